From an optimization exercise on the open Yosys and OpenROAD flow, aimed at small area; shortcuts taken in it are not production practice.
At most, simulation tests tie the RTL to the original design; equivalence was not proved.
Order is by start time. A run may have started before the one above it ended, and the first run may already hold edits.
Not every run is shown, and edits may drop behaviour that the tests do not exercise.
Function not checked in runs 5, 7 to 11, 13 to 19, 22, 24 to 27 and 30: the RTL went through the layout flow alone.
Power and IR drop assume default switching activity.

--- flow/design.v ---
package matrix_pkg;
    localparam int ELEM_W = 4;                    
    localparam int RES_W  = 9;                    
    typedef logic signed [ELEM_W-1:0] elem_t;     
    typedef logic signed [RES_W-1:0]  res_t;      
    typedef struct packed {
        elem_t m11;                               
        elem_t m12;                               
        elem_t m21;                               
        elem_t m22;                               
    } mat_in_t;
    typedef struct packed {
        res_t m11;
        res_t m12;
        res_t m21;
        res_t m22;
    } mat_out_t;
    typedef enum logic [2:0] {
        OP_ADD       = 3'd0,                      
        OP_SUB       = 3'd1,                      
        OP_SCALE     = 3'd2,                      
        OP_MUL       = 3'd3,                      
        OP_TRANSPOSE = 3'd4,                      
        OP_ADJ       = 3'd5,                      
        OP_DET       = 3'd6                       
    } op_t;
    typedef struct packed {
        mat_out_t sum;                            
        mat_out_t diff;                           
        mat_out_t scaled;                         
    } ew_results_t;
    function automatic res_t widen(input elem_t e);
        res_t w;
        w = e;                                    
        widen = w;
    endfunction
    function automatic mat_out_t widen_mat(input mat_in_t m);
        mat_out_t w;
        w.m11 = widen(m.m11);
        w.m12 = widen(m.m12);
        w.m21 = widen(m.m21);
        w.m22 = widen(m.m22);
        widen_mat = w;
    endfunction
endpackage
`timescale 1ns/1ps
module matrix_alu (
    input  logic        clk,
    input  logic        reset,
    input  logic        start,
    input  logic [2:0]  op,
    input  logic [15:0] a,
    input  logic [15:0] b,
    input  logic [3:0]  scalar,
    output logic [35:0] result,
    output logic [8:0]  det,
    output logic        singular,
    output logic        done
);
    logic [2:0]  opr;       
    logic [15:0] ar;        
    logic [15:0] br;        
    always_ff @(posedge clk) begin
        if (reset) done <= 1'b0;
        else       done <= start;
    end
    always_ff @(posedge clk) begin
        if (reset) begin
            opr       <= 3'd7;
            ar[15:8]  <= 8'd0;
        end else if (start) begin
            opr       <= (op == 3'd7) ? 3'd6 : op;
            ar[15:8]  <= a[15:8];
        end
    end
    always_ff @(posedge clk) begin
        if (start) begin
            ar[7:0] <= a[7:0];
            br      <= (op == 3'd2) ? {scalar, 8'd0, scalar} : b;
        end
    end
    logic [3:0] a11, a12, a21, a22, b11, b12, b21, b22;
    assign {a11, a12, a21, a22} = ar;
    assign {b11, b12, b21, b22} = br;
    logic [8:0] p11, p12, p21, p22;
    logic [7:0] dv;
    wire p11_0 = (a11[0] & b11[0]) ^ (a12[0] & b21[0]);
    wire p11_1 = (a11[0] & b11[0]) & (a12[0] & b21[0]);
    wire p11_2 = (a11[0] & b11[1]) ^ (a11[1] & b11[0]) ^ (a12[0] & b21[1]);
    wire p11_3 = ((a11[0] & b11[1]) & (a11[1] & b11[0])) | ((a11[0] & b11[1]) & (a12[0] & b21[1])) | ((a11[1] & b11[0]) & (a12[0] & b21[1]));
    wire p11_4 = (a12[1] & b21[0]) ^ p11_1 ^ p11_2;
    wire p11_5 = ((a12[1] & b21[0]) & p11_1) | ((a12[1] & b21[0]) & p11_2) | (p11_1 & p11_2);
    wire p11_6 = (a11[0] & b11[2]) ^ (a11[1] & b11[1]) ^ (a11[2] & b11[0]);
    wire p11_7 = ((a11[0] & b11[2]) & (a11[1] & b11[1])) | ((a11[0] & b11[2]) & (a11[2] & b11[0])) | ((a11[1] & b11[1]) & (a11[2] & b11[0]));
    wire p11_8 = (a12[0] & b21[2]) ^ (a12[1] & b21[1]) ^ (a12[2] & b21[0]);
    wire p11_9 = ((a12[0] & b21[2]) & (a12[1] & b21[1])) | ((a12[0] & b21[2]) & (a12[2] & b21[0])) | ((a12[1] & b21[1]) & (a12[2] & b21[0]));
    wire p11_10 = p11_3 ^ p11_5 ^ p11_6;
    wire p11_11 = (p11_3 & p11_5) | (p11_3 & p11_6) | (p11_5 & p11_6);
    wire p11_12 = p11_8 ^ p11_10;
    wire p11_13 = p11_8 & p11_10;
    wire p11_14 = ~(a11[0] & b11[3]) ^ (a11[1] & b11[2]) ^ (a11[2] & b11[1]);
    wire p11_15 = (~(a11[0] & b11[3]) & (a11[1] & b11[2])) | (~(a11[0] & b11[3]) & (a11[2] & b11[1])) | ((a11[1] & b11[2]) & (a11[2] & b11[1]));
    wire p11_16 = ~(a11[3] & b11[0]) ^ ~(a12[0] & b21[3]) ^ (a12[1] & b21[2]);
    wire p11_17 = (~(a11[3] & b11[0]) & ~(a12[0] & b21[3])) | (~(a11[3] & b11[0]) & (a12[1] & b21[2])) | (~(a12[0] & b21[3]) & (a12[1] & b21[2]));
    wire p11_18 = (a12[2] & b21[1]) ^ ~(a12[3] & b21[0]) ^ p11_7;
    wire p11_19 = ((a12[2] & b21[1]) & ~(a12[3] & b21[0])) | ((a12[2] & b21[1]) & p11_7) | (~(a12[3] & b21[0]) & p11_7);
    wire p11_20 = p11_9 ^ p11_11 ^ p11_13;
    wire p11_21 = (p11_9 & p11_11) | (p11_9 & p11_13) | (p11_11 & p11_13);
    wire p11_22 = p11_14 ^ p11_16 ^ p11_18;
    wire p11_23 = (p11_14 & p11_16) | (p11_14 & p11_18) | (p11_16 & p11_18);
    wire p11_24 = p11_20 ^ p11_22;
    wire p11_25 = p11_20 & p11_22;
    wire p11_26 = ~(a11[1] & b11[3]) ^ (a11[2] & b11[2]) ^ ~(a11[3] & b11[1]);
    wire p11_27 = (~(a11[1] & b11[3]) & (a11[2] & b11[2])) | (~(a11[1] & b11[3]) & ~(a11[3] & b11[1])) | ((a11[2] & b11[2]) & ~(a11[3] & b11[1]));
    wire p11_28 = ~(a12[1] & b21[3]) ^ (a12[2] & b21[2]) ^ ~(a12[3] & b21[1]);
    wire p11_29 = (~(a12[1] & b21[3]) & (a12[2] & b21[2])) | (~(a12[1] & b21[3]) & ~(a12[3] & b21[1])) | ((a12[2] & b21[2]) & ~(a12[3] & b21[1]));
    wire p11_30 = p11_15 ^ p11_17 ^ p11_19;
    wire p11_31 = (p11_15 & p11_17) | (p11_15 & p11_19) | (p11_17 & p11_19);
    wire p11_32 = p11_21 ^ p11_23 ^ p11_25;
    wire p11_33 = (p11_21 & p11_23) | (p11_21 & p11_25) | (p11_23 & p11_25);
    wire p11_34 = p11_26 ^ p11_28 ^ p11_30;
    wire p11_35 = (p11_26 & p11_28) | (p11_26 & p11_30) | (p11_28 & p11_30);
    wire p11_36 = p11_32 ^ p11_34;
    wire p11_37 = p11_32 & p11_34;
    wire p11_38 = ~(~(a11[2] & b11[3]) ^ ~(a11[3] & b11[2]));
    wire p11_39 = ~(a11[2] & b11[3]) | ~(a11[3] & b11[2]);
    wire p11_40 = ~(a12[2] & b21[3]) ^ ~(a12[3] & b21[2]) ^ p11_27;
    wire p11_41 = (~(a12[2] & b21[3]) & ~(a12[3] & b21[2])) | (~(a12[2] & b21[3]) & p11_27) | (~(a12[3] & b21[2]) & p11_27);
    wire p11_42 = p11_29 ^ p11_31 ^ p11_33;
    wire p11_43 = (p11_29 & p11_31) | (p11_29 & p11_33) | (p11_31 & p11_33);
    wire p11_44 = p11_35 ^ p11_37 ^ p11_38;
    wire p11_45 = (p11_35 & p11_37) | (p11_35 & p11_38) | (p11_37 & p11_38);
    wire p11_46 = p11_40 ^ p11_42 ^ p11_44;
    wire p11_47 = (p11_40 & p11_42) | (p11_40 & p11_44) | (p11_42 & p11_44);
    wire p11_48 = (a11[3] & b11[3]) ^ (a12[3] & b21[3]) ^ p11_39;
    wire p11_49 = ((a11[3] & b11[3]) & (a12[3] & b21[3])) | ((a11[3] & b11[3]) & p11_39) | ((a12[3] & b21[3]) & p11_39);
    wire p11_50 = p11_41 ^ p11_43 ^ p11_45;
    wire p11_51 = (p11_41 & p11_43) | (p11_41 & p11_45) | (p11_43 & p11_45);
    wire p11_52 = p11_47 ^ p11_48 ^ p11_50;
    wire p11_53 = (p11_47 & p11_48) | (p11_47 & p11_50) | (p11_48 & p11_50);
    wire p11_54 = p11_49 ^ p11_51 ^ p11_53;
    wire p11_55 = (p11_49 & p11_51) | (p11_49 & p11_53) | (p11_51 & p11_53);
    wire p11_56 = ~p11_55;
    wire p12_57 = (a11[0] & b12[0]) ^ (a12[0] & b22[0]);
    wire p12_58 = (a11[0] & b12[0]) & (a12[0] & b22[0]);
    wire p12_59 = (a11[0] & b12[1]) ^ (a11[1] & b12[0]) ^ (a12[0] & b22[1]);
    wire p12_60 = ((a11[0] & b12[1]) & (a11[1] & b12[0])) | ((a11[0] & b12[1]) & (a12[0] & b22[1])) | ((a11[1] & b12[0]) & (a12[0] & b22[1]));
    wire p12_61 = (a12[1] & b22[0]) ^ p12_58 ^ p12_59;
    wire p12_62 = ((a12[1] & b22[0]) & p12_58) | ((a12[1] & b22[0]) & p12_59) | (p12_58 & p12_59);
    wire p12_63 = (a11[0] & b12[2]) ^ (a11[1] & b12[1]) ^ (a11[2] & b12[0]);
    wire p12_64 = ((a11[0] & b12[2]) & (a11[1] & b12[1])) | ((a11[0] & b12[2]) & (a11[2] & b12[0])) | ((a11[1] & b12[1]) & (a11[2] & b12[0]));
    wire p12_65 = (a12[0] & b22[2]) ^ (a12[1] & b22[1]) ^ (a12[2] & b22[0]);
    wire p12_66 = ((a12[0] & b22[2]) & (a12[1] & b22[1])) | ((a12[0] & b22[2]) & (a12[2] & b22[0])) | ((a12[1] & b22[1]) & (a12[2] & b22[0]));
    wire p12_67 = p12_60 ^ p12_62 ^ p12_63;
    wire p12_68 = (p12_60 & p12_62) | (p12_60 & p12_63) | (p12_62 & p12_63);
    wire p12_69 = p12_65 ^ p12_67;
    wire p12_70 = p12_65 & p12_67;
    wire p12_71 = ~(a11[0] & b12[3]) ^ (a11[1] & b12[2]) ^ (a11[2] & b12[1]);
    wire p12_72 = (~(a11[0] & b12[3]) & (a11[1] & b12[2])) | (~(a11[0] & b12[3]) & (a11[2] & b12[1])) | ((a11[1] & b12[2]) & (a11[2] & b12[1]));
    wire p12_73 = ~(a11[3] & b12[0]) ^ ~(a12[0] & b22[3]) ^ (a12[1] & b22[2]);
    wire p12_74 = (~(a11[3] & b12[0]) & ~(a12[0] & b22[3])) | (~(a11[3] & b12[0]) & (a12[1] & b22[2])) | (~(a12[0] & b22[3]) & (a12[1] & b22[2]));
    wire p12_75 = (a12[2] & b22[1]) ^ ~(a12[3] & b22[0]) ^ p12_64;
    wire p12_76 = ((a12[2] & b22[1]) & ~(a12[3] & b22[0])) | ((a12[2] & b22[1]) & p12_64) | (~(a12[3] & b22[0]) & p12_64);
    wire p12_77 = p12_66 ^ p12_68 ^ p12_70;
    wire p12_78 = (p12_66 & p12_68) | (p12_66 & p12_70) | (p12_68 & p12_70);
    wire p12_79 = p12_71 ^ p12_73 ^ p12_75;
    wire p12_80 = (p12_71 & p12_73) | (p12_71 & p12_75) | (p12_73 & p12_75);
    wire p12_81 = p12_77 ^ p12_79;
    wire p12_82 = p12_77 & p12_79;
    wire p12_83 = ~(a11[1] & b12[3]) ^ (a11[2] & b12[2]) ^ ~(a11[3] & b12[1]);
    wire p12_84 = (~(a11[1] & b12[3]) & (a11[2] & b12[2])) | (~(a11[1] & b12[3]) & ~(a11[3] & b12[1])) | ((a11[2] & b12[2]) & ~(a11[3] & b12[1]));
    wire p12_85 = ~(a12[1] & b22[3]) ^ (a12[2] & b22[2]) ^ ~(a12[3] & b22[1]);
    wire p12_86 = (~(a12[1] & b22[3]) & (a12[2] & b22[2])) | (~(a12[1] & b22[3]) & ~(a12[3] & b22[1])) | ((a12[2] & b22[2]) & ~(a12[3] & b22[1]));
    wire p12_87 = p12_72 ^ p12_74 ^ p12_76;
    wire p12_88 = (p12_72 & p12_74) | (p12_72 & p12_76) | (p12_74 & p12_76);
    wire p12_89 = p12_78 ^ p12_80 ^ p12_82;
    wire p12_90 = (p12_78 & p12_80) | (p12_78 & p12_82) | (p12_80 & p12_82);
    wire p12_91 = p12_83 ^ p12_85 ^ p12_87;
    wire p12_92 = (p12_83 & p12_85) | (p12_83 & p12_87) | (p12_85 & p12_87);
    wire p12_93 = p12_89 ^ p12_91;
    wire p12_94 = p12_89 & p12_91;
    wire p12_95 = ~(~(a11[2] & b12[3]) ^ ~(a11[3] & b12[2]));
    wire p12_96 = ~(a11[2] & b12[3]) | ~(a11[3] & b12[2]);
    wire p12_97 = ~(a12[2] & b22[3]) ^ ~(a12[3] & b22[2]) ^ p12_84;
    wire p12_98 = (~(a12[2] & b22[3]) & ~(a12[3] & b22[2])) | (~(a12[2] & b22[3]) & p12_84) | (~(a12[3] & b22[2]) & p12_84);
    wire p12_99 = p12_86 ^ p12_88 ^ p12_90;
    wire p12_100 = (p12_86 & p12_88) | (p12_86 & p12_90) | (p12_88 & p12_90);
    wire p12_101 = p12_92 ^ p12_94 ^ p12_95;
    wire p12_102 = (p12_92 & p12_94) | (p12_92 & p12_95) | (p12_94 & p12_95);
    wire p12_103 = p12_97 ^ p12_99 ^ p12_101;
    wire p12_104 = (p12_97 & p12_99) | (p12_97 & p12_101) | (p12_99 & p12_101);
    wire p12_105 = (a11[3] & b12[3]) ^ (a12[3] & b22[3]) ^ p12_96;
    wire p12_106 = ((a11[3] & b12[3]) & (a12[3] & b22[3])) | ((a11[3] & b12[3]) & p12_96) | ((a12[3] & b22[3]) & p12_96);
    wire p12_107 = p12_98 ^ p12_100 ^ p12_102;
    wire p12_108 = (p12_98 & p12_100) | (p12_98 & p12_102) | (p12_100 & p12_102);
    wire p12_109 = p12_104 ^ p12_105 ^ p12_107;
    wire p12_110 = (p12_104 & p12_105) | (p12_104 & p12_107) | (p12_105 & p12_107);
    wire p12_111 = p12_106 ^ p12_108 ^ p12_110;
    wire p12_112 = (p12_106 & p12_108) | (p12_106 & p12_110) | (p12_108 & p12_110);
    wire p12_113 = ~p12_112;
    wire p21_114 = (a21[0] & b11[0]) ^ (a22[0] & b21[0]);
    wire p21_115 = (a21[0] & b11[0]) & (a22[0] & b21[0]);
    wire p21_116 = (a21[0] & b11[1]) ^ (a21[1] & b11[0]) ^ (a22[0] & b21[1]);
    wire p21_117 = ((a21[0] & b11[1]) & (a21[1] & b11[0])) | ((a21[0] & b11[1]) & (a22[0] & b21[1])) | ((a21[1] & b11[0]) & (a22[0] & b21[1]));
    wire p21_118 = (a22[1] & b21[0]) ^ p21_115 ^ p21_116;
    wire p21_119 = ((a22[1] & b21[0]) & p21_115) | ((a22[1] & b21[0]) & p21_116) | (p21_115 & p21_116);
    wire p21_120 = (a21[0] & b11[2]) ^ (a21[1] & b11[1]) ^ (a21[2] & b11[0]);
    wire p21_121 = ((a21[0] & b11[2]) & (a21[1] & b11[1])) | ((a21[0] & b11[2]) & (a21[2] & b11[0])) | ((a21[1] & b11[1]) & (a21[2] & b11[0]));
    wire p21_122 = (a22[0] & b21[2]) ^ (a22[1] & b21[1]) ^ (a22[2] & b21[0]);
    wire p21_123 = ((a22[0] & b21[2]) & (a22[1] & b21[1])) | ((a22[0] & b21[2]) & (a22[2] & b21[0])) | ((a22[1] & b21[1]) & (a22[2] & b21[0]));
    wire p21_124 = p21_117 ^ p21_119 ^ p21_120;
    wire p21_125 = (p21_117 & p21_119) | (p21_117 & p21_120) | (p21_119 & p21_120);
    wire p21_126 = p21_122 ^ p21_124;
    wire p21_127 = p21_122 & p21_124;
    wire p21_128 = ~(a21[0] & b11[3]) ^ (a21[1] & b11[2]) ^ (a21[2] & b11[1]);
    wire p21_129 = (~(a21[0] & b11[3]) & (a21[1] & b11[2])) | (~(a21[0] & b11[3]) & (a21[2] & b11[1])) | ((a21[1] & b11[2]) & (a21[2] & b11[1]));
    wire p21_130 = ~(a21[3] & b11[0]) ^ ~(a22[0] & b21[3]) ^ (a22[1] & b21[2]);
    wire p21_131 = (~(a21[3] & b11[0]) & ~(a22[0] & b21[3])) | (~(a21[3] & b11[0]) & (a22[1] & b21[2])) | (~(a22[0] & b21[3]) & (a22[1] & b21[2]));
    wire p21_132 = (a22[2] & b21[1]) ^ ~(a22[3] & b21[0]) ^ p21_121;
    wire p21_133 = ((a22[2] & b21[1]) & ~(a22[3] & b21[0])) | ((a22[2] & b21[1]) & p21_121) | (~(a22[3] & b21[0]) & p21_121);
    wire p21_134 = p21_123 ^ p21_125 ^ p21_127;
    wire p21_135 = (p21_123 & p21_125) | (p21_123 & p21_127) | (p21_125 & p21_127);
    wire p21_136 = p21_128 ^ p21_130 ^ p21_132;
    wire p21_137 = (p21_128 & p21_130) | (p21_128 & p21_132) | (p21_130 & p21_132);
    wire p21_138 = p21_134 ^ p21_136;
    wire p21_139 = p21_134 & p21_136;
    wire p21_140 = ~(a21[1] & b11[3]) ^ (a21[2] & b11[2]) ^ ~(a21[3] & b11[1]);
    wire p21_141 = (~(a21[1] & b11[3]) & (a21[2] & b11[2])) | (~(a21[1] & b11[3]) & ~(a21[3] & b11[1])) | ((a21[2] & b11[2]) & ~(a21[3] & b11[1]));
    wire p21_142 = ~(a22[1] & b21[3]) ^ (a22[2] & b21[2]) ^ ~(a22[3] & b21[1]);
    wire p21_143 = (~(a22[1] & b21[3]) & (a22[2] & b21[2])) | (~(a22[1] & b21[3]) & ~(a22[3] & b21[1])) | ((a22[2] & b21[2]) & ~(a22[3] & b21[1]));
    wire p21_144 = p21_129 ^ p21_131 ^ p21_133;
    wire p21_145 = (p21_129 & p21_131) | (p21_129 & p21_133) | (p21_131 & p21_133);
    wire p21_146 = p21_135 ^ p21_137 ^ p21_139;
    wire p21_147 = (p21_135 & p21_137) | (p21_135 & p21_139) | (p21_137 & p21_139);
    wire p21_148 = p21_140 ^ p21_142 ^ p21_144;
    wire p21_149 = (p21_140 & p21_142) | (p21_140 & p21_144) | (p21_142 & p21_144);
    wire p21_150 = p21_146 ^ p21_148;
    wire p21_151 = p21_146 & p21_148;
    wire p21_152 = ~(~(a21[2] & b11[3]) ^ ~(a21[3] & b11[2]));
    wire p21_153 = ~(a21[2] & b11[3]) | ~(a21[3] & b11[2]);
    wire p21_154 = ~(a22[2] & b21[3]) ^ ~(a22[3] & b21[2]) ^ p21_141;
    wire p21_155 = (~(a22[2] & b21[3]) & ~(a22[3] & b21[2])) | (~(a22[2] & b21[3]) & p21_141) | (~(a22[3] & b21[2]) & p21_141);
    wire p21_156 = p21_143 ^ p21_145 ^ p21_147;
    wire p21_157 = (p21_143 & p21_145) | (p21_143 & p21_147) | (p21_145 & p21_147);
    wire p21_158 = p21_149 ^ p21_151 ^ p21_152;
    wire p21_159 = (p21_149 & p21_151) | (p21_149 & p21_152) | (p21_151 & p21_152);
    wire p21_160 = p21_154 ^ p21_156 ^ p21_158;
    wire p21_161 = (p21_154 & p21_156) | (p21_154 & p21_158) | (p21_156 & p21_158);
    wire p21_162 = (a21[3] & b11[3]) ^ (a22[3] & b21[3]) ^ p21_153;
    wire p21_163 = ((a21[3] & b11[3]) & (a22[3] & b21[3])) | ((a21[3] & b11[3]) & p21_153) | ((a22[3] & b21[3]) & p21_153);
    wire p21_164 = p21_155 ^ p21_157 ^ p21_159;
    wire p21_165 = (p21_155 & p21_157) | (p21_155 & p21_159) | (p21_157 & p21_159);
    wire p21_166 = p21_161 ^ p21_162 ^ p21_164;
    wire p21_167 = (p21_161 & p21_162) | (p21_161 & p21_164) | (p21_162 & p21_164);
    wire p21_168 = p21_163 ^ p21_165 ^ p21_167;
    wire p21_169 = (p21_163 & p21_165) | (p21_163 & p21_167) | (p21_165 & p21_167);
    wire p21_170 = ~p21_169;
    wire p22_171 = (a21[0] & b12[0]) ^ (a22[0] & b22[0]);
    wire p22_172 = (a21[0] & b12[0]) & (a22[0] & b22[0]);
    wire p22_173 = (a21[0] & b12[1]) ^ (a21[1] & b12[0]) ^ (a22[0] & b22[1]);
    wire p22_174 = ((a21[0] & b12[1]) & (a21[1] & b12[0])) | ((a21[0] & b12[1]) & (a22[0] & b22[1])) | ((a21[1] & b12[0]) & (a22[0] & b22[1]));
    wire p22_175 = (a22[1] & b22[0]) ^ p22_172 ^ p22_173;
    wire p22_176 = ((a22[1] & b22[0]) & p22_172) | ((a22[1] & b22[0]) & p22_173) | (p22_172 & p22_173);
    wire p22_177 = (a21[0] & b12[2]) ^ (a21[1] & b12[1]) ^ (a21[2] & b12[0]);
    wire p22_178 = ((a21[0] & b12[2]) & (a21[1] & b12[1])) | ((a21[0] & b12[2]) & (a21[2] & b12[0])) | ((a21[1] & b12[1]) & (a21[2] & b12[0]));
    wire p22_179 = (a22[0] & b22[2]) ^ (a22[1] & b22[1]) ^ (a22[2] & b22[0]);
    wire p22_180 = ((a22[0] & b22[2]) & (a22[1] & b22[1])) | ((a22[0] & b22[2]) & (a22[2] & b22[0])) | ((a22[1] & b22[1]) & (a22[2] & b22[0]));
    wire p22_181 = p22_174 ^ p22_176 ^ p22_177;
    wire p22_182 = (p22_174 & p22_176) | (p22_174 & p22_177) | (p22_176 & p22_177);
    wire p22_183 = p22_179 ^ p22_181;
    wire p22_184 = p22_179 & p22_181;
    wire p22_185 = ~(a21[0] & b12[3]) ^ (a21[1] & b12[2]) ^ (a21[2] & b12[1]);
    wire p22_186 = (~(a21[0] & b12[3]) & (a21[1] & b12[2])) | (~(a21[0] & b12[3]) & (a21[2] & b12[1])) | ((a21[1] & b12[2]) & (a21[2] & b12[1]));
    wire p22_187 = ~(a21[3] & b12[0]) ^ ~(a22[0] & b22[3]) ^ (a22[1] & b22[2]);
    wire p22_188 = (~(a21[3] & b12[0]) & ~(a22[0] & b22[3])) | (~(a21[3] & b12[0]) & (a22[1] & b22[2])) | (~(a22[0] & b22[3]) & (a22[1] & b22[2]));
    wire p22_189 = (a22[2] & b22[1]) ^ ~(a22[3] & b22[0]) ^ p22_178;
    wire p22_190 = ((a22[2] & b22[1]) & ~(a22[3] & b22[0])) | ((a22[2] & b22[1]) & p22_178) | (~(a22[3] & b22[0]) & p22_178);
    wire p22_191 = p22_180 ^ p22_182 ^ p22_184;
    wire p22_192 = (p22_180 & p22_182) | (p22_180 & p22_184) | (p22_182 & p22_184);
    wire p22_193 = p22_185 ^ p22_187 ^ p22_189;
    wire p22_194 = (p22_185 & p22_187) | (p22_185 & p22_189) | (p22_187 & p22_189);
    wire p22_195 = p22_191 ^ p22_193;
    wire p22_196 = p22_191 & p22_193;
    wire p22_197 = ~(a21[1] & b12[3]) ^ (a21[2] & b12[2]) ^ ~(a21[3] & b12[1]);
    wire p22_198 = (~(a21[1] & b12[3]) & (a21[2] & b12[2])) | (~(a21[1] & b12[3]) & ~(a21[3] & b12[1])) | ((a21[2] & b12[2]) & ~(a21[3] & b12[1]));
    wire p22_199 = ~(a22[1] & b22[3]) ^ (a22[2] & b22[2]) ^ ~(a22[3] & b22[1]);
    wire p22_200 = (~(a22[1] & b22[3]) & (a22[2] & b22[2])) | (~(a22[1] & b22[3]) & ~(a22[3] & b22[1])) | ((a22[2] & b22[2]) & ~(a22[3] & b22[1]));
    wire p22_201 = p22_186 ^ p22_188 ^ p22_190;
    wire p22_202 = (p22_186 & p22_188) | (p22_186 & p22_190) | (p22_188 & p22_190);
    wire p22_203 = p22_192 ^ p22_194 ^ p22_196;
    wire p22_204 = (p22_192 & p22_194) | (p22_192 & p22_196) | (p22_194 & p22_196);
    wire p22_205 = p22_197 ^ p22_199 ^ p22_201;
    wire p22_206 = (p22_197 & p22_199) | (p22_197 & p22_201) | (p22_199 & p22_201);
    wire p22_207 = p22_203 ^ p22_205;
    wire p22_208 = p22_203 & p22_205;
    wire p22_209 = ~(~(a21[2] & b12[3]) ^ ~(a21[3] & b12[2]));
    wire p22_210 = ~(a21[2] & b12[3]) | ~(a21[3] & b12[2]);
    wire p22_211 = ~(a22[2] & b22[3]) ^ ~(a22[3] & b22[2]) ^ p22_198;
    wire p22_212 = (~(a22[2] & b22[3]) & ~(a22[3] & b22[2])) | (~(a22[2] & b22[3]) & p22_198) | (~(a22[3] & b22[2]) & p22_198);
    wire p22_213 = p22_200 ^ p22_202 ^ p22_204;
    wire p22_214 = (p22_200 & p22_202) | (p22_200 & p22_204) | (p22_202 & p22_204);
    wire p22_215 = p22_206 ^ p22_208 ^ p22_209;
    wire p22_216 = (p22_206 & p22_208) | (p22_206 & p22_209) | (p22_208 & p22_209);
    wire p22_217 = p22_211 ^ p22_213 ^ p22_215;
    wire p22_218 = (p22_211 & p22_213) | (p22_211 & p22_215) | (p22_213 & p22_215);
    wire p22_219 = (a21[3] & b12[3]) ^ (a22[3] & b22[3]) ^ p22_210;
    wire p22_220 = ((a21[3] & b12[3]) & (a22[3] & b22[3])) | ((a21[3] & b12[3]) & p22_210) | ((a22[3] & b22[3]) & p22_210);
    wire p22_221 = p22_212 ^ p22_214 ^ p22_216;
    wire p22_222 = (p22_212 & p22_214) | (p22_212 & p22_216) | (p22_214 & p22_216);
    wire p22_223 = p22_218 ^ p22_219 ^ p22_221;
    wire p22_224 = (p22_218 & p22_219) | (p22_218 & p22_221) | (p22_219 & p22_221);
    wire p22_225 = p22_220 ^ p22_222 ^ p22_224;
    wire p22_226 = (p22_220 & p22_222) | (p22_220 & p22_224) | (p22_222 & p22_224);
    wire p22_227 = ~p22_226;
    wire d_228 = ~((a11[0] & a22[0]) ^ ~(a12[0] & a21[0]));
    wire d_229 = (a11[0] & a22[0]) | ~(a12[0] & a21[0]);
    wire d_230 = ~((a11[0] & a22[1]) ^ (a11[1] & a22[0]));
    wire d_231 = (a11[0] & a22[1]) | (a11[1] & a22[0]);
    wire d_232 = ~(a12[0] & a21[1]) ^ ~(a12[1] & a21[0]) ^ d_229;
    wire d_233 = (~(a12[0] & a21[1]) & ~(a12[1] & a21[0])) | (~(a12[0] & a21[1]) & d_229) | (~(a12[1] & a21[0]) & d_229);
    wire d_234 = d_230 ^ d_232;
    wire d_235 = d_230 & d_232;
    wire d_236 = ~((a11[0] & a22[2]) ^ (a11[1] & a22[1]));
    wire d_237 = (a11[0] & a22[2]) | (a11[1] & a22[1]);
    wire d_238 = (a11[2] & a22[0]) ^ ~(a12[0] & a21[2]) ^ ~(a12[1] & a21[1]);
    wire d_239 = ((a11[2] & a22[0]) & ~(a12[0] & a21[2])) | ((a11[2] & a22[0]) & ~(a12[1] & a21[1])) | (~(a12[0] & a21[2]) & ~(a12[1] & a21[1]));
    wire d_240 = ~(a12[2] & a21[0]) ^ d_231 ^ d_233;
    wire d_241 = (~(a12[2] & a21[0]) & d_231) | (~(a12[2] & a21[0]) & d_233) | (d_231 & d_233);
    wire d_242 = d_235 ^ d_236 ^ d_238;
    wire d_243 = (d_235 & d_236) | (d_235 & d_238) | (d_236 & d_238);
    wire d_244 = d_240 ^ d_242;
    wire d_245 = d_240 & d_242;
    wire d_246 = ~(~(a11[0] & a22[3]) ^ (a11[1] & a22[2]));
    wire d_247 = ~(a11[0] & a22[3]) | (a11[1] & a22[2]);
    wire d_248 = (a11[2] & a22[1]) ^ ~(a11[3] & a22[0]) ^ (a12[0] & a21[3]);
    wire d_249 = ((a11[2] & a22[1]) & ~(a11[3] & a22[0])) | ((a11[2] & a22[1]) & (a12[0] & a21[3])) | (~(a11[3] & a22[0]) & (a12[0] & a21[3]));
    wire d_250 = ~(a12[1] & a21[2]) ^ ~(a12[2] & a21[1]) ^ (a12[3] & a21[0]);
    wire d_251 = (~(a12[1] & a21[2]) & ~(a12[2] & a21[1])) | (~(a12[1] & a21[2]) & (a12[3] & a21[0])) | (~(a12[2] & a21[1]) & (a12[3] & a21[0]));
    wire d_252 = d_237 ^ d_239 ^ d_241;
    wire d_253 = (d_237 & d_239) | (d_237 & d_241) | (d_239 & d_241);
    wire d_254 = d_243 ^ d_245 ^ d_246;
    wire d_255 = (d_243 & d_245) | (d_243 & d_246) | (d_245 & d_246);
    wire d_256 = d_248 ^ d_250 ^ d_252;
    wire d_257 = (d_248 & d_250) | (d_248 & d_252) | (d_250 & d_252);
    wire d_258 = d_254 ^ d_256;
    wire d_259 = d_254 & d_256;
    wire d_260 = ~(~(a11[1] & a22[3]) ^ (a11[2] & a22[2]));
    wire d_261 = ~(a11[1] & a22[3]) | (a11[2] & a22[2]);
    wire d_262 = ~(a11[3] & a22[1]) ^ (a12[1] & a21[3]) ^ ~(a12[2] & a21[2]);
    wire d_263 = (~(a11[3] & a22[1]) & (a12[1] & a21[3])) | (~(a11[3] & a22[1]) & ~(a12[2] & a21[2])) | ((a12[1] & a21[3]) & ~(a12[2] & a21[2]));
    wire d_264 = (a12[3] & a21[1]) ^ d_247 ^ d_249;
    wire d_265 = ((a12[3] & a21[1]) & d_247) | ((a12[3] & a21[1]) & d_249) | (d_247 & d_249);
    wire d_266 = d_251 ^ d_253 ^ d_255;
    wire d_267 = (d_251 & d_253) | (d_251 & d_255) | (d_253 & d_255);
    wire d_268 = d_257 ^ d_259 ^ d_260;
    wire d_269 = (d_257 & d_259) | (d_257 & d_260) | (d_259 & d_260);
    wire d_270 = d_262 ^ d_264 ^ d_266;
    wire d_271 = (d_262 & d_264) | (d_262 & d_266) | (d_264 & d_266);
    wire d_272 = d_268 ^ d_270;
    wire d_273 = d_268 & d_270;
    wire d_274 = ~(a11[2] & a22[3]) ^ ~(a11[3] & a22[2]) ^ (a12[2] & a21[3]);
    wire d_275 = (~(a11[2] & a22[3]) & ~(a11[3] & a22[2])) | (~(a11[2] & a22[3]) & (a12[2] & a21[3])) | (~(a11[3] & a22[2]) & (a12[2] & a21[3]));
    wire d_276 = (a12[3] & a21[2]) ^ d_261 ^ d_263;
    wire d_277 = ((a12[3] & a21[2]) & d_261) | ((a12[3] & a21[2]) & d_263) | (d_261 & d_263);
    wire d_278 = d_265 ^ d_267 ^ d_269;
    wire d_279 = (d_265 & d_267) | (d_265 & d_269) | (d_267 & d_269);
    wire d_280 = d_271 ^ d_273 ^ d_274;
    wire d_281 = (d_271 & d_273) | (d_271 & d_274) | (d_273 & d_274);
    wire d_282 = d_276 ^ d_278 ^ d_280;
    wire d_283 = (d_276 & d_278) | (d_276 & d_280) | (d_278 & d_280);
    wire d_284 = (a11[3] & a22[3]) ^ ~(a12[3] & a21[3]) ^ d_275;
    wire d_285 = ((a11[3] & a22[3]) & ~(a12[3] & a21[3])) | ((a11[3] & a22[3]) & d_275) | (~(a12[3] & a21[3]) & d_275);
    wire d_286 = d_277 ^ d_279 ^ d_281;
    wire d_287 = (d_277 & d_279) | (d_277 & d_281) | (d_279 & d_281);
    wire d_288 = d_283 ^ d_284 ^ d_286;
    wire d_289 = (d_283 & d_284) | (d_283 & d_286) | (d_284 & d_286);
    wire d_290 = d_285 ^ d_287 ^ d_289;
    assign p11 = {p11_56, p11_54, p11_52, p11_46, p11_36, p11_24, p11_12, p11_4, p11_0};
    assign p12 = {p12_113, p12_111, p12_109, p12_103, p12_93, p12_81, p12_69, p12_61, p12_57};
    assign p21 = {p21_170, p21_168, p21_166, p21_160, p21_150, p21_138, p21_126, p21_118, p21_114};
    assign p22 = {p22_227, p22_225, p22_223, p22_217, p22_207, p22_195, p22_183, p22_175, p22_171};
    assign dv = {d_290, d_288, d_282, d_272, d_258, d_244, d_234, d_228};
    logic zero_det;
    assign zero_det = (dv == 8'd0);
    function automatic logic [8:0] sx(input logic [3:0] e);
        sx = {{5{e[3]}}, e};
    endfunction
    logic [8:0] s11, s12, s21, s22;
    always_comb begin
        if (opr[0]) begin
            s11 = sx(a11) - sx(b11); s12 = sx(a12) - sx(b12);
            s21 = sx(a21) - sx(b21); s22 = sx(a22) - sx(b22);
        end else begin
            s11 = sx(a11) + sx(b11); s12 = sx(a12) + sx(b12);
            s21 = sx(a21) + sx(b21); s22 = sx(a22) + sx(b22);
        end
    end
    logic [8:0] r11, r12, r21, r22;
    always_comb begin
        r11 = '0; r12 = '0; r21 = '0; r22 = '0;
        case (opr)
            3'd0, 3'd1: begin r11 = s11; r12 = s12; r21 = s21; r22 = s22; end
            3'd2, 3'd3: begin r11 = p11; r12 = p12; r21 = p21; r22 = p22; end
            3'd4: begin r11 = sx(a11); r12 = sx(a21); r21 = sx(a12); r22 = sx(a22); end
            3'd5: if (!zero_det) begin
                r11 = sx(a22); r12 = -sx(a12); r21 = -sx(a21); r22 = sx(a11);
            end
            default: ;
        endcase
    end
    assign result   = {r11, r12, r21, r22};
    assign det      = {dv[7], dv};
    assign singular = zero_det & (opr != 3'd7);
endmodule
--- flow/run.sh ---
#!/bin/bash
# synth_recipe.tcl (not shown) runs the flow's synth.tcl, then flattens the netlist and writes it again
# the make line also repeats each setting of config.mk as NAME=value (left out here)
make -C /OpenROAD-flow-scripts/flow DESIGN_CONFIG=/design/flow/config.mk WORK_HOME=/design/flow/orfs CLKGATE_MAP_FILE= SYNTH_SCRIPT=/design/flow/synth_recipe.tcl finish
--- flow/config.mk ---
export PLATFORM = sky130hd
export DESIGN_NAME = matrix_alu
export DESIGN_NICKNAME = matrix_alu
export VERILOG_FILES = /design/flow/design.v
export SDC_FILE = /design/flow/constraint.sdc
export NUM_CORES = 4
export LEC_CHECK = 0
export CAP_MARGIN = 20
export CORE_MARGIN = 2
export CORE_UTILIZATION = 40
export SLEW_MARGIN = 20
--- flow/constraint.sdc ---
create_clock -name core_clock -period 8.0 [get_ports {clk}]
set_input_delay 1.6000 -clock core_clock [delete_from_list [all_inputs] [get_ports {clk}]]
set_output_delay 1.6000 -clock core_clock [all_outputs]
set_load 0.01 [all_outputs]
==> impl_results.md, run 1 <==
- Status: failed layout checks
- Layout Check Fails: negative setup slack
- Slew Limit Headroom: roughly a quarter
- Die W: between 100 and 150 um
- Router iterations before antenna repair: 5
- First-pass GRT wire length: 35.8 mm
- Slowest stage delay, CP: between 0.5 and 0.6 ns
- Worst Tran Pin Value: 1.10 ns
- Setup CP Type: reg -> out
- Worst hold stages: 3
- HP Class: reg -> reg
- Most instantiated library cell after synthesis: inv_1
- Mux share of post-synthesis cell area: 2.55%
- Ys flop type: edfxtp_1
- ANT cells: 0
- Final hold violations: 0
- Port bufs: 88
- WL met1: about 10 mm
- Syn_area_per_cell: approximately 8.6 um2
- Setup ws final: -0.157 ns
- Worst EP required: between 6 and 7 ns
- Antenna Nets Post-Route: 0
- Synthesized area: 0.00726 mm2
- Distinct cells, synth: 49
- Compound-Gate Fraction of Synth Area: under 10%
- Dominant cell type by area after synthesis: fa_1
- Max-slew violations: 0
- Initial DRC count: roughly 340
- Placed cell count: ~1,200
- DRC: 0
- Post-DR wirelength/cell: about 19 um
- Synth Register Bits: 36
- Main combinational cell family by area after synthesis: adder cells
- Hold WS: about 0.75 ns
- Post-cts hold buffer count: 0
- Max Root-Sink Buffers: 2
- Setup violations, final: 30
- Layout cell share with drive strength beyond 1: between 10% and 20%
- CTS sink cnt: 36
- Number of max-cap violations: 0
- Yosys warning count: 1
- Pleak: 0.00427 uW
- EDFF count, synth: 24
- Via density: 5.04
- Die H: 139 um
- Top cells by count, synth: 151 x inv_1, 118 x fa_1, 108 x nand2_1
- Area Growth Syn to Fin: 23.1%
- Root Buffer: clkbuf_16
- Via Count: 5,964
- GRT Util Overall: roughly a quarter
- Metal3 WL: ~1.6 mm
- Peak supply drop: 0.175 mV
- Seq. cell area: roughly 960 um2
- R2r worst-path depth: 3
- CP Capture Type: primary output
- Clock slew seen by the registers of the worst setup and hold paths: roughly 0.050 ns
- Post-synthesis simple-gate area fraction: ~20%
- I/O pin count: 89
- Cell Count, Final, Fillers Out: 1,184
- Fin crit share: 102%
- Overflow left after global routing: 0
- Crit path time final: approximately 8.2 ns
- Placed Instance Area: 0.00865 mm2
- RSZ-0062 raised after global routing: yes
- CP Launch Type: flop
- Htree depth: 2
- Layout Cell Area excl Fill: 0.00895 mm2
- # rows: about 50
- Achievable Freq: about 0.12 GHz
- Syn_nets: around 1,100
- Filler cell count: approximately 1,700
- Multi-input logic area: 0.00569 mm2
- Largest net degree at the start of global routing: 40
- Most frequent CP cell: fa_1
- Number of global-route vias before repair: roughly 6,400
- Final Wtd Congestion: 0.902
- Slowest CP cell: fa_1
- Initial Utilization: between 40% and 50%
- Core area: about 0.018 mm2
- Power Density: 201 mW/mm2
- Met2 routed WL: slightly below 10 mm
- Clock latency on the worst-skew pair: about 0.27 ns
- Post-Synthesis Cells: roughly 840
- Critical path fanouts, max: 2
- Top cell type's share of synthesized area: about a third
- Total CTS buffers: 5
- Post-synthesis xor/xnor area fraction: roughly 2.5%
- Sequential element share of the synthesized area: 13.2%
- Synth area leaders: fa_1 33%, edfxtp_1 9.9%, ha_1 9.8%, inv_1 7.8%, and2_1 6.5%
- Ys async rst share: 0%
- Initial antenna violation count: 0
- Worst EP arrival: about 6.6 ns
- DR top layer: met4
- Worst Skew: 0 ns
- NumNets Final: 1,171
- CTS tree: done
- HPWL after DPL: about 17 mm
- Adder-cell share of the synthesized area: 42.3%
- Die area: 0.0193 mm2
- WL final: 22.3 mm
## state kept, by name, summed over array words and instances, names as in the netlist
name	flops
done	1
opr	3
ar	16
br	16
## per-layer routing
metal  up-vias  global-route usage, %
met5         -                      0
met2       205                   38.5
met1      2900                   33.1
met3        36                   4.52
met4         0                   5.69
li1       2823                      -
## stage by stage
stage               power (uW)  TNS [ns]  worst slack [ns]  utilization, %
floorplan                 1120         0            0.0246               -
global placement          1600    -31.51             -1.42            48.3
detailed placement        1610    -24.06            -0.944            48.3
CTS                       1800     -1.76            -0.134            49.9
global route              2000    -12.61            -0.463            50.0
finish                    1800     -2.39            -0.157            50.0
## worst paths after layout
check	startpoint	end	slack [ns]
worst max-delay path	ar[4]	result[13]	-0.16
worst min-delay path	ar[12]	ar[12]	0.75
worst max register to register	opr[0]	opr[0]	6.14
worst min register to register	ar[12]	ar[12]	0.75
## logic make-up after synthesis
| logic type | count (synthesis) |
|---|---|
| AND/OR/NAND/NOR | 315 |
| buffers and inverters | 206 |
| adder cells (fa/ha/maj) | 175 |
| AO/OA/AOI/OAI | 72 |
| flip-flops | 36 |
| XOR/XNOR | 19 |
| multiplexers | 18 |
## area by class of cell
class,instances,area share (%)
multi-input combinational,600,63.6
inverter,154,6.48
sequential,36,10.8
clock inverter,2,0.126
clock buffer,6,1.44
tap,229,3.20
timing repair buffer,157,14.4
## critical path, delay by kind of cell, from the launching register on
family | cells | cell delay (ns)
adders and majority gates | 12 | 4.23
AOI/OAI and AO/OA | 2 | 0.43
DFF | 1 | 0.40
and+or+nand+nor | 4 | 0.36
buffers and inverters | 10 | 0.88
## timing repair
| item | in CTS | in global routing |
|---|---|---|
| resized for setup | 189 | 10 |
| setup buffers | 8 | 0 |
| pin swaps | 20 | 2 |
| gates cloned | 1 | 0 |
| endpoints found under the setup margin | 39 | 39 |
## power breakdown
group	switching (uW)	internal [uW]
Sequential	26.2	215
Combinational	713	664
Clock	69.0	114
Total	808	993
## cells in the final DEF (no fill, tap or decap), types with 3 or more instances in the layout
cell | netlist | final
nor3_1 | 10 | 10
fa_1 | 118 | 113
xnor2_1 | 14 | 14
buf_4 | 9 | 58
nor2_2 | 0 | 4
buf_12 | 0 | 3
o221ai_2 | 0 | 6
clkdlybuf4s50_1 | 0 | 50
o21a_1 | 8 | 8
mux2i_1 | 14 | 14
edfxtp_1 | 24 | 24
and2_1 | 76 | 75
ha_1 | 57 | 55
inv_1 | 151 | 149
nor2b_1 | 12 | 10
a21oi_1 | 24 | 24
buf_6 | 2 | 9
nand3_1 | 11 | 11
dfxtp_1 | 12 | 11
a31oi_1 | 5 | 5
nand2b_1 | 5 | 5
nor2_1 | 80 | 75
o221ai_4 | 0 | 3
clkbuf_16 | 0 | 5
nand2_1 | 108 | 106
fa_2 | 0 | 5
inv_2 | 1 | 3
a21o_1 | 4 | 4
xor2_1 | 4 | 4
buf_2 | 8 | 34
mux2_2 | 4 | 4
a211oi_2 | 0 | 5
==> run 2: changes to the inputs <==
==> flow/design.v (replaced) <==
package matrix_pkg;
    localparam int ELEM_W = 4;                    
    localparam int RES_W  = 9;                    
    typedef logic signed [ELEM_W-1:0] elem_t;     
    typedef logic signed [RES_W-1:0]  res_t;      
    typedef struct packed {
        elem_t m11;                               
        elem_t m12;                               
        elem_t m21;                               
        elem_t m22;                               
    } mat_in_t;
    typedef struct packed {
        res_t m11;
        res_t m12;
        res_t m21;
        res_t m22;
    } mat_out_t;
    typedef enum logic [2:0] {
        OP_ADD       = 3'd0,                      
        OP_SUB       = 3'd1,                      
        OP_SCALE     = 3'd2,                      
        OP_MUL       = 3'd3,                      
        OP_TRANSPOSE = 3'd4,                      
        OP_ADJ       = 3'd5,                      
        OP_DET       = 3'd6                       
    } op_t;
    typedef struct packed {
        mat_out_t sum;                            
        mat_out_t diff;                           
        mat_out_t scaled;                         
    } ew_results_t;
    function automatic res_t widen(input elem_t e);
        res_t w;
        w = e;                                    
        widen = w;
    endfunction
    function automatic mat_out_t widen_mat(input mat_in_t m);
        mat_out_t w;
        w.m11 = widen(m.m11);
        w.m12 = widen(m.m12);
        w.m21 = widen(m.m21);
        w.m22 = widen(m.m22);
        widen_mat = w;
    endfunction
endpackage
`timescale 1ns/1ps
module csa_fa (
    input  logic a,
    input  logic b,
    input  logic c,
    output logic s,
    output logic co
);
    assign s  = a ^ b ^ c;
    assign co = (a & b) | (a & c) | (b & c);
endmodule
module csa_ha (
    input  logic a,
    input  logic b,
    output logic s,
    output logic co
);
    assign s  = a ^ b;
    assign co = a & b;
endmodule
`timescale 1ns/1ps
module matrix_alu (
    input  logic        clk,
    input  logic        reset,
    input  logic        start,
    input  logic [2:0]  op,
    input  logic [15:0] a,
    input  logic [15:0] b,
    input  logic [3:0]  scalar,
    output logic [35:0] result,
    output logic [8:0]  det,
    output logic        singular,
    output logic        done
);
    logic [2:0]  opr;       
    logic [15:0] ar;        
    logic [15:0] br;        
    always_ff @(posedge clk) begin
        if (reset) done <= 1'b0;
        else       done <= start;
    end
    always_ff @(posedge clk) begin
        if (reset) begin
            opr       <= 3'd7;
            ar[15:8]  <= 8'd0;
        end else if (start) begin
            opr       <= (op == 3'd7) ? 3'd6 : op;
            ar[15:8]  <= a[15:8];
        end
    end
    always_ff @(posedge clk) begin
        if (start) begin
            ar[7:0] <= a[7:0];
            br      <= (op == 3'd2) ? {scalar, 8'd0, scalar} : b;
        end
    end
    logic [3:0] a11, a12, a21, a22, b11, b12, b21, b22;
    assign {a11, a12, a21, a22} = ar;
    assign {b11, b12, b21, b22} = br;
    logic [8:0] p11, p12, p21, p22;
    logic [7:0] dv;
    logic [8:0] s11, s12, s21, s22;
    wire p11_0, p11_1;
    csa_ha u_p11_0 (.a((a11[0] & b11[0])), .b((a12[0] & b21[0])), .s(p11_0), .co(p11_1));
    wire p11_2, p11_3;
    csa_fa u_p11_2 (.a((a11[0] & b11[1])), .b((a11[1] & b11[0])), .c((a12[0] & b21[1])), .s(p11_2), .co(p11_3));
    wire p11_4, p11_5;
    csa_fa u_p11_4 (.a((a12[1] & b21[0])), .b(p11_1), .c(p11_2), .s(p11_4), .co(p11_5));
    wire p11_6, p11_7;
    csa_fa u_p11_6 (.a((a11[0] & b11[2])), .b((a11[1] & b11[1])), .c((a11[2] & b11[0])), .s(p11_6), .co(p11_7));
    wire p11_8, p11_9;
    csa_fa u_p11_8 (.a((a12[0] & b21[2])), .b((a12[1] & b21[1])), .c((a12[2] & b21[0])), .s(p11_8), .co(p11_9));
    wire p11_10, p11_11;
    csa_fa u_p11_10 (.a(p11_3), .b(p11_6), .c(p11_8), .s(p11_10), .co(p11_11));
    wire p11_12, p11_13;
    csa_ha u_p11_12 (.a(p11_5), .b(p11_10), .s(p11_12), .co(p11_13));
    wire p11_14, p11_15;
    csa_fa u_p11_14 (.a(~(a11[0] & b11[3])), .b((a11[1] & b11[2])), .c((a11[2] & b11[1])), .s(p11_14), .co(p11_15));
    wire p11_16, p11_17;
    csa_fa u_p11_16 (.a(~(a11[3] & b11[0])), .b(~(a12[0] & b21[3])), .c((a12[1] & b21[2])), .s(p11_16), .co(p11_17));
    wire p11_18, p11_19;
    csa_fa u_p11_18 (.a((a12[2] & b21[1])), .b(~(a12[3] & b21[0])), .c(p11_7), .s(p11_18), .co(p11_19));
    wire p11_20, p11_21;
    csa_fa u_p11_20 (.a(p11_9), .b(p11_14), .c(p11_16), .s(p11_20), .co(p11_21));
    wire p11_22, p11_23;
    csa_fa u_p11_22 (.a(p11_11), .b(p11_18), .c(p11_20), .s(p11_22), .co(p11_23));
    wire p11_24, p11_25;
    csa_ha u_p11_24 (.a(p11_13), .b(p11_22), .s(p11_24), .co(p11_25));
    wire p11_26, p11_27;
    csa_fa u_p11_26 (.a(~(a11[1] & b11[3])), .b((a11[2] & b11[2])), .c(~(a11[3] & b11[1])), .s(p11_26), .co(p11_27));
    wire p11_28, p11_29;
    csa_fa u_p11_28 (.a(~(a12[1] & b21[3])), .b((a12[2] & b21[2])), .c(~(a12[3] & b21[1])), .s(p11_28), .co(p11_29));
    wire p11_30, p11_31;
    csa_fa u_p11_30 (.a(p11_15), .b(p11_17), .c(p11_26), .s(p11_30), .co(p11_31));
    wire p11_32, p11_33;
    csa_fa u_p11_32 (.a(p11_28), .b(p11_19), .c(p11_21), .s(p11_32), .co(p11_33));
    wire p11_34, p11_35;
    csa_fa u_p11_34 (.a(p11_30), .b(p11_32), .c(p11_23), .s(p11_34), .co(p11_35));
    wire p11_36, p11_37;
    csa_ha u_p11_36 (.a(p11_25), .b(p11_34), .s(p11_36), .co(p11_37));
    wire p11_38 = ~(~(a11[2] & b11[3]) ^ ~(a11[3] & b11[2]));
    wire p11_39 = ~(a11[2] & b11[3]) | ~(a11[3] & b11[2]);
    wire p11_40, p11_41;
    csa_fa u_p11_40 (.a(~(a12[2] & b21[3])), .b(~(a12[3] & b21[2])), .c(p11_38), .s(p11_40), .co(p11_41));
    wire p11_42, p11_43;
    csa_fa u_p11_42 (.a(p11_27), .b(p11_29), .c(p11_40), .s(p11_42), .co(p11_43));
    wire p11_44, p11_45;
    csa_fa u_p11_44 (.a(p11_31), .b(p11_42), .c(p11_33), .s(p11_44), .co(p11_45));
    wire p11_46, p11_47;
    csa_fa u_p11_46 (.a(p11_44), .b(p11_35), .c(p11_37), .s(p11_46), .co(p11_47));
    wire p11_48, p11_49;
    csa_fa u_p11_48 (.a((a11[3] & b11[3])), .b((a12[3] & b21[3])), .c(p11_39), .s(p11_48), .co(p11_49));
    wire p11_50, p11_51;
    csa_fa u_p11_50 (.a(p11_41), .b(p11_48), .c(p11_43), .s(p11_50), .co(p11_51));
    wire p11_52, p11_53;
    csa_fa u_p11_52 (.a(p11_50), .b(p11_45), .c(p11_47), .s(p11_52), .co(p11_53));
    wire p11_54, p11_55;
    csa_fa u_p11_54 (.a(p11_49), .b(p11_51), .c(p11_53), .s(p11_54), .co(p11_55));
    wire p11_56 = ~p11_55;
    wire p12_57, p12_58;
    csa_ha u_p12_57 (.a((a11[0] & b12[0])), .b((a12[0] & b22[0])), .s(p12_57), .co(p12_58));
    wire p12_59, p12_60;
    csa_fa u_p12_59 (.a((a11[0] & b12[1])), .b((a11[1] & b12[0])), .c((a12[0] & b22[1])), .s(p12_59), .co(p12_60));
    wire p12_61, p12_62;
    csa_fa u_p12_61 (.a((a12[1] & b22[0])), .b(p12_58), .c(p12_59), .s(p12_61), .co(p12_62));
    wire p12_63, p12_64;
    csa_fa u_p12_63 (.a((a11[0] & b12[2])), .b((a11[1] & b12[1])), .c((a11[2] & b12[0])), .s(p12_63), .co(p12_64));
    wire p12_65, p12_66;
    csa_fa u_p12_65 (.a((a12[0] & b22[2])), .b((a12[1] & b22[1])), .c((a12[2] & b22[0])), .s(p12_65), .co(p12_66));
    wire p12_67, p12_68;
    csa_fa u_p12_67 (.a(p12_60), .b(p12_63), .c(p12_65), .s(p12_67), .co(p12_68));
    wire p12_69, p12_70;
    csa_ha u_p12_69 (.a(p12_62), .b(p12_67), .s(p12_69), .co(p12_70));
    wire p12_71, p12_72;
    csa_fa u_p12_71 (.a(~(a11[0] & b12[3])), .b((a11[1] & b12[2])), .c((a11[2] & b12[1])), .s(p12_71), .co(p12_72));
    wire p12_73, p12_74;
    csa_fa u_p12_73 (.a(~(a11[3] & b12[0])), .b(~(a12[0] & b22[3])), .c((a12[1] & b22[2])), .s(p12_73), .co(p12_74));
    wire p12_75, p12_76;
    csa_fa u_p12_75 (.a((a12[2] & b22[1])), .b(~(a12[3] & b22[0])), .c(p12_64), .s(p12_75), .co(p12_76));
    wire p12_77, p12_78;
    csa_fa u_p12_77 (.a(p12_66), .b(p12_71), .c(p12_73), .s(p12_77), .co(p12_78));
    wire p12_79, p12_80;
    csa_fa u_p12_79 (.a(p12_68), .b(p12_75), .c(p12_77), .s(p12_79), .co(p12_80));
    wire p12_81, p12_82;
    csa_ha u_p12_81 (.a(p12_70), .b(p12_79), .s(p12_81), .co(p12_82));
    wire p12_83, p12_84;
    csa_fa u_p12_83 (.a(~(a11[1] & b12[3])), .b((a11[2] & b12[2])), .c(~(a11[3] & b12[1])), .s(p12_83), .co(p12_84));
    wire p12_85, p12_86;
    csa_fa u_p12_85 (.a(~(a12[1] & b22[3])), .b((a12[2] & b22[2])), .c(~(a12[3] & b22[1])), .s(p12_85), .co(p12_86));
    wire p12_87, p12_88;
    csa_fa u_p12_87 (.a(p12_72), .b(p12_74), .c(p12_83), .s(p12_87), .co(p12_88));
    wire p12_89, p12_90;
    csa_fa u_p12_89 (.a(p12_85), .b(p12_76), .c(p12_78), .s(p12_89), .co(p12_90));
    wire p12_91, p12_92;
    csa_fa u_p12_91 (.a(p12_87), .b(p12_89), .c(p12_80), .s(p12_91), .co(p12_92));
    wire p12_93, p12_94;
    csa_ha u_p12_93 (.a(p12_82), .b(p12_91), .s(p12_93), .co(p12_94));
    wire p12_95 = ~(~(a11[2] & b12[3]) ^ ~(a11[3] & b12[2]));
    wire p12_96 = ~(a11[2] & b12[3]) | ~(a11[3] & b12[2]);
    wire p12_97, p12_98;
    csa_fa u_p12_97 (.a(~(a12[2] & b22[3])), .b(~(a12[3] & b22[2])), .c(p12_95), .s(p12_97), .co(p12_98));
    wire p12_99, p12_100;
    csa_fa u_p12_99 (.a(p12_84), .b(p12_86), .c(p12_97), .s(p12_99), .co(p12_100));
    wire p12_101, p12_102;
    csa_fa u_p12_101 (.a(p12_88), .b(p12_99), .c(p12_90), .s(p12_101), .co(p12_102));
    wire p12_103, p12_104;
    csa_fa u_p12_103 (.a(p12_101), .b(p12_92), .c(p12_94), .s(p12_103), .co(p12_104));
    wire p12_105, p12_106;
    csa_fa u_p12_105 (.a((a11[3] & b12[3])), .b((a12[3] & b22[3])), .c(p12_96), .s(p12_105), .co(p12_106));
    wire p12_107, p12_108;
    csa_fa u_p12_107 (.a(p12_98), .b(p12_105), .c(p12_100), .s(p12_107), .co(p12_108));
    wire p12_109, p12_110;
    csa_fa u_p12_109 (.a(p12_107), .b(p12_102), .c(p12_104), .s(p12_109), .co(p12_110));
    wire p12_111, p12_112;
    csa_fa u_p12_111 (.a(p12_106), .b(p12_108), .c(p12_110), .s(p12_111), .co(p12_112));
    wire p12_113 = ~p12_112;
    wire p21_114, p21_115;
    csa_ha u_p21_114 (.a((a21[0] & b11[0])), .b((a22[0] & b21[0])), .s(p21_114), .co(p21_115));
    wire p21_116, p21_117;
    csa_fa u_p21_116 (.a((a21[0] & b11[1])), .b((a21[1] & b11[0])), .c((a22[0] & b21[1])), .s(p21_116), .co(p21_117));
    wire p21_118, p21_119;
    csa_fa u_p21_118 (.a((a22[1] & b21[0])), .b(p21_115), .c(p21_116), .s(p21_118), .co(p21_119));
    wire p21_120, p21_121;
    csa_fa u_p21_120 (.a((a21[0] & b11[2])), .b((a21[1] & b11[1])), .c((a21[2] & b11[0])), .s(p21_120), .co(p21_121));
    wire p21_122, p21_123;
    csa_fa u_p21_122 (.a((a22[0] & b21[2])), .b((a22[1] & b21[1])), .c((a22[2] & b21[0])), .s(p21_122), .co(p21_123));
    wire p21_124, p21_125;
    csa_fa u_p21_124 (.a(p21_117), .b(p21_120), .c(p21_122), .s(p21_124), .co(p21_125));
    wire p21_126, p21_127;
    csa_ha u_p21_126 (.a(p21_119), .b(p21_124), .s(p21_126), .co(p21_127));
    wire p21_128, p21_129;
    csa_fa u_p21_128 (.a(~(a21[0] & b11[3])), .b((a21[1] & b11[2])), .c((a21[2] & b11[1])), .s(p21_128), .co(p21_129));
    wire p21_130, p21_131;
    csa_fa u_p21_130 (.a(~(a21[3] & b11[0])), .b(~(a22[0] & b21[3])), .c((a22[1] & b21[2])), .s(p21_130), .co(p21_131));
    wire p21_132, p21_133;
    csa_fa u_p21_132 (.a((a22[2] & b21[1])), .b(~(a22[3] & b21[0])), .c(p21_121), .s(p21_132), .co(p21_133));
    wire p21_134, p21_135;
    csa_fa u_p21_134 (.a(p21_123), .b(p21_128), .c(p21_130), .s(p21_134), .co(p21_135));
    wire p21_136, p21_137;
    csa_fa u_p21_136 (.a(p21_125), .b(p21_132), .c(p21_134), .s(p21_136), .co(p21_137));
    wire p21_138, p21_139;
    csa_ha u_p21_138 (.a(p21_127), .b(p21_136), .s(p21_138), .co(p21_139));
    wire p21_140, p21_141;
    csa_fa u_p21_140 (.a(~(a21[1] & b11[3])), .b((a21[2] & b11[2])), .c(~(a21[3] & b11[1])), .s(p21_140), .co(p21_141));
    wire p21_142, p21_143;
    csa_fa u_p21_142 (.a(~(a22[1] & b21[3])), .b((a22[2] & b21[2])), .c(~(a22[3] & b21[1])), .s(p21_142), .co(p21_143));
    wire p21_144, p21_145;
    csa_fa u_p21_144 (.a(p21_129), .b(p21_131), .c(p21_140), .s(p21_144), .co(p21_145));
    wire p21_146, p21_147;
    csa_fa u_p21_146 (.a(p21_142), .b(p21_133), .c(p21_135), .s(p21_146), .co(p21_147));
    wire p21_148, p21_149;
    csa_fa u_p21_148 (.a(p21_144), .b(p21_146), .c(p21_137), .s(p21_148), .co(p21_149));
    wire p21_150, p21_151;
    csa_ha u_p21_150 (.a(p21_139), .b(p21_148), .s(p21_150), .co(p21_151));
    wire p21_152 = ~(~(a21[2] & b11[3]) ^ ~(a21[3] & b11[2]));
    wire p21_153 = ~(a21[2] & b11[3]) | ~(a21[3] & b11[2]);
    wire p21_154, p21_155;
    csa_fa u_p21_154 (.a(~(a22[2] & b21[3])), .b(~(a22[3] & b21[2])), .c(p21_152), .s(p21_154), .co(p21_155));
    wire p21_156, p21_157;
    csa_fa u_p21_156 (.a(p21_141), .b(p21_143), .c(p21_154), .s(p21_156), .co(p21_157));
    wire p21_158, p21_159;
    csa_fa u_p21_158 (.a(p21_145), .b(p21_156), .c(p21_147), .s(p21_158), .co(p21_159));
    wire p21_160, p21_161;
    csa_fa u_p21_160 (.a(p21_158), .b(p21_149), .c(p21_151), .s(p21_160), .co(p21_161));
    wire p21_162, p21_163;
    csa_fa u_p21_162 (.a((a21[3] & b11[3])), .b((a22[3] & b21[3])), .c(p21_153), .s(p21_162), .co(p21_163));
    wire p21_164, p21_165;
    csa_fa u_p21_164 (.a(p21_155), .b(p21_162), .c(p21_157), .s(p21_164), .co(p21_165));
    wire p21_166, p21_167;
    csa_fa u_p21_166 (.a(p21_164), .b(p21_159), .c(p21_161), .s(p21_166), .co(p21_167));
    wire p21_168, p21_169;
    csa_fa u_p21_168 (.a(p21_163), .b(p21_165), .c(p21_167), .s(p21_168), .co(p21_169));
    wire p21_170 = ~p21_169;
    wire p22_171, p22_172;
    csa_ha u_p22_171 (.a((a21[0] & b12[0])), .b((a22[0] & b22[0])), .s(p22_171), .co(p22_172));
    wire p22_173, p22_174;
    csa_fa u_p22_173 (.a((a21[0] & b12[1])), .b((a21[1] & b12[0])), .c((a22[0] & b22[1])), .s(p22_173), .co(p22_174));
    wire p22_175, p22_176;
    csa_fa u_p22_175 (.a((a22[1] & b22[0])), .b(p22_172), .c(p22_173), .s(p22_175), .co(p22_176));
    wire p22_177, p22_178;
    csa_fa u_p22_177 (.a((a21[0] & b12[2])), .b((a21[1] & b12[1])), .c((a21[2] & b12[0])), .s(p22_177), .co(p22_178));
    wire p22_179, p22_180;
    csa_fa u_p22_179 (.a((a22[0] & b22[2])), .b((a22[1] & b22[1])), .c((a22[2] & b22[0])), .s(p22_179), .co(p22_180));
    wire p22_181, p22_182;
    csa_fa u_p22_181 (.a(p22_174), .b(p22_177), .c(p22_179), .s(p22_181), .co(p22_182));
    wire p22_183, p22_184;
    csa_ha u_p22_183 (.a(p22_176), .b(p22_181), .s(p22_183), .co(p22_184));
    wire p22_185, p22_186;
    csa_fa u_p22_185 (.a(~(a21[0] & b12[3])), .b((a21[1] & b12[2])), .c((a21[2] & b12[1])), .s(p22_185), .co(p22_186));
    wire p22_187, p22_188;
    csa_fa u_p22_187 (.a(~(a21[3] & b12[0])), .b(~(a22[0] & b22[3])), .c((a22[1] & b22[2])), .s(p22_187), .co(p22_188));
    wire p22_189, p22_190;
    csa_fa u_p22_189 (.a((a22[2] & b22[1])), .b(~(a22[3] & b22[0])), .c(p22_178), .s(p22_189), .co(p22_190));
    wire p22_191, p22_192;
    csa_fa u_p22_191 (.a(p22_180), .b(p22_185), .c(p22_187), .s(p22_191), .co(p22_192));
    wire p22_193, p22_194;
    csa_fa u_p22_193 (.a(p22_182), .b(p22_189), .c(p22_191), .s(p22_193), .co(p22_194));
    wire p22_195, p22_196;
    csa_ha u_p22_195 (.a(p22_184), .b(p22_193), .s(p22_195), .co(p22_196));
    wire p22_197, p22_198;
    csa_fa u_p22_197 (.a(~(a21[1] & b12[3])), .b((a21[2] & b12[2])), .c(~(a21[3] & b12[1])), .s(p22_197), .co(p22_198));
    wire p22_199, p22_200;
    csa_fa u_p22_199 (.a(~(a22[1] & b22[3])), .b((a22[2] & b22[2])), .c(~(a22[3] & b22[1])), .s(p22_199), .co(p22_200));
    wire p22_201, p22_202;
    csa_fa u_p22_201 (.a(p22_186), .b(p22_188), .c(p22_197), .s(p22_201), .co(p22_202));
    wire p22_203, p22_204;
    csa_fa u_p22_203 (.a(p22_199), .b(p22_190), .c(p22_192), .s(p22_203), .co(p22_204));
    wire p22_205, p22_206;
    csa_fa u_p22_205 (.a(p22_201), .b(p22_203), .c(p22_194), .s(p22_205), .co(p22_206));
    wire p22_207, p22_208;
    csa_ha u_p22_207 (.a(p22_196), .b(p22_205), .s(p22_207), .co(p22_208));
    wire p22_209 = ~(~(a21[2] & b12[3]) ^ ~(a21[3] & b12[2]));
    wire p22_210 = ~(a21[2] & b12[3]) | ~(a21[3] & b12[2]);
    wire p22_211, p22_212;
    csa_fa u_p22_211 (.a(~(a22[2] & b22[3])), .b(~(a22[3] & b22[2])), .c(p22_209), .s(p22_211), .co(p22_212));
    wire p22_213, p22_214;
    csa_fa u_p22_213 (.a(p22_198), .b(p22_200), .c(p22_211), .s(p22_213), .co(p22_214));
    wire p22_215, p22_216;
    csa_fa u_p22_215 (.a(p22_202), .b(p22_213), .c(p22_204), .s(p22_215), .co(p22_216));
    wire p22_217, p22_218;
    csa_fa u_p22_217 (.a(p22_215), .b(p22_206), .c(p22_208), .s(p22_217), .co(p22_218));
    wire p22_219, p22_220;
    csa_fa u_p22_219 (.a((a21[3] & b12[3])), .b((a22[3] & b22[3])), .c(p22_210), .s(p22_219), .co(p22_220));
    wire p22_221, p22_222;
    csa_fa u_p22_221 (.a(p22_212), .b(p22_219), .c(p22_214), .s(p22_221), .co(p22_222));
    wire p22_223, p22_224;
    csa_fa u_p22_223 (.a(p22_221), .b(p22_216), .c(p22_218), .s(p22_223), .co(p22_224));
    wire p22_225, p22_226;
    csa_fa u_p22_225 (.a(p22_220), .b(p22_222), .c(p22_224), .s(p22_225), .co(p22_226));
    wire p22_227 = ~p22_226;
    wire d_228 = ~((a11[0] & a22[0]) ^ ~(a12[0] & a21[0]));
    wire d_229 = (a11[0] & a22[0]) | ~(a12[0] & a21[0]);
    wire d_230 = ~((a11[0] & a22[1]) ^ (a11[1] & a22[0]));
    wire d_231 = (a11[0] & a22[1]) | (a11[1] & a22[0]);
    wire d_232, d_233;
    csa_fa u_d_232 (.a(~(a12[0] & a21[1])), .b(~(a12[1] & a21[0])), .c(d_229), .s(d_232), .co(d_233));
    wire d_234, d_235;
    csa_ha u_d_234 (.a(d_230), .b(d_232), .s(d_234), .co(d_235));
    wire d_236 = ~((a11[0] & a22[2]) ^ (a11[1] & a22[1]));
    wire d_237 = (a11[0] & a22[2]) | (a11[1] & a22[1]);
    wire d_238, d_239;
    csa_fa u_d_238 (.a((a11[2] & a22[0])), .b(~(a12[0] & a21[2])), .c(~(a12[1] & a21[1])), .s(d_238), .co(d_239));
    wire d_240, d_241;
    csa_fa u_d_240 (.a(~(a12[2] & a21[0])), .b(d_231), .c(d_236), .s(d_240), .co(d_241));
    wire d_242, d_243;
    csa_fa u_d_242 (.a(d_238), .b(d_233), .c(d_240), .s(d_242), .co(d_243));
    wire d_244, d_245;
    csa_ha u_d_244 (.a(d_235), .b(d_242), .s(d_244), .co(d_245));
    wire d_246 = ~(~(a11[0] & a22[3]) ^ (a11[1] & a22[2]));
    wire d_247 = ~(a11[0] & a22[3]) | (a11[1] & a22[2]);
    wire d_248, d_249;
    csa_fa u_d_248 (.a((a11[2] & a22[1])), .b(~(a11[3] & a22[0])), .c((a12[0] & a21[3])), .s(d_248), .co(d_249));
    wire d_250, d_251;
    csa_fa u_d_250 (.a(~(a12[1] & a21[2])), .b(~(a12[2] & a21[1])), .c((a12[3] & a21[0])), .s(d_250), .co(d_251));
    wire d_252, d_253;
    csa_fa u_d_252 (.a(d_237), .b(d_246), .c(d_239), .s(d_252), .co(d_253));
    wire d_254, d_255;
    csa_fa u_d_254 (.a(d_248), .b(d_250), .c(d_241), .s(d_254), .co(d_255));
    wire d_256, d_257;
    csa_fa u_d_256 (.a(d_252), .b(d_254), .c(d_243), .s(d_256), .co(d_257));
    wire d_258, d_259;
    csa_ha u_d_258 (.a(d_245), .b(d_256), .s(d_258), .co(d_259));
    wire d_260 = ~(~(a11[1] & a22[3]) ^ (a11[2] & a22[2]));
    wire d_261 = ~(a11[1] & a22[3]) | (a11[2] & a22[2]);
    wire d_262, d_263;
    csa_fa u_d_262 (.a(~(a11[3] & a22[1])), .b((a12[1] & a21[3])), .c(~(a12[2] & a21[2])), .s(d_262), .co(d_263));
    wire d_264, d_265;
    csa_fa u_d_264 (.a((a12[3] & a21[1])), .b(d_247), .c(d_260), .s(d_264), .co(d_265));
    wire d_266, d_267;
    csa_fa u_d_266 (.a(d_249), .b(d_251), .c(d_262), .s(d_266), .co(d_267));
    wire d_268, d_269;
    csa_fa u_d_268 (.a(d_264), .b(d_253), .c(d_266), .s(d_268), .co(d_269));
    wire d_270, d_271;
    csa_fa u_d_270 (.a(d_255), .b(d_268), .c(d_257), .s(d_270), .co(d_271));
    wire d_272, d_273;
    csa_ha u_d_272 (.a(d_259), .b(d_270), .s(d_272), .co(d_273));
    wire d_274, d_275;
    csa_fa u_d_274 (.a(~(a11[2] & a22[3])), .b(~(a11[3] & a22[2])), .c((a12[2] & a21[3])), .s(d_274), .co(d_275));
    wire d_276, d_277;
    csa_fa u_d_276 (.a((a12[3] & a21[2])), .b(d_261), .c(d_263), .s(d_276), .co(d_277));
    wire d_278, d_279;
    csa_fa u_d_278 (.a(d_274), .b(d_265), .c(d_267), .s(d_278), .co(d_279));
    wire d_280, d_281;
    csa_fa u_d_280 (.a(d_276), .b(d_278), .c(d_269), .s(d_280), .co(d_281));
    wire d_282, d_283;
    csa_fa u_d_282 (.a(d_280), .b(d_271), .c(d_273), .s(d_282), .co(d_283));
    wire d_284, d_285;
    csa_fa u_d_284 (.a((a11[3] & a22[3])), .b(~(a12[3] & a21[3])), .c(d_275), .s(d_284), .co(d_285));
    wire d_286, d_287;
    csa_fa u_d_286 (.a(d_277), .b(d_284), .c(d_279), .s(d_286), .co(d_287));
    wire d_288, d_289;
    csa_fa u_d_288 (.a(d_286), .b(d_281), .c(d_283), .s(d_288), .co(d_289));
    wire d_290 = d_285 ^ d_287;
    wire d_291 = d_290 ^ d_289;
    wire s11_292 = b11[0] ^ opr[0];
    wire s11_293 = b11[1] ^ opr[0];
    wire s11_294 = b11[2] ^ opr[0];
    wire s11_295 = b11[3] ^ opr[0];
    wire s11_296, s11_297;
    csa_fa u_s11_296 (.a(a11[0]), .b(s11_292), .c(opr[0]), .s(s11_296), .co(s11_297));
    wire s11_298, s11_299;
    csa_fa u_s11_298 (.a(a11[1]), .b(s11_293), .c(s11_297), .s(s11_298), .co(s11_299));
    wire s11_300, s11_301;
    csa_fa u_s11_300 (.a(a11[2]), .b(s11_294), .c(s11_299), .s(s11_300), .co(s11_301));
    wire s11_302, s11_303;
    csa_fa u_s11_302 (.a(a11[3]), .b(s11_295), .c(s11_301), .s(s11_302), .co(s11_303));
    wire s11_304 = a11[3] ^ s11_295 ^ s11_303;
    wire s12_305 = b12[0] ^ opr[0];
    wire s12_306 = b12[1] ^ opr[0];
    wire s12_307 = b12[2] ^ opr[0];
    wire s12_308 = b12[3] ^ opr[0];
    wire s12_309, s12_310;
    csa_fa u_s12_309 (.a(a12[0]), .b(s12_305), .c(opr[0]), .s(s12_309), .co(s12_310));
    wire s12_311, s12_312;
    csa_fa u_s12_311 (.a(a12[1]), .b(s12_306), .c(s12_310), .s(s12_311), .co(s12_312));
    wire s12_313, s12_314;
    csa_fa u_s12_313 (.a(a12[2]), .b(s12_307), .c(s12_312), .s(s12_313), .co(s12_314));
    wire s12_315, s12_316;
    csa_fa u_s12_315 (.a(a12[3]), .b(s12_308), .c(s12_314), .s(s12_315), .co(s12_316));
    wire s12_317 = a12[3] ^ s12_308 ^ s12_316;
    wire s21_318 = b21[0] ^ opr[0];
    wire s21_319 = b21[1] ^ opr[0];
    wire s21_320 = b21[2] ^ opr[0];
    wire s21_321 = b21[3] ^ opr[0];
    wire s21_322, s21_323;
    csa_fa u_s21_322 (.a(a21[0]), .b(s21_318), .c(opr[0]), .s(s21_322), .co(s21_323));
    wire s21_324, s21_325;
    csa_fa u_s21_324 (.a(a21[1]), .b(s21_319), .c(s21_323), .s(s21_324), .co(s21_325));
    wire s21_326, s21_327;
    csa_fa u_s21_326 (.a(a21[2]), .b(s21_320), .c(s21_325), .s(s21_326), .co(s21_327));
    wire s21_328, s21_329;
    csa_fa u_s21_328 (.a(a21[3]), .b(s21_321), .c(s21_327), .s(s21_328), .co(s21_329));
    wire s21_330 = a21[3] ^ s21_321 ^ s21_329;
    wire s22_331 = b22[0] ^ opr[0];
    wire s22_332 = b22[1] ^ opr[0];
    wire s22_333 = b22[2] ^ opr[0];
    wire s22_334 = b22[3] ^ opr[0];
    wire s22_335, s22_336;
    csa_fa u_s22_335 (.a(a22[0]), .b(s22_331), .c(opr[0]), .s(s22_335), .co(s22_336));
    wire s22_337, s22_338;
    csa_fa u_s22_337 (.a(a22[1]), .b(s22_332), .c(s22_336), .s(s22_337), .co(s22_338));
    wire s22_339, s22_340;
    csa_fa u_s22_339 (.a(a22[2]), .b(s22_333), .c(s22_338), .s(s22_339), .co(s22_340));
    wire s22_341, s22_342;
    csa_fa u_s22_341 (.a(a22[3]), .b(s22_334), .c(s22_340), .s(s22_341), .co(s22_342));
    wire s22_343 = a22[3] ^ s22_334 ^ s22_342;
    assign p11 = {p11_56, p11_54, p11_52, p11_46, p11_36, p11_24, p11_12, p11_4, p11_0};
    assign p12 = {p12_113, p12_111, p12_109, p12_103, p12_93, p12_81, p12_69, p12_61, p12_57};
    assign p21 = {p21_170, p21_168, p21_166, p21_160, p21_150, p21_138, p21_126, p21_118, p21_114};
    assign p22 = {p22_227, p22_225, p22_223, p22_217, p22_207, p22_195, p22_183, p22_175, p22_171};
    assign dv = {d_291, d_288, d_282, d_272, d_258, d_244, d_234, d_228};
    assign s11 = {s11_304, s11_304, s11_304, s11_304, s11_304, s11_302, s11_300, s11_298, s11_296};
    assign s12 = {s12_317, s12_317, s12_317, s12_317, s12_317, s12_315, s12_313, s12_311, s12_309};
    assign s21 = {s21_330, s21_330, s21_330, s21_330, s21_330, s21_328, s21_326, s21_324, s21_322};
    assign s22 = {s22_343, s22_343, s22_343, s22_343, s22_343, s22_341, s22_339, s22_337, s22_335};
    logic zero_det;
    assign zero_det = (dv == 8'd0);
    function automatic logic [8:0] sx(input logic [3:0] e);
        sx = {{5{e[3]}}, e};
    endfunction
    logic [8:0] r11, r12, r21, r22;
    always_comb begin
        r11 = '0; r12 = '0; r21 = '0; r22 = '0;
        case (opr)
            3'd0, 3'd1: begin r11 = s11; r12 = s12; r21 = s21; r22 = s22; end
            3'd2, 3'd3: begin r11 = p11; r12 = p12; r21 = p21; r22 = p22; end
            3'd4: begin r11 = sx(a11); r12 = sx(a21); r21 = sx(a12); r22 = sx(a22); end
            3'd5: if (!zero_det) begin
                r11 = sx(a22); r12 = -sx(a12); r21 = -sx(a21); r22 = sx(a11);
            end
            default: ;
        endcase
    end
    assign result   = {r11, r12, r21, r22};
    assign det      = {dv[7], dv};
    assign singular = zero_det & (opr != 3'd7);
endmodule
--- a/flow/config.mk
+++ b/flow/config.mk
@@ -11 +11,2 @@
 export SLEW_MARGIN = 20
+export SYNTH_HIERARCHICAL = 1
==> run 2 against run 1 <==
The run now finishes clean. Clock skew did not move. Routed wire length is 14% lower. Maximum frequency grew 5.6%. Core utilization decreased by 2.2 points. Sequential power increased by 5%. Synthesized area down 7.5%. First-iteration DRC count up 27%. Sequential share of layout area up 1.4 points. Flip-flop and latch count stayed put. Non-clock buffer count decreased by 48. Combinational power fell by 14%. Critical path type unchanged. Critical endpoint is now result[32].
==> impl_results.md, run 2 <==
- Setup CP Type: reg -> out (unchanged)
- Achievable Freq: 0.130 GHz (was 0.123 GHz)
- Root Buffer: clkbuf_16 (unchanged)
- Final hold violations: 0 (unchanged)
- Critical path fanouts, max: 15 (was 2)
- Clock latency on the worst-skew pair: 0.27 ns (about the same)
- I/O pin count: 89 (unchanged)
- Worst slack at placement: 0.567 ns (was -0.944 ns)
- Max-slew violations: 0 (unchanged)
- Worst reg2reg endpoint: opr[1] (was opr[0])
- Port bufs: 88 (unchanged)
- GR Util met2: 39.0% (was 38.5%)
- Htree depth: 2 (unchanged)
- Routing usage on met3: 2.74% (was 4.52%)
- Slew Limit Headroom: 41.0% (was 26.3%)
- Worst Tran Pin Value: 0.884 ns (was 1.10 ns)
- Synth Register Bits: 36 (unchanged)
- Most common cell after layout, fill and taps aside: fa_1 (was inv_1)
- Post-Synthesis Cells: 652 (was 841)
- Ys async rst share: 0% (unchanged)
- Worst Skew: 0 ns (unchanged)
- CP Launch Type: flop (unchanged)
- Top cells by count, synth: 130 x fa_1, 104 x and2_1, 95 x nand2_1 (was 151 x inv_1, 118 x fa_1, 108 x nand2_1)
- Sequential element share of the synthesized area: 14.3% (was 13.2%)
- CTS tree: done (unchanged)
- DRC: 0 (unchanged)
- Setup violations, final: 0 (was 30)
- Pleak: 0.00323 uW (was 0.00427 uW)
- CP Capture Point: result[32] (was result[13])
- CP Capture Type: primary output (unchanged)
- Biggest regs: ar x16, br x16, opr x3 (unchanged)
- Final Wtd Congestion: 0.865 (was 0.902)
- Status: timing/DRC/antenna clean (was failed layout checks)
- Initial antenna violation count: 0 (unchanged)
- Core area: 0.0165 mm2 (was 0.0179 mm2)
- # resized after CTS: 0 (was 189)
- Max Root-Sink Buffers: 2 (unchanged)
- Post-cts hold buffer count: 0 (unchanged)
- Peak supply drop: 0.236 mV (was 0.175 mV)
- Fin crit share: 96.5% (was 102%)
- Post-layout util: 47.8% (was 50.0%)
- Setup ws final: 0.278 ns (was -0.157 ns)
- Worst EP required: 6.40 ns (about the same)
- Largest net degree at the start of global routing: 42 (was 40)
- Die W: 134 um (was 139 um)
- Placed Instance Area: 0.00775 mm2 (was 0.00865 mm2)
- Router iterations before antenna repair: 5 (unchanged)
- Yosys warning count: 7 (was 1)
- Clock slew seen by the registers of the worst setup and hold paths: 0.05 ns (about the same)
- Syn_nets: 859 (was 1,058)
- WL final: 19.1 mm (was 22.3 mm)
- Top cell type's share of synthesized area: 38.7% (was 32.5%)
- First-pass GRT wire length: 30.8 mm (was 35.8 mm)
- Syn_area_per_cell: 10.3 um2 (was 8.64 um2)
- Number of max-cap violations: 0 (unchanged)
- Register-to-register setup slack: 6.81 ns (was 6.14 ns)
- Number of global-route vias before repair: 5,404 (was 6,424)
- Layout cell share with drive strength beyond 1: 5.93% (was 17.2%)
- Via density: 5.39 (was 5.04)
- Power Density: 206 mW/mm2 (was 201 mW/mm2)
- Antenna Nets Post-Route: 0 (unchanged)
- Cell Count, Final, Fillers Out: 928 (was 1,184)
- NumNets Final: 914 (was 1,171)
- HPWL after DPL: 14.9 mm (was 17.3 mm)
- Initial Utilization: 40.7% (was 40.6%)
- Setup_tns: 0 ns (was -2.39 ns)
- Commonest cells after routing, fill and taps aside: 130 x fa_1, 104 x and2_1, 95 x nand2_1 (was 149 x inv_1, 113 x fa_1, 106 x nand2_1)
- Worst EP arrival: 6.12 ns (was 6.56 ns)
- Synthesized area: 0.00672 mm2 (was 0.00726 mm2)
- HP Class: reg -> reg (unchanged)
- GRT Util Overall: 22.6% (was 23.8%)
- Initial DRC count: 438 (was 344)
- Most instantiated library cell after synthesis: fa_1 (was inv_1)
- Post-CTS setup buffers: 0 (was 8)
- Crit path time final: 7.72 ns (was 8.16 ns)
- Via Count: 5,000 (was 5,964)
- Total CTS buffers: 5 (unchanged)
- Overflow left after global routing: 0 (unchanged)
- GR Util met1: 31.5% (was 33.1%)
- Post-DR wirelength/cell: 20.6 um (was 18.8 um)
- Synth area leaders: fa_1 39%, edfxtp_1 11%, and2_1 9.7%, ha_1 6.5%, nand2_1 5.3% (was fa_1 33%, edfxtp_1 9.9%, ha_1 9.8%, inv_1 7.8%, and2_1 6.5%)
- Crit. Startpoint: ar[1] (was ar[4])
- Dominant cell type by area after synthesis: fa_1 (unchanged)
- Die area: 0.0179 mm2 (was 0.0193 mm2)
- Ys flop type: edfxtp_1 (unchanged)
- CTS sink cnt: 36 (unchanged)
- Distinct cells, synth: 46 (was 49)
- Layout Cell Area excl Fill: 0.00789 mm2 (was 0.00895 mm2)
- EDFF count, synth: 24 (unchanged)
- GR peak layer: met2 (unchanged)
- ANT cells: 0 (unchanged)
- R2r worst-path depth: 3 (unchanged)
- Placed cell count: 920 (was 1,167)
- # rows: 47 (was 49)
- Die H: 134 um (was 139 um)
- RSZ-0062 raised after global routing: no (was yes)
- Area Growth Syn to Fin: 17.4% (was 23.1%)
- Reg-to-reg critical path startpoint: opr[1] (was opr[0])
## run 2: where the power goes
| group | internal [uW] | total, uW | switching (uW) |
|---|---|---|---|
| clock | 124 | 191 | 67.2 |
| combinational | 608 | 1180 | 569 |
| sequential | 216 | 254 | 38.6 |
## run 2: logic make-up after synthesis
| logic type | Yosys count | share of synthesized area [%] |
|---|---|---|
| XOR/XNOR | 27 | 4.26 |
| adder cells (fa/ha/maj) | 165 | 45.2 |
| AO/OA/AOI/OAI | 54 | 7.06 |
| multiplexers | 24 | 3.57 |
| AND/OR/NAND/NOR | 254 | 19.6 |
| buffers and inverters | 92 | 6.00 |
| flip-flops | 36 | 14.3 |
## run 2: stage by stage
step,hold slack (ns),power (uW)
2_1_floorplan,0.556,1050
3_3_place_gp,0.761,1420
3_5_place_dp,0.779,1440
4_1_cts,0.798,1640
5_1_grt,0.829,1770
6_report,0.808,1620
## run 2: cell type report
type	instances	area [um2]
fillers	1523	8630
well taps	220	275
clock buffers	8	146
multi-input cells	524	5360
repair buffers	109	1030
inverters	31	116
flip-flops and latches	36	962
## run 2: worst min-delay path by stage
stage / startpoint / endpoint / slack, ns / cells past startpoint
after global routing: opr[2] / opr[2] / 0.83 / 2
after CTS: opr[2] / opr[2] / 0.80 / 2
after floorplan: ar[8] / ar[8] / 0.56 / 2
final: opr[2] / opr[2] / 0.81 / 2
after detailed placement: opr[2] / opr[2] / 0.78 / 2
after global placement: opr[2] / opr[2] / 0.76 / 2
## run 2: metal layers
layer | vias to the layer above | wire (um)
met4 | 0 | 112
met2 | 168 | 9540
met5 | - | 0
li1 | 2215 | -
met3 | 10 | 1050
met1 | 2607 | 8420
## run 2: per-module statistics from Yosys (local to each module, per instance)
module      flip-flops and latches  times used
matrix_alu                      36           1
csa_ha                           0          20
csa_fa                           0         130
## run 2: worst max-delay path, stage by stage (launching register included)
cell,delay [ns]
edfxtp_1,0.74
nand2_1,0.12
ha_1,0.29
inv_1,0.04
fa_1,0.38
fa_1,0.47
fa_1,0.42
fa_1,0.44
ha_1,0.20
fa_1,0.38
fa_1,0.51
nor4b_4,0.35
a31oi_4,0.26
and2_0,0.36
a311o_2,0.40
clkdlybuf4s50_1,0.48
==> run 3: changes to the inputs <==
--- a/flow/config.mk
+++ b/flow/config.mk
@@ -7,6 +7,8 @@
 export LEC_CHECK = 0
-export CAP_MARGIN = 20
+export CAP_MARGIN = 0
 export CORE_MARGIN = 2
 export CORE_UTILIZATION = 40
-export SLEW_MARGIN = 20
+export CTS_BUF_LIST = sky130_fd_sc_hd__clkbuf_4
+export CTS_CLUSTER_SIZE = 40
+export SLEW_MARGIN = 0
 export SYNTH_HIERARCHICAL = 1
==> run 3 against run 2 <==
Die area unchanged. Hold slack better by 0.016 ns. Flip-flop and latch count did not move. Routed wire length is essentially flat.
==> impl_results.md, run 3 <==
- Die W: 134 um (unchanged)
- Placed Instance Area: 0.00775 mm2 (unchanged)
- Ys flop type: edfxtp_1 (unchanged)
- GRT Util Overall: 22.5% (was 22.6%)
- Initial DRC count: 386 (was 438)
- Via Count: 5,050 (was 5,000)
- HPWL after DPL: 14.9 mm (unchanged)
- Power Density: 195 mW/mm2 (was 206 mW/mm2)
- Crit path time final: 7.60 ns (was 7.72 ns)
- Slew Limit Headroom: 39.8% (was 41.0%)
- Hold WS: 0.824 ns (was 0.808 ns)
- First-pass GRT wire length: 30.7 mm (was 30.8 mm)
- Distinct cells, synth: 46 (unchanged)
- Cell Count, Final, Fillers Out: 931 (was 928)
- Via density: 5.42 (was 5.39)
- Post-layout util: 47.4% (was 47.8%)
- Area Growth Syn to Fin: 16.4% (was 17.4%)
- Die area: 0.0179 mm2 (unchanged)
- CP Launch Type: flop (unchanged)
- Mux share of post-synthesis cell area: 3.57% (unchanged)
- Most instantiated library cell after synthesis: fa_1 (unchanged)
- Synth area leaders: fa_1 39%, edfxtp_1 11%, and2_1 9.7%, ha_1 6.5%, nand2_1 5.3% (unchanged)
- Achievable Freq: 0.132 GHz (was 0.130 GHz)
- R2r worst-path depth: 3 (unchanged)
- Antenna Nets Post-Route: 0 (unchanged)
- Layout cell share with drive strength beyond 1: 6.47% (was 5.93%)
- Number of max-cap violations: 0 (unchanged)
- Worst Skew: 0 ns (unchanged)
- CP Capture Type: primary output (unchanged)
- Adder-cell share of the synthesized area: 45.2% (unchanged)
- ANT cells: 0 (unchanged)
- Die H: 134 um (unchanged)
- Initial antenna violation count: 0 (unchanged)
- Yosys warning count: 7 (unchanged)
- Setup violations, final: 0 (unchanged)
- EDFF count, synth: 24 (unchanged)
- Most common cell after layout, fill and taps aside: fa_1 (unchanged)
- CTS tree: done (unchanged)
- Post-DR wirelength/cell: 20.5 um (was 20.6 um)
- Router iterations before antenna repair: 5 (unchanged)
- Max Root-Sink Buffers: 2 (unchanged)
- Number of global-route vias before repair: 5,407 (was 5,404)
- Synth Register Bits: 36 (unchanged)
- Overflow left after global routing: 0 (unchanged)
- Layout Cell Area excl Fill: 0.00783 mm2 (was 0.00789 mm2)
- Critical path fanouts, max: 11 (was 15)
- Max-slew violations: 0 (unchanged)
- Largest net degree at the start of global routing: 42 (unchanged)
- Root Buffer: clkbuf_4 (was clkbuf_16)
- Synthesized area: 0.00672 mm2 (unchanged)
- Worst EP required: 6.40 ns (about the same)
- Initial Utilization: 40.7% (unchanged)
- Most frequent CP cell: fa_1 (unchanged)
- # resized after CTS: 0 (unchanged)
- Dominant cell type by area after synthesis: fa_1 (unchanged)
- Pleak: 0.00321 uW (was 0.00323 uW)
- WL final: 19.1 mm (about the same)
- Main combinational cell family by area after synthesis: adder cells (unchanged)
- Htree depth: 2 (unchanged)
- Port bufs: 88 (unchanged)
- CTS sink cnt: 36 (unchanged)
- Post-synthesis xor/xnor area fraction: 4.26% (unchanged)
- CP cell instances: inv_1 > nor2_1 > fa_1 > fa_1 > fa_1 > fa_1 > ha_1 > fa_1 > fa_1 > nor4b_4 > a31oi_4 > and2_0 > a311o_2 > clkdlybuf4s50_1 (was nand2_1 > ha_1 > inv_1 > fa_1 > fa_1 > fa_1 > fa_1 > ha_1 > fa_1 > fa_1 > nor4b_4 > a31oi_4 > and2_0 > a311o_2 > clkdlybuf4s50_1)
- Top cell type's share of synthesized area: 38.7% (unchanged)
- I/O pin count: 89 (unchanged)
- Slowest stage delay, CP: 0.54 ns (was 0.74 ns)
- Final Wtd Congestion: 0.865 (unchanged)
- Commonest cells after routing, fill and taps aside: 130 x fa_1, 104 x and2_1, 95 x nand2_1 (unchanged)
- Worst hold stages: 2 (unchanged)
- Post-Synthesis Cells: 652 (unchanged)
- Clock slew seen by the registers of the worst setup and hold paths: 0.11 ns (was 0.05 ns)
- Placed cell count: 920 (unchanged)
- Core area: 0.0165 mm2 (unchanged)
- Syn_nets: 859 (unchanged)
- Post-synthesis simple-gate area fraction: 19.6% (unchanged)
- Top cells by count, synth: 130 x fa_1, 104 x and2_1, 95 x nand2_1 (unchanged)
- Biggest regs: ar x16, br x16, opr x3 (unchanged)
- RSZ-0062 raised after global routing: no (unchanged)
- HP Class: reg -> reg (unchanged)
- Clock latency on the worst-skew pair: 0.34 ns (was 0.27 ns)
- Register-to-register setup slack: 6.81 ns (about the same)
- NumNets Final: 917 (was 914)
- Peak supply drop: 0.236 mV (about the same)
- Setup_tns: 0 ns (unchanged)
- Compound-Gate Fraction of Synth Area: 7.06% (unchanged)
- Worst Tran Pin Value: 0.902 ns (was 0.884 ns)
- DRC: 0 (unchanged)
- Total CTS buffers: 5 (unchanged)
- Worst EP arrival: 6.00 ns (was 6.12 ns)
- Sequential element share of the synthesized area: 14.3% (unchanged)
- # rows: 47 (unchanged)
- Ys async rst share: 0% (unchanged)
- Status: timing/DRC/antenna clean (unchanged)
- Slowest CP cell: dfxtp_1 (was edfxtp_1)
- Syn_area_per_cell: 10.3 um2 (unchanged)
- Fin crit share: 95.0% (was 96.5%)
- Final hold violations: 0 (unchanged)
- Setup CP Type: reg -> out (unchanged)
## run 3: Yosys stat by module (local to each module, per instance)
module / cells / flip-flops and latches / area [um2]
csa_fa: 1 / 0 / 20.0
csa_ha: 1 / 0 / 12.5
matrix_alu: 502 / 36 / 3870
## run 3: what timing repair did
item | in CTS | in global routing
hold buffers | 0 | 0
setup buffers | 0 | 3
setup endpoints to repair | 0 | 5
## run 3: final timing paths
check,startpoint,end
worst max-delay path,ar[9],result[32]
worst min-delay path,opr[2],opr[2]
worst max register to register,opr[1],opr[1]
worst min register to register,opr[2],opr[2]
## run 3: kinds of logic (layout without fill, tap and decap cells)
logic type | Yosys count | count (layout)
simple gates | 254 | 254
fa+ha+maj | 165 | 165
buf+inv | 92 | 151
compound gates | 54 | 54
flops | 36 | 36
xor+xnor | 27 | 27
mux | 24 | 24
## run 3: report_power, final
part / switching [uW] / internal (uW) / leakage (uW) / total, uW
Combinational: 570 / 609 / 0.00284 / 1180
Sequential: 36.6 / 215 / 0.000334 / 252
Clock: 57.0 / 40.6 / 0.0000338 / 97.6
Total: 664 / 864 / 0.00321 / 1530
## run 3: through the flow
step	power, uW	setup slack, ns
after floorplan	1050	1.36
after global placement	1420	0.649
after detailed placement	1440	0.567
after CTS	1550	0.168
after global routing	1680	0.171
final	1530	0.401
## run 3: area by class of cell
type                    count  area (um2)
clock buffers               7        52.6
well taps                 220         275
inverters                  31         116
clock inverters             1        3.75
repair buffers            112        1060
multi-input cells         524        5360
flip-flops and latches     36         962
fillers                  1525        8700
## run 3: critical path: cells and delay by family, from the launching register on
kind	cells	cell delay, ns
AOI/OAI and AO/OA	2	0.65
adders and majority gates	7	2.98
DFF	1	0.54
buffers and inverters	2	0.60
and+or+nand+nor	3	0.88
## run 3: routing by layer
metal  share of wire, %  vias to the layer above  track usage (%)
li1                   -                     2227                -
met1                 44                     2626             31.4
met2                 50                      189             39.0
met3                5.5                        8             2.63
met4               0.52                        0             2.54
met5                  0                        -                0
==> run 4: changes to the inputs <==
--- a/flow/config.mk
+++ b/flow/config.mk
@@ -10,4 +10,4 @@
 export CORE_UTILIZATION = 40
-export CTS_BUF_LIST = sky130_fd_sc_hd__clkbuf_4
-export CTS_CLUSTER_SIZE = 40
+export CTS_BUF_LIST = sky130_fd_sc_hd__clkbuf_8
+export GPL_TIMING_DRIVEN = 0
 export SLEW_MARGIN = 0
==> run 4 against run 3 <==
Final cell count up 4.8%. Combinational power up 11%. Sequential power down 7%. Synthesized cell count unchanged. Routed wire length up 4.2%. Clock power up 31%. Synthesized area unchanged. Still clean on timing, DRC and antenna.
==> impl_results.md, run 4 <==
- Peak supply drop: 0.196 mV (was 0.236 mV)
- Number of max-cap violations: 0 (unchanged)
- Commonest cells after routing, fill and taps aside: 130 x fa_1, 104 x and2_1, 95 x nand2_1 (unchanged)
- Crit path time final: 7.79 ns (was 7.60 ns)
- Filler cell count: 1,523 (was 1,525)
- RSZ-0062 raised after global routing: no (unchanged)
- Clk pwr share: 7.7% (was 6.4%)
- Largest net degree at the start of global routing: 31 (was 42)
- Pleak: 0.00333 uW (was 0.00321 uW)
- Metal3 WL: 1.40 mm (was 1.06 mm)
- I/O pin count: 89 (unchanged)
- Port bufs: 88 (unchanged)
- Initial Utilization: 40.7% (unchanged)
- Setup_tns: 0 ns (unchanged)
- Core area: 0.0165 mm2 (unchanged)
- Status: timing/DRC/antenna clean (unchanged)
- Most common cell after layout, fill and taps aside: fa_1 (unchanged)
- Seq. cell area: 967 um2 (was 962 um2)
- HPWL after DPL: 16.3 mm (was 14.9 mm)
- CTS tree: done (unchanged)
- Ys async rst share: 0% (unchanged)
- CP Launch Type: flop (unchanged)
- P_sw: 714 uW (was 664 uW)
- Layout cell share with drive strength beyond 1: 9.26% (was 6.47%)
- Top cells by count, synth: 130 x fa_1, 104 x and2_1, 95 x nand2_1 (unchanged)
- # rows: 47 (unchanged)
- CP cell instances: clkbuf_2 > nand2_1 > ha_1 > inv_1 > fa_1 > fa_1 > fa_1 > fa_1 > ha_1 > fa_1 > fa_1 > nor4b_4 > a31oi_4 > and2_0 > clkbuf_1 > a311o_2 > clkdlybuf4s50_1 (was inv_1 > nor2_1 > fa_1 > fa_1 > fa_1 > fa_1 > ha_1 > fa_1 > fa_1 > nor4b_4 > a31oi_4 > and2_0 > a311o_2 > clkdlybuf4s50_1)
- Final hold violations: 0 (unchanged)
- Post-Synthesis Cells: 652 (unchanged)
- Dominant cell type by area after synthesis: fa_1 (unchanged)
- Worst EP required: 6.40 ns (about the same)
- Slowest stage delay, CP: 0.51 ns (was 0.54 ns)
- WL met1: 8.59 mm (was 8.41 mm)
- Router iterations before antenna repair: 5 (unchanged)
- Logic gate share of total power: 78.3% (was 77.1%)
- Syn_nets: 859 (unchanged)
- EDFF count, synth: 24 (unchanged)
- Antenna Nets Post-Route: 0 (unchanged)
- Synth Register Bits: 36 (unchanged)
- Max-slew violations: 0 (unchanged)
- Layout Cell Area excl Fill: 0.00805 mm2 (was 0.00783 mm2)
- Synthesized area: 0.00672 mm2 (unchanged)
- Slowest CP cell: fa_1 (was dfxtp_1)
- Met2 routed WL: 9.39 mm (was 9.55 mm)
- Initial DRC count: 370 (was 386)
- Ys flop type: edfxtp_1 (unchanged)
- Critical path fanouts, max: 10 (was 11)
- Sequential element share of the synthesized area: 14.3% (unchanged)
- Total CTS buffers: 5 (unchanged)
- GRT Util Overall: 23.1% (was 22.5%)
- Worst Tran Pin Value: 0.796 ns (was 0.902 ns)
- DR top layer: met4 (unchanged)
- Syn_area_per_cell: 10.3 um2 (unchanged)
- Die H: 134 um (unchanged)
- ANT cells: 0 (unchanged)
- Final Wtd Congestion: 0.938 (was 0.865)
- Top cell type's share of synthesized area: 38.7% (unchanged)
- Initial antenna violation count: 0 (unchanged)
- Number of global-route vias before repair: 5,685 (was 5,407)
- Synth area leaders: fa_1 39%, edfxtp_1 11%, and2_1 9.7%, ha_1 6.5%, nand2_1 5.3% (unchanged)
- WL final: 19.9 mm (was 19.1 mm)
- Post-DR wirelength/cell: 20.4 um (was 20.5 um)
- Slew Limit Headroom: 46.7% (was 39.8%)
- Fin crit share: 97.4% (was 95.0%)
- Area Growth Syn to Fin: 19.8% (was 16.4%)
- Flop pwr share: 14.0% (was 16.5%)
- Register-to-register setup slack: 6.49 ns (was 6.81 ns)
- Post-cts hold buffer count: 0 (unchanged)
- Power Density: 208 mW/mm2 (was 195 mW/mm2)
- Cell internal pwr: 957 uW (was 864 uW)
- Achievable Freq: 0.128 GHz (was 0.132 GHz)
- Via Count: 5,304 (was 5,050)
- CTS sink cnt: 36 (unchanged)
- Biggest regs: ar x16, br x16, opr x3 (unchanged)
- Clock slew seen by the registers of the worst setup and hold paths: 0.07 ns (was 0.11 ns)
- DRC: 0 (unchanged)
- Die area: 0.0179 mm2 (unchanged)
- Distinct cells, synth: 46 (unchanged)
- Worst Skew: 0 ns (unchanged)
- HP Class: reg -> reg (unchanged)
- Max Root-Sink Buffers: 2 (unchanged)
- Root Buffer: clkbuf_8 (was clkbuf_4)
- First-pass GRT wire length: 31.7 mm (was 30.7 mm)
- NumNets Final: 962 (was 917)
- Die W: 134 um (unchanged)
- Overflow left after global routing: 0 (unchanged)
- Most instantiated library cell after synthesis: fa_1 (unchanged)
- Placed Instance Area: 0.00788 mm2 (was 0.00775 mm2)
- CP Capture Type: primary output (unchanged)
- Via density: 5.43 (was 5.42)
- Setup CP Type: reg -> out (unchanged)
- Htree depth: 2 (unchanged)
- Yosys warning count: 7 (unchanged)
- Multi-input logic area: 0.00536 mm2 (about the same)
- Worst EP arrival: 6.19 ns (was 6.00 ns)
- Setup violations, final: 0 (unchanged)
- Sw Share: 42.7% (was 43.5%)
- Clock latency on the worst-skew pair: 0.28 ns (was 0.34 ns)
- Most frequent CP cell: fa_1 (unchanged)
[run 4: cell counts after synthesis]
Identical to the previous run, type by type.
[run 4: Yosys stat by module (local to each module, per instance)]
module / area (um2) / copies in the design
csa_ha: 12.5 / 20
matrix_alu: 3870 / 1
csa_fa: 20.0 / 130
[run 4: metrics by stage]
| stage | setup slack [ns] | total power, uW | cells | util, % | hold slack (ns) |
|---|---|---|---|---|---|
| 2_1_floorplan | 1.36 | 1050 | 652 | - | 0.556 |
| 3_5_place_dp | -0.00278 | 1550 | 960 | 47.7 | 0.639 |
| 4_1_cts | 0.0235 | 1690 | 967 | 48.3 | 0.653 |
| 5_1_grt | 0.00132 | 1830 | 976 | 48.7 | 0.639 |
| 6_report | 0.209 | 1670 | 976 | 48.7 | 0.613 |
| 3_3_place_gp | 0.0855 | 1510 | 960 | 47.7 | 0.642 |
[run 4: logic make-up (layout without fill, tap and decap cells)]
kind of cell / after synthesis / count (layout) / synth area share (%)
buf+inv: 92 / 196 / 6.00
compound gates: 54 / 54 / 7.06
flops: 36 / 36 / 14.3
mux: 24 / 24 / 3.57
simple gates: 254 / 254 / 19.6
xor+xnor: 27 / 27 / 4.26
fa+ha+maj: 165 / 165 / 45.2
[run 4: cell type report]
cell class	instances	area share (%)
plain buffers	60	3.75
clock buffers	5	0.855
clock inverters	3	0.233
inverters	31	1.45
multi-input cells	524	66.6
flip-flops and latches	36	12.0
well taps	220	3.42
repair buffers	97	11.7
[run 4: path summary, 6_finish.rpt]
check             startpoint          to  cells after the start
hold reg to reg       ar[12]      ar[12]                      2
setup reg to reg      opr[1]      opr[1]                      4
hold / removal        ar[12]      ar[12]                      2
setup / recovery      ar[12]  result[34]                     17
[run 4: power by group through the flow]
stage	Combinational [uW]	Clock, uW	Sequential, uW
after detailed placement	1310	0	241
after global routing	1450	139	235
after global placement	1270	0	241
after CTS	1320	132	237
after floorplan	820	0	230
final	1310	128	234
[run 4: what timing repair did]
| item | in CTS | in global routing |
|---|---|---|
| resized for setup | 11 | 17 |
| setup endpoints to repair | 31 | 16 |
| setup buffers | 0 | 9 |
[run 4: worst max-delay path: cells and delay by family, from the launching register on]
kind | cells | cell delay [ns]
buffers and inverters | 4 | 1.04
AO/OA/AOI/OAI | 2 | 0.61
adder cells (fa/ha/maj) | 8 | 3.11
flip-flops | 1 | 0.45
AND/OR/NAND/NOR | 3 | 0.69
[run 4: layer usage]
| layer | up-vias | track usage (%) |
|---|---|---|
| li1 | 2318 | - |
| met1 | 2685 | 32.1 |
| met2 | 260 | 38.0 |
| met3 | 41 | 3.39 |
| met4 | 0 | 6.38 |
| met5 | - | 0 |
==> run 5: changes to the inputs <==
--- a/flow/design.v
+++ b/flow/design.v
@@ -86,2 +86,18 @@
     end
+    logic [15:0] a_in;
+    always_comb begin
+        case (op)
+            3'd4:    a_in = {a[15:12], a[7:4], a[11:8], a[3:0]};
+            3'd5:    a_in = {a[3:0], a[11:8], a[7:4], a[15:12]};
+            default: a_in = a;
+        endcase
+    end
+    logic [15:0] b_in;
+    always_comb begin
+        case (op)
+            3'd2:       b_in = {scalar, 8'd0, scalar};
+            3'd4, 3'd5: b_in = '0;
+            default:    b_in = b;
+        endcase
+    end
     always_ff @(posedge clk) begin
@@ -92,3 +108,3 @@
             opr       <= (op == 3'd7) ? 3'd6 : op;
-            ar[15:8]  <= a[15:8];
+            ar[15:8]  <= a_in[15:8];
         end
@@ -97,4 +113,4 @@
         if (start) begin
-            ar[7:0] <= a[7:0];
-            br      <= (op == 3'd2) ? {scalar, 8'd0, scalar} : b;
+            ar[7:0] <= a_in[7:0];
+            br      <= b_in;
         end
@@ -399,54 +415,67 @@
     wire d_291 = d_290 ^ d_289;
-    wire s11_292 = b11[0] ^ opr[0];
-    wire s11_293 = b11[1] ^ opr[0];
-    wire s11_294 = b11[2] ^ opr[0];
-    wire s11_295 = b11[3] ^ opr[0];
-    wire s11_296, s11_297;
-    csa_fa u_s11_296 (.a(a11[0]), .b(s11_292), .c(opr[0]), .s(s11_296), .co(s11_297));
-    wire s11_298, s11_299;
-    csa_fa u_s11_298 (.a(a11[1]), .b(s11_293), .c(s11_297), .s(s11_298), .co(s11_299));
-    wire s11_300, s11_301;
-    csa_fa u_s11_300 (.a(a11[2]), .b(s11_294), .c(s11_299), .s(s11_300), .co(s11_301));
-    wire s11_302, s11_303;
-    csa_fa u_s11_302 (.a(a11[3]), .b(s11_295), .c(s11_301), .s(s11_302), .co(s11_303));
-    wire s11_304 = a11[3] ^ s11_295 ^ s11_303;
-    wire s12_305 = b12[0] ^ opr[0];
-    wire s12_306 = b12[1] ^ opr[0];
-    wire s12_307 = b12[2] ^ opr[0];
-    wire s12_308 = b12[3] ^ opr[0];
-    wire s12_309, s12_310;
-    csa_fa u_s12_309 (.a(a12[0]), .b(s12_305), .c(opr[0]), .s(s12_309), .co(s12_310));
-    wire s12_311, s12_312;
-    csa_fa u_s12_311 (.a(a12[1]), .b(s12_306), .c(s12_310), .s(s12_311), .co(s12_312));
-    wire s12_313, s12_314;
-    csa_fa u_s12_313 (.a(a12[2]), .b(s12_307), .c(s12_312), .s(s12_313), .co(s12_314));
-    wire s12_315, s12_316;
-    csa_fa u_s12_315 (.a(a12[3]), .b(s12_308), .c(s12_314), .s(s12_315), .co(s12_316));
-    wire s12_317 = a12[3] ^ s12_308 ^ s12_316;
-    wire s21_318 = b21[0] ^ opr[0];
-    wire s21_319 = b21[1] ^ opr[0];
-    wire s21_320 = b21[2] ^ opr[0];
-    wire s21_321 = b21[3] ^ opr[0];
-    wire s21_322, s21_323;
-    csa_fa u_s21_322 (.a(a21[0]), .b(s21_318), .c(opr[0]), .s(s21_322), .co(s21_323));
-    wire s21_324, s21_325;
-    csa_fa u_s21_324 (.a(a21[1]), .b(s21_319), .c(s21_323), .s(s21_324), .co(s21_325));
-    wire s21_326, s21_327;
-    csa_fa u_s21_326 (.a(a21[2]), .b(s21_320), .c(s21_325), .s(s21_326), .co(s21_327));
-    wire s21_328, s21_329;
-    csa_fa u_s21_328 (.a(a21[3]), .b(s21_321), .c(s21_327), .s(s21_328), .co(s21_329));
-    wire s21_330 = a21[3] ^ s21_321 ^ s21_329;
-    wire s22_331 = b22[0] ^ opr[0];
-    wire s22_332 = b22[1] ^ opr[0];
-    wire s22_333 = b22[2] ^ opr[0];
-    wire s22_334 = b22[3] ^ opr[0];
-    wire s22_335, s22_336;
-    csa_fa u_s22_335 (.a(a22[0]), .b(s22_331), .c(opr[0]), .s(s22_335), .co(s22_336));
-    wire s22_337, s22_338;
-    csa_fa u_s22_337 (.a(a22[1]), .b(s22_332), .c(s22_336), .s(s22_337), .co(s22_338));
-    wire s22_339, s22_340;
-    csa_fa u_s22_339 (.a(a22[2]), .b(s22_333), .c(s22_338), .s(s22_339), .co(s22_340));
-    wire s22_341, s22_342;
-    csa_fa u_s22_341 (.a(a22[3]), .b(s22_334), .c(s22_340), .s(s22_341), .co(s22_342));
-    wire s22_343 = a22[3] ^ s22_334 ^ s22_342;
+    wire sub_292 = opr[0] & ~opr[2];
+    wire s11_293 = b11[0] ^ sub_292;
+    wire s11_294 = b11[1] ^ sub_292;
+    wire s11_295 = b11[2] ^ sub_292;
+    wire s11_296 = b11[3] ^ sub_292;
+    wire s11_297, s11_298;
+    csa_fa u_s11_297 (.a(a11[0]), .b(s11_293), .c(sub_292), .s(s11_297), .co(s11_298));
+    wire s11_299, s11_300;
+    csa_fa u_s11_299 (.a(a11[1]), .b(s11_294), .c(s11_298), .s(s11_299), .co(s11_300));
+    wire s11_301, s11_302;
+    csa_fa u_s11_301 (.a(a11[2]), .b(s11_295), .c(s11_300), .s(s11_301), .co(s11_302));
+    wire s11_303, s11_304;
+    csa_fa u_s11_303 (.a(a11[3]), .b(s11_296), .c(s11_302), .s(s11_303), .co(s11_304));
+    wire s11_305 = a11[3] ^ s11_296 ^ s11_304;
+    wire s12_306 = b12[0] ^ sub_292;
+    wire s12_307 = b12[1] ^ sub_292;
+    wire s12_308 = b12[2] ^ sub_292;
+    wire s12_309 = b12[3] ^ sub_292;
+    wire s12_310 = opr[2] & opr[0];
+    wire s12_311 = a12[0] ^ s12_310;
+    wire s12_312 = a12[1] ^ s12_310;
+    wire s12_313 = a12[2] ^ s12_310;
+    wire s12_314 = a12[3] ^ s12_310;
+    wire s12_315 = opr[0];
+    wire s12_316, s12_317;
+    csa_fa u_s12_316 (.a(s12_311), .b(s12_306), .c(s12_315), .s(s12_316), .co(s12_317));
+    wire s12_318, s12_319;
+    csa_fa u_s12_318 (.a(s12_312), .b(s12_307), .c(s12_317), .s(s12_318), .co(s12_319));
+    wire s12_320, s12_321;
+    csa_fa u_s12_320 (.a(s12_313), .b(s12_308), .c(s12_319), .s(s12_320), .co(s12_321));
+    wire s12_322, s12_323;
+    csa_fa u_s12_322 (.a(s12_314), .b(s12_309), .c(s12_321), .s(s12_322), .co(s12_323));
+    wire s12_324 = s12_314 ^ s12_309 ^ s12_323;
+    wire s21_325 = b21[0] ^ sub_292;
+    wire s21_326 = b21[1] ^ sub_292;
+    wire s21_327 = b21[2] ^ sub_292;
+    wire s21_328 = b21[3] ^ sub_292;
+    wire s21_329 = opr[2] & opr[0];
+    wire s21_330 = a21[0] ^ s21_329;
+    wire s21_331 = a21[1] ^ s21_329;
+    wire s21_332 = a21[2] ^ s21_329;
+    wire s21_333 = a21[3] ^ s21_329;
+    wire s21_334 = opr[0];
+    wire s21_335, s21_336;
+    csa_fa u_s21_335 (.a(s21_330), .b(s21_325), .c(s21_334), .s(s21_335), .co(s21_336));
+    wire s21_337, s21_338;
+    csa_fa u_s21_337 (.a(s21_331), .b(s21_326), .c(s21_336), .s(s21_337), .co(s21_338));
+    wire s21_339, s21_340;
+    csa_fa u_s21_339 (.a(s21_332), .b(s21_327), .c(s21_338), .s(s21_339), .co(s21_340));
+    wire s21_341, s21_342;
+    csa_fa u_s21_341 (.a(s21_333), .b(s21_328), .c(s21_340), .s(s21_341), .co(s21_342));
+    wire s21_343 = s21_333 ^ s21_328 ^ s21_342;
+    wire s22_344 = b22[0] ^ sub_292;
+    wire s22_345 = b22[1] ^ sub_292;
+    wire s22_346 = b22[2] ^ sub_292;
+    wire s22_347 = b22[3] ^ sub_292;
+    wire s22_348, s22_349;
+    csa_fa u_s22_348 (.a(a22[0]), .b(s22_344), .c(sub_292), .s(s22_348), .co(s22_349));
+    wire s22_350, s22_351;
+    csa_fa u_s22_350 (.a(a22[1]), .b(s22_345), .c(s22_349), .s(s22_350), .co(s22_351));
+    wire s22_352, s22_353;
+    csa_fa u_s22_352 (.a(a22[2]), .b(s22_346), .c(s22_351), .s(s22_352), .co(s22_353));
+    wire s22_354, s22_355;
+    csa_fa u_s22_354 (.a(a22[3]), .b(s22_347), .c(s22_353), .s(s22_354), .co(s22_355));
+    wire s22_356 = a22[3] ^ s22_347 ^ s22_355;
     assign p11 = {p11_56, p11_54, p11_52, p11_46, p11_36, p11_24, p11_12, p11_4, p11_0};
@@ -456,6 +485,6 @@
     assign dv = {d_291, d_288, d_282, d_272, d_258, d_244, d_234, d_228};
-    assign s11 = {s11_304, s11_304, s11_304, s11_304, s11_304, s11_302, s11_300, s11_298, s11_296};
-    assign s12 = {s12_317, s12_317, s12_317, s12_317, s12_317, s12_315, s12_313, s12_311, s12_309};
-    assign s21 = {s21_330, s21_330, s21_330, s21_330, s21_330, s21_328, s21_326, s21_324, s21_322};
-    assign s22 = {s22_343, s22_343, s22_343, s22_343, s22_343, s22_341, s22_339, s22_337, s22_335};
+    assign s11 = {s11_305, s11_305, s11_305, s11_305, s11_305, s11_303, s11_301, s11_299, s11_297};
+    assign s12 = {s12_324, s12_324, s12_324, s12_324, s12_324, s12_322, s12_320, s12_318, s12_316};
+    assign s21 = {s21_343, s21_343, s21_343, s21_343, s21_343, s21_341, s21_339, s21_337, s21_335};
+    assign s22 = {s22_356, s22_356, s22_356, s22_356, s22_356, s22_354, s22_352, s22_350, s22_348};
     logic zero_det;
@@ -469,8 +498,5 @@
         case (opr)
-            3'd0, 3'd1: begin r11 = s11; r12 = s12; r21 = s21; r22 = s22; end
+            3'd0, 3'd1, 3'd4: begin r11 = s11; r12 = s12; r21 = s21; r22 = s22; end
             3'd2, 3'd3: begin r11 = p11; r12 = p12; r21 = p21; r22 = p22; end
-            3'd4: begin r11 = sx(a11); r12 = sx(a21); r21 = sx(a12); r22 = sx(a22); end
-            3'd5: if (!zero_det) begin
-                r11 = sx(a22); r12 = -sx(a12); r21 = -sx(a21); r22 = sx(a11);
-            end
+            3'd5: if (!zero_det) begin r11 = s11; r12 = s12; r21 = s21; r22 = s22; end
             default: ;
==> flow/flow/run.sh (new file) <==
#!/bin/bash
# The standard layout, with the smallest buffer (buf_1) on every input and output port
# instead of the delay buffer buffer_ports picks on its own.
set -euo pipefail
cd "$(dirname "$0")/.."
export BUFFER_PORTS_ARGS="-buffer_cell sky130_fd_sc_hd__buf_1"
bash standard.sh > standard.log 2>&1
==> flow/standard.sh (new file) <==
#!/bin/bash
# synth_recipe.tcl (not shown) runs the flow's synth.tcl, then flattens the netlist and writes it again
# the make line also repeats each setting of config.mk as NAME=value (left out here)
make -C /OpenROAD-flow-scripts/flow DESIGN_CONFIG=/design/flow/config.mk WORK_HOME=/design/flow/orfs CLKGATE_MAP_FILE= SYNTH_SCRIPT=/design/flow/synth_recipe.tcl "${@:-finish}"
--- a/flow/config.mk
+++ b/flow/config.mk
@@ -7,8 +7,7 @@
 export LEC_CHECK = 0
-export CAP_MARGIN = 0
+export CAP_MARGIN = 20
 export CORE_MARGIN = 2
 export CORE_UTILIZATION = 40
-export CTS_BUF_LIST = sky130_fd_sc_hd__clkbuf_8
-export GPL_TIMING_DRIVEN = 0
-export SLEW_MARGIN = 0
+export CTS_BUF_LIST = sky130_fd_sc_hd__clkbuf_4
+export SLEW_MARGIN = 20
 export SYNTH_HIERARCHICAL = 1
removed: flow/run.sh
==> run 5 against run 4 <==
Still clean. Power fell by 8.0%. Hold slack improved by 0.080 ns. Global-route usage fell by 3.5 points. Via count fell by 14%. Combinational power fell by 13%. Synthesized area fell by 3.6%. Clock power barely moved. Core utilization fell by 5.0 points. Synthesized cell count fell by 6.7%. Routed wire length fell by 18%. First-iteration DRC count fell by 41%. Critical path type unchanged. Critical endpoint is now result[5]. Highest routed layer unchanged.
==> impl_results.md, run 5 <==
- Worst reg2reg endpoint: opr[0] (was opr[1])
- Synthesized area: 0.00648 mm2 (was 0.00672 mm2)
- NumNets Final: 854 (was 962)
- Pleak: 0.00268 uW (was 0.00333 uW)
- Worst EP required: 6.40 ns (about the same)
- Max Root-Sink Buffers: 2 (unchanged)
- Reg-to-reg critical path startpoint: opr[0] (was opr[1])
- Initial antenna violation count: 0 (unchanged)
- Worst hold stages: 3 (was 2)
- Htree depth: 2 (unchanged)
- ANT cells: 0 (unchanged)
- Power Density: 222 mW/mm2 (was 208 mW/mm2)
- Setup CP Type: reg -> out (unchanged)
- Setup_tns: 0 ns (unchanged)
- Commonest cells after routing, fill and taps aside: 130 x fa_1, 109 x and2_1, 87 x buf_1 (was 130 x fa_1, 104 x and2_1, 95 x nand2_1)
- DRC: 0 (unchanged)
- Initial Utilization: 40.9% (was 40.7%)
- Most instantiated library cell after synthesis: fa_1 (unchanged)
- Layout cell share with drive strength beyond 1: 7.49% (was 9.26%)
- Clock latency on the worst-skew pair: 0.34 ns (was 0.28 ns)
- Overflow left after global routing: 0 (unchanged)
- Slowest CP cell: edfxtp_1 (was fa_1)
- Top cells by count, synth: 130 x fa_1, 109 x and2_1, 86 x nand2_1 (was 130 x fa_1, 104 x and2_1, 95 x nand2_1)
- R2r worst-path depth: 2 (was 4)
- CTS sink cnt: 36 (unchanged)
- Biggest regs: ar x16, br x16, opr x3 (unchanged)
- Final hold violations: 0 (unchanged)
- Dominant cell type by area after synthesis: fa_1 (unchanged)
- Status: timing/DRC/antenna clean (unchanged)
- Area Growth Syn to Fin: 6.94% (was 19.8%)
- CP Capture Type: primary output (unchanged)
- Crit path time final: 7.13 ns (was 7.79 ns)
- Antenna Nets Post-Route: 0 (unchanged)
- EDFF count, synth: 24 (unchanged)
- RSZ-0062 raised after global routing: no (unchanged)
- Worst EP arrival: 5.53 ns (was 6.19 ns)
- Via density: 5.24 (was 5.43)
- Filler cell count: 1,555 (was 1,523)
- Router iterations before antenna repair: 5 (unchanged)
- Fin crit share: 89.1% (was 97.4%)
- CP cell instances: nand2_1 > ha_1 > inv_1 > fa_1 > fa_1 > fa_1 > fa_1 > ha_1 > fa_1 > fa_1 > nor4_4 > a41o_2 > o21ai_1 > buf_1 (was clkbuf_2 > nand2_1 > ha_1 > inv_1 > fa_1 > fa_1 > fa_1 > fa_1 > ha_1 > fa_1 > fa_1 > nor4b_4 > a31oi_4 > and2_0 > clkbuf_1 > a311o_2 > clkdlybuf4s50_1)
- Root Buffer: clkbuf_4 (was clkbuf_8)
- Post-Synthesis Cells: 608 (was 652)
- Synth Register Bits: 36 (unchanged)
- Die H: 131 um (was 134 um)
- Number of global-route vias before repair: 5,079 (was 5,685)
- Setup violations, final: 0 (unchanged)
- Largest net degree at the start of global routing: 48 (was 31)
- Post-cts hold buffer count: 0 (unchanged)
- GRT Util Overall: 19.6% (was 23.1%)
- Register-to-register setup slack: 6.85 ns (was 6.49 ns)
- Via Count: 4,561 (was 5,304)
- # resized after CTS: 0 (was 11)
- CP Launch Type: flop (unchanged)
- Syn_nets: 809 (was 859)
- Syn_area_per_cell: 10.7 um2 (was 10.3 um2)
- Ys flop type: edfxtp_1 (unchanged)
- Total CTS buffers: 5 (unchanged)
- Number of max-cap violations: 0 (unchanged)
- Peak supply drop: 0.122 mV (was 0.196 mV)
- CTS tree: done (unchanged)
- Ys async rst share: 0% (unchanged)
- Layout Cell Area excl Fill: 0.00693 mm2 (was 0.00805 mm2)
- I/O pin count: 89 (unchanged)
- Worst Tran Pin Value: 0.679 ns (was 0.796 ns)
- HP Class: reg -> reg (unchanged)
- Worst Skew: 0 ns (unchanged)
- Core area: 0.0158 mm2 (was 0.0165 mm2)
- # rows: 46 (was 47)
- Post-CTS setup buffers: 0 (unchanged)
- Yosys warning count: 7 (unchanged)
- First-pass GRT wire length: 26.9 mm (was 31.7 mm)
- Worst slack at placement: 1.22 ns (was -0.00278 ns)
- Die area: 0.0172 mm2 (was 0.0179 mm2)
- Critical path fanouts, max: 20 (was 10)
- Final Wtd Congestion: 0.861 (was 0.938)
- Post-DR wirelength/cell: 18.9 um (was 20.4 um)
- Initial DRC count: 218 (was 370)
- Port bufs: 88 (unchanged)
- HPWL after DPL: 12.9 mm (was 16.3 mm)
- Placed Instance Area: 0.00685 mm2 (was 0.00788 mm2)
- Most frequent CP cell: fa_1 (unchanged)
- Top cell type's share of synthesized area: 40.2% (was 38.7%)
- Hold_sp: ar[11] (was ar[12])
- Distinct cells, synth: 42 (was 46)
- Clock slew seen by the registers of the worst setup and hold paths: 0.12 ns (was 0.07 ns)
- Die W: 131 um (was 134 um)
- Setup ws final: 0.872 ns (was 0.209 ns)
- Sequential element share of the synthesized area: 14.8% (was 14.3%)
- Max-slew violations: 0 (unchanged)
- Synth area leaders: fa_1 40%, edfxtp_1 11%, and2_1 11%, ha_1 5.6%, nand2_1 5.0% (was fa_1 39%, edfxtp_1 11%, and2_1 9.7%, ha_1 6.5%, nand2_1 5.3%)
- Most common cell after layout, fill and taps aside: fa_1 (unchanged)
- WL final: 16.4 mm (was 19.9 mm)
- Achievable Freq: 0.140 GHz (was 0.128 GHz)
- Slew Limit Headroom: 54.7% (was 46.7%)
- Slowest stage delay, CP: 0.71 ns (was 0.51 ns)
- Hold EP: ar[11] (was ar[12])
==> run 5: where the power goes <==
group          total, uW  switching [uW]  internal [uW]
logic               1140             634            505
clock network        125            59.9           65.5
registers            275            57.9            217
==> run 5: worst max path at each step <==
stage,depth (start not counted),slack [ns],to,startpoint
2_1_floorplan,15,1.79,result[10],ar[2]
3_3_place_gp,14,1.36,result[26],ar[2]
3_5_place_dp,14,1.22,result[5],ar[2]
4_1_cts,14,0.83,result[5],ar[2]
5_1_grt,14,0.58,result[7],ar[2]
6_report,14,0.87,result[5],ar[2]
==> run 5: worst max-delay path, delay by kind of cell, from the launching register on <==
kind / cells / cell delay [ns]
buffers and inverters: 2 / 0.20
adder cells (fa/ha/maj): 8 / 3.12
AO/OA/AOI/OAI: 2 / 0.74
flip-flops: 1 / 0.71
AND/OR/NAND/NOR: 2 / 0.40
==> run 5: stage by stage <==
step	hold WS [ns]	total power [uW]	cells	utilization, %
after floorplan	0.501	1170	608	-
final	0.693	1540	870	43.8
after detailed placement	0.684	1430	862	43.3
after global placement	0.670	1400	862	43.3
after CTS	0.701	1570	870	43.8
after global routing	0.751	1710	870	43.8
==> run 5: layer usage <==
metal / part of all wire [%] / vias to the layer above / global-route usage, %
li1: - / 2038 / -
met1: 42 / 2328 / 25.0
met2: 50 / 161 / 34.4
met3: 5.6 / 34 / 3.16
met4: 2.7 / 0 / 5.62
met5: 0 / - / 0
==> run 5: cell type report <==
type | count | area (um2) | area share, %
clock inverters | 3 | 41.3 | 0.596
flip-flops and latches | 36 | 961 | 13.9
inverters | 21 | 78.8 | 1.14
clock buffers | 5 | 37.5 | 0.542
well taps | 216 | 270 | 3.90
multi-input cells | 494 | 5150 | 74.4
repair buffers | 95 | 384 | 5.55
==> run 5: cell families after synthesis <==
family                     synth area share [%]
AOI/OAI and AO/OA                          7.98
xor gates and xnor gates                   5.39
adders and majority gates                  45.8
buffers and inverters                      5.64
DFF                                        14.8
muxes                                      2.78
and+or+nand+nor                            17.6
==> run 5: Yosys stat by module, one instance, submodules excluded <==
module	times used	cell area, um2	flops+latches
matrix_alu	1	3620	36
csa_fa	130	20.0	0
csa_ha	20	12.5	0
==> run 6: changes to the inputs <==
--- a/flow/design.v
+++ b/flow/design.v
@@ -65,2 +65,9 @@
 endmodule
+module pp_nor (
+    input  logic an,
+    input  logic bn,
+    output logic y
+);
+    assign y = ~(an | bn);
+endmodule
 `timescale 1ns/1ps
@@ -123,12 +130,60 @@
     logic [8:0] s11, s12, s21, s22;
+    wire [3:0] a11_n = ~a11;
+    wire [3:0] a12_n = ~a12;
+    wire [3:0] a21_n = ~a21;
+    wire [3:0] a22_n = ~a22;
+    wire [3:0] b11_n = ~b11;
+    wire [3:0] b12_n = ~b12;
+    wire [3:0] b21_n = ~b21;
+    wire [3:0] b22_n = ~b22;
+    wire pp_a110_b110;
+    pp_nor u_pp_a110_b110 (.an(a11_n[0]), .bn(b11_n[0]), .y(pp_a110_b110));
+    wire pp_a110_b111;
+    pp_nor u_pp_a110_b111 (.an(a11_n[0]), .bn(b11_n[1]), .y(pp_a110_b111));
+    wire pp_a110_b112;
+    pp_nor u_pp_a110_b112 (.an(a11_n[0]), .bn(b11_n[2]), .y(pp_a110_b112));
+    wire pp_a111_b110;
+    pp_nor u_pp_a111_b110 (.an(a11_n[1]), .bn(b11_n[0]), .y(pp_a111_b110));
+    wire pp_a111_b111;
+    pp_nor u_pp_a111_b111 (.an(a11_n[1]), .bn(b11_n[1]), .y(pp_a111_b111));
+    wire pp_a111_b112;
+    pp_nor u_pp_a111_b112 (.an(a11_n[1]), .bn(b11_n[2]), .y(pp_a111_b112));
+    wire pp_a112_b110;
+    pp_nor u_pp_a112_b110 (.an(a11_n[2]), .bn(b11_n[0]), .y(pp_a112_b110));
+    wire pp_a112_b111;
+    pp_nor u_pp_a112_b111 (.an(a11_n[2]), .bn(b11_n[1]), .y(pp_a112_b111));
+    wire pp_a112_b112;
+    pp_nor u_pp_a112_b112 (.an(a11_n[2]), .bn(b11_n[2]), .y(pp_a112_b112));
+    wire pp_a113_b113;
+    pp_nor u_pp_a113_b113 (.an(a11_n[3]), .bn(b11_n[3]), .y(pp_a113_b113));
+    wire pp_a120_b210;
+    pp_nor u_pp_a120_b210 (.an(a12_n[0]), .bn(b21_n[0]), .y(pp_a120_b210));
+    wire pp_a120_b211;
+    pp_nor u_pp_a120_b211 (.an(a12_n[0]), .bn(b21_n[1]), .y(pp_a120_b211));
+    wire pp_a120_b212;
+    pp_nor u_pp_a120_b212 (.an(a12_n[0]), .bn(b21_n[2]), .y(pp_a120_b212));
+    wire pp_a121_b210;
+    pp_nor u_pp_a121_b210 (.an(a12_n[1]), .bn(b21_n[0]), .y(pp_a121_b210));
+    wire pp_a121_b211;
+    pp_nor u_pp_a121_b211 (.an(a12_n[1]), .bn(b21_n[1]), .y(pp_a121_b211));
+    wire pp_a121_b212;
+    pp_nor u_pp_a121_b212 (.an(a12_n[1]), .bn(b21_n[2]), .y(pp_a121_b212));
+    wire pp_a122_b210;
+    pp_nor u_pp_a122_b210 (.an(a12_n[2]), .bn(b21_n[0]), .y(pp_a122_b210));
+    wire pp_a122_b211;
+    pp_nor u_pp_a122_b211 (.an(a12_n[2]), .bn(b21_n[1]), .y(pp_a122_b211));
+    wire pp_a122_b212;
+    pp_nor u_pp_a122_b212 (.an(a12_n[2]), .bn(b21_n[2]), .y(pp_a122_b212));
+    wire pp_a123_b213;
+    pp_nor u_pp_a123_b213 (.an(a12_n[3]), .bn(b21_n[3]), .y(pp_a123_b213));
     wire p11_0, p11_1;
-    csa_ha u_p11_0 (.a((a11[0] & b11[0])), .b((a12[0] & b21[0])), .s(p11_0), .co(p11_1));
+    csa_ha u_p11_0 (.a(pp_a110_b110), .b(pp_a120_b210), .s(p11_0), .co(p11_1));
     wire p11_2, p11_3;
-    csa_fa u_p11_2 (.a((a11[0] & b11[1])), .b((a11[1] & b11[0])), .c((a12[0] & b21[1])), .s(p11_2), .co(p11_3));
+    csa_fa u_p11_2 (.a(pp_a110_b111), .b(pp_a111_b110), .c(pp_a120_b211), .s(p11_2), .co(p11_3));
     wire p11_4, p11_5;
-    csa_fa u_p11_4 (.a((a12[1] & b21[0])), .b(p11_1), .c(p11_2), .s(p11_4), .co(p11_5));
+    csa_fa u_p11_4 (.a(pp_a121_b210), .b(p11_1), .c(p11_2), .s(p11_4), .co(p11_5));
     wire p11_6, p11_7;
-    csa_fa u_p11_6 (.a((a11[0] & b11[2])), .b((a11[1] & b11[1])), .c((a11[2] & b11[0])), .s(p11_6), .co(p11_7));
+    csa_fa u_p11_6 (.a(pp_a110_b112), .b(pp_a111_b111), .c(pp_a112_b110), .s(p11_6), .co(p11_7));
     wire p11_8, p11_9;
-    csa_fa u_p11_8 (.a((a12[0] & b21[2])), .b((a12[1] & b21[1])), .c((a12[2] & b21[0])), .s(p11_8), .co(p11_9));
+    csa_fa u_p11_8 (.a(pp_a120_b212), .b(pp_a121_b211), .c(pp_a122_b210), .s(p11_8), .co(p11_9));
     wire p11_10, p11_11;
@@ -138,7 +193,7 @@
     wire p11_14, p11_15;
-    csa_fa u_p11_14 (.a(~(a11[0] & b11[3])), .b((a11[1] & b11[2])), .c((a11[2] & b11[1])), .s(p11_14), .co(p11_15));
+    csa_fa u_p11_14 (.a(~(a11[0] & b11[3])), .b(pp_a111_b112), .c(pp_a112_b111), .s(p11_14), .co(p11_15));
     wire p11_16, p11_17;
-    csa_fa u_p11_16 (.a(~(a11[3] & b11[0])), .b(~(a12[0] & b21[3])), .c((a12[1] & b21[2])), .s(p11_16), .co(p11_17));
+    csa_fa u_p11_16 (.a(~(a11[3] & b11[0])), .b(~(a12[0] & b21[3])), .c(pp_a121_b212), .s(p11_16), .co(p11_17));
     wire p11_18, p11_19;
-    csa_fa u_p11_18 (.a((a12[2] & b21[1])), .b(~(a12[3] & b21[0])), .c(p11_7), .s(p11_18), .co(p11_19));
+    csa_fa u_p11_18 (.a(pp_a122_b211), .b(~(a12[3] & b21[0])), .c(p11_7), .s(p11_18), .co(p11_19));
     wire p11_20, p11_21;
@@ -150,5 +205,5 @@
     wire p11_26, p11_27;
-    csa_fa u_p11_26 (.a(~(a11[1] & b11[3])), .b((a11[2] & b11[2])), .c(~(a11[3] & b11[1])), .s(p11_26), .co(p11_27));
+    csa_fa u_p11_26 (.a(~(a11[1] & b11[3])), .b(pp_a112_b112), .c(~(a11[3] & b11[1])), .s(p11_26), .co(p11_27));
     wire p11_28, p11_29;
-    csa_fa u_p11_28 (.a(~(a12[1] & b21[3])), .b((a12[2] & b21[2])), .c(~(a12[3] & b21[1])), .s(p11_28), .co(p11_29));
+    csa_fa u_p11_28 (.a(~(a12[1] & b21[3])), .b(pp_a122_b212), .c(~(a12[3] & b21[1])), .s(p11_28), .co(p11_29));
     wire p11_30, p11_31;
@@ -172,3 +227,3 @@
     wire p11_48, p11_49;
-    csa_fa u_p11_48 (.a((a11[3] & b11[3])), .b((a12[3] & b21[3])), .c(p11_39), .s(p11_48), .co(p11_49));
+    csa_fa u_p11_48 (.a(pp_a113_b113), .b(pp_a123_b213), .c(p11_39), .s(p11_48), .co(p11_49));
     wire p11_50, p11_51;
@@ -180,12 +235,52 @@
     wire p11_56 = ~p11_55;
+    wire pp_a110_b120;
+    pp_nor u_pp_a110_b120 (.an(a11_n[0]), .bn(b12_n[0]), .y(pp_a110_b120));
+    wire pp_a110_b121;
+    pp_nor u_pp_a110_b121 (.an(a11_n[0]), .bn(b12_n[1]), .y(pp_a110_b121));
+    wire pp_a110_b122;
+    pp_nor u_pp_a110_b122 (.an(a11_n[0]), .bn(b12_n[2]), .y(pp_a110_b122));
+    wire pp_a111_b120;
+    pp_nor u_pp_a111_b120 (.an(a11_n[1]), .bn(b12_n[0]), .y(pp_a111_b120));
+    wire pp_a111_b121;
+    pp_nor u_pp_a111_b121 (.an(a11_n[1]), .bn(b12_n[1]), .y(pp_a111_b121));
+    wire pp_a111_b122;
+    pp_nor u_pp_a111_b122 (.an(a11_n[1]), .bn(b12_n[2]), .y(pp_a111_b122));
+    wire pp_a112_b120;
+    pp_nor u_pp_a112_b120 (.an(a11_n[2]), .bn(b12_n[0]), .y(pp_a112_b120));
+    wire pp_a112_b121;
+    pp_nor u_pp_a112_b121 (.an(a11_n[2]), .bn(b12_n[1]), .y(pp_a112_b121));
+    wire pp_a112_b122;
+    pp_nor u_pp_a112_b122 (.an(a11_n[2]), .bn(b12_n[2]), .y(pp_a112_b122));
+    wire pp_a113_b123;
+    pp_nor u_pp_a113_b123 (.an(a11_n[3]), .bn(b12_n[3]), .y(pp_a113_b123));
+    wire pp_a120_b220;
+    pp_nor u_pp_a120_b220 (.an(a12_n[0]), .bn(b22_n[0]), .y(pp_a120_b220));
+    wire pp_a120_b221;
+    pp_nor u_pp_a120_b221 (.an(a12_n[0]), .bn(b22_n[1]), .y(pp_a120_b221));
+    wire pp_a120_b222;
+    pp_nor u_pp_a120_b222 (.an(a12_n[0]), .bn(b22_n[2]), .y(pp_a120_b222));
+    wire pp_a121_b220;
+    pp_nor u_pp_a121_b220 (.an(a12_n[1]), .bn(b22_n[0]), .y(pp_a121_b220));
+    wire pp_a121_b221;
+    pp_nor u_pp_a121_b221 (.an(a12_n[1]), .bn(b22_n[1]), .y(pp_a121_b221));
+    wire pp_a121_b222;
+    pp_nor u_pp_a121_b222 (.an(a12_n[1]), .bn(b22_n[2]), .y(pp_a121_b222));
+    wire pp_a122_b220;
+    pp_nor u_pp_a122_b220 (.an(a12_n[2]), .bn(b22_n[0]), .y(pp_a122_b220));
+    wire pp_a122_b221;
+    pp_nor u_pp_a122_b221 (.an(a12_n[2]), .bn(b22_n[1]), .y(pp_a122_b221));
+    wire pp_a122_b222;
+    pp_nor u_pp_a122_b222 (.an(a12_n[2]), .bn(b22_n[2]), .y(pp_a122_b222));
+    wire pp_a123_b223;
+    pp_nor u_pp_a123_b223 (.an(a12_n[3]), .bn(b22_n[3]), .y(pp_a123_b223));
     wire p12_57, p12_58;
-    csa_ha u_p12_57 (.a((a11[0] & b12[0])), .b((a12[0] & b22[0])), .s(p12_57), .co(p12_58));
+    csa_ha u_p12_57 (.a(pp_a110_b120), .b(pp_a120_b220), .s(p12_57), .co(p12_58));
     wire p12_59, p12_60;
-    csa_fa u_p12_59 (.a((a11[0] & b12[1])), .b((a11[1] & b12[0])), .c((a12[0] & b22[1])), .s(p12_59), .co(p12_60));
+    csa_fa u_p12_59 (.a(pp_a110_b121), .b(pp_a111_b120), .c(pp_a120_b221), .s(p12_59), .co(p12_60));
     wire p12_61, p12_62;
-    csa_fa u_p12_61 (.a((a12[1] & b22[0])), .b(p12_58), .c(p12_59), .s(p12_61), .co(p12_62));
+    csa_fa u_p12_61 (.a(pp_a121_b220), .b(p12_58), .c(p12_59), .s(p12_61), .co(p12_62));
     wire p12_63, p12_64;
-    csa_fa u_p12_63 (.a((a11[0] & b12[2])), .b((a11[1] & b12[1])), .c((a11[2] & b12[0])), .s(p12_63), .co(p12_64));
+    csa_fa u_p12_63 (.a(pp_a110_b122), .b(pp_a111_b121), .c(pp_a112_b120), .s(p12_63), .co(p12_64));
     wire p12_65, p12_66;
-    csa_fa u_p12_65 (.a((a12[0] & b22[2])), .b((a12[1] & b22[1])), .c((a12[2] & b22[0])), .s(p12_65), .co(p12_66));
+    csa_fa u_p12_65 (.a(pp_a120_b222), .b(pp_a121_b221), .c(pp_a122_b220), .s(p12_65), .co(p12_66));
     wire p12_67, p12_68;
@@ -195,7 +290,7 @@
     wire p12_71, p12_72;
-    csa_fa u_p12_71 (.a(~(a11[0] & b12[3])), .b((a11[1] & b12[2])), .c((a11[2] & b12[1])), .s(p12_71), .co(p12_72));
+    csa_fa u_p12_71 (.a(~(a11[0] & b12[3])), .b(pp_a111_b122), .c(pp_a112_b121), .s(p12_71), .co(p12_72));
     wire p12_73, p12_74;
-    csa_fa u_p12_73 (.a(~(a11[3] & b12[0])), .b(~(a12[0] & b22[3])), .c((a12[1] & b22[2])), .s(p12_73), .co(p12_74));
+    csa_fa u_p12_73 (.a(~(a11[3] & b12[0])), .b(~(a12[0] & b22[3])), .c(pp_a121_b222), .s(p12_73), .co(p12_74));
     wire p12_75, p12_76;
-    csa_fa u_p12_75 (.a((a12[2] & b22[1])), .b(~(a12[3] & b22[0])), .c(p12_64), .s(p12_75), .co(p12_76));
+    csa_fa u_p12_75 (.a(pp_a122_b221), .b(~(a12[3] & b22[0])), .c(p12_64), .s(p12_75), .co(p12_76));
     wire p12_77, p12_78;
@@ -207,5 +302,5 @@
     wire p12_83, p12_84;
-    csa_fa u_p12_83 (.a(~(a11[1] & b12[3])), .b((a11[2] & b12[2])), .c(~(a11[3] & b12[1])), .s(p12_83), .co(p12_84));
+    csa_fa u_p12_83 (.a(~(a11[1] & b12[3])), .b(pp_a112_b122), .c(~(a11[3] & b12[1])), .s(p12_83), .co(p12_84));
     wire p12_85, p12_86;
-    csa_fa u_p12_85 (.a(~(a12[1] & b22[3])), .b((a12[2] & b22[2])), .c(~(a12[3] & b22[1])), .s(p12_85), .co(p12_86));
+    csa_fa u_p12_85 (.a(~(a12[1] & b22[3])), .b(pp_a122_b222), .c(~(a12[3] & b22[1])), .s(p12_85), .co(p12_86));
     wire p12_87, p12_88;
@@ -229,3 +324,3 @@
     wire p12_105, p12_106;
-    csa_fa u_p12_105 (.a((a11[3] & b12[3])), .b((a12[3] & b22[3])), .c(p12_96), .s(p12_105), .co(p12_106));
+    csa_fa u_p12_105 (.a(pp_a113_b123), .b(pp_a123_b223), .c(p12_96), .s(p12_105), .co(p12_106));
     wire p12_107, p12_108;
@@ -237,12 +332,52 @@
     wire p12_113 = ~p12_112;
+    wire pp_a210_b110;
+    pp_nor u_pp_a210_b110 (.an(a21_n[0]), .bn(b11_n[0]), .y(pp_a210_b110));
+    wire pp_a210_b111;
+    pp_nor u_pp_a210_b111 (.an(a21_n[0]), .bn(b11_n[1]), .y(pp_a210_b111));
+    wire pp_a210_b112;
+    pp_nor u_pp_a210_b112 (.an(a21_n[0]), .bn(b11_n[2]), .y(pp_a210_b112));
+    wire pp_a211_b110;
+    pp_nor u_pp_a211_b110 (.an(a21_n[1]), .bn(b11_n[0]), .y(pp_a211_b110));
+    wire pp_a211_b111;
+    pp_nor u_pp_a211_b111 (.an(a21_n[1]), .bn(b11_n[1]), .y(pp_a211_b111));
+    wire pp_a211_b112;
+    pp_nor u_pp_a211_b112 (.an(a21_n[1]), .bn(b11_n[2]), .y(pp_a211_b112));
+    wire pp_a212_b110;
+    pp_nor u_pp_a212_b110 (.an(a21_n[2]), .bn(b11_n[0]), .y(pp_a212_b110));
+    wire pp_a212_b111;
+    pp_nor u_pp_a212_b111 (.an(a21_n[2]), .bn(b11_n[1]), .y(pp_a212_b111));
+    wire pp_a212_b112;
+    pp_nor u_pp_a212_b112 (.an(a21_n[2]), .bn(b11_n[2]), .y(pp_a212_b112));
+    wire pp_a213_b113;
+    pp_nor u_pp_a213_b113 (.an(a21_n[3]), .bn(b11_n[3]), .y(pp_a213_b113));
+    wire pp_a220_b210;
+    pp_nor u_pp_a220_b210 (.an(a22_n[0]), .bn(b21_n[0]), .y(pp_a220_b210));
+    wire pp_a220_b211;
+    pp_nor u_pp_a220_b211 (.an(a22_n[0]), .bn(b21_n[1]), .y(pp_a220_b211));
+    wire pp_a220_b212;
+    pp_nor u_pp_a220_b212 (.an(a22_n[0]), .bn(b21_n[2]), .y(pp_a220_b212));
+    wire pp_a221_b210;
+    pp_nor u_pp_a221_b210 (.an(a22_n[1]), .bn(b21_n[0]), .y(pp_a221_b210));
+    wire pp_a221_b211;
+    pp_nor u_pp_a221_b211 (.an(a22_n[1]), .bn(b21_n[1]), .y(pp_a221_b211));
+    wire pp_a221_b212;
+    pp_nor u_pp_a221_b212 (.an(a22_n[1]), .bn(b21_n[2]), .y(pp_a221_b212));
+    wire pp_a222_b210;
+    pp_nor u_pp_a222_b210 (.an(a22_n[2]), .bn(b21_n[0]), .y(pp_a222_b210));
+    wire pp_a222_b211;
+    pp_nor u_pp_a222_b211 (.an(a22_n[2]), .bn(b21_n[1]), .y(pp_a222_b211));
+    wire pp_a222_b212;
+    pp_nor u_pp_a222_b212 (.an(a22_n[2]), .bn(b21_n[2]), .y(pp_a222_b212));
+    wire pp_a223_b213;
+    pp_nor u_pp_a223_b213 (.an(a22_n[3]), .bn(b21_n[3]), .y(pp_a223_b213));
     wire p21_114, p21_115;
-    csa_ha u_p21_114 (.a((a21[0] & b11[0])), .b((a22[0] & b21[0])), .s(p21_114), .co(p21_115));
+    csa_ha u_p21_114 (.a(pp_a210_b110), .b(pp_a220_b210), .s(p21_114), .co(p21_115));
     wire p21_116, p21_117;
-    csa_fa u_p21_116 (.a((a21[0] & b11[1])), .b((a21[1] & b11[0])), .c((a22[0] & b21[1])), .s(p21_116), .co(p21_117));
+    csa_fa u_p21_116 (.a(pp_a210_b111), .b(pp_a211_b110), .c(pp_a220_b211), .s(p21_116), .co(p21_117));
     wire p21_118, p21_119;
-    csa_fa u_p21_118 (.a((a22[1] & b21[0])), .b(p21_115), .c(p21_116), .s(p21_118), .co(p21_119));
+    csa_fa u_p21_118 (.a(pp_a221_b210), .b(p21_115), .c(p21_116), .s(p21_118), .co(p21_119));
     wire p21_120, p21_121;
-    csa_fa u_p21_120 (.a((a21[0] & b11[2])), .b((a21[1] & b11[1])), .c((a21[2] & b11[0])), .s(p21_120), .co(p21_121));
+    csa_fa u_p21_120 (.a(pp_a210_b112), .b(pp_a211_b111), .c(pp_a212_b110), .s(p21_120), .co(p21_121));
     wire p21_122, p21_123;
-    csa_fa u_p21_122 (.a((a22[0] & b21[2])), .b((a22[1] & b21[1])), .c((a22[2] & b21[0])), .s(p21_122), .co(p21_123));
+    csa_fa u_p21_122 (.a(pp_a220_b212), .b(pp_a221_b211), .c(pp_a222_b210), .s(p21_122), .co(p21_123));
     wire p21_124, p21_125;
@@ -252,7 +387,7 @@
     wire p21_128, p21_129;
-    csa_fa u_p21_128 (.a(~(a21[0] & b11[3])), .b((a21[1] & b11[2])), .c((a21[2] & b11[1])), .s(p21_128), .co(p21_129));
+    csa_fa u_p21_128 (.a(~(a21[0] & b11[3])), .b(pp_a211_b112), .c(pp_a212_b111), .s(p21_128), .co(p21_129));
     wire p21_130, p21_131;
-    csa_fa u_p21_130 (.a(~(a21[3] & b11[0])), .b(~(a22[0] & b21[3])), .c((a22[1] & b21[2])), .s(p21_130), .co(p21_131));
+    csa_fa u_p21_130 (.a(~(a21[3] & b11[0])), .b(~(a22[0] & b21[3])), .c(pp_a221_b212), .s(p21_130), .co(p21_131));
     wire p21_132, p21_133;
-    csa_fa u_p21_132 (.a((a22[2] & b21[1])), .b(~(a22[3] & b21[0])), .c(p21_121), .s(p21_132), .co(p21_133));
+    csa_fa u_p21_132 (.a(pp_a222_b211), .b(~(a22[3] & b21[0])), .c(p21_121), .s(p21_132), .co(p21_133));
     wire p21_134, p21_135;
@@ -264,5 +399,5 @@
     wire p21_140, p21_141;
-    csa_fa u_p21_140 (.a(~(a21[1] & b11[3])), .b((a21[2] & b11[2])), .c(~(a21[3] & b11[1])), .s(p21_140), .co(p21_141));
+    csa_fa u_p21_140 (.a(~(a21[1] & b11[3])), .b(pp_a212_b112), .c(~(a21[3] & b11[1])), .s(p21_140), .co(p21_141));
     wire p21_142, p21_143;
-    csa_fa u_p21_142 (.a(~(a22[1] & b21[3])), .b((a22[2] & b21[2])), .c(~(a22[3] & b21[1])), .s(p21_142), .co(p21_143));
+    csa_fa u_p21_142 (.a(~(a22[1] & b21[3])), .b(pp_a222_b212), .c(~(a22[3] & b21[1])), .s(p21_142), .co(p21_143));
     wire p21_144, p21_145;
@@ -286,3 +421,3 @@
     wire p21_162, p21_163;
-    csa_fa u_p21_162 (.a((a21[3] & b11[3])), .b((a22[3] & b21[3])), .c(p21_153), .s(p21_162), .co(p21_163));
+    csa_fa u_p21_162 (.a(pp_a213_b113), .b(pp_a223_b213), .c(p21_153), .s(p21_162), .co(p21_163));
     wire p21_164, p21_165;
@@ -294,12 +429,52 @@
     wire p21_170 = ~p21_169;
+    wire pp_a210_b120;
+    pp_nor u_pp_a210_b120 (.an(a21_n[0]), .bn(b12_n[0]), .y(pp_a210_b120));
+    wire pp_a210_b121;
+    pp_nor u_pp_a210_b121 (.an(a21_n[0]), .bn(b12_n[1]), .y(pp_a210_b121));
+    wire pp_a210_b122;
+    pp_nor u_pp_a210_b122 (.an(a21_n[0]), .bn(b12_n[2]), .y(pp_a210_b122));
+    wire pp_a211_b120;
+    pp_nor u_pp_a211_b120 (.an(a21_n[1]), .bn(b12_n[0]), .y(pp_a211_b120));
+    wire pp_a211_b121;
+    pp_nor u_pp_a211_b121 (.an(a21_n[1]), .bn(b12_n[1]), .y(pp_a211_b121));
+    wire pp_a211_b122;
+    pp_nor u_pp_a211_b122 (.an(a21_n[1]), .bn(b12_n[2]), .y(pp_a211_b122));
+    wire pp_a212_b120;
+    pp_nor u_pp_a212_b120 (.an(a21_n[2]), .bn(b12_n[0]), .y(pp_a212_b120));
+    wire pp_a212_b121;
+    pp_nor u_pp_a212_b121 (.an(a21_n[2]), .bn(b12_n[1]), .y(pp_a212_b121));
+    wire pp_a212_b122;
+    pp_nor u_pp_a212_b122 (.an(a21_n[2]), .bn(b12_n[2]), .y(pp_a212_b122));
+    wire pp_a213_b123;
+    pp_nor u_pp_a213_b123 (.an(a21_n[3]), .bn(b12_n[3]), .y(pp_a213_b123));
+    wire pp_a220_b220;
+    pp_nor u_pp_a220_b220 (.an(a22_n[0]), .bn(b22_n[0]), .y(pp_a220_b220));
+    wire pp_a220_b221;
+    pp_nor u_pp_a220_b221 (.an(a22_n[0]), .bn(b22_n[1]), .y(pp_a220_b221));
+    wire pp_a220_b222;
+    pp_nor u_pp_a220_b222 (.an(a22_n[0]), .bn(b22_n[2]), .y(pp_a220_b222));
+    wire pp_a221_b220;
+    pp_nor u_pp_a221_b220 (.an(a22_n[1]), .bn(b22_n[0]), .y(pp_a221_b220));
+    wire pp_a221_b221;
+    pp_nor u_pp_a221_b221 (.an(a22_n[1]), .bn(b22_n[1]), .y(pp_a221_b221));
+    wire pp_a221_b222;
+    pp_nor u_pp_a221_b222 (.an(a22_n[1]), .bn(b22_n[2]), .y(pp_a221_b222));
+    wire pp_a222_b220;
+    pp_nor u_pp_a222_b220 (.an(a22_n[2]), .bn(b22_n[0]), .y(pp_a222_b220));
+    wire pp_a222_b221;
+    pp_nor u_pp_a222_b221 (.an(a22_n[2]), .bn(b22_n[1]), .y(pp_a222_b221));
+    wire pp_a222_b222;
+    pp_nor u_pp_a222_b222 (.an(a22_n[2]), .bn(b22_n[2]), .y(pp_a222_b222));
+    wire pp_a223_b223;
+    pp_nor u_pp_a223_b223 (.an(a22_n[3]), .bn(b22_n[3]), .y(pp_a223_b223));
     wire p22_171, p22_172;
-    csa_ha u_p22_171 (.a((a21[0] & b12[0])), .b((a22[0] & b22[0])), .s(p22_171), .co(p22_172));
+    csa_ha u_p22_171 (.a(pp_a210_b120), .b(pp_a220_b220), .s(p22_171), .co(p22_172));
     wire p22_173, p22_174;
-    csa_fa u_p22_173 (.a((a21[0] & b12[1])), .b((a21[1] & b12[0])), .c((a22[0] & b22[1])), .s(p22_173), .co(p22_174));
+    csa_fa u_p22_173 (.a(pp_a210_b121), .b(pp_a211_b120), .c(pp_a220_b221), .s(p22_173), .co(p22_174));
     wire p22_175, p22_176;
-    csa_fa u_p22_175 (.a((a22[1] & b22[0])), .b(p22_172), .c(p22_173), .s(p22_175), .co(p22_176));
+    csa_fa u_p22_175 (.a(pp_a221_b220), .b(p22_172), .c(p22_173), .s(p22_175), .co(p22_176));
     wire p22_177, p22_178;
-    csa_fa u_p22_177 (.a((a21[0] & b12[2])), .b((a21[1] & b12[1])), .c((a21[2] & b12[0])), .s(p22_177), .co(p22_178));
+    csa_fa u_p22_177 (.a(pp_a210_b122), .b(pp_a211_b121), .c(pp_a212_b120), .s(p22_177), .co(p22_178));
     wire p22_179, p22_180;
-    csa_fa u_p22_179 (.a((a22[0] & b22[2])), .b((a22[1] & b22[1])), .c((a22[2] & b22[0])), .s(p22_179), .co(p22_180));
+    csa_fa u_p22_179 (.a(pp_a220_b222), .b(pp_a221_b221), .c(pp_a222_b220), .s(p22_179), .co(p22_180));
     wire p22_181, p22_182;
@@ -309,7 +484,7 @@
     wire p22_185, p22_186;
-    csa_fa u_p22_185 (.a(~(a21[0] & b12[3])), .b((a21[1] & b12[2])), .c((a21[2] & b12[1])), .s(p22_185), .co(p22_186));
+    csa_fa u_p22_185 (.a(~(a21[0] & b12[3])), .b(pp_a211_b122), .c(pp_a212_b121), .s(p22_185), .co(p22_186));
     wire p22_187, p22_188;
-    csa_fa u_p22_187 (.a(~(a21[3] & b12[0])), .b(~(a22[0] & b22[3])), .c((a22[1] & b22[2])), .s(p22_187), .co(p22_188));
+    csa_fa u_p22_187 (.a(~(a21[3] & b12[0])), .b(~(a22[0] & b22[3])), .c(pp_a221_b222), .s(p22_187), .co(p22_188));
     wire p22_189, p22_190;
-    csa_fa u_p22_189 (.a((a22[2] & b22[1])), .b(~(a22[3] & b22[0])), .c(p22_178), .s(p22_189), .co(p22_190));
+    csa_fa u_p22_189 (.a(pp_a222_b221), .b(~(a22[3] & b22[0])), .c(p22_178), .s(p22_189), .co(p22_190));
     wire p22_191, p22_192;
@@ -321,5 +496,5 @@
     wire p22_197, p22_198;
-    csa_fa u_p22_197 (.a(~(a21[1] & b12[3])), .b((a21[2] & b12[2])), .c(~(a21[3] & b12[1])), .s(p22_197), .co(p22_198));
+    csa_fa u_p22_197 (.a(~(a21[1] & b12[3])), .b(pp_a212_b122), .c(~(a21[3] & b12[1])), .s(p22_197), .co(p22_198));
     wire p22_199, p22_200;
-    csa_fa u_p22_199 (.a(~(a22[1] & b22[3])), .b((a22[2] & b22[2])), .c(~(a22[3] & b22[1])), .s(p22_199), .co(p22_200));
+    csa_fa u_p22_199 (.a(~(a22[1] & b22[3])), .b(pp_a222_b222), .c(~(a22[3] & b22[1])), .s(p22_199), .co(p22_200));
     wire p22_201, p22_202;
@@ -343,3 +518,3 @@
     wire p22_219, p22_220;
-    csa_fa u_p22_219 (.a((a21[3] & b12[3])), .b((a22[3] & b22[3])), .c(p22_210), .s(p22_219), .co(p22_220));
+    csa_fa u_p22_219 (.a(pp_a213_b123), .b(pp_a223_b223), .c(p22_210), .s(p22_219), .co(p22_220));
     wire p22_221, p22_222;
@@ -351,6 +526,38 @@
     wire p22_227 = ~p22_226;
-    wire d_228 = ~((a11[0] & a22[0]) ^ ~(a12[0] & a21[0]));
-    wire d_229 = (a11[0] & a22[0]) | ~(a12[0] & a21[0]);
-    wire d_230 = ~((a11[0] & a22[1]) ^ (a11[1] & a22[0]));
-    wire d_231 = (a11[0] & a22[1]) | (a11[1] & a22[0]);
+    wire pp_a110_a220;
+    pp_nor u_pp_a110_a220 (.an(a11_n[0]), .bn(a22_n[0]), .y(pp_a110_a220));
+    wire pp_a110_a221;
+    pp_nor u_pp_a110_a221 (.an(a11_n[0]), .bn(a22_n[1]), .y(pp_a110_a221));
+    wire pp_a110_a222;
+    pp_nor u_pp_a110_a222 (.an(a11_n[0]), .bn(a22_n[2]), .y(pp_a110_a222));
+    wire pp_a111_a220;
+    pp_nor u_pp_a111_a220 (.an(a11_n[1]), .bn(a22_n[0]), .y(pp_a111_a220));
+    wire pp_a111_a221;
+    pp_nor u_pp_a111_a221 (.an(a11_n[1]), .bn(a22_n[1]), .y(pp_a111_a221));
+    wire pp_a111_a222;
+    pp_nor u_pp_a111_a222 (.an(a11_n[1]), .bn(a22_n[2]), .y(pp_a111_a222));
+    wire pp_a112_a220;
+    pp_nor u_pp_a112_a220 (.an(a11_n[2]), .bn(a22_n[0]), .y(pp_a112_a220));
+    wire pp_a112_a221;
+    pp_nor u_pp_a112_a221 (.an(a11_n[2]), .bn(a22_n[1]), .y(pp_a112_a221));
+    wire pp_a112_a222;
+    pp_nor u_pp_a112_a222 (.an(a11_n[2]), .bn(a22_n[2]), .y(pp_a112_a222));
+    wire pp_a113_a223;
+    pp_nor u_pp_a113_a223 (.an(a11_n[3]), .bn(a22_n[3]), .y(pp_a113_a223));
+    wire pp_a120_a213;
+    pp_nor u_pp_a120_a213 (.an(a12_n[0]), .bn(a21_n[3]), .y(pp_a120_a213));
+    wire pp_a121_a213;
+    pp_nor u_pp_a121_a213 (.an(a12_n[1]), .bn(a21_n[3]), .y(pp_a121_a213));
+    wire pp_a122_a213;
+    pp_nor u_pp_a122_a213 (.an(a12_n[2]), .bn(a21_n[3]), .y(pp_a122_a213));
+    wire pp_a123_a210;
+    pp_nor u_pp_a123_a210 (.an(a12_n[3]), .bn(a21_n[0]), .y(pp_a123_a210));
+    wire pp_a123_a211;
+    pp_nor u_pp_a123_a211 (.an(a12_n[3]), .bn(a21_n[1]), .y(pp_a123_a211));
+    wire pp_a123_a212;
+    pp_nor u_pp_a123_a212 (.an(a12_n[3]), .bn(a21_n[2]), .y(pp_a123_a212));
+    wire d_228 = ~(pp_a110_a220 ^ ~(a12[0] & a21[0]));
+    wire d_229 = pp_a110_a220 | ~(a12[0] & a21[0]);
+    wire d_230 = ~(pp_a110_a221 ^ pp_a111_a220);
+    wire d_231 = pp_a110_a221 | pp_a111_a220;
     wire d_232, d_233;
@@ -359,6 +566,6 @@
     csa_ha u_d_234 (.a(d_230), .b(d_232), .s(d_234), .co(d_235));
-    wire d_236 = ~((a11[0] & a22[2]) ^ (a11[1] & a22[1]));
-    wire d_237 = (a11[0] & a22[2]) | (a11[1] & a22[1]);
+    wire d_236 = ~(pp_a110_a222 ^ pp_a111_a221);
+    wire d_237 = pp_a110_a222 | pp_a111_a221;
     wire d_238, d_239;
-    csa_fa u_d_238 (.a((a11[2] & a22[0])), .b(~(a12[0] & a21[2])), .c(~(a12[1] & a21[1])), .s(d_238), .co(d_239));
+    csa_fa u_d_238 (.a(pp_a112_a220), .b(~(a12[0] & a21[2])), .c(~(a12[1] & a21[1])), .s(d_238), .co(d_239));
     wire d_240, d_241;
@@ -369,8 +576,8 @@
     csa_ha u_d_244 (.a(d_235), .b(d_242), .s(d_244), .co(d_245));
-    wire d_246 = ~(~(a11[0] & a22[3]) ^ (a11[1] & a22[2]));
-    wire d_247 = ~(a11[0] & a22[3]) | (a11[1] & a22[2]);
+    wire d_246 = ~(~(a11[0] & a22[3]) ^ pp_a111_a222);
+    wire d_247 = ~(a11[0] & a22[3]) | pp_a111_a222;
     wire d_248, d_249;
-    csa_fa u_d_248 (.a((a11[2] & a22[1])), .b(~(a11[3] & a22[0])), .c((a12[0] & a21[3])), .s(d_248), .co(d_249));
+    csa_fa u_d_248 (.a(pp_a112_a221), .b(~(a11[3] & a22[0])), .c(pp_a120_a213), .s(d_248), .co(d_249));
     wire d_250, d_251;
-    csa_fa u_d_250 (.a(~(a12[1] & a21[2])), .b(~(a12[2] & a21[1])), .c((a12[3] & a21[0])), .s(d_250), .co(d_251));
+    csa_fa u_d_250 (.a(~(a12[1] & a21[2])), .b(~(a12[2] & a21[1])), .c(pp_a123_a210), .s(d_250), .co(d_251));
     wire d_252, d_253;
@@ -383,8 +590,8 @@
     csa_ha u_d_258 (.a(d_245), .b(d_256), .s(d_258), .co(d_259));
-    wire d_260 = ~(~(a11[1] & a22[3]) ^ (a11[2] & a22[2]));
-    wire d_261 = ~(a11[1] & a22[3]) | (a11[2] & a22[2]);
+    wire d_260 = ~(~(a11[1] & a22[3]) ^ pp_a112_a222);
+    wire d_261 = ~(a11[1] & a22[3]) | pp_a112_a222;
     wire d_262, d_263;
-    csa_fa u_d_262 (.a(~(a11[3] & a22[1])), .b((a12[1] & a21[3])), .c(~(a12[2] & a21[2])), .s(d_262), .co(d_263));
+    csa_fa u_d_262 (.a(~(a11[3] & a22[1])), .b(pp_a121_a213), .c(~(a12[2] & a21[2])), .s(d_262), .co(d_263));
     wire d_264, d_265;
-    csa_fa u_d_264 (.a((a12[3] & a21[1])), .b(d_247), .c(d_260), .s(d_264), .co(d_265));
+    csa_fa u_d_264 (.a(pp_a123_a211), .b(d_247), .c(d_260), .s(d_264), .co(d_265));
     wire d_266, d_267;
@@ -398,5 +605,5 @@
     wire d_274, d_275;
-    csa_fa u_d_274 (.a(~(a11[2] & a22[3])), .b(~(a11[3] & a22[2])), .c((a12[2] & a21[3])), .s(d_274), .co(d_275));
+    csa_fa u_d_274 (.a(~(a11[2] & a22[3])), .b(~(a11[3] & a22[2])), .c(pp_a122_a213), .s(d_274), .co(d_275));
     wire d_276, d_277;
-    csa_fa u_d_276 (.a((a12[3] & a21[2])), .b(d_261), .c(d_263), .s(d_276), .co(d_277));
+    csa_fa u_d_276 (.a(pp_a123_a212), .b(d_261), .c(d_263), .s(d_276), .co(d_277));
     wire d_278, d_279;
@@ -408,3 +615,3 @@
     wire d_284, d_285;
-    csa_fa u_d_284 (.a((a11[3] & a22[3])), .b(~(a12[3] & a21[3])), .c(d_275), .s(d_284), .co(d_285));
+    csa_fa u_d_284 (.a(pp_a113_a223), .b(~(a12[3] & a21[3])), .c(d_275), .s(d_284), .co(d_285));
     wire d_286, d_287;
--- a/flow/config.mk
+++ b/flow/config.mk
@@ -10,3 +10,3 @@
 export CORE_UTILIZATION = 40
-export CTS_BUF_LIST = sky130_fd_sc_hd__clkbuf_4
+export CTS_BUF_LIST = sky130_fd_sc_hd__clkbuf_8
 export SLEW_MARGIN = 20
==> run 6 against run 5 <==
Core utilization rose by 1.0 points. Routed wire length is 5.2% higher. Critical path depth increased by 2. Worst setup slack got worse by 0.25 ns.
==> impl_results.md, run 6 <==
- Fin crit share: 92.2% (was 89.1%)
- Power Density: 230 mW/mm2 (was 222 mW/mm2)
- First-pass GRT wire length: 27.8 mm (was 26.9 mm)
- WL final: 17.3 mm (was 16.4 mm)
- Number of max-cap violations: 0 (unchanged)
- WP buf/inv: 4 (was 2)
- Most frequent CP cell: fa_1 (unchanged)
- Die W: 130 um (was 131 um)
- Final hold violations: 0 (unchanged)
- Router iterations before antenna repair: 5 (unchanged)
- Via Count: 4,643 (was 4,561)
- Status: timing/DRC/antenna clean (unchanged)
- Post-DR wirelength/cell: 19.1 um (was 18.9 um)
- Post-cts hold buffer count: 0 (unchanged)
- Worst Skew: 0 ns (unchanged)
- Total CTS buffers: 5 (unchanged)
- Htree depth: 2 (unchanged)
- Slew Limit Headroom: 47.5% (was 54.7%)
- CP cell instances: inv_1 > nor2_1 > inv_1 > ha_1 > inv_1 > fa_1 > fa_1 > fa_1 > fa_1 > ha_1 > fa_1 > fa_1 > nor4_4 > a41o_2 > o22ai_1 > buf_1 (was nand2_1 > ha_1 > inv_1 > fa_1 > fa_1 > fa_1 > fa_1 > ha_1 > fa_1 > fa_1 > nor4_4 > a41o_2 > o21ai_1 > buf_1)
- Number of global-route vias before repair: 5,124 (was 5,079)
- I/O pin count: 89 (unchanged)
- CTS sink cnt: 36 (unchanged)
- Core area: 0.0153 mm2 (was 0.0158 mm2)
- Main combinational cell family by area after synthesis: adder cells (unchanged)
- Dominant cell type by area after synthesis: fa_1 (unchanged)
- DRC: 0 (unchanged)
- Setup_tns: 0 ns (unchanged)
- Final Wtd Congestion: 0.911 (was 0.861)
- Port bufs: 88 (unchanged)
- Compound-Gate Fraction of Synth Area: 8.69% (was 7.98%)
- Area Growth Syn to Fin: 8.63% (was 6.94%)
- Worst Tran Pin Value: 0.782 ns (was 0.679 ns)
- HP Class: reg -> reg (unchanged)
- Setup CP Type: reg -> out (unchanged)
- Die H: 130 um (was 131 um)
- Post-Synthesis Cells: 619 (was 608)
- Setup violations, final: 0 (unchanged)
- CTS tree: done (unchanged)
- Syn_area_per_cell: 10.2 um2 (was 10.7 um2)
- Critical path depth: 16 (was 14)
- Overflow left after global routing: 0 (unchanged)
- CP Capture Type: primary output (unchanged)
- Worst EP required: 6.40 ns (about the same)
- Most instantiated library cell after synthesis: fa_1 (unchanged)
- Family with the most delay on the worst path: adder cells (unchanged)
- Initial Utilization: 41.2% (was 40.9%)
- Placed cell count: 895 (was 862)
- Achievable Freq: 0.136 GHz (was 0.140 GHz)
- Max-slew violations: 0 (unchanged)
- Peak supply drop: 0.109 mV (was 0.122 mV)
- Ys async rst share: 0% (unchanged)
- RSZ-0062 raised after global routing: no (unchanged)
- # rows: 45 (was 46)
- Worst EP arrival: 5.78 ns (was 5.53 ns)
- Slowest CP cell: a41o_2 (was edfxtp_1)
- Adder-cell share of the synthesized area: 47.0% (was 45.8%)
- Slowest stage delay, CP: 0.65 ns (was 0.71 ns)
- GRT Util Overall: 21.8% (was 19.6%)
- NumNets Final: 892 (was 854)
- Die area: 0.0168 mm2 (was 0.0172 mm2)
- Clock slew seen by the registers of the worst setup and hold paths: 0.07 ns (was 0.12 ns)
- Post-synthesis simple-gate area fraction: 14.0% (was 17.6%)
- Pleak: 0.00277 uW (was 0.00268 uW)
- Sequential element share of the synthesized area: 15.2% (was 14.8%)
- Synth area leaders: fa_1 41%, edfxtp_1 11%, nor2_1 6.8%, ha_1 5.8%, nand2_1 4.6% (was fa_1 40%, edfxtp_1 11%, and2_1 11%, ha_1 5.6%, nand2_1 5.0%)
- Biggest regs: ar x16, br x16, opr x3 (unchanged)
- Post-CTS setup buffers: 0 (unchanged)
- Ys flop type: edfxtp_1 (unchanged)
- # resized after CTS: 0 (unchanged)
- Largest net degree at the start of global routing: 48 (unchanged)
- Final Power: 1570 uW (was 1540 uW)
- Root Buffer: clkbuf_8 (was clkbuf_4)
- ANT cells: 0 (unchanged)
- Yosys warning count: 7 (unchanged)
- EDFF count, synth: 24 (unchanged)
- Mux share of post-synthesis cell area: 2.86% (was 2.78%)
- Top cell type's share of synthesized area: 41.2% (was 40.2%)
- Most common cell after layout, fill and taps aside: fa_1 (unchanged)
- Cell Count, Final, Fillers Out: 903 (was 870)
- Post-synthesis xor/xnor area fraction: 5.57% (was 5.39%)
- Antenna Nets Post-Route: 0 (unchanged)
- Synthesized area: 0.00631 mm2 (was 0.00648 mm2)
- Synth Register Bits: 36 (unchanged)
- Crit path time final: 7.38 ns (was 7.13 ns)
- Clock latency on the worst-skew pair: 0.28 ns (was 0.34 ns)
- Initial antenna violation count: 1 (was 0)
- Worst hold stages: 2 (was 3)
- Syn_nets: 820 (was 809)
- Max Root-Sink Buffers: 2 (unchanged)
- Distinct cells, synth: 40 (was 42)
- Initial DRC count: 295 (was 218)
- CP Launch Type: flop (unchanged)
- Layout cell share with drive strength beyond 1: 7.37% (was 7.49%)
- Via density: 5.14 (was 5.24)
- Top cells by count, synth: 130 x fa_1, 115 x nor2_1, 78 x nand2_1 (was 130 x fa_1, 109 x and2_1, 86 x nand2_1)
- Critical path fanouts, max: 20 (unchanged)
- R2r worst-path depth: 2 (unchanged)
- Commonest cells after routing, fill and taps aside: 130 x fa_1, 115 x nor2_1, 87 x buf_1 (was 130 x fa_1, 109 x and2_1, 87 x buf_1)
- HPWL after DPL: 14.1 mm (was 12.9 mm)
==> run 6: path summary, 6_finish.rpt <==
check	start	to	slack [ns]
hold / removal	ar[14]	ar[14]	0.62
setup reg to reg	opr[0]	opr[0]	6.86
hold reg to reg	ar[14]	ar[14]	0.62
setup / recovery	ar[1]	result[17]	0.62
==> run 6: routing by layer <==
metal | vias to the layer above | GRT usage [%] | share of wire, %
met5 | - | 0 | 0.12
met1 | 2308 | 29.8 | 43
met3 | 42 | 4.17 | 6.8
met4 | 2 | 7.65 | 3.3
li1 | 2112 | - | -
met2 | 179 | 35.0 | 47
==> run 6: cells by family after synthesis <==
logic type,count (synthesis)
muxes,17
DFF,36
buffers and inverters,90
and+or+nand+nor,215
adders and majority gates,159
xor gates and xnor gates,35
AOI/OAI and AO/OA,67
==> run 6: power by group <==
part	leakage (uW)	internal [uW]	total (uW)	switching (uW)
combinational	0.00239	513	1210	694
clock	0.0000453	59.0	120	61.2
sequential	0.000333	217	247	30.2
total	0.00277	789	1570	785
==> run 6: modules after synthesis, one instance, submodules excluded <==
module      flip-flops and latches  cells inside  times used  cell area [um2]
matrix_alu                      36           373           1             3100
pp_nor                           0             1          96             3.75
csa_ha                           0             1          20             12.5
csa_fa                           0             1         130             20.0
==> run 6: area by class of cell <==
class | count | area (um2)
Multi-Input combinational cell | 493 | 4930
Clock buffer | 5 | 68.8
Clock inverter | 3 | 13.8
Tap cell | 211 | 264
Fill cell | 1543 | 8460
Inverter | 59 | 221
Sequential cell | 36 | 961
Timing Repair Buffer | 96 | 392
==> run 6: worst reg2reg max path, cell delays in order (launching register included) <==
cell and delay (ns):
dfxtp_1 0.49, nor2b_1 0.23, a311o_1 0.32
==> run 6: metrics by stage <==
stage               area (um2)  util [%]  worst slack, ns  hold WS (ns)
detailed placement        6770      44.2            0.928         0.612
global placement          6770      44.2             1.08         0.603
finish                    6850      44.8            0.624         0.618
floorplan                 6310         -             1.83         0.511
global route              6850      44.8            0.363         0.639
CTS                       6850      44.8            0.601         0.622
==> run 7: changes to the inputs <==
--- a/flow/design.v
+++ b/flow/design.v
@@ -546,28 +546,36 @@
     pp_nor u_pp_a113_a223 (.an(a11_n[3]), .bn(a22_n[3]), .y(pp_a113_a223));
-    wire pp_a120_a213;
-    pp_nor u_pp_a120_a213 (.an(a12_n[0]), .bn(a21_n[3]), .y(pp_a120_a213));
-    wire pp_a121_a213;
-    pp_nor u_pp_a121_a213 (.an(a12_n[1]), .bn(a21_n[3]), .y(pp_a121_a213));
-    wire pp_a122_a213;
-    pp_nor u_pp_a122_a213 (.an(a12_n[2]), .bn(a21_n[3]), .y(pp_a122_a213));
-    wire pp_a123_a210;
-    pp_nor u_pp_a123_a210 (.an(a12_n[3]), .bn(a21_n[0]), .y(pp_a123_a210));
-    wire pp_a123_a211;
-    pp_nor u_pp_a123_a211 (.an(a12_n[3]), .bn(a21_n[1]), .y(pp_a123_a211));
-    wire pp_a123_a212;
-    pp_nor u_pp_a123_a212 (.an(a12_n[3]), .bn(a21_n[2]), .y(pp_a123_a212));
-    wire d_228 = ~(pp_a110_a220 ^ ~(a12[0] & a21[0]));
-    wire d_229 = pp_a110_a220 | ~(a12[0] & a21[0]);
-    wire d_230 = ~(pp_a110_a221 ^ pp_a111_a220);
-    wire d_231 = pp_a110_a221 | pp_a111_a220;
+    wire pp_a12_n0_a210;
+    pp_nor u_pp_a12_n0_a210 (.an(a12[0]), .bn(a21_n[0]), .y(pp_a12_n0_a210));
+    wire pp_a12_n0_a211;
+    pp_nor u_pp_a12_n0_a211 (.an(a12[0]), .bn(a21_n[1]), .y(pp_a12_n0_a211));
+    wire pp_a12_n0_a212;
+    pp_nor u_pp_a12_n0_a212 (.an(a12[0]), .bn(a21_n[2]), .y(pp_a12_n0_a212));
+    wire pp_a12_n1_a210;
+    pp_nor u_pp_a12_n1_a210 (.an(a12[1]), .bn(a21_n[0]), .y(pp_a12_n1_a210));
+    wire pp_a12_n1_a211;
+    pp_nor u_pp_a12_n1_a211 (.an(a12[1]), .bn(a21_n[1]), .y(pp_a12_n1_a211));
+    wire pp_a12_n1_a212;
+    pp_nor u_pp_a12_n1_a212 (.an(a12[1]), .bn(a21_n[2]), .y(pp_a12_n1_a212));
+    wire pp_a12_n2_a210;
+    pp_nor u_pp_a12_n2_a210 (.an(a12[2]), .bn(a21_n[0]), .y(pp_a12_n2_a210));
+    wire pp_a12_n2_a211;
+    pp_nor u_pp_a12_n2_a211 (.an(a12[2]), .bn(a21_n[1]), .y(pp_a12_n2_a211));
+    wire pp_a12_n2_a212;
+    pp_nor u_pp_a12_n2_a212 (.an(a12[2]), .bn(a21_n[2]), .y(pp_a12_n2_a212));
+    wire pp_a12_n3_a213;
+    pp_nor u_pp_a12_n3_a213 (.an(a12[3]), .bn(a21_n[3]), .y(pp_a12_n3_a213));
+    wire d_228, d_229;
+    csa_fa u_d_228 (.a(pp_a110_a220), .b(pp_a12_n0_a210), .c(a21[0]), .s(d_228), .co(d_229));
+    wire d_230, d_231;
+    csa_fa u_d_230 (.a(pp_a110_a221), .b(pp_a111_a220), .c(pp_a12_n0_a211), .s(d_230), .co(d_231));
     wire d_232, d_233;
-    csa_fa u_d_232 (.a(~(a12[0] & a21[1])), .b(~(a12[1] & a21[0])), .c(d_229), .s(d_232), .co(d_233));
+    csa_fa u_d_232 (.a(pp_a12_n1_a210), .b(a21[1]), .c(d_229), .s(d_232), .co(d_233));
     wire d_234, d_235;
     csa_ha u_d_234 (.a(d_230), .b(d_232), .s(d_234), .co(d_235));
-    wire d_236 = ~(pp_a110_a222 ^ pp_a111_a221);
-    wire d_237 = pp_a110_a222 | pp_a111_a221;
+    wire d_236, d_237;
+    csa_fa u_d_236 (.a(pp_a110_a222), .b(pp_a111_a221), .c(pp_a112_a220), .s(d_236), .co(d_237));
     wire d_238, d_239;
-    csa_fa u_d_238 (.a(pp_a112_a220), .b(~(a12[0] & a21[2])), .c(~(a12[1] & a21[1])), .s(d_238), .co(d_239));
+    csa_fa u_d_238 (.a(pp_a12_n0_a212), .b(pp_a12_n1_a211), .c(pp_a12_n2_a210), .s(d_238), .co(d_239));
     wire d_240, d_241;
-    csa_fa u_d_240 (.a(~(a12[2] & a21[0])), .b(d_231), .c(d_236), .s(d_240), .co(d_241));
+    csa_fa u_d_240 (.a(a21[2]), .b(d_231), .c(d_236), .s(d_240), .co(d_241));
     wire d_242, d_243;
@@ -579,13 +587,13 @@
     wire d_248, d_249;
-    csa_fa u_d_248 (.a(pp_a112_a221), .b(~(a11[3] & a22[0])), .c(pp_a120_a213), .s(d_248), .co(d_249));
+    csa_fa u_d_248 (.a(pp_a112_a221), .b(~(a11[3] & a22[0])), .c(~(a12_n[0] & a21[3])), .s(d_248), .co(d_249));
     wire d_250, d_251;
-    csa_fa u_d_250 (.a(~(a12[1] & a21[2])), .b(~(a12[2] & a21[1])), .c(pp_a123_a210), .s(d_250), .co(d_251));
+    csa_fa u_d_250 (.a(pp_a12_n1_a212), .b(pp_a12_n2_a211), .c(~(a12_n[3] & a21[0])), .s(d_250), .co(d_251));
     wire d_252, d_253;
-    csa_fa u_d_252 (.a(d_237), .b(d_246), .c(d_239), .s(d_252), .co(d_253));
+    csa_fa u_d_252 (.a(~a21[3]), .b(d_246), .c(d_237), .s(d_252), .co(d_253));
     wire d_254, d_255;
-    csa_fa u_d_254 (.a(d_248), .b(d_250), .c(d_241), .s(d_254), .co(d_255));
+    csa_fa u_d_254 (.a(d_239), .b(d_248), .c(d_250), .s(d_254), .co(d_255));
     wire d_256, d_257;
-    csa_fa u_d_256 (.a(d_252), .b(d_254), .c(d_243), .s(d_256), .co(d_257));
+    csa_fa u_d_256 (.a(d_241), .b(d_252), .c(d_254), .s(d_256), .co(d_257));
     wire d_258, d_259;
-    csa_ha u_d_258 (.a(d_245), .b(d_256), .s(d_258), .co(d_259));
+    csa_fa u_d_258 (.a(d_243), .b(d_256), .c(d_245), .s(d_258), .co(d_259));
     wire d_260 = ~(~(a11[1] & a22[3]) ^ pp_a112_a222);
@@ -593,5 +601,5 @@
     wire d_262, d_263;
-    csa_fa u_d_262 (.a(~(a11[3] & a22[1])), .b(pp_a121_a213), .c(~(a12[2] & a21[2])), .s(d_262), .co(d_263));
+    csa_fa u_d_262 (.a(~(a11[3] & a22[1])), .b(~(a12_n[1] & a21[3])), .c(pp_a12_n2_a212), .s(d_262), .co(d_263));
     wire d_264, d_265;
-    csa_fa u_d_264 (.a(pp_a123_a211), .b(d_247), .c(d_260), .s(d_264), .co(d_265));
+    csa_fa u_d_264 (.a(~(a12_n[3] & a21[1])), .b(d_247), .c(d_260), .s(d_264), .co(d_265));
     wire d_266, d_267;
@@ -599,11 +607,11 @@
     wire d_268, d_269;
-    csa_fa u_d_268 (.a(d_264), .b(d_253), .c(d_266), .s(d_268), .co(d_269));
+    csa_fa u_d_268 (.a(d_264), .b(d_253), .c(d_255), .s(d_268), .co(d_269));
     wire d_270, d_271;
-    csa_fa u_d_270 (.a(d_255), .b(d_268), .c(d_257), .s(d_270), .co(d_271));
+    csa_fa u_d_270 (.a(d_266), .b(d_268), .c(d_257), .s(d_270), .co(d_271));
     wire d_272, d_273;
-    csa_ha u_d_272 (.a(d_259), .b(d_270), .s(d_272), .co(d_273));
+    csa_ha u_d_272 (.a(d_270), .b(d_259), .s(d_272), .co(d_273));
     wire d_274, d_275;
-    csa_fa u_d_274 (.a(~(a11[2] & a22[3])), .b(~(a11[3] & a22[2])), .c(pp_a122_a213), .s(d_274), .co(d_275));
+    csa_fa u_d_274 (.a(~(a11[2] & a22[3])), .b(~(a11[3] & a22[2])), .c(~(a12_n[2] & a21[3])), .s(d_274), .co(d_275));
     wire d_276, d_277;
-    csa_fa u_d_276 (.a(pp_a123_a212), .b(d_261), .c(d_263), .s(d_276), .co(d_277));
+    csa_fa u_d_276 (.a(~(a12_n[3] & a21[2])), .b(d_261), .c(d_263), .s(d_276), .co(d_277));
     wire d_278, d_279;
@@ -611,7 +619,7 @@
     wire d_280, d_281;
-    csa_fa u_d_280 (.a(d_276), .b(d_278), .c(d_269), .s(d_280), .co(d_281));
+    csa_fa u_d_280 (.a(d_276), .b(d_269), .c(d_278), .s(d_280), .co(d_281));
     wire d_282, d_283;
-    csa_fa u_d_282 (.a(d_280), .b(d_271), .c(d_273), .s(d_282), .co(d_283));
+    csa_fa u_d_282 (.a(d_271), .b(d_280), .c(d_273), .s(d_282), .co(d_283));
     wire d_284, d_285;
-    csa_fa u_d_284 (.a(pp_a113_a223), .b(~(a12[3] & a21[3])), .c(d_275), .s(d_284), .co(d_285));
+    csa_fa u_d_284 (.a(pp_a113_a223), .b(pp_a12_n3_a213), .c(d_275), .s(d_284), .co(d_285));
     wire d_286, d_287;
--- a/flow/config.mk
+++ b/flow/config.mk
@@ -10,3 +10,4 @@
 export CORE_UTILIZATION = 40
-export CTS_BUF_LIST = sky130_fd_sc_hd__clkbuf_8
+export CTS_BUF_LIST = sky130_fd_sc_hd__clkbuf_4
+export CTS_CLUSTER_SIZE = 12
 export SLEW_MARGIN = 20
==> run 7 against run 6 <==
Largest power group unchanged. Highest routed layer is now met4. Via count up 0.54%. Final cell count fell by 1.6%. Core utilization is 0.27 points lower. Still clean. Sequential share of layout area grew 0.085 points. Clock-buffer cell count unchanged.
==> impl_results.md, run 7 <==
- Setup CP Type: reg -> out (unchanged)
- Number of global-route vias before repair: 5,045 (was 5,124)
- Setup_tns: 0 ns (unchanged)
- Crit. Startpoint: ar[1] (unchanged)
- Register-to-register setup slack: 6.84 ns (was 6.86 ns)
- Post-layout util: 44.5% (was 44.8%)
- Ys async rst share: 0% (unchanged)
- NumNets Final: 878 (was 892)
- RSZ-0062 raised after global routing: no (unchanged)
- # rows: 45 (unchanged)
- Slew Limit Headroom: 34.2% (was 47.5%)
- EDFF count, synth: 24 (unchanged)
- Worst slack at placement: 1.04 ns (was 0.928 ns)
- Post-Synthesis Cells: 608 (was 619)
- Core area: 0.0153 mm2 (unchanged)
- Status: timing/DRC/antenna clean (unchanged)
- Setup ws final: 0.685 ns (was 0.624 ns)
- Fin crit share: 91.4% (was 92.2%)
- Clock latency on the worst-skew pair: 0.32 ns (was 0.28 ns)
- Die area: 0.0168 mm2 (about the same)
- Post-DR wirelength/cell: 19.6 um (was 19.1 um)
- Final hold violations: 0 (unchanged)
- Worst reg2reg endpoint: opr[0] (unchanged)
- Synth Register Bits: 36 (unchanged)
- Commonest cells after routing, fill and taps aside: 134 x fa_1, 118 x nor2_1, 87 x buf_1 (was 130 x fa_1, 115 x nor2_1, 87 x buf_1)
- Worst hold stages: 2 (unchanged)
- CP Capture Type: primary output (unchanged)
- Total CTS buffers: 5 (unchanged)
- Yosys warning count: 7 (unchanged)
- Biggest regs: ar x16, br x16, opr x3 (unchanged)
- Worst Skew: 0 ns (unchanged)
- First-pass GRT wire length: 27.7 mm (was 27.8 mm)
- Slowest stage delay, CP: 0.61 ns (was 0.65 ns)
- Largest net degree at the start of global routing: 48 (unchanged)
- Max-slew violations: 0 (unchanged)
- CP Capture Point: result[16] (was result[17])
- Power Density: 239 mW/mm2 (was 230 mW/mm2)
- Filler cell count: 1,551 (was 1,543)
- Die W: 130 um (about the same)
- Via Count: 4,668 (was 4,643)
- Top cells by count, synth: 134 x fa_1, 118 x nor2_1, 75 x nand2_1 (was 130 x fa_1, 115 x nor2_1, 78 x nand2_1)
- Distinct cells, synth: 42 (was 40)
- Most common cell after layout, fill and taps aside: fa_1 (unchanged)
- Setup violations, final: 0 (unchanged)
- Most instantiated library cell after synthesis: fa_1 (unchanged)
- CP cell instances: inv_1 > nor2_1 > fa_1 > fa_1 > fa_1 > ha_1 > fa_1 > ha_1 > fa_1 > fa_1 > nor4_4 > a41o_2 > o21ai_1 > buf_1 (was inv_1 > nor2_1 > inv_1 > ha_1 > inv_1 > fa_1 > fa_1 > fa_1 > fa_1 > ha_1 > fa_1 > fa_1 > nor4_4 > a41o_2 > o22ai_1 > buf_1)
- Sequential element share of the synthesized area: 15.2% (about the same)
- Peak supply drop: 0.132 mV (was 0.109 mV)
- Syn_area_per_cell: 10.4 um2 (was 10.2 um2)
- Reg-to-reg critical path startpoint: opr[0] (unchanged)
- ANT cells: 0 (unchanged)
- HPWL after DPL: 14.2 mm (was 14.1 mm)
- Pleak: 0.00274 uW (was 0.00277 uW)
- DRC: 0 (unchanged)
- Most frequent CP cell: fa_1 (unchanged)
- Crit path time final: 7.31 ns (was 7.38 ns)
- Achievable Freq: 0.137 GHz (was 0.136 GHz)
- Post-CTS setup buffers: 0 (unchanged)
- Via density: 5.25 (was 5.14)
- Synthesized area: 0.00630 mm2 (was 0.00631 mm2)
- Hold_sp: ar[12] (was ar[14])
- Worst Tran Pin Value: 0.986 ns (was 0.782 ns)
- Worst EP required: 6.40 ns (about the same)
- CTS sink cnt: 36 (unchanged)
- Worst EP arrival: 5.71 ns (was 5.78 ns)
- CTS tree: done (unchanged)
- Initial antenna violation count: 0 (was 1)
- GRT Util Overall: 21.8% (about the same)
- HP Class: reg -> reg (unchanged)
- Clock slew seen by the registers of the worst setup and hold paths: 0.12 ns (was 0.07 ns)
- # resized after CTS: 0 (unchanged)
- CP Launch Type: flop (unchanged)
- R2r worst-path depth: 2 (unchanged)
- Overflow left after global routing: 0 (unchanged)
- Layout cell share with drive strength beyond 1: 7.08% (was 7.37%)
- Slowest CP cell: a41o_2 (unchanged)
- Initial DRC count: 338 (was 295)
- Top cell type's share of synthesized area: 42.5% (was 41.2%)
- Critical path fanouts, max: 20 (unchanged)
- Syn_nets: 809 (was 820)
- Antenna Nets Post-Route: 0 (unchanged)
- Post-cts hold buffer count: 0 (unchanged)
- Ys flop type: edfxtp_1 (unchanged)
- Router iterations before antenna repair: 4 (was 5)
- Max Root-Sink Buffers: 2 (unchanged)
- Synth area leaders: fa_1 43%, edfxtp_1 11%, nor2_1 7.0%, ha_1 5.0%, nand2_1 4.5% (was fa_1 41%, edfxtp_1 11%, nor2_1 6.8%, ha_1 5.8%, nand2_1 4.6%)
- Port bufs: 88 (unchanged)
- Final Wtd Congestion: 0.918 (was 0.911)
- Final Power: 1630 uW (was 1570 uW)
- Dominant cell type by area after synthesis: fa_1 (unchanged)
- Initial Utilization: 41.2% (about the same)
- Area Growth Syn to Fin: 8.06% (was 8.63%)
- Htree depth: 2 (unchanged)
- WL final: 17.4 mm (was 17.3 mm)
- I/O pin count: 89 (unchanged)
- Die H: 130 um (about the same)
- Number of max-cap violations: 0 (unchanged)
- Root Buffer: clkbuf_4 (was clkbuf_8)
run 7: cell types whose count changed in the layout (fill, tap and decap cells not counted), moves of 4 or more:
cell | previous run | this run
clkbuf_8 | 5 | 0
inv_1 | 58 | 47
ha_1 | 29 | 25
fa_1 | 130 | 134
clkbuf_4 | 0 | 5
run 7: cell type report:
| class | instances | area (um2) | area share (%) |
|---|---|---|---|
| multi-input cells | 493 | 4960 | 72.9 |
| flip-flops and latches | 36 | 961 | 14.1 |
| repair buffers | 93 | 369 | 5.42 |
| well taps | 211 | 264 | 3.88 |
| inverters | 48 | 180 | 2.64 |
| clock buffers | 5 | 37.5 | 0.551 |
| clock inverters | 3 | 37.5 | 0.551 |
run 7: logic make-up (layout without fill, tap and decap cells):
| family | after synthesis | in the layout | synth area share [%] |
|---|---|---|---|
| mux | 17 | 17 | 2.86 |
| compound gates | 67 | 67 | 8.81 |
| xor+xnor | 35 | 35 | 5.58 |
| buf+inv | 79 | 149 | 6.07 |
| flops | 36 | 36 | 15.2 |
| fa+ha+maj | 159 | 159 | 47.5 |
| simple gates | 215 | 215 | 13.9 |
run 7: worst min path at each step:
stage                     slack [ns]     end
final                           0.61  ar[12]
after CTS                       0.61  ar[12]
after detailed placement        0.60  ar[12]
after global placement          0.59  ar[14]
after floorplan                 0.51  ar[14]
after global routing            0.67  ar[13]
run 7: worst max-delay path, delay by kind of cell, from the launching register on:
family	cells	cell delay, ns
fa+ha+maj	8	3.06
compound gates	2	0.78
flops	1	0.58
buf+inv	2	0.53
simple gates	2	0.39
run 7: layer usage:
layer | vias up | track usage [%] | wire length [um]
met2 | 197 | 35.0 | 8160
met4 | 0 | 6.70 | 432
li1 | 2079 | - | -
met1 | 2363 | 31.1 | 7640
met5 | - | 0 | 0
met3 | 29 | 2.81 | 1160
run 7: report_power, final:
group	internal, uW	total, uW	switching [uW]
logic	536	1260	725
registers	217	250	33.5
clock network	63.9	120	55.9
run 7: through the flow:
step	std cells	hold WS [ns]	cell area, um2
6_report	889	0.613	6810
3_3_place_gp	881	0.589	6740
3_5_place_dp	881	0.596	6740
2_1_floorplan	608	0.510	6300
5_1_grt	889	0.674	6810
4_1_cts	889	0.613	6810
run 7: per-module statistics from Yosys, one instance, submodules excluded:
module,flip-flops and latches,cell area [um2],copies in the design,cells
pp_nor,0,3.75,100,1
csa_fa,0,20.0,134,1
matrix_alu,36,3010,1,355
csa_ha,0,12.5,19,1
==> run 8: changes to the inputs <==
==> flow/flow/run.sh (replaced) <==
#!/bin/bash
set -euo pipefail
cd "$(dirname "$0")/.."
export BUFFER_PORTS_ARGS="-buffer_cell sky130_fd_sc_hd__buf_1"
export CTS_ARGS="-sink_clustering_enable -repair_clock_nets -buf_list sky130_fd_sc_hd__clkbuf_4 -dont_use_dummy_load"
bash standard.sh > standard.log 2>&1
--- a/flow/config.mk
+++ b/flow/config.mk
@@ -10,4 +10,2 @@
 export CORE_UTILIZATION = 40
-export CTS_BUF_LIST = sky130_fd_sc_hd__clkbuf_4
-export CTS_CLUSTER_SIZE = 12
 export SLEW_MARGIN = 20
==> run 8 against run 7 <==
Clock power is 34% lower. Critical endpoint is now result[17]. Sequential share of layout area grew 0.078 points. Routed wire length shrank 0.12%. Clock skew is the same. Sequential power barely moved. Final area shrank 0.55%. Still clean on timing, DRC and antenna. Largest cell class unchanged.
==> impl_results.md, run 8 <==
- Via density: 5.30 (was 5.25)
- WL final: 17.4 mm (about the same)
- Slowest stage delay, CP: 0.62 ns (was 0.61 ns)
- NumNets Final: 878 (unchanged)
- CTS sink cnt: 36 (unchanged)
- GR Util met1: 31.1% (unchanged)
- GR peak layer: met2 (unchanged)
- CP cell instances: inv_1 > nor2_1 > fa_1 > fa_1 > fa_1 > ha_1 > fa_1 > ha_1 > fa_1 > fa_1 > nor4_4 > a41o_2 > o22ai_1 > buf_1 (was inv_1 > nor2_1 > fa_1 > fa_1 > fa_1 > ha_1 > fa_1 > ha_1 > fa_1 > fa_1 > nor4_4 > a41o_2 > o21ai_1 > buf_1)
- Power Density: 235 mW/mm2 (was 239 mW/mm2)
- Worst Skew: 0 ns (unchanged)
- ANT cells: 0 (unchanged)
- Max Root-Sink Buffers: 2 (unchanged)
- Synthesized area: 0.00630 mm2 (unchanged)
- Critical path fanouts, max: 20 (unchanged)
- Overflow left after global routing: 0 (unchanged)
- # resized after CTS: 0 (unchanged)
- Post-cts hold buffer count: 0 (unchanged)
- Setup CP Type: reg -> out (unchanged)
- Most common cell after layout, fill and taps aside: fa_1 (unchanged)
- CP Capture Type: primary output (unchanged)
- Layout cell share with drive strength beyond 1: 6.96% (was 7.08%)
- Initial antenna violation count: 0 (unchanged)
- Crit path time final: 7.33 ns (was 7.31 ns)
- Most instantiated library cell after synthesis: fa_1 (unchanged)
- Post-DR wirelength/cell: 19.6 um (about the same)
- Final hold violations: 0 (unchanged)
- Top cell type's share of synthesized area: 42.5% (unchanged)
- Die W: 130 um (unchanged)
- Syn_area_per_cell: 10.4 um2 (unchanged)
- Distinct cells, synth: 42 (unchanged)
- Number of global-route vias before repair: 5,041 (was 5,045)
- Compound-Gate Fraction of Synth Area: 8.81% (unchanged)
- Clock latency on the worst-skew pair: 0.31 ns (was 0.32 ns)
- Largest net degree at the start of global routing: 48 (unchanged)
- Family with the most delay on the worst path: adder cells (unchanged)
- Biggest regs: ar x16, br x16, opr x3 (unchanged)
- Worst Tran Pin Value: 0.969 ns (was 0.986 ns)
- Dominant cell type by area after synthesis: fa_1 (unchanged)
- Max-slew violations: 0 (unchanged)
- GR Util met2: 34.9% (was 35.0%)
- Initial DRC count: 275 (was 338)
- Worst slack at placement: 1.04 ns (unchanged)
- Via Count: 4,695 (was 4,668)
- Total CTS buffers: 5 (unchanged)
- Area Growth Syn to Fin: 7.46% (was 8.06%)
- Clock slew seen by the registers of the worst setup and hold paths: 0.12 ns (about the same)
- Root Buffer: clkbuf_4 (unchanged)
- Top cells by count, synth: 134 x fa_1, 118 x nor2_1, 75 x nand2_1 (unchanged)
- Antenna Nets Post-Route: 0 (unchanged)
- Htree depth: 2 (unchanged)
- Router iterations before antenna repair: 5 (was 4)
- Ys flop type: edfxtp_1 (unchanged)
- Achievable Freq: 0.137 GHz (about the same)
- Core area: 0.0153 mm2 (unchanged)
- Pleak: 0.00272 uW (was 0.00274 uW)
- Post-CTS setup buffers: 0 (unchanged)
- Setup ws final: 0.674 ns (was 0.685 ns)
- Setup_tns: 0 ns (unchanged)
- I/O pin count: 89 (unchanged)
- RSZ-0062 raised after global routing: no (unchanged)
- Filler cell count: 1,557 (was 1,551)
- # rows: 45 (unchanged)
- Placed Instance Area: 0.00674 mm2 (unchanged)
- Cell Count, Final, Fillers Out: 886 (was 889)
- Slew Limit Headroom: 35.4% (was 34.2%)
- CP Launch Type: flop (unchanged)
- Peak supply drop: 0.132 mV (about the same)
- First-pass GRT wire length: 27.7 mm (about the same)
- Setup violations, final: 0 (unchanged)
- Sequential element share of the synthesized area: 15.2% (unchanged)
- GRT Util Overall: 21.8% (about the same)
- Synth Register Bits: 36 (unchanged)
- Commonest cells after routing, fill and taps aside: 134 x fa_1, 118 x nor2_1, 87 x buf_1 (unchanged)
- CTS tree: done (unchanged)
- Status: timing/DRC/antenna clean (unchanged)
- Ys async rst share: 0% (unchanged)
- Mux share of post-synthesis cell area: 2.86% (unchanged)
- Main combinational cell family by area after synthesis: adder cells (unchanged)
- Syn_nets: 809 (unchanged)
- Synth area leaders: fa_1 43%, edfxtp_1 11%, nor2_1 7.0%, ha_1 5.0%, nand2_1 4.5% (unchanged)
- Initial Utilization: 41.2% (unchanged)
- HPWL after DPL: 14.2 mm (unchanged)
- Die H: 130 um (unchanged)
- Post-Synthesis Cells: 608 (unchanged)
- Die area: 0.0168 mm2 (unchanged)
- Worst EP required: 6.40 ns (about the same)
- Final Wtd Congestion: 0.918 (unchanged)
- Worst EP arrival: 5.73 ns (was 5.71 ns)
- Most frequent CP cell: fa_1 (unchanged)
- Adder-cell share of the synthesized area: 47.5% (unchanged)
- Routing usage on met3: 2.81% (unchanged)
- Final Power: 1590 uW (was 1630 uW)
- Fin crit share: 91.6% (was 91.4%)
- Post-synthesis xor/xnor area fraction: 5.58% (unchanged)
- Slowest CP cell: edfxtp_1 (was a41o_2)
- Number of max-cap violations: 0 (unchanged)
- HP Class: reg -> reg (unchanged)
- Layout Cell Area excl Fill: 0.00678 mm2 (was 0.00681 mm2)
- WP buf/inv: 2 (unchanged)
- EDFF count, synth: 24 (unchanged)
- DRC: 0 (unchanged)
- Placed cell count: 881 (unchanged)
- Port bufs: 88 (unchanged)
- Yosys warning count: 7 (unchanged)
- Post-synthesis simple-gate area fraction: 13.9% (unchanged)
## run 8: cell families after synthesis
logic type | after synthesis
compound gates | 67
flops | 36
simple gates | 215
mux | 17
buf+inv | 79
fa+ha+maj | 159
xor+xnor | 35
## run 8: path summary, 6_finish.rpt
path         slack, ns  startpoint  cells past startpoint          to
max               0.67       ar[1]                     14  result[17]
min               0.61      ar[12]                      2      ar[12]
max reg2reg       6.84      opr[0]                      2      opr[0]
min reg2reg       0.61      ar[12]                      2      ar[12]
## run 8: per-layer routing
| metal | part of all wire [%] | routed length [um] |
|---|---|---|
| met2 | 47 | 8110 |
| met5 | 0 | 0 |
| met1 | 43 | 7440 |
| met4 | 3.0 | 513 |
| met3 | 7.5 | 1310 |
## run 8: worst min-delay path: stages (launching register included)
cell and delay (ns):
dfxtp_1 0.39, nor2_1 0.13, a211oi_1 0.06
## run 8: cell type report
type / instances / area (um2) / area share [%]
Clock buffer: 5 / 37.5 / 0.554
Inverter: 48 / 180 / 2.66
Multi-Input combinational cell: 493 / 4960 / 73.3
Sequential cell: 36 / 961 / 14.2
Tap cell: 211 / 264 / 3.90
Timing Repair Buffer: 93 / 369 / 5.45
## run 8: stage by stage
step	hold WS [ns]	util (%)
6_report	0.612	44.2
5_1_grt	0.674	44.2
4_1_cts	0.613	44.2
3_5_place_dp	0.596	44.0
3_3_place_gp	0.589	44.0
2_1_floorplan	0.510	-
## run 8: modules after synthesis, one instance, submodules excluded
module / times used / flops+latches / cells inside
pp_nor: 100 / 0 / 1
matrix_alu: 1 / 36 / 355
csa_fa: 134 / 0 / 1
csa_ha: 19 / 0 / 1
## run 8: where the power goes
part           switching [uW]  internal (uW)  leakage, uW  total, uW
sequential               33.7            217     0.000333        251
combinational             724            536      0.00237       1260
clock                    49.3           29.4    0.0000230       78.7
total                     807            782      0.00272       1590
==> run 9: changes to the inputs <==
==> flow/flow/run.sh (replaced) <==
#!/bin/bash
set -euo pipefail
cd "$(dirname "$0")/.."
export BUFFER_PORTS_ARGS="-buffer_cell sky130_fd_sc_hd__buf_1"
export CTS_ARGS="-repair_clock_nets -buf_list sky130_fd_sc_hd__clkbuf_8 -root_buf sky130_fd_sc_hd__clkbuf_8 -dont_use_dummy_load"
bash standard.sh > standard.log 2>&1
==> run 9 against run 8 <==
Largest cell class unchanged. Maximum frequency increased by 0.65%. Sequential power is essentially flat. Routed wire length grew 0.51%.
==> impl_results.md, run 9 <==
- Initial antenna violation count: 0 (unchanged)
- Mux share of post-synthesis cell area: 2.86% (unchanged)
- Clock slew seen by the registers of the worst setup and hold paths: 0.08 ns (was 0.12 ns)
- Sequential element share of the synthesized area: 15.2% (unchanged)
- Most common cell after layout, fill and taps aside: fa_1 (unchanged)
- ANT cells: 0 (unchanged)
- # resized after CTS: 0 (unchanged)
- Antenna Nets Post-Route: 0 (unchanged)
- CP Capture Type: primary output (unchanged)
- RSZ-0062 raised after global routing: no (unchanged)
- Max Root-Sink Buffers: 2 (unchanged)
- Router iterations before antenna repair: 5 (unchanged)
- Overflow left after global routing: 0 (unchanged)
- Layout cell share with drive strength beyond 1: 6.96% (unchanged)
- GRT Util Overall: 21.8% (about the same)
- Worst Tran Pin Value: 0.982 ns (was 0.969 ns)
- EDFF count, synth: 24 (unchanged)
- Pleak: 0.00274 uW (was 0.00272 uW)
- Achievable Freq: 0.137 GHz (about the same)
- Syn_area_per_cell: 10.4 um2 (unchanged)
- Syn_nets: 809 (unchanged)
- Final Wtd Congestion: 0.918 (unchanged)
- Reg-to-reg critical path startpoint: opr[0] (unchanged)
- Number of global-route vias before repair: 5,050 (was 5,041)
- Root Buffer: clkbuf_8 (was clkbuf_4)
- NumNets Final: 878 (unchanged)
- Worst EP arrival: 5.68 ns (was 5.73 ns)
- Crit. Startpoint: ar[1] (unchanged)
- Post-synthesis xor/xnor area fraction: 5.58% (unchanged)
- Fin crit share: 91.0% (was 91.6%)
- Adder-cell share of the synthesized area: 47.5% (unchanged)
- Htree depth: 2 (unchanged)
- Main combinational cell family by area after synthesis: adder cells (unchanged)
- Die area: 0.0168 mm2 (unchanged)
- Distinct cells, synth: 42 (unchanged)
- Yosys warning count: 7 (unchanged)
- First-pass GRT wire length: 27.7 mm (about the same)
- GR Util met2: 34.9% (unchanged)
- Port bufs: 88 (unchanged)
- Post-Synthesis Cells: 608 (unchanged)
- CP Launch Type: flop (unchanged)
- Status: timing/DRC/antenna clean (unchanged)
- Via Count: 4,699 (was 4,695)
- Initial Utilization: 41.2% (unchanged)
- Crit path time final: 7.28 ns (was 7.33 ns)
- Hold_sp: ar[12] (unchanged)
- Slew Limit Headroom: 34.5% (was 35.4%)
- Peak supply drop: 0.132 mV (about the same)
- Max-slew violations: 0 (unchanged)
- Worst Skew: 0 ns (unchanged)
- HP Class: reg -> reg (unchanged)
- Setup_tns: 0 ns (unchanged)
- Biggest regs: ar x16, br x16, opr x3 (unchanged)
- Number of max-cap violations: 0 (unchanged)
- Core area: 0.0153 mm2 (unchanged)
- DRC: 0 (unchanged)
- Critical path fanouts, max: 20 (unchanged)
- Post-cts hold buffer count: 0 (unchanged)
- HPWL after DPL: 14.2 mm (unchanged)
- Die H: 130 um (unchanged)
- Synth Register Bits: 36 (unchanged)
- Ys flop type: edfxtp_1 (unchanged)
- Post-layout util: 44.4% (was 44.2%)
- Clock latency on the worst-skew pair: 0.27 ns (was 0.31 ns)
- CTS sink cnt: 36 (unchanged)
- Commonest cells after routing, fill and taps aside: 134 x fa_1, 118 x nor2_1, 87 x buf_1 (unchanged)
- GR Util met1: 30.8% (was 31.1%)
- Setup CP Type: reg -> out (unchanged)
- I/O pin count: 89 (unchanged)
- Synth area leaders: fa_1 43%, edfxtp_1 11%, nor2_1 7.0%, ha_1 5.0%, nand2_1 4.5% (unchanged)
- Die W: 130 um (unchanged)
- GR peak layer: met2 (unchanged)
- Final hold violations: 0 (unchanged)
- Top cells by count, synth: 134 x fa_1, 118 x nor2_1, 75 x nand2_1 (unchanged)
- Largest net degree at the start of global routing: 48 (unchanged)
- Total CTS buffers: 5 (unchanged)
- WL final: 17.5 mm (was 17.4 mm)
- # rows: 45 (unchanged)
- Worst EP required: 6.40 ns (about the same)
- CTS tree: done (unchanged)
- Area Growth Syn to Fin: 7.96% (was 7.46%)
- Power Density: 238 mW/mm2 (was 235 mW/mm2)
- Setup violations, final: 0 (unchanged)
- Post-synthesis simple-gate area fraction: 13.9% (unchanged)
- Routing usage on met3: 3.34% (was 2.81%)
- Most instantiated library cell after synthesis: fa_1 (unchanged)
- Initial DRC count: 260 (was 275)
- Post-CTS setup buffers: 0 (unchanged)
- Via density: 5.30 (about the same)
- Ys async rst share: 0% (unchanged)
- Top cell type's share of synthesized area: 42.5% (unchanged)
- Post-DR wirelength/cell: 19.7 um (was 19.6 um)
- Compound-Gate Fraction of Synth Area: 8.81% (unchanged)
- Dominant cell type by area after synthesis: fa_1 (unchanged)
- Synthesized area: 0.00630 mm2 (unchanged)
==> run 9: cell types whose count changed in the layout (fill, tap and decap cells not counted) <==
cell / change
clkbuf_8: +5
clkbuf_4: -5
==> run 9: stage by stage <==
step	setup WS [ns]	power (uW)	hold WS (ns)	std cells	area [um2]
finish	0.721	1620	0.609	886	6810
CTS	0.717	1630	0.607	886	6810
floorplan	1.82	1230	0.510	608	6300
global placement	1.11	1470	0.589	881	6740
detailed placement	1.04	1520	0.596	881	6740
global route	0.493	1780	0.668	886	6810
==> run 9: power breakdown <==
part	internal [uW]	switching [uW]
Sequential	217	34.0
Combinational	536	725
Clock	55.8	52.2
==> run 9: final cells by class <==
type / instances / area [um2]
clock buffers: 5 / 68.8
fillers: 1548 / 8510
inverters: 48 / 180
multi-input cells: 493 / 4960
flip-flops and latches: 36 / 961
well taps: 211 / 264
repair buffers: 93 / 369
==> run 9: final timing paths <==
kind | to | slack [ns] | depth (start not counted)
worst max-delay path | result[16] | 0.72 | 14
worst min-delay path | ar[12] | 0.61 | 2
worst max register to register | opr[0] | 6.84 | 2
worst min register to register | ar[12] | 0.61 | 2
==> run 9: logic make-up (layout without fill, tap and decap cells) <==
logic type,count (synthesis),count (layout)
AOI/OAI and AO/OA,67,67
DFF,36,36
xor gates and xnor gates,35,35
buffers and inverters,79,146
and+or+nand+nor,215,215
muxes,17,17
adders and majority gates,159,159
==> run 9: metal layers <==
layer	wire [um]	up-vias
met5	0	-
met1	7560	2380
met4	445	0
met3	1190	28
met2	8260	210
li1	-	2081
==> run 9: per-module statistics from Yosys (local to each module, per instance) <==
module | area, um2 | flip-flops and latches | copies in the design
csa_ha | 12.5 | 0 | 19
matrix_alu | 3010 | 36 | 1
pp_nor | 3.75 | 0 | 100
csa_fa | 20.0 | 0 | 134
==> run 9: worst max-delay path, stage by stage (launching register included) <==
cell	delay (ns)
edfxtp_1	0.59
inv_1	0.31
nor2_1	0.24
fa_1	0.46
fa_1	0.52
fa_1	0.42
ha_1	0.20
fa_1	0.36
ha_1	0.20
fa_1	0.38
fa_1	0.50
nor4_4	0.25
a41o_2	0.61
o21ai_1	0.17
buf_1	0.15
--- run 10: outline of the changes from run 9 ---
flow/design.v: 723 -> 641 lines; modules unchanged: 3
  out_and: new, 7 lines
  matrix_alu: edited, 650 -> 561 lines, shown in part
==> module out_and as of run 10 <==
module out_and (
    input  logic a,
    input  logic b,
    output logic y
);
    assign y = a & b;
endmodule
==> module matrix_alu, changes in run 10, first 52 of 665 lines <==
@@ -20,10 +20,2 @@
     end
-    logic [15:0] a_in;
-    always_comb begin
-        case (op)
-            3'd4:    a_in = {a[15:12], a[7:4], a[11:8], a[3:0]};
-            3'd5:    a_in = {a[3:0], a[11:8], a[7:4], a[15:12]};
-            default: a_in = a;
-        endcase
-    end
     logic [15:0] b_in;
@@ -31,5 +23,7 @@
         case (op)
-            3'd2:       b_in = {scalar, 8'd0, scalar};
-            3'd4, 3'd5: b_in = '0;
-            default:    b_in = b;
+            3'd1:    b_in = ~b;
+            3'd2:    b_in = {scalar, b[11:4], scalar};
+            3'd4:    b_in = {a[15:12], a[7:4], a[11:8], a[3:0]};
+            3'd5:    b_in = {a[3:0], ~a[11:8], ~a[7:4], a[15:12]};
+            default: b_in = b;
         endcase
@@ -42,3 +36,3 @@
             opr       <= (op == 3'd7) ? 3'd6 : op;
-            ar[15:8]  <= a_in[15:8];
+            ar[15:8]  <= a[15:8];
         end
@@ -47,3 +41,3 @@
         if (start) begin
-            ar[7:0] <= a_in[7:0];
+            ar[7:0] <= a[7:0];
             br      <= b_in;
@@ -54,5 +48,21 @@
     assign {b11, b12, b21, b22} = br;
+    logic f01, f23, f3, en, cin_d, cin_o, kill;
+    assign f01   = (opr[2:1] == 2'b00);
+    assign f23   = (opr[2:1] == 2'b01);
+    assign f3    = (opr == 3'd3);
+    assign en    = ~opr[1];
+    assign cin_d = (opr == 3'd1);
+    assign cin_o = (opr[1:0] == 2'b01);
+    logic [3:0] y11, y12, y21, y22;
+    assign y11 = ({4{f23}} & b11) | {3'b000, f01};
+    assign y22 = ({4{f23}} & b22) | {3'b000, f01};
+    assign y12 = {4{f3}} & b12;
+    assign y21 = {4{f3}} & b21;
+    logic [3:0] v11, v12, v21, v22;
+    assign v11 = {4{en}} & b11;
+    assign v12 = {4{en}} & b12;
+    assign v21 = {4{en}} & b21;
+    assign v22 = {4{en}} & b22;
     logic [8:0] p11, p12, p21, p22;
==> flow/flow/run.sh (replaced) <==
#!/bin/bash
set -euo pipefail
cd "$(dirname "$0")/.."
export BUFFER_PORTS_ARGS="-buffer_cell sky130_fd_sc_hd__buf_1"
export CTS_ARGS="-sink_clustering_enable -repair_clock_nets -buf_list {sky130_fd_sc_hd__clkbuf_4 sky130_fd_sc_hd__clkbuf_8} -root_buf sky130_fd_sc_hd__clkbuf_8 -dont_use_dummy_load"
bash standard.sh > standard.log 2>&1
==> run 10 against run 9 <==
Still clean. Clock-buffer cell count did not move. Die area fell by 4.4%. Final area fell by 5.5%. Largest cell class unchanged.
==> impl_results.md, run 10 <==
- Synth Register Bits: 36 (unchanged)
- Port bufs: 88 (unchanged)
- DRC: 0 (unchanged)
- CTS tree: done (unchanged)
- Critical path fanouts, max: 36 (was 20)
- Die H: 127 um (was 130 um)
- Sequential element share of the synthesized area: 16.0% (was 15.2%)
- Root Buffer: clkbuf_8 (unchanged)
- Syn_nets: 798 (was 809)
- Largest net degree at the start of global routing: 51 (was 48)
- Biggest regs: ar x16, br x16, opr x3 (unchanged)
- HPWL after DPL: 13.3 mm (was 14.2 mm)
- Via density: 5.48 (was 5.30)
- Post-cts hold buffer count: 0 (unchanged)
- Antenna Nets Post-Route: 0 (unchanged)
- Logic gate share of total power: 63.0% (was 77.8%)
- Slowest CP cell: or3_2 (was a41o_2)
- Final Wtd Congestion: 0.940 (was 0.918)
- EDFF count, synth: 24 (unchanged)
- Ys flop type: edfxtp_1 (unchanged)
- Number of global-route vias before repair: 4,762 (was 5,050)
- Post-DR wirelength/cell: 19.2 um (was 19.7 um)
- Achievable Freq: 0.133 GHz (was 0.137 GHz)
- Initial Utilization: 41.1% (was 41.2%)
- Htree depth: 2 (unchanged)
- Clock slew seen by the registers of the worst setup and hold paths: 0.07 ns (was 0.08 ns)
- Reg-to-reg critical path startpoint: opr[1] (was opr[0])
- Overflow left after global routing: 0 (unchanged)
- Die area: 0.0160 mm2 (was 0.0168 mm2)
- Fin crit share: 93.9% (was 91.0%)
- Ys async rst share: 0% (unchanged)
- ANT cells: 0 (unchanged)
- Placed cell count: 847 (was 881)
- Post-CTS setup buffers: 0 (unchanged)
- Via Count: 4,671 (was 4,699)
- Synth area leaders: fa_1 41%, edfxtp_1 12%, nor2_1 6.9%, ha_1 4.4%, dfxtp_1 4.0% (was fa_1 43%, edfxtp_1 11%, nor2_1 7.0%, ha_1 5.0%, nand2_1 4.5%)
- Worst Tran Pin Value: 1.11 ns (was 0.982 ns)
- Status: timing/DRC/antenna clean (unchanged)
- Sw Share: 45.6% (was 50.1%)
- RSZ-0062 raised after global routing: no (unchanged)
- Final hold violations: 0 (unchanged)
- Power Density: 152 mW/mm2 (was 238 mW/mm2)
- Setup CP Type: reg -> out (unchanged)
- Setup violations, final: 0 (unchanged)
- Pleak: 0.00251 uW (was 0.00274 uW)
- Post-Synthesis Cells: 613 (was 608)
- Worst EP arrival: 5.91 ns (was 5.68 ns)
- P_sw: 445 uW (was 812 uW)
- Most instantiated library cell after synthesis: fa_1 (unchanged)
- Slew Limit Headroom: 26.2% (was 34.5%)
- Yosys warning count: 7 (unchanged)
- Number of max-cap violations: 0 (unchanged)
- Hold_sp: opr[0] (was ar[12])
- Syn_area_per_cell: 9.82 um2 (was 10.4 um2)
- # resized after CTS: 0 (unchanged)
- Initial DRC count: 384 (was 260)
- Max-slew violations: 0 (unchanged)
- # rows: 44 (was 45)
- First-pass GRT wire length: 25.9 mm (was 27.7 mm)
- Synthesized area: 0.00602 mm2 (was 0.00630 mm2)
- Distinct cells, synth: 41 (was 42)
- Top cells by count, synth: 122 x fa_1, 110 x nor2_1, 45 x inv_1, 45 x nand2_1, 38 x and2_1 (was 134 x fa_1, 118 x nor2_1, 75 x nand2_1)
- Dominant cell type by area after synthesis: fa_1 (unchanged)
- Worst EP required: 6.40 ns (about the same)
- Setup_tns: 0 ns (unchanged)
- Most common cell after layout, fill and taps aside: fa_1 (unchanged)
- Crit. Startpoint: ar[1] (unchanged)
- WL final: 16.4 mm (was 17.5 mm)
- Clk pwr share: 11.6% (was 6.7%)
- Clock latency on the worst-skew pair: 0.28 ns (was 0.27 ns)
- Router iterations before antenna repair: 5 (unchanged)
- CP Capture Type: primary output (unchanged)
- CP cell instances: inv_1 > nor2_1 > fa_1 > fa_1 > fa_1 > ha_1 > fa_1 > ha_1 > fa_1 > fa_1 > xnor2_1 > xnor2_1 > or3_2 > and2_1 > buf_1 (was inv_1 > nor2_1 > fa_1 > fa_1 > fa_1 > ha_1 > fa_1 > ha_1 > fa_1 > fa_1 > nor4_4 > a41o_2 > o21ai_1 > buf_1)
- Peak supply drop: 0.125 mV (was 0.132 mV)
- Worst Skew: 0 ns (unchanged)
- HP Class: reg -> reg (unchanged)
- Cell internal pwr: 532 uW (was 809 uW)
- NumNets Final: 855 (was 878)
- GRT Util Overall: 20.8% (was 21.8%)
- CP Launch Type: flop (unchanged)
- Core area: 0.0146 mm2 (was 0.0153 mm2)
- Top cell type's share of synthesized area: 40.6% (was 42.5%)
- Total CTS buffers: 5 (unchanged)
- I/O pin count: 89 (unchanged)
- Initial antenna violation count: 0 (unchanged)
- Cell Count, Final, Fillers Out: 852 (was 886)
- CTS sink cnt: 36 (unchanged)
- Most frequent CP cell: fa_1 (unchanged)
- Max Root-Sink Buffers: 2 (unchanged)
- Commonest cells after routing, fill and taps aside: 122 x fa_1, 110 x nor2_1, 86 x buf_1 (was 134 x fa_1, 118 x nor2_1, 87 x buf_1)
- Flop pwr share: 25.5% (was 15.5%)
- Layout cell share with drive strength beyond 1: 1.95% (was 6.96%)
- Die W: 127 um (was 130 um)
- Area Growth Syn to Fin: 6.90% (was 7.96%)
- Slowest stage delay, CP: 0.76 ns (was 0.61 ns)
- Crit path time final: 7.51 ns (was 7.28 ns)
[run 10: changes by cell type after synthesis, moves of 9 or more]
| cell | delta |
|---|---|
| and2_1 | +29 |
| fa_1 | -12 |
| mux2i_1 | +12 |
| nand2_1 | -30 |
| nand3_1 | +21 |
| nor2b_1 | +9 |
| o21ai_2 | -12 |
| xnor2_1 | -29 |
[run 10: per-module statistics from Yosys (local to each module, per instance)]
module / area (um2) / cells / flops+latches
matrix_alu: 2830 / 352 / 36
csa_ha: 12.5 / 1 / 0
pp_nor: 3.75 / 1 / 0
out_and: 6.26 / 1 / 0
csa_fa: 20.0 / 1 / 0
[run 10: per-layer routing]
metal / track usage, % / vias to the layer above / part of all wire [%]
met4: 4.07 / 0 / 1.5
met2: 35.5 / 223 / 48
li1: - / 2088 / -
met3: 2.07 / 20 / 6.5
met1: 29.3 / 2340 / 44
met5: 0 / - / 0
[run 10: critical path: cells and delay by family (launching register included)]
family	cells	cell delay, ns
adders and majority gates	8	3.01
and+or+nand+nor	3	1.13
DFF	1	0.55
buffers and inverters	2	0.55
xor gates and xnor gates	2	0.36
[run 10: layout make-up]
type | instances | area (um2)
Timing Repair Buffer | 89 | 340
Fill cell | 1475 | 8210
Multi-Input combinational cell | 492 | 4660
Sequential cell | 36 | 961
Inverter | 46 | 173
Clock buffer | 5 | 68.8
Tap cell | 184 | 230
[run 10: logic make-up after synthesis]
| kind of cell | Yosys count | synth area share (%) |
|---|---|---|
| simple gates | 258 | 20.2 |
| compound gates | 60 | 7.26 |
| buf+inv | 85 | 6.65 |
| mux | 21 | 3.49 |
| flops | 36 | 16.0 |
| fa+ha+maj | 143 | 44.9 |
| xor+xnor | 10 | 1.46 |
[run 10: power by group through the flow]
stage	logic, uW	registers, uW	clock network (uW)
3_3_place_gp	617	250	0
6_report	615	249	113
4_1_cts	632	247	117
5_1_grt	705	250	123
2_1_floorplan	518	233	0
3_5_place_dp	630	251	0
[run 10: worst paths after layout]
| check | endpoint | slack [ns] | cells past startpoint |
|---|---|---|---|
| min | opr[0] | 0.57 | 2 |
| min reg2reg | opr[0] | 0.57 | 2 |
| max | result[33] | 0.49 | 15 |
| max reg2reg | opr[1] | 6.57 | 2 |
[run 10: metrics by stage]
stage	total power [uW]	setup WS [ns]	area, um2	util (%)	hold WS, ns
2_1_floorplan	752	1.66	6020	-	0.476
3_3_place_gp	867	0.683	6360	43.4	0.543
3_5_place_dp	881	0.528	6360	43.5	0.560
4_1_cts	996	0.223	6430	43.9	0.573
5_1_grt	1080	0.241	6430	43.9	0.604
6_report	977	0.486	6430	43.9	0.571
==> run 11: changes to the inputs <==
==> flow/flow/run.sh (replaced) <==
#!/bin/bash
set -euo pipefail
cd "$(dirname "$0")/.."
export BUFFER_PORTS_ARGS="-buffer_cell sky130_fd_sc_hd__buf_1"
export CTS_ARGS="-sink_clustering_enable -repair_clock_nets -buf_list sky130_fd_sc_hd__clkbuf_4 -dont_use_dummy_load"
bash standard.sh > standard.log 2>&1
==> run 11 against run 10 <==
Maximum frequency decreased by 0.37%. Global-route usage decreased by 0.054 points. Final area decreased by 0.49%. Non-clock buffer count unchanged. First-iteration DRC count increased by 6.0%. Critical endpoint unchanged. Sequential power about the same. Clock power decreased by 26%. Worst setup slack got worse by 0.028 ns. Still clean on timing, DRC and antenna. Register-to-register slack about the same. Core utilization decreased by 0.21 points. Combinational power about the same.
==> impl_results.md, run 11 <==
- Layout cell share with drive strength beyond 1: 1.95% (unchanged)
- Worst slack at placement: 0.528 ns (unchanged)
- Syn_nets: 798 (unchanged)
- Post-CTS setup buffers: 0 (unchanged)
- Status: timing/DRC/antenna clean (unchanged)
- Max Root-Sink Buffers: 2 (unchanged)
- DRC: 0 (unchanged)
- Via density: 5.46 (was 5.48)
- Peak supply drop: 0.125 mV (about the same)
- Clock slew seen by the registers of the worst setup and hold paths: 0.11 ns (was 0.07 ns)
- I/O pin count: 89 (unchanged)
- Cell Count, Final, Fillers Out: 852 (unchanged)
- Die W: 127 um (unchanged)
- Top cell type's share of synthesized area: 40.6% (unchanged)
- Total CTS buffers: 5 (unchanged)
- Area Growth Syn to Fin: 6.38% (was 6.90%)
- Most common cell after layout, fill and taps aside: fa_1 (unchanged)
- Largest net degree at the start of global routing: 51 (unchanged)
- Number of max-cap violations: 0 (unchanged)
- Number of global-route vias before repair: 4,757 (was 4,762)
- Family with the most delay on the worst path: adder cells (unchanged)
- Post-cts hold buffer count: 0 (unchanged)
- CP cell instances: inv_1 > nor2_1 > fa_1 > fa_1 > fa_1 > ha_1 > fa_1 > ha_1 > fa_1 > fa_1 > xnor2_1 > xnor2_1 > or3_2 > and2_1 > buf_1 (unchanged)
- Slowest CP cell: or3_2 (unchanged)
- GRT Util Overall: 20.8% (about the same)
- Power Density: 148 mW/mm2 (was 152 mW/mm2)
- Achievable Freq: 0.133 GHz (about the same)
- NumNets Final: 855 (unchanged)
- Synth area leaders: fa_1 41%, edfxtp_1 12%, nor2_1 6.9%, ha_1 4.4%, dfxtp_1 4.0% (unchanged)
- Post-layout util: 43.7% (was 43.9%)
- CP Launch Type: flop (unchanged)
- Initial antenna violation count: 0 (unchanged)
- WL final: 16.4 mm (about the same)
- Router iterations before antenna repair: 5 (unchanged)
- Antenna Nets Post-Route: 0 (unchanged)
- CTS sink cnt: 36 (unchanged)
- HPWL after DPL: 13.3 mm (unchanged)
- Sequential element share of the synthesized area: 16.0% (unchanged)
- Via Count: 4,654 (was 4,671)
- Pleak: 0.00250 uW (was 0.00251 uW)
- WP buf/inv: 2 (unchanged)
- Commonest cells after routing, fill and taps aside: 122 x fa_1, 110 x nor2_1, 86 x buf_1 (unchanged)
- Post-Synthesis Cells: 613 (unchanged)
- Worst Tran Pin Value: 1.10 ns (was 1.11 ns)
- Port bufs: 88 (unchanged)
- CP Capture Type: primary output (unchanged)
- Ys async rst share: 0% (unchanged)
- First-pass GRT wire length: 25.9 mm (about the same)
- Worst EP required: 6.40 ns (about the same)
- Fin crit share: 94.3% (was 93.9%)
- Clock latency on the worst-skew pair: 0.32 ns (was 0.28 ns)
- Register-to-register setup slack: 6.56 ns (was 6.57 ns)
- Most frequent CP cell: fa_1 (unchanged)
- Max-slew violations: 0 (unchanged)
- Final Wtd Congestion: 0.940 (unchanged)
- Setup_tns: 0 ns (unchanged)
- Initial Utilization: 41.1% (unchanged)
- Syn_area_per_cell: 9.82 um2 (unchanged)
- # rows: 44 (unchanged)
- RSZ-0062 raised after global routing: no (unchanged)
- Critical path fanouts, max: 36 (unchanged)
- Htree depth: 2 (unchanged)
- Most instantiated library cell after synthesis: fa_1 (unchanged)
- Slew Limit Headroom: 26.7% (was 26.2%)
- Post-DR wirelength/cell: 19.2 um (about the same)
- Setup ws final: 0.458 ns (was 0.486 ns)
- Root Buffer: clkbuf_4 (was clkbuf_8)
- Worst EP arrival: 5.94 ns (was 5.91 ns)
- Crit path time final: 7.54 ns (was 7.51 ns)
- Setup CP Type: reg -> out (unchanged)
- Worst Skew: 0 ns (unchanged)
- Yosys warning count: 7 (unchanged)
- HP Class: reg -> reg (unchanged)
- Core area: 0.0146 mm2 (unchanged)
- Die H: 127 um (unchanged)
- Slowest stage delay, CP: 0.76 ns (about the same)
- Dominant cell type by area after synthesis: fa_1 (unchanged)
- Ys flop type: edfxtp_1 (unchanged)
- CTS tree: done (unchanged)
- Final hold violations: 0 (unchanged)
- Distinct cells, synth: 41 (unchanged)
- Placed cell count: 847 (unchanged)
- Synth Register Bits: 36 (unchanged)
- ANT cells: 0 (unchanged)
- Setup violations, final: 0 (unchanged)
- EDFF count, synth: 24 (unchanged)
- Synthesized area: 0.00602 mm2 (unchanged)
- Die area: 0.0160 mm2 (unchanged)
- Biggest regs: ar x16, br x16, opr x3 (unchanged)
- Initial DRC count: 407 (was 384)
- Overflow left after global routing: 0 (unchanged)
- Top cells by count, synth: 122 x fa_1, 110 x nor2_1, 45 x inv_1, 45 x nand2_1, 38 x and2_1 (unchanged)
-- run 11: cell counts after synthesis --
No cell type changed its count.
-- run 11: kinds of logic (layout without fill, tap and decap cells) --
group | count (synthesis) | after routing | synth area share, %
multiplexers | 21 | 21 | 3.49
AND/OR/NAND/NOR | 258 | 258 | 20.2
adder cells (fa/ha/maj) | 143 | 143 | 44.9
flip-flops | 36 | 36 | 16.0
AO/OA/AOI/OAI | 60 | 60 | 7.26
XOR/XNOR | 10 | 10 | 1.46
buffers and inverters | 85 | 140 | 6.65
-- run 11: layout make-up --
class	instances	area (um2)
Timing Repair Buffer	89	340
Fill cell	1478	8240
Tap cell	184	230
Sequential cell	36	961
Multi-Input combinational cell	492	4660
Inverter	46	173
Clock buffer	5	37.5
-- run 11: report_power, final --
| part | switching (uW) | leakage [uW] | total (uW) | internal, uW |
|---|---|---|---|---|
| clock network | 54.0 | 0.0000230 | 83.4 | 29.4 |
| registers | 30.4 | 0.000335 | 248 | 218 |
| logic | 357 | 0.00214 | 614 | 257 |
-- run 11: worst paths after layout --
path,endpoint,from,cells past startpoint
hold / removal,opr[0],opr[0],2
setup / recovery,result[33],ar[1],15
setup reg to reg,opr[1],opr[1],2
hold reg to reg,opr[0],opr[0],2
-- run 11: routing by layer --
| metal | vias up | track usage, % | routed length (um) |
|---|---|---|---|
| met4 | 0 | 3.68 | 210 |
| met2 | 228 | 35.5 | 7880 |
| met5 | - | 0 | 0 |
| met1 | 2330 | 29.3 | 7110 |
| li1 | 2083 | - | - |
| met3 | 13 | 2.07 | 1170 |
-- run 11: repair_timing --
item	in CTS	in global routing
gates resized for setup	0	1
endpoints found under the setup margin	0	36
hold endpoints to repair	0	0
-- run 11: modules after synthesis, one instance, submodules excluded --
| module | cells inside | flip-flops and latches | times used | cell area, um2 |
|---|---|---|---|---|
| out_and | 1 | 0 | 36 | 6.26 |
| matrix_alu | 352 | 36 | 1 | 2830 |
| pp_nor | 1 | 0 | 88 | 3.75 |
| csa_fa | 1 | 0 | 122 | 20.0 |
| csa_ha | 1 | 0 | 15 | 12.5 |
-- run 11: tightest hold or removal path, delay by kind of cell, from the launching register on --
| family | cells | cell delay (ns) |
|---|---|---|
| simple gates | 2 | 0.16 |
| flops | 1 | 0.37 |
-- run 11: stage by stage --
step,hold slack [ns],total power [uW],instance area [um2]
finish,0.578,946,6400
global route,0.610,1050,6400
CTS,0.579,964,6400
detailed placement,0.560,881,6360
global placement,0.543,867,6360
floorplan,0.476,752,6020
==> run 12: changes to the inputs <==
--- a/flow/design.v
+++ b/flow/design.v
@@ -79,2 +79,16 @@
 endmodule
+module sel4 (
+    input  logic [3:0] s,
+    input  logic [3:0] d,
+    output logic       y
+);
+    assign y = |(s & d);
+endmodule
+module sel3_n (
+    input  logic [2:0] s,
+    input  logic [2:0] d,
+    output logic       y
+);
+    assign y = ~|(s & d);
+endmodule
 `timescale 1ns/1ps
@@ -95,3 +109,3 @@
     logic [15:0] ar;        
-    logic [15:0] br;        
+    logic [15:0] brx;       
     always_ff @(posedge clk) begin
@@ -100,11 +114,18 @@
     end
-    logic [15:0] b_in;
-    always_comb begin
-        case (op)
-            3'd1:    b_in = ~b;
-            3'd2:    b_in = {scalar, b[11:4], scalar};
-            3'd4:    b_in = {a[15:12], a[7:4], a[11:8], a[3:0]};
-            3'd5:    b_in = {a[3:0], ~a[11:8], ~a[7:4], a[15:12]};
-            default: b_in = b;
-        endcase
+    logic sel_b, sel_s, sel_t, sel_d, sel_o;
+    assign sel_s = (op == 3'd2);
+    assign sel_t = (op == 3'd4);
+    assign sel_d = (op == 3'd5);
+    assign sel_b = ~(sel_s | sel_t | sel_d);        
+    assign sel_o = ~(sel_t | sel_d);                
+    logic [15:0] b_in_x;
+    for (genvar k = 0; k < 4; k++) begin : g_bin
+        sel4 u_11 (.s({sel_b, sel_s, sel_t, sel_d}),
+                   .d({b[12 + k], scalar[k], a[12 + k], a[k]}), .y(b_in_x[12 + k]));
+        sel3_n u_12 (.s({sel_o, sel_t, sel_d}),
+                     .d({b[8 + k], a[4 + k], a[8 + k]}), .y(b_in_x[8 + k]));
+        sel3_n u_21 (.s({sel_o, sel_t, sel_d}),
+                     .d({b[4 + k], a[8 + k], a[4 + k]}), .y(b_in_x[4 + k]));
+        sel4 u_22 (.s({sel_b, sel_s, sel_t, sel_d}),
+                   .d({b[k], scalar[k], a[k], a[12 + k]}), .y(b_in_x[k]));
     end
@@ -122,3 +143,3 @@
             ar[7:0] <= a[7:0];
-            br      <= b_in;
+            brx     <= b_in_x;
         end
@@ -127,3 +148,3 @@
     assign {a11, a12, a21, a22} = ar;
-    assign {b11, b12, b21, b22} = br;
+    assign {b11, b12, b21, b22} = {brx[15:12], ~brx[11:4], brx[3:0]};
     logic f01, f23, f3, en, cin_d, cin_o, kill;
@@ -141,6 +162,6 @@
     logic [3:0] v11, v12, v21, v22;
-    assign v11 = {4{en}} & b11;
-    assign v12 = {4{en}} & b12;
-    assign v21 = {4{en}} & b21;
-    assign v22 = {4{en}} & b22;
+    assign v11 = {4{en}} & (b11 ^ {4{cin_d}});
+    assign v12 = {4{en}} & (b12 ^ {4{cin_o}});
+    assign v21 = {4{en}} & (b21 ^ {4{cin_o}});
+    assign v22 = {4{en}} & (b22 ^ {4{cin_d}});
     logic [8:0] p11, p12, p21, p22;
==> run 12 against run 11 <==
Clock skew unchanged. Sequential power about the same. Power increased by 3.2%. Die area decreased by 5.3%. Critical path depth unchanged. Combinational power increased by 6.2%. Core utilization increased by 0.66 points. Sequential share of layout area increased by 0.59 points. Final cell count decreased by 3.8%.
==> impl_results.md, run 12 <==
- Ys async rst share: 0% (unchanged)
- CP Launch Type: flop (unchanged)
- Initial Utilization: 41.0% (was 41.1%)
- Pleak: 0.00240 uW (was 0.00250 uW)
- Slew Limit Headroom: 36.2% (was 26.7%)
- Worst Skew: 0 ns (unchanged)
- CTS tree: done (unchanged)
- Syn_area_per_cell: 10.0 um2 (was 9.82 um2)
- Final hold violations: 0 (unchanged)
- Initial DRC count: 438 (was 407)
- Post-CTS setup buffers: 0 (unchanged)
- Synth area leaders: fa_1 43%, edfxtp_1 13%, nor2_1 7.5%, ha_1 4.6%, dfxtp_1 4.2% (was fa_1 41%, edfxtp_1 12%, nor2_1 6.9%, ha_1 4.4%, dfxtp_1 4.0%)
- Peak supply drop: 0.0919 mV (was 0.125 mV)
- CTS sink cnt: 36 (unchanged)
- Post-DR wirelength/cell: 17.9 um (was 19.2 um)
- RSZ-0062 raised after global routing: no (unchanged)
- Via density: 5.32 (was 5.46)
- Root Buffer: clkbuf_4 (unchanged)
- Top cells by count, synth: 122 x fa_1, 113 x nor2_1, 64 x nand2_1 (was 122 x fa_1, 110 x nor2_1, 45 x inv_1, 45 x nand2_1, 38 x and2_1)
- Setup_tns: 0 ns (unchanged)
- Yosys warning count: 7 (unchanged)
- Overflow left after global routing: 0 (unchanged)
- Critical path fanouts, max: 36 (unchanged)
- Worst EP required: 6.40 ns (about the same)
- Initial antenna violation count: 0 (unchanged)
- Filler cell count: 1,364 (was 1,478)
- Achievable Freq: 0.134 GHz (was 0.133 GHz)
- Power Density: 158 mW/mm2 (was 148 mW/mm2)
- WL final: 14.7 mm (was 16.4 mm)
- Post-Synthesis Cells: 568 (was 613)
- Most instantiated library cell after synthesis: fa_1 (unchanged)
- # resized after CTS: 0 (unchanged)
- EDFF count, synth: 24 (unchanged)
- Clock latency on the worst-skew pair: 0.33 ns (was 0.32 ns)
- # rows: 43 (was 44)
- Most common cell after layout, fill and taps aside: fa_1 (unchanged)
- DRC: 0 (unchanged)
- Syn_nets: 753 (was 798)
- Distinct cells, synth: 37 (was 41)
- Number of max-cap violations: 0 (unchanged)
- Top cell type's share of synthesized area: 42.9% (was 40.6%)
- CP Capture Type: primary output (unchanged)
- Max-slew violations: 0 (unchanged)
- Htree depth: 2 (unchanged)
- Placed Instance Area: 0.00612 mm2 (was 0.00636 mm2)
- Final Wtd Congestion: 0.948 (was 0.940)
- Seq. cell area: 961 um2 (unchanged)
- Max Root-Sink Buffers: 2 (unchanged)
- HPWL after DPL: 12.6 mm (was 13.3 mm)
- Port bufs: 88 (unchanged)
- Antenna Nets Post-Route: 0 (unchanged)
- Die area: 0.0152 mm2 (was 0.0160 mm2)
- Fin crit share: 93.5% (was 94.3%)
- Crit path time final: 7.48 ns (was 7.54 ns)
- GRT Util Overall: 20.6% (was 20.8%)
- Hold WS: 0.604 ns (was 0.578 ns)
- Status: timing/DRC/antenna clean (unchanged)
- Multi-input logic area: 0.00440 mm2 (was 0.00466 mm2)
- First-pass GRT wire length: 23.5 mm (was 25.9 mm)
- Biggest regs: ar x16, brx x16, opr x3 (was ar x16, br x16, opr x3)
- Largest net degree at the start of global routing: 40 (was 51)
- Worst Tran Pin Value: 0.957 ns (was 1.10 ns)
- Core area: 0.0139 mm2 (was 0.0146 mm2)
- Total CTS buffers: 5 (unchanged)
- Die H: 123 um (was 127 um)
- NumNets Final: 827 (was 855)
- Synthesized area: 0.00569 mm2 (was 0.00602 mm2)
- Worst EP arrival: 5.88 ns (was 5.94 ns)
- Commonest cells after routing, fill and taps aside: 122 x fa_1, 113 x nor2_1, 87 x buf_1 (was 122 x fa_1, 110 x nor2_1, 86 x buf_1)
- Die W: 123 um (was 127 um)
- HP Class: reg -> reg (unchanged)
- Setup violations, final: 0 (unchanged)
- Number of global-route vias before repair: 4,350 (was 4,757)
- Ys flop type: edfxtp_1 (unchanged)
- Setup CP Type: reg -> out (unchanged)
- Dominant cell type by area after synthesis: fa_1 (unchanged)
- Synth Register Bits: 36 (unchanged)
- I/O pin count: 89 (unchanged)
- Via Count: 4,366 (was 4,654)
- Layout Cell Area excl Fill: 0.00616 mm2 (was 0.00640 mm2)
- Router iterations before antenna repair: 6 (was 5)
- Clock slew seen by the registers of the worst setup and hold paths: 0.11 ns (about the same)
- Post-cts hold buffer count: 0 (unchanged)
- Sequential element share of the synthesized area: 16.9% (was 16.0%)
- ANT cells: 0 (unchanged)
- Layout cell share with drive strength beyond 1: 3.13% (was 1.95%)
- Area Growth Syn to Fin: 8.27% (was 6.38%)
==> run 12: cell count changes in the layout (fill, tap and decap cells not counted), sizes merged, moves of 8 or more <==
cell,before,now
xnor2,2,10
mux2i,21,8
a222oi,0,8
o21a,8,0
nand3,22,10
o21ai,8,0
a22o,12,0
nand2,45,64
xor2,8,0
a22oi,4,16
a211oi,12,1
==> run 12: critical path, stage by stage (launching register included) <==
cell and delay [ns]:
edfxtp_1 0.53, inv_1 0.34, nor2_1 0.12, fa_1 0.56, fa_1 0.45, fa_1 0.45
ha_1 0.20, fa_1 0.36, ha_1 0.20, fa_1 0.38, fa_1 0.40, xnor2_1 0.15
xnor2_1 0.27, or3_1 0.73, and2_1 0.24, buf_1 0.15
==> run 12: final timing paths <==
path           from         to  slack [ns]  cells after the start
min reg2reg  ar[14]     ar[14]        0.60                      2
max reg2reg  opr[0]     opr[0]        6.89                      2
min          ar[14]     ar[14]        0.60                      2
max           ar[2]  result[9]        0.52                     15
==> run 12: cell families after synthesis <==
group | Yosys count | share of synthesized area, %
muxes | 8 | 1.41
adders and majority gates | 143 | 47.5
xor gates and xnor gates | 10 | 1.54
and+or+nand+nor | 246 | 19.4
DFF | 36 | 16.9
buffers and inverters | 71 | 5.81
AOI/OAI and AO/OA | 54 | 7.43
==> run 12: per-module statistics from Yosys (local to each module, per instance) <==
module      cell area, um2  times used
csa_fa                20.0         122
csa_ha                12.5          15
matrix_alu            2270           1
out_and               6.26          36
pp_nor                3.75          88
sel3_n                10.0           8
sel4                  18.8           8
==> run 12: metrics by stage <==
stage	util [%]	power (uW)	cells	setup slack [ns]
4_1_cts	44.4	999	820	0.423
3_3_place_gp	44.1	909	815	0.867
3_5_place_dp	44.1	919	815	0.813
2_1_floorplan	-	792	568	1.66
6_report	44.4	976	820	0.521
5_1_grt	44.4	1090	820	0.0790
==> run 12: per-layer routing <==
layer	vias to the layer above	GRT usage (%)	part of all wire [%]	wire length, um
met1	2156	30.7	45	6580
met2	198	32.6	46	6770
met3	26	2.40	6.9	1020
met4	0	4.40	2.1	301
met5	-	0	0	0
li1	1986	-	-	-
==> run 12: final cells by class <==
class | count | area share [%]
well taps | 180 | 3.66
flip-flops and latches | 36 | 15.6
repair buffers | 93 | 5.99
clock buffers | 5 | 0.609
multi-input cells | 461 | 71.4
inverters | 45 | 2.74
==> run 12: power by group <==
part           leakage, uW  switching, uW  internal [uW]
combinational      0.00204            372            280
sequential        0.000334           28.2            217
clock            0.0000230           49.8           29.3
==> run 13: changes to the inputs <==
--- a/flow/design.v
+++ b/flow/design.v
@@ -560,36 +560,28 @@
     pp_nor u_pp_a113_a223 (.an(a11_n[3]), .bn(a22_n[3]), .y(pp_a113_a223));
-    wire pp_a12_n0_a210;
-    pp_nor u_pp_a12_n0_a210 (.an(a12[0]), .bn(a21_n[0]), .y(pp_a12_n0_a210));
-    wire pp_a12_n0_a211;
-    pp_nor u_pp_a12_n0_a211 (.an(a12[0]), .bn(a21_n[1]), .y(pp_a12_n0_a211));
-    wire pp_a12_n0_a212;
-    pp_nor u_pp_a12_n0_a212 (.an(a12[0]), .bn(a21_n[2]), .y(pp_a12_n0_a212));
-    wire pp_a12_n1_a210;
-    pp_nor u_pp_a12_n1_a210 (.an(a12[1]), .bn(a21_n[0]), .y(pp_a12_n1_a210));
-    wire pp_a12_n1_a211;
-    pp_nor u_pp_a12_n1_a211 (.an(a12[1]), .bn(a21_n[1]), .y(pp_a12_n1_a211));
-    wire pp_a12_n1_a212;
-    pp_nor u_pp_a12_n1_a212 (.an(a12[1]), .bn(a21_n[2]), .y(pp_a12_n1_a212));
-    wire pp_a12_n2_a210;
-    pp_nor u_pp_a12_n2_a210 (.an(a12[2]), .bn(a21_n[0]), .y(pp_a12_n2_a210));
-    wire pp_a12_n2_a211;
-    pp_nor u_pp_a12_n2_a211 (.an(a12[2]), .bn(a21_n[1]), .y(pp_a12_n2_a211));
-    wire pp_a12_n2_a212;
-    pp_nor u_pp_a12_n2_a212 (.an(a12[2]), .bn(a21_n[2]), .y(pp_a12_n2_a212));
-    wire pp_a12_n3_a213;
-    pp_nor u_pp_a12_n3_a213 (.an(a12[3]), .bn(a21_n[3]), .y(pp_a12_n3_a213));
-    wire d_228, d_229;
-    csa_fa u_d_228 (.a(pp_a110_a220), .b(pp_a12_n0_a210), .c(a21[0]), .s(d_228), .co(d_229));
-    wire d_230, d_231;
-    csa_fa u_d_230 (.a(pp_a110_a221), .b(pp_a111_a220), .c(pp_a12_n0_a211), .s(d_230), .co(d_231));
+    wire pp_a120_a213;
+    pp_nor u_pp_a120_a213 (.an(a12_n[0]), .bn(a21_n[3]), .y(pp_a120_a213));
+    wire pp_a121_a213;
+    pp_nor u_pp_a121_a213 (.an(a12_n[1]), .bn(a21_n[3]), .y(pp_a121_a213));
+    wire pp_a122_a213;
+    pp_nor u_pp_a122_a213 (.an(a12_n[2]), .bn(a21_n[3]), .y(pp_a122_a213));
+    wire pp_a123_a210;
+    pp_nor u_pp_a123_a210 (.an(a12_n[3]), .bn(a21_n[0]), .y(pp_a123_a210));
+    wire pp_a123_a211;
+    pp_nor u_pp_a123_a211 (.an(a12_n[3]), .bn(a21_n[1]), .y(pp_a123_a211));
+    wire pp_a123_a212;
+    pp_nor u_pp_a123_a212 (.an(a12_n[3]), .bn(a21_n[2]), .y(pp_a123_a212));
+    wire d_228 = ~(pp_a110_a220 ^ ~(a12[0] & a21[0]));
+    wire d_229 = pp_a110_a220 | ~(a12[0] & a21[0]);
+    wire d_230 = ~(pp_a110_a221 ^ pp_a111_a220);
+    wire d_231 = pp_a110_a221 | pp_a111_a220;
     wire d_232, d_233;
-    csa_fa u_d_232 (.a(pp_a12_n1_a210), .b(a21[1]), .c(d_229), .s(d_232), .co(d_233));
+    csa_fa u_d_232 (.a(~(a12[0] & a21[1])), .b(~(a12[1] & a21[0])), .c(d_229), .s(d_232), .co(d_233));
     wire d_234, d_235;
     csa_ha u_d_234 (.a(d_230), .b(d_232), .s(d_234), .co(d_235));
-    wire d_236, d_237;
-    csa_fa u_d_236 (.a(pp_a110_a222), .b(pp_a111_a221), .c(pp_a112_a220), .s(d_236), .co(d_237));
+    wire d_236 = ~(pp_a110_a222 ^ pp_a111_a221);
+    wire d_237 = pp_a110_a222 | pp_a111_a221;
     wire d_238, d_239;
-    csa_fa u_d_238 (.a(pp_a12_n0_a212), .b(pp_a12_n1_a211), .c(pp_a12_n2_a210), .s(d_238), .co(d_239));
+    csa_fa u_d_238 (.a(pp_a112_a220), .b(~(a12[0] & a21[2])), .c(~(a12[1] & a21[1])), .s(d_238), .co(d_239));
     wire d_240, d_241;
-    csa_fa u_d_240 (.a(a21[2]), .b(d_231), .c(d_236), .s(d_240), .co(d_241));
+    csa_fa u_d_240 (.a(~(a12[2] & a21[0])), .b(d_231), .c(d_236), .s(d_240), .co(d_241));
     wire d_242, d_243;
@@ -601,13 +593,13 @@
     wire d_248, d_249;
-    csa_fa u_d_248 (.a(pp_a112_a221), .b(~(a11[3] & a22[0])), .c(~(a12_n[0] & a21[3])), .s(d_248), .co(d_249));
+    csa_fa u_d_248 (.a(pp_a112_a221), .b(~(a11[3] & a22[0])), .c(pp_a120_a213), .s(d_248), .co(d_249));
     wire d_250, d_251;
-    csa_fa u_d_250 (.a(pp_a12_n1_a212), .b(pp_a12_n2_a211), .c(~(a12_n[3] & a21[0])), .s(d_250), .co(d_251));
+    csa_fa u_d_250 (.a(~(a12[1] & a21[2])), .b(~(a12[2] & a21[1])), .c(pp_a123_a210), .s(d_250), .co(d_251));
     wire d_252, d_253;
-    csa_fa u_d_252 (.a(~a21[3]), .b(d_246), .c(d_237), .s(d_252), .co(d_253));
+    csa_fa u_d_252 (.a(d_237), .b(d_246), .c(d_239), .s(d_252), .co(d_253));
     wire d_254, d_255;
-    csa_fa u_d_254 (.a(d_239), .b(d_248), .c(d_250), .s(d_254), .co(d_255));
+    csa_fa u_d_254 (.a(d_248), .b(d_250), .c(d_241), .s(d_254), .co(d_255));
     wire d_256, d_257;
-    csa_fa u_d_256 (.a(d_241), .b(d_252), .c(d_254), .s(d_256), .co(d_257));
+    csa_fa u_d_256 (.a(d_252), .b(d_254), .c(d_243), .s(d_256), .co(d_257));
     wire d_258, d_259;
-    csa_fa u_d_258 (.a(d_243), .b(d_256), .c(d_245), .s(d_258), .co(d_259));
+    csa_ha u_d_258 (.a(d_245), .b(d_256), .s(d_258), .co(d_259));
     wire d_260 = ~(~(a11[1] & a22[3]) ^ pp_a112_a222);
@@ -615,5 +607,5 @@
     wire d_262, d_263;
-    csa_fa u_d_262 (.a(~(a11[3] & a22[1])), .b(~(a12_n[1] & a21[3])), .c(pp_a12_n2_a212), .s(d_262), .co(d_263));
+    csa_fa u_d_262 (.a(~(a11[3] & a22[1])), .b(pp_a121_a213), .c(~(a12[2] & a21[2])), .s(d_262), .co(d_263));
     wire d_264, d_265;
-    csa_fa u_d_264 (.a(~(a12_n[3] & a21[1])), .b(d_247), .c(d_260), .s(d_264), .co(d_265));
+    csa_fa u_d_264 (.a(pp_a123_a211), .b(d_247), .c(d_260), .s(d_264), .co(d_265));
     wire d_266, d_267;
@@ -621,11 +613,11 @@
     wire d_268, d_269;
-    csa_fa u_d_268 (.a(d_264), .b(d_253), .c(d_255), .s(d_268), .co(d_269));
+    csa_fa u_d_268 (.a(d_264), .b(d_253), .c(d_266), .s(d_268), .co(d_269));
     wire d_270, d_271;
-    csa_fa u_d_270 (.a(d_266), .b(d_268), .c(d_257), .s(d_270), .co(d_271));
+    csa_fa u_d_270 (.a(d_255), .b(d_268), .c(d_257), .s(d_270), .co(d_271));
     wire d_272, d_273;
-    csa_ha u_d_272 (.a(d_270), .b(d_259), .s(d_272), .co(d_273));
+    csa_ha u_d_272 (.a(d_259), .b(d_270), .s(d_272), .co(d_273));
     wire d_274, d_275;
-    csa_fa u_d_274 (.a(~(a11[2] & a22[3])), .b(~(a11[3] & a22[2])), .c(~(a12_n[2] & a21[3])), .s(d_274), .co(d_275));
+    csa_fa u_d_274 (.a(~(a11[2] & a22[3])), .b(~(a11[3] & a22[2])), .c(pp_a122_a213), .s(d_274), .co(d_275));
     wire d_276, d_277;
-    csa_fa u_d_276 (.a(~(a12_n[3] & a21[2])), .b(d_261), .c(d_263), .s(d_276), .co(d_277));
+    csa_fa u_d_276 (.a(pp_a123_a212), .b(d_261), .c(d_263), .s(d_276), .co(d_277));
     wire d_278, d_279;
@@ -633,7 +625,7 @@
     wire d_280, d_281;
-    csa_fa u_d_280 (.a(d_276), .b(d_269), .c(d_278), .s(d_280), .co(d_281));
+    csa_fa u_d_280 (.a(d_276), .b(d_278), .c(d_269), .s(d_280), .co(d_281));
     wire d_282, d_283;
-    csa_fa u_d_282 (.a(d_271), .b(d_280), .c(d_273), .s(d_282), .co(d_283));
+    csa_fa u_d_282 (.a(d_280), .b(d_271), .c(d_273), .s(d_282), .co(d_283));
     wire d_284, d_285;
-    csa_fa u_d_284 (.a(pp_a113_a223), .b(pp_a12_n3_a213), .c(d_275), .s(d_284), .co(d_285));
+    csa_fa u_d_284 (.a(pp_a113_a223), .b(~(a12[3] & a21[3])), .c(d_275), .s(d_284), .co(d_285));
     wire d_286, d_287;
==> run 13 against run 12 <==
Combinational power shrank 6.6%. Final area fell by 0.10%. Global-route usage is 0.20 points lower. First-iteration DRC count is 26% lower. Sequential power hardly changed. Synthesized area shrank 0.20%. Critical endpoint unchanged. Worst setup slack better by 0.019 ns. Routed wire length rose by 0.28%. Synthesized cell count increased by 2.8%. Hold slack got worse by 0.029 ns. Core utilization about the same.
==> impl_results.md, run 13 <==
- Setup_tns: 0 ns (unchanged)
- Achievable Freq: 0.134 GHz (about the same)
- # rows: 43 (unchanged)
- Top cell type's share of synthesized area: 41.6% (was 42.9%)
- GR Util met1: 29.9% (was 30.7%)
- Final hold violations: 0 (unchanged)
- Initial antenna violation count: 0 (unchanged)
- Area Growth Syn to Fin: 8.37% (was 8.27%)
- Sequential element share of the synthesized area: 16.9% (about the same)
- Critical path fanouts, max: 36 (unchanged)
- I/O pin count: 89 (unchanged)
- Post-layout util: 44.3% (was 44.4%)
- Worst Tran Pin Value: 0.942 ns (was 0.957 ns)
- CTS tree: done (unchanged)
- Die H: 123 um (about the same)
- Die area: 0.0152 mm2 (about the same)
- Slew Limit Headroom: 36.9% (was 36.2%)
- CTS sink cnt: 36 (unchanged)
- Worst Skew: 0 ns (unchanged)
- Final Wtd Congestion: 0.957 (was 0.948)
- Setup CP Type: reg -> out (unchanged)
- Synthesized area: 0.00568 mm2 (was 0.00569 mm2)
- ANT cells: 0 (unchanged)
- Antenna Nets Post-Route: 0 (unchanged)
- Most common cell after layout, fill and taps aside: fa_1 (unchanged)
- HP Class: reg -> reg (unchanged)
- Peak supply drop: 0.101 mV (was 0.0919 mV)
- Sw Share: 45.6% (was 46.1%)
- RSZ-0062 raised after global routing: no (unchanged)
- WL final: 14.7 mm (about the same)
- Clock slew seen by the registers of the worst setup and hold paths: 0.09 ns (was 0.11 ns)
- Router iterations before antenna repair: 5 (was 6)
- Register-to-register setup slack: 6.76 ns (was 6.89 ns)
- Max-slew violations: 0 (unchanged)
- Core area: 0.0139 mm2 (unchanged)
- Max Root-Sink Buffers: 2 (unchanged)
- Overflow left after global routing: 0 (unchanged)
- Worst slack at placement: 0.793 ns (was 0.813 ns)
- Ys flop type: edfxtp_1 (unchanged)
- Biggest regs: ar x16, brx x16, opr x3 (unchanged)
- Yosys warning count: 7 (unchanged)
- Port bufs: 88 (unchanged)
- Number of max-cap violations: 0 (unchanged)
- Worst EP arrival: 5.86 ns (was 5.88 ns)
- Root Buffer: clkbuf_4 (unchanged)
- Total CTS buffers: 5 (unchanged)
- Setup ws final: 0.540 ns (was 0.521 ns)
- NumNets Final: 841 (was 827)
- Number of global-route vias before repair: 4,434 (was 4,350)
- Synth area leaders: fa_1 42%, edfxtp_1 13%, nor2_1 7.5%, ha_1 5.5%, nand2_1 4.5% (was fa_1 43%, edfxtp_1 13%, nor2_1 7.5%, ha_1 4.6%, dfxtp_1 4.2%)
- GR peak layer: met2 (unchanged)
- Fin crit share: 93.2% (was 93.5%)
- Largest net degree at the start of global routing: 40 (unchanged)
- Final Power: 934 uW (was 976 uW)
- Routing usage on met3: 1.57% (was 2.40%)
- Flop pwr share: 26.4% (was 25.1%)
- Clock latency on the worst-skew pair: 0.34 ns (was 0.33 ns)
- EDFF count, synth: 24 (unchanged)
- Cell internal pwr: 508 uW (was 526 uW)
- # resized after CTS: 0 (unchanged)
- P_sw: 426 uW (was 450 uW)
- Htree depth: 2 (unchanged)
- CP Capture Type: primary output (unchanged)
- Layout cell share with drive strength beyond 1: 2.75% (was 3.13%)
- Filler cell count: 1,421 (was 1,364)
- Via Count: 4,440 (was 4,366)
- Distinct cells, synth: 35 (was 37)
- Post-Synthesis Cells: 584 (was 568)
- DRC: 0 (unchanged)
- Post-DR wirelength/cell: 17.6 um (was 17.9 um)
- Dominant cell type by area after synthesis: fa_1 (unchanged)
- Setup violations, final: 0 (unchanged)
- Status: timing/DRC/antenna clean (unchanged)
- Top cells by count, synth: 118 x fa_1, 113 x nor2_1, 68 x nand2_1 (was 122 x fa_1, 113 x nor2_1, 64 x nand2_1)
- Most instantiated library cell after synthesis: fa_1 (unchanged)
- Syn_area_per_cell: 9.72 um2 (was 10.0 um2)
- Post-cts hold buffer count: 0 (unchanged)
- CP Launch Type: flop (unchanged)
- Synth Register Bits: 36 (unchanged)
- Logic gate share of total power: 65.2% (was 66.8%)
- GR Util met2: 32.8% (was 32.6%)
- Commonest cells after routing, fill and taps aside: 118 x fa_1, 113 x nor2_1, 87 x buf_1 (was 122 x fa_1, 113 x nor2_1, 87 x buf_1)
- GRT Util Overall: 20.4% (was 20.6%)
- Via density: 5.32 (about the same)
- First-pass GRT wire length: 23.5 mm (about the same)
- Post-CTS setup buffers: 0 (unchanged)
- Initial Utilization: 40.9% (was 41.0%)
- Clk pwr share: 8.4% (was 8.1%)
- Crit path time final: 7.46 ns (was 7.48 ns)
- Syn_nets: 769 (was 753)
- Initial DRC count: 324 (was 438)
- Die W: 123 um (about the same)
- Ys async rst share: 0% (unchanged)
- Pleak: 0.00239 uW (was 0.00240 uW)
- Worst EP required: 6.40 ns (about the same)
- HPWL after DPL: 12.6 mm (about the same)
- Power Density: 152 mW/mm2 (was 158 mW/mm2)
## run 13: cell count changes after synthesis, sizes merged, moves of 2 or more
cell,delta
ha,+4
nor2b,-3
o2bb2ai,-3
buf,-4
o22ai,+2
clkbuf,+5
inv,+12
nand2b,+2
fa,-4
nand2,+4
## run 13: through the flow
| stage | hold WS, ns | cells | instance area [um2] |
|---|---|---|---|
| floorplan | 0.506 | 584 | 5680 |
| global placement | 0.564 | 829 | 6120 |
| detailed placement | 0.571 | 829 | 6120 |
| CTS | 0.583 | 834 | 6150 |
| global route | 0.616 | 834 | 6150 |
| finish | 0.575 | 834 | 6150 |
## run 13: power by group through the flow
stage / Combinational [uW] / Sequential (uW) / Clock (uW)
floorplan: 506 / 232 / 0
global route: 705 / 248 / 90.1
finish: 609 / 246 / 78.7
CTS: 624 / 245 / 82.7
detailed placement: 622 / 249 / 0
global placement: 607 / 250 / 0
## run 13: critical path, stage by stage, from the launching register on
cell and delay (ns):
edfxtp_1 0.57, inv_1 0.25, nor2_1 0.15, inv_1 0.05, ha_1 0.26, inv_1 0.05
fa_1 0.37, fa_1 0.47, fa_1 0.42, fa_1 0.44, ha_1 0.20, fa_1 0.38
fa_1 0.46, nor4_1 0.20, nand3_1 0.12, or3_1 0.72, and2_1 0.29, buf_1 0.12
## run 13: cell type report
type | instances | area [um2] | area share [%]
Timing Repair Buffer | 92 | 362 | 5.88
Clock buffer | 5 | 37.5 | 0.610
Sequential cell | 36 | 961 | 15.6
Multi-Input combinational cell | 464 | 4350 | 70.8
Tap cell | 180 | 225 | 3.66
Inverter | 57 | 214 | 3.48
## run 13: cells by family after synthesis
kind of cell	count (synthesis)	share of synthesized area, %
AO/OA/AOI/OAI	54	7.32
XOR/XNOR	10	1.54
adder cells (fa/ha/maj)	143	47.1
buffers and inverters	84	6.39
flip-flops	36	16.9
multiplexers	8	1.41
AND/OR/NAND/NOR	249	19.3
## run 13: per-layer routing
layer / vias to the layer above / share of wire (%)
li1: 2016 / -
met1: 2198 / 45
met2: 201 / 46
met3: 25 / 6.2
met4: 0 / 2.3
met5: - / 0
## run 13: path summary, 6_finish.rpt
kind / startpoint / endpoint / cells past startpoint
worst max-delay path: ar[1] / result[9] / 17
worst min-delay path: ar[13] / ar[13] / 2
worst max register to register: opr[1] / opr[1] / 3
worst min register to register: ar[13] / ar[13] / 2
## run 13: Yosys stat by module, one instance, submodules excluded
module,cell area (um2),copies in the design
pp_nor,3.75,84
out_and,6.26,36
csa_fa,20.0,118
matrix_alu,2340,1
sel3_n,10.0,8
csa_ha,12.5,16
sel4,18.8,8
==> run 14: changes to the inputs <==
--- a/flow/config.mk
+++ b/flow/config.mk
@@ -10,2 +10,3 @@
 export CORE_UTILIZATION = 40
+export GPL_TIMING_DRIVEN = 0
 export SLEW_MARGIN = 20
==> run 14 against run 13 <==
Routed wire length down 0.24%. Clock skew unchanged. Sequential power down 3%. Core utilization up 0.87 points. Non-clock buffer count up 23. Synthesized cell count unchanged. Global-route usage about the same. Flip-flop and latch count unchanged. Worst setup slack worse by 0.038 ns. Largest cell class unchanged. Highest routed layer unchanged.
==> impl_results.md, run 14 <==
- Setup_tns: 0 ns (unchanged)
- HP Class: reg -> reg (unchanged)
- HPWL after DPL: 12.6 mm (about the same)
- Layout cell share with drive strength beyond 1: 4.58% (was 2.75%)
- Post-CTS setup buffers: 0 (unchanged)
- Most common cell after layout, fill and taps aside: fa_1 (unchanged)
- Layout Cell Area excl Fill: 0.00627 mm2 (was 0.00615 mm2)
- Biggest regs: ar x16, brx x16, opr x3 (unchanged)
- Total CTS buffers: 5 (unchanged)
- Largest net degree at the start of global routing: 37 (was 40)
- Post-DR wirelength/cell: 17.1 um (was 17.6 um)
- Die area: 0.0152 mm2 (unchanged)
- Yosys warning count: 7 (unchanged)
- Crit path time final: 7.50 ns (was 7.46 ns)
- Fin crit share: 93.7% (was 93.2%)
- DRC: 0 (unchanged)
- Syn_area_per_cell: 9.72 um2 (unchanged)
- Router iterations before antenna repair: 5 (unchanged)
- Area Growth Syn to Fin: 10.5% (was 8.37%)
- Power Density: 160 mW/mm2 (was 152 mW/mm2)
- CTS tree: done (unchanged)
- Antenna Nets Post-Route: 0 (unchanged)
- Pleak: 0.00246 uW (was 0.00239 uW)
- Initial Utilization: 40.9% (unchanged)
- Synth area leaders: fa_1 42%, edfxtp_1 13%, nor2_1 7.5%, ha_1 5.5%, nand2_1 4.5% (unchanged)
- Post-Synthesis Cells: 584 (unchanged)
- Via Count: 4,491 (was 4,440)
- CTS sink cnt: 36 (unchanged)
- Die H: 123 um (unchanged)
- Worst slack at placement: 0.632 ns (was 0.793 ns)
- Initial antenna violation count: 0 (unchanged)
- GRT Util Overall: 20.4% (about the same)
- Worst EP required: 6.40 ns (about the same)
- Peak supply drop: 0.127 mV (was 0.101 mV)
- I/O pin count: 89 (unchanged)
- Ys async rst share: 0% (unchanged)
- Slew Limit Headroom: 35.8% (was 36.9%)
- NumNets Final: 864 (was 841)
- Max Root-Sink Buffers: 2 (unchanged)
- Setup violations, final: 0 (unchanged)
- Initial DRC count: 488 (was 324)
- Dominant cell type by area after synthesis: fa_1 (unchanged)
- Clock slew seen by the registers of the worst setup and hold paths: 0.09 ns (about the same)
- Port bufs: 88 (unchanged)
- Final Wtd Congestion: 0.984 (was 0.957)
- Die W: 123 um (unchanged)
- Sequential element share of the synthesized area: 16.9% (unchanged)
- Post-layout util: 45.2% (was 44.3%)
- Worst EP arrival: 5.90 ns (was 5.86 ns)
- Top cells by count, synth: 118 x fa_1, 113 x nor2_1, 68 x nand2_1 (unchanged)
- Clock latency on the worst-skew pair: 0.33 ns (was 0.34 ns)
- Worst Tran Pin Value: 0.961 ns (was 0.942 ns)
- Final hold violations: 0 (unchanged)
- # rows: 43 (unchanged)
- CP Launch Type: flop (unchanged)
- Via density: 5.24 (was 5.32)
- Number of max-cap violations: 0 (unchanged)
- Max-slew violations: 0 (unchanged)
- Synth Register Bits: 36 (unchanged)
- Synthesized area: 0.00568 mm2 (unchanged)
- EDFF count, synth: 24 (unchanged)
- Critical path fanouts, max: 36 (unchanged)
- Worst Skew: 0 ns (unchanged)
- First-pass GRT wire length: 23.5 mm (about the same)
- Overflow left after global routing: 0 (unchanged)
- Top cell type's share of synthesized area: 41.6% (unchanged)
- Post-cts hold buffer count: 0 (unchanged)
- Setup CP Type: reg -> out (unchanged)
- Htree depth: 2 (unchanged)
- # resized after CTS: 0 (unchanged)
- ANT cells: 0 (unchanged)
- Distinct cells, synth: 35 (unchanged)
- Number of global-route vias before repair: 4,527 (was 4,434)
- Achievable Freq: 0.133 GHz (was 0.134 GHz)
- Setup ws final: 0.503 ns (was 0.540 ns)
- Ys flop type: edfxtp_1 (unchanged)
- Core area: 0.0139 mm2 (unchanged)
- Commonest cells after routing, fill and taps aside: 118 x fa_1, 113 x nor2_1, 87 x buf_1 (unchanged)
- Most instantiated library cell after synthesis: fa_1 (unchanged)
- RSZ-0062 raised after global routing: no (unchanged)
- Status: timing/DRC/antenna clean (unchanged)
- WL final: 14.7 mm (about the same)
- Root Buffer: clkbuf_4 (unchanged)
- CP Capture Type: primary output (unchanged)
- Placed Instance Area: 0.00623 mm2 (was 0.00612 mm2)
- Syn_nets: 769 (unchanged)
## run 14: cell counts after synthesis
No cell type changed its count.
## run 14: Yosys stat by module, one instance, submodules excluded
module | copies in the design | cells | flip-flops and latches | cell area (um2)
out_and | 36 | 1 | 0 | 6.26
pp_nor | 84 | 1 | 0 | 3.75
sel3_n | 8 | 1 | 0 | 10.0
csa_ha | 16 | 1 | 0 | 12.5
csa_fa | 118 | 1 | 0 | 20.0
matrix_alu | 1 | 298 | 36 | 2340
sel4 | 8 | 3 | 0 | 18.8
## run 14: routing by layer
metal | up-vias | routed length [um] | track usage [%]
met2 | 212 | 7110 | 34.1
met1 | 2198 | 6130 | 28.5
li1 | 2063 | - | -
met5 | - | 0 | 0
met3 | 18 | 1220 | 2.17
met4 | 0 | 220 | 5.11
## run 14: logic make-up after synthesis
| kind of cell | Yosys count | share of synthesized area [%] |
|---|---|---|
| buffers and inverters | 84 | 6.39 |
| XOR/XNOR | 10 | 1.54 |
| adder cells (fa/ha/maj) | 143 | 47.1 |
| multiplexers | 8 | 1.41 |
| AO/OA/AOI/OAI | 54 | 7.32 |
| flip-flops | 36 | 16.9 |
| AND/OR/NAND/NOR | 249 | 19.3 |
## run 14: area by class of cell
| class | instances | area [um2] |
|---|---|---|
| clock buffers | 5 | 37.5 |
| fillers | 1426 | 7610 |
| multi-input cells | 464 | 4360 |
| inverters | 57 | 214 |
| well taps | 180 | 225 |
| plain buffers | 27 | 149 |
| flip-flops and latches | 36 | 961 |
| repair buffers | 88 | 332 |
## run 14: worst max-delay path, cell delays in order (launching register included)
cell and delay, ns:
dfxtp_1 0.31, clkbuf_1 0.42, inv_1 0.29, nor2_1 0.20
fa_1 0.45, fa_1 0.51, fa_1 0.44, fa_1 0.47
ha_1 0.21, fa_1 0.38, fa_1 0.41, xnor2_1 0.15
xnor2_1 0.20, or3_2 0.75, and2_1 0.24, buf_1 0.13
## run 14: final timing paths
path | startpoint | end | slack [ns] | cells after the start
setup / recovery | ar[9] | result[17] | 0.50 | 15
hold / removal | ar[14] | ar[14] | 0.60 | 2
setup reg to reg | opr[0] | opr[0] | 6.81 | 3
hold reg to reg | ar[14] | ar[14] | 0.60 | 2
## run 14: per-stage QoR
stage	power [uW]	hold WS, ns	instances
floorplan	737	0.506	584
finish	1010	0.597	857
global placement	932	0.577	852
CTS	1020	0.598	857
detailed placement	944	0.580	852
global route	1130	0.630	857
## run 14: report_power, final
part	internal [uW]	switching (uW)
Clock	29.3	48.2
Combinational	321	369
Sequential	217	22.2
Total	567	440
==> run 15: changes to the inputs <==
==> flow/flow/run.sh (replaced) <==
#!/bin/bash
set -euo pipefail
cd "$(dirname "$0")/.."
export BUFFER_PORTS_ARGS="-buffer_cell sky130_fd_sc_hd__buf_1"
export CTS_ARGS="-sink_clustering_enable -sink_clustering_size 40 -sink_clustering_max_diameter 300 -repair_clock_nets -buf_list sky130_fd_sc_hd__clkbuf_4 -dont_use_dummy_load"
bash standard.sh > standard.log 2>&1
--- a/flow/config.mk
+++ b/flow/config.mk
@@ -10,3 +10,2 @@
 export CORE_UTILIZATION = 40
-export GPL_TIMING_DRIVEN = 0
 export SLEW_MARGIN = 20
==> run 15 against run 14 <==
Maximum frequency rose by 0.50%. Final area down 1.9%. First-iteration DRC count fell by 34%. Synthesized cell count unchanged. Clock skew unchanged. Register-to-register slack worse by 0.05 ns. Critical path type unchanged.
==> impl_results.md, run 15 <==
- GRT Util Overall: 20.4% (about the same)
- Die H: 123 um (unchanged)
- Hold_sp: ar[13] (was ar[14])
- Power Density: 152 mW/mm2 (was 160 mW/mm2)
- CTS tree: done (unchanged)
- Initial Utilization: 40.9% (unchanged)
- Worst EP arrival: 5.86 ns (was 5.90 ns)
- Worst hold stages: 2 (unchanged)
- Slew Limit Headroom: 36.9% (was 35.8%)
- Htree depth: 2 (unchanged)
- CP Capture Type: primary output (unchanged)
- Synthesized area: 0.00568 mm2 (unchanged)
- CP Launch Type: flop (unchanged)
- # resized after CTS: 0 (unchanged)
- Total CTS buffers: 5 (unchanged)
- Achievable Freq: 0.134 GHz (was 0.133 GHz)
- Crit path time final: 7.46 ns (was 7.50 ns)
- Post-DR wirelength/cell: 17.6 um (was 17.1 um)
- Hold EP: ar[13] (was ar[14])
- CTS sink cnt: 36 (unchanged)
- R2r worst-path depth: 3 (unchanged)
- Biggest regs: ar x16, brx x16, opr x3 (unchanged)
- Post-CTS setup buffers: 0 (unchanged)
- Synth area leaders: fa_1 42%, edfxtp_1 13%, nor2_1 7.5%, ha_1 5.5%, nand2_1 4.5% (unchanged)
- Post-Synthesis Cells: 584 (unchanged)
- HPWL after DPL: 12.6 mm (about the same)
- Clock slew seen by the registers of the worst setup and hold paths: 0.09 ns (about the same)
- Root Buffer: clkbuf_4 (unchanged)
- Initial DRC count: 324 (was 488)
- Filler cell count: 1,421 (was 1,426)
- Die W: 123 um (unchanged)
- Worst Tran Pin Value: 0.942 ns (was 0.961 ns)
- DRC: 0 (unchanged)
- EDFF count, synth: 24 (unchanged)
- Seq. cell area: 961 um2 (unchanged)
- Antenna Nets Post-Route: 0 (unchanged)
- Final Wtd Congestion: 0.957 (was 0.984)
- Syn_area_per_cell: 9.72 um2 (unchanged)
- Setup_tns: 0 ns (unchanged)
- Number of max-cap violations: 0 (unchanged)
- HP Class: reg -> reg (unchanged)
- RSZ-0062 raised after global routing: no (unchanged)
- Ys async rst share: 0% (unchanged)
- Placed Instance Area: 0.00612 mm2 (was 0.00623 mm2)
- Crit. Startpoint: ar[1] (was ar[9])
- Area Growth Syn to Fin: 8.37% (was 10.5%)
- First-pass GRT wire length: 23.5 mm (about the same)
- Initial antenna violation count: 0 (unchanged)
- Max Root-Sink Buffers: 2 (unchanged)
- Yosys warning count: 7 (unchanged)
- Final hold violations: 0 (unchanged)
- Most common cell after layout, fill and taps aside: fa_1 (unchanged)
- # rows: 43 (unchanged)
- Dominant cell type by area after synthesis: fa_1 (unchanged)
- Max-slew violations: 0 (unchanged)
- Post-cts hold buffer count: 0 (unchanged)
- Die area: 0.0152 mm2 (unchanged)
- WL final: 14.7 mm (about the same)
- Core area: 0.0139 mm2 (unchanged)
- Ys flop type: edfxtp_1 (unchanged)
- Pleak: 0.00239 uW (was 0.00246 uW)
- Peak supply drop: 0.101 mV (was 0.127 mV)
- Port bufs: 88 (unchanged)
- Distinct cells, synth: 35 (unchanged)
- Worst EP required: 6.40 ns (about the same)
- Synth Register Bits: 36 (unchanged)
- Top cell type's share of synthesized area: 41.6% (unchanged)
- Syn_nets: 769 (unchanged)
- Sequential element share of the synthesized area: 16.9% (unchanged)
- Worst Skew: 0 ns (unchanged)
- Final Power: 934 uW (was 1010 uW)
- Layout cell share with drive strength beyond 1: 2.75% (was 4.58%)
- Clock latency on the worst-skew pair: 0.34 ns (was 0.33 ns)
- Multi-input logic area: 0.00435 mm2 (was 0.00436 mm2)
- Hold WS: 0.575 ns (was 0.597 ns)
- Router iterations before antenna repair: 5 (unchanged)
- Largest net degree at the start of global routing: 40 (was 37)
- Post-layout util: 44.3% (was 45.2%)
- Layout Cell Area excl Fill: 0.00615 mm2 (was 0.00627 mm2)
- Reg-to-reg critical path startpoint: opr[1] (was opr[0])
- Most instantiated library cell after synthesis: fa_1 (unchanged)
- Overflow left after global routing: 0 (unchanged)
- Via density: 5.32 (was 5.24)
- Commonest cells after routing, fill and taps aside: 118 x fa_1, 113 x nor2_1, 87 x buf_1 (unchanged)
- I/O pin count: 89 (unchanged)
- Register-to-register setup slack: 6.76 ns (was 6.81 ns)
- Top cells by count, synth: 118 x fa_1, 113 x nor2_1, 68 x nand2_1 (unchanged)
- Number of global-route vias before repair: 4,434 (was 4,527)
- Via Count: 4,440 (was 4,491)
- Fin crit share: 93.2% (was 93.7%)
- Worst reg2reg endpoint: opr[1] (was opr[0])
- Critical path fanouts, max: 36 (unchanged)
- Status: timing/DRC/antenna clean (unchanged)
- ANT cells: 0 (unchanged)
- Setup violations, final: 0 (unchanged)
- Setup CP Type: reg -> out (unchanged)
- NumNets Final: 841 (was 864)
run 15: cell families (layout without fill, tap and decap cells):
group | after synthesis | count (layout) | share of synthesized area [%]
adder cells (fa/ha/maj) | 143 | 143 | 47.1
AO/OA/AOI/OAI | 54 | 54 | 7.32
multiplexers | 8 | 8 | 1.41
XOR/XNOR | 10 | 10 | 1.54
AND/OR/NAND/NOR | 249 | 249 | 19.3
flip-flops | 36 | 36 | 16.9
buffers and inverters | 84 | 154 | 6.39
run 15: metal layers:
layer,share of wire [%],track usage [%]
met1,45,29.9
met2,46,32.8
met3,6.2,1.57
met4,2.3,5.47
met5,0,0
run 15: Yosys stat by module, one instance, submodules excluded:
module	times used	cells inside	area [um2]
csa_fa	118	1	20.0
sel3_n	8	1	10.0
out_and	36	1	6.26
csa_ha	16	1	12.5
pp_nor	84	1	3.75
matrix_alu	1	298	2340
sel4	8	3	18.8
run 15: where the power goes:
group / switching, uW / internal [uW]
combinational: 347 / 261
sequential: 29.4 / 217
clock: 49.4 / 29.3
total: 426 / 508
run 15: area by class of cell:
type                    instances  share of cell area [%]
multi-input cells             464                    70.8
inverters                      57                    3.48
well taps                     180                    3.66
flip-flops and latches         36                    15.6
repair buffers                 92                    5.88
clock buffers                   5                   0.610
run 15: worst max-delay path by stage:
stage | depth (start not counted) | end | slack [ns]
2_1_floorplan | 16 | result[0] | 1.66
3_3_place_gp | 17 | result[2] | 0.90
3_5_place_dp | 17 | result[9] | 0.79
4_1_cts | 17 | result[9] | 0.41
5_1_grt | 17 | result[32] | 0.14
6_report | 17 | result[9] | 0.54
run 15: critical path: stages, from the launching register on:
cell	delay [ns]
edfxtp_1	0.57
inv_1	0.25
nor2_1	0.15
inv_1	0.05
ha_1	0.26
inv_1	0.05
fa_1	0.37
fa_1	0.47
fa_1	0.42
fa_1	0.44
ha_1	0.20
fa_1	0.38
fa_1	0.46
nor4_1	0.20
nand3_1	0.12
or3_1	0.72
and2_1	0.29
buf_1	0.12
run 15: per-stage QoR:
step,instances,setup WS [ns]
after floorplan,584,1.66
after global placement,829,0.902
after detailed placement,829,0.793
after CTS,834,0.414
after global routing,834,0.142
final,834,0.540
==> run 16: changes to the inputs <==
==> flow/flow/run.sh (replaced) <==
#!/bin/bash
set -euo pipefail
cd "$(dirname "$0")/.."
export BUFFER_PORTS_ARGS="-buffer_cell sky130_fd_sc_hd__buf_1"
export CTS_ARGS="-sink_clustering_enable -sink_clustering_size 40 -sink_clustering_max_diameter 300 -repair_clock_nets -buf_list sky130_fd_sc_hd__clkbuf_8 -root_buf sky130_fd_sc_hd__clkbuf_8 -dont_use_dummy_load"
bash standard.sh > standard.log 2>&1
==> run 16 against run 15 <==
Clock-buffer cell count stayed put. Via count is 0.79% higher. Global-route usage is 0.052 points higher. Clock power is 36% higher. Combinational power hardly changed. Power is 3.2% higher. Flip-flop and latch count stayed put. Final cell count stayed put. Sequential power hardly changed.
==> impl_results.md, run 16 <==
- Die H: 123 um (unchanged)
- Total CTS buffers: 5 (unchanged)
- Sequential element share of the synthesized area: 16.9% (unchanged)
- Initial antenna violation count: 0 (unchanged)
- Dominant cell type by area after synthesis: fa_1 (unchanged)
- Max-slew violations: 0 (unchanged)
- Area Growth Syn to Fin: 8.92% (was 8.37%)
- Syn_nets: 769 (unchanged)
- Post-cts hold buffer count: 0 (unchanged)
- WP buf/inv: 4 (unchanged)
- Placed cell count: 829 (unchanged)
- Post-DR wirelength/cell: 17.7 um (was 17.6 um)
- Clock latency on the worst-skew pair: 0.28 ns (was 0.34 ns)
- HPWL after DPL: 12.6 mm (unchanged)
- Power Density: 156 mW/mm2 (was 152 mW/mm2)
- Hold WS: 0.573 ns (was 0.575 ns)
- Sw Share: 44.5% (was 45.6%)
- Yosys warning count: 7 (unchanged)
- Layout cell share with drive strength beyond 1: 2.75% (unchanged)
- Worst Skew: 0 ns (unchanged)
- CP Launch Type: flop (unchanged)
- HP Class: reg -> reg (unchanged)
- I/O pin count: 89 (unchanged)
- Status: timing/DRC/antenna clean (unchanged)
- ANT cells: 0 (unchanged)
- Htree depth: 2 (unchanged)
- # resized after CTS: 0 (unchanged)
- Worst Tran Pin Value: 0.957 ns (was 0.942 ns)
- R2r worst-path depth: 3 (unchanged)
- WL final: 14.7 mm (about the same)
- Slowest CP cell: or3_1 (unchanged)
- CP cell instances: inv_1 > nor2_1 > inv_1 > ha_1 > inv_1 > fa_1 > fa_1 > fa_1 > fa_1 > ha_1 > fa_1 > fa_1 > nor4_1 > nand3_1 > or3_1 > and2_1 > buf_1 (unchanged)
- DR top layer: met4 (unchanged)
- Post-CTS setup buffers: 0 (unchanged)
- RSZ-0062 raised after global routing: no (unchanged)
- NumNets Final: 841 (unchanged)
- Critical path depth: 17 (unchanged)
- Most common cell after layout, fill and taps aside: fa_1 (unchanged)
- Via Count: 4,475 (was 4,440)
- Crit path time final: 7.37 ns (was 7.46 ns)
- Synthesized area: 0.00568 mm2 (unchanged)
- Final hold violations: 0 (unchanged)
- Setup violations, final: 0 (unchanged)
- DRC: 0 (unchanged)
- Biggest regs: ar x16, brx x16, opr x3 (unchanged)
- Most frequent CP cell: fa_1 (unchanged)
- Port bufs: 88 (unchanged)
- Ys async rst share: 0% (unchanged)
- Final Wtd Congestion: 0.957 (unchanged)
- Achievable Freq: 0.136 GHz (was 0.134 GHz)
- Layout Cell Area excl Fill: 0.00618 mm2 (was 0.00615 mm2)
- Worst EP arrival: 5.77 ns (was 5.86 ns)
- Worst EP required: 6.40 ns (about the same)
- Top cells by count, synth: 118 x fa_1, 113 x nor2_1, 68 x nand2_1 (unchanged)
- CP Capture Type: primary output (unchanged)
- Router iterations before antenna repair: 5 (unchanged)
- Max Root-Sink Buffers: 2 (unchanged)
- Initial DRC count: 299 (was 324)
- Syn_area_per_cell: 9.72 um2 (unchanged)
- # rows: 43 (unchanged)
- Largest net degree at the start of global routing: 40 (unchanged)
- Clock slew seen by the registers of the worst setup and hold paths: 0.06 ns (was 0.09 ns)
- Logic gate share of total power: 63.2% (was 65.2%)
- Filler cell count: 1,420 (was 1,421)
- Commonest cells after routing, fill and taps aside: 118 x fa_1, 113 x nor2_1, 87 x buf_1 (unchanged)
- Slowest stage delay, CP: 0.72 ns (about the same)
- Number of max-cap violations: 0 (unchanged)
- Die area: 0.0152 mm2 (unchanged)
- CTS tree: done (unchanged)
- Distinct cells, synth: 35 (unchanged)
- Slew Limit Headroom: 35.9% (was 36.9%)
- Placed Instance Area: 0.00612 mm2 (unchanged)
- EDFF count, synth: 24 (unchanged)
- Initial Utilization: 40.9% (unchanged)
- Cell Count, Final, Fillers Out: 834 (unchanged)
- Post-Synthesis Cells: 584 (unchanged)
- Ys flop type: edfxtp_1 (unchanged)
- Metal3 WL: 965 um (was 909 um)
- Flop pwr share: 25.6% (was 26.4%)
- CTS sink cnt: 36 (unchanged)
- Most instantiated library cell after synthesis: fa_1 (unchanged)
- Met2 routed WL: 6.89 mm (was 6.83 mm)
- Peak supply drop: 0.121 mV (was 0.101 mV)
- Setup CP Type: reg -> out (unchanged)
- Die W: 123 um (unchanged)
- GRT Util Overall: 20.4% (about the same)
- WL met1: 6.56 mm (was 6.63 mm)
- Cell internal pwr: 535 uW (was 508 uW)
- Root Buffer: clkbuf_8 (was clkbuf_4)
- Number of global-route vias before repair: 4,443 (was 4,434)
- Synth Register Bits: 36 (unchanged)
- Overflow left after global routing: 0 (unchanged)
- Synth area leaders: fa_1 42%, edfxtp_1 13%, nor2_1 7.5%, ha_1 5.5%, nand2_1 4.5% (unchanged)
- First-pass GRT wire length: 23.6 mm (was 23.5 mm)
- Clk pwr share: 11.2% (was 8.4%)
- P_sw: 429 uW (was 426 uW)
- Core area: 0.0139 mm2 (unchanged)
- Setup_tns: 0 ns (unchanged)
- Top cell type's share of synthesized area: 41.6% (unchanged)
- Via density: 5.37 (was 5.32)
- Pleak: 0.00241 uW (was 0.00239 uW)
- Family with the most delay on the worst path: adder cells (unchanged)
- Critical path fanouts, max: 36 (unchanged)
- Fin crit share: 92.2% (was 93.2%)
- Worst hold stages: 2 (unchanged)
- Antenna Nets Post-Route: 0 (unchanged)
## run 16: stage by stage
stage | total power, uW | utilization (%) | setup slack, ns
2_1_floorplan | 737 | - | 1.66
3_3_place_gp | 857 | 44.1 | 0.902
3_5_place_dp | 872 | 44.1 | 0.793
4_1_cts | 981 | 44.6 | 0.482
5_1_grt | 1070 | 44.6 | 0.217
6_report | 963 | 44.6 | 0.626
## run 16: final timing paths
path	start	end	slack, ns
max	ar[1]	result[9]	0.63
min	ar[13]	ar[13]	0.57
max reg2reg	opr[1]	opr[1]	6.76
min reg2reg	ar[13]	ar[13]	0.57
## run 16: final cells by class
cell class | count | area [um2] | share of cell area [%]
Timing Repair Buffer | 92 | 362 | 5.85
Tap cell | 180 | 225 | 3.64
Clock buffer | 5 | 68.8 | 1.11
Sequential cell | 36 | 961 | 15.5
Inverter | 57 | 214 | 3.46
Multi-Input combinational cell | 464 | 4350 | 70.4
## run 16: routing by layer
layer | vias up | track usage (%)
met5 | - | 0
met4 | 0 | 5.47
met3 | 25 | 1.66
met2 | 209 | 33.0
met1 | 2226 | 29.8
li1 | 2015 | -
## run 16: power groups by stage
stage | logic, uW | clock network (uW) | registers (uW)
after CTS | 625 | 111 | 246
after detailed placement | 622 | 0 | 249
after global routing | 705 | 119 | 249
after floorplan | 506 | 0 | 232
final | 609 | 107 | 247
after global placement | 607 | 0 | 250
## run 16: worst min-delay path: cells and delay by family, from the launching register on
kind             cells  cell delay [ns]
and+or+nand+nor      1             0.05
muxes                1             0.13
DFF                  1             0.34
## run 16: kinds of logic (layout without fill, tap and decap cells)
family | count (synthesis) | count (layout) | synth area share, %
simple gates | 249 | 249 | 19.3
compound gates | 54 | 54 | 7.32
buf+inv | 84 | 154 | 6.39
mux | 8 | 8 | 1.41
xor+xnor | 10 | 10 | 1.54
fa+ha+maj | 143 | 143 | 47.1
flops | 36 | 36 | 16.9
## run 16: per-module statistics from Yosys, one instance, submodules excluded
module	area, um2	times used
csa_fa	20.0	118
csa_ha	12.5	16
matrix_alu	2340	1
out_and	6.26	36
pp_nor	3.75	84
sel3_n	10.0	8
sel4	18.8	8
==> run 17: changes to the inputs <==
==> flow/flow/run.sh (replaced) <==
#!/bin/bash
set -euo pipefail
cd "$(dirname "$0")/.."
export BUFFER_PORTS_ARGS="-buffer_cell sky130_fd_sc_hd__buf_1"
export CTS_ARGS="-sink_clustering_enable -repair_clock_nets -buf_list sky130_fd_sc_hd__clkbuf_4 -dont_use_dummy_load"
bash standard.sh > standard.log 2>&1
--- a/flow/config.mk
+++ b/flow/config.mk
@@ -7,6 +7,6 @@
 export LEC_CHECK = 0
-export CAP_MARGIN = 20
+export CAP_MARGIN = 0
 export CORE_MARGIN = 2
 export CORE_UTILIZATION = 40
-export SLEW_MARGIN = 20
+export SLEW_MARGIN = 0
 export SYNTH_HIERARCHICAL = 1
==> run 17 against run 16 <==
Sequential share of layout area rose by 0.079 points. Critical path depth unchanged. Maximum frequency shrank 1.1%. Global-route usage is 0.052 points lower. Still clean. Largest power group unchanged.
==> impl_results.md, run 17 <==
- Status: timing/DRC/antenna clean (unchanged)
- Setup_tns: 0 ns (unchanged)
- Die W: 123 um (unchanged)
- Syn_area_per_cell: 9.72 um2 (unchanged)
- Ys flop type: edfxtp_1 (unchanged)
- Number of max-cap violations: 0 (unchanged)
- Logic gate share of total power: 65.2% (was 63.2%)
- NumNets Final: 841 (unchanged)
- Antenna Nets Post-Route: 0 (unchanged)
- Max-slew violations: 0 (unchanged)
- Worst slack at placement: 0.793 ns (unchanged)
- Root Buffer: clkbuf_4 (was clkbuf_8)
- Layout cell share with drive strength beyond 1: 2.75% (unchanged)
- Via Count: 4,440 (was 4,475)
- Max Root-Sink Buffers: 2 (unchanged)
- Commonest cells after routing, fill and taps aside: 118 x fa_1, 113 x nor2_1, 87 x buf_1 (unchanged)
- Critical path fanouts, max: 36 (unchanged)
- Synthesized area: 0.00568 mm2 (unchanged)
- Total CTS buffers: 5 (unchanged)
- CTS sink cnt: 36 (unchanged)
- Final hold violations: 0 (unchanged)
- Sequential element share of the synthesized area: 16.9% (unchanged)
- Sw Share: 45.6% (was 44.5%)
- Initial DRC count: 324 (was 299)
- CTS tree: done (unchanged)
- I/O pin count: 89 (unchanged)
- First-pass GRT wire length: 23.5 mm (was 23.6 mm)
- Die H: 123 um (unchanged)
- Number of global-route vias before repair: 4,434 (was 4,443)
- Router iterations before antenna repair: 5 (unchanged)
- Cell internal pwr: 508 uW (was 535 uW)
- Slew Limit Headroom: 36.9% (was 35.9%)
- Setup ws final: 0.540 ns (was 0.626 ns)
- Initial Utilization: 40.9% (unchanged)
- Distinct cells, synth: 35 (unchanged)
- GRT Util Overall: 20.4% (about the same)
- Clock slew seen by the registers of the worst setup and hold paths: 0.09 ns (was 0.06 ns)
- Area Growth Syn to Fin: 8.37% (was 8.92%)
- P_sw: 426 uW (was 429 uW)
- Biggest regs: ar x16, brx x16, opr x3 (unchanged)
- # resized after CTS: 0 (unchanged)
- Worst EP arrival: 5.86 ns (was 5.77 ns)
- CP Launch Type: flop (unchanged)
- Clock latency on the worst-skew pair: 0.34 ns (was 0.28 ns)
- WL final: 14.7 mm (about the same)
- Worst Skew: 0 ns (unchanged)
- # rows: 43 (unchanged)
- Dominant cell type by area after synthesis: fa_1 (unchanged)
- DRC: 0 (unchanged)
- HP Class: reg -> reg (unchanged)
- DR top layer: met4 (unchanged)
- Die area: 0.0152 mm2 (unchanged)
- Ys async rst share: 0% (unchanged)
- RSZ-0062 raised after global routing: no (unchanged)
- Achievable Freq: 0.134 GHz (was 0.136 GHz)
- CP Capture Type: primary output (unchanged)
- Setup CP Type: reg -> out (unchanged)
- Port bufs: 88 (unchanged)
- Initial antenna violation count: 0 (unchanged)
- Yosys warning count: 7 (unchanged)
- Top cells by count, synth: 118 x fa_1, 113 x nor2_1, 68 x nand2_1 (unchanged)
- EDFF count, synth: 24 (unchanged)
- Fin crit share: 93.2% (was 92.2%)
- Setup violations, final: 0 (unchanged)
- Peak supply drop: 0.101 mV (was 0.121 mV)
- Top cell type's share of synthesized area: 41.6% (unchanged)
- Worst EP required: 6.40 ns (about the same)
- Core area: 0.0139 mm2 (unchanged)
- Flop pwr share: 26.4% (was 25.6%)
- Pleak: 0.00239 uW (was 0.00241 uW)
- Syn_nets: 769 (unchanged)
- Power Density: 152 mW/mm2 (was 156 mW/mm2)
- Post-CTS setup buffers: 0 (unchanged)
- Crit path time final: 7.46 ns (was 7.37 ns)
- Post-cts hold buffer count: 0 (unchanged)
- Worst Tran Pin Value: 0.942 ns (was 0.957 ns)
- ANT cells: 0 (unchanged)
- Synth Register Bits: 36 (unchanged)
- Most instantiated library cell after synthesis: fa_1 (unchanged)
- Post-DR wirelength/cell: 17.6 um (was 17.7 um)
- Clk pwr share: 8.4% (was 11.2%)
- Post-Synthesis Cells: 584 (unchanged)
- Via density: 5.32 (was 5.37)
- Final Wtd Congestion: 0.957 (unchanged)
- Metal3 WL: 909 um (was 965 um)
- Synth area leaders: fa_1 42%, edfxtp_1 13%, nor2_1 7.5%, ha_1 5.5%, nand2_1 4.5% (unchanged)
- Most common cell after layout, fill and taps aside: fa_1 (unchanged)
- HPWL after DPL: 12.6 mm (unchanged)
- Htree depth: 2 (unchanged)
- Largest net degree at the start of global routing: 40 (unchanged)
- Met2 routed WL: 6.83 mm (was 6.89 mm)
- Overflow left after global routing: 0 (unchanged)
- WL met1: 6.63 mm (was 6.56 mm)
## run 17: cell type report
class | instances | area [um2]
inverters | 57 | 214
clock buffers | 5 | 37.5
well taps | 180 | 225
flip-flops and latches | 36 | 961
repair buffers | 92 | 362
fillers | 1421 | 7730
multi-input cells | 464 | 4350
## run 17: kinds of logic (layout without fill, tap and decap cells)
group | after synthesis | after routing | synth area share [%]
mux | 8 | 8 | 1.41
fa+ha+maj | 143 | 143 | 47.1
buf+inv | 84 | 154 | 6.39
xor+xnor | 10 | 10 | 1.54
compound gates | 54 | 54 | 7.32
simple gates | 249 | 249 | 19.3
flops | 36 | 36 | 16.9
## run 17: critical path, stage by stage (launching register included)
cell and delay (ns):
edfxtp_1 0.57, inv_1 0.25, nor2_1 0.15, inv_1 0.05
ha_1 0.26, inv_1 0.05, fa_1 0.37, fa_1 0.47
fa_1 0.42, fa_1 0.44, ha_1 0.20, fa_1 0.38
fa_1 0.46, nor4_1 0.20, nand3_1 0.12, or3_1 0.72
and2_1 0.29, buf_1 0.12
## run 17: per-layer routing
metal,GRT usage [%],vias up
met5,0,-
met4,5.47,0
met3,1.57,25
met2,32.8,201
met1,29.9,2198
li1,-,2016
## run 17: per-module statistics from Yosys, one instance, submodules excluded
| module | area, um2 | flip-flops and latches |
|---|---|---|
| out_and | 6.26 | 0 |
| sel3_n | 10.0 | 0 |
| csa_ha | 12.5 | 0 |
| pp_nor | 3.75 | 0 |
| sel4 | 18.8 | 0 |
| csa_fa | 20.0 | 0 |
| matrix_alu | 2340 | 36 |
## run 17: worst paths after layout
kind                              from   endpoint  slack (ns)  depth (start not counted)
worst min-delay path            ar[13]     ar[13]        0.58                          2
worst max-delay path             ar[1]  result[9]        0.54                         17
worst max register to register  opr[1]     opr[1]        6.76                          3
worst min register to register  ar[13]     ar[13]        0.58                          2
## run 17: power by group through the flow
stage / Sequential, uW / Clock (uW) / Combinational [uW]
2_1_floorplan: 232 / 0 / 506
3_3_place_gp: 250 / 0 / 607
3_5_place_dp: 249 / 0 / 622
4_1_cts: 245 / 82.7 / 624
5_1_grt: 248 / 90.1 / 705
6_report: 246 / 78.7 / 609
## run 17: metrics by stage
step | cell area (um2) | hold WS, ns | std cells | power, uW | util, %
floorplan | 5680 | 0.506 | 584 | 737 | -
global placement | 6120 | 0.564 | 829 | 857 | 44.1
detailed placement | 6120 | 0.571 | 829 | 872 | 44.1
CTS | 6150 | 0.583 | 834 | 952 | 44.3
global route | 6150 | 0.616 | 834 | 1040 | 44.3
finish | 6150 | 0.575 | 834 | 934 | 44.3
==> run 18: changes to the inputs <==
--- a/flow/config.mk
+++ b/flow/config.mk
@@ -7,6 +7,7 @@
 export LEC_CHECK = 0
-export CAP_MARGIN = 0
+export CAP_MARGIN = 20
 export CORE_MARGIN = 2
-export CORE_UTILIZATION = 40
-export SLEW_MARGIN = 0
+export CORE_UTILIZATION = 60
+export PLACE_DENSITY = 0.75
+export SLEW_MARGIN = 20
 export SYNTH_HIERARCHICAL = 1
==> run 18 against run 17 <==
Still clean on timing, DRC and antenna. Combinational power rose by 0.8%. Critical path depth did not move. Sequential share of layout area rose by 0.16 points. Flip-flop and latch count did not move. Die area fell by 32%. Sequential power barely moved. First-iteration DRC count fell by 0.31%. Worst setup slack got worse by 0.090 ns. Clock skew did not move. Global-route usage rose by 10 points. Hold slack improved by 0.010 ns. Core utilization rose by 22 points. Critical endpoint is now result[35]. Largest cell class unchanged. Largest power group unchanged.
==> impl_results.md, run 18 <==
- Status: timing/DRC/antenna clean (unchanged)
- Final hold violations: 0 (unchanged)
- Biggest regs: ar x16, brx x16, opr x3 (unchanged)
- Die H: 101 um (was 123 um)
- Number of global-route vias before repair: 4,559 (was 4,434)
- WL final: 14.7 mm (about the same)
- Area Growth Syn to Fin: 7.25% (was 8.37%)
- CTS sink cnt: 36 (unchanged)
- Final Wtd Congestion: 0.979 (was 0.957)
- Largest net degree at the start of global routing: 40 (unchanged)
- Router iterations before antenna repair: 7 (was 5)
- Filler cell count: 778 (was 1,421)
- I/O pin count: 89 (unchanged)
- CP Capture Type: primary output (unchanged)
- Clock slew seen by the registers of the worst setup and hold paths: 0.09 ns (about the same)
- Achievable Freq: 0.132 GHz (was 0.134 GHz)
- Overflow left after global routing: 0 (unchanged)
- Layout cell share with drive strength beyond 1: 3.20% (was 2.75%)
- Core area: 0.00920 mm2 (was 0.0139 mm2)
- CP Launch Type: flop (unchanged)
- Cell Count, Final, Fillers Out: 768 (was 834)
- Power Density: 154 mW/mm2 (was 152 mW/mm2)
- Top cell type's share of synthesized area: 41.6% (unchanged)
- Port bufs: 88 (unchanged)
- Placed cell count: 763 (was 829)
- Routing usage on met3: 4.42% (was 1.57%)
- Dominant cell type by area after synthesis: fa_1 (unchanged)
- Max-slew violations: 0 (unchanged)
- Via density: 5.75 (was 5.32)
- Distinct cells, synth: 35 (unchanged)
- Post-CTS setup buffers: 0 (unchanged)
- Peak supply drop: 0.117 mV (was 0.101 mV)
- GR Util met2: 51.3% (was 32.8%)
- First-pass GRT wire length: 23.8 mm (was 23.5 mm)
- HPWL after DPL: 12.5 mm (was 12.6 mm)
- Crit path time final: 7.55 ns (was 7.46 ns)
- Worst Tran Pin Value: 1.04 ns (was 0.942 ns)
- Post-Synthesis Cells: 584 (unchanged)
- Setup_tns: 0 ns (unchanged)
- RSZ-0062 raised after global routing: no (unchanged)
- DRC: 0 (unchanged)
- Critical path fanouts, max: 36 (unchanged)
- Post-DR wirelength/cell: 19.1 um (was 17.6 um)
- Die W: 101 um (was 123 um)
- Initial Utilization: 61.7% (was 40.9%)
- GRT Util Overall: 30.8% (was 20.4%)
- NumNets Final: 844 (was 841)
- Synth Register Bits: 36 (unchanged)
- Initial antenna violation count: 0 (unchanged)
- HP Class: reg -> reg (unchanged)
- Initial DRC count: 323 (was 324)
- Setup CP Type: reg -> out (unchanged)
- Clock latency on the worst-skew pair: 0.33 ns (was 0.34 ns)
- Most instantiated library cell after synthesis: fa_1 (unchanged)
- EDFF count, synth: 24 (unchanged)
- Pleak: 0.00241 uW (was 0.00239 uW)
- Worst EP required: 6.40 ns (about the same)
- Worst EP arrival: 5.95 ns (was 5.86 ns)
- GR Util met1: 43.2% (was 29.9%)
- Most common cell after layout, fill and taps aside: fa_1 (unchanged)
- Ys flop type: edfxtp_1 (unchanged)
- Via Count: 4,416 (was 4,440)
- Number of max-cap violations: 0 (unchanged)
- Die area: 0.0103 mm2 (was 0.0152 mm2)
- Slew Limit Headroom: 30.7% (was 36.9%)
- Commonest cells after routing, fill and taps aside: 118 x fa_1, 113 x nor2_1, 87 x buf_1 (unchanged)
- GR peak layer: met2 (unchanged)
- Syn_nets: 769 (unchanged)
- Post-cts hold buffer count: 0 (unchanged)
- Worst slack at placement: 0.805 ns (was 0.793 ns)
- Ys async rst share: 0% (unchanged)
- Fin crit share: 94.4% (was 93.2%)
- # rows: 35 (was 43)
- Setup ws final: 0.451 ns (was 0.540 ns)
- ANT cells: 0 (unchanged)
- # resized after CTS: 0 (unchanged)
- Max Root-Sink Buffers: 2 (unchanged)
- Synth area leaders: fa_1 42%, edfxtp_1 13%, nor2_1 7.5%, ha_1 5.5%, nand2_1 4.5% (unchanged)
- Yosys warning count: 7 (unchanged)
- Htree depth: 2 (unchanged)
- Syn_area_per_cell: 9.72 um2 (unchanged)
- Root Buffer: clkbuf_4 (unchanged)
- Total CTS buffers: 5 (unchanged)
- Synthesized area: 0.00568 mm2 (unchanged)
- Worst Skew: 0 ns (unchanged)
- Top cells by count, synth: 118 x fa_1, 113 x nor2_1, 68 x nand2_1 (unchanged)
- Sequential element share of the synthesized area: 16.9% (unchanged)
- Setup violations, final: 0 (unchanged)
- CTS tree: done (unchanged)
- Antenna Nets Post-Route: 0 (unchanged)
-- run 18: final timing paths --
kind	endpoint	cells after the start	start	slack, ns
max	result[35]	17	ar[1]	0.45
max reg2reg	opr[0]	2	opr[0]	6.85
min reg2reg	ar[12]	2	ar[12]	0.59
min	ar[12]	2	ar[12]	0.59
-- run 18: metrics by stage --
stage                     utilization, %  power, uW  hold WS, ns  instance area, um2
after floorplan                        -        737        0.506                5680
final                               66.2        937        0.586                6090
after CTS                           66.2        948        0.583                6090
after global placement              65.8        848        0.552                6050
after detailed placement            65.8        867        0.574                6050
after global routing                66.2       1050        0.621                6090
-- run 18: final cells by class --
| class | count | area (um2) | area share [%] |
|---|---|---|---|
| multi-input cells | 464 | 4350 | 71.5 |
| flip-flops and latches | 36 | 961 | 15.8 |
| repair buffers | 95 | 384 | 6.31 |
| inverters | 57 | 214 | 3.51 |
| well taps | 111 | 139 | 2.28 |
| clock buffers | 5 | 37.5 | 0.616 |
-- run 18: power by group --
part	total [uW]	switching (uW)	internal, uW
clock network	79.7	50.3	29.4
logic	614	351	263
registers	243	26.4	217
-- run 18: kinds of logic (layout without fill, tap and decap cells) --
| family | after synthesis | count (layout) | share of synthesized area [%] |
|---|---|---|---|
| and+or+nand+nor | 249 | 249 | 19.3 |
| buffers and inverters | 84 | 157 | 6.39 |
| adders and majority gates | 143 | 143 | 47.1 |
| AOI/OAI and AO/OA | 54 | 54 | 7.32 |
| xor gates and xnor gates | 10 | 10 | 1.54 |
| muxes | 8 | 8 | 1.41 |
| DFF | 36 | 36 | 16.9 |
-- run 18: layer usage --
metal | wire length (um) | up-vias
met5 | 0 | -
met4 | 206 | 0
met3 | 1180 | 23
met2 | 7170 | 215
met1 | 6130 | 2155
li1 | - | 2023
-- run 18: critical path: stages, from the launching register on --
cell	delay, ns
edfxtp_1	0.54
inv_1	0.25
nor2_1	0.15
inv_1	0.05
ha_1	0.27
inv_1	0.05
fa_1	0.38
fa_1	0.46
fa_1	0.41
fa_1	0.44
ha_1	0.20
fa_1	0.38
fa_1	0.40
xnor2_1	0.15
xnor2_1	0.31
or3_1	0.77
and2_1	0.24
buf_1	0.15
-- run 18: modules after synthesis, one instance, submodules excluded --
| module | flops+latches | cell area (um2) | cells | copies in the design |
|---|---|---|---|---|
| csa_fa | 0 | 20.0 | 1 | 118 |
| csa_ha | 0 | 12.5 | 1 | 16 |
| matrix_alu | 36 | 2340 | 298 | 1 |
| out_and | 0 | 6.26 | 1 | 36 |
| pp_nor | 0 | 3.75 | 1 | 84 |
| sel3_n | 0 | 10.0 | 1 | 8 |
| sel4 | 0 | 18.8 | 3 | 8 |
==> run 19: changes to the inputs <==
--- a/flow/flow/run.sh
+++ b/flow/flow/run.sh
@@ -5,2 +5,3 @@
 export CTS_ARGS="-sink_clustering_enable -repair_clock_nets -buf_list sky130_fd_sc_hd__clkbuf_4 -dont_use_dummy_load"
+export GLOBAL_PLACEMENT_ARGS="-keep_resize_below_overflow 0"
 bash standard.sh > standard.log 2>&1
--- a/flow/config.mk
+++ b/flow/config.mk
@@ -9,4 +9,3 @@
 export CORE_MARGIN = 2
-export CORE_UTILIZATION = 60
-export PLACE_DENSITY = 0.75
+export CORE_UTILIZATION = 40
 export SLEW_MARGIN = 20
==> run 19 against run 18 <==
Final area up 1.0%. Routed wire length increased by 1.1%. Global-route usage decreased by 10 points. Power decreased by 0.30%. Critical path depth is 4 lower.
==> impl_results.md, run 19 <==
- Status: timing/DRC/antenna clean (unchanged)
- Metal3 WL: 1.30 mm (was 1.18 mm)
- Placed Instance Area: 0.00611 mm2 (was 0.00605 mm2)
- Router iterations before antenna repair: 5 (was 7)
- Met2 routed WL: 6.94 mm (was 7.17 mm)
- Overflow left after global routing: 0 (unchanged)
- Worst Skew: 0 ns (unchanged)
- Core area: 0.0139 mm2 (was 0.00920 mm2)
- WL final: 14.9 mm (was 14.7 mm)
- CTS sink cnt: 36 (unchanged)
- CP Capture Type: primary output (unchanged)
- Ys flop type: edfxtp_1 (unchanged)
- EDFF count, synth: 24 (unchanged)
- GRT Util Overall: 20.5% (was 30.8%)
- First-pass GRT wire length: 23.6 mm (was 23.8 mm)
- Htree depth: 2 (unchanged)
- Initial antenna violation count: 0 (unchanged)
- Worst Tran Pin Value: 1.03 ns (was 1.04 ns)
- Via density: 5.35 (was 5.75)
- Top cells by count, synth: 118 x fa_1, 113 x nor2_1, 68 x nand2_1 (unchanged)
- Setup violations, final: 0 (unchanged)
- ANT cells: 0 (unchanged)
- Top cell type's share of synthesized area: 41.6% (unchanged)
- I/O pin count: 89 (unchanged)
- Crit. Startpoint: opr[0] (was ar[1])
- DR top layer: met4 (unchanged)
- Post-DR wirelength/cell: 17.9 um (was 19.1 um)
- Number of max-cap violations: 0 (unchanged)
- Final Wtd Congestion: 0.952 (was 0.979)
- DRC: 0 (unchanged)
- NumNets Final: 838 (was 844)
- Commonest cells after routing, fill and taps aside: 118 x fa_1, 113 x nor2_1, 87 x buf_1 (unchanged)
- Die area: 0.0152 mm2 (was 0.0103 mm2)
- Port bufs: 88 (unchanged)
- Most common cell after layout, fill and taps aside: fa_1 (unchanged)
- Critical path fanouts, max: 15 (was 36)
- Synthesized area: 0.00568 mm2 (unchanged)
- Most instantiated library cell after synthesis: fa_1 (unchanged)
- Post-cts hold buffer count: 0 (unchanged)
- CTS tree: done (unchanged)
- CP Capture Point: result[7] (was result[35])
- Layout cell share with drive strength beyond 1: 2.46% (was 3.20%)
- Worst reg2reg endpoint: opr[0] (unchanged)
- Register-to-register setup slack: 6.89 ns (was 6.85 ns)
- R2r worst-path depth: 2 (unchanged)
- Peak supply drop: 0.0924 mV (was 0.117 mV)
- Crit path time final: 7.63 ns (was 7.55 ns)
- Area Growth Syn to Fin: 8.35% (was 7.25%)
- # rows: 43 (was 35)
- Worst EP arrival: 6.03 ns (was 5.95 ns)
- Final Power: 934 uW (was 937 uW)
- Yosys warning count: 7 (unchanged)
- Total CTS buffers: 5 (unchanged)
- Clock slew seen by the registers of the worst setup and hold paths: 0.09 ns (about the same)
- Power Density: 152 mW/mm2 (was 154 mW/mm2)
- Number of global-route vias before repair: 4,352 (was 4,559)
- Fin crit share: 95.4% (was 94.4%)
- Die W: 123 um (was 101 um)
- Antenna Nets Post-Route: 0 (unchanged)
- Slew Limit Headroom: 31.2% (was 30.7%)
- HPWL after DPL: 12.5 mm (about the same)
- Root Buffer: clkbuf_4 (unchanged)
- Hold_sp: ar[14] (was ar[12])
- Max Root-Sink Buffers: 2 (unchanged)
- HP Class: reg -> reg (unchanged)
- Syn_area_per_cell: 9.72 um2 (unchanged)
- Worst EP required: 6.40 ns (about the same)
- # resized after CTS: 0 (unchanged)
- Achievable Freq: 0.131 GHz (was 0.132 GHz)
- Clock latency on the worst-skew pair: 0.32 ns (was 0.33 ns)
- WL met1: 6.27 mm (was 6.13 mm)
- Pleak: 0.00238 uW (was 0.00241 uW)
- Dominant cell type by area after synthesis: fa_1 (unchanged)
- Distinct cells, synth: 35 (unchanged)
- Post-Synthesis Cells: 584 (unchanged)
- Synth area leaders: fa_1 42%, edfxtp_1 13%, nor2_1 7.5%, ha_1 5.5%, nand2_1 4.5% (unchanged)
- Sequential element share of the synthesized area: 16.9% (unchanged)
- Setup CP Type: reg -> out (unchanged)
- Post-CTS setup buffers: 0 (unchanged)
- Layout Cell Area excl Fill: 0.00615 mm2 (was 0.00609 mm2)
- Initial DRC count: 515 (was 323)
- CP Launch Type: flop (unchanged)
- Die H: 123 um (was 101 um)
- Via Count: 4,449 (was 4,416)
- Initial Utilization: 40.9% (was 61.7%)
- Biggest regs: ar x16, brx x16, opr x3 (unchanged)
- Max-slew violations: 0 (unchanged)
- Ys async rst share: 0% (unchanged)
- Synth Register Bits: 36 (unchanged)
- Syn_nets: 769 (unchanged)
- Largest net degree at the start of global routing: 37 (was 40)
- RSZ-0062 raised after global routing: no (unchanged)
- Final hold violations: 0 (unchanged)
- Setup_tns: 0 ns (unchanged)
- Reg-to-reg critical path startpoint: opr[0] (unchanged)
## run 19: cell counts after synthesis
No cell type changed its count.
## run 19: layer usage
layer / vias up / track usage (%)
met4: 0 / 6.18
met1: 2188 / 29.4
met5: - / 0
li1: 2016 / -
met3: 27 / 2.91
met2: 218 / 32.6
## run 19: metrics by stage
stage	utilization [%]	setup WS (ns)	std cells	hold slack, ns
6_report	44.3	0.365	831	0.579
5_1_grt	44.3	0.0193	831	0.602
4_1_cts	44.3	0.245	831	0.585
3_5_place_dp	44.0	0.650	826	0.562
3_3_place_gp	43.8	0.648	825	0.568
2_1_floorplan	-	1.66	584	0.506
## run 19: Yosys stat by module (local to each module, per instance)
module | flops+latches | times used | cell area [um2] | cells
pp_nor | 0 | 84 | 3.75 | 1
csa_ha | 0 | 16 | 12.5 | 1
matrix_alu | 36 | 1 | 2340 | 298
csa_fa | 0 | 118 | 20.0 | 1
sel4 | 0 | 8 | 18.8 | 3
out_and | 0 | 36 | 6.26 | 1
sel3_n | 0 | 8 | 10.0 | 1
## run 19: worst max-delay path, cell delays in order (launching register included)
cell      delay [ns]
dfxtp_1         0.65
nor2b_1         0.88
nand2b_1        0.26
o22ai_1         0.37
fa_1            0.52
fa_1            0.44
fa_1            0.45
fa_1            0.44
ha_1            0.20
fa_1            0.37
fa_1            0.39
fa_1            0.48
and2_1          0.11
buf_1           0.15
## run 19: report_power, final
group	switching, uW	internal [uW]	total [uW]
combinational	345	260	606
clock	49.5	29.3	78.8
sequential	32.8	217	250
## run 19: kinds of logic after synthesis
group                      Yosys count  share of synthesized area, %
AOI/OAI and AO/OA                   54                          7.32
xor gates and xnor gates            10                          1.54
adders and majority gates          143                          47.1
buffers and inverters               84                          6.39
DFF                                 36                          16.9
muxes                                8                          1.41
and+or+nand+nor                    249                          19.3
## run 19: cell type report
class,instances,area [um2]
clock buffer,5,37.5
fill,1403,7730
inverter,57,214
multi-input combinational,464,4350
sequential,36,962
tap,180,225
timing repair buffer,89,359
## run 19: how the worst min path moves through the flow
stage / to / slack, ns / cells after the start
finish: ar[14] / 0.58 / 2
detailed placement: ar[13] / 0.56 / 2
global placement: ar[14] / 0.57 / 2
floorplan: ar[14] / 0.51 / 2
global route: ar[14] / 0.60 / 2
CTS: ar[13] / 0.59 / 2
==> run 20: changes to the inputs <==
--- a/flow/design.v
+++ b/flow/design.v
@@ -93,2 +93,16 @@
 endmodule
+module csa_xnor (
+    input  logic a,
+    input  logic b,
+    output logic y
+);
+    assign y = ~(a ^ b);
+endmodule
+module csa_or (
+    input  logic a,
+    input  logic b,
+    output logic y
+);
+    assign y = a | b;
+endmodule
 `timescale 1ns/1ps
@@ -248,4 +262,5 @@
     csa_ha u_p11_36 (.a(p11_25), .b(p11_34), .s(p11_36), .co(p11_37));
-    wire p11_38 = ~(~(a11[2] & y11[3]) ^ ~(a11[3] & y11[2]));
-    wire p11_39 = ~(a11[2] & y11[3]) | ~(a11[3] & y11[2]);
+    wire p11_38, p11_39;
+    csa_xnor u_p11_38 (.a(~(a11[2] & y11[3])), .b(~(a11[3] & y11[2])), .y(p11_38));
+    csa_or u_p11_39 (.a(~(a11[2] & y11[3])), .b(~(a11[3] & y11[2])), .y(p11_39));
     wire p11_40, p11_41;
@@ -339,4 +354,5 @@
     csa_ha u_p12_93 (.a(p12_82), .b(p12_91), .s(p12_93), .co(p12_94));
-    wire p12_95 = ~(~(a11[2] & y12[3]) ^ ~(a11[3] & y12[2]));
-    wire p12_96 = ~(a11[2] & y12[3]) | ~(a11[3] & y12[2]);
+    wire p12_95, p12_96;
+    csa_xnor u_p12_95 (.a(~(a11[2] & y12[3])), .b(~(a11[3] & y12[2])), .y(p12_95));
+    csa_or u_p12_96 (.a(~(a11[2] & y12[3])), .b(~(a11[3] & y12[2])), .y(p12_96));
     wire p12_97, p12_98;
@@ -430,4 +446,5 @@
     csa_ha u_p21_150 (.a(p21_139), .b(p21_148), .s(p21_150), .co(p21_151));
-    wire p21_152 = ~(~(a21[2] & y11[3]) ^ ~(a21[3] & y11[2]));
-    wire p21_153 = ~(a21[2] & y11[3]) | ~(a21[3] & y11[2]);
+    wire p21_152, p21_153;
+    csa_xnor u_p21_152 (.a(~(a21[2] & y11[3])), .b(~(a21[3] & y11[2])), .y(p21_152));
+    csa_or u_p21_153 (.a(~(a21[2] & y11[3])), .b(~(a21[3] & y11[2])), .y(p21_153));
     wire p21_154, p21_155;
@@ -521,4 +538,5 @@
     csa_ha u_p22_207 (.a(p22_196), .b(p22_205), .s(p22_207), .co(p22_208));
-    wire p22_209 = ~(~(a21[2] & y12[3]) ^ ~(a21[3] & y12[2]));
-    wire p22_210 = ~(a21[2] & y12[3]) | ~(a21[3] & y12[2]);
+    wire p22_209, p22_210;
+    csa_xnor u_p22_209 (.a(~(a21[2] & y12[3])), .b(~(a21[3] & y12[2])), .y(p22_209));
+    csa_or u_p22_210 (.a(~(a21[2] & y12[3])), .b(~(a21[3] & y12[2])), .y(p22_210));
     wire p22_211, p22_212;
@@ -572,6 +590,8 @@
     pp_nor u_pp_a123_a212 (.an(a12_n[3]), .bn(a21_n[2]), .y(pp_a123_a212));
-    wire d_228 = ~(pp_a110_a220 ^ ~(a12[0] & a21[0]));
-    wire d_229 = pp_a110_a220 | ~(a12[0] & a21[0]);
-    wire d_230 = ~(pp_a110_a221 ^ pp_a111_a220);
-    wire d_231 = pp_a110_a221 | pp_a111_a220;
+    wire d_228, d_229;
+    csa_xnor u_d_228 (.a(pp_a110_a220), .b(~(a12[0] & a21[0])), .y(d_228));
+    csa_or u_d_229 (.a(pp_a110_a220), .b(~(a12[0] & a21[0])), .y(d_229));
+    wire d_230, d_231;
+    csa_xnor u_d_230 (.a(pp_a110_a221), .b(pp_a111_a220), .y(d_230));
+    csa_or u_d_231 (.a(pp_a110_a221), .b(pp_a111_a220), .y(d_231));
     wire d_232, d_233;
@@ -580,4 +600,5 @@
     csa_ha u_d_234 (.a(d_230), .b(d_232), .s(d_234), .co(d_235));
-    wire d_236 = ~(pp_a110_a222 ^ pp_a111_a221);
-    wire d_237 = pp_a110_a222 | pp_a111_a221;
+    wire d_236, d_237;
+    csa_xnor u_d_236 (.a(pp_a110_a222), .b(pp_a111_a221), .y(d_236));
+    csa_or u_d_237 (.a(pp_a110_a222), .b(pp_a111_a221), .y(d_237));
     wire d_238, d_239;
@@ -590,4 +611,5 @@
     csa_ha u_d_244 (.a(d_235), .b(d_242), .s(d_244), .co(d_245));
-    wire d_246 = ~(~(a11[0] & a22[3]) ^ pp_a111_a222);
-    wire d_247 = ~(a11[0] & a22[3]) | pp_a111_a222;
+    wire d_246, d_247;
+    csa_xnor u_d_246 (.a(~(a11[0] & a22[3])), .b(pp_a111_a222), .y(d_246));
+    csa_or u_d_247 (.a(~(a11[0] & a22[3])), .b(pp_a111_a222), .y(d_247));
     wire d_248, d_249;
@@ -604,4 +626,5 @@
     csa_ha u_d_258 (.a(d_245), .b(d_256), .s(d_258), .co(d_259));
-    wire d_260 = ~(~(a11[1] & a22[3]) ^ pp_a112_a222);
-    wire d_261 = ~(a11[1] & a22[3]) | pp_a112_a222;
+    wire d_260, d_261;
+    csa_xnor u_d_260 (.a(~(a11[1] & a22[3])), .b(pp_a112_a222), .y(d_260));
+    csa_or u_d_261 (.a(~(a11[1] & a22[3])), .b(pp_a112_a222), .y(d_261));
     wire d_262, d_263;
==> flow/flow/run.sh (replaced) <==
#!/bin/bash
set -euo pipefail
cd "$(dirname "$0")/.."
export BUFFER_PORTS_ARGS="-buffer_cell sky130_fd_sc_hd__buf_1"
export CTS_ARGS="-sink_clustering_enable -repair_clock_nets -buf_list sky130_fd_sc_hd__clkbuf_4 -dont_use_dummy_load"
bash standard.sh > standard.log 2>&1
==> run 20 against run 19 <==
Critical path depth increased by 3. Clock power increased by 2%. Routed wire length increased by 6.4%. First-iteration DRC count decreased by 31%. Largest power group unchanged. Highest routed layer unchanged.
==> impl_results.md, run 20 <==
- Status: timing/DRC/antenna clean (unchanged)
- Peak supply drop: 0.0947 mV (was 0.0924 mV)
- HP Class: reg -> reg (unchanged)
- Via density: 5.34 (was 5.35)
- Clock latency on the worst-skew pair: 0.32 ns (about the same)
- Yosys warning count: 7 (unchanged)
- Worst Skew: 0 ns (unchanged)
- Register-to-register setup slack: 7.05 ns (was 6.89 ns)
- Largest net degree at the start of global routing: 39 (was 37)
- CP cell instances: inv_1 > nor2_1 > or2_1 > fa_1 > fa_1 > fa_1 > fa_1 > ha_1 > fa_1 > fa_1 > xnor2_1 > xnor2_1 > or4_1 > buf_4 > and2_1 > buf_1 (was nor2b_1 > nand2b_1 > o22ai_1 > fa_1 > fa_1 > fa_1 > fa_1 > ha_1 > fa_1 > fa_1 > fa_1 > and2_1 > buf_1)
- Die area: 0.0150 mm2 (was 0.0152 mm2)
- Final Power: 927 uW (was 934 uW)
- Overflow left after global routing: 0 (unchanged)
- Top cell type's share of synthesized area: 42.2% (was 41.6%)
- Most frequent CP cell: fa_1 (unchanged)
- Via Count: 4,403 (was 4,449)
- Reg-to-reg critical path startpoint: ar[10] (was opr[0])
- Pleak: 0.00232 uW (was 0.00238 uW)
- Max Root-Sink Buffers: 2 (unchanged)
- CTS sink cnt: 36 (unchanged)
- Distinct cells, synth: 37 (was 35)
- Commonest cells after routing, fill and taps aside: 118 x fa_1, 105 x nor2_1, 87 x buf_1 (was 118 x fa_1, 113 x nor2_1, 87 x buf_1)
- Antenna Nets Post-Route: 0 (unchanged)
- I/O pin count: 89 (unchanged)
- Router iterations before antenna repair: 7 (was 5)
- Syn_nets: 748 (was 769)
- Slowest CP cell: edfxtp_1 (was nor2b_1)
- Worst EP required: 6.40 ns (about the same)
- Area Growth Syn to Fin: 9.04% (was 8.35%)
- Layout cell share with drive strength beyond 1: 3.26% (was 2.46%)
- Die W: 122 um (was 123 um)
- CP Capture Type: primary output (unchanged)
- Total CTS buffers: 5 (unchanged)
- Core area: 0.0138 mm2 (was 0.0139 mm2)
- Power Density: 152 mW/mm2 (about the same)
- # resized after CTS: 0 (unchanged)
- ANT cells: 0 (unchanged)
- NumNets Final: 822 (was 838)
- Achievable Freq: 0.137 GHz (was 0.131 GHz)
- Synth area leaders: fa_1 42%, edfxtp_1 13%, nor2_1 7.0%, nand2_1 5.3%, and2_1 4.4% (was fa_1 42%, edfxtp_1 13%, nor2_1 7.5%, ha_1 5.5%, nand2_1 4.5%)
- Final hold violations: 0 (unchanged)
- Synthesized area: 0.00560 mm2 (was 0.00568 mm2)
- Post-CTS setup buffers: 0 (unchanged)
- Max-slew violations: 0 (unchanged)
- # rows: 43 (unchanged)
- Synth Register Bits: 36 (unchanged)
- Final Wtd Congestion: 1.01 (was 0.952)
- EDFF count, synth: 24 (unchanged)
- Most instantiated library cell after synthesis: fa_1 (unchanged)
- HPWL after DPL: 13.3 mm (was 12.5 mm)
- Crit. Startpoint: ar[0] (was opr[0])
- Setup_tns: 0 ns (unchanged)
- First-pass GRT wire length: 25.2 mm (was 23.6 mm)
- Slowest stage delay, CP: 0.54 ns (was 0.88 ns)
- Slew Limit Headroom: 29.5% (was 31.2%)
- Fin crit share: 91.3% (was 95.4%)
- Initial DRC count: 353 (was 515)
- WP buf/inv: 3 (was 1)
- Initial Utilization: 40.7% (was 40.9%)
- Post-cts hold buffer count: 0 (unchanged)
- Most common cell after layout, fill and taps aside: fa_1 (unchanged)
- Placed cell count: 819 (was 826)
- Post-DR wirelength/cell: 19.2 um (was 17.9 um)
- Initial antenna violation count: 0 (unchanged)
- Htree depth: 2 (unchanged)
- WL final: 15.8 mm (was 14.9 mm)
- CP Launch Type: flop (unchanged)
- Post-Synthesis Cells: 572 (was 584)
- Worst EP arrival: 5.71 ns (was 6.03 ns)
- Hold_sp: ar[14] (unchanged)
- Worst Tran Pin Value: 1.05 ns (was 1.03 ns)
- Clock slew seen by the registers of the worst setup and hold paths: 0.10 ns (was 0.09 ns)
- Syn_area_per_cell: 9.80 um2 (was 9.72 um2)
- DRC: 0 (unchanged)
- Sequential element share of the synthesized area: 17.1% (was 16.9%)
- CTS tree: done (unchanged)
- Number of global-route vias before repair: 4,656 (was 4,352)
- Critical path fanouts, max: 36 (was 15)
- Ys async rst share: 0% (unchanged)
- RSZ-0062 raised after global routing: no (unchanged)
- Ys flop type: edfxtp_1 (unchanged)
- Top cells by count, synth: 118 x fa_1, 105 x nor2_1, 79 x nand2_1 (was 118 x fa_1, 113 x nor2_1, 68 x nand2_1)
- Root Buffer: clkbuf_4 (unchanged)
- Die H: 122 um (was 123 um)
- Setup violations, final: 0 (unchanged)
- Number of max-cap violations: 0 (unchanged)
- Cell Count, Final, Fillers Out: 824 (was 831)
- Crit path time final: 7.31 ns (was 7.63 ns)
- Biggest regs: ar x16, brx x16, opr x3 (unchanged)
- GRT Util Overall: 22.4% (was 20.5%)
- Family with the most delay on the worst path: adder cells (unchanged)
- Dominant cell type by area after synthesis: fa_1 (unchanged)
- Setup CP Type: reg -> out (unchanged)
- Port bufs: 88 (unchanged)
-- run 20: changes by cell type after synthesis, moves of 8 or more --
cell / before / now
inv_1: 57 / 36
ha_1: 25 / 16
or2_1: 0 / 9
xnor2_1: 10 / 19
nor2_1: 113 / 105
nand2_1: 68 / 79
-- run 20: through the flow --
step	hold WS [ns]	area (um2)	setup WS (ns)	util (%)
6_report	0.638	6110	0.694	44.4
5_1_grt	0.664	6110	0.359	44.4
4_1_cts	0.618	6110	0.678	44.4
3_5_place_dp	0.604	6070	1.07	44.1
3_3_place_gp	0.580	6070	1.13	44.1
2_1_floorplan	0.458	5600	1.52	-
-- run 20: final cells by class --
cell class | count | area (um2)
Clock buffer | 5 | 37.5
Fill cell | 1412 | 7660
Inverter | 36 | 135
Multi-Input combinational cell | 470 | 4350
Sequential cell | 36 | 961
Tap cell | 180 | 225
Timing Repair Buffer | 97 | 399
-- run 20: logic make-up (layout without fill, tap and decap cells) --
family	count (synthesis)	after routing	share of synthesized area, %
AO/OA/AOI/OAI	52	52	7.17
XOR/XNOR	19	19	2.97
adder cells (fa/ha/maj)	134	134	45.7
buffers and inverters	66	138	5.18
flip-flops	36	36	17.1
multiplexers	9	9	1.61
AND/OR/NAND/NOR	256	256	20.2
-- run 20: Yosys stat by module, one instance, submodules excluded --
module	area, um2	cells inside	flops+latches	times used
sel3_n	10.0	1	0	8
out_and	6.26	1	0	36
sel4	18.8	3	0	8
csa_xnor	8.76	1	0	9
matrix_alu	2140	268	36	1
csa_fa	20.0	1	0	118
csa_or	6.26	1	0	9
pp_nor	3.75	1	0	84
csa_ha	12.5	1	0	16
-- run 20: routing by layer --
metal | track usage (%) | share of wire (%)
met1 | 29.9 | 42
met2 | 39.0 | 50
met3 | 2.97 | 6.4
met4 | 5.17 | 2.1
met5 | 0 | 0
-- run 20: report_power, final --
group	total, uW	internal (uW)	leakage [uW]	switching [uW]
combinational	604	257	0.00196	347
sequential	243	217	0.000334	25.8
clock	80.3	29.3	0.0000230	51.0
total	927	503	0.00232	424
-- run 20: worst paths after layout --
path | end | cells after the start
min | ar[14] | 2
max reg2reg | ar[10] | 2
min reg2reg | ar[14] | 2
max | result[18] | 16
-- run 20: worst reg2reg max path: stages (launching register included) --
cell     delay (ns)
dfxtp_1        0.65
mux2i_1        0.14
nor2_1         0.11
==> run 21: changes to the inputs <==
--- a/flow/flow/run.sh
+++ b/flow/flow/run.sh
@@ -5,2 +5,3 @@
 export CTS_ARGS="-sink_clustering_enable -repair_clock_nets -buf_list sky130_fd_sc_hd__clkbuf_4 -dont_use_dummy_load"
+export GLOBAL_PLACEMENT_ARGS="-keep_resize_below_overflow 0"
 bash standard.sh > standard.log 2>&1
==> run 21 against run 20 <==
Power up 0.23%. Flip-flop and latch count unchanged. Critical path depth down 3. Core utilization down 0.26 points. Highest routed layer unchanged. Still clean. Global-route usage up 0.76 points. Hold slack better by 0.052 ns.
==> impl_results.md, run 21 <==
- Status: timing/DRC/antenna clean (unchanged)
- Initial Utilization: 40.7% (unchanged)
- Worst EP arrival: 5.91 ns (was 5.71 ns)
- Fin crit share: 93.9% (was 91.3%)
- Peak supply drop: 0.0882 mV (was 0.0947 mV)
- Critical path fanouts, max: 28 (was 36)
- # rows: 43 (unchanged)
- Setup violations, final: 0 (unchanged)
- Clock latency on the worst-skew pair: 0.31 ns (was 0.32 ns)
- Largest net degree at the start of global routing: 37 (was 39)
- Router iterations before antenna repair: 7 (unchanged)
- ANT cells: 0 (unchanged)
- Top cells by count, synth: 118 x fa_1, 105 x nor2_1, 79 x nand2_1 (unchanged)
- Slowest stage delay, CP: 0.91 ns (was 0.54 ns)
- First-pass GRT wire length: 26.0 mm (was 25.2 mm)
- CP cell instances: nand3b_1 > nor2_1 > nand2_1 > fa_1 > fa_1 > fa_1 > fa_1 > ha_1 > fa_1 > fa_1 > fa_1 > and2_1 > buf_1 (was inv_1 > nor2_1 > or2_1 > fa_1 > fa_1 > fa_1 > fa_1 > ha_1 > fa_1 > fa_1 > xnor2_1 > xnor2_1 > or4_1 > buf_4 > and2_1 > buf_1)
- Biggest regs: ar x16, brx x16, opr x3 (unchanged)
- Post-cts hold buffer count: 0 (unchanged)
- Htree depth: 2 (unchanged)
- Initial antenna violation count: 0 (unchanged)
- Number of global-route vias before repair: 4,734 (was 4,656)
- Slowest CP cell: dfxtp_1 (was edfxtp_1)
- Setup CP Type: reg -> out (unchanged)
- Final Wtd Congestion: 0.963 (was 1.01)
- Slew Limit Headroom: 30.7% (was 29.5%)
- GRT Util Overall: 23.2% (was 22.4%)
- Synth area leaders: fa_1 42%, edfxtp_1 13%, nor2_1 7.0%, nand2_1 5.3%, and2_1 4.4% (unchanged)
- Syn_area_per_cell: 9.80 um2 (unchanged)
- Worst EP required: 6.40 ns (about the same)
- Core area: 0.0138 mm2 (unchanged)
- Die W: 122 um (unchanged)
- Die H: 122 um (unchanged)
- Synth Register Bits: 36 (unchanged)
- Distinct cells, synth: 37 (unchanged)
- Initial DRC count: 329 (was 353)
- Port bufs: 88 (unchanged)
- Overflow left after global routing: 0 (unchanged)
- Post-DR wirelength/cell: 20.0 um (was 19.2 um)
- Setup_tns: 0 ns (unchanged)
- Achievable Freq: 0.133 GHz (was 0.137 GHz)
- CTS sink cnt: 36 (unchanged)
- Max Root-Sink Buffers: 2 (unchanged)
- Most common cell after layout, fill and taps aside: fa_1 (unchanged)
- Filler cell count: 1,409 (was 1,412)
- Total CTS buffers: 5 (unchanged)
- Most frequent CP cell: fa_1 (unchanged)
- Die area: 0.0150 mm2 (unchanged)
- HPWL after DPL: 13.6 mm (was 13.3 mm)
- NumNets Final: 814 (was 822)
- Most instantiated library cell after synthesis: fa_1 (unchanged)
- Max-slew violations: 0 (unchanged)
- CTS tree: done (unchanged)
- Root Buffer: clkbuf_4 (unchanged)
- Yosys warning count: 7 (unchanged)
- DRC: 0 (unchanged)
- EDFF count, synth: 24 (unchanged)
- Sequential element share of the synthesized area: 17.1% (unchanged)
- Via density: 5.39 (was 5.34)
- Synthesized area: 0.00560 mm2 (unchanged)
- Power Density: 153 mW/mm2 (was 152 mW/mm2)
- Crit path time final: 7.51 ns (was 7.31 ns)
- CP Launch Type: flop (unchanged)
- Post-Synthesis Cells: 572 (unchanged)
- Top cell type's share of synthesized area: 42.2% (unchanged)
- Antenna Nets Post-Route: 0 (unchanged)
- I/O pin count: 89 (unchanged)
- HP Class: reg -> reg (unchanged)
- Pleak: 0.00229 uW (was 0.00232 uW)
- Placed Instance Area: 0.00603 mm2 (was 0.00607 mm2)
- Layout Cell Area excl Fill: 0.00607 mm2 (was 0.00611 mm2)
- Area Growth Syn to Fin: 8.39% (was 9.04%)
- Layout cell share with drive strength beyond 1: 2.20% (was 3.26%)
- Syn_nets: 748 (unchanged)
- Worst Skew: 0 ns (unchanged)
- Worst Tran Pin Value: 1.04 ns (was 1.05 ns)
- Dominant cell type by area after synthesis: fa_1 (unchanged)
- CP Capture Type: primary output (unchanged)
- Final hold violations: 0 (unchanged)
- RSZ-0062 raised after global routing: no (unchanged)
- Clock slew seen by the registers of the worst setup and hold paths: 0.11 ns (was 0.10 ns)
- Number of max-cap violations: 0 (unchanged)
- Ys async rst share: 0% (unchanged)
- Ys flop type: edfxtp_1 (unchanged)
- Via Count: 4,398 (was 4,403)
- Commonest cells after routing, fill and taps aside: 118 x fa_1, 105 x nor2_1, 87 x buf_1 (unchanged)
- WL final: 16.3 mm (was 15.8 mm)
[run 21: timing repair]
action	4_1_cts	5_1_grt
endpoints found under the hold margin	0	0
endpoints found under the setup margin	0	36
setup buffers	0	0
gates resized for setup	0	2
[run 21: critical path: cells and delay by family, from the launching register on]
family / cells / cell delay [ns]
fa+ha+maj: 8 / 3.36
simple gates: 4 / 1.17
flops: 1 / 0.91
buf+inv: 1 / 0.15
[run 21: through the flow]
stage	hold WS (ns)	setup slack, ns	util (%)	std cells	power (uW)
CTS	0.675	0.0639	44.1	816	948
floorplan	0.458	1.52	-	572	728
detailed placement	0.657	0.434	43.8	811	869
finish	0.691	0.487	44.1	816	929
global placement	0.656	0.523	43.6	810	850
global route	0.760	0.125	44.1	816	1030
[run 21: where the power goes]
part,leakage (uW),internal [uW],switching [uW]
clock network,0.0000230,29.4,47.2
logic,0.00193,258,343
registers,0.000334,217,35.1
[run 21: worst paths after layout]
| kind | start | to | slack (ns) | cells after the start |
|---|---|---|---|---|
| max | opr[1] | result[7] | 0.49 | 13 |
| min | opr[2] | opr[2] | 0.69 | 2 |
| max reg2reg | opr[1] | opr[1] | 6.79 | 2 |
| min reg2reg | opr[2] | opr[2] | 0.69 | 2 |
[run 21: cell type report]
type	count	area, um2	area share [%]
clock buffers	5	37.5	0.618
inverters	36	135	2.22
multi-input cells	470	4360	71.7
flip-flops and latches	36	961	15.8
well taps	180	225	3.71
repair buffers	89	359	5.91
[run 21: kinds of logic (layout without fill, tap and decap cells)]
kind of cell | Yosys count | after routing | share of synthesized area (%)
buf+inv | 66 | 130 | 5.18
xor+xnor | 19 | 19 | 2.97
mux | 9 | 9 | 1.61
fa+ha+maj | 134 | 134 | 45.7
compound gates | 52 | 52 | 7.17
flops | 36 | 36 | 17.1
simple gates | 256 | 256 | 20.2
[run 21: layer usage]
layer | vias up | wire length [um] | part of all wire, % | track usage, %
met5 | - | 0 | 0 | 0
met4 | 0 | 451 | 2.8 | 6.03
met3 | 29 | 956 | 5.8 | 1.91
met2 | 194 | 8240 | 50 | 41.3
met1 | 2200 | 6700 | 41 | 30.5
li1 | 1975 | - | - | -
[run 21: per-module statistics from Yosys, one instance, submodules excluded]
module,cell area [um2],copies in the design,cells
csa_fa,20.0,118,1
csa_ha,12.5,16,1
csa_or,6.26,9,1
csa_xnor,8.76,9,1
matrix_alu,2140,1,268
out_and,6.26,36,1
pp_nor,3.75,84,1
sel3_n,10.0,8,1
sel4,18.8,8,3
==> run 22: changes to the inputs <==
--- a/flow/design.v
+++ b/flow/design.v
@@ -107,2 +107,9 @@
 endmodule
+module keep_gen (
+    input  logic op5,
+    input  logic zero,
+    output logic keep
+);
+    assign keep = ~(op5 & zero);
+endmodule
 `timescale 1ns/1ps
@@ -667,8 +674,10 @@
     assign kill     = (opr == 3'd5) & zero_det;
-    logic        keep;
+    logic [3:0]  keep;
     logic [35:0] p_all;
-    assign keep  = ~kill;
+    for (genvar e = 0; e < 4; e++) begin : g_keep
+        keep_gen u_keep (.op5((opr == 3'd5)), .zero(zero_det), .keep(keep[e]));
+    end
     assign p_all = {p11, p12, p21, p22};
     for (genvar i = 0; i < 36; i++) begin : g_res
-        out_and u_and (.a(p_all[i]), .b(keep), .y(result[i]));
+        out_and u_and (.a(p_all[i]), .b(keep[i / 9]), .y(result[i]));
     end
==> run 22 against run 21 <==
Still clean on timing, DRC and antenna. Final cell count rose by 0.61%. Worst setup slack better by 0.085 ns. Sequential power barely moved.
==> impl_results.md, run 22 <==
- Hold EP: ar[14] (was opr[2])
- CP Capture Type: primary output (unchanged)
- Via density: 5.35 (was 5.39)
- Dominant cell type by area after synthesis: fa_1 (unchanged)
- Root Buffer: clkbuf_4 (unchanged)
- Initial antenna violation count: 0 (unchanged)
- # rows: 43 (unchanged)
- Worst EP arrival: 5.83 ns (was 5.91 ns)
- Setup violations, final: 0 (unchanged)
- Slew Limit Headroom: 35.1% (was 30.7%)
- Core area: 0.0138 mm2 (about the same)
- Worst Skew: 0 ns (unchanged)
- HPWL after DPL: 13.3 mm (was 13.6 mm)
- CTS sink cnt: 36 (unchanged)
- Synthesized area: 0.00565 mm2 (was 0.00560 mm2)
- HP Class: reg -> reg (unchanged)
- Post-Synthesis Cells: 576 (was 572)
- Max-slew violations: 0 (unchanged)
- Number of global-route vias before repair: 4,523 (was 4,734)
- Worst Tran Pin Value: 0.970 ns (was 1.04 ns)
- Register-to-register setup slack: 6.91 ns (was 6.79 ns)
- Total CTS buffers: 5 (unchanged)
- Die H: 123 um (was 122 um)
- Initial Utilization: 40.9% (was 40.7%)
- Setup CP Type: reg -> out (unchanged)
- Status: timing/DRC/antenna clean (unchanged)
- Final Wtd Congestion: 0.976 (was 0.963)
- Distinct cells, synth: 35 (was 37)
- Max Root-Sink Buffers: 2 (unchanged)
- Synth Register Bits: 36 (unchanged)
- Post-DR wirelength/cell: 19.0 um (was 20.0 um)
- Setup_tns: 0 ns (unchanged)
- CP Launch Type: flop (unchanged)
- Port bufs: 88 (unchanged)
- Crit path time final: 7.43 ns (was 7.51 ns)
- Worst slack at placement: 0.551 ns (was 0.434 ns)
- Ys async rst share: 0% (unchanged)
- Layout cell share with drive strength beyond 1: 2.50% (was 2.20%)
- Final hold violations: 0 (unchanged)
- Most instantiated library cell after synthesis: fa_1 (unchanged)
- Htree depth: 2 (unchanged)
- Reg-to-reg critical path startpoint: opr[0] (was opr[1])
- Power Density: 155 mW/mm2 (was 153 mW/mm2)
- Placed Instance Area: 0.00607 mm2 (was 0.00603 mm2)
- ANT cells: 0 (unchanged)
- Hold_sp: ar[14] (was opr[2])
- Die area: 0.0151 mm2 (was 0.0150 mm2)
- Yosys warning count: 7 (unchanged)
- Sequential element share of the synthesized area: 17.0% (was 17.1%)
- Layout Cell Area excl Fill: 0.00610 mm2 (was 0.00607 mm2)
- Initial DRC count: 316 (was 329)
- I/O pin count: 89 (unchanged)
- Fin crit share: 92.8% (was 93.9%)
- Worst EP required: 6.40 ns (about the same)
- Syn_area_per_cell: 9.82 um2 (was 9.80 um2)
- Worst hold stages: 2 (unchanged)
- Most common cell after layout, fill and taps aside: fa_1 (unchanged)
- WL final: 15.6 mm (was 16.3 mm)
- Die W: 123 um (was 122 um)
- Top cells by count, synth: 118 x fa_1, 103 x nor2_1, 86 x nand2_1 (was 118 x fa_1, 105 x nor2_1, 79 x nand2_1)
- Antenna Nets Post-Route: 0 (unchanged)
- Clock slew seen by the registers of the worst setup and hold paths: 0.07 ns (was 0.11 ns)
- RSZ-0062 raised after global routing: no (unchanged)
- Top cell type's share of synthesized area: 41.8% (was 42.2%)
- Pleak: 0.00228 uW (was 0.00229 uW)
- Worst reg2reg endpoint: opr[0] (was opr[1])
- Setup ws final: 0.573 ns (was 0.487 ns)
- Number of max-cap violations: 0 (unchanged)
- Achievable Freq: 0.135 GHz (was 0.133 GHz)
- Clock latency on the worst-skew pair: 0.33 ns (was 0.31 ns)
- First-pass GRT wire length: 24.6 mm (was 26.0 mm)
- Largest net degree at the start of global routing: 37 (unchanged)
- Overflow left after global routing: 0 (unchanged)
- Critical path fanouts, max: 32 (was 28)
- Syn_nets: 752 (was 748)
- CTS tree: done (unchanged)
- Via Count: 4,389 (was 4,398)
- DRC: 0 (unchanged)
- Peak supply drop: 0.103 mV (was 0.0882 mV)
- NumNets Final: 819 (was 814)
- Area Growth Syn to Fin: 7.97% (was 8.39%)
- Commonest cells after routing, fill and taps aside: 118 x fa_1, 103 x nor2_1, 87 x buf_1 (was 118 x fa_1, 105 x nor2_1, 87 x buf_1)
- Synth area leaders: fa_1 42%, edfxtp_1 13%, nor2_1 6.8%, nand2_1 5.7%, and2_1 4.3% (was fa_1 42%, edfxtp_1 13%, nor2_1 7.0%, nand2_1 5.3%, and2_1 4.4%)
- Biggest regs: ar x16, brx x16, opr x3 (unchanged)
- R2r worst-path depth: 2 (unchanged)
- EDFF count, synth: 24 (unchanged)
- Router iterations before antenna repair: 7 (unchanged)
- GRT Util Overall: 21.8% (was 23.2%)
- Post-CTS setup buffers: 0 (unchanged)
- Ys flop type: edfxtp_1 (unchanged)
## run 22: Yosys stat by module (local to each module, per instance), excerpt
| module | flip-flops and latches | cells inside | cell area, um2 |
|---|---|---|---|
| sel4 | 0 | 3 | 18.8 |
| csa_ha | 0 | 1 | 12.5 |
| sel3_n | 0 | 1 | 10.0 |
| csa_xnor | 0 | 1 | 8.76 |
| pp_nor | 0 | 1 | 3.75 |
| matrix_alu | 36 | 268 | 2170 |
| csa_fa | 0 | 1 | 20.0 |
| keep_gen | 0 | 1 | 3.75 |
| csa_or | 0 | 1 | 6.26 |
## run 22: cell families after synthesis
family / after synthesis / synth area share [%]
simple gates: 263 / 20.9
compound gates: 54 / 7.35
fa+ha+maj: 134 / 45.3
buf+inv: 62 / 5.11
flops: 36 / 17.0
mux: 8 / 1.42
xor+xnor: 19 / 2.94
## run 22: how the worst max path moves through the flow
stage	slack, ns	from	to	cells past startpoint
global placement	0.56	opr[1]	result[7]	13
detailed placement	0.55	opr[1]	result[7]	13
global route	0.29	opr[1]	result[7]	13
floorplan	1.95	opr[2]	result[34]	14
finish	0.57	opr[1]	result[7]	13
CTS	0.19	opr[1]	result[7]	13
## run 22: cell type report
| type | count | area (um2) |
|---|---|---|
| Multi-Input combinational cell | 478 | 4400 |
| Sequential cell | 36 | 962 |
| Fill cell | 1372 | 7720 |
| Timing Repair Buffer | 89 | 352 |
| Inverter | 33 | 124 |
| Clock buffer | 5 | 37.5 |
| Tap cell | 180 | 225 |
## run 22: routing by layer
layer  global-route usage [%]  wire (um)  vias up
met4                     4.67        161        0
met5                        0          0        -
met1                     30.1       6600     2184
met3                     3.37       1310       12
met2                     36.4       7490      199
li1                         -          -     1994
## run 22: power by group
| part | leakage, uW | switching [uW] | internal, uW |
|---|---|---|---|
| clock network | 0.0000230 | 52.0 | 29.4 |
| registers | 0.000334 | 33.9 | 217 |
| logic | 0.00192 | 349 | 262 |
| total | 0.00228 | 435 | 508 |
## run 22: worst max-delay path: stages, from the launching register on
cell	delay, ns
dfxtp_2	0.70
nor2b_2	0.58
and2_0	0.51
nand2_1	0.17
fa_1	0.49
fa_1	0.40
fa_1	0.52
fa_1	0.42
ha_1	0.20
fa_1	0.37
fa_1	0.38
fa_1	0.49
and2_1	0.12
buf_1	0.15
## run 22: metrics by stage
step	hold slack, ns	util, %	cells	power (uW)
floorplan	0.458	-	576	739
global placement	0.659	43.7	815	866
finish	0.678	44.1	821	943
detailed placement	0.673	43.9	816	877
CTS	0.685	44.1	821	958
global route	0.711	44.1	821	1050
## run 22: timing repair
item / CTS / global route
hold buffers: 0 / 0
resized for setup: 0 / 1
setup endpoints to repair: 0 / 4
==> run 23: changes to the inputs <==
--- a/flow/design.v
+++ b/flow/design.v
@@ -86,8 +86,15 @@
 endmodule
-module sel3_n (
-    input  logic [2:0] s,
-    input  logic [2:0] d,
+module sel5 (
+    input  logic [4:0] s,
+    input  logic [4:0] d,
     output logic       y
 );
-    assign y = ~|(s & d);
+    assign y = |(s & d);
+endmodule
+module sel2 (
+    input  logic [1:0] s,
+    input  logic [1:0] d,
+    output logic       y
+);
+    assign y = |(s & d);
 endmodule
@@ -107,9 +114,2 @@
 endmodule
-module keep_gen (
-    input  logic op5,
-    input  logic zero,
-    output logic keep
-);
-    assign keep = ~(op5 & zero);
-endmodule
 `timescale 1ns/1ps
@@ -130,3 +130,3 @@
     logic [15:0] ar;        
-    logic [15:0] brx;       
+    logic [15:0] br;        
     always_ff @(posedge clk) begin
@@ -135,33 +135,39 @@
     end
-    logic sel_b, sel_s, sel_t, sel_d, sel_o;
-    assign sel_s = (op == 3'd2);
-    assign sel_t = (op == 3'd4);
-    assign sel_d = (op == 3'd5);
-    assign sel_b = ~(sel_s | sel_t | sel_d);        
-    assign sel_o = ~(sel_t | sel_d);                
-    logic [15:0] b_in_x;
-    for (genvar k = 0; k < 4; k++) begin : g_bin
-        sel4 u_11 (.s({sel_b, sel_s, sel_t, sel_d}),
-                   .d({b[12 + k], scalar[k], a[12 + k], a[k]}), .y(b_in_x[12 + k]));
-        sel3_n u_12 (.s({sel_o, sel_t, sel_d}),
-                     .d({b[8 + k], a[4 + k], a[8 + k]}), .y(b_in_x[8 + k]));
-        sel3_n u_21 (.s({sel_o, sel_t, sel_d}),
-                     .d({b[4 + k], a[8 + k], a[4 + k]}), .y(b_in_x[4 + k]));
-        sel4 u_22 (.s({sel_b, sel_s, sel_t, sel_d}),
-                   .d({b[k], scalar[k], a[k], a[12 + k]}), .y(b_in_x[k]));
-    end
     always_ff @(posedge clk) begin
-        if (reset) begin
-            opr       <= 3'd7;
-            ar[15:8]  <= 8'd0;
-        end else if (start) begin
-            opr       <= (op == 3'd7) ? 3'd6 : op;
-            ar[15:8]  <= a[15:8];
+        if (reset)      opr <= 3'd7;
+        else if (start) opr <= (op == 3'd7) ? 3'd6 : op;
+    end
+    logic ld, hd, ld_r, hd_r;
+    assign ld   = start;
+    assign hd   = ~start;
+    assign ld_r = start & ~reset;                   
+    assign hd_r = ~start & ~reset;
+    logic [15:0] ar_d;
+    for (genvar k = 0; k < 16; k++) begin : g_ain
+        if (k >= 8) begin : g_r
+            sel2 u_a (.s({ld_r, hd_r}), .d({a[k], ar[k]}), .y(ar_d[k]));
+        end else begin : g_n
+            sel2 u_a (.s({ld, hd}), .d({a[k], ar[k]}), .y(ar_d[k]));
         end
     end
+    logic sel_b, sel_s, sel_t, sel_d, sel_o;
+    assign sel_s = start & (op == 3'd2);
+    assign sel_t = start & (op == 3'd4);
+    assign sel_d = start & (op == 3'd5);
+    assign sel_b = start & ~((op == 3'd2) | (op == 3'd4) | (op == 3'd5));    
+    assign sel_o = start & ~((op == 3'd4) | (op == 3'd5));                   
+    logic [15:0] br_d;
+    for (genvar k = 0; k < 4; k++) begin : g_bin
+        sel5 u_11 (.s({sel_b, sel_s, sel_t, sel_d, hd}),
+                   .d({b[12 + k], scalar[k], a[12 + k], a[k], br[12 + k]}), .y(br_d[12 + k]));
+        sel4 u_12 (.s({sel_o, sel_t, sel_d, hd}),
+                   .d({b[8 + k], a[4 + k], a[8 + k], br[8 + k]}), .y(br_d[8 + k]));
+        sel4 u_21 (.s({sel_o, sel_t, sel_d, hd}),
+                   .d({b[4 + k], a[8 + k], a[4 + k], br[4 + k]}), .y(br_d[4 + k]));
+        sel5 u_22 (.s({sel_b, sel_s, sel_t, sel_d, hd}),
+                   .d({b[k], scalar[k], a[k], a[12 + k], br[k]}), .y(br_d[k]));
+    end
     always_ff @(posedge clk) begin
-        if (start) begin
-            ar[7:0] <= a[7:0];
-            brx     <= b_in_x;
-        end
+        ar <= ar_d;
+        br <= br_d;
     end
@@ -169,3 +175,3 @@
     assign {a11, a12, a21, a22} = ar;
-    assign {b11, b12, b21, b22} = {brx[15:12], ~brx[11:4], brx[3:0]};
+    assign {b11, b12, b21, b22} = br;
     logic f01, f23, f3, en, cin_d, cin_o, kill;
@@ -674,10 +680,8 @@
     assign kill     = (opr == 3'd5) & zero_det;
-    logic [3:0]  keep;
+    logic        keep;
     logic [35:0] p_all;
-    for (genvar e = 0; e < 4; e++) begin : g_keep
-        keep_gen u_keep (.op5((opr == 3'd5)), .zero(zero_det), .keep(keep[e]));
-    end
+    assign keep  = ~kill;
     assign p_all = {p11, p12, p21, p22};
     for (genvar i = 0; i < 36; i++) begin : g_res
-        out_and u_and (.a(p_all[i]), .b(keep[i / 9]), .y(result[i]));
+        out_and u_and (.a(p_all[i]), .b(keep), .y(result[i]));
     end
==> run 23 against run 22 <==
Power fell by 4.6%. Hold slack worse by 0.071 ns. Via count increased by 4.0%. Maximum frequency decreased by 1.3%. Core utilization grew 0.51 points. Synthesized cell count up 1.7%. Still clean on timing, DRC and antenna. Combinational power decreased by 6.4%. Sequential share of layout area down 3.6 points. Flip-flop and latch count unchanged. Final area fell by 2.4%.
==> impl_results.md, run 23 <==
- CTS sink cnt: 36 (unchanged)
- Total CTS buffers: 5 (unchanged)
- Post-Synthesis Cells: 586 (was 576)
- Worst EP arrival: 5.93 ns (was 5.83 ns)
- Die W: 121 um (was 123 um)
- Port bufs: 88 (unchanged)
- Initial Utilization: 41.3% (was 40.9%)
- Syn_nets: 762 (was 752)
- Post-DR wirelength/cell: 19.7 um (was 19.0 um)
- Dominant cell type by area after synthesis: fa_1 (unchanged)
- Slowest stage delay, CP: 0.59 ns (was 0.70 ns)
- GR peak layer: met2 (unchanged)
- Family with the most delay on the worst path: adder cells (unchanged)
- Biggest regs: ar x16, br x16, opr x3 (was ar x16, brx x16, opr x3)
- CP Launch Type: flop (unchanged)
- I/O pin count: 89 (unchanged)
- Most frequent CP cell: fa_1 (unchanged)
- Logic gate share of total power: 63.5% (was 64.8%)
- Slowest CP cell: dfxtp_1 (was dfxtp_2)
- Worst Tran Pin Value: 0.843 ns (was 0.970 ns)
- Crit path time final: 7.53 ns (was 7.43 ns)
- Setup CP Type: reg -> out (unchanged)
- CTS tree: done (unchanged)
- WP buf/inv: 1 (unchanged)
- Max Root-Sink Buffers: 2 (unchanged)
- Fin crit share: 94.1% (was 92.8%)
- Area Growth Syn to Fin: 8.03% (was 7.97%)
- Sw Share: 47.6% (was 46.2%)
- Overflow left after global routing: 0 (unchanged)
- Via Count: 4,564 (was 4,389)
- Largest net degree at the start of global routing: 43 (was 37)
- Setup violations, final: 0 (unchanged)
- Post-cts hold buffer count: 0 (unchanged)
- Post-CTS setup buffers: 0 (unchanged)
- Ys async rst share: 0% (unchanged)
- Routing usage on met3: 2.87% (was 3.37%)
- HP Class: reg -> reg (unchanged)
- Initial antenna violation count: 0 (unchanged)
- Top cell type's share of synthesized area: 42.8% (was 41.8%)
- Number of max-cap violations: 0 (unchanged)
- Final Wtd Congestion: 0.937 (was 0.976)
- DRC: 0 (unchanged)
- Synth area leaders: fa_1 43%, dfxtp_1 13%, nor2_1 6.2%, nand2_1 6.1%, and2_1 4.5% (was fa_1 42%, edfxtp_1 13%, nor2_1 6.8%, nand2_1 5.7%, and2_1 4.3%)
- Die H: 121 um (was 123 um)
- Peak supply drop: 0.111 mV (was 0.103 mV)
- Yosys warning count: 7 (unchanged)
- Number of global-route vias before repair: 4,623 (was 4,523)
- CP cell instances: nor2b_4 > and2_1 > nand2_1 > nor2_1 > fa_1 > fa_1 > fa_1 > fa_1 > ha_1 > fa_1 > fa_1 > fa_1 > and2_1 > buf_1 (was nor2b_2 > and2_0 > nand2_1 > fa_1 > fa_1 > fa_1 > fa_1 > ha_1 > fa_1 > fa_1 > fa_1 > and2_1 > buf_1)
- CP Capture Type: primary output (unchanged)
- Htree depth: 2 (unchanged)
- First-pass GRT wire length: 25.9 mm (was 24.6 mm)
- Most common cell after layout, fill and taps aside: fa_1 (unchanged)
- WL final: 16.3 mm (was 15.6 mm)
- Sequential element share of the synthesized area: 13.1% (was 17.0%)
- GR Util met1: 33.5% (was 30.1%)
- Ys flop type: dfxtp_1 (was edfxtp_1)
- Synth Register Bits: 36 (unchanged)
- RSZ-0062 raised after global routing: no (unchanged)
- Status: timing/DRC/antenna clean (unchanged)
- Synthesized area: 0.00552 mm2 (was 0.00565 mm2)
- Clock slew seen by the registers of the worst setup and hold paths: 0.11 ns (was 0.07 ns)
- Most instantiated library cell after synthesis: fa_1 (unchanged)
- NumNets Final: 830 (was 819)
- Max-slew violations: 0 (unchanged)
- Root Buffer: clkbuf_4 (unchanged)
- Top cells by count, synth: 118 x fa_1, 91 x nor2_1, 89 x nand2_1 (was 118 x fa_1, 103 x nor2_1, 86 x nand2_1)
- Cell internal pwr: 472 uW (was 508 uW)
- Final hold violations: 0 (unchanged)
- HPWL after DPL: 13.4 mm (was 13.3 mm)
- Distinct cells, synth: 32 (was 35)
- Worst Skew: 0 ns (unchanged)
- ANT cells: 0 (unchanged)
- Hold WS: 0.606 ns (was 0.678 ns)
- # rows: 42 (was 43)
- EDFF count, synth: 0 (was 24)
- Core area: 0.0133 mm2 (was 0.0138 mm2)
- Via density: 5.51 (was 5.35)
- Antenna Nets Post-Route: 0 (unchanged)
- GRT Util Overall: 23.2% (was 21.8%)
- Router iterations before antenna repair: 5 (was 7)
- Filler cell count: 1,402 (was 1,372)
- Syn_area_per_cell: 9.42 um2 (was 9.82 um2)
- GR Util met2: 37.0% (was 36.4%)
- Die area: 0.0148 mm2 (was 0.0151 mm2)
- Layout cell share with drive strength beyond 1: 1.69% (was 2.50%)
- Flop pwr share: 27.2% (was 26.6%)
- Clk pwr share: 9.3% (was 8.6%)
- Slew Limit Headroom: 43.7% (was 35.1%)
- Critical path fanouts, max: 13 (was 32)
- Clock latency on the worst-skew pair: 0.33 ns (about the same)
- Worst EP required: 6.40 ns (about the same)
- Pleak: 0.00224 uW (was 0.00228 uW)
- Setup_tns: 0 ns (unchanged)
- Power Density: 151 mW/mm2 (was 155 mW/mm2)
- Achievable Freq: 0.133 GHz (was 0.135 GHz)
- P_sw: 428 uW (was 435 uW)
- Initial DRC count: 346 (was 316)
- Commonest cells after routing, fill and taps aside: 118 x fa_1, 89 x nand2_1, 89 x nor2_1 (was 118 x fa_1, 103 x nor2_1, 87 x buf_1)
==> run 23: changes by cell type after synthesis, sizes merged, moves of 6 or more <==
cell | previous run | this run
a22oi | 16 | 26
edfxtp | 24 | 0
mux2i | 8 | 0
nand3 | 8 | 16
a31o | 6 | 0
nor2 | 103 | 91
a22o | 0 | 22
dfxtp | 12 | 36
==> run 23: power by group through the flow <==
stage	Combinational [uW]	Sequential [uW]	Clock (uW)
3_3_place_gp	567	248	0
6_report	572	245	83.8
3_5_place_dp	579	247	0
4_1_cts	582	243	86.6
5_1_grt	652	248	92.9
2_1_floorplan	471	219	0
==> run 23: layout make-up <==
| class | count | area (um2) | area share [%] |
|---|---|---|---|
| timing repair buffer | 88 | 330 | 5.54 |
| inverter | 29 | 109 | 1.83 |
| multi-input combinational | 494 | 4540 | 76.2 |
| clock buffer | 5 | 37.5 | 0.630 |
| tap | 176 | 220 | 3.69 |
| sequential | 36 | 722 | 12.1 |
==> run 23: cells by family after synthesis <==
family | Yosys count | share of synthesized area [%]
buffers and inverters | 56 | 4.83
adder cells (fa/ha/maj) | 134 | 46.4
XOR/XNOR | 19 | 3.02
flip-flops | 36 | 13.1
AO/OA/AOI/OAI | 80 | 11.4
AND/OR/NAND/NOR | 261 | 21.2
==> run 23: worst paths after layout <==
kind	start	to	slack, ns	cells after the start
setup / recovery	opr[0]	result[25]	0.47	14
hold / removal	br[3]	br[3]	0.61	2
setup reg to reg	opr[1]	opr[1]	6.86	2
hold reg to reg	br[3]	br[3]	0.61	2
==> run 23: through the flow <==
step	instance area (um2)	setup WS [ns]	power (uW)	std cells	utilization (%)
after floorplan	5520	1.66	689	586	-
after global routing	5960	0.167	993	828	44.7
final	5960	0.472	900	828	44.7
after global placement	5910	0.342	815	823	44.3
after CTS	5950	0.249	911	828	44.6
after detailed placement	5910	0.299	826	823	44.3
==> run 23: tightest hold or removal path, stage by stage, from the launching register on <==
cell and delay (ns):
dfxtp_1 0.40, a222oi_1 0.12, nand2_1 0.06
==> run 23: what timing repair did <==
| item | in CTS | in global routing |
|---|---|---|
| resized for setup | 1 | 2 |
| pin swaps | 0 | 0 |
| endpoints found under the setup margin | 3 | 20 |
==> run 23: per-layer routing <==
metal | part of all wire, % | wire [um]
met1 | 43 | 7060
met2 | 47 | 7630
met3 | 7.5 | 1230
met4 | 2.4 | 388
met5 | 0 | 0
==> run 23: Yosys stat by module (local to each module, per instance) <==
| module | area, um2 | cells inside | times used | flops+latches |
|---|---|---|---|---|
| matrix_alu | 1820 | 250 | 1 | 36 |
| sel5 | 21.3 | 3 | 8 | 0 |
| csa_fa | 20.0 | 1 | 118 | 0 |
| sel4 | 18.8 | 3 | 8 | 0 |
| csa_ha | 12.5 | 1 | 16 | 0 |
| csa_xnor | 8.76 | 1 | 9 | 0 |
| sel2 | 8.76 | 1 | 16 | 0 |
| csa_or | 6.26 | 1 | 9 | 0 |
| out_and | 6.26 | 1 | 36 | 0 |
| pp_nor | 3.75 | 1 | 84 | 0 |
==> run 24: changes to the inputs <==
--- a/flow/design.v
+++ b/flow/design.v
@@ -114,2 +114,18 @@
 endmodule
+module inj_p (
+    input  logic x,
+    input  logic y,
+    input  logic v,
+    output logic p
+);
+    assign p = (x & y) | v;
+endmodule
+module inj_n (
+    input  logic x,
+    input  logic y,
+    input  logic v,
+    output logic p
+);
+    assign p = ~((x & y) | v);
+endmodule
 `timescale 1ns/1ps
@@ -223,2 +239,4 @@
     pp_nor u_pp_a113_y113 (.an(a11_n[3]), .bn(y11_n[3]), .y(pp_a113_y113));
+    wire pj_a120_y21;
+    inj_p u_pj_a120_y21 (.x(a12[0]), .y(y21[0]), .v(v11[0]), .p(pj_a120_y21));
     wire pp_a120_y211;
@@ -227,2 +245,4 @@
     pp_nor u_pp_a120_y212 (.an(a12_n[0]), .bn(y21_n[2]), .y(pp_a120_y212));
+    wire pj_a121_y21;
+    inj_p u_pj_a121_y21 (.x(a12[1]), .y(y21[0]), .v(v11[1]), .p(pj_a121_y21));
     wire pp_a121_y211;
@@ -231,2 +251,4 @@
     pp_nor u_pp_a121_y212 (.an(a12_n[1]), .bn(y21_n[2]), .y(pp_a121_y212));
+    wire pj_a122_y21;
+    inj_p u_pj_a122_y21 (.x(a12[2]), .y(y21[0]), .v(v11[2]), .p(pj_a122_y21));
     wire pp_a122_y211;
@@ -235,2 +257,4 @@
     pp_nor u_pp_a122_y212 (.an(a12_n[2]), .bn(y21_n[2]), .y(pp_a122_y212));
+    wire pj_a123_y21;
+    inj_n u_pj_a123_y21 (.x(a12[3]), .y(y21[0]), .v(v11[3]), .p(pj_a123_y21));
     wire pp_a123_y213;
@@ -238,3 +262,3 @@
     wire p11_0, p11_1;
-    csa_fa u_p11_0 (.a(pp_a110_y110), .b(((a12[0] & y21[0]) | v11[0])), .c(cin_d), .s(p11_0), .co(p11_1));
+    csa_fa u_p11_0 (.a(pp_a110_y110), .b(pj_a120_y21), .c(cin_d), .s(p11_0), .co(p11_1));
     wire p11_2, p11_3;
@@ -242,3 +266,3 @@
     wire p11_4, p11_5;
-    csa_fa u_p11_4 (.a(((a12[1] & y21[0]) | v11[1])), .b(p11_1), .c(p11_2), .s(p11_4), .co(p11_5));
+    csa_fa u_p11_4 (.a(pj_a121_y21), .b(p11_1), .c(p11_2), .s(p11_4), .co(p11_5));
     wire p11_6, p11_7;
@@ -246,3 +270,3 @@
     wire p11_8, p11_9;
-    csa_fa u_p11_8 (.a(pp_a120_y212), .b(pp_a121_y211), .c(((a12[2] & y21[0]) | v11[2])), .s(p11_8), .co(p11_9));
+    csa_fa u_p11_8 (.a(pp_a120_y212), .b(pp_a121_y211), .c(pj_a122_y21), .s(p11_8), .co(p11_9));
     wire p11_10, p11_11;
@@ -256,3 +280,3 @@
     wire p11_18, p11_19;
-    csa_fa u_p11_18 (.a(pp_a122_y211), .b(~((a12[3] & y21[0]) | v11[3])), .c(p11_7), .s(p11_18), .co(p11_19));
+    csa_fa u_p11_18 (.a(pp_a122_y211), .b(pj_a123_y21), .c(p11_7), .s(p11_18), .co(p11_19));
     wire p11_20, p11_21;
@@ -295,2 +319,4 @@
     wire p11_56 = ~p11_55;
+    wire pj_a110_y12;
+    inj_p u_pj_a110_y12 (.x(a11[0]), .y(y12[0]), .v(v12[0]), .p(pj_a110_y12));
     wire pp_a110_y121;
@@ -299,2 +325,4 @@
     pp_nor u_pp_a110_y122 (.an(a11_n[0]), .bn(y12_n[2]), .y(pp_a110_y122));
+    wire pj_a111_y12;
+    inj_p u_pj_a111_y12 (.x(a11[1]), .y(y12[0]), .v(v12[1]), .p(pj_a111_y12));
     wire pp_a111_y121;
@@ -303,2 +331,4 @@
     pp_nor u_pp_a111_y122 (.an(a11_n[1]), .bn(y12_n[2]), .y(pp_a111_y122));
+    wire pj_a112_y12;
+    inj_p u_pj_a112_y12 (.x(a11[2]), .y(y12[0]), .v(v12[2]), .p(pj_a112_y12));
     wire pp_a112_y121;
@@ -307,2 +337,4 @@
     pp_nor u_pp_a112_y122 (.an(a11_n[2]), .bn(y12_n[2]), .y(pp_a112_y122));
+    wire pj_a113_y12;
+    inj_n u_pj_a113_y12 (.x(a11[3]), .y(y12[0]), .v(v12[3]), .p(pj_a113_y12));
     wire pp_a113_y123;
@@ -330,5 +362,5 @@
     wire p12_57, p12_58;
-    csa_fa u_p12_57 (.a(((a11[0] & y12[0]) | v12[0])), .b(pp_a120_y220), .c(cin_o), .s(p12_57), .co(p12_58));
+    csa_fa u_p12_57 (.a(pj_a110_y12), .b(pp_a120_y220), .c(cin_o), .s(p12_57), .co(p12_58));
     wire p12_59, p12_60;
-    csa_fa u_p12_59 (.a(pp_a110_y121), .b(((a11[1] & y12[0]) | v12[1])), .c(pp_a120_y221), .s(p12_59), .co(p12_60));
+    csa_fa u_p12_59 (.a(pp_a110_y121), .b(pj_a111_y12), .c(pp_a120_y221), .s(p12_59), .co(p12_60));
     wire p12_61, p12_62;
@@ -336,3 +368,3 @@
     wire p12_63, p12_64;
-    csa_fa u_p12_63 (.a(pp_a110_y122), .b(pp_a111_y121), .c(((a11[2] & y12[0]) | v12[2])), .s(p12_63), .co(p12_64));
+    csa_fa u_p12_63 (.a(pp_a110_y122), .b(pp_a111_y121), .c(pj_a112_y12), .s(p12_63), .co(p12_64));
     wire p12_65, p12_66;
@@ -346,3 +378,3 @@
     wire p12_73, p12_74;
-    csa_fa u_p12_73 (.a(~((a11[3] & y12[0]) | v12[3])), .b(~(a12[0] & y22[3])), .c(pp_a121_y222), .s(p12_73), .co(p12_74));
+    csa_fa u_p12_73 (.a(pj_a113_y12), .b(~(a12[0] & y22[3])), .c(pp_a121_y222), .s(p12_73), .co(p12_74));
     wire p12_75, p12_76;
@@ -407,2 +439,4 @@
     pp_nor u_pp_a213_y113 (.an(a21_n[3]), .bn(y11_n[3]), .y(pp_a213_y113));
+    wire pj_a220_y21;
+    inj_p u_pj_a220_y21 (.x(a22[0]), .y(y21[0]), .v(v21[0]), .p(pj_a220_y21));
     wire pp_a220_y211;
@@ -411,2 +445,4 @@
     pp_nor u_pp_a220_y212 (.an(a22_n[0]), .bn(y21_n[2]), .y(pp_a220_y212));
+    wire pj_a221_y21;
+    inj_p u_pj_a221_y21 (.x(a22[1]), .y(y21[0]), .v(v21[1]), .p(pj_a221_y21));
     wire pp_a221_y211;
@@ -415,2 +451,4 @@
     pp_nor u_pp_a221_y212 (.an(a22_n[1]), .bn(y21_n[2]), .y(pp_a221_y212));
+    wire pj_a222_y21;
+    inj_p u_pj_a222_y21 (.x(a22[2]), .y(y21[0]), .v(v21[2]), .p(pj_a222_y21));
     wire pp_a222_y211;
@@ -419,2 +457,4 @@
     pp_nor u_pp_a222_y212 (.an(a22_n[2]), .bn(y21_n[2]), .y(pp_a222_y212));
+    wire pj_a223_y21;
+    inj_n u_pj_a223_y21 (.x(a22[3]), .y(y21[0]), .v(v21[3]), .p(pj_a223_y21));
     wire pp_a223_y213;
@@ -422,3 +462,3 @@
     wire p21_114, p21_115;
-    csa_fa u_p21_114 (.a(pp_a210_y110), .b(((a22[0] & y21[0]) | v21[0])), .c(cin_o), .s(p21_114), .co(p21_115));
+    csa_fa u_p21_114 (.a(pp_a210_y110), .b(pj_a220_y21), .c(cin_o), .s(p21_114), .co(p21_115));
     wire p21_116, p21_117;
@@ -426,3 +466,3 @@
     wire p21_118, p21_119;
-    csa_fa u_p21_118 (.a(((a22[1] & y21[0]) | v21[1])), .b(p21_115), .c(p21_116), .s(p21_118), .co(p21_119));
+    csa_fa u_p21_118 (.a(pj_a221_y21), .b(p21_115), .c(p21_116), .s(p21_118), .co(p21_119));
     wire p21_120, p21_121;
@@ -430,3 +470,3 @@
     wire p21_122, p21_123;
-    csa_fa u_p21_122 (.a(pp_a220_y212), .b(pp_a221_y211), .c(((a22[2] & y21[0]) | v21[2])), .s(p21_122), .co(p21_123));
+    csa_fa u_p21_122 (.a(pp_a220_y212), .b(pp_a221_y211), .c(pj_a222_y21), .s(p21_122), .co(p21_123));
     wire p21_124, p21_125;
@@ -440,3 +480,3 @@
     wire p21_132, p21_133;
-    csa_fa u_p21_132 (.a(pp_a222_y211), .b(~((a22[3] & y21[0]) | v21[3])), .c(p21_121), .s(p21_132), .co(p21_133));
+    csa_fa u_p21_132 (.a(pp_a222_y211), .b(pj_a223_y21), .c(p21_121), .s(p21_132), .co(p21_133));
     wire p21_134, p21_135;
@@ -479,2 +519,4 @@
     wire p21_170 = ~p21_169;
+    wire pj_a210_y12;
+    inj_p u_pj_a210_y12 (.x(a21[0]), .y(y12[0]), .v(v22[0]), .p(pj_a210_y12));
     wire pp_a210_y121;
@@ -483,2 +525,4 @@
     pp_nor u_pp_a210_y122 (.an(a21_n[0]), .bn(y12_n[2]), .y(pp_a210_y122));
+    wire pj_a211_y12;
+    inj_p u_pj_a211_y12 (.x(a21[1]), .y(y12[0]), .v(v22[1]), .p(pj_a211_y12));
     wire pp_a211_y121;
@@ -487,2 +531,4 @@
     pp_nor u_pp_a211_y122 (.an(a21_n[1]), .bn(y12_n[2]), .y(pp_a211_y122));
+    wire pj_a212_y12;
+    inj_p u_pj_a212_y12 (.x(a21[2]), .y(y12[0]), .v(v22[2]), .p(pj_a212_y12));
     wire pp_a212_y121;
@@ -491,2 +537,4 @@
     pp_nor u_pp_a212_y122 (.an(a21_n[2]), .bn(y12_n[2]), .y(pp_a212_y122));
+    wire pj_a213_y12;
+    inj_n u_pj_a213_y12 (.x(a21[3]), .y(y12[0]), .v(v22[3]), .p(pj_a213_y12));
     wire pp_a213_y123;
@@ -514,5 +562,5 @@
     wire p22_171, p22_172;
-    csa_fa u_p22_171 (.a(((a21[0] & y12[0]) | v22[0])), .b(pp_a220_y220), .c(cin_d), .s(p22_171), .co(p22_172));
+    csa_fa u_p22_171 (.a(pj_a210_y12), .b(pp_a220_y220), .c(cin_d), .s(p22_171), .co(p22_172));
     wire p22_173, p22_174;
-    csa_fa u_p22_173 (.a(pp_a210_y121), .b(((a21[1] & y12[0]) | v22[1])), .c(pp_a220_y221), .s(p22_173), .co(p22_174));
+    csa_fa u_p22_173 (.a(pp_a210_y121), .b(pj_a211_y12), .c(pp_a220_y221), .s(p22_173), .co(p22_174));
     wire p22_175, p22_176;
@@ -520,3 +568,3 @@
     wire p22_177, p22_178;
-    csa_fa u_p22_177 (.a(pp_a210_y122), .b(pp_a211_y121), .c(((a21[2] & y12[0]) | v22[2])), .s(p22_177), .co(p22_178));
+    csa_fa u_p22_177 (.a(pp_a210_y122), .b(pp_a211_y121), .c(pj_a212_y12), .s(p22_177), .co(p22_178));
     wire p22_179, p22_180;
@@ -530,3 +578,3 @@
     wire p22_187, p22_188;
-    csa_fa u_p22_187 (.a(~((a21[3] & y12[0]) | v22[3])), .b(~(a22[0] & y22[3])), .c(pp_a221_y222), .s(p22_187), .co(p22_188));
+    csa_fa u_p22_187 (.a(pj_a213_y12), .b(~(a22[0] & y22[3])), .c(pp_a221_y222), .s(p22_187), .co(p22_188));
     wire p22_189, p22_190;
==> run 24 against run 23 <==
Still clean on timing, DRC and antenna. Die area is 0.33% lower. Core utilization up 0.084 points. Clock power is 0.8% higher. Clock-buffer cell count unchanged. Register-to-register slack gained 0.10 ns. Critical path depth stayed put. Global-route usage increased by 0.16 points. Final area up 0.19%.
==> impl_results.md, run 24 <==
- Status: timing/DRC/antenna clean (unchanged)
- Via Count: 4,554 (was 4,564)
- Die W: 121 um (about the same)
- Initial Utilization: 41.2% (was 41.3%)
- Clock slew seen by the registers of the worst setup and hold paths: 0.12 ns (was 0.11 ns)
- Layout cell share with drive strength beyond 1: 2.31% (was 1.69%)
- Setup_tns: 0 ns (unchanged)
- Worst EP required: 6.40 ns (about the same)
- Most common cell after layout, fill and taps aside: fa_1 (unchanged)
- Overflow left after global routing: 0 (unchanged)
- Reg-to-reg critical path startpoint: opr[0] (was opr[1])
- Antenna Nets Post-Route: 0 (unchanged)
- Crit. Startpoint: opr[0] (unchanged)
- Router iterations before antenna repair: 7 (was 5)
- Largest net degree at the start of global routing: 37 (was 43)
- Final hold violations: 0 (unchanged)
- Number of max-cap violations: 0 (unchanged)
- Post-DR wirelength/cell: 20.1 um (was 19.7 um)
- Max Root-Sink Buffers: 2 (unchanged)
- I/O pin count: 89 (unchanged)
- Achievable Freq: 0.131 GHz (was 0.133 GHz)
- Setup ws final: 0.395 ns (was 0.472 ns)
- Yosys warning count: 7 (unchanged)
- CP Launch Type: flop (unchanged)
- GRT Util Overall: 23.4% (was 23.2%)
- Max-slew violations: 0 (unchanged)
- Slew Limit Headroom: 45.0% (was 43.7%)
- Fin crit share: 95.1% (was 94.1%)
- Htree depth: 2 (unchanged)
- Seq. cell area: 722 um2 (unchanged)
- Peak supply drop: 0.110 mV (was 0.111 mV)
- DRC: 0 (unchanged)
- Initial antenna violation count: 0 (unchanged)
- Most instantiated library cell after synthesis: fa_1 (unchanged)
- Setup CP Type: reg -> out (unchanged)
- Post-Synthesis Cells: 580 (was 586)
- Pleak: 0.00233 uW (was 0.00224 uW)
- Worst hold stages: 2 (unchanged)
- Ys flop type: dfxtp_1 (unchanged)
- NumNets Final: 827 (was 830)
- Worst Skew: 0 ns (unchanged)
- Syn_area_per_cell: 9.48 um2 (was 9.42 um2)
- Number of global-route vias before repair: 4,591 (was 4,623)
- HP Class: reg -> reg (unchanged)
- Core area: 0.0133 mm2 (unchanged)
- Worst Tran Pin Value: 0.821 ns (was 0.843 ns)
- Biggest regs: ar x16, br x16, opr x3 (unchanged)
- Top cell type's share of synthesized area: 43.0% (was 42.8%)
- Ys async rst share: 0% (unchanged)
- HPWL after DPL: 13.6 mm (was 13.4 mm)
- # rows: 42 (unchanged)
- Syn_nets: 756 (was 762)
- Clock latency on the worst-skew pair: 0.34 ns (was 0.33 ns)
- WL final: 16.6 mm (was 16.3 mm)
- Port bufs: 88 (unchanged)
- Post-layout util: 44.7% (about the same)
- Power Density: 150 mW/mm2 (was 151 mW/mm2)
- Synth Register Bits: 36 (unchanged)
- Critical path fanouts, max: 15 (was 13)
- Via density: 5.52 (was 5.51)
- Synth area leaders: fa_1 43%, dfxtp_1 13%, nor2_1 7.2%, nand2_1 4.8%, and2_1 4.8% (was fa_1 43%, dfxtp_1 13%, nor2_1 6.2%, nand2_1 6.1%, and2_1 4.5%)
- Worst slack at placement: 0.226 ns (was 0.299 ns)
- Crit path time final: 7.60 ns (was 7.53 ns)
- Top cells by count, synth: 118 x fa_1, 106 x nor2_1, 71 x nand2_1 (was 118 x fa_1, 91 x nor2_1, 89 x nand2_1)
- Setup violations, final: 0 (unchanged)
- EDFF count, synth: 0 (unchanged)
- Filler cell count: 1,412 (was 1,402)
- ANT cells: 0 (unchanged)
- CP Capture Type: primary output (unchanged)
- Synthesized area: 0.00550 mm2 (was 0.00552 mm2)
- Die area: 0.0147 mm2 (was 0.0148 mm2)
- Dominant cell type by area after synthesis: fa_1 (unchanged)
- Distinct cells, synth: 31 (was 32)
- Root Buffer: clkbuf_4 (unchanged)
- Hold_sp: br[11] (was br[3])
- First-pass GRT wire length: 25.8 mm (was 25.9 mm)
- Final Wtd Congestion: 0.909 (was 0.937)
- Worst EP arrival: 6.00 ns (was 5.93 ns)
- CTS tree: done (unchanged)
- Final Power: 894 uW (was 900 uW)
- CTS sink cnt: 36 (unchanged)
- R2r worst-path depth: 1 (was 2)
- Multi-input logic area: 0.00455 mm2 (was 0.00454 mm2)
- Die H: 121 um (about the same)
- Initial DRC count: 386 (was 346)
- Commonest cells after routing, fill and taps aside: 118 x fa_1, 104 x nor2_1, 88 x buf_1 (was 118 x fa_1, 89 x nand2_1, 89 x nor2_1)
- Sequential element share of the synthesized area: 13.1% (about the same)
- RSZ-0062 raised after global routing: no (unchanged)
- Post-CTS setup buffers: 0 (unchanged)
- Total CTS buffers: 5 (unchanged)
- Area Growth Syn to Fin: 8.60% (was 8.03%)
==> run 24: final cells by class <==
class	count	area share [%]
multi-input cells	491	76.2
flip-flops and latches	36	12.1
repair buffers	88	5.53
well taps	176	3.69
inverters	29	1.82
clock buffers	5	0.629
==> run 24: modules after synthesis (local to each module, per instance), a selection <==
module    flops+latches  cell area (um2)  cells inside
csa_ha                0             12.5             1
csa_or                0             6.26             1
csa_xnor              0             8.76             1
inj_n                 0             8.76             1
inj_p                 0             7.51             1
pp_nor                0             3.75             1
==> run 24: repair_timing <==
item / CTS / global route
gates resized for setup: 1 / 3
endpoints found under the setup margin: 6 / 36
hold buffers: 0 / 0
==> run 24: metal layers <==
metal / vias up / routed length (um) / global-route usage (%)
met3: 38 / 998 / 2.58
met2: 198 / 7970 / 38.7
met1: 2293 / 7080 / 32.2
met5: - / 0 / 0
met4: 0 / 518 / 7.61
li1: 2025 / - / -
==> run 24: worst paths after layout <==
kind	end	slack, ns
worst min register to register	br[11]	0.60
worst min-delay path	br[11]	0.60
worst max-delay path	result[34]	0.40
worst max register to register	opr[0]	6.96
==> run 24: metrics by stage <==
stage,hold WS (ns),cells,cell area [um2]
floorplan,0.494,580,5500
global placement,0.568,820,5920
detailed placement,0.563,820,5920
CTS,0.580,825,5960
global route,0.630,825,5970
finish,0.597,825,5970
==> run 24: critical path, stage by stage, from the launching register on <==
cell and delay [ns]:
dfxtp_1 0.78, nor3b_2 0.79, xnor2_1 0.19, nor2_1 0.06, a21o_1 0.20, fa_1 0.41
fa_1 0.46, fa_1 0.52, fa_1 0.43, ha_1 0.22, fa_1 0.41, fa_1 0.44
fa_1 0.49, and2_1 0.12, buf_1 0.15
==> run 24: kinds of logic after synthesis <==
family	Yosys count	share of synthesized area [%]
flops	36	13.1
buf+inv	53	4.39
xor+xnor	27	4.30
fa+ha+maj	134	46.6
compound gates	72	10.6
simple gates	258	21.0
==> run 24: report_power, final <==
group          internal (uW)  switching (uW)
logic                    243             321
clock network           29.4            55.1
registers                198            48.0
--- run 25: outline of the changes from run 24 ---
flow/design.v: 738 -> 648 lines; modules unchanged: 8
  out_nor: new, 7 lines
  matrix_alu: edited, 607 -> 533 lines, shown in part
  removed: out_and, inj_p, inj_n
==> module out_nor as of run 25 <==
module out_nor (
    input  logic a,
    input  logic b,
    output logic y
);
    assign y = ~(a | b);
endmodule
==> module matrix_alu as of run 25, first 48 of 533 lines <==
module matrix_alu (
    input  logic        clk,
    input  logic        reset,
    input  logic        start,
    input  logic [2:0]  op,
    input  logic [15:0] a,
    input  logic [15:0] b,
    input  logic [3:0]  scalar,
    output logic [35:0] result,
    output logic [8:0]  det,
    output logic        singular,
    output logic        done
);
    logic [2:0]  opr;       
    logic [15:0] ar;        
    logic [15:0] br;        
    always_ff @(posedge clk) begin
        if (reset) done <= 1'b0;
        else       done <= start;
    end
    always_ff @(posedge clk) begin
        if (reset)      opr <= 3'd7;
        else if (start) opr <= (op == 3'd7) ? 3'd6 : op;
    end
    logic ld, hd, ld_r, hd_r;
    assign ld   = start;
    assign hd   = ~start;
    assign ld_r = start & ~reset;                   
    assign hd_r = ~start & ~reset;
    logic [15:0] ar_d;
    for (genvar k = 0; k < 16; k++) begin : g_ain
        if (k >= 8) begin : g_r
            sel2 u_a (.s({ld_r, hd_r}), .d({a[k], ar[k]}), .y(ar_d[k]));
        end else begin : g_n
            sel2 u_a (.s({ld, hd}), .d({a[k], ar[k]}), .y(ar_d[k]));
        end
    end
    logic sel_b, sel_s, sel_t, sel_d, sel_o;
    assign sel_s = start & (op == 3'd2);
    assign sel_t = start & (op == 3'd4);
    assign sel_d = start & (op == 3'd5);
    assign sel_b = start & ~((op == 3'd2) | (op == 3'd4) | (op == 3'd5));    
    assign sel_o = start & ~((op == 3'd4) | (op == 3'd5));                   
    logic [15:0] br_d;
    for (genvar k = 0; k < 4; k++) begin : g_bin
        sel5 u_11 (.s({sel_b, sel_s, sel_t, sel_d, hd}),
                   .d({b[12 + k], scalar[k], a[12 + k], a[k], br[12 + k]}), .y(br_d[12 + k]));
        sel4 u_12 (.s({sel_o, sel_t, sel_d, hd}),
==> run 25 against run 24 <==
Hold slack got worse by 0.017 ns. Maximum frequency grew 1.5%. Combinational power hardly changed. Die area is 1.2% higher. Non-clock buffer count is 2 higher. Critical endpoint is now result[27]. Highest routed layer unchanged.
==> impl_results.md, run 25 <==
- Status: timing/DRC/antenna clean (unchanged)
- Biggest regs: ar x16, br x16, opr x3 (unchanged)
- # resized after CTS: 0 (was 1)
- Achievable Freq: 0.134 GHz (was 0.131 GHz)
- Router iterations before antenna repair: 6 (was 7)
- Post-Synthesis Cells: 610 (was 580)
- Largest net degree at the start of global routing: 45 (was 37)
- Top cells by count, synth: 118 x fa_1, 116 x nand2_1, 103 x nor2_1 (was 118 x fa_1, 106 x nor2_1, 71 x nand2_1)
- Worst EP arrival: 5.89 ns (was 6.00 ns)
- Core area: 0.0137 mm2 (was 0.0133 mm2)
- Power Density: 150 mW/mm2 (about the same)
- Post-DR wirelength/cell: 19.4 um (was 20.1 um)
- Layout cell share with drive strength beyond 1: 2.70% (was 2.31%)
- Worst Skew: 0 ns (unchanged)
- Synthesized area: 0.00557 mm2 (was 0.00550 mm2)
- Area Growth Syn to Fin: 6.85% (was 8.60%)
- Worst EP required: 6.40 ns (about the same)
- Die W: 122 um (was 121 um)
- Dominant cell type by area after synthesis: fa_1 (unchanged)
- ANT cells: 0 (unchanged)
- Synth Register Bits: 36 (unchanged)
- CP Launch Type: flop (unchanged)
- Top cell type's share of synthesized area: 42.4% (was 43.0%)
- Hold EP: br[14] (was br[11])
- Worst Tran Pin Value: 1.13 ns (was 0.821 ns)
- P_sw: 434 uW (was 424 uW)
- Flop pwr share: 27.5% (about the same)
- Max-slew violations: 0 (unchanged)
- Initial antenna violation count: 0 (unchanged)
- Post-layout util: 43.4% (was 44.7%)
- Most instantiated library cell after synthesis: fa_1 (unchanged)
- Setup violations, final: 0 (unchanged)
- First-pass GRT wire length: 26.7 mm (was 25.8 mm)
- CTS tree: done (unchanged)
- Worst reg2reg endpoint: opr[1] (was opr[0])
- NumNets Final: 837 (was 827)
- Commonest cells after routing, fill and taps aside: 118 x fa_1, 116 x nand2_1, 102 x nor2_1 (was 118 x fa_1, 104 x nor2_1, 88 x buf_1)
- Slew Limit Headroom: 24.4% (was 45.0%)
- Via Count: 4,692 (was 4,554)
- Final Power: 892 uW (was 894 uW)
- Htree depth: 2 (unchanged)
- CTS sink cnt: 36 (unchanged)
- Max Root-Sink Buffers: 2 (unchanged)
- Number of max-cap violations: 0 (unchanged)
- Clock latency on the worst-skew pair: 0.35 ns (was 0.34 ns)
- HP Class: reg -> reg (unchanged)
- Worst hold stages: 2 (unchanged)
- Overflow left after global routing: 0 (unchanged)
- CP Capture Type: primary output (unchanged)
- Reg-to-reg critical path startpoint: opr[1] (was opr[0])
- HPWL after DPL: 13.4 mm (was 13.6 mm)
- Number of global-route vias before repair: 4,909 (was 4,591)
- RSZ-0062 raised after global routing: no (unchanged)
- Sequential element share of the synthesized area: 12.9% (was 13.1%)
- GRT Util Overall: 23.4% (about the same)
- Cell internal pwr: 459 uW (was 470 uW)
- Placed Instance Area: 0.00591 mm2 (was 0.00592 mm2)
- Syn_area_per_cell: 9.13 um2 (was 9.48 um2)
- Pleak: 0.00207 uW (was 0.00233 uW)
- DRC: 0 (unchanged)
- Distinct cells, synth: 35 (was 31)
- Clock slew seen by the registers of the worst setup and hold paths: 0.10 ns (was 0.12 ns)
- Post-cts hold buffer count: 0 (unchanged)
- Final Wtd Congestion: 0.979 (was 0.909)
- Die H: 122 um (was 121 um)
- Most common cell after layout, fill and taps aside: fa_1 (unchanged)
- Setup CP Type: reg -> out (unchanged)
- EDFF count, synth: 0 (unchanged)
- Synth area leaders: fa_1 42%, dfxtp_1 13%, nand2_1 7.8%, nor2_1 6.9%, xnor2_1 4.2% (was fa_1 43%, dfxtp_1 13%, nor2_1 7.2%, nand2_1 4.8%, and2_1 4.8%)
- Placed cell count: 842 (was 820)
- Critical path fanouts, max: 15 (unchanged)
- Clk pwr share: 9.6% (was 9.4%)
- Fin crit share: 93.6% (was 95.1%)
- Initial DRC count: 530 (was 386)
- Layout Cell Area excl Fill: 0.00595 mm2 (was 0.00597 mm2)
- I/O pin count: 89 (unchanged)
- Via density: 5.54 (was 5.52)
- Initial Utilization: 40.6% (was 41.2%)
- Sw Share: 48.6% (was 47.4%)
- Logic gate share of total power: 62.9% (was 63.1%)
- Ys async rst share: 0% (unchanged)
- Die area: 0.0149 mm2 (was 0.0147 mm2)
- Crit path time final: 7.49 ns (was 7.60 ns)
- # rows: 43 (was 42)
- Hold_sp: br[14] (was br[11])
- Port bufs: 88 (unchanged)
- Syn_nets: 778 (was 756)
- Post-CTS setup buffers: 0 (unchanged)
- Final hold violations: 0 (unchanged)
- Yosys warning count: 7 (unchanged)
- Peak supply drop: 0.0699 mV (was 0.110 mV)
- R2r worst-path depth: 2 (was 1)
- WL final: 16.4 mm (was 16.6 mm)
- Register-to-register setup slack: 6.89 ns (was 6.96 ns)
- Total CTS buffers: 5 (unchanged)
- Ys flop type: dfxtp_1 (unchanged)
- Cell Count, Final, Fillers Out: 847 (was 825)
- Antenna Nets Post-Route: 0 (unchanged)
- Root Buffer: clkbuf_4 (unchanged)
==> run 25: cell count changes in the layout (fill, tap and decap cells not counted), moves of 8 or more <==
cell     change
and2_1      -41
a21o_1      -12
nand2_1     +45
o22ai_1     +10
nand3_1      -8
or2_1        +8
ha_1         -8
==> run 25: worst max-delay path by stage <==
stage / from / to / slack [ns] / cells past startpoint
finish: ar[9] / result[27] / 0.51 / 15
global route: ar[9] / result[28] / 0.20 / 15
CTS: opr[0] / result[16] / 0.58 / 14
detailed placement: ar[9] / result[27] / 0.95 / 15
global placement: ar[9] / result[11] / -0.99 / 14
floorplan: ar[9] / result[0] / 0.77 / 14
==> run 25: stage by stage <==
step	setup WS, ns	hold WS [ns]	setup TNS, ns
2_1_floorplan	0.769	0.447	0
3_3_place_gp	-0.992	0.565	-30.17
4_1_cts	0.579	0.588	0
5_1_grt	0.198	0.625	0
6_report	0.511	0.580	0
3_5_place_dp	0.954	0.565	0
==> run 25: logic make-up (layout without fill, tap and decap cells) <==
family	count (synthesis)	count (layout)	share of synthesized area, %
simple gates	268	268	20.4
fa+ha+maj	126	126	44.2
compound gates	79	79	11.2
buf+inv	73	130	6.76
flops	36	36	12.9
xor+xnor	27	27	4.25
mux	1	1	0.180
==> run 25: per-layer routing <==
layer | share of wire, % | global-route usage (%) | vias up
li1 | - | - | 2079
met1 | 43 | 32.8 | 2335
met2 | 47 | 38.5 | 235
met3 | 6.5 | 2.90 | 43
met4 | 2.9 | 6.61 | 0
met5 | 0 | 0 | -
==> run 25: cell type report <==
class / count / area, um2
clock buffers: 5 / 37.5
repair buffers: 90 / 345
multi-input cells: 501 / 4490
inverters: 35 / 131
well taps: 180 / 225
fillers: 1394 / 7770
flip-flops and latches: 36 / 722
==> run 25: modules after synthesis, one instance, submodules excluded <==
module      flops+latches  cells inside  cell area, um2
matrix_alu             36           290            2030
sel5                    0             3            21.3
csa_fa                  0             1            20.0
sel4                    0             3            18.8
csa_ha                  0             1            12.5
csa_xnor                0             1            8.76
sel2                    0             1            8.76
csa_or                  0             1            6.26
out_nor                 0             1            3.75
pp_nor                  0             1            3.75
==> run 25: power groups by stage <==
stage | logic (uW) | registers, uW | clock network (uW)
after global placement | 557 | 247 | 0
after floorplan | 473 | 216 | 0
after CTS | 572 | 243 | 85.2
after global routing | 644 | 247 | 93.3
final | 561 | 245 | 86.1
after detailed placement | 569 | 248 | 0
==> run 25: critical path, cell delays in order, from the launching register on <==
cell and delay [ns]:
dfxtp_1 0.78, inv_1 0.24, nor2_1 0.22, fa_1 0.46
fa_1 0.52, fa_1 0.44, fa_1 0.47, ha_1 0.20
fa_1 0.37, fa_1 0.47, nor4_1 0.21, nand2_1 0.16
nor4_4 0.45, buf_4 0.32, nor2_1 0.10, buf_1 0.14
==> run 26: changes to the inputs <==
==> flow/flow/run.sh (replaced) <==
#!/bin/bash
set -euo pipefail
cd "$(dirname "$0")/.."
export BUFFER_PORTS_ARGS="-buffer_cell sky130_fd_sc_hd__buf_1"
export CTS_ARGS="-sink_clustering_enable -repair_clock_nets -buf_list sky130_fd_sc_hd__clkbuf_8 -root_buf sky130_fd_sc_hd__clkbuf_4 -dont_use_dummy_load"
export GLOBAL_PLACEMENT_ARGS="-keep_resize_below_overflow 0"
bash standard.sh > standard.log 2>&1
==> run 26 against run 25 <==
Synthesized area unchanged. Global-route usage unchanged. Die area stayed put. Critical path depth did not move. First-iteration DRC count did not move. Register-to-register slack about the same. Routed wire length is the same.
==> impl_results.md, run 26 <==
- Cell internal pwr: 459 uW (unchanged)
- Clock slew seen by the registers of the worst setup and hold paths: 0.10 ns (about the same)
- Worst EP required: 6.40 ns (about the same)
- Ys async rst share: 0% (unchanged)
- CTS tree: done (unchanged)
- Via Count: 4,692 (unchanged)
- Final Power: 892 uW (unchanged)
- Max-slew violations: 0 (unchanged)
- Post-cts hold buffer count: 0 (unchanged)
- Distinct cells, synth: 35 (unchanged)
- CTS sink cnt: 36 (unchanged)
- Most common cell after layout, fill and taps aside: fa_1 (unchanged)
- Htree depth: 2 (unchanged)
- Ys flop type: dfxtp_1 (unchanged)
- Slowest stage delay, CP: 0.78 ns (about the same)
- Clock latency on the worst-skew pair: 0.35 ns (about the same)
- Port bufs: 88 (unchanged)
- First-pass GRT wire length: 26.7 mm (unchanged)
- # rows: 43 (unchanged)
- NumNets Final: 837 (unchanged)
- DRC: 0 (unchanged)
- Status: timing/DRC/antenna clean (unchanged)
- HP Class: reg -> reg (unchanged)
- Via density: 5.54 (unchanged)
- Worst EP arrival: 5.89 ns (about the same)
- Worst Skew: 0 ns (unchanged)
- Setup violations, final: 0 (unchanged)
- Biggest regs: ar x16, br x16, opr x3 (unchanged)
- Final Wtd Congestion: 0.979 (unchanged)
- Synth area leaders: fa_1 42%, dfxtp_1 13%, nand2_1 7.8%, nor2_1 6.9%, xnor2_1 4.2% (unchanged)
- Initial Utilization: 40.6% (unchanged)
- Overflow left after global routing: 0 (unchanged)
- Die H: 122 um (unchanged)
- Top cell type's share of synthesized area: 42.4% (unchanged)
- Hold WS: 0.580 ns (unchanged)
- Most frequent CP cell: fa_1 (unchanged)
- Area Growth Syn to Fin: 6.85% (unchanged)
- Dominant cell type by area after synthesis: fa_1 (unchanged)
- Post-layout util: 43.4% (unchanged)
- Synthesized area: 0.00557 mm2 (unchanged)
- Root Buffer: clkbuf_4 (unchanged)
- WP buf/inv: 3 (unchanged)
- Fin crit share: 93.6% (unchanged)
- Post-CTS setup buffers: 0 (unchanged)
- Syn_area_per_cell: 9.13 um2 (unchanged)
- Commonest cells after routing, fill and taps aside: 118 x fa_1, 116 x nand2_1, 102 x nor2_1 (unchanged)
- Final hold violations: 0 (unchanged)
- Top cells by count, synth: 118 x fa_1, 116 x nand2_1, 103 x nor2_1 (unchanged)
- Router iterations before antenna repair: 6 (unchanged)
- Power Density: 150 mW/mm2 (unchanged)
- ANT cells: 0 (unchanged)
- Clk pwr share: 9.6% (about the same)
- Achievable Freq: 0.134 GHz (unchanged)
- Filler cell count: 1,394 (unchanged)
- Sw Share: 48.6% (unchanged)
- Synth Register Bits: 36 (unchanged)
- Sequential element share of the synthesized area: 12.9% (unchanged)
- Initial DRC count: 530 (unchanged)
- Die W: 122 um (unchanged)
- Layout cell share with drive strength beyond 1: 2.70% (unchanged)
- Die area: 0.0149 mm2 (unchanged)
- GRT Util Overall: 23.4% (unchanged)
- Slowest CP cell: dfxtp_1 (unchanged)
- Initial antenna violation count: 0 (unchanged)
- CP cell instances: inv_1 > nor2_1 > fa_1 > fa_1 > fa_1 > fa_1 > ha_1 > fa_1 > fa_1 > nor4_1 > nand2_1 > nor4_4 > buf_4 > nor2_1 > buf_1 (unchanged)
- Setup CP Type: reg -> out (unchanged)
- Antenna Nets Post-Route: 0 (unchanged)
- Family with the most delay on the worst path: adder cells (unchanged)
- Peak supply drop: 0.0699 mV (unchanged)
- WL final: 16.4 mm (unchanged)
- CP Capture Type: primary output (unchanged)
- Post-DR wirelength/cell: 19.4 um (unchanged)
- HPWL after DPL: 13.4 mm (unchanged)
- # resized after CTS: 0 (unchanged)
- Number of global-route vias before repair: 4,909 (unchanged)
- Most instantiated library cell after synthesis: fa_1 (unchanged)
- Worst Tran Pin Value: 1.13 ns (unchanged)
- CP Launch Type: flop (unchanged)
- Pleak: 0.00207 uW (unchanged)
- Core area: 0.0137 mm2 (unchanged)
- P_sw: 434 uW (unchanged)
- Yosys warning count: 7 (unchanged)
- Logic gate share of total power: 62.9% (about the same)
- Flop pwr share: 27.5% (about the same)
- Crit path time final: 7.49 ns (unchanged)
- Critical path fanouts, max: 15 (unchanged)
- Slew Limit Headroom: 24.4% (unchanged)
- RSZ-0062 raised after global routing: no (unchanged)
- Max Root-Sink Buffers: 2 (unchanged)
- Total CTS buffers: 5 (unchanged)
- EDFF count, synth: 0 (unchanged)
- Post-Synthesis Cells: 610 (unchanged)
- Syn_nets: 778 (unchanged)
- Number of max-cap violations: 0 (unchanged)
- Largest net degree at the start of global routing: 45 (unchanged)
- I/O pin count: 89 (unchanged)
run 26: cell counts after synthesis:
No cell type changed its count.
run 26: final timing paths:
check,slack (ns),from,cells after the start,to
max,0.51,ar[9],15,result[27]
min,0.58,br[14],2,br[14]
max reg2reg,6.89,opr[1],2,opr[1]
min reg2reg,0.58,br[14],2,br[14]
run 26: power by group through the flow:
stage	logic (uW)	registers, uW	clock network, uW
4_1_cts	572	243	85.2
3_3_place_gp	557	247	0
6_report	561	245	86.1
2_1_floorplan	473	216	0
5_1_grt	644	247	93.3
3_5_place_dp	569	248	0
run 26: per-layer routing:
metal / vias to the layer above / share of wire [%] / track usage [%]
met2: 235 / 47 / 38.5
met4: 0 / 2.9 / 6.61
met5: - / 0 / 0
met1: 2335 / 43 / 32.8
li1: 2079 / - / -
met3: 43 / 6.5 / 2.90
run 26: cell type report:
class / instances / area (um2) / area share (%)
Tap cell: 180 / 225 / 3.78
Timing Repair Buffer: 90 / 345 / 5.80
Multi-Input combinational cell: 501 / 4490 / 75.4
Clock buffer: 5 / 37.5 / 0.631
Sequential cell: 36 / 722 / 12.1
Inverter: 35 / 131 / 2.21
run 26: modules after synthesis (local to each module, per instance), excerpt:
module    cell area (um2)  flops+latches  cells
out_nor              3.75              0      1
csa_or               6.26              0      1
sel2                 8.76              0      1
csa_xnor             8.76              0      1
sel4                 18.8              0      3
csa_fa               20.0              0      1
csa_ha               12.5              0      1
run 26: logic make-up after synthesis:
| kind of cell | Yosys count | synth area share [%] |
|---|---|---|
| compound gates | 79 | 11.2 |
| xor+xnor | 27 | 4.25 |
| buf+inv | 73 | 6.76 |
| flops | 36 | 12.9 |
| mux | 1 | 0.180 |
| fa+ha+maj | 126 | 44.2 |
| simple gates | 268 | 20.4 |
run 26: metrics by stage:
step	worst slack (ns)	area, um2	std cells	TNS [ns]
finish	0.511	5950	847	0
global route	0.198	5950	847	0
CTS	0.579	5950	847	0
detailed placement	0.954	5910	842	0
global placement	-0.992	5890	840	-30.17
floorplan	0.769	5580	610	0
run 26: worst min-delay path, cell delays in order (launching register included):
cell,delay (ns)
dfxtp_1,0.39
a222oi_1,0.11
nand2_1,0.06
==> run 27: changes to the inputs <==
==> flow/flow/run.sh (replaced) <==
#!/bin/bash
set -euo pipefail
cd "$(dirname "$0")/.."
export BUFFER_PORTS_ARGS="-buffer_cell sky130_fd_sc_hd__buf_1"
export CTS_ARGS="-sink_clustering_enable -repair_clock_nets -buf_list sky130_fd_sc_hd__clkbuf_4 -dont_use_dummy_load"
export GLOBAL_PLACEMENT_ARGS="-keep_resize_below_overflow 0"
bash standard.sh > standard.log 2>&1
--- a/flow/config.mk
+++ b/flow/config.mk
@@ -9,3 +9,3 @@
 export CORE_MARGIN = 2
-export CORE_UTILIZATION = 40
+export CORE_UTILIZATION = 55
 export SLEW_MARGIN = 20
==> run 27 against run 26 <==
Routed wire length down 2.7%. Worst setup slack worse by 0.063 ns. Final area down 0.82%. Non-clock buffer count unchanged. Critical path type unchanged. Global-route usage up 7.7 points. Highest routed layer unchanged. Maximum frequency down 0.83%. Clock power about the same. Die area down 26%. Synthesized cell count unchanged. Power up 0.62%. Register-to-register slack about the same. Critical endpoint is now result[7].
==> impl_results.md, run 27 <==
- Status: timing/DRC/antenna clean (unchanged)
- Max Root-Sink Buffers: 2 (unchanged)
- Distinct cells, synth: 35 (unchanged)
- Clock slew seen by the registers of the worst setup and hold paths: 0.11 ns (was 0.10 ns)
- Achievable Freq: 0.132 GHz (was 0.134 GHz)
- Max-slew violations: 0 (unchanged)
- Syn_area_per_cell: 9.13 um2 (unchanged)
- WL final: 16.0 mm (was 16.4 mm)
- Post-synthesis simple-gate area fraction: 20.4% (unchanged)
- Setup violations, final: 0 (unchanged)
- Core area: 0.00982 mm2 (was 0.0137 mm2)
- Sequential element share of the synthesized area: 12.9% (unchanged)
- Fin crit share: 94.4% (was 93.6%)
- Largest net degree at the start of global routing: 45 (unchanged)
- GR peak layer: met2 (unchanged)
- DRC: 0 (unchanged)
- Most instantiated library cell after synthesis: fa_1 (unchanged)
- Ys flop type: dfxtp_1 (unchanged)
- Adder-cell share of the synthesized area: 44.2% (unchanged)
- CP Launch Type: flop (unchanged)
- Number of global-route vias before repair: 4,968 (was 4,909)
- Power Density: 152 mW/mm2 (was 150 mW/mm2)
- Layout Cell Area excl Fill: 0.00590 mm2 (was 0.00595 mm2)
- CTS tree: done (unchanged)
- Synth Register Bits: 36 (unchanged)
- Post-DR wirelength/cell: 20.0 um (was 19.4 um)
- ANT cells: 0 (unchanged)
- Syn_nets: 778 (unchanged)
- Mux share of post-synthesis cell area: 0.180% (unchanged)
- Clock latency on the worst-skew pair: 0.34 ns (was 0.35 ns)
- Die H: 105 um (was 122 um)
- Crit path time final: 7.55 ns (was 7.49 ns)
- Worst Tran Pin Value: 0.858 ns (was 1.13 ns)
- Total CTS buffers: 5 (unchanged)
- Dominant cell type by area after synthesis: fa_1 (unchanged)
- GRT Util Overall: 31.1% (was 23.4%)
- Router iterations before antenna repair: 8 (was 6)
- GR Util met2: 49.4% (was 38.5%)
- Cell Count, Final, Fillers Out: 800 (was 847)
- Post-cts hold buffer count: 0 (unchanged)
- Critical path fanouts, max: 15 (unchanged)
- Final hold violations: 0 (unchanged)
- Setup CP Type: reg -> out (unchanged)
- Pleak: 0.00207 uW (about the same)
- Synth area leaders: fa_1 42%, dfxtp_1 13%, nand2_1 7.8%, nor2_1 6.9%, xnor2_1 4.2% (unchanged)
- First-pass GRT wire length: 26.3 mm (was 26.7 mm)
- Post-synthesis xor/xnor area fraction: 4.25% (unchanged)
- Post-CTS setup buffers: 0 (unchanged)
- Biggest regs: ar x16, br x16, opr x3 (unchanged)
- NumNets Final: 837 (unchanged)
- Top cell type's share of synthesized area: 42.4% (unchanged)
- Top cells by count, synth: 118 x fa_1, 116 x nand2_1, 103 x nor2_1 (unchanged)
- Routing usage on met3: 3.93% (was 2.90%)
- GR Util met1: 44.2% (was 32.8%)
- Number of max-cap violations: 0 (unchanged)
- Via Count: 4,724 (was 4,692)
- Slew Limit Headroom: 42.7% (was 24.4%)
- Die W: 105 um (was 122 um)
- Compound-Gate Fraction of Synth Area: 11.2% (unchanged)
- Antenna Nets Post-Route: 0 (unchanged)
- Initial antenna violation count: 0 (unchanged)
- Port bufs: 88 (unchanged)
- Initial DRC count: 466 (was 530)
- Worst EP required: 6.40 ns (about the same)
- Yosys warning count: 7 (unchanged)
- # rows: 36 (was 43)
- Htree depth: 2 (unchanged)
- Layout cell share with drive strength beyond 1: 2.85% (was 2.70%)
- Commonest cells after routing, fill and taps aside: 118 x fa_1, 116 x nand2_1, 101 x nor2_1 (was 118 x fa_1, 116 x nand2_1, 102 x nor2_1)
- CTS sink cnt: 36 (unchanged)
- Worst EP arrival: 5.95 ns (was 5.89 ns)
- Synthesized area: 0.00557 mm2 (unchanged)
- Placed Instance Area: 0.00586 mm2 (was 0.00591 mm2)
- Placed cell count: 795 (was 842)
- Overflow left after global routing: 0 (unchanged)
- Main combinational cell family by area after synthesis: adder cells (unchanged)
- HP Class: reg -> reg (unchanged)
- HPWL after DPL: 12.9 mm (was 13.4 mm)
- Most common cell after layout, fill and taps aside: fa_1 (unchanged)
- RSZ-0062 raised after global routing: no (unchanged)
- Post-Synthesis Cells: 610 (unchanged)
- EDFF count, synth: 0 (unchanged)
- Root Buffer: clkbuf_4 (unchanged)
- Worst Skew: 0 ns (unchanged)
- Final Wtd Congestion: 0.941 (was 0.979)
- Via density: 5.91 (was 5.54)
- Initial Utilization: 56.7% (was 40.6%)
- I/O pin count: 89 (unchanged)
- Die area: 0.0109 mm2 (was 0.0149 mm2)
- Filler cell count: 946 (was 1,394)
- Area Growth Syn to Fin: 5.98% (was 6.85%)
- Ys async rst share: 0% (unchanged)
- Peak supply drop: 0.196 mV (was 0.0699 mV)
- # resized after CTS: 0 (unchanged)
- CP Capture Type: primary output (unchanged)
## run 27: cells by family after synthesis
group / Yosys count
AOI/OAI and AO/OA: 79
xor gates and xnor gates: 27
adders and majority gates: 126
buffers and inverters: 73
DFF: 36
muxes: 1
and+or+nand+nor: 268
## run 27: critical path, cell delays in order (launching register included)
cell     delay (ns)
dfxtp_1        0.61
nor2b_4        0.51
and2_0         0.38
nand2_1        0.24
nor2_1         0.23
fa_1           0.46
fa_1           0.42
fa_1           0.52
fa_1           0.45
or2_1          0.25
fa_1           0.40
fa_1           0.40
fa_1           0.49
nor2_1         0.11
buf_1          0.16
## run 27: stage by stage
step	hold WS [ns]	TNS [ns]	setup WS, ns	total power, uW	util (%)
global route	0.641	0	0.194	986	60.1
global placement	0.562	-26.65	-0.868	799	59.3
floorplan	0.447	0	0.769	689	-
detailed placement	0.578	0	0.516	820	59.7
finish	0.604	0	0.448	898	60.1
CTS	0.601	0	0.137	906	60.0
## run 27: where the power goes
part	internal, uW	total, uW	switching, uW
clock network	29.4	86.4	57.1
logic	233	565	332
registers	197	246	48.8
total	460	898	438
## run 27: layer usage
layer  wire, um  up-vias
li1           -     2081
met1       6690     2322
met2       7230      281
met3       1490       40
met4        579        0
met5          0        -
## run 27: cell type report
cell class / count / area [um2] / area share [%]
Multi-Input combinational cell: 501 / 4490 / 76.1
Timing Repair Buffer: 90 / 353 / 5.98
Sequential cell: 36 / 722 / 12.2
Clock buffer: 5 / 37.5 / 0.636
Tap cell: 133 / 166 / 2.82
Inverter: 35 / 131 / 2.23
## run 27: final timing paths
path	from	end	slack, ns	cells past startpoint
setup / recovery	opr[0]	result[7]	0.45	14
hold / removal	br[12]	br[12]	0.60	2
setup reg to reg	opr[1]	opr[1]	6.89	2
hold reg to reg	br[12]	br[12]	0.60	2
## run 27: Yosys stat by module, one instance, submodules excluded
module      cells  area, um2  copies in the design  flops+latches
csa_fa          1       20.0                   118              0
matrix_alu    290       2030                     1             36
csa_or          1       6.26                    17              0
csa_xnor        1       8.76                    17              0
out_nor         1       3.75                    36              0
pp_nor          1       3.75                    60              0
sel2            1       8.76                    16              0
csa_ha          1       12.5                     8              0
sel4            3       18.8                     8              0
sel5            3       21.3                     8              0
==> run 28: changes to the inputs <==
--- a/flow/design.v
+++ b/flow/design.v
@@ -114,2 +114,21 @@
 endmodule
+module ygen (
+    input  logic f,
+    input  logic b,
+    output logic y,
+    output logic yn
+);
+    assign yn = ~(f & b);
+    assign y  = ~yn;
+endmodule
+module ygen_o (
+    input  logic f,
+    input  logic b,
+    input  logic o,
+    output logic y,
+    output logic yn
+);
+    assign yn = ~((f & b) | o);
+    assign y  = ~yn;
+endmodule
 `timescale 1ns/1ps
@@ -183,7 +202,13 @@
     assign cin_o = (opr[1:0] == 2'b01);
-    logic [3:0] y11, y12, y21, y22;
-    assign y11 = ({4{f23}} & b11) | {3'b000, f01};
-    assign y22 = ({4{f23}} & b22) | {3'b000, f01};
-    assign y12 = {4{f3}} & b12;
-    assign y21 = {4{f3}} & b21;
+    logic [3:0] y11, y12, y21, y22, y11_n, y12_n, y21_n, y22_n;
+    ygen_o u_y11_0 (.f(f23), .b(b11[0]), .o(f01), .y(y11[0]), .yn(y11_n[0]));
+    ygen_o u_y22_0 (.f(f23), .b(b22[0]), .o(f01), .y(y22[0]), .yn(y22_n[0]));
+    for (genvar k = 1; k < 4; k++) begin : g_yd
+        ygen u_y11 (.f(f23), .b(b11[k]), .y(y11[k]), .yn(y11_n[k]));
+        ygen u_y22 (.f(f23), .b(b22[k]), .y(y22[k]), .yn(y22_n[k]));
+    end
+    for (genvar k = 0; k < 4; k++) begin : g_yo
+        ygen u_y12 (.f(f3), .b(b12[k]), .y(y12[k]), .yn(y12_n[k]));
+        ygen u_y21 (.f(f3), .b(b21[k]), .y(y21[k]), .yn(y21_n[k]));
+    end
     logic [3:0] v11, v12, v21, v22;
@@ -199,6 +224,2 @@
     wire [3:0] a22_n = ~a22;
-    wire [3:0] y11_n = ~y11;
-    wire [3:0] y12_n = ~y12;
-    wire [3:0] y21_n = ~y21;
-    wire [3:0] y22_n = ~y22;
     wire pp_a110_y113;
==> flow/flow/run.sh (replaced) <==
#!/bin/bash
set -euo pipefail
cd "$(dirname "$0")/.."
export BUFFER_PORTS_ARGS="-buffer_cell sky130_fd_sc_hd__buf_1"
export CTS_ARGS="-sink_clustering_enable -repair_clock_nets -buf_list sky130_fd_sc_hd__clkbuf_8 -root_buf sky130_fd_sc_hd__clkbuf_4 -tree_buf sky130_fd_sc_hd__clkbuf_8 -dont_use_dummy_load"
export GLOBAL_PLACEMENT_ARGS="-keep_resize_below_overflow 0"
bash standard.sh > standard.log 2>&1
--- a/flow/config.mk
+++ b/flow/config.mk
@@ -9,3 +9,3 @@
 export CORE_MARGIN = 2
-export CORE_UTILIZATION = 55
+export CORE_UTILIZATION = 40
 export SLEW_MARGIN = 20
==> run 28 against run 27 <==
Still clean on timing, DRC and antenna. Sequential share of layout area hardly changed. Global-route usage decreased by 7.5 points. Synthesized cell count down 2.6%. Worst setup slack gained 0.018 ns. Register-to-register slack better by 0.05 ns. Final cell count rose by 4.6%. Die area increased by 33%. Critical path depth up 1. Core utilization fell by 15 points. Sequential power hardly changed. Combinational power shrank 2%. Final area increased by 0.13%. Critical path type unchanged. Largest cell class unchanged.
==> impl_results.md, run 28 <==
- Slowest stage delay, CP: 0.59 ns (was 0.61 ns)
- NumNets Final: 831 (was 837)
- Hold WS: 0.637 ns (was 0.604 ns)
- Power Density: 149 mW/mm2 (was 152 mW/mm2)
- Die area: 0.0145 mm2 (was 0.0109 mm2)
- Setup CP Type: reg -> out (unchanged)
- Antenna Nets Post-Route: 0 (unchanged)
- Post-Synthesis Cells: 594 (was 610)
- Post-DR wirelength/cell: 19.8 um (was 20.0 um)
- Seq. cell area: 722 um2 (unchanged)
- Worst EP required: 6.40 ns (about the same)
- # rows: 42 (was 36)
- Synthesized area: 0.00544 mm2 (was 0.00557 mm2)
- RSZ-0062 raised after global routing: no (unchanged)
- Most frequent CP cell: fa_1 (unchanged)
- Initial Utilization: 41.1% (was 56.7%)
- Most common cell after layout, fill and taps aside: nand2_1 (was fa_1)
- Slew Limit Headroom: 28.1% (was 42.7%)
- Multi-input logic area: 0.00449 mm2 (about the same)
- Worst Tran Pin Value: 1.07 ns (was 0.858 ns)
- Clock latency on the worst-skew pair: 0.34 ns (about the same)
- HPWL after DPL: 13.8 mm (was 12.9 mm)
- Root Buffer: clkbuf_4 (unchanged)
- Critical path fanouts, max: 21 (was 15)
- Clock slew seen by the registers of the worst setup and hold paths: 0.12 ns (was 0.11 ns)
- First-pass GRT wire length: 26.3 mm (about the same)
- I/O pin count: 89 (unchanged)
- Initial DRC count: 358 (was 466)
- Largest net degree at the start of global routing: 28 (was 45)
- Crit path time final: 7.53 ns (was 7.55 ns)
- # resized after CTS: 1 (was 0)
- CTS sink cnt: 36 (unchanged)
- Total CTS buffers: 5 (unchanged)
- Die H: 121 um (was 105 um)
- Family with the most delay on the worst path: adder cells (unchanged)
- Worst Skew: 0 ns (unchanged)
- CP cell instances: nor2b_4 > and2_1 > and2_1 > nand2_1 > o21ai_0 > fa_1 > fa_1 > fa_1 > fa_1 > or2_1 > fa_1 > fa_1 > fa_1 > nor2_1 > buf_1 (was nor2b_4 > and2_0 > nand2_1 > nor2_1 > fa_1 > fa_1 > fa_1 > fa_1 > or2_1 > fa_1 > fa_1 > fa_1 > nor2_1 > buf_1)
- Via density: 5.50 (was 5.91)
- CP Launch Type: flop (unchanged)
- Final hold violations: 0 (unchanged)
- Layout Cell Area excl Fill: 0.00591 mm2 (was 0.00590 mm2)
- Filler cell count: 1,384 (was 946)
- CTS tree: done (unchanged)
- Max Root-Sink Buffers: 2 (unchanged)
- GRT Util Overall: 23.7% (was 31.1%)
- Setup violations, final: 0 (unchanged)
- Area Growth Syn to Fin: 8.65% (was 5.98%)
- Placed Instance Area: 0.00586 mm2 (about the same)
- ANT cells: 0 (unchanged)
- Syn_area_per_cell: 9.16 um2 (was 9.13 um2)
- Port bufs: 88 (unchanged)
- Overflow left after global routing: 0 (unchanged)
- Max-slew violations: 0 (unchanged)
- Layout cell share with drive strength beyond 1: 1.51% (was 2.85%)
- Number of global-route vias before repair: 4,879 (was 4,968)
- Post-cts hold buffer count: 0 (unchanged)
- Post-CTS setup buffers: 0 (unchanged)
- HP Class: reg -> reg (unchanged)
- Router iterations before antenna repair: 5 (was 8)
- Worst EP arrival: 5.93 ns (was 5.95 ns)
- Peak supply drop: 0.0912 mV (was 0.196 mV)
- Htree depth: 2 (unchanged)
- Biggest regs: ar x16, br x16, opr x3 (unchanged)
- Status: timing/DRC/antenna clean (unchanged)
- Yosys warning count: 7 (unchanged)
- WP buf/inv: 1 (unchanged)
- Fin crit share: 94.2% (was 94.4%)
- Initial antenna violation count: 0 (unchanged)
- Final Wtd Congestion: 0.962 (was 0.941)
- Slowest CP cell: dfxtp_2 (was dfxtp_1)
- Core area: 0.0132 mm2 (was 0.00982 mm2)
- Commonest cells after routing, fill and taps aside: 120 x nand2_1, 118 x fa_1, 109 x nor2_1 (was 118 x fa_1, 116 x nand2_1, 101 x nor2_1)
- Via Count: 4,600 (was 4,724)
- Die W: 121 um (was 105 um)
- DRC: 0 (unchanged)
- CP Capture Type: primary output (unchanged)
- Post-layout util: 44.6% (was 60.1%)
- Pleak: 0.00208 uW (was 0.00207 uW)
- Achievable Freq: 0.133 GHz (was 0.132 GHz)
- Number of max-cap violations: 0 (unchanged)
- WL final: 16.6 mm (was 16.0 mm)
- Syn_nets: 762 (was 778)
-- run 28: cell count changes in the layout (fill, tap and decap cells not counted), sizes merged, moves of 8 or more --
cell,previous run,this run
o22ai,10,0
inv,35,23
xor2,0,8
nand3,8,0
and2,6,16
-- run 28: worst paths after layout --
| path | startpoint | end | slack [ns] | cells past startpoint |
|---|---|---|---|---|
| worst max register to register | opr[0] | opr[0] | 6.94 | 1 |
| worst min register to register | br[11] | br[11] | 0.64 | 2 |
| worst max-delay path | opr[1] | result[25] | 0.47 | 15 |
| worst min-delay path | br[11] | br[11] | 0.64 | 2 |
-- run 28: through the flow --
step | setup TNS (ns) | power (uW) | setup slack [ns] | std cells
floorplan | 0 | 684 | 0.768 | 594
global placement | -24.95 | 799 | -0.820 | 830
detailed placement | 0 | 813 | 0.224 | 832
CTS | 0 | 897 | 0.0479 | 837
global route | 0 | 978 | 0.0640 | 837
finish | 0 | 882 | 0.465 | 837
-- run 28: cell type report --
type	count	area share (%)
multi-input cells	507	76.1
flip-flops and latches	36	12.2
repair buffers	90	5.91
well taps	176	3.73
inverters	23	1.46
clock buffers	5	0.635
-- run 28: power breakdown --
group	switching, uW	internal [uW]	leakage (uW)
registers	46.4	197	0.000301
clock network	53.1	29.4	0.0000230
logic	325	231	0.00175
-- run 28: per-layer routing --
metal	up-vias	global-route usage (%)	wire [um]
met2	201	40.3	8020
met5	-	0	0
li1	2047	-	-
met3	31	3.21	1060
met1	2321	31.4	7000
met4	0	7.12	507
==> run 29: changes to the inputs <==
==> flow/flow/run.sh (replaced) <==
#!/bin/bash
set -euo pipefail
cd "$(dirname "$0")/.."
export BUFFER_PORTS_ARGS="-buffer_cell sky130_fd_sc_hd__buf_1"
export CTS_ARGS="-sink_clustering_enable -repair_clock_nets -buf_list sky130_fd_sc_hd__clkbuf_4 -dont_use_dummy_load"
export GLOBAL_PLACEMENT_ARGS="-keep_resize_below_overflow 0"
bash standard.sh > standard.log 2>&1
==> run 29 against run 28 <==
Sequential power is essentially flat. Flip-flop and latch count unchanged. Synthesized area did not move. Final area did not move. Via count did not move. Routed wire length unchanged. Worst setup slack unchanged. Clock power hardly changed. Critical path type unchanged. Critical endpoint unchanged. Largest cell class unchanged.
==> impl_results.md, run 29 <==
- Status: timing/DRC/antenna clean (unchanged)
- HPWL after DPL: 13.8 mm (unchanged)
- Initial DRC count: 358 (unchanged)
- Logic gate share of total power: 63.0% (about the same)
- Post-Synthesis Cells: 594 (unchanged)
- Initial Utilization: 41.1% (unchanged)
- Power Density: 149 mW/mm2 (unchanged)
- Worst EP arrival: 5.93 ns (about the same)
- Placed cell count: 832 (unchanged)
- Syn_area_per_cell: 9.16 um2 (unchanged)
- CP Launch Type: flop (unchanged)
- Setup CP Type: reg -> out (unchanged)
- Via density: 5.50 (unchanged)
- Worst Skew: 0 ns (unchanged)
- Yosys warning count: 7 (unchanged)
- Synthesized area: 0.00544 mm2 (unchanged)
- ANT cells: 0 (unchanged)
- Sw Share: 48.1% (unchanged)
- Layout cell share with drive strength beyond 1: 1.51% (unchanged)
- CTS sink cnt: 36 (unchanged)
- Area Growth Syn to Fin: 8.65% (unchanged)
- HP Class: reg -> reg (unchanged)
- Die H: 121 um (unchanged)
- Setup violations, final: 0 (unchanged)
- Number of global-route vias before repair: 4,879 (unchanged)
- DRC: 0 (unchanged)
- Worst slack at placement: 0.224 ns (unchanged)
- Slew Limit Headroom: 28.1% (unchanged)
- Clock latency on the worst-skew pair: 0.34 ns (about the same)
- Clock slew seen by the registers of the worst setup and hold paths: 0.12 ns (about the same)
- Commonest cells after routing, fill and taps aside: 120 x nand2_1, 118 x fa_1, 109 x nor2_1 (unchanged)
- Total CTS buffers: 5 (unchanged)
- Max-slew violations: 0 (unchanged)
- Initial antenna violation count: 0 (unchanged)
- Post-DR wirelength/cell: 19.8 um (unchanged)
- Via Count: 4,600 (unchanged)
- Core area: 0.0132 mm2 (unchanged)
- WL final: 16.6 mm (unchanged)
- Crit path time final: 7.53 ns (unchanged)
- Htree depth: 2 (unchanged)
- Fin crit share: 94.2% (unchanged)
- I/O pin count: 89 (unchanged)
- Setup ws final: 0.465 ns (unchanged)
- Final hold violations: 0 (unchanged)
- Syn_nets: 762 (unchanged)
- RSZ-0062 raised after global routing: no (unchanged)
- Router iterations before antenna repair: 5 (unchanged)
- Biggest regs: ar x16, br x16, opr x3 (unchanged)
- Number of max-cap violations: 0 (unchanged)
- First-pass GRT wire length: 26.3 mm (unchanged)
- Antenna Nets Post-Route: 0 (unchanged)
- NumNets Final: 831 (unchanged)
- Flop pwr share: 27.6% (about the same)
- # rows: 42 (unchanged)
- Pleak: 0.00208 uW (unchanged)
- Worst EP required: 6.40 ns (about the same)
- Max Root-Sink Buffers: 2 (unchanged)
- Die W: 121 um (unchanged)
- Critical path fanouts, max: 21 (unchanged)
- Port bufs: 88 (unchanged)
- Overflow left after global routing: 0 (unchanged)
- Post-layout util: 44.6% (unchanged)
- GRT Util Overall: 23.7% (unchanged)
- Post-cts hold buffer count: 0 (unchanged)
- Die area: 0.0145 mm2 (unchanged)
- Most common cell after layout, fill and taps aside: nand2_1 (unchanged)
- Layout Cell Area excl Fill: 0.00591 mm2 (unchanged)
- Clk pwr share: 9.3% (about the same)
- Root Buffer: clkbuf_4 (unchanged)
- Achievable Freq: 0.133 GHz (unchanged)
- Cell Count, Final, Fillers Out: 837 (unchanged)
- Worst Tran Pin Value: 1.07 ns (unchanged)
- P_sw: 424 uW (unchanged)
- Peak supply drop: 0.0912 mV (unchanged)
- Setup_tns: 0 ns (unchanged)
- Cell internal pwr: 458 uW (unchanged)
- Placed Instance Area: 0.00586 mm2 (unchanged)
- CTS tree: done (unchanged)
- Final Wtd Congestion: 0.962 (unchanged)
- CP Capture Type: primary output (unchanged)
- Largest net degree at the start of global routing: 28 (unchanged)
## run 29: through the flow
step                power [uW]  hold WS (ns)
floorplan                  684         0.447
global placement           799         0.604
detailed placement         813         0.613
CTS                        897         0.636
global route               978         0.665
finish                     882         0.637
## run 29: critical path: stages, from the launching register on
cell and delay [ns]:
dfxtp_2 0.59, nor2b_4 0.41, and2_1 0.44, and2_1 0.38
nand2_1 0.08, o21ai_0 0.15, fa_1 0.47, fa_1 0.39
fa_1 0.47, fa_1 0.50, or2_1 0.26, fa_1 0.38
fa_1 0.38, fa_1 0.44, nor2_1 0.09, buf_1 0.16
## run 29: layout make-up
type | count | area [um2]
inverter | 23 | 86.3
clock buffer | 5 | 37.5
multi-input combinational | 507 | 4490
sequential | 36 | 722
timing repair buffer | 90 | 349
tap | 176 | 220
fill | 1384 | 7330
## run 29: worst paths after layout
path	startpoint	end	slack [ns]	cells past startpoint
max	opr[1]	result[25]	0.47	15
min	br[11]	br[11]	0.64	2
max reg2reg	opr[0]	opr[0]	6.94	1
min reg2reg	br[11]	br[11]	0.64	2
## run 29: power groups by stage
stage	clock, uW	combinational [uW]	sequential (uW)
2_1_floorplan	0	469	215
3_3_place_gp	0	552	247
3_5_place_dp	0	566	247
4_1_cts	85.2	569	243
5_1_grt	93.6	638	246
6_report	82.5	556	244
## run 29: what timing repair did
item | CTS | global route
hold endpoints to repair | 0 | 0
endpoints found under the setup margin | 8 | 9
setup buffers | 0 | 0
resized for setup | 1 | 2
gates cloned | 0 | 0
## run 29: per-layer routing
metal	routed length, um	vias to the layer above	GRT usage, %
met3	1060	31	3.21
li1	-	2047	-
met4	507	0	7.12
met5	0	-	0
met1	7000	2321	31.4
met2	8020	201	40.3
## Run 30: large edit since run 29, in outline
flow/design.v: 669 -> 693 lines; modules unchanged: 9
  xgen_n: new, 7 lines
  xgen_on: new, 8 lines
  sel4j: new, 7 lines
  inv_cell: new, 6 lines
  matrix_alu: edited, 535 -> 550 lines, shown in part
  removed: ygen, ygen_o
==> module xgen_n as of run 30 <==
module xgen_n (
    input  logic f,
    input  logic b,
    output logic yn
);
    assign yn = ~(f & b);
endmodule
==> module xgen_on as of run 30 <==
module xgen_on (
    input  logic f,
    input  logic b,
    input  logic o,
    output logic yn
);
    assign yn = ~((f & b) | o);
endmodule
==> module sel4j as of run 30 <==
module sel4j (
    input  logic [3:0] s,
    input  logic [3:0] d,
    output logic       y
);
    assign y = (s[3] & d[3]) | (s[2] & d[2]) | ~(s[1] | d[1]) | (s[0] & d[0]);
endmodule
==> module inv_cell as of run 30 <==
module inv_cell (
    input  logic a,
    output logic y
);
    assign y = ~a;
endmodule
==> module matrix_alu, changes in run 30, first 31 of 453 lines <==
@@ -42,3 +42,5 @@
     assign sel_b = start & ~((op == 3'd2) | (op == 3'd4) | (op == 3'd5));    
-    assign sel_o = start & ~((op == 3'd4) | (op == 3'd5));                   
+    assign sel_o = sel_b;                                                    
+    logic sel_dn;
+    assign sel_dn = ~sel_d;
     logic [15:0] br_d;
@@ -47,6 +49,6 @@
                    .d({b[12 + k], scalar[k], a[12 + k], a[k], br[12 + k]}), .y(br_d[12 + k]));
-        sel4 u_12 (.s({sel_o, sel_t, sel_d, hd}),
-                   .d({b[8 + k], a[4 + k], a[8 + k], br[8 + k]}), .y(br_d[8 + k]));
-        sel4 u_21 (.s({sel_o, sel_t, sel_d, hd}),
-                   .d({b[4 + k], a[8 + k], a[4 + k], br[4 + k]}), .y(br_d[4 + k]));
+        sel4j u_12 (.s({sel_o, sel_t, sel_dn, hd}),
+                    .d({b[8 + k], a[4 + k], a[8 + k], br[8 + k]}), .y(br_d[8 + k]));
+        sel4j u_21 (.s({sel_o, sel_t, sel_dn, hd}),
+                    .d({b[4 + k], a[8 + k], a[4 + k], br[4 + k]}), .y(br_d[4 + k]));
         sel5 u_22 (.s({sel_b, sel_s, sel_t, sel_d, hd}),
@@ -61,25 +63,32 @@
     assign {b11, b12, b21, b22} = br;
-    logic f01, f23, f3, en, cin_d, cin_o, kill;
-    assign f01   = (opr[2:1] == 2'b00);
-    assign f23   = (opr[2:1] == 2'b01);
-    assign f3    = (opr == 3'd3);
-    assign en    = ~opr[1];
-    assign cin_d = (opr == 3'd1);
-    assign cin_o = (opr[1:0] == 2'b01);
-    logic [3:0] y11, y12, y21, y22, y11_n, y12_n, y21_n, y22_n;
-    ygen_o u_y11_0 (.f(f23), .b(b11[0]), .o(f01), .y(y11[0]), .yn(y11_n[0]));
-    ygen_o u_y22_0 (.f(f23), .b(b22[0]), .o(f01), .y(y22[0]), .yn(y22_n[0]));
-    for (genvar k = 1; k < 4; k++) begin : g_yd
==> run 30 against run 29 <==
First-iteration DRC count shrank 24%. Clock skew is the same. Synthesized area shrank 2.8%. Non-clock buffer count is the same. Final area shrank 1.6%. Combinational power grew 0.9%. Die area shrank 2.7%. Still clean on timing, DRC and antenna. Clock-buffer cell count is the same. Sequential power is essentially flat. Clock power grew 3.0%. Global-route usage shrank 1.4 points. Critical endpoint is now result[7]. Final cell count shrank 0.96%.
==> impl_results.md, run 30 <==
- Slowest CP cell: nor2_2 (was dfxtp_2)
- CP Capture Type: primary output (unchanged)
- Root Buffer: clkbuf_4 (unchanged)
- Slew Limit Headroom: 34.8% (was 28.1%)
- ANT cells: 0 (unchanged)
- Pleak: 0.00220 uW (was 0.00208 uW)
- Die W: 119 um (was 121 um)
- Max Root-Sink Buffers: 2 (unchanged)
- CTS tree: done (unchanged)
- Compound-Gate Fraction of Synth Area: 11.8%
- Total CTS buffers: 5 (unchanged)
- Worst Skew: 0 ns (unchanged)
- Setup CP Type: reg -> out (unchanged)
- Overflow left after global routing: 0 (unchanged)
- I/O pin count: 89 (unchanged)
- Fin crit share: 93.7% (was 94.2%)
- Worst EP required: 6.40 ns (about the same)
- Post-synthesis xor/xnor area fraction: between 3 and 4%
- Post-layout util: 44.4% (was 44.6%)
- Yosys warning count: 7 (unchanged)
- Post-CTS setup buffers: 0 (unchanged)
- Layout Cell Area excl Fill: 0.00582 mm2 (was 0.00591 mm2)
- Max-slew violations: 0 (unchanged)
- Setup_tns: 0 ns (unchanged)
- # resized after CTS: 0 (was 1)
- Most frequent CP cell: fa_1 (unchanged)
- Clock slew seen by the registers of the worst setup and hold paths: 0.10 ns (was 0.12 ns)
- Achievable Freq: 0.133 GHz (about the same)
- Seq. cell area: 721 um2 (was 722 um2)
- Dominant cell type by area after synthesis: fa_1
- Post-cts hold buffer count: 0 (unchanged)
- NumNets Final: 821 (was 831)
- HPWL after DPL: 12.8 mm (was 13.8 mm)
- Port bufs: 88 (unchanged)
- Post-DR wirelength/cell: 18.2 um (was 19.8 um)
- Family with the most delay on the worst path: adder cells (unchanged)
- Setup violations, final: 0 (unchanged)
- Critical path fanouts, max: 16 (was 21)
- EDFF count, synth: 0
- WL final: 15.1 mm (was 16.6 mm)
- Core area: 0.0131 mm2 (was 0.0132 mm2)
- Power Density: 154 mW/mm2 (was 149 mW/mm2)
- Top cells by count, synth: 116 x fa_1, 111 x nand2_1, 104 x nor2_1
- Hold WS: 0.593 ns (was 0.637 ns)
- Via density: 5.25 (was 5.50)
- First-pass GRT wire length: 24.6 mm (was 26.3 mm)
- Syn_nets: 739 (was 762)
- Filler cell count: 1,321 (was 1,384)
- Post-Synthesis Cells: 573 (was 594)
- Clock latency on the worst-skew pair: 0.34 ns (about the same)
- Biggest regs: ar x16, br x16, opr x3 (unchanged)
- # rows: 42 (unchanged)
- Synthesized area: 0.00529 mm2 (was 0.00544 mm2)
- Multi-input logic area: 0.00428 mm2 (was 0.00449 mm2)
- Ys flop type: dfxtp_1
- Ys async rst share: 0%
- GRT Util Overall: 22.3% (was 23.7%)
- Initial DRC count: 271 (was 358)
- Number of max-cap violations: 0 (unchanged)
- WP buf/inv: 3 (was 1)
- Commonest cells after routing, fill and taps aside: 116 x fa_1, 111 x nand2_1, 102 x nor2_1 (was 120 x nand2_1, 118 x fa_1, 109 x nor2_1)
- Layout cell share with drive strength beyond 1: 3.37% (was 1.51%)
- Synth area leaders: fa_1 44%, dfxtp_1 14%, nand2_1 7.9%, nor2_1 7.4%, a22oi_1 4.0%
- Die H: 119 um (was 121 um)
- CP cell instances: inv_1 > nor2_2 > nand2_1 > inv_1 > a22oi_1 > fa_1 > fa_1 > fa_1 > fa_1 > or2_1 > fa_1 > fa_1 > fa_1 > nor2_1 > buf_1 (was nor2b_4 > and2_1 > and2_1 > nand2_1 > o21ai_0 > fa_1 > fa_1 > fa_1 > fa_1 > or2_1 > fa_1 > fa_1 > fa_1 > nor2_1 > buf_1)
- Worst Tran Pin Value: 0.974 ns (was 1.07 ns)
- Initial Utilization: 40.4% (was 41.1%)
- Top cell type's share of synthesized area: 43.9%
- Peak supply drop: 0.0847 mV (was 0.0912 mV)
- Sequential element share of the synthesized area: a little over an eighth
- CP Launch Type: flop (unchanged)
- CTS sink cnt: 36 (unchanged)
- HP Class: reg -> reg (unchanged)
- Mux share of post-synthesis cell area: less than 1%
- RSZ-0062 raised after global routing: no (unchanged)
- Die area: 0.0142 mm2 (was 0.0145 mm2)
- Placed Instance Area: 0.00577 mm2 (was 0.00586 mm2)
- Syn_area_per_cell: 9.23 um2 (was 9.16 um2)
- Post-synthesis simple-gate area fraction: around 19%
- Slowest stage delay, CP: 0.69 ns (was 0.59 ns)
- Final hold violations: 0 (unchanged)
- Status: timing/DRC/antenna clean (unchanged)
- Main combinational cell family by area after synthesis: adder cells
- Largest net degree at the start of global routing: 27 (was 28)
- Most common cell after layout, fill and taps aside: fa_1 (was nand2_1)
- Reg-to-reg critical path startpoint: br[14] (was opr[0])
- Via Count: 4,354 (was 4,600)
- Area Growth Syn to Fin: 10.0% (was 8.65%)
- Crit. Startpoint: opr[1] (unchanged)
- Worst EP arrival: 5.89 ns (was 5.93 ns)
- Router iterations before antenna repair: 5 (unchanged)
- Final Wtd Congestion: 0.975 (was 0.962)
- DRC: 0 (unchanged)
- Adder-cell share of the synthesized area: a little under half
- Crit path time final: 7.49 ns (was 7.53 ns)
- Antenna Nets Post-Route: 0 (unchanged)
- Htree depth: 2 (unchanged)
- Initial antenna violation count: 0 (unchanged)
- Most instantiated library cell after synthesis: fa_1
- Number of global-route vias before repair: 4,742 (was 4,879)
- Synth Register Bits: 36
- Distinct cells, synth: 29
- Hold_sp: br[7] (was br[11])
[run 30: worst paths after layout]
path / depth (start not counted) / to / slack (ns)
worst min-delay path: 2 / br[7] / 0.59
worst max-delay path: 15 / result[7] / 0.51
worst max register to register: 2 / br[14] / 6.95
worst min register to register: 2 / br[7] / 0.59
[run 30: area by class of cell]
type / count / share of cell area (%)
flip-flops and latches: 36 / 12.4
multi-input cells: 466 / 73.6
clock buffers: 5 / 0.645
inverters: 56 / 3.61
well taps: 176 / 3.79
repair buffers: 90 / 5.94
[run 30: cells by family (layout without fill, tap and decap cells)]
group,count (synthesis),count (layout)
simple gates,246,246
fa+ha+maj,124,124
compound gates,75,75
buf+inv,71,151
flops,36,36
xor+xnor,20,20
mux,1,1
[run 30: worst reg2reg max path: cells and delay by family (launching register included)]
kind | cells | cell delay (ns)
simple gates | 1 | 0.08
flops | 1 | 0.45
compound gates | 1 | 0.41
[run 30: power breakdown]
group	switching, uW	leakage (uW)	total [uW]	internal, uW
sequential	49.5	0.000301	247	198
clock	55.7	0.0000230	85.0	29.4
combinational	329	0.00188	561	232
[run 30: per-module statistics from Yosys (local to each module, per instance)]
| module | cells | copies in the design | cell area [um2] |
|---|---|---|---|
| csa_or | 1 | 19 | 6.26 |
| csa_ha | 1 | 8 | 12.5 |
| inv_cell | 1 | 16 | 3.75 |
| xgen_on | 1 | 8 | 8.76 |
| sel2 | 1 | 16 | 8.76 |
| matrix_alu | 219 | 1 | 1600 |
| xgen_n | 1 | 8 | 3.75 |
| sel4j | 3 | 8 | 18.8 |
| sel5 | 3 | 8 | 21.3 |
| csa_xnor | 1 | 19 | 8.76 |
| csa_fa | 1 | 116 | 20.0 |
| out_nor | 1 | 36 | 3.75 |
| pp_nor | 1 | 60 | 3.75 |
[run 30: through the flow]
stage	std cells	setup WS [ns]	power [uW]
after global placement	822	-0.285	806
after floorplan	573	0.813	686
after global routing	829	0.172	983
after detailed placement	824	0.954	820
after CTS	829	0.555	906
final	829	0.508	893
[run 30: metal layers]
| metal | GRT usage (%) | vias up | wire (um) |
|---|---|---|---|
| li1 | - | 1999 | - |
| met1 | 29.7 | 2153 | 6430 |
| met2 | 39.0 | 177 | 7630 |
| met3 | 2.25 | 25 | 828 |
| met4 | 5.58 | 0 | 238 |
| met5 | 0 | - | 0 |
==> run 31: changes to the inputs <==
--- a/flow/design.v
+++ b/flow/design.v
@@ -121,3 +121,3 @@
 endmodule
-module xgen_on (
+module xgen_o (
     input  logic f,
@@ -125,5 +125,5 @@
     input  logic o,
-    output logic yn
+    output logic y
 );
-    assign yn = ~((f & b) | o);
+    assign y = (f & b) | o;
 endmodule
@@ -142,2 +142,22 @@
 endmodule
+module pp_and2 (
+    input  logic a,
+    input  logic b,
+    output logic y
+);
+    assign y = a & b;
+endmodule
+module xor_cell (
+    input  logic a,
+    input  logic b,
+    output logic y
+);
+    assign y = a ^ b;
+endmodule
+module zero8 (
+    input  logic [7:0] d,
+    output logic       z
+);
+    assign z = (d == 8'd0);
+endmodule
 `timescale 1ns/1ps
@@ -215,7 +235,7 @@
     assign fin = fi | fn;
-    xgen_on u_x11_0 (.f(fa), .b(a11[0]), .o(fin), .yn(x11_n[0]));
-    xgen_on u_x22_0 (.f(fa), .b(a22[0]), .o(fin), .yn(x22_n[0]));
+    xgen_o u_x11_0 (.f(fa), .b(a11[0]), .o(fin), .y(x11[0]));
+    xgen_o u_x22_0 (.f(fa), .b(a22[0]), .o(fin), .y(x22[0]));
     for (genvar k = 1; k < 4; k++) begin : g_xd
-        xgen_on u_x11 (.f(fa), .b(a11[k]), .o(fn), .yn(x11_n[k]));
-        xgen_on u_x22 (.f(fa), .b(a22[k]), .o(fn), .yn(x22_n[k]));
+        xgen_o u_x11 (.f(fa), .b(a11[k]), .o(fn), .y(x11[k]));
+        xgen_o u_x22 (.f(fa), .b(a22[k]), .o(fn), .y(x22[k]));
     end
@@ -226,6 +246,6 @@
     for (genvar k = 0; k < 4; k++) begin : g_xi
-        inv_cell u_x11 (.a(x11_n[k]), .y(x11[k]));
+        inv_cell u_x11 (.a(x11[k]), .y(x11_n[k]));
         inv_cell u_x12 (.a(x12_n[k]), .y(x12[k]));
         inv_cell u_x21 (.a(x21_n[k]), .y(x21[k]));
-        inv_cell u_x22 (.a(x22_n[k]), .y(x22[k]));
+        inv_cell u_x22 (.a(x22[k]), .y(x22_n[k]));
     end
@@ -238,6 +258,2 @@
     logic [7:0] dv;
-    wire [3:0] a11_n = ~a11;
-    wire [3:0] a12_n = ~a12;
-    wire [3:0] a21_n = ~a21;
-    wire [3:0] a22_n = ~a22;
     wire [3:0] b11_n = ~b11;
@@ -576,40 +592,40 @@
     wire p22_227 = ~p22_226;
-    wire pp_a110_a220;
-    pp_nor u_pp_a110_a220 (.an(a11_n[0]), .bn(a22_n[0]), .y(pp_a110_a220));
-    wire pp_a110_a221;
-    pp_nor u_pp_a110_a221 (.an(a11_n[0]), .bn(a22_n[1]), .y(pp_a110_a221));
-    wire pp_a110_a222;
-    pp_nor u_pp_a110_a222 (.an(a11_n[0]), .bn(a22_n[2]), .y(pp_a110_a222));
-    wire pp_a111_a220;
-    pp_nor u_pp_a111_a220 (.an(a11_n[1]), .bn(a22_n[0]), .y(pp_a111_a220));
-    wire pp_a111_a221;
-    pp_nor u_pp_a111_a221 (.an(a11_n[1]), .bn(a22_n[1]), .y(pp_a111_a221));
-    wire pp_a111_a222;
-    pp_nor u_pp_a111_a222 (.an(a11_n[1]), .bn(a22_n[2]), .y(pp_a111_a222));
-    wire pp_a112_a220;
-    pp_nor u_pp_a112_a220 (.an(a11_n[2]), .bn(a22_n[0]), .y(pp_a112_a220));
-    wire pp_a112_a221;
-    pp_nor u_pp_a112_a221 (.an(a11_n[2]), .bn(a22_n[1]), .y(pp_a112_a221));
-    wire pp_a112_a222;
-    pp_nor u_pp_a112_a222 (.an(a11_n[2]), .bn(a22_n[2]), .y(pp_a112_a222));
-    wire pp_a113_a223;
-    pp_nor u_pp_a113_a223 (.an(a11_n[3]), .bn(a22_n[3]), .y(pp_a113_a223));
-    wire pp_a120_a213;
-    pp_nor u_pp_a120_a213 (.an(a12_n[0]), .bn(a21_n[3]), .y(pp_a120_a213));
-    wire pp_a121_a213;
-    pp_nor u_pp_a121_a213 (.an(a12_n[1]), .bn(a21_n[3]), .y(pp_a121_a213));
-    wire pp_a122_a213;
-    pp_nor u_pp_a122_a213 (.an(a12_n[2]), .bn(a21_n[3]), .y(pp_a122_a213));
-    wire pp_a123_a210;
-    pp_nor u_pp_a123_a210 (.an(a12_n[3]), .bn(a21_n[0]), .y(pp_a123_a210));
-    wire pp_a123_a211;
-    pp_nor u_pp_a123_a211 (.an(a12_n[3]), .bn(a21_n[1]), .y(pp_a123_a211));
-    wire pp_a123_a212;
-    pp_nor u_pp_a123_a212 (.an(a12_n[3]), .bn(a21_n[2]), .y(pp_a123_a212));
+    wire pa_a110_a220;
+    pp_and2 u_pa_a110_a220 (.a(a11[0]), .b(a22[0]), .y(pa_a110_a220));
+    wire pa_a110_a221;
+    pp_and2 u_pa_a110_a221 (.a(a11[0]), .b(a22[1]), .y(pa_a110_a221));
+    wire pa_a110_a222;
+    pp_and2 u_pa_a110_a222 (.a(a11[0]), .b(a22[2]), .y(pa_a110_a222));
+    wire pa_a111_a220;
+    pp_and2 u_pa_a111_a220 (.a(a11[1]), .b(a22[0]), .y(pa_a111_a220));
+    wire pa_a111_a221;
+    pp_and2 u_pa_a111_a221 (.a(a11[1]), .b(a22[1]), .y(pa_a111_a221));
+    wire pa_a111_a222;
+    pp_and2 u_pa_a111_a222 (.a(a11[1]), .b(a22[2]), .y(pa_a111_a222));
+    wire pa_a112_a220;
+    pp_and2 u_pa_a112_a220 (.a(a11[2]), .b(a22[0]), .y(pa_a112_a220));
+    wire pa_a112_a221;
+    pp_and2 u_pa_a112_a221 (.a(a11[2]), .b(a22[1]), .y(pa_a112_a221));
+    wire pa_a112_a222;
+    pp_and2 u_pa_a112_a222 (.a(a11[2]), .b(a22[2]), .y(pa_a112_a222));
+    wire pa_a113_a223;
+    pp_and2 u_pa_a113_a223 (.a(a11[3]), .b(a22[3]), .y(pa_a113_a223));
+    wire pa_a120_a213;
+    pp_and2 u_pa_a120_a213 (.a(a12[0]), .b(a21[3]), .y(pa_a120_a213));
+    wire pa_a121_a213;
+    pp_and2 u_pa_a121_a213 (.a(a12[1]), .b(a21[3]), .y(pa_a121_a213));
+    wire pa_a122_a213;
+    pp_and2 u_pa_a122_a213 (.a(a12[2]), .b(a21[3]), .y(pa_a122_a213));
+    wire pa_a123_a210;
+    pp_and2 u_pa_a123_a210 (.a(a12[3]), .b(a21[0]), .y(pa_a123_a210));
+    wire pa_a123_a211;
+    pp_and2 u_pa_a123_a211 (.a(a12[3]), .b(a21[1]), .y(pa_a123_a211));
+    wire pa_a123_a212;
+    pp_and2 u_pa_a123_a212 (.a(a12[3]), .b(a21[2]), .y(pa_a123_a212));
     wire d_228, d_229;
-    csa_xnor u_d_228 (.a(pp_a110_a220), .b(~(a12[0] & a21[0])), .y(d_228));
-    csa_or u_d_229 (.a(pp_a110_a220), .b(~(a12[0] & a21[0])), .y(d_229));
+    csa_xnor u_d_228 (.a(pa_a110_a220), .b(~(a12[0] & a21[0])), .y(d_228));
+    csa_or u_d_229 (.a(pa_a110_a220), .b(~(a12[0] & a21[0])), .y(d_229));
     wire d_230, d_231;
-    csa_xnor u_d_230 (.a(pp_a110_a221), .b(pp_a111_a220), .y(d_230));
-    csa_or u_d_231 (.a(pp_a110_a221), .b(pp_a111_a220), .y(d_231));
+    csa_xnor u_d_230 (.a(pa_a110_a221), .b(pa_a111_a220), .y(d_230));
+    csa_or u_d_231 (.a(pa_a110_a221), .b(pa_a111_a220), .y(d_231));
     wire d_232, d_233;
@@ -619,6 +635,6 @@
     wire d_236, d_237;
-    csa_xnor u_d_236 (.a(pp_a110_a222), .b(pp_a111_a221), .y(d_236));
-    csa_or u_d_237 (.a(pp_a110_a222), .b(pp_a111_a221), .y(d_237));
+    csa_xnor u_d_236 (.a(pa_a110_a222), .b(pa_a111_a221), .y(d_236));
+    csa_or u_d_237 (.a(pa_a110_a222), .b(pa_a111_a221), .y(d_237));
     wire d_238, d_239;
-    csa_fa u_d_238 (.a(pp_a112_a220), .b(~(a12[0] & a21[2])), .c(~(a12[1] & a21[1])), .s(d_238), .co(d_239));
+    csa_fa u_d_238 (.a(pa_a112_a220), .b(~(a12[0] & a21[2])), .c(~(a12[1] & a21[1])), .s(d_238), .co(d_239));
     wire d_240, d_241;
@@ -630,8 +646,8 @@
     wire d_246, d_247;
-    csa_xnor u_d_246 (.a(~(a11[0] & a22[3])), .b(pp_a111_a222), .y(d_246));
-    csa_or u_d_247 (.a(~(a11[0] & a22[3])), .b(pp_a111_a222), .y(d_247));
+    csa_xnor u_d_246 (.a(~(a11[0] & a22[3])), .b(pa_a111_a222), .y(d_246));
+    csa_or u_d_247 (.a(~(a11[0] & a22[3])), .b(pa_a111_a222), .y(d_247));
     wire d_248, d_249;
-    csa_fa u_d_248 (.a(pp_a112_a221), .b(~(a11[3] & a22[0])), .c(pp_a120_a213), .s(d_248), .co(d_249));
+    csa_fa u_d_248 (.a(pa_a112_a221), .b(~(a11[3] & a22[0])), .c(pa_a120_a213), .s(d_248), .co(d_249));
     wire d_250, d_251;
-    csa_fa u_d_250 (.a(~(a12[1] & a21[2])), .b(~(a12[2] & a21[1])), .c(pp_a123_a210), .s(d_250), .co(d_251));
+    csa_fa u_d_250 (.a(~(a12[1] & a21[2])), .b(~(a12[2] & a21[1])), .c(pa_a123_a210), .s(d_250), .co(d_251));
     wire d_252, d_253;
@@ -645,8 +661,8 @@
     wire d_260, d_261;
-    csa_xnor u_d_260 (.a(~(a11[1] & a22[3])), .b(pp_a112_a222), .y(d_260));
-    csa_or u_d_261 (.a(~(a11[1] & a22[3])), .b(pp_a112_a222), .y(d_261));
+    csa_xnor u_d_260 (.a(~(a11[1] & a22[3])), .b(pa_a112_a222), .y(d_260));
+    csa_or u_d_261 (.a(~(a11[1] & a22[3])), .b(pa_a112_a222), .y(d_261));
     wire d_262, d_263;
-    csa_fa u_d_262 (.a(~(a11[3] & a22[1])), .b(pp_a121_a213), .c(~(a12[2] & a21[2])), .s(d_262), .co(d_263));
+    csa_fa u_d_262 (.a(~(a11[3] & a22[1])), .b(pa_a121_a213), .c(~(a12[2] & a21[2])), .s(d_262), .co(d_263));
     wire d_264, d_265;
-    csa_fa u_d_264 (.a(pp_a123_a211), .b(d_247), .c(d_260), .s(d_264), .co(d_265));
+    csa_fa u_d_264 (.a(pa_a123_a211), .b(d_247), .c(d_260), .s(d_264), .co(d_265));
     wire d_266, d_267;
@@ -660,5 +676,5 @@
     wire d_274, d_275;
-    csa_fa u_d_274 (.a(~(a11[2] & a22[3])), .b(~(a11[3] & a22[2])), .c(pp_a122_a213), .s(d_274), .co(d_275));
+    csa_fa u_d_274 (.a(~(a11[2] & a22[3])), .b(~(a11[3] & a22[2])), .c(pa_a122_a213), .s(d_274), .co(d_275));
     wire d_276, d_277;
-    csa_fa u_d_276 (.a(pp_a123_a212), .b(d_261), .c(d_263), .s(d_276), .co(d_277));
+    csa_fa u_d_276 (.a(pa_a123_a212), .b(d_261), .c(d_263), .s(d_276), .co(d_277));
     wire d_278, d_279;
@@ -670,3 +686,3 @@
     wire d_284, d_285;
-    csa_fa u_d_284 (.a(pp_a113_a223), .b(~(a12[3] & a21[3])), .c(d_275), .s(d_284), .co(d_285));
+    csa_fa u_d_284 (.a(pa_a113_a223), .b(~(a12[3] & a21[3])), .c(d_275), .s(d_284), .co(d_285));
     wire d_286, d_287;
@@ -675,4 +691,6 @@
     csa_fa u_d_288 (.a(d_286), .b(d_281), .c(d_283), .s(d_288), .co(d_289));
-    wire d_290 = d_285 ^ d_287;
-    wire d_291 = d_290 ^ d_289;
+    wire d_290;
+    xor_cell u_d_290 (.a(d_285), .b(d_287), .y(d_290));
+    wire d_291;
+    xor_cell u_d_291 (.a(d_290), .b(d_289), .y(d_291));
     assign p11 = {p11_56, p11_54, p11_52, p11_46, p11_36, p11_24, p11_12, p11_4, p11_0};
@@ -683,3 +701,3 @@
     logic zero_det;
-    assign zero_det = (dv == 8'd0);
+    zero8 u_zero (.d(dv), .z(zero_det));
     assign kill     = (opr == 3'd5) & zero_det;
==> flow/flow/run.sh (replaced) <==
#!/bin/bash
set -euo pipefail
cd "$(dirname "$0")/.."
export BUFFER_PORTS_ARGS="-buffer_cell sky130_fd_sc_hd__buf_1"
export CTS_ARGS="-sink_clustering_enable -repair_clock_nets -buf_list sky130_fd_sc_hd__clkbuf_8 -root_buf sky130_fd_sc_hd__clkbuf_8 -dont_use_dummy_load"
export GLOBAL_PLACEMENT_ARGS="-keep_resize_below_overflow 0"
bash standard.sh > standard.log 2>&1
==> run 31 against run 30 <==
Clock power is 33% higher. Combinational power is 4.6% lower. Critical endpoint unchanged. Clock skew did not move. Non-clock buffer count did not move. Worst setup slack better by 0.14 ns. Sequential share of layout area barely moved. Largest cell class unchanged. Routed wire length fell by 3.1%. Synthesized area fell by 0.64%. Die area decreased by 0.62%. Synthesized cell count shrank 2.4%.
==> impl_results.md, run 31 <==
- Worst Tran Pin Value: 0.898 ns (was 0.974 ns)
- Crit path time final: 7.36 ns (was 7.49 ns)
- CP Capture Type: primary output (unchanged)
- Most instantiated library cell after synthesis: fa_1 (unchanged)
- Setup violations, final: 0 (unchanged)
- Total CTS buffers: 5 (unchanged)
- Post-cts hold buffer count: 0 (unchanged)
- R2r worst-path depth: 2 (unchanged)
- Area Growth Syn to Fin: 10.5% (was 10.0%)
- Root Buffer: clkbuf_8 (was clkbuf_4)
- Layout Cell Area excl Fill: 0.00581 mm2 (was 0.00582 mm2)
- Clock latency on the worst-skew pair: 0.27 ns (was 0.34 ns)
- Port bufs: 88 (unchanged)
- EDFF count, synth: 0 (unchanged)
- Flop pwr share: 27.3% (was 27.7%)
- Setup_tns: 0 ns (unchanged)
- Die W: 119 um (about the same)
- Synth Register Bits: 36 (unchanged)
- Post-DR wirelength/cell: 18.1 um (was 18.2 um)
- Commonest cells after routing, fill and taps aside: 116 x fa_1, 111 x nand2_1, 88 x buf_1 (was 116 x fa_1, 111 x nand2_1, 102 x nor2_1)
- Via Count: 4,359 (was 4,354)
- Initial antenna violation count: 0 (unchanged)
- Top cells by count, synth: 116 x fa_1, 111 x nand2_1, 89 x nor2_1 (was 116 x fa_1, 111 x nand2_1, 104 x nor2_1)
- I/O pin count: 89 (unchanged)
- Critical path fanouts, max: 16 (unchanged)
- Post-Synthesis Cells: 559 (was 573)
- Die H: 119 um (about the same)
- Worst hold stages: 2 (unchanged)
- Number of global-route vias before repair: 4,643 (was 4,742)
- DRC: 0 (unchanged)
- HPWL after DPL: 12.5 mm (was 12.8 mm)
- P_sw: 414 uW (was 434 uW)
- Initial Utilization: 41.3% (was 40.4%)
- Setup CP Type: reg -> out (unchanged)
- Logic gate share of total power: 60.0% (was 62.8%)
- Slowest CP cell: nor2_2 (unchanged)
- HP Class: reg -> reg (unchanged)
- Number of max-cap violations: 0 (unchanged)
- Htree depth: 2 (unchanged)
- CTS tree: done (unchanged)
- Clock slew seen by the registers of the worst setup and hold paths: 0.08 ns (was 0.10 ns)
- Antenna Nets Post-Route: 0 (unchanged)
- Router iterations before antenna repair: 8 (was 5)
- Max-slew violations: 0 (unchanged)
- Core area: 0.0127 mm2 (was 0.0131 mm2)
- CP Launch Type: flop (unchanged)
- Distinct cells, synth: 30 (was 29)
- Top cell type's share of synthesized area: 44.2% (was 43.9%)
- WL final: 14.7 mm (was 15.1 mm)
- Syn_nets: 725 (was 739)
- Sw Share: 46.5% (was 48.6%)
- Most frequent CP cell: fa_1 (unchanged)
- Fin crit share: 92.0% (was 93.7%)
- CTS sink cnt: 36 (unchanged)
- Syn_area_per_cell: 9.40 um2 (was 9.23 um2)
- CP cell instances: inv_1 > nor2_2 > nand2_1 > inv_1 > nand2_1 > fa_1 > fa_1 > fa_1 > fa_1 > or2_1 > fa_1 > fa_1 > fa_1 > nor2_1 > buf_1 (was inv_1 > nor2_2 > nand2_1 > inv_1 > a22oi_1 > fa_1 > fa_1 > fa_1 > fa_1 > or2_1 > fa_1 > fa_1 > fa_1 > nor2_1 > buf_1)
- Achievable Freq: 0.136 GHz (was 0.133 GHz)
- Sequential element share of the synthesized area: 13.7% (was 13.6%)
- Slowest stage delay, CP: 0.53 ns (was 0.69 ns)
- # rows: 41 (was 42)
- Final Power: 892 uW (was 893 uW)
- Status: timing/DRC/antenna clean (unchanged)
- Cell internal pwr: 477 uW (was 459 uW)
- Largest net degree at the start of global routing: 36 (was 27)
- NumNets Final: 807 (was 821)
- Synthesized area: 0.00525 mm2 (was 0.00529 mm2)
- Layout cell share with drive strength beyond 1: 2.35% (was 3.37%)
- Biggest regs: ar x16, br x16, opr x3 (unchanged)
- Ys async rst share: 0% (unchanged)
- Yosys warning count: 7 (unchanged)
- Worst EP required: 6.40 ns (about the same)
- RSZ-0062 raised after global routing: no (unchanged)
- Slew Limit Headroom: 39.7% (was 34.8%)
- Ys flop type: dfxtp_1 (unchanged)
- ANT cells: 0 (unchanged)
- GRT Util Overall: 22.1% (was 22.3%)
- Pleak: 0.00217 uW (was 0.00220 uW)
- Die area: 0.0141 mm2 (was 0.0142 mm2)
- Dominant cell type by area after synthesis: fa_1 (unchanged)
- Placed Instance Area: 0.00573 mm2 (was 0.00577 mm2)
- Overflow left after global routing: 0 (unchanged)
- Via density: 5.37 (was 5.25)
- Max Root-Sink Buffers: 2 (unchanged)
- Peak supply drop: 0.0699 mV (was 0.0847 mV)
- Hold WS: 0.559 ns (was 0.593 ns)
- First-pass GRT wire length: 24.5 mm (was 24.6 mm)
- Initial DRC count: 353 (was 271)
- Final hold violations: 0 (unchanged)
- Worst EP arrival: 5.76 ns (was 5.89 ns)
- Synth area leaders: fa_1 44%, dfxtp_1 14%, nand2_1 7.9%, nor2_1 6.4%, a22oi_1 4.0% (was fa_1 44%, dfxtp_1 14%, nand2_1 7.9%, nor2_1 7.4%, a22oi_1 4.0%)
- Final Wtd Congestion: 0.951 (was 0.975)
- Power Density: 154 mW/mm2 (about the same)
- Worst Skew: 0 ns (unchanged)
- Most common cell after layout, fill and taps aside: fa_1 (unchanged)
- Clk pwr share: 12.7% (was 9.5%)
[run 31: cell count changes after synthesis, moves of 2 or more]
cell     delta
and2_1     +16
inv_1      -15
nor2_1     -15
a21o_1      +8
a21oi_2     -8
a22o_1      -4
a22o_2      +4
nor4_2      -2
or4_1       +2
xor2_1      +2
[run 31: power groups by stage]
stage / Combinational, uW / Clock [uW] / Sequential, uW
2_1_floorplan: 444 / 0 / 221
3_3_place_gp: 537 / 0 / 246
3_5_place_dp: 549 / 0 / 247
4_1_cts: 552 / 114 / 243
5_1_grt: 621 / 122 / 247
6_report: 535 / 113 / 244
[run 31: cell type report]
type                    count  area, um2
clock buffers               5       68.8
fillers                  1308       6920
inverters                  41        154
multi-input cells         467       4290
flip-flops and latches     36        721
well taps                 172        215
repair buffers             90        358
[run 31: cells by family after synthesis]
family                   Yosys count  share of synthesized area (%)
AO/OA/AOI/OAI                     76                           11.9
buffers and inverters             56                           4.81
flip-flops                        36                           13.7
AND/OR/NAND/NOR                  245                           19.8
multiplexers                       1                          0.191
adder cells (fa/ha/maj)          124                           46.1
XOR/XNOR                          21                           3.50
[run 31: layer usage]
layer  wire (um)  vias to the layer above  global-route usage (%)
li1            -                     1974                       -
met1        6370                     2173                    31.2
met2        6980                      189                    36.5
met3         964                       23                    2.46
met4         340                        0                    5.28
met5           0                        -                       0
[run 31: Yosys stat by module, one instance, submodules excluded, a selection]
| module | cell area, um2 | flops+latches | cells | times used |
|---|---|---|---|---|
| sel5 | 21.3 | 0 | 3 | 8 |
| inv_cell | 3.75 | 0 | 1 | 16 |
| matrix_alu | 1500 | 36 | 200 | 1 |
| csa_ha | 12.5 | 0 | 1 | 8 |
| csa_or | 6.26 | 0 | 1 | 19 |
| xor_cell | 8.76 | 0 | 1 | 2 |
| xgen_o | 7.51 | 0 | 1 | 8 |
[run 31: final timing paths]
kind	from	end	slack [ns]
setup / recovery	opr[1]	result[7]	0.64
hold / removal	opr[0]	opr[0]	0.56
setup reg to reg	br[12]	br[12]	6.95
hold reg to reg	opr[0]	opr[0]	0.56
[run 31: stage by stage]
| stage | setup WS, ns | utilization, % | std cells |
|---|---|---|---|
| after floorplan | 0.806 | - | 559 |
| after global placement | -0.0834 | 44.8 | 804 |
| after detailed placement | 0.652 | 45.0 | 805 |
| after CTS | 0.332 | 45.6 | 810 |
| after global routing | 0.338 | 45.6 | 811 |
| final | 0.644 | 45.6 | 811 |
[run 31: worst max-delay path: cells and delay by family (launching register included)]
family	cells	cell delay, ns
DFF	1	0.43
buffers and inverters	3	0.59
and+or+nand+nor	5	1.30
adders and majority gates	7	3.17
[run 31: timing repair]
item / CTS / global route
setup endpoints to repair: 0 / 1
resized for setup: 0 / 1
setup buffers: 0 / 0
==> run 32: changes to the inputs <==
==> flow/flow/run.sh (replaced) <==
#!/bin/bash
set -euo pipefail
cd "$(dirname "$0")/.."
export BUFFER_PORTS_ARGS="-buffer_cell sky130_fd_sc_hd__buf_1"
export CTS_ARGS="-sink_clustering_enable -sink_clustering_size 10 -sink_clustering_max_diameter 50 -sink_clustering_levels 1 -repair_clock_nets -buf_list sky130_fd_sc_hd__clkbuf_4 -root_buf sky130_fd_sc_hd__clkbuf_8 -dont_use_dummy_load"
export GLOBAL_PLACEMENT_ARGS="-keep_resize_below_overflow 0"
bash standard.sh > standard.log 2>&1
==> run 32 against run 31 <==
Routed wire length stayed put. Critical endpoint unchanged. Largest power group unchanged. Sequential power is essentially flat. Final cell count did not move. Synthesized cell count unchanged. Clock power is essentially flat. Global-route usage stayed put. Via count did not move. Critical path type unchanged.
==> impl_results.md, run 32 <==
- Status: timing/DRC/antenna clean (unchanged)
- Peak supply drop: 0.0699 mV (unchanged)
- Clock slew seen by the registers of the worst setup and hold paths: 0.08 ns (about the same)
- Antenna Nets Post-Route: 0 (unchanged)
- Core area: 0.0127 mm2 (unchanged)
- Clk pwr share: 12.7% (about the same)
- Yosys warning count: 7 (unchanged)
- First-pass GRT wire length: 24.5 mm (unchanged)
- Die area: 0.0141 mm2 (unchanged)
- Initial Utilization: 41.3% (unchanged)
- Post-CTS setup buffers: 0 (unchanged)
- CP cell instances: inv_1 > nor2_2 > nand2_1 > inv_1 > nand2_1 > fa_1 > fa_1 > fa_1 > fa_1 > or2_1 > fa_1 > fa_1 > fa_1 > nor2_1 > buf_1 (unchanged)
- Syn_area_per_cell: 9.40 um2 (unchanged)
- Die W: 119 um (unchanged)
- Fin crit share: 92.0% (unchanged)
- Worst Tran Pin Value: 0.898 ns (unchanged)
- Top cell type's share of synthesized area: 44.2% (unchanged)
- WL final: 14.7 mm (unchanged)
- Crit path time final: 7.36 ns (unchanged)
- Family with the most delay on the worst path: adder cells (unchanged)
- Initial DRC count: 353 (unchanged)
- Syn_nets: 725 (unchanged)
- Number of global-route vias before repair: 4,643 (unchanged)
- Cell internal pwr: 477 uW (unchanged)
- EDFF count, synth: 0 (unchanged)
- DRC: 0 (unchanged)
- Layout Cell Area excl Fill: 0.00581 mm2 (unchanged)
- Root Buffer: clkbuf_8 (unchanged)
- Worst EP arrival: 5.76 ns (about the same)
- Worst Skew: 0 ns (unchanged)
- Post-layout util: 45.6% (unchanged)
- ANT cells: 0 (unchanged)
- Total CTS buffers: 5 (unchanged)
- Die H: 119 um (unchanged)
- Distinct cells, synth: 30 (unchanged)
- Area Growth Syn to Fin: 10.5% (unchanged)
- Post-DR wirelength/cell: 18.1 um (unchanged)
- Via density: 5.37 (unchanged)
- Slowest stage delay, CP: 0.53 ns (about the same)
- Dominant cell type by area after synthesis: fa_1 (unchanged)
- Setup violations, final: 0 (unchanged)
- Setup_tns: 0 ns (unchanged)
- Final hold violations: 0 (unchanged)
- Logic gate share of total power: 60.0% (about the same)
- Overflow left after global routing: 0 (unchanged)
- Setup CP Type: reg -> out (unchanged)
- Layout cell share with drive strength beyond 1: 2.35% (unchanged)
- Htree depth: 2 (unchanged)
- CTS tree: done (unchanged)
- Ys flop type: dfxtp_1 (unchanged)
- Critical path fanouts, max: 16 (unchanged)
- Power Density: 154 mW/mm2 (unchanged)
- Flop pwr share: 27.3% (about the same)
- Slew Limit Headroom: 39.7% (unchanged)
- HPWL after DPL: 12.5 mm (unchanged)
- CTS sink cnt: 36 (unchanged)
- Port bufs: 88 (unchanged)
- Top cells by count, synth: 116 x fa_1, 111 x nand2_1, 89 x nor2_1 (unchanged)
- Biggest regs: ar x16, br x16, opr x3 (unchanged)
- Synthesized area: 0.00525 mm2 (unchanged)
- HP Class: reg -> reg (unchanged)
- Achievable Freq: 0.136 GHz (unchanged)
- Commonest cells after routing, fill and taps aside: 116 x fa_1, 111 x nand2_1, 88 x buf_1 (unchanged)
- Most common cell after layout, fill and taps aside: fa_1 (unchanged)
- Router iterations before antenna repair: 8 (unchanged)
- Worst EP required: 6.40 ns (about the same)
- Synth area leaders: fa_1 44%, dfxtp_1 14%, nand2_1 7.9%, nor2_1 6.4%, a22oi_1 4.0% (unchanged)
- Pleak: 0.00217 uW (unchanged)
- CP Capture Type: primary output (unchanged)
- Placed Instance Area: 0.00573 mm2 (unchanged)
- Final Wtd Congestion: 0.951 (unchanged)
- Max-slew violations: 0 (unchanged)
- NumNets Final: 807 (unchanged)
- Via Count: 4,359 (unchanged)
- GRT Util Overall: 22.1% (unchanged)
- Final Power: 892 uW (unchanged)
- Ys async rst share: 0% (unchanged)
- WP buf/inv: 3 (unchanged)
- Max Root-Sink Buffers: 2 (unchanged)
- Initial antenna violation count: 0 (unchanged)
- P_sw: 414 uW (unchanged)
- Synth Register Bits: 36 (unchanged)
- Most instantiated library cell after synthesis: fa_1 (unchanged)
- Sw Share: 46.5% (unchanged)
- Filler cell count: 1,308 (unchanged)
- Clock latency on the worst-skew pair: 0.27 ns (about the same)
- Sequential element share of the synthesized area: 13.7% (unchanged)
- Number of max-cap violations: 0 (unchanged)
- Slowest CP cell: nor2_2 (unchanged)
- # rows: 41 (unchanged)
- CP Launch Type: flop (unchanged)
- Most frequent CP cell: fa_1 (unchanged)
- Post-Synthesis Cells: 559 (unchanged)
- Largest net degree at the start of global routing: 36 (unchanged)
- RSZ-0062 raised after global routing: no (unchanged)
- I/O pin count: 89 (unchanged)
## run 32: layout make-up
cell class                 count  area [um2]  area share (%)
sequential                    36         721            12.4
clock buffer                   5        68.8            1.19
inverter                      41         154            2.65
multi-input combinational    467        4290            73.9
timing repair buffer          90         358            6.16
tap                          172         215            3.71
## run 32: what timing repair did
| action | 4_1_cts | 5_1_grt |
|---|---|---|
| setup endpoints to repair | 0 | 1 |
| resized for setup | 0 | 1 |
| hold buffers | 0 | 0 |
## run 32: Yosys stat by module, one instance, submodules excluded, excerpt
| module | cell area [um2] | cells | times used | flops+latches |
|---|---|---|---|---|
| csa_ha | 12.5 | 1 | 8 | 0 |
| csa_or | 6.26 | 1 | 19 | 0 |
| csa_xnor | 8.76 | 1 | 19 | 0 |
| inv_cell | 3.75 | 1 | 16 | 0 |
| out_nor | 3.75 | 1 | 36 | 0 |
| pp_and2 | 6.26 | 1 | 16 | 0 |
| sel5 | 21.3 | 3 | 8 | 0 |
| xor_cell | 8.76 | 1 | 2 | 0 |
| zero8 | 18.8 | 3 | 1 | 0 |
## run 32: through the flow
stage	worst slack, ns	instances	hold slack [ns]
after floorplan	0.806	559	0.441
after global placement	-0.0834	804	0.550
after detailed placement	0.652	805	0.552
after CTS	0.332	810	0.564
after global routing	0.338	811	0.609
final	0.644	811	0.559
## run 32: cell families after synthesis
group / after synthesis / synth area share (%)
mux: 1 / 0.191
compound gates: 76 / 11.9
xor+xnor: 21 / 3.50
simple gates: 245 / 19.8
fa+ha+maj: 124 / 46.1
buf+inv: 56 / 4.81
flops: 36 / 13.7
## run 32: layer usage
layer	vias to the layer above	GRT usage (%)	share of wire (%)
met2	189	36.5	48
li1	1974	-	-
met1	2173	31.2	43
met3	23	2.46	6.6
met5	-	0	0
met4	0	5.28	2.3
## run 32: path summary, 6_finish.rpt
check / cells past startpoint / slack (ns) / start / to
worst min register to register: 2 / 0.56 / opr[0] / opr[0]
worst min-delay path: 2 / 0.56 / opr[0] / opr[0]
worst max-delay path: 15 / 0.64 / opr[1] / result[7]
worst max register to register: 2 / 6.95 / br[12] / br[12]
## run 32: power by group through the flow
stage,sequential [uW],combinational [uW],clock (uW)
2_1_floorplan,221,444,0
3_3_place_gp,246,537,0
3_5_place_dp,247,549,0
4_1_cts,243,552,114
5_1_grt,247,621,122
6_report,244,535,113
## run 32: tightest hold or removal path: cells and delay by family (launching register included)
kind | cells | cell delay [ns]
DFF | 1 | 0.33
AOI/OAI and AO/OA | 1 | 0.10
buffers and inverters | 1 | 0.07
==> run 33: changes to the inputs <==
==> flow/flow/run.sh (replaced) <==
#!/bin/bash
set -euo pipefail
cd "$(dirname "$0")/.."
export BUFFER_PORTS_ARGS="-buffer_cell sky130_fd_sc_hd__buf_1"
export CTS_ARGS="-repair_clock_nets -buf_list sky130_fd_sc_hd__clkbuf_4 -root_buf sky130_fd_sc_hd__clkbuf_4 -dont_use_dummy_load"
export GLOBAL_PLACEMENT_ARGS="-keep_resize_below_overflow 0"
bash standard.sh > standard.log 2>&1
==> run 33 against run 32 <==
Critical path type unchanged. Sequential share of layout area increased by 0.067 points. Combinational power about the same. Synthesized cell count unchanged. Routed wire length increased by 0.91%. Synthesized area unchanged. Global-route usage increased by 0.13 points. Largest cell class unchanged. Maximum frequency decreased by 1.7%. Final cell count unchanged. Sequential power about the same. Via count decreased by 0.62%.
==> impl_results.md, run 33 <==
- Top cell type's share of synthesized area: 44.2% (unchanged)
- Layout cell share with drive strength beyond 1: 2.35% (unchanged)
- Overflow left after global routing: 0 (unchanged)
- Setup_tns: 0 ns (unchanged)
- Clock slew seen by the registers of the worst setup and hold paths: 0.12 ns (was 0.08 ns)
- Worst Skew: 0 ns (unchanged)
- # resized after CTS: 0 (unchanged)
- Hold WS: 0.564 ns (was 0.559 ns)
- Reg-to-reg critical path startpoint: br[12] (unchanged)
- HPWL after DPL: 12.5 mm (unchanged)
- Sequential element share of the synthesized area: 13.7% (unchanged)
- Post-synthesis xor/xnor area fraction: 3.50% (unchanged)
- Main combinational cell family by area after synthesis: adder cells (unchanged)
- WL final: 14.8 mm (was 14.7 mm)
- Worst hold stages: 2 (unchanged)
- Die H: 119 um (unchanged)
- Htree depth: 2 (unchanged)
- Post-synthesis simple-gate area fraction: 19.8% (unchanged)
- Max-slew violations: 0 (unchanged)
- Placed cell count: 805 (unchanged)
- Dominant cell type by area after synthesis: fa_1 (unchanged)
- Final hold violations: 0 (unchanged)
- Commonest cells after routing, fill and taps aside: 116 x fa_1, 111 x nand2_1, 88 x buf_1 (unchanged)
- First-pass GRT wire length: 24.6 mm (was 24.5 mm)
- Die W: 119 um (unchanged)
- Final Wtd Congestion: 0.951 (unchanged)
- Router iterations before antenna repair: 5 (was 8)
- Antenna Nets Post-Route: 0 (unchanged)
- Most instantiated library cell after synthesis: fa_1 (unchanged)
- HP Class: reg -> reg (unchanged)
- Worst Tran Pin Value: 0.901 ns (was 0.898 ns)
- Hold EP: opr[0] (unchanged)
- Power Density: 150 mW/mm2 (was 154 mW/mm2)
- Fin crit share: 93.5% (was 92.0%)
- Worst EP arrival: 5.88 ns (was 5.76 ns)
- Setup CP Type: reg -> out (unchanged)
- CP Capture Type: primary output (unchanged)
- Register-to-register setup slack: 6.94 ns (was 6.95 ns)
- I/O pin count: 89 (unchanged)
- Synth Register Bits: 36 (unchanged)
- Biggest regs: ar x16, br x16, opr x3 (unchanged)
- NumNets Final: 807 (unchanged)
- Mux share of post-synthesis cell area: 0.191% (unchanged)
- Clock latency on the worst-skew pair: 0.34 ns (was 0.27 ns)
- Slew Limit Headroom: 39.5% (was 39.7%)
- Worst reg2reg endpoint: br[12] (unchanged)
- EDFF count, synth: 0 (unchanged)
- Initial Utilization: 41.3% (unchanged)
- Top cells by count, synth: 116 x fa_1, 111 x nand2_1, 89 x nor2_1 (unchanged)
- Placed Instance Area: 0.00573 mm2 (unchanged)
- Ys flop type: dfxtp_1 (unchanged)
- Ys async rst share: 0% (unchanged)
- Syn_area_per_cell: 9.40 um2 (unchanged)
- Peak supply drop: 0.0595 mV (was 0.0699 mV)
- Die area: 0.0141 mm2 (unchanged)
- Compound-Gate Fraction of Synth Area: 11.9% (unchanged)
- Initial DRC count: 293 (was 353)
- Filler cell count: 1,313 (was 1,308)
- CTS tree: done (unchanged)
- Layout Cell Area excl Fill: 0.00577 mm2 (was 0.00581 mm2)
- Synth area leaders: fa_1 44%, dfxtp_1 14%, nand2_1 7.9%, nor2_1 6.4%, a22oi_1 4.0% (unchanged)
- Most common cell after layout, fill and taps aside: fa_1 (unchanged)
- Post-DR wirelength/cell: 18.2 um (was 18.1 um)
- RSZ-0062 raised after global routing: no (unchanged)
- ANT cells: 0 (unchanged)
- Number of global-route vias before repair: 4,657 (was 4,643)
- Setup violations, final: 0 (unchanged)
- Port bufs: 88 (unchanged)
- Pleak: 0.00216 uW (was 0.00217 uW)
- Adder-cell share of the synthesized area: 46.1% (unchanged)
- Syn_nets: 725 (unchanged)
- Yosys warning count: 7 (unchanged)
- Core area: 0.0127 mm2 (unchanged)
- Synthesized area: 0.00525 mm2 (unchanged)
- CTS sink cnt: 36 (unchanged)
- Final Power: 867 uW (was 892 uW)
- CP Launch Type: flop (unchanged)
- GRT Util Overall: 22.2% (was 22.1%)
- Post-Synthesis Cells: 559 (unchanged)
- Crit path time final: 7.48 ns (was 7.36 ns)
- Largest net degree at the start of global routing: 36 (unchanged)
- Area Growth Syn to Fin: 9.93% (was 10.5%)
- DRC: 0 (unchanged)
- Critical path fanouts, max: 16 (unchanged)
- Root Buffer: clkbuf_4 (was clkbuf_8)
- # rows: 41 (unchanged)
- Distinct cells, synth: 30 (unchanged)
- Cell Count, Final, Fillers Out: 811 (unchanged)
- Via Count: 4,332 (was 4,359)
- Via density: 5.34 (was 5.37)
- Initial antenna violation count: 0 (unchanged)
- Post-CTS setup buffers: 0 (unchanged)
- Achievable Freq: 0.134 GHz (was 0.136 GHz)
- Total CTS buffers: 5 (unchanged)
- Worst EP required: 6.40 ns (about the same)
- Status: timing/DRC/antenna clean (unchanged)
- Number of max-cap violations: 0 (unchanged)
- Hold_sp: opr[0] (unchanged)
- Post-cts hold buffer count: 0 (unchanged)
- R2r worst-path depth: 2 (unchanged)
- Max Root-Sink Buffers: 2 (unchanged)
-- run 33: cell types whose count changed in the layout (fill, tap and decap cells not counted) --
| cell | previous run | this run |
|---|---|---|
| clkbuf_4 | 0 | 5 |
| clkbuf_8 | 5 | 0 |
-- run 33: Yosys stat by module (local to each module, per instance), excerpt --
module	flops+latches	cell area [um2]	copies in the design
pp_and2	0	6.26	16
csa_ha	0	12.5	8
csa_or	0	6.26	19
xgen_n	0	3.75	8
out_nor	0	3.75	36
sel2	0	8.76	16
xor_cell	0	8.76	2
matrix_alu	36	1500	1
pp_nor	0	3.75	44
xgen_o	0	7.51	8
csa_xnor	0	8.76	19
-- run 33: stage by stage --
step           setup WS (ns)  util (%)
6_report               0.519      45.4
5_1_grt                0.248      45.4
4_1_cts                0.258      45.3
3_5_place_dp           0.652      45.0
3_3_place_gp         -0.0834      44.8
2_1_floorplan          0.806         -
-- run 33: worst max path at each step --
| stage | startpoint | end | slack, ns | cells after the start |
|---|---|---|---|---|
| 6_report | opr[1] | result[7] | 0.52 | 15 |
| 5_1_grt | opr[1] | result[7] | 0.25 | 15 |
| 4_1_cts | opr[1] | result[7] | 0.26 | 15 |
| 3_5_place_dp | opr[1] | result[7] | 0.65 | 15 |
| 3_3_place_gp | ar[13] | result[10] | -0.08 | 16 |
| 2_1_floorplan | ar[13] | result[0] | 0.81 | 15 |
-- run 33: cell families after synthesis --
family / after synthesis
flops: 36
mux: 1
simple gates: 245
fa+ha+maj: 124
xor+xnor: 21
buf+inv: 56
compound gates: 76
-- run 33: area by class of cell --
class | instances | area (um2) | area share [%]
multi-input combinational | 467 | 4290 | 74.3
sequential | 36 | 721 | 12.5
timing repair buffer | 90 | 358 | 6.20
inverter | 41 | 154 | 2.67
clock buffer | 5 | 37.5 | 0.650
tap | 172 | 215 | 3.73
-- run 33: layer usage --
| layer | track usage, % | vias up | part of all wire (%) |
|---|---|---|---|
| li1 | - | 1971 | - |
| met1 | 31.3 | 2171 | 45 |
| met2 | 36.5 | 165 | 47 |
| met3 | 2.75 | 25 | 6.2 |
| met4 | 5.73 | 0 | 2.5 |
| met5 | 0 | - | 0 |
-- run 33: worst max-delay path, stage by stage, from the launching register on --
cell	delay, ns
dfxtp_1	0.45
inv_1	0.17
nor2_2	0.53
nand2_1	0.30
inv_1	0.29
a22oi_1	0.17
fa_1	0.48
fa_1	0.43
fa_1	0.44
fa_1	0.47
or2_1	0.26
fa_1	0.41
fa_1	0.40
fa_1	0.46
nor2_1	0.10
buf_1	0.15
-- run 33: where the power goes --
group	internal (uW)	switching [uW]
Combinational	224	312
Clock	29.4	57.4
Sequential	198	46.2
Total	451	416
==> run 34: changes to the inputs <==
--- a/flow/design.v
+++ b/flow/design.v
@@ -86,9 +86,2 @@
 endmodule
-module sel5 (
-    input  logic [4:0] s,
-    input  logic [4:0] d,
-    output logic       y
-);
-    assign y = |(s & d);
-endmodule
 module sel2 (
@@ -210,4 +203,4 @@
     for (genvar k = 0; k < 4; k++) begin : g_bin
-        sel5 u_11 (.s({sel_b, sel_s, sel_t, sel_d, hd}),
-                   .d({b[12 + k], scalar[k], a[12 + k], a[k], br[12 + k]}), .y(br_d[12 + k]));
+        sel4 u_11 (.s({sel_b, sel_s, sel_d, hd}),
+                   .d({b[12 + k], scalar[k], a[k], br[12 + k]}), .y(br_d[12 + k]));
         sel4j u_12 (.s({sel_o, sel_t, sel_dn, hd}),
@@ -216,4 +209,4 @@
                     .d({b[4 + k], a[8 + k], a[4 + k], br[4 + k]}), .y(br_d[4 + k]));
-        sel5 u_22 (.s({sel_b, sel_s, sel_t, sel_d, hd}),
-                   .d({b[k], scalar[k], a[k], a[12 + k], br[k]}), .y(br_d[k]));
+        sel4 u_22 (.s({sel_b, sel_s, sel_d, hd}),
+                   .d({b[k], scalar[k], a[12 + k], br[k]}), .y(br_d[k]));
     end
@@ -226,3 +219,3 @@
     assign {b11, b12, b21, b22} = br;
-    logic fa, fi, fn, en, cin_o, kill;
+    logic fa, fi, fn, en, en_d, cin_o, kill;
     assign fa    = (opr[2:1] == 2'b01);                     
@@ -231,2 +224,3 @@
     assign en    = (opr[2:1] == 2'b00);                     
+    assign en_d  = en | (opr == 3'd4);                      
     assign cin_o = (opr == 3'd5);
@@ -252,6 +246,6 @@
     logic [3:0] v11, v12, v21, v22;
-    assign v11 = {4{en}} & a11;
+    assign v11 = {4{en_d}} & a11;
     assign v12 = {4{en}} & a12;
     assign v21 = {4{en}} & a21;
-    assign v22 = {4{en}} & a22;
+    assign v22 = {4{en_d}} & a22;
     logic [8:0] p11, p12, p21, p22;           
==> flow/flow/run.sh (replaced) <==
#!/bin/bash
set -euo pipefail
cd "$(dirname "$0")/.."
export BUFFER_PORTS_ARGS="-buffer_cell sky130_fd_sc_hd__buf_1"
export CTS_ARGS="-sink_clustering_enable -repair_clock_nets -buf_list sky130_fd_sc_hd__clkbuf_8 -root_buf sky130_fd_sc_hd__clkbuf_8 -dont_use_dummy_load"
export GLOBAL_PLACEMENT_ARGS="-keep_resize_below_overflow 0"
bash standard.sh > standard.log 2>&1
==> run 34 against run 33 <==
Power up 2.5%. Maximum frequency down 1.1%. Hold slack better by 0.0090 ns. Synthesized cell count unchanged. First-iteration DRC count up 26%. Sequential power about the same. Largest cell class unchanged. Highest routed layer unchanged.
==> impl_results.md, run 34 <==
- Status: timing/DRC/antenna clean (unchanged)
- Post-synthesis xor/xnor area fraction: 3.52% (was 3.50%)
- Peak supply drop: 0.0671 mV (was 0.0595 mV)
- Fin crit share: 94.6% (was 93.5%)
- Clock latency on the worst-skew pair: 0.29 ns (was 0.34 ns)
- Commonest cells after routing, fill and taps aside: 116 x fa_1, 111 x nand2_1, 88 x nor2_1, 88 x buf_1, 41 x inv_1 (was 116 x fa_1, 111 x nand2_1, 88 x buf_1)
- Htree depth: 2 (unchanged)
- Max-slew violations: 0 (unchanged)
- Compound-Gate Fraction of Synth Area: 11.8% (was 11.9%)
- Router iterations before antenna repair: 7 (was 5)
- Die H: 118 um (was 119 um)
- DRC: 0 (unchanged)
- Syn_nets: 725 (unchanged)
- Post-cts hold buffer count: 0 (unchanged)
- Via density: 5.35 (was 5.34)
- Max Root-Sink Buffers: 2 (unchanged)
- NumNets Final: 807 (unchanged)
- P_sw: 414 uW (was 416 uW)
- Sequential element share of the synthesized area: 13.8% (was 13.7%)
- Dominant cell type by area after synthesis: fa_1 (unchanged)
- Slew Limit Headroom: 36.5% (was 39.5%)
- # rows: 41 (unchanged)
- Main combinational cell family by area after synthesis: adder cells (unchanged)
- Post-layout util: 45.7% (was 45.4%)
- Post-Synthesis Cells: 559 (unchanged)
- Achievable Freq: 0.132 GHz (was 0.134 GHz)
- Ys flop type: dfxtp_1 (unchanged)
- Top cells by count, synth: 116 x fa_1, 111 x nand2_1, 89 x nor2_1 (unchanged)
- Final Wtd Congestion: 0.953 (was 0.951)
- EDFF count, synth: 0 (unchanged)
- CTS sink cnt: 36 (unchanged)
- Setup violations, final: 0 (unchanged)
- Syn_area_per_cell: 9.35 um2 (was 9.40 um2)
- Worst Skew: 0 ns (unchanged)
- Placed cell count: 806 (was 805)
- Crit. Startpoint: opr[1] (unchanged)
- Root Buffer: clkbuf_8 (was clkbuf_4)
- # resized after CTS: 0 (unchanged)
- Clk pwr share: 12.7% (was 10.0%)
- Flop pwr share: 27.6% (was 28.1%)
- Worst EP required: 6.40 ns (about the same)
- WL final: 14.8 mm (about the same)
- Worst Tran Pin Value: 0.949 ns (was 0.901 ns)
- Most common cell after layout, fill and taps aside: fa_1 (unchanged)
- ANT cells: 0 (unchanged)
- Mux share of post-synthesis cell area: 0.191% (about the same)
- Cell Count, Final, Fillers Out: 811 (unchanged)
- Clock slew seen by the registers of the worst setup and hold paths: 0.07 ns (was 0.12 ns)
- Initial DRC count: 370 (was 293)
- Number of max-cap violations: 0 (unchanged)
- Setup CP Type: reg -> out (unchanged)
- Synthesized area: 0.00523 mm2 (was 0.00525 mm2)
- Yosys warning count: 7 (unchanged)
- Synth Register Bits: 36 (unchanged)
- Antenna Nets Post-Route: 0 (unchanged)
- Post-DR wirelength/cell: 18.2 um (about the same)
- Initial Utilization: 41.3% (about the same)
- CP Capture Type: primary output (unchanged)
- Hold WS: 0.573 ns (was 0.564 ns)
- Number of global-route vias before repair: 4,756 (was 4,657)
- Biggest regs: ar x16, br x16, opr x3 (unchanged)
- Crit path time final: 7.57 ns (was 7.48 ns)
- RSZ-0062 raised after global routing: no (unchanged)
- Adder-cell share of the synthesized area: 46.3% (was 46.1%)
- Cell internal pwr: 474 uW (was 451 uW)
- Reg-to-reg critical path startpoint: br[14] (was br[12])
- Slowest stage delay, CP: 0.75 ns (was 0.53 ns)
- Power Density: 153 mW/mm2 (was 150 mW/mm2)
- Slowest CP cell: nor2_1 (was nor2_2)
- Logic gate share of total power: 59.6% (was 61.9%)
- Port bufs: 88 (unchanged)
- Die area: 0.0140 mm2 (was 0.0141 mm2)
- CP cell instances: inv_1 > nor2_1 > nand2_1 > inv_1 > a22oi_1 > fa_1 > fa_1 > fa_1 > fa_1 > or2_1 > fa_1 > fa_1 > fa_1 > nor2_1 > buf_1 (was inv_1 > nor2_2 > nand2_1 > inv_1 > a22oi_1 > fa_1 > fa_1 > fa_1 > fa_1 > or2_1 > fa_1 > fa_1 > fa_1 > nor2_1 > buf_1)
- HP Class: reg -> reg (unchanged)
- Pleak: 0.00217 uW (was 0.00216 uW)
- GRT Util Overall: 22.0% (was 22.2%)
- Critical path fanouts, max: 16 (unchanged)
- Area Growth Syn to Fin: 10.7% (was 9.93%)
- Top cell type's share of synthesized area: 44.4% (was 44.2%)
- Most frequent CP cell: fa_1 (unchanged)
- Overflow left after global routing: 0 (unchanged)
- Hold_sp: br[11] (was opr[0])
- Family with the most delay on the worst path: adder cells (unchanged)
- Most instantiated library cell after synthesis: fa_1 (unchanged)
- I/O pin count: 89 (unchanged)
- Die W: 118 um (was 119 um)
- WP buf/inv: 3 (unchanged)
- Post-synthesis simple-gate area fraction: 19.8% (about the same)
- HPWL after DPL: 12.3 mm (was 12.5 mm)
- Synth area leaders: fa_1 44%, dfxtp_1 14%, nand2_1 8.0%, nor2_1 6.4%, a22oi_1 5.2% (was fa_1 44%, dfxtp_1 14%, nand2_1 7.9%, nor2_1 6.4%, a22oi_1 4.0%)
- Post-CTS setup buffers: 0 (unchanged)
- Core area: 0.0127 mm2 (about the same)
- Layout cell share with drive strength beyond 1: 1.56% (was 2.35%)
- Distinct cells, synth: 28 (was 30)
- Via Count: 4,340 (was 4,332)
- First-pass GRT wire length: 24.2 mm (was 24.6 mm)
- CTS tree: done (unchanged)
- Largest net degree at the start of global routing: 27 (was 36)
- Final hold violations: 0 (unchanged)
- Total CTS buffers: 5 (unchanged)
- CP Launch Type: flop (unchanged)
- Ys async rst share: 0% (unchanged)
- Sw Share: 46.6% (was 48.0%)
- Initial antenna violation count: 0 (unchanged)
- Worst EP arrival: 5.97 ns (was 5.88 ns)
==> run 34: cells by family (layout without fill, tap and decap cells) <==
kind of cell | after synthesis | after routing
mux | 1 | 1
xor+xnor | 21 | 21
flops | 36 | 36
buf+inv | 55 | 135
simple gates | 245 | 245
compound gates | 77 | 77
fa+ha+maj | 124 | 124
==> run 34: worst paths after layout <==
check | end | slack (ns) | cells after the start
max reg2reg | br[14] | 7.09 | 2
min reg2reg | br[11] | 0.57 | 2
max | result[34] | 0.43 | 15
min | br[11] | 0.57 | 2
==> run 34: power groups by stage <==
stage                     Combinational (uW)  Clock (uW)  Sequential, uW
final                                    529         113             245
after global routing                     601         123             248
after CTS                                542         115             244
after detailed placement                 539           0             248
after global placement                   525           0             248
after floorplan                          439           0             221
==> run 34: through the flow <==
| stage | power [uW] | setup TNS [ns] | setup slack (ns) | instance area, um2 |
|---|---|---|---|---|
| floorplan | 659 | 0 | 0.806 | 5230 |
| global placement | 774 | -11.92 | -0.470 | 5690 |
| detailed placement | 788 | 0 | 0.835 | 5720 |
| CTS | 901 | 0 | 0.486 | 5790 |
| global route | 972 | 0 | 0.145 | 5790 |
| finish | 888 | 0 | 0.435 | 5790 |
==> run 34: Yosys stat by module, one instance, submodules excluded, excerpt <==
module	cells inside	flops+latches	cell area, um2	times used
csa_xnor	1	0	8.76	19
pp_and2	1	0	6.26	16
zero8	3	0	18.8	1
csa_or	1	0	6.26	19
xgen_o	1	0	7.51	8
pp_nor	1	0	3.75	44
inv_cell	1	0	3.75	16
csa_fa	1	0	20.0	116
sel4	3	0	18.8	8
sel2	1	0	8.76	16
sel4j	3	0	18.8	8
csa_ha	1	0	12.5	8
xor_cell	1	0	8.76	2
matrix_alu	200	36	1490	1
==> run 34: per-layer routing <==
layer | part of all wire (%) | global-route usage, % | up-vias
met3 | 6.0 | 2.56 | 30
li1 | - | - | 1958
met2 | 49 | 37.4 | 185
met4 | 2.9 | 7.91 | 0
met5 | 0 | 0 | -
met1 | 42 | 29.0 | 2167
==> run 34: layout make-up <==
| cell class | count | area (um2) |
|---|---|---|
| Clock buffer | 5 | 68.8 |
| Fill cell | 1300 | 6880 |
| Inverter | 41 | 154 |
| Multi-Input combinational cell | 468 | 4270 |
| Sequential cell | 36 | 721 |
| Tap cell | 172 | 215 |
| Timing Repair Buffer | 89 | 358 |
==> run 34: worst register-to-register path, cell delays in order (launching register included) <==
cell and delay [ns]:
dfxtp_1 0.60, a22oi_1 0.16, nand2_1 0.10
==> run 35: changes to the inputs <==
==> flow/flow/run.sh (replaced) <==
#!/bin/bash
set -euo pipefail
cd "$(dirname "$0")/.."
export BUFFER_PORTS_ARGS="-buffer_cell sky130_fd_sc_hd__buf_1"
export CTS_ARGS="-repair_clock_nets -buf_list sky130_fd_sc_hd__clkbuf_4 -root_buf sky130_fd_sc_hd__clkbuf_4 -dont_use_dummy_load"
export GLOBAL_PLACEMENT_ARGS="-keep_resize_below_overflow 0"
bash standard.sh > standard.log 2>&1
==> run 35 against run 34 <==
Critical path depth is the same. Sequential share of layout area rose by 0.068 points. Hold slack gained 0.0035 ns. Worst setup slack got worse by 0.0074 ns. Largest cell class unchanged.
==> impl_results.md, run 35 <==
- Status: timing/DRC/antenna clean (unchanged)
- Most frequent CP cell: fa_1 (unchanged)
- Initial antenna violation count: 0 (unchanged)
- Met2 routed WL: 7.30 mm (was 7.20 mm)
- Post-cts hold buffer count: 0 (unchanged)
- Synthesized area: 0.00523 mm2 (unchanged)
- Yosys warning count: 7 (unchanged)
- Root Buffer: clkbuf_4 (was clkbuf_8)
- Metal3 WL: 985 um (was 887 um)
- Peak supply drop: 0.0520 mV (was 0.0671 mV)
- Router iterations before antenna repair: 5 (was 7)
- Htree depth: 2 (unchanged)
- Core area: 0.0127 mm2 (unchanged)
- Top cell type's share of synthesized area: 44.4% (unchanged)
- RSZ-0062 raised after global routing: no (unchanged)
- Post-CTS setup buffers: 0 (unchanged)
- Commonest cells after routing, fill and taps aside: 116 x fa_1, 111 x nand2_1, 88 x nor2_1, 88 x buf_1, 41 x inv_1 (unchanged)
- # rows: 41 (unchanged)
- HP Class: reg -> reg (unchanged)
- Dominant cell type by area after synthesis: fa_1 (unchanged)
- Total CTS buffers: 5 (unchanged)
- Clock latency on the worst-skew pair: 0.33 ns (was 0.29 ns)
- ANT cells: 0 (unchanged)
- CP Launch Type: flop (unchanged)
- Slowest stage delay, CP: 0.74 ns (was 0.75 ns)
- HPWL after DPL: 12.3 mm (unchanged)
- Port bufs: 88 (unchanged)
- Overflow left after global routing: 0 (unchanged)
- Power Density: 149 mW/mm2 (was 153 mW/mm2)
- Worst EP arrival: 5.97 ns (about the same)
- Sequential element share of the synthesized area: 13.8% (unchanged)
- Most instantiated library cell after synthesis: fa_1 (unchanged)
- Clock slew seen by the registers of the worst setup and hold paths: 0.09 ns (was 0.07 ns)
- Ys flop type: dfxtp_1 (unchanged)
- Post-Synthesis Cells: 559 (unchanged)
- Cell Count, Final, Fillers Out: 811 (unchanged)
- Initial Utilization: 41.3% (unchanged)
- Final Wtd Congestion: 0.953 (unchanged)
- CTS tree: done (unchanged)
- CTS sink cnt: 36 (unchanged)
- Ys async rst share: 0% (unchanged)
- CP cell instances: inv_1 > nor2_1 > nand2_1 > inv_1 > a22oi_1 > fa_1 > fa_1 > fa_1 > fa_1 > or2_1 > fa_1 > fa_1 > fa_1 > nor2_1 > buf_1 (unchanged)
- Layout cell share with drive strength beyond 1: 1.56% (unchanged)
- Worst EP required: 6.40 ns (about the same)
- Via density: 5.44 (was 5.35)
- Most common cell after layout, fill and taps aside: fa_1 (unchanged)
- Slowest CP cell: nor2_1 (unchanged)
- Initial DRC count: 388 (was 370)
- Distinct cells, synth: 28 (unchanged)
- Biggest regs: ar x16, br x16, opr x3 (unchanged)
- GRT Util Overall: 22.1% (was 22.0%)
- Critical path fanouts, max: 16 (unchanged)
- NumNets Final: 807 (unchanged)
- Antenna Nets Post-Route: 0 (unchanged)
- Area Growth Syn to Fin: 10.1% (was 10.7%)
- WL met1: 6.19 mm (was 6.24 mm)
- Post-DR wirelength/cell: 18.3 um (was 18.2 um)
- Slew Limit Headroom: 37.6% (was 36.5%)
- Synth area leaders: fa_1 44%, dfxtp_1 14%, nand2_1 8.0%, nor2_1 6.4%, a22oi_1 5.2% (unchanged)
- Via Count: 4,413 (was 4,340)
- Setup violations, final: 0 (unchanged)
- Die H: 118 um (unchanged)
- EDFF count, synth: 0 (unchanged)
- Achievable Freq: 0.132 GHz (about the same)
- Number of max-cap violations: 0 (unchanged)
- Syn_nets: 725 (unchanged)
- # resized after CTS: 0 (unchanged)
- Die area: 0.0140 mm2 (unchanged)
- Placed Instance Area: 0.00572 mm2 (unchanged)
- Number of global-route vias before repair: 4,756 (unchanged)
- Top cells by count, synth: 116 x fa_1, 111 x nand2_1, 89 x nor2_1 (unchanged)
- Worst Tran Pin Value: 0.933 ns (was 0.949 ns)
- First-pass GRT wire length: 24.3 mm (was 24.2 mm)
- Filler cell count: 1,302 (was 1,300)
- Max-slew violations: 0 (unchanged)
- Worst Skew: 0 ns (unchanged)
- Register-to-register setup slack: 7.08 ns (was 7.09 ns)
- Largest net degree at the start of global routing: 27 (unchanged)
- Syn_area_per_cell: 9.35 um2 (unchanged)
- Fin crit share: 94.7% (was 94.6%)
- Setup CP Type: reg -> out (unchanged)
- DRC: 0 (unchanged)
- Placed cell count: 806 (unchanged)
- Layout Cell Area excl Fill: 0.00576 mm2 (was 0.00579 mm2)
- Synth Register Bits: 36 (unchanged)
- WL final: 14.9 mm (was 14.8 mm)
- CP Capture Type: primary output (unchanged)
- Final hold violations: 0 (unchanged)
- Pleak: 0.00215 uW (was 0.00217 uW)
- Crit path time final: 7.57 ns (about the same)
- Die W: 118 um (unchanged)
- I/O pin count: 89 (unchanged)
- DR top layer: met4 (unchanged)
- Max Root-Sink Buffers: 2 (unchanged)
run 35: cell types whose count changed in the layout (fill, tap and decap cells not counted):
| cell | delta |
|---|---|
| clkbuf_4 | +5 |
| clkbuf_8 | -5 |
run 35: final cells by class:
class                      instances  area [um2]  area share (%)
clock buffer                       5        37.5           0.652
timing repair buffer              89         358            6.21
multi-input combinational        468        4270            74.2
sequential                        36         721            12.5
tap                              172         215            3.74
inverter                          41         154            2.67
run 35: path summary, 6_finish.rpt:
kind                              from    endpoint  cells past startpoint
worst max register to register   br[8]       br[8]                      2
worst max-delay path            opr[1]  result[34]                     15
worst min-delay path             br[7]       br[7]                      2
worst min register to register   br[7]       br[7]                      2
run 35: cell families (layout without fill, tap and decap cells):
group                    after synthesis  in the layout  synth area share (%)
buffers and inverters                 55            135                  4.62
XOR/XNOR                              21             21                  3.52
adder cells (fa/ha/maj)              124            124                  46.3
AND/OR/NAND/NOR                      245            245                  19.8
multiplexers                           1              1                 0.191
AO/OA/AOI/OAI                         77             77                  11.8
flip-flops                            36             36                  13.8
run 35: layer usage:
| layer | up-vias | track usage [%] |
|---|---|---|
| li1 | 1957 | - |
| met1 | 2215 | 29.2 |
| met2 | 213 | 37.4 |
| met3 | 28 | 3.28 |
| met4 | 0 | 7.23 |
| met5 | - | 0 |
run 35: metrics by stage:
| stage | hold slack (ns) | setup WS [ns] | TNS, ns | total power, uW | util (%) |
|---|---|---|---|---|---|
| after floorplan | 0.441 | 0.806 | 0 | 659 | - |
| after global placement | 0.550 | -0.470 | -11.92 | 774 | 44.9 |
| after detailed placement | 0.560 | 0.835 | 0 | 788 | 45.1 |
| after CTS | 0.577 | 0.431 | 0 | 870 | 45.4 |
| after global routing | 0.595 | 0.0656 | 0 | 944 | 45.4 |
| final | 0.576 | 0.427 | 0 | 857 | 45.4 |
run 35: worst max-delay path, delay by kind of cell (launching register included):
kind / cells / cell delay, ns
AOI/OAI and AO/OA: 1 / 0.15
adders and majority gates: 7 / 3.09
buffers and inverters: 3 / 0.57
DFF: 1 / 0.47
and+or+nand+nor: 4 / 1.33
run 35: power breakdown:
group / leakage (uW) / internal, uW / switching [uW]
sequential: 0.000301 / 197 / 48.4
clock: 0.0000230 / 29.3 / 52.6
combinational: 0.00183 / 221 / 309
total: 0.00215 / 448 / 410
run 35: Yosys stat by module, one instance, submodules excluded, excerpt:
module | times used | flip-flops and latches
xgen_o | 8 | 0
pp_nor | 44 | 0
csa_fa | 116 | 0
sel4 | 8 | 0
xgen_n | 8 | 0
xor_cell | 2 | 0
out_nor | 36 | 0
csa_ha | 8 | 0
zero8 | 1 | 0
matrix_alu | 1 | 36
sel2 | 16 | 0
inv_cell | 16 | 0
sel4j | 8 | 0
csa_or | 19 | 0
==> run 36: changes to the inputs <==
--- a/flow/config.mk
+++ b/flow/config.mk
@@ -9,3 +9,3 @@
 export CORE_MARGIN = 2
-export CORE_UTILIZATION = 40
+export CORE_UTILIZATION = 50
 export SLEW_MARGIN = 20
==> run 36 against run 35 <==
First-iteration DRC count down 48%. Combinational power down 2%. Clock-buffer cell count did not move. Maximum frequency is 0.41% lower. Synthesized cell count did not move. Core utilization grew 10 points. Clock power is 2.4% higher. Flip-flop and latch count stayed put. Critical endpoint is now result[16]. Final cell count shrank 4.4%. Still clean. Final area down 0.78%.
==> impl_results.md, run 36 <==
- Die W: 106 um (was 118 um)
- Clock latency on the worst-skew pair: 0.33 ns (about the same)
- Initial antenna violation count: 0 (unchanged)
- Fin crit share: 95.1% (was 94.7%)
- EDFF count, synth: 0 (unchanged)
- Via Count: 4,293 (was 4,413)
- Yosys warning count: 7 (unchanged)
- Antenna Nets Post-Route: 0 (unchanged)
- Via density: 5.54 (was 5.44)
- Ys flop type: dfxtp_1 (unchanged)
- First-pass GRT wire length: 23.5 mm (was 24.3 mm)
- Root Buffer: clkbuf_4 (unchanged)
- Overflow left after global routing: 0 (unchanged)
- # rows: 37 (was 41)
- Post-CTS setup buffers: 0 (unchanged)
- Die area: 0.0113 mm2 (was 0.0140 mm2)
- Worst Tran Pin Value: 0.950 ns (was 0.933 ns)
- Status: timing/DRC/antenna clean (unchanged)
- Port bufs: 88 (unchanged)
- Setup violations, final: 0 (unchanged)
- Worst EP required: 6.40 ns (about the same)
- Syn_nets: 725 (unchanged)
- Final Power: 850 uW (was 857 uW)
- I/O pin count: 89 (unchanged)
- ANT cells: 0 (unchanged)
- Top cells by count, synth: 116 x fa_1, 111 x nand2_1, 89 x nor2_1 (unchanged)
- RSZ-0062 raised after global routing: no (unchanged)
- Slew Limit Headroom: 36.4% (was 37.6%)
- GRT Util Overall: 27.3% (was 22.1%)
- Area Growth Syn to Fin: 9.29% (was 10.1%)
- Initial Utilization: 51.1% (was 41.3%)
- Setup_tns: 0 ns (unchanged)
- NumNets Final: 807 (unchanged)
- Layout Cell Area excl Fill: 0.00571 mm2 (was 0.00576 mm2)
- Pleak: 0.00215 uW (unchanged)
- Number of global-route vias before repair: 4,536 (was 4,756)
- # resized after CTS: 0 (unchanged)
- CTS tree: done (unchanged)
- Crit. Startpoint: opr[1] (unchanged)
- Synth area leaders: fa_1 44%, dfxtp_1 14%, nand2_1 8.0%, nor2_1 6.4%, a22oi_1 5.2% (unchanged)
- Distinct cells, synth: 28 (unchanged)
- Reg-to-reg critical path startpoint: br[13] (was br[8])
- CP Capture Type: primary output (unchanged)
- Max-slew violations: 0 (unchanged)
- Die H: 106 um (was 118 um)
- Clock slew seen by the registers of the worst setup and hold paths: 0.10 ns (was 0.09 ns)
- Placed Instance Area: 0.00568 mm2 (was 0.00572 mm2)
- Most common cell after layout, fill and taps aside: fa_1 (unchanged)
- WL final: 14.2 mm (was 14.9 mm)
- Final hold violations: 0 (unchanged)
- Number of max-cap violations: 0 (unchanged)
- Worst EP arrival: 6.00 ns (was 5.97 ns)
- Core area: 0.0102 mm2 (was 0.0127 mm2)
- Setup CP Type: reg -> out (unchanged)
- Total CTS buffers: 5 (unchanged)
- Post-DR wirelength/cell: 18.4 um (was 18.3 um)
- Commonest cells after routing, fill and taps aside: 116 x fa_1, 111 x nand2_1, 88 x nor2_1, 88 x buf_1, 41 x inv_1 (unchanged)
- Layout cell share with drive strength beyond 1: 1.56% (unchanged)
- Max Root-Sink Buffers: 2 (unchanged)
- Biggest regs: ar x16, br x16, opr x3 (unchanged)
- Initial DRC count: 202 (was 388)
- Achievable Freq: 0.132 GHz (about the same)
- Critical path fanouts, max: 16 (unchanged)
- Peak supply drop: 0.145 mV (was 0.0520 mV)
- Dominant cell type by area after synthesis: fa_1 (unchanged)
- HPWL after DPL: 12.1 mm (was 12.3 mm)
- Largest net degree at the start of global routing: 27 (unchanged)
- Ys async rst share: 0% (unchanged)
- Hold_sp: br[11] (was br[7])
- Worst Skew: 0 ns (unchanged)
- Power Density: 149 mW/mm2 (about the same)
- Post-layout util: 55.8% (was 45.4%)
- DRC: 0 (unchanged)
- Post-Synthesis Cells: 559 (unchanged)
- Most instantiated library cell after synthesis: fa_1 (unchanged)
- CP Launch Type: flop (unchanged)
- Top cell type's share of synthesized area: 44.4% (unchanged)
- Crit path time final: 7.60 ns (was 7.57 ns)
- Synthesized area: 0.00523 mm2 (unchanged)
- Final Wtd Congestion: 0.933 (was 0.953)
- Router iterations before antenna repair: 5 (unchanged)
- Syn_area_per_cell: 9.35 um2 (unchanged)
- HP Class: reg -> reg (unchanged)
- Worst slack at placement: 0.788 ns (was 0.835 ns)
- Synth Register Bits: 36 (unchanged)
- Sequential element share of the synthesized area: 13.8% (unchanged)
- Post-cts hold buffer count: 0 (unchanged)
- Setup ws final: 0.396 ns (was 0.427 ns)
- CTS sink cnt: 36 (unchanged)
- Htree depth: 2 (unchanged)
run 36: metrics by stage:
step                      hold slack, ns  instances
after CTS                          0.592        775
after detailed placement           0.579        770
final                              0.585        775
after global placement             0.577        769
after global routing               0.619        775
after floorplan                    0.441        559
run 36: routing by layer:
layer / global-route usage, % / wire length, um / part of all wire, % / up-vias
met5: 0 / 0 / 0 / -
met2: 45.6 / 6810 / 48 / 140
li1: - / - / - / 1961
met1: 38.4 / 6440 / 45 / 2171
met4: 6.86 / 337 / 2.4 / 0
met3: 2.94 / 656 / 4.6 / 21
run 36: logic make-up after synthesis:
| group | after synthesis | synth area share (%) |
|---|---|---|
| and+or+nand+nor | 245 | 19.8 |
| muxes | 1 | 0.191 |
| xor gates and xnor gates | 21 | 3.52 |
| adders and majority gates | 124 | 46.3 |
| AOI/OAI and AO/OA | 77 | 11.8 |
| DFF | 36 | 13.8 |
| buffers and inverters | 55 | 4.62 |
run 36: area by class of cell:
class                   instances  area, um2
clock buffers                   5       37.5
fillers                       969       4520
inverters                      41        154
multi-input cells             468       4270
flip-flops and latches         36        721
well taps                     136        170
repair buffers                 89        358
run 36: per-module statistics from Yosys, one instance, submodules excluded, a selection:
module    times used  cell area [um2]  flip-flops and latches
xgen_o             8             7.51                       0
sel2              16             8.76                       0
xor_cell           2             8.76                       0
xgen_n             8             3.75                       0
csa_fa           116             20.0                       0
sel4               8             18.8                       0
out_nor           36             3.75                       0
sel4j              8             18.8                       0
pp_nor            44             3.75                       0
csa_or            19             6.26                       0
inv_cell          16             3.75                       0
run 36: worst max-delay path, cell delays in order (launching register included):
cell and delay (ns):
dfxtp_1 0.48, inv_1 0.14, nor2_1 0.75, nand2_1 0.31
inv_1 0.23, a22o_1 0.23, fa_1 0.44, fa_1 0.41
fa_1 0.52, fa_1 0.44, or2_1 0.26, fa_1 0.39
fa_1 0.40, fa_1 0.43, nor2_1 0.09, buf_1 0.15
run 36: where the power goes:
group,internal (uW),switching (uW)
combinational,219,302
sequential,197,47.8
clock,29.4,54.6
total,446,404
run 36: worst paths after layout:
| kind | endpoint | slack (ns) | depth (start not counted) |
|---|---|---|---|
| setup / recovery | result[16] | 0.40 | 15 |
| hold / removal | br[11] | 0.59 | 2 |
| setup reg to reg | br[13] | 7.05 | 2 |
| hold reg to reg | br[11] | 0.59 | 2 |
==> run 37: changes to the inputs <==
--- a/flow/config.mk
+++ b/flow/config.mk
@@ -9,3 +9,3 @@
 export CORE_MARGIN = 2
-export CORE_UTILIZATION = 50
+export CORE_UTILIZATION = 60
 export SLEW_MARGIN = 20
==> run 37 against run 36 <==
Still clean. Maximum frequency barely moved. Hold slack got worse by 0.0081 ns. Core utilization rose by 10 points. Synthesized area did not move. Sequential share of layout area rose by 0.078 points. Critical path type unchanged. Largest power group unchanged.
==> impl_results.md, run 37 <==
- Status: timing/DRC/antenna clean (unchanged)
- Via Count: 4,283 (was 4,293)
- Yosys warning count: 7 (unchanged)
- Power Density: 150 mW/mm2 (was 149 mW/mm2)
- Main combinational cell family by area after synthesis: adder cells (unchanged)
- Worst EP arrival: 6.01 ns (was 6.00 ns)
- NumNets Final: 807 (unchanged)
- Most common cell after layout, fill and taps aside: fa_1 (unchanged)
- RSZ-0062 raised after global routing: no (unchanged)
- CP Capture Type: primary output (unchanged)
- Htree depth: 2 (unchanged)
- Max-slew violations: 0 (unchanged)
- Most frequent CP cell: fa_1 (unchanged)
- Post-synthesis simple-gate area fraction: 19.8% (unchanged)
- Adder-cell share of the synthesized area: 46.3% (unchanged)
- Filler cell count: 808 (was 969)
- Setup violations, final: 0 (unchanged)
- CTS sink cnt: 36 (unchanged)
- Ys flop type: dfxtp_1 (unchanged)
- Compound-Gate Fraction of Synth Area: 11.8% (unchanged)
- Post-CTS setup buffers: 0 (unchanged)
- DRC: 0 (unchanged)
- Total CTS buffers: 5 (unchanged)
- Worst EP required: 6.40 ns (about the same)
- WL final: 13.8 mm (was 14.2 mm)
- Number of global-route vias before repair: 4,501 (was 4,536)
- Placed cell count: 742 (was 770)
- Layout cell share with drive strength beyond 1: 1.56% (unchanged)
- CTS tree: done (unchanged)
- Synth Register Bits: 36 (unchanged)
- EDFF count, synth: 0 (unchanged)
- Antenna Nets Post-Route: 0 (unchanged)
- Slowest stage delay, CP: 0.75 ns (about the same)
- Initial Utilization: 60.8% (was 51.1%)
- Area Growth Syn to Fin: 8.62% (was 9.29%)
- HPWL after DPL: 11.6 mm (was 12.1 mm)
- GRT Util Overall: 31.2% (was 27.3%)
- Setup CP Type: reg -> out (unchanged)
- Synthesized area: 0.00523 mm2 (unchanged)
- ANT cells: 0 (unchanged)
- Biggest regs: ar x16, br x16, opr x3 (unchanged)
- HP Class: reg -> reg (unchanged)
- Final hold violations: 0 (unchanged)
- Hold WS: 0.577 ns (was 0.585 ns)
- Largest net degree at the start of global routing: 28 (was 27)
- Post-Synthesis Cells: 559 (unchanged)
- Crit path time final: 7.61 ns (was 7.60 ns)
- Port bufs: 88 (unchanged)
- Die W: 97.3 um (was 106 um)
- WP buf/inv: 3 (unchanged)
- Max Root-Sink Buffers: 2 (unchanged)
- Clock latency on the worst-skew pair: 0.33 ns (about the same)
- Pleak: 0.00215 uW (unchanged)
- # resized after CTS: 0 (unchanged)
- Initial DRC count: 250 (was 202)
- Clock slew seen by the registers of the worst setup and hold paths: 0.10 ns (about the same)
- Syn_nets: 725 (unchanged)
- Slowest CP cell: nor2_1 (unchanged)
- Overflow left after global routing: 0 (unchanged)
- Commonest cells after routing, fill and taps aside: 116 x fa_1, 111 x nand2_1, 88 x nor2_1, 88 x buf_1, 41 x inv_1 (unchanged)
- CP Launch Type: flop (unchanged)
- First-pass GRT wire length: 23.1 mm (was 23.5 mm)
- Top cell type's share of synthesized area: 44.4% (unchanged)
- Multi-input logic area: 0.00427 mm2 (unchanged)
- Number of max-cap violations: 0 (unchanged)
- Achievable Freq: 0.131 GHz (was 0.132 GHz)
- Syn_area_per_cell: 9.35 um2 (unchanged)
- Distinct cells, synth: 28 (unchanged)
- I/O pin count: 89 (unchanged)
- Top cells by count, synth: 116 x fa_1, 111 x nand2_1, 89 x nor2_1 (unchanged)
- Sequential element share of the synthesized area: 13.8% (unchanged)
- Ys async rst share: 0% (unchanged)
- Die H: 97.3 um (was 106 um)
- Final Wtd Congestion: 1.00 (was 0.933)
- Post-cts hold buffer count: 0 (unchanged)
- Post-DR wirelength/cell: 18.5 um (was 18.4 um)
- Mux share of post-synthesis cell area: 0.191% (unchanged)
- CP cell instances: inv_1 > nor2_1 > nand2_1 > inv_1 > a22oi_1 > fa_1 > fa_1 > fa_1 > fa_1 > or2_1 > fa_1 > fa_1 > fa_1 > nor2_1 > buf_1 (was inv_1 > nor2_1 > nand2_1 > inv_1 > a22o_1 > fa_1 > fa_1 > fa_1 > fa_1 > or2_1 > fa_1 > fa_1 > fa_1 > nor2_1 > buf_1)
- Cell Count, Final, Fillers Out: 747 (was 775)
- Dominant cell type by area after synthesis: fa_1 (unchanged)
- Core area: 0.00859 mm2 (was 0.0102 mm2)
- Slew Limit Headroom: 36.5% (was 36.4%)
- # rows: 34 (was 37)
- Synth area leaders: fa_1 44%, dfxtp_1 14%, nand2_1 8.0%, nor2_1 6.4%, a22oi_1 5.2% (unchanged)
- Worst Tran Pin Value: 0.949 ns (was 0.950 ns)
- Post-layout util: 66.1% (was 55.8%)
- Router iterations before antenna repair: 5 (unchanged)
- Seq. cell area: 721 um2 (unchanged)
- Post-synthesis xor/xnor area fraction: 3.52% (unchanged)
- Family with the most delay on the worst path: adder cells (unchanged)
- Most instantiated library cell after synthesis: fa_1 (unchanged)
- Critical path fanouts, max: 16 (unchanged)
- Die area: 0.00948 mm2 (was 0.0113 mm2)
- Peak supply drop: 0.130 mV (was 0.145 mV)
- Root Buffer: clkbuf_4 (unchanged)
- Via density: 5.73 (was 5.54)
- Fin crit share: 95.1% (about the same)
- Initial antenna violation count: 0 (unchanged)
- Worst Skew: 0 ns (unchanged)
==> run 37: cell counts after synthesis <==
Identical to the previous run, type by type.
==> run 37: per-module statistics from Yosys (local to each module, per instance), excerpt <==
module    copies in the design  flops+latches
csa_fa                     116              0
csa_xnor                    19              0
inv_cell                    16              0
pp_and2                     16              0
pp_nor                      44              0
sel2                        16              0
sel4                         8              0
sel4j                        8              0
xgen_n                       8              0
xgen_o                       8              0
xor_cell                     2              0
zero8                        1              0
==> run 37: kinds of logic (layout without fill, tap and decap cells) <==
kind of cell	Yosys count	count (layout)
buf+inv	55	135
fa+ha+maj	124	124
compound gates	77	77
mux	1	1
xor+xnor	21	21
simple gates	245	245
flops	36	36
==> run 37: worst paths after layout <==
| path | startpoint | endpoint | slack, ns | cells after the start |
|---|---|---|---|---|
| setup / recovery | opr[1] | result[34] | 0.39 | 15 |
| hold reg to reg | br[11] | br[11] | 0.58 | 2 |
| setup reg to reg | br[5] | br[5] | 7.06 | 2 |
| hold / removal | br[11] | br[11] | 0.58 | 2 |
==> run 37: layout make-up <==
cell class,instances,share of cell area (%)
Clock buffer,5,0.661
Inverter,41,2.71
Multi-Input combinational cell,468,75.3
Sequential cell,36,12.7
Tap cell,108,2.38
Timing Repair Buffer,89,6.30
==> run 37: routing by layer <==
metal | global-route usage, % | routed length, um | vias to the layer above
li1 | - | - | 1962
met1 | 44.4 | 5880 | 2112
met2 | 50.4 | 6630 | 186
met3 | 4.82 | 979 | 23
met4 | 9.40 | 318 | 0
met5 | 0 | 0 | -
==> run 37: power breakdown <==
part | switching, uW | internal [uW]
Combinational | 303 | 222
Sequential | 47.5 | 197
Clock | 53.4 | 29.4
==> run 37: worst register-to-register path, delay by kind of cell (launching register included) <==
family / cells / cell delay [ns]
DFF: 1 / 0.65
AOI/OAI and AO/OA: 1 / 0.10
and+or+nand+nor: 1 / 0.11
==> run 37: per-stage QoR <==
| step | power (uW) | worst slack [ns] | area [um2] | TNS, ns |
|---|---|---|---|---|
| finish | 853 | 0.395 | 5680 | 0 |
| CTS | 863 | 0.454 | 5680 | 0 |
| detailed placement | 781 | 0.815 | 5640 | 0 |
| floorplan | 659 | 0.806 | 5230 | 0 |
| global route | 939 | 0.103 | 5680 | 0 |
| global placement | 760 | -0.133 | 5610 | -3.91 |

[separate check: timing with driven ports]
Ports are ideal in the flow. The routed layouts listed here were re-timed in OpenROAD. Step 1: set_driving_cell puts a clkbuf_16 on clk and a buf_2 on each other input, an assumption about the parent block. Step 2, shift: input delay + t, output delay - t, t = (earliest + latest rising clock arrival at the registers) / 2. This alone moves slack from input paths to output paths. Three values: no drivers, after step 1, after step 2; two values: the first two.
run	t (ns)	setup WS [ns]	worst data-port slew with drivers (ns)	pins driven straight from the clock port
run 1	0.304	-0.157 / -0.189 / 0.115	0.05	1
run 2	0.310	0.278 / 0.241 / 0.551	0.04	1
run 3	0.358	0.401 / 0.373 / 0.731	0.04	1
run 4	0.306	0.209 / 0.185 / 0.491	0.04	1
run 5	0.356	0.872 / 0.844 / 1.200	0.03	1
run 6	0.309	0.624 / 0.595 / 0.905	0.03	1
run 7	0.351	0.685 / 0.658 / 1.009	0.03	1
run 8	0.342	0.674 / 0.647 / 0.989	0.03	1
run 9	0.299	0.721 / 0.691 / 0.990	0.03	1
run 10	0.306	0.486 / 0.459 / 0.765	0.04	1
run 11	0.350	0.458 / 0.433 / 0.783	0.04	1
run 12	0.337	0.521 / 0.499 / 0.836	0.03	1
run 13	0.344	0.540 / 0.520 / 0.864	0.03	1
run 14	0.331	0.503 / 0.483 / 0.814	0.03	1
run 15	0.344	0.540 / 0.520 / 0.864	0.03	1
run 16	0.294	0.626 / 0.604 / 0.898	0.03	1
run 17	0.344	0.540 / 0.520 / 0.864	0.03	1
run 18	0.334	0.451 / 0.431 / 0.765	0.03	1
run 19	0.340	0.365 / 0.342 / 0.682	0.03	1
run 20	0.338	0.694 / 0.674 / 1.012	0.03	1
run 21	0.321	0.487 / 0.467 / 0.788	0.03	1
run 22	0.342	0.573 / 0.551 / 0.892	0.03	1
run 23	0.352	0.472 / 0.448 / 0.800	0.04	1
run 24	0.341	0.395 / 0.372 / 0.713	0.04	1
run 25	0.357	0.511 / 0.487 / 0.844	0.04	1
run 26	0.357	0.511 / 0.487 / 0.844	0.04	1
run 27	0.361	0.448 / 0.419 / 0.780	0.03	1
run 28	0.346	0.465 / 0.444 / 0.790	0.04	1
run 29	0.346	0.465 / 0.444 / 0.790	0.04	1
run 30	0.358	0.508 / 0.484 / 0.842	0.03	1
run 31	0.303	0.644 / 0.617 / 0.920	0.04	1
run 32	0.303	0.644 / 0.617 / 0.920	0.04	1
run 33	0.370	0.519 / 0.495 / 0.866	0.04	1
run 34	0.310	0.435 / 0.410 / 0.720	0.03	1
run 35	0.359	0.427 / 0.403 / 0.762	0.03	1
run 36	0.350	0.396 / 0.372 / 0.722	0.04	1
run 37	0.350	0.395 / 0.370 / 0.720	0.04	1
